From an optimization exercise on the open Yosys and OpenROAD flow, aimed at small area, a short achievable clock period and few clock cycles; shortcuts taken in it are not production practice.
At most, simulation tests tie the RTL to the original design; equivalence was not proved.
The runs stand in the order in which they began. Some may have run side by side, so a run need not build on the results above it, and the first need not be the original design.
The series may have gaps, and a smaller design here may also do less where the tests do not look.
Function not checked in runs 1 to 4 and 6 to 8: the RTL went through the layout flow alone.

==> design/flow/design.v <==
module cordic_rot_iter (
    input  logic        clk_i,
    input  logic        rst_i,
    input  logic        valid_i,
    output logic        ready_o,
    input  logic [63:0] angle_i,
    output logic        valid_o,
    input  logic        ready_i,
    output logic [63:0] cos_o,
    output logic [63:0] sin_o,
    output logic        range_err_o
);
    localparam logic signed [33:0] HALF_PI = 34'sh1_921F_B544;
    logic en;   
    logic fit0;   
    assign fit0 = (&angle_i[63:33]) | ~(|angle_i[63:33]);
    logic signed [33:0] z0;
    assign z0 = angle_i[33:0];
    logic v_q1;
    logic fit_q1;
    logic signed [33:0] z_q1;
    logic d0;
    assign d0 = ~z_q1[33];
    logic e0;
    assign e0 = ~fit_q1 | (z_q1 > HALF_PI) | (z_q1 < -HALF_PI);
    logic signed [32:0] z1;
    assign z1 = 33'(z_q1 + (d0 ? -34'sd3373259426 : 34'sd3373259426));
    logic d1;
    assign d1 = ~z1[32];
    logic signed [31:0] z2;
    assign z2 = 32'(z1 + (d1 ? -33'sd1991351318 : 33'sd1991351318));
    logic v_q2;
    logic e_q2;
    logic signed [31:0] z_q2;
    logic d0_q2;
    logic d1_q2;
    logic d2;
    assign d2 = ~z_q2[31];
    logic signed [30:0] z3;
    assign z3 = 31'(z_q2 + (d2 ? -32'sd1052175346 : 32'sd1052175346));
    logic d3;
    assign d3 = ~z3[30];
    logic signed [29:0] z4;
    assign z4 = 30'(z3 + (d3 ? -31'sd534100635 : 31'sd534100635));
    logic v_q3;
    logic e_q3;
    logic signed [29:0] z_q3;
    logic d0_q2_q3;
    logic d1_q2_q3;
    logic d2_q3;
    logic d3_q3;
    logic d4;
    assign d4 = ~z_q3[29];
    logic signed [28:0] z5;
    assign z5 = 29'(z_q3 + (d4 ? -30'sd268086748 : 30'sd268086748));
    logic d5;
    assign d5 = ~z5[28];
    logic signed [27:0] z6;
    assign z6 = 28'(z5 + (d5 ? -29'sd134174063 : 29'sd134174063));
    logic v_q4;
    logic e_q4;
    logic signed [27:0] z_q4;
    logic d0_q2_q3_q4;
    logic d1_q2_q3_q4;
    logic d2_q3_q4;
    logic d3_q3_q4;
    logic d4_q4;
    logic d5_q4;
    logic d6;
    assign d6 = ~z_q4[27];
    logic signed [26:0] z7;
    assign z7 = 27'(z_q4 + (d6 ? -28'sd67103403 : 28'sd67103403));
    logic v_q5;
    logic e_q5;
    logic signed [26:0] z_q5;
    logic d0_q2_q3_q4_q5;
    logic d1_q2_q3_q4_q5;
    logic d2_q3_q4_q5;
    logic d3_q3_q4_q5;
    logic d4_q4_q5;
    logic d5_q4_q5;
    logic d6_q5;
    logic signed [32:0] x7, y7;
    always_comb begin
        case ({d6_q5, d5_q4_q5, d4_q4_q5, d3_q3_q4_q5, d2_q3_q4_q5, d1_q2_q3_q4_q5, d0_q2_q3_q4_q5})
            7'd0: x7[15:0] = 16'h309e;
            7'd1: x7[15:0] = 16'hb40c;
            7'd2: x7[15:0] = 16'h46d0;
            7'd3: x7[15:0] = 16'h7853;
            7'd4: x7[15:0] = 16'h3456;
            7'd5: x7[15:0] = 16'h5acf;
            7'd6: x7[15:0] = 16'h680d;
            7'd7: x7[15:0] = 16'hc9c;
            7'd8: x7[15:0] = 16'h6b34;
            7'd9: x7[15:0] = 16'h2093;
            7'd10: x7[15:0] = 16'hf3fb;
            7'd11: x7[15:0] = 16'hf0fc;
            7'd12: x7[15:0] = 16'h8c09;
            7'd13: x7[15:0] = 16'h62c3;
            7'd14: x7[15:0] = 16'ha309;
            7'd15: x7[15:0] = 16'hcb39;
            7'd16: x7[15:0] = 16'h7778;
            7'd17: x7[15:0] = 16'hb98d;
            7'd18: x7[15:0] = 16'ha8ec;
            7'd19: x7[15:0] = 16'ha959;
            7'd20: x7[15:0] = 16'hc0bc;
            7'd21: x7[15:0] = 16'h6b7f;
            7'd22: x7[15:0] = 16'h300a;
            7'd23: x7[15:0] = 16'h731c;
            7'd24: x7[15:0] = 16'hbd0;
            7'd25: x7[15:0] = 16'he925;
            7'd26: x7[15:0] = 16'h2800;
            7'd27: x7[15:0] = 16'h4f3d;
            7'd28: x7[15:0] = 16'h9640;
            7'd29: x7[15:0] = 16'h40a0;
            7'd30: x7[15:0] = 16'hc10d;
            7'd31: x7[15:0] = 16'h14f8;
            7'd32: x7[15:0] = 16'hc362;
            7'd33: x7[15:0] = 16'ha46d;
            7'd34: x7[15:0] = 16'h9260;
            7'd35: x7[15:0] = 16'hf98c;
            7'd36: x7[15:0] = 16'h5421;
            7'd37: x7[15:0] = 16'h9e8c;
            7'd38: x7[15:0] = 16'h7e1f;
            7'd39: x7[15:0] = 16'hb56c;
            7'd40: x7[15:0] = 16'h4850;
            7'd41: x7[15:0] = 16'h82f8;
            7'd42: x7[15:0] = 16'h942b;
            7'd43: x7[15:0] = 16'h14bc;
            7'd44: x7[15:0] = 16'he6d9;
            7'd45: x7[15:0] = 16'hf72e;
            7'd46: x7[15:0] = 16'h5041;
            7'd47: x7[15:0] = 16'hdba0;
            7'd48: x7[15:0] = 16'h4ce1;
            7'd49: x7[15:0] = 16'hf36b;
            7'd50: x7[15:0] = 16'h8a75;
            7'd51: x7[15:0] = 16'h87bf;
            7'd52: x7[15:0] = 16'h7a26;
            7'd53: x7[15:0] = 16'hc1a9;
            7'd54: x7[15:0] = 16'h7dd1;
            7'd55: x7[15:0] = 16'h45ae;
            7'd56: x7[15:0] = 16'hb5b2;
            7'd57: x7[15:0] = 16'h5319;
            7'd58: x7[15:0] = 16'haf7f;
            7'd59: x7[15:0] = 16'ha082;
            7'd60: x7[15:0] = 16'h9a3f;
            7'd61: x7[15:0] = 16'h3f1e;
            7'd62: x7[15:0] = 16'hf570;
            7'd63: x7[15:0] = 16'h7746;
            7'd64: x7[15:0] = 16'h7744;
            7'd65: x7[15:0] = 16'hf56e;
            7'd66: x7[15:0] = 16'h3f1c;
            7'd67: x7[15:0] = 16'h9a3d;
            7'd68: x7[15:0] = 16'ha080;
            7'd69: x7[15:0] = 16'haf7d;
            7'd70: x7[15:0] = 16'h5317;
            7'd71: x7[15:0] = 16'hb5b0;
            7'd72: x7[15:0] = 16'h45ae;
            7'd73: x7[15:0] = 16'h7dd1;
            7'd74: x7[15:0] = 16'hc1a9;
            7'd75: x7[15:0] = 16'h7a26;
            7'd76: x7[15:0] = 16'h87bf;
            7'd77: x7[15:0] = 16'h8a75;
            7'd78: x7[15:0] = 16'hf36b;
            7'd79: x7[15:0] = 16'h4ce1;
            7'd80: x7[15:0] = 16'hdba0;
            7'd81: x7[15:0] = 16'h5041;
            7'd82: x7[15:0] = 16'hf72e;
            7'd83: x7[15:0] = 16'he6d9;
            7'd84: x7[15:0] = 16'h14bc;
            7'd85: x7[15:0] = 16'h942b;
            7'd86: x7[15:0] = 16'h82f8;
            7'd87: x7[15:0] = 16'h4850;
            7'd88: x7[15:0] = 16'hb56e;
            7'd89: x7[15:0] = 16'h7e21;
            7'd90: x7[15:0] = 16'h9e8e;
            7'd91: x7[15:0] = 16'h5423;
            7'd92: x7[15:0] = 16'hf98e;
            7'd93: x7[15:0] = 16'h9262;
            7'd94: x7[15:0] = 16'ha46f;
            7'd95: x7[15:0] = 16'hc364;
            7'd96: x7[15:0] = 16'h14f8;
            7'd97: x7[15:0] = 16'hc10d;
            7'd98: x7[15:0] = 16'h40a0;
            7'd99: x7[15:0] = 16'h9640;
            7'd100: x7[15:0] = 16'h4f3d;
            7'd101: x7[15:0] = 16'h2800;
            7'd102: x7[15:0] = 16'he925;
            7'd103: x7[15:0] = 16'hbd0;
            7'd104: x7[15:0] = 16'h731e;
            7'd105: x7[15:0] = 16'h300c;
            7'd106: x7[15:0] = 16'h6b81;
            7'd107: x7[15:0] = 16'hc0be;
            7'd108: x7[15:0] = 16'ha95b;
            7'd109: x7[15:0] = 16'ha8ee;
            7'd110: x7[15:0] = 16'hb98f;
            7'd111: x7[15:0] = 16'h777a;
            7'd112: x7[15:0] = 16'hcb3b;
            7'd113: x7[15:0] = 16'ha30b;
            7'd114: x7[15:0] = 16'h62c5;
            7'd115: x7[15:0] = 16'h8c0b;
            7'd116: x7[15:0] = 16'hf0fe;
            7'd117: x7[15:0] = 16'hf3fd;
            7'd118: x7[15:0] = 16'h2095;
            7'd119: x7[15:0] = 16'h6b36;
            7'd120: x7[15:0] = 16'hca0;
            7'd121: x7[15:0] = 16'h6811;
            7'd122: x7[15:0] = 16'h5ad3;
            7'd123: x7[15:0] = 16'h345a;
            7'd124: x7[15:0] = 16'h7857;
            7'd125: x7[15:0] = 16'h46d4;
            7'd126: x7[15:0] = 16'hb410;
            7'd127: x7[15:0] = 16'h30a2;
        endcase
    end
    always_comb begin
        case ({d6_q5, d5_q4_q5, d4_q4_q5, d3_q3_q4_q5, d2_q3_q4_q5, d1_q2_q3_q4_q5, d0_q2_q3_q4_q5})
            7'd0: x7[31:16] = 16'hd802;
            7'd1: x7[31:16] = 16'hfcd8;
            7'd2: x7[31:16] = 16'hb248;
            7'd3: x7[31:16] = 16'hb7b3;
            7'd4: x7[31:16] = 16'h53b3;
            7'd5: x7[31:16] = 16'hf1eb;
            7'd6: x7[31:16] = 16'hf3c1;
            7'd7: x7[31:16] = 16'h4e31;
            7'd8: x7[31:16] = 16'h177a;
            7'd9: x7[31:16] = 16'hfee9;
            7'd10: x7[31:16] = 16'hda03;
            7'd11: x7[31:16] = 16'h8629;
            7'd12: x7[31:16] = 16'h8cac;
            7'd13: x7[31:16] = 16'hd5df;
            7'd14: x7[31:16] = 16'hff80;
            7'd15: x7[31:16] = 16'hfc8;
            7'd16: x7[31:16] = 16'hf7cd;
            7'd17: x7[31:16] = 16'hffdb;
            7'd18: x7[31:16] = 16'hc7c4;
            7'd19: x7[31:16] = 16'ha012;
            7'd20: x7[31:16] = 16'h712b;
            7'd21: x7[31:16] = 16'he59d;
            7'd22: x7[31:16] = 16'hfb98;
            7'd23: x7[31:16] = 16'h2f3b;
            7'd24: x7[31:16] = 16'h3709;
            7'd25: x7[31:16] = 16'hfa00;
            7'd26: x7[31:16] = 16'he906;
            7'd27: x7[31:16] = 16'h69f9;
            7'd28: x7[31:16] = 16'ha635;
            7'd29: x7[31:16] = 16'hc2b1;
            7'd30: x7[31:16] = 16'hff7a;
            7'd31: x7[31:16] = 16'hefd9;
            7'd32: x7[31:16] = 16'he7df;
            7'd33: x7[31:16] = 16'hfed9;
            7'd34: x7[31:16] = 16'hbd67;
            7'd35: x7[31:16] = 16'hac35;
            7'd36: x7[31:16] = 16'h62a4;
            7'd37: x7[31:16] = 16'hec38;
            7'd38: x7[31:16] = 16'hf829;
            7'd39: x7[31:16] = 16'h3ed1;
            7'd40: x7[31:16] = 16'h2759;
            7'd41: x7[31:16] = 16'hfcf2;
            7'd42: x7[31:16] = 16'he1f7;
            7'd43: x7[31:16] = 16'h784a;
            7'd44: x7[31:16] = 16'h99c0;
            7'd45: x7[31:16] = 16'hccab;
            7'd46: x7[31:16] = 16'hfffd;
            7'd47: x7[31:16] = 16'hffcc;
            7'd48: x7[31:16] = 16'h7cb;
            7'd49: x7[31:16] = 16'hffde;
            7'd50: x7[31:16] = 16'hd15f;
            7'd51: x7[31:16] = 16'h9349;
            7'd52: x7[31:16] = 16'h7f49;
            7'd53: x7[31:16] = 16'hde19;
            7'd54: x7[31:16] = 16'hfe0d;
            7'd55: x7[31:16] = 16'h1f6e;
            7'd56: x7[31:16] = 16'h4689;
            7'd57: x7[31:16] = 16'hf614;
            7'd58: x7[31:16] = 16'hef2f;
            7'd59: x7[31:16] = 16'h5b37;
            7'd60: x7[31:16] = 16'hb20a;
            7'd61: x7[31:16] = 16'hb7ef;
            7'd62: x7[31:16] = 16'hfdf8;
            7'd63: x7[31:16] = 16'hdfed;
            7'd64: x7[31:16] = 16'hdfed;
            7'd65: x7[31:16] = 16'hfdf8;
            7'd66: x7[31:16] = 16'hb7ef;
            7'd67: x7[31:16] = 16'hb20a;
            7'd68: x7[31:16] = 16'h5b37;
            7'd69: x7[31:16] = 16'hef2f;
            7'd70: x7[31:16] = 16'hf614;
            7'd71: x7[31:16] = 16'h4689;
            7'd72: x7[31:16] = 16'h1f6e;
            7'd73: x7[31:16] = 16'hfe0d;
            7'd74: x7[31:16] = 16'hde19;
            7'd75: x7[31:16] = 16'h7f49;
            7'd76: x7[31:16] = 16'h9349;
            7'd77: x7[31:16] = 16'hd15f;
            7'd78: x7[31:16] = 16'hffde;
            7'd79: x7[31:16] = 16'h7cb;
            7'd80: x7[31:16] = 16'hffcc;
            7'd81: x7[31:16] = 16'hfffd;
            7'd82: x7[31:16] = 16'hccab;
            7'd83: x7[31:16] = 16'h99c0;
            7'd84: x7[31:16] = 16'h784a;
            7'd85: x7[31:16] = 16'he1f7;
            7'd86: x7[31:16] = 16'hfcf2;
            7'd87: x7[31:16] = 16'h2759;
            7'd88: x7[31:16] = 16'h3ed1;
            7'd89: x7[31:16] = 16'hf829;
            7'd90: x7[31:16] = 16'hec38;
            7'd91: x7[31:16] = 16'h62a4;
            7'd92: x7[31:16] = 16'hac35;
            7'd93: x7[31:16] = 16'hbd67;
            7'd94: x7[31:16] = 16'hfed9;
            7'd95: x7[31:16] = 16'he7df;
            7'd96: x7[31:16] = 16'hefd9;
            7'd97: x7[31:16] = 16'hff7a;
            7'd98: x7[31:16] = 16'hc2b1;
            7'd99: x7[31:16] = 16'ha635;
            7'd100: x7[31:16] = 16'h69f9;
            7'd101: x7[31:16] = 16'he906;
            7'd102: x7[31:16] = 16'hfa00;
            7'd103: x7[31:16] = 16'h3709;
            7'd104: x7[31:16] = 16'h2f3b;
            7'd105: x7[31:16] = 16'hfb98;
            7'd106: x7[31:16] = 16'he59d;
            7'd107: x7[31:16] = 16'h712b;
            7'd108: x7[31:16] = 16'ha012;
            7'd109: x7[31:16] = 16'hc7c4;
            7'd110: x7[31:16] = 16'hffdb;
            7'd111: x7[31:16] = 16'hf7cd;
            7'd112: x7[31:16] = 16'hfc8;
            7'd113: x7[31:16] = 16'hff80;
            7'd114: x7[31:16] = 16'hd5df;
            7'd115: x7[31:16] = 16'h8cac;
            7'd116: x7[31:16] = 16'h8629;
            7'd117: x7[31:16] = 16'hda03;
            7'd118: x7[31:16] = 16'hfee9;
            7'd119: x7[31:16] = 16'h177a;
            7'd120: x7[31:16] = 16'h4e31;
            7'd121: x7[31:16] = 16'hf3c1;
            7'd122: x7[31:16] = 16'hf1eb;
            7'd123: x7[31:16] = 16'h53b3;
            7'd124: x7[31:16] = 16'hb7b3;
            7'd125: x7[31:16] = 16'hb248;
            7'd126: x7[31:16] = 16'hfcd8;
            7'd127: x7[31:16] = 16'hd802;
        endcase
    end
    always_comb begin
        case ({d6_q5, d5_q4_q5, d4_q4_q5, d3_q3_q4_q5, d2_q3_q4_q5, d1_q2_q3_q4_q5, d0_q2_q3_q4_q5})
            7'd0: x7[32:32] = 1'h1;
            7'd1: x7[32:32] = 1'h0;
            7'd2: x7[32:32] = 1'h0;
            7'd3: x7[32:32] = 1'h0;
            7'd4: x7[32:32] = 1'h0;
            7'd5: x7[32:32] = 1'h0;
            7'd6: x7[32:32] = 1'h0;
            7'd7: x7[32:32] = 1'h0;
            7'd8: x7[32:32] = 1'h0;
            7'd9: x7[32:32] = 1'h0;
            7'd10: x7[32:32] = 1'h0;
            7'd11: x7[32:32] = 1'h0;
            7'd12: x7[32:32] = 1'h0;
            7'd13: x7[32:32] = 1'h0;
            7'd14: x7[32:32] = 1'h0;
            7'd15: x7[32:32] = 1'h0;
            7'd16: x7[32:32] = 1'h1;
            7'd17: x7[32:32] = 1'h0;
            7'd18: x7[32:32] = 1'h0;
            7'd19: x7[32:32] = 1'h0;
            7'd20: x7[32:32] = 1'h0;
            7'd21: x7[32:32] = 1'h0;
            7'd22: x7[32:32] = 1'h0;
            7'd23: x7[32:32] = 1'h0;
            7'd24: x7[32:32] = 1'h0;
            7'd25: x7[32:32] = 1'h0;
            7'd26: x7[32:32] = 1'h0;
            7'd27: x7[32:32] = 1'h0;
            7'd28: x7[32:32] = 1'h0;
            7'd29: x7[32:32] = 1'h0;
            7'd30: x7[32:32] = 1'h0;
            7'd31: x7[32:32] = 1'h1;
            7'd32: x7[32:32] = 1'h1;
            7'd33: x7[32:32] = 1'h0;
            7'd34: x7[32:32] = 1'h0;
            7'd35: x7[32:32] = 1'h0;
            7'd36: x7[32:32] = 1'h0;
            7'd37: x7[32:32] = 1'h0;
            7'd38: x7[32:32] = 1'h0;
            7'd39: x7[32:32] = 1'h0;
            7'd40: x7[32:32] = 1'h0;
            7'd41: x7[32:32] = 1'h0;
            7'd42: x7[32:32] = 1'h0;
            7'd43: x7[32:32] = 1'h0;
            7'd44: x7[32:32] = 1'h0;
            7'd45: x7[32:32] = 1'h0;
            7'd46: x7[32:32] = 1'h0;
            7'd47: x7[32:32] = 1'h1;
            7'd48: x7[32:32] = 1'h0;
            7'd49: x7[32:32] = 1'h0;
            7'd50: x7[32:32] = 1'h0;
            7'd51: x7[32:32] = 1'h0;
            7'd52: x7[32:32] = 1'h0;
            7'd53: x7[32:32] = 1'h0;
            7'd54: x7[32:32] = 1'h0;
            7'd55: x7[32:32] = 1'h0;
            7'd56: x7[32:32] = 1'h0;
            7'd57: x7[32:32] = 1'h0;
            7'd58: x7[32:32] = 1'h0;
            7'd59: x7[32:32] = 1'h0;
            7'd60: x7[32:32] = 1'h0;
            7'd61: x7[32:32] = 1'h0;
            7'd62: x7[32:32] = 1'h0;
            7'd63: x7[32:32] = 1'h1;
            7'd64: x7[32:32] = 1'h1;
            7'd65: x7[32:32] = 1'h0;
            7'd66: x7[32:32] = 1'h0;
            7'd67: x7[32:32] = 1'h0;
            7'd68: x7[32:32] = 1'h0;
            7'd69: x7[32:32] = 1'h0;
            7'd70: x7[32:32] = 1'h0;
            7'd71: x7[32:32] = 1'h0;
            7'd72: x7[32:32] = 1'h0;
            7'd73: x7[32:32] = 1'h0;
            7'd74: x7[32:32] = 1'h0;
            7'd75: x7[32:32] = 1'h0;
            7'd76: x7[32:32] = 1'h0;
            7'd77: x7[32:32] = 1'h0;
            7'd78: x7[32:32] = 1'h0;
            7'd79: x7[32:32] = 1'h0;
            7'd80: x7[32:32] = 1'h1;
            7'd81: x7[32:32] = 1'h0;
            7'd82: x7[32:32] = 1'h0;
            7'd83: x7[32:32] = 1'h0;
            7'd84: x7[32:32] = 1'h0;
            7'd85: x7[32:32] = 1'h0;
            7'd86: x7[32:32] = 1'h0;
            7'd87: x7[32:32] = 1'h0;
            7'd88: x7[32:32] = 1'h0;
            7'd89: x7[32:32] = 1'h0;
            7'd90: x7[32:32] = 1'h0;
            7'd91: x7[32:32] = 1'h0;
            7'd92: x7[32:32] = 1'h0;
            7'd93: x7[32:32] = 1'h0;
            7'd94: x7[32:32] = 1'h0;
            7'd95: x7[32:32] = 1'h1;
            7'd96: x7[32:32] = 1'h1;
            7'd97: x7[32:32] = 1'h0;
            7'd98: x7[32:32] = 1'h0;
            7'd99: x7[32:32] = 1'h0;
            7'd100: x7[32:32] = 1'h0;
            7'd101: x7[32:32] = 1'h0;
            7'd102: x7[32:32] = 1'h0;
            7'd103: x7[32:32] = 1'h0;
            7'd104: x7[32:32] = 1'h0;
            7'd105: x7[32:32] = 1'h0;
            7'd106: x7[32:32] = 1'h0;
            7'd107: x7[32:32] = 1'h0;
            7'd108: x7[32:32] = 1'h0;
            7'd109: x7[32:32] = 1'h0;
            7'd110: x7[32:32] = 1'h0;
            7'd111: x7[32:32] = 1'h1;
            7'd112: x7[32:32] = 1'h0;
            7'd113: x7[32:32] = 1'h0;
            7'd114: x7[32:32] = 1'h0;
            7'd115: x7[32:32] = 1'h0;
            7'd116: x7[32:32] = 1'h0;
            7'd117: x7[32:32] = 1'h0;
            7'd118: x7[32:32] = 1'h0;
            7'd119: x7[32:32] = 1'h0;
            7'd120: x7[32:32] = 1'h0;
            7'd121: x7[32:32] = 1'h0;
            7'd122: x7[32:32] = 1'h0;
            7'd123: x7[32:32] = 1'h0;
            7'd124: x7[32:32] = 1'h0;
            7'd125: x7[32:32] = 1'h0;
            7'd126: x7[32:32] = 1'h0;
            7'd127: x7[32:32] = 1'h1;
        endcase
    end
    always_comb begin
        case ({d6_q5, d5_q4_q5, d4_q4_q5, d3_q3_q4_q5, d2_q3_q4_q5, d1_q2_q3_q4_q5, d0_q2_q3_q4_q5})
            7'd0: y7[15:0] = 16'h4bf4;
            7'd1: y7[15:0] = 16'h30a2;
            7'd2: y7[15:0] = 16'h87ad;
            7'd3: y7[15:0] = 16'h46d4;
            7'd4: y7[15:0] = 16'ha531;
            7'd5: y7[15:0] = 16'h345a;
            7'd6: y7[15:0] = 16'hf364;
            7'd7: y7[15:0] = 16'h6811;
            7'd8: y7[15:0] = 16'hdf6d;
            7'd9: y7[15:0] = 16'h6b36;
            7'd10: y7[15:0] = 16'hf04;
            7'd11: y7[15:0] = 16'hf3fd;
            7'd12: y7[15:0] = 16'h9d3d;
            7'd13: y7[15:0] = 16'h8c0b;
            7'd14: y7[15:0] = 16'h34c7;
            7'd15: y7[15:0] = 16'ha30b;
            7'd16: y7[15:0] = 16'h4673;
            7'd17: y7[15:0] = 16'h777a;
            7'd18: y7[15:0] = 16'h56a7;
            7'd19: y7[15:0] = 16'ha8ee;
            7'd20: y7[15:0] = 16'h9481;
            7'd21: y7[15:0] = 16'hc0be;
            7'd22: y7[15:0] = 16'h8ce4;
            7'd23: y7[15:0] = 16'h300c;
            7'd24: y7[15:0] = 16'h16db;
            7'd25: y7[15:0] = 16'hbd0;
            7'd26: y7[15:0] = 16'hb0c3;
            7'd27: y7[15:0] = 16'h2800;
            7'd28: y7[15:0] = 16'hbf60;
            7'd29: y7[15:0] = 16'h9640;
            7'd30: y7[15:0] = 16'heb08;
            7'd31: y7[15:0] = 16'hc10d;
            7'd32: y7[15:0] = 16'h5b93;
            7'd33: y7[15:0] = 16'hc364;
            7'd34: y7[15:0] = 16'h674;
            7'd35: y7[15:0] = 16'h9262;
            7'd36: y7[15:0] = 16'h6174;
            7'd37: y7[15:0] = 16'h5423;
            7'd38: y7[15:0] = 16'h4a94;
            7'd39: y7[15:0] = 16'h7e21;
            7'd40: y7[15:0] = 16'h7d08;
            7'd41: y7[15:0] = 16'h4850;
            7'd42: y7[15:0] = 16'heb44;
            7'd43: y7[15:0] = 16'h942b;
            7'd44: y7[15:0] = 16'h8d2;
            7'd45: y7[15:0] = 16'he6d9;
            7'd46: y7[15:0] = 16'h2460;
            7'd47: y7[15:0] = 16'h5041;
            7'd48: y7[15:0] = 16'hc95;
            7'd49: y7[15:0] = 16'h4ce1;
            7'd50: y7[15:0] = 16'h7841;
            7'd51: y7[15:0] = 16'h8a75;
            7'd52: y7[15:0] = 16'h3e57;
            7'd53: y7[15:0] = 16'h7a26;
            7'd54: y7[15:0] = 16'hba52;
            7'd55: y7[15:0] = 16'h7dd1;
            7'd56: y7[15:0] = 16'hace7;
            7'd57: y7[15:0] = 16'hb5b0;
            7'd58: y7[15:0] = 16'h5f7e;
            7'd59: y7[15:0] = 16'haf7d;
            7'd60: y7[15:0] = 16'hc0e2;
            7'd61: y7[15:0] = 16'h9a3d;
            7'd62: y7[15:0] = 16'h88b9;
            7'd63: y7[15:0] = 16'hf56e;
            7'd64: y7[15:0] = 16'ha92;
            7'd65: y7[15:0] = 16'h7746;
            7'd66: y7[15:0] = 16'h65c3;
            7'd67: y7[15:0] = 16'h3f1e;
            7'd68: y7[15:0] = 16'h5083;
            7'd69: y7[15:0] = 16'ha082;
            7'd70: y7[15:0] = 16'h4a50;
            7'd71: y7[15:0] = 16'h5319;
            7'd72: y7[15:0] = 16'h822f;
            7'd73: y7[15:0] = 16'h45ae;
            7'd74: y7[15:0] = 16'h85da;
            7'd75: y7[15:0] = 16'hc1a9;
            7'd76: y7[15:0] = 16'h758b;
            7'd77: y7[15:0] = 16'h87bf;
            7'd78: y7[15:0] = 16'hb31f;
            7'd79: y7[15:0] = 16'hf36b;
            7'd80: y7[15:0] = 16'hafbf;
            7'd81: y7[15:0] = 16'hdba0;
            7'd82: y7[15:0] = 16'h1927;
            7'd83: y7[15:0] = 16'hf72e;
            7'd84: y7[15:0] = 16'h6bd5;
            7'd85: y7[15:0] = 16'h14bc;
            7'd86: y7[15:0] = 16'hb7b0;
            7'd87: y7[15:0] = 16'h82f8;
            7'd88: y7[15:0] = 16'h81df;
            7'd89: y7[15:0] = 16'hb56c;
            7'd90: y7[15:0] = 16'habdd;
            7'd91: y7[15:0] = 16'h9e8c;
            7'd92: y7[15:0] = 16'h6d9e;
            7'd93: y7[15:0] = 16'hf98c;
            7'd94: y7[15:0] = 16'h3c9c;
            7'd95: y7[15:0] = 16'ha46d;
            7'd96: y7[15:0] = 16'h3ef3;
            7'd97: y7[15:0] = 16'h14f8;
            7'd98: y7[15:0] = 16'h69c0;
            7'd99: y7[15:0] = 16'h40a0;
            7'd100: y7[15:0] = 16'hd800;
            7'd101: y7[15:0] = 16'h4f3d;
            7'd102: y7[15:0] = 16'hf430;
            7'd103: y7[15:0] = 16'he925;
            7'd104: y7[15:0] = 16'hcff4;
            7'd105: y7[15:0] = 16'h731c;
            7'd106: y7[15:0] = 16'h3f42;
            7'd107: y7[15:0] = 16'h6b7f;
            7'd108: y7[15:0] = 16'h5712;
            7'd109: y7[15:0] = 16'ha959;
            7'd110: y7[15:0] = 16'h8886;
            7'd111: y7[15:0] = 16'hb98d;
            7'd112: y7[15:0] = 16'h5cf5;
            7'd113: y7[15:0] = 16'hcb39;
            7'd114: y7[15:0] = 16'h73f5;
            7'd115: y7[15:0] = 16'h62c3;
            7'd116: y7[15:0] = 16'hc03;
            7'd117: y7[15:0] = 16'hf0fc;
            7'd118: y7[15:0] = 16'h94ca;
            7'd119: y7[15:0] = 16'h2093;
            7'd120: y7[15:0] = 16'h97ef;
            7'd121: y7[15:0] = 16'hc9c;
            7'd122: y7[15:0] = 16'hcba6;
            7'd123: y7[15:0] = 16'h5acf;
            7'd124: y7[15:0] = 16'hb92c;
            7'd125: y7[15:0] = 16'h7853;
            7'd126: y7[15:0] = 16'hcf5f;
            7'd127: y7[15:0] = 16'hb40c;
        endcase
    end
    always_comb begin
        case ({d6_q5, d5_q4_q5, d4_q4_q5, d3_q3_q4_q5, d2_q3_q4_q5, d1_q2_q3_q4_q5, d0_q2_q3_q4_q5})
            7'd0: y7[31:16] = 16'h327;
            7'd1: y7[31:16] = 16'hd802;
            7'd2: y7[31:16] = 16'h484c;
            7'd3: y7[31:16] = 16'hb248;
            7'd4: y7[31:16] = 16'he14;
            7'd5: y7[31:16] = 16'h53b3;
            7'd6: y7[31:16] = 16'hb1ce;
            7'd7: y7[31:16] = 16'hf3c1;
            7'd8: y7[31:16] = 16'h116;
            7'd9: y7[31:16] = 16'h177a;
            7'd10: y7[31:16] = 16'h79d6;
            7'd11: y7[31:16] = 16'hda03;
            7'd12: y7[31:16] = 16'h2a20;
            7'd13: y7[31:16] = 16'h8cac;
            7'd14: y7[31:16] = 16'hf037;
            7'd15: y7[31:16] = 16'hff80;
            7'd16: y7[31:16] = 16'h24;
            7'd17: y7[31:16] = 16'hf7cd;
            7'd18: y7[31:16] = 16'h5fed;
            7'd19: y7[31:16] = 16'hc7c4;
            7'd20: y7[31:16] = 16'h1a62;
            7'd21: y7[31:16] = 16'h712b;
            7'd22: y7[31:16] = 16'hd0c4;
            7'd23: y7[31:16] = 16'hfb98;
            7'd24: y7[31:16] = 16'h5ff;
            7'd25: y7[31:16] = 16'h3709;
            7'd26: y7[31:16] = 16'h9606;
            7'd27: y7[31:16] = 16'he906;
            7'd28: y7[31:16] = 16'h3d4e;
            7'd29: y7[31:16] = 16'ha635;
            7'd30: y7[31:16] = 16'h1026;
            7'd31: y7[31:16] = 16'hff7a;
            7'd32: y7[31:16] = 16'h126;
            7'd33: y7[31:16] = 16'he7df;
            7'd34: y7[31:16] = 16'h53ca;
            7'd35: y7[31:16] = 16'hbd67;
            7'd36: y7[31:16] = 16'h13c7;
            7'd37: y7[31:16] = 16'h62a4;
            7'd38: y7[31:16] = 16'hc12e;
            7'd39: y7[31:16] = 16'hf829;
            7'd40: y7[31:16] = 16'h30d;
            7'd41: y7[31:16] = 16'h2759;
            7'd42: y7[31:16] = 16'h87b5;
            7'd43: y7[31:16] = 16'he1f7;
            7'd44: y7[31:16] = 16'h3354;
            7'd45: y7[31:16] = 16'h99c0;
            7'd46: y7[31:16] = 16'h33;
            7'd47: y7[31:16] = 16'hfffd;
            7'd48: y7[31:16] = 16'h21;
            7'd49: y7[31:16] = 16'h7cb;
            7'd50: y7[31:16] = 16'h6cb6;
            7'd51: y7[31:16] = 16'hd15f;
            7'd52: y7[31:16] = 16'h21e6;
            7'd53: y7[31:16] = 16'h7f49;
            7'd54: y7[31:16] = 16'he091;
            7'd55: y7[31:16] = 16'hfe0d;
            7'd56: y7[31:16] = 16'h9eb;
            7'd57: y7[31:16] = 16'h4689;
            7'd58: y7[31:16] = 16'ha4c8;
            7'd59: y7[31:16] = 16'hef2f;
            7'd60: y7[31:16] = 16'h4810;
            7'd61: y7[31:16] = 16'hb20a;
            7'd62: y7[31:16] = 16'h2012;
            7'd63: y7[31:16] = 16'hfdf8;
            7'd64: y7[31:16] = 16'h207;
            7'd65: y7[31:16] = 16'hdfed;
            7'd66: y7[31:16] = 16'h4df5;
            7'd67: y7[31:16] = 16'hb7ef;
            7'd68: y7[31:16] = 16'h10d0;
            7'd69: y7[31:16] = 16'h5b37;
            7'd70: y7[31:16] = 16'hb976;
            7'd71: y7[31:16] = 16'hf614;
            7'd72: y7[31:16] = 16'h1f2;
            7'd73: y7[31:16] = 16'h1f6e;
            7'd74: y7[31:16] = 16'h80b6;
            7'd75: y7[31:16] = 16'hde19;
            7'd76: y7[31:16] = 16'h2ea0;
            7'd77: y7[31:16] = 16'h9349;
            7'd78: y7[31:16] = 16'hf834;
            7'd79: y7[31:16] = 16'hffde;
            7'd80: y7[31:16] = 16'h2;
            7'd81: y7[31:16] = 16'hffcc;
            7'd82: y7[31:16] = 16'h663f;
            7'd83: y7[31:16] = 16'hccab;
            7'd84: y7[31:16] = 16'h1e08;
            7'd85: y7[31:16] = 16'h784a;
            7'd86: y7[31:16] = 16'hd8a6;
            7'd87: y7[31:16] = 16'hfcf2;
            7'd88: y7[31:16] = 16'h7d6;
            7'd89: y7[31:16] = 16'h3ed1;
            7'd90: y7[31:16] = 16'h9d5b;
            7'd91: y7[31:16] = 16'hec38;
            7'd92: y7[31:16] = 16'h4298;
            7'd93: y7[31:16] = 16'hac35;
            7'd94: y7[31:16] = 16'h1820;
            7'd95: y7[31:16] = 16'hfed9;
            7'd96: y7[31:16] = 16'h85;
            7'd97: y7[31:16] = 16'hefd9;
            7'd98: y7[31:16] = 16'h59ca;
            7'd99: y7[31:16] = 16'hc2b1;
            7'd100: y7[31:16] = 16'h16f9;
            7'd101: y7[31:16] = 16'h69f9;
            7'd102: y7[31:16] = 16'hc8f6;
            7'd103: y7[31:16] = 16'hfa00;
            7'd104: y7[31:16] = 16'h467;
            7'd105: y7[31:16] = 16'h2f3b;
            7'd106: y7[31:16] = 16'h8ed4;
            7'd107: y7[31:16] = 16'he59d;
            7'd108: y7[31:16] = 16'h383b;
            7'd109: y7[31:16] = 16'ha012;
            7'd110: y7[31:16] = 16'h832;
            7'd111: y7[31:16] = 16'hffdb;
            7'd112: y7[31:16] = 16'h7f;
            7'd113: y7[31:16] = 16'hfc8;
            7'd114: y7[31:16] = 16'h7353;
            7'd115: y7[31:16] = 16'hd5df;
            7'd116: y7[31:16] = 16'h25fc;
            7'd117: y7[31:16] = 16'h8629;
            7'd118: y7[31:16] = 16'he885;
            7'd119: y7[31:16] = 16'hfee9;
            7'd120: y7[31:16] = 16'hc3e;
            7'd121: y7[31:16] = 16'h4e31;
            7'd122: y7[31:16] = 16'hac4c;
            7'd123: y7[31:16] = 16'hf1eb;
            7'd124: y7[31:16] = 16'h4db7;
            7'd125: y7[31:16] = 16'hb7b3;
            7'd126: y7[31:16] = 16'h27fd;
            7'd127: y7[31:16] = 16'hfcd8;
        endcase
    end
    always_comb begin
        case ({d6_q5, d5_q4_q5, d4_q4_q5, d3_q3_q4_q5, d2_q3_q4_q5, d1_q2_q3_q4_q5, d0_q2_q3_q4_q5})
            7'd0: y7[32:32] = 1'h1;
            7'd1: y7[32:32] = 1'h1;
            7'd2: y7[32:32] = 1'h1;
            7'd3: y7[32:32] = 1'h0;
            7'd4: y7[32:32] = 1'h1;
            7'd5: y7[32:32] = 1'h0;
            7'd6: y7[32:32] = 1'h1;
            7'd7: y7[32:32] = 1'h0;
            7'd8: y7[32:32] = 1'h1;
            7'd9: y7[32:32] = 1'h0;
            7'd10: y7[32:32] = 1'h1;
            7'd11: y7[32:32] = 1'h0;
            7'd12: y7[32:32] = 1'h1;
            7'd13: y7[32:32] = 1'h0;
            7'd14: y7[32:32] = 1'h1;
            7'd15: y7[32:32] = 1'h0;
            7'd16: y7[32:32] = 1'h1;
            7'd17: y7[32:32] = 1'h1;
            7'd18: y7[32:32] = 1'h1;
            7'd19: y7[32:32] = 1'h0;
            7'd20: y7[32:32] = 1'h1;
            7'd21: y7[32:32] = 1'h0;
            7'd22: y7[32:32] = 1'h1;
            7'd23: y7[32:32] = 1'h0;
            7'd24: y7[32:32] = 1'h1;
            7'd25: y7[32:32] = 1'h0;
            7'd26: y7[32:32] = 1'h1;
            7'd27: y7[32:32] = 1'h0;
            7'd28: y7[32:32] = 1'h1;
            7'd29: y7[32:32] = 1'h0;
            7'd30: y7[32:32] = 1'h0;
            7'd31: y7[32:32] = 1'h0;
            7'd32: y7[32:32] = 1'h1;
            7'd33: y7[32:32] = 1'h1;
            7'd34: y7[32:32] = 1'h1;
            7'd35: y7[32:32] = 1'h0;
            7'd36: y7[32:32] = 1'h1;
            7'd37: y7[32:32] = 1'h0;
            7'd38: y7[32:32] = 1'h1;
            7'd39: y7[32:32] = 1'h0;
            7'd40: y7[32:32] = 1'h1;
            7'd41: y7[32:32] = 1'h0;
            7'd42: y7[32:32] = 1'h1;
            7'd43: y7[32:32] = 1'h0;
            7'd44: y7[32:32] = 1'h1;
            7'd45: y7[32:32] = 1'h0;
            7'd46: y7[32:32] = 1'h0;
            7'd47: y7[32:32] = 1'h0;
            7'd48: y7[32:32] = 1'h1;
            7'd49: y7[32:32] = 1'h0;
            7'd50: y7[32:32] = 1'h1;
            7'd51: y7[32:32] = 1'h0;
            7'd52: y7[32:32] = 1'h1;
            7'd53: y7[32:32] = 1'h0;
            7'd54: y7[32:32] = 1'h1;
            7'd55: y7[32:32] = 1'h0;
            7'd56: y7[32:32] = 1'h1;
            7'd57: y7[32:32] = 1'h0;
            7'd58: y7[32:32] = 1'h1;
            7'd59: y7[32:32] = 1'h0;
            7'd60: y7[32:32] = 1'h1;
            7'd61: y7[32:32] = 1'h0;
            7'd62: y7[32:32] = 1'h0;
            7'd63: y7[32:32] = 1'h0;
            7'd64: y7[32:32] = 1'h1;
            7'd65: y7[32:32] = 1'h1;
            7'd66: y7[32:32] = 1'h1;
            7'd67: y7[32:32] = 1'h0;
            7'd68: y7[32:32] = 1'h1;
            7'd69: y7[32:32] = 1'h0;
            7'd70: y7[32:32] = 1'h1;
            7'd71: y7[32:32] = 1'h0;
            7'd72: y7[32:32] = 1'h1;
            7'd73: y7[32:32] = 1'h0;
            7'd74: y7[32:32] = 1'h1;
            7'd75: y7[32:32] = 1'h0;
            7'd76: y7[32:32] = 1'h1;
            7'd77: y7[32:32] = 1'h0;
            7'd78: y7[32:32] = 1'h1;
            7'd79: y7[32:32] = 1'h0;
            7'd80: y7[32:32] = 1'h1;
            7'd81: y7[32:32] = 1'h1;
            7'd82: y7[32:32] = 1'h1;
            7'd83: y7[32:32] = 1'h0;
            7'd84: y7[32:32] = 1'h1;
            7'd85: y7[32:32] = 1'h0;
            7'd86: y7[32:32] = 1'h1;
            7'd87: y7[32:32] = 1'h0;
            7'd88: y7[32:32] = 1'h1;
            7'd89: y7[32:32] = 1'h0;
            7'd90: y7[32:32] = 1'h1;
            7'd91: y7[32:32] = 1'h0;
            7'd92: y7[32:32] = 1'h1;
            7'd93: y7[32:32] = 1'h0;
            7'd94: y7[32:32] = 1'h0;
            7'd95: y7[32:32] = 1'h0;
            7'd96: y7[32:32] = 1'h1;
            7'd97: y7[32:32] = 1'h1;
            7'd98: y7[32:32] = 1'h1;
            7'd99: y7[32:32] = 1'h0;
            7'd100: y7[32:32] = 1'h1;
            7'd101: y7[32:32] = 1'h0;
            7'd102: y7[32:32] = 1'h1;
            7'd103: y7[32:32] = 1'h0;
            7'd104: y7[32:32] = 1'h1;
            7'd105: y7[32:32] = 1'h0;
            7'd106: y7[32:32] = 1'h1;
            7'd107: y7[32:32] = 1'h0;
            7'd108: y7[32:32] = 1'h1;
            7'd109: y7[32:32] = 1'h0;
            7'd110: y7[32:32] = 1'h0;
            7'd111: y7[32:32] = 1'h0;
            7'd112: y7[32:32] = 1'h1;
            7'd113: y7[32:32] = 1'h0;
            7'd114: y7[32:32] = 1'h1;
            7'd115: y7[32:32] = 1'h0;
            7'd116: y7[32:32] = 1'h1;
            7'd117: y7[32:32] = 1'h0;
            7'd118: y7[32:32] = 1'h1;
            7'd119: y7[32:32] = 1'h0;
            7'd120: y7[32:32] = 1'h1;
            7'd121: y7[32:32] = 1'h0;
            7'd122: y7[32:32] = 1'h1;
            7'd123: y7[32:32] = 1'h0;
            7'd124: y7[32:32] = 1'h1;
            7'd125: y7[32:32] = 1'h0;
            7'd126: y7[32:32] = 1'h0;
            7'd127: y7[32:32] = 1'h0;
        endcase
    end
    logic d7;
    assign d7 = ~z_q5[26];
    logic signed [25:0] z8;
    assign z8 = 26'(z_q5 + (d7 ? -27'sd33553749 : 27'sd33553749));
    logic signed [32:0] yp7;
    assign yp7 = y7 ^ {33{d7}};
    logic v_q6;
    logic e_q6;
    logic dcur_q6;
    logic signed [25:0] z_q6;
    logic signed [32:0] x_q6;
    logic signed [32:0] yp_q6;
    logic d8;
    assign d8 = ~z_q6[25];
    logic signed [24:0] z9;
    assign z9 = 25'(z_q6 + (d8 ? -26'sd16777131 : 26'sd16777131));
    logic m7;
    assign m7 = dcur_q6 ^ d8;
    logic signed [32:0] x8, yp8;
    logic [33:0] xt7;
    assign xt7 = {33'(x_q6), 1'b1} + {33'(yp_q6 >>> 7), dcur_q6};
    assign x8 = xt7[33:1];
    assign yp8 = (33'(yp_q6) - 33'(x_q6 >>> 7)) ^ {33{m7}};
    logic v_q7;
    logic e_q7;
    logic dcur_q7;
    logic signed [24:0] z_q7;
    logic signed [32:0] x_q7;
    logic signed [32:0] yp_q7;
    logic d9;
    assign d9 = ~z_q7[24];
    logic signed [23:0] z10;
    assign z10 = 24'(z_q7 + (d9 ? -25'sd8388597 : 25'sd8388597));
    logic m8;
    assign m8 = dcur_q7 ^ d9;
    logic signed [32:0] x9, yp9;
    logic [33:0] xt8;
    assign xt8 = {33'(x_q7), 1'b1} + {33'(yp_q7 >>> 8), dcur_q7};
    assign x9 = xt8[33:1];
    assign yp9 = (33'(yp_q7) - 33'(x_q7 >>> 8)) ^ {33{m8}};
    logic v_q8;
    logic e_q8;
    logic dcur_q8;
    logic signed [23:0] z_q8;
    logic signed [32:0] x_q8;
    logic signed [32:0] yp_q8;
    logic d10;
    assign d10 = ~z_q8[23];
    logic signed [22:0] z11;
    assign z11 = 23'(z_q8 + (d10 ? -24'sd4194303 : 24'sd4194303));
    logic [20:0] zb11;   
    assign zb11 = {~z11[22], z11[21:2]};
    logic m9;
    assign m9 = dcur_q8 ^ d10;
    logic signed [32:0] x10, yp10;
    logic [33:0] xt9;
    assign xt9 = {33'(x_q8), 1'b1} + {33'(yp_q8 >>> 9), dcur_q8};
    assign x10 = xt9[33:1];
    assign yp10 = (33'(yp_q8) - 33'(x_q8 >>> 9)) ^ {33{m9}};
    logic v_q9;
    logic e_q9;
    logic dcur_q9;
    logic [20:0] zb_q9;
    logic signed [32:0] x_q9;
    logic signed [32:0] yp_q9;
    logic d11;
    assign d11 = zb_q9[20];
    logic [19:0] zbd11;
    assign zbd11 = zb_q9[19:0];
    logic m10;
    assign m10 = dcur_q9 ^ d11;
    logic signed [32:0] x11, yp11;
    logic [33:0] xt10;
    assign xt10 = {33'(x_q9), 1'b1} + {33'(yp_q9 >>> 10), dcur_q9};
    assign x11 = xt10[33:1];
    assign yp11 = (33'(yp_q9) - 33'(x_q9 >>> 10)) ^ {33{m10}};
    logic v_q10;
    logic e_q10;
    logic dcur_q10;
    logic [19:0] zb_q10;
    logic signed [32:0] x_q10;
    logic signed [32:0] yp_q10;
    logic d12;
    assign d12 = zb_q10[19];
    logic [18:0] zbd12;
    assign zbd12 = zb_q10[18:0];
    logic m11;
    assign m11 = dcur_q10 ^ d12;
    logic signed [32:0] x12, yp12;
    logic [33:0] xt11;
    assign xt11 = {33'(x_q10), 1'b1} + {33'(yp_q10 >>> 11), dcur_q10};
    assign x12 = xt11[33:1];
    assign yp12 = (33'(yp_q10) - 33'(x_q10 >>> 11)) ^ {33{m11}};
    logic v_q11;
    logic e_q11;
    logic dcur_q11;
    logic [18:0] zb_q11;
    logic signed [32:0] x_q11;
    logic signed [32:0] yp_q11;
    logic d13;
    assign d13 = zb_q11[18];
    logic [17:0] zbd13;
    assign zbd13 = zb_q11[17:0];
    logic m12;
    assign m12 = dcur_q11 ^ d13;
    logic signed [33:0] x13, yp13;
    logic [34:0] xt12;
    assign xt12 = {34'(x_q11), 1'b1} + {34'(yp_q11 >>> 12), dcur_q11};
    assign x13 = xt12[34:1];
    assign yp13 = (34'(yp_q11) - 34'(x_q11 >>> 12)) ^ {34{m12}};
    logic v_q12;
    logic e_q12;
    logic dcur_q12;
    logic [17:0] zb_q12;
    logic signed [33:0] x_q12;
    logic signed [33:0] yp_q12;
    logic d14;
    assign d14 = zb_q12[17];
    logic [16:0] zbd14;
    assign zbd14 = zb_q12[16:0];
    logic m13;
    assign m13 = dcur_q12 ^ d14;
    logic signed [33:0] x14, yp14;
    logic [34:0] xt13;
    assign xt13 = {34'(x_q12), 1'b1} + {34'(yp_q12 >>> 13), dcur_q12};
    assign x14 = xt13[34:1];
    assign yp14 = (34'(yp_q12) - 34'(x_q12 >>> 13)) ^ {34{m13}};
    logic v_q13;
    logic e_q13;
    logic dcur_q13;
    logic [16:0] zb_q13;
    logic signed [33:0] x_q13;
    logic signed [33:0] yp_q13;
    logic d15;
    assign d15 = zb_q13[16];
    logic [15:0] zbd15;
    assign zbd15 = zb_q13[15:0];
    logic m14;
    assign m14 = dcur_q13 ^ d15;
    logic signed [33:0] x15, yp15;
    logic [34:0] xt14;
    assign xt14 = {34'(x_q13), 1'b1} + {34'(yp_q13 >>> 14), dcur_q13};
    assign x15 = xt14[34:1];
    assign yp15 = (34'(yp_q13) - 34'(x_q13 >>> 14)) ^ {34{m14}};
    logic v_q14;
    logic e_q14;
    logic dcur_q14;
    logic [15:0] zb_q14;
    logic signed [33:0] x_q14;
    logic signed [33:0] yp_q14;
    logic d16;
    assign d16 = zb_q14[15];
    logic [14:0] zbd16;
    assign zbd16 = zb_q14[14:0];
    logic m15;
    assign m15 = dcur_q14 ^ d16;
    logic signed [33:0] x16, yp16;
    logic [34:0] xt15;
    assign xt15 = {34'(x_q14), 1'b1} + {34'(yp_q14 >>> 15), dcur_q14};
    assign x16 = xt15[34:1];
    assign yp16 = (34'(yp_q14) - 34'(x_q14 >>> 15)) ^ {34{m15}};
    logic v_q15;
    logic e_q15;
    logic dcur_q15;
    logic [14:0] zb_q15;
    logic signed [33:0] x_q15;
    logic signed [33:0] yp_q15;
    logic d17;
    assign d17 = zb_q15[14];
    logic [13:0] zbd17;
    assign zbd17 = zb_q15[13:0];
    logic m16;
    assign m16 = dcur_q15 ^ d17;
    logic signed [33:0] x17, yp17;
    logic [34:0] xt16;
    assign xt16 = {34'(x_q15), 1'b1} + {34'(yp_q15 >>> 16), dcur_q15};
    assign x17 = xt16[34:1];
    assign yp17 = (34'(yp_q15) - 34'(x_q15 >>> 16)) ^ {34{m16}};
    logic v_q16;
    logic e_q16;
    logic dcur_q16;
    logic [13:0] zb_q16;
    logic signed [33:0] x_q16;
    logic signed [33:0] yp_q16;
    logic d18;
    assign d18 = zb_q16[13];
    logic [12:0] zbd18;
    assign zbd18 = zb_q16[12:0];
    logic m17;
    assign m17 = dcur_q16 ^ d18;
    logic signed [33:0] x18, yp18;
    logic [34:0] xt17;
    assign xt17 = {34'(x_q16), 1'b1} + {34'(yp_q16 >>> 17), dcur_q16};
    assign x18 = xt17[34:1];
    assign yp18 = (34'(yp_q16) - 34'(x_q16 >>> 17)) ^ {34{m17}};
    logic v_q17;
    logic e_q17;
    logic dcur_q17;
    logic [12:0] zb_q17;
    logic signed [33:0] x_q17;
    logic signed [33:0] yp_q17;
    logic d19;
    assign d19 = zb_q17[12];
    logic [11:0] zbd19;
    assign zbd19 = zb_q17[11:0];
    logic m18;
    assign m18 = dcur_q17 ^ d19;
    logic signed [33:0] x19, yp19;
    logic [34:0] xt18;
    assign xt18 = {34'(x_q17), 1'b1} + {34'(yp_q17 >>> 18), dcur_q17};
    assign x19 = xt18[34:1];
    assign yp19 = (34'(yp_q17) - 34'(x_q17 >>> 18)) ^ {34{m18}};
    logic v_q18;
    logic e_q18;
    logic dcur_q18;
    logic [11:0] zb_q18;
    logic signed [33:0] x_q18;
    logic signed [33:0] yp_q18;
    logic d20;
    assign d20 = zb_q18[11];
    logic [10:0] zbd20;
    assign zbd20 = zb_q18[10:0];
    logic m19;
    assign m19 = dcur_q18 ^ d20;
    logic signed [33:0] x20, yp20;
    logic [34:0] xt19;
    assign xt19 = {34'(x_q18), 1'b1} + {34'(yp_q18 >>> 19), dcur_q18};
    assign x20 = xt19[34:1];
    assign yp20 = (34'(yp_q18) - 34'(x_q18 >>> 19)) ^ {34{m19}};
    logic v_q19;
    logic e_q19;
    logic dcur_q19;
    logic [10:0] zb_q19;
    logic signed [33:0] x_q19;
    logic signed [33:0] yp_q19;
    logic d21;
    assign d21 = zb_q19[10];
    logic [9:0] zbd21;
    assign zbd21 = zb_q19[9:0];
    logic m20;
    assign m20 = dcur_q19 ^ d21;
    logic signed [33:0] x21, yp21;
    logic [34:0] xt20;
    assign xt20 = {34'(x_q19), 1'b1} + {34'(yp_q19 >>> 20), dcur_q19};
    assign x21 = xt20[34:1];
    assign yp21 = (34'(yp_q19) - 34'(x_q19 >>> 20)) ^ {34{m20}};
    logic v_q20;
    logic e_q20;
    logic dcur_q20;
    logic [9:0] zb_q20;
    logic signed [33:0] x_q20;
    logic signed [33:0] yp_q20;
    logic d22;
    assign d22 = zb_q20[9];
    logic [8:0] zbd22;
    assign zbd22 = zb_q20[8:0];
    logic m21;
    assign m21 = dcur_q20 ^ d22;
    logic signed [33:0] x22, yp22;
    logic [34:0] xt21;
    assign xt21 = {34'(x_q20), 1'b1} + {34'(yp_q20 >>> 21), dcur_q20};
    assign x22 = xt21[34:1];
    assign yp22 = (34'(yp_q20) - 34'(x_q20 >>> 21)) ^ {34{m21}};
    logic v_q21;
    logic e_q21;
    logic dcur_q21;
    logic [8:0] zb_q21;
    logic signed [33:0] x_q21;
    logic signed [33:0] yp_q21;
    logic d23;
    assign d23 = zb_q21[8];
    logic [7:0] zbd23;
    assign zbd23 = zb_q21[7:0];
    logic m22;
    assign m22 = dcur_q21 ^ d23;
    logic signed [33:0] x23, yp23;
    logic [34:0] xt22;
    assign xt22 = {34'(x_q21), 1'b1} + {34'(yp_q21 >>> 22), dcur_q21};
    assign x23 = xt22[34:1];
    assign yp23 = (34'(yp_q21) - 34'(x_q21 >>> 22)) ^ {34{m22}};
    logic v_q22;
    logic e_q22;
    logic dcur_q22;
    logic [7:0] zb_q22;
    logic signed [33:0] x_q22;
    logic signed [33:0] yp_q22;
    logic d24;
    assign d24 = zb_q22[7];
    logic [6:0] zbd24;
    assign zbd24 = zb_q22[6:0];
    logic m23;
    assign m23 = dcur_q22 ^ d24;
    logic signed [33:0] x24, yp24;
    logic [34:0] xt23;
    assign xt23 = {34'(x_q22), 1'b1} + {34'(yp_q22 >>> 23), dcur_q22};
    assign x24 = xt23[34:1];
    assign yp24 = (34'(yp_q22) - 34'(x_q22 >>> 23)) ^ {34{m23}};
    logic v_q23;
    logic e_q23;
    logic dcur_q23;
    logic [6:0] zb_q23;
    logic signed [33:0] x_q23;
    logic signed [33:0] yp_q23;
    logic d25;
    assign d25 = zb_q23[6];
    logic [5:0] zbd25;
    assign zbd25 = zb_q23[5:0];
    logic m24;
    assign m24 = dcur_q23 ^ d25;
    logic signed [33:0] x25, yp25;
    logic [34:0] xt24;
    assign xt24 = {34'(x_q23), 1'b1} + {34'(yp_q23 >>> 24), dcur_q23};
    assign x25 = xt24[34:1];
    assign yp25 = (34'(yp_q23) - 34'(x_q23 >>> 24)) ^ {34{m24}};
    logic v_q24;
    logic e_q24;
    logic dcur_q24;
    logic [5:0] zb_q24;
    logic signed [33:0] x_q24;
    logic signed [33:0] yp_q24;
    logic d26;
    assign d26 = zb_q24[5];
    logic [4:0] zbd26;
    assign zbd26 = zb_q24[4:0];
    logic m25;
    assign m25 = dcur_q24 ^ d26;
    logic signed [33:0] x26, yp26;
    logic [34:0] xt25;
    assign xt25 = {34'(x_q24), 1'b1} + {34'(yp_q24 >>> 25), dcur_q24};
    assign x26 = xt25[34:1];
    assign yp26 = (34'(yp_q24) - 34'(x_q24 >>> 25)) ^ {34{m25}};
    logic v_q25;
    logic e_q25;
    logic dcur_q25;
    logic [4:0] zb_q25;
    logic signed [33:0] x_q25;
    logic signed [33:0] yp_q25;
    logic d27;
    assign d27 = zb_q25[4];
    logic [3:0] zbd27;
    assign zbd27 = zb_q25[3:0];
    logic m26;
    assign m26 = dcur_q25 ^ d27;
    logic signed [33:0] x27, yp27;
    logic [34:0] xt26;
    assign xt26 = {34'(x_q25), 1'b1} + {34'(yp_q25 >>> 26), dcur_q25};
    assign x27 = xt26[34:1];
    assign yp27 = (34'(yp_q25) - 34'(x_q25 >>> 26)) ^ {34{m26}};
    logic v_q26;
    logic e_q26;
    logic dcur_q26;
    logic [3:0] zb_q26;
    logic signed [33:0] x_q26;
    logic signed [33:0] yp_q26;
    logic d28;
    assign d28 = zb_q26[3];
    logic [2:0] zbd28;
    assign zbd28 = zb_q26[2:0];
    logic m27;
    assign m27 = dcur_q26 ^ d28;
    logic signed [33:0] x28, yp28;
    logic [34:0] xt27;
    assign xt27 = {34'(x_q26), 1'b1} + {34'(yp_q26 >>> 27), dcur_q26};
    assign x28 = xt27[34:1];
    assign yp28 = (34'(yp_q26) - 34'(x_q26 >>> 27)) ^ {34{m27}};
    logic v_q27;
    logic e_q27;
    logic dcur_q27;
    logic [2:0] zb_q27;
    logic signed [33:0] x_q27;
    logic signed [33:0] yp_q27;
    logic d29;
    assign d29 = zb_q27[2];
    logic [1:0] zbd29;
    assign zbd29 = zb_q27[1:0];
    logic m28;
    assign m28 = dcur_q27 ^ d29;
    logic signed [33:0] x29, yp29;
    logic [34:0] xt28;
    assign xt28 = {34'(x_q27), 1'b1} + {34'(yp_q27 >>> 28), dcur_q27};
    assign x29 = xt28[34:1];
    assign yp29 = (34'(yp_q27) - 34'(x_q27 >>> 28)) ^ {34{m28}};
    logic v_q28;
    logic e_q28;
    logic dcur_q28;
    logic [1:0] zb_q28;
    logic signed [33:0] x_q28;
    logic signed [33:0] yp_q28;
    logic d30;
    assign d30 = zb_q28[1];
    logic [0:0] zbd30;
    assign zbd30 = zb_q28[0:0];
    logic m29;
    assign m29 = dcur_q28 ^ d30;
    logic signed [33:0] x30, yp30;
    logic [34:0] xt29;
    assign xt29 = {34'(x_q28), 1'b1} + {34'(yp_q28 >>> 29), dcur_q28};
    assign x30 = xt29[34:1];
    assign yp30 = (34'(yp_q28) - 34'(x_q28 >>> 29)) ^ {34{m29}};
    logic v_q29;
    logic e_q29;
    logic dcur_q29;
    logic [0:0] zb_q29;
    logic signed [33:0] x_q29;
    logic signed [33:0] yp_q29;
    logic d31;
    assign d31 = zb_q29[0];
    logic m30;
    assign m30 = dcur_q29 ^ d31;
    logic signed [33:0] x31, yp31;
    logic [34:0] xt30;
    assign xt30 = {34'(x_q29), 1'b1} + {34'(yp_q29 >>> 30), dcur_q29};
    assign x31 = xt30[34:1];
    assign yp31 = (34'(yp_q29) - 34'(x_q29 >>> 30)) ^ {34{m30}};
    logic v_q30;
    logic e_q30;
    logic dcur_q30;
    logic signed [33:0] x_q30;
    logic signed [33:0] yp_q30;
    logic signed [33:0] x32, yp32;
    logic [34:0] xt31;
    assign xt31 = {34'(x_q30), 1'b1} + {34'(yp_q30 >>> 31), dcur_q30};
    assign x32 = xt31[34:1];
    assign yp32 = (34'(yp_q30) - 34'(x_q30 >>> 31)) ^ {34{dcur_q30}};
    logic o_v, s_v, o_e, s_e, o_load;
    logic signed [33:0] o_x, o_y, s_x, s_y;
    assign en = ~s_v;
    assign ready_o = en;
    assign o_load = ~o_v | ready_i;
    always_ff @(posedge clk_i or posedge rst_i) begin
        if (rst_i) begin
            v_q1 <= 1'b0;
            v_q2 <= 1'b0;
            v_q3 <= 1'b0;
            v_q4 <= 1'b0;
            v_q5 <= 1'b0;
            v_q6 <= 1'b0;
            v_q7 <= 1'b0;
            v_q8 <= 1'b0;
            v_q9 <= 1'b0;
            v_q10 <= 1'b0;
            v_q11 <= 1'b0;
            v_q12 <= 1'b0;
            v_q13 <= 1'b0;
            v_q14 <= 1'b0;
            v_q15 <= 1'b0;
            v_q16 <= 1'b0;
            v_q17 <= 1'b0;
            v_q18 <= 1'b0;
            v_q19 <= 1'b0;
            v_q20 <= 1'b0;
            v_q21 <= 1'b0;
            v_q22 <= 1'b0;
            v_q23 <= 1'b0;
            v_q24 <= 1'b0;
            v_q25 <= 1'b0;
            v_q26 <= 1'b0;
            v_q27 <= 1'b0;
            v_q28 <= 1'b0;
            v_q29 <= 1'b0;
            v_q30 <= 1'b0;
            o_v <= 1'b0;
            s_v <= 1'b0;
        end else begin
            if (en) begin
                v_q1 <= valid_i;
                v_q2 <= v_q1;
                v_q3 <= v_q2;
                v_q4 <= v_q3;
                v_q5 <= v_q4;
                v_q6 <= v_q5;
                v_q7 <= v_q6;
                v_q8 <= v_q7;
                v_q9 <= v_q8;
                v_q10 <= v_q9;
                v_q11 <= v_q10;
                v_q12 <= v_q11;
                v_q13 <= v_q12;
                v_q14 <= v_q13;
                v_q15 <= v_q14;
                v_q16 <= v_q15;
                v_q17 <= v_q16;
                v_q18 <= v_q17;
                v_q19 <= v_q18;
                v_q20 <= v_q19;
                v_q21 <= v_q20;
                v_q22 <= v_q21;
                v_q23 <= v_q22;
                v_q24 <= v_q23;
                v_q25 <= v_q24;
                v_q26 <= v_q25;
                v_q27 <= v_q26;
                v_q28 <= v_q27;
                v_q29 <= v_q28;
                v_q30 <= v_q29;
            end
            if (o_load) begin
                o_v <= s_v | v_q30;
                s_v <= 1'b0;
            end else if (en) begin
                s_v <= v_q30;
            end
        end
    end
    always_ff @(posedge clk_i) begin
        if (en) begin
            fit_q1 <= fit0;
            z_q1 <= z0;
            e_q2 <= e0;
            z_q2 <= z2;
            d0_q2 <= d0;
            d1_q2 <= d1;
            e_q3 <= e_q2;
            z_q3 <= z4;
            d0_q2_q3 <= d0_q2;
            d1_q2_q3 <= d1_q2;
            d2_q3 <= d2;
            d3_q3 <= d3;
            e_q4 <= e_q3;
            z_q4 <= z6;
            d0_q2_q3_q4 <= d0_q2_q3;
            d1_q2_q3_q4 <= d1_q2_q3;
            d2_q3_q4 <= d2_q3;
            d3_q3_q4 <= d3_q3;
            d4_q4 <= d4;
            d5_q4 <= d5;
            e_q5 <= e_q4;
            z_q5 <= z7;
            d0_q2_q3_q4_q5 <= d0_q2_q3_q4;
            d1_q2_q3_q4_q5 <= d1_q2_q3_q4;
            d2_q3_q4_q5 <= d2_q3_q4;
            d3_q3_q4_q5 <= d3_q3_q4;
            d4_q4_q5 <= d4_q4;
            d5_q4_q5 <= d5_q4;
            d6_q5 <= d6;
            e_q6 <= e_q5;
            dcur_q6 <= d7;
            z_q6 <= z8;
            x_q6 <= x7;
            yp_q6 <= yp7;
            e_q7 <= e_q6;
            dcur_q7 <= d8;
            z_q7 <= z9;
            x_q7 <= x8;
            yp_q7 <= yp8;
            e_q8 <= e_q7;
            dcur_q8 <= d9;
            z_q8 <= z10;
            x_q8 <= x9;
            yp_q8 <= yp9;
            e_q9 <= e_q8;
            dcur_q9 <= d10;
            zb_q9 <= zb11;
            x_q9 <= x10;
            yp_q9 <= yp10;
            e_q10 <= e_q9;
            dcur_q10 <= d11;
            zb_q10 <= zbd11;
            x_q10 <= x11;
            yp_q10 <= yp11;
            e_q11 <= e_q10;
            dcur_q11 <= d12;
            zb_q11 <= zbd12;
            x_q11 <= x12;
            yp_q11 <= yp12;
            e_q12 <= e_q11;
            dcur_q12 <= d13;
            zb_q12 <= zbd13;
            x_q12 <= x13;
            yp_q12 <= yp13;
            e_q13 <= e_q12;
            dcur_q13 <= d14;
            zb_q13 <= zbd14;
            x_q13 <= x14;
            yp_q13 <= yp14;
            e_q14 <= e_q13;
            dcur_q14 <= d15;
            zb_q14 <= zbd15;
            x_q14 <= x15;
            yp_q14 <= yp15;
            e_q15 <= e_q14;
            dcur_q15 <= d16;
            zb_q15 <= zbd16;
            x_q15 <= x16;
            yp_q15 <= yp16;
            e_q16 <= e_q15;
            dcur_q16 <= d17;
            zb_q16 <= zbd17;
            x_q16 <= x17;
            yp_q16 <= yp17;
            e_q17 <= e_q16;
            dcur_q17 <= d18;
            zb_q17 <= zbd18;
            x_q17 <= x18;
            yp_q17 <= yp18;
            e_q18 <= e_q17;
            dcur_q18 <= d19;
            zb_q18 <= zbd19;
            x_q18 <= x19;
            yp_q18 <= yp19;
            e_q19 <= e_q18;
            dcur_q19 <= d20;
            zb_q19 <= zbd20;
            x_q19 <= x20;
            yp_q19 <= yp20;
            e_q20 <= e_q19;
            dcur_q20 <= d21;
            zb_q20 <= zbd21;
            x_q20 <= x21;
            yp_q20 <= yp21;
            e_q21 <= e_q20;
            dcur_q21 <= d22;
            zb_q21 <= zbd22;
            x_q21 <= x22;
            yp_q21 <= yp22;
            e_q22 <= e_q21;
            dcur_q22 <= d23;
            zb_q22 <= zbd23;
            x_q22 <= x23;
            yp_q22 <= yp23;
            e_q23 <= e_q22;
            dcur_q23 <= d24;
            zb_q23 <= zbd24;
            x_q23 <= x24;
            yp_q23 <= yp24;
            e_q24 <= e_q23;
            dcur_q24 <= d25;
            zb_q24 <= zbd25;
            x_q24 <= x25;
            yp_q24 <= yp25;
            e_q25 <= e_q24;
            dcur_q25 <= d26;
            zb_q25 <= zbd26;
            x_q25 <= x26;
            yp_q25 <= yp26;
            e_q26 <= e_q25;
            dcur_q26 <= d27;
            zb_q26 <= zbd27;
            x_q26 <= x27;
            yp_q26 <= yp27;
            e_q27 <= e_q26;
            dcur_q27 <= d28;
            zb_q27 <= zbd28;
            x_q27 <= x28;
            yp_q27 <= yp28;
            e_q28 <= e_q27;
            dcur_q28 <= d29;
            zb_q28 <= zbd29;
            x_q28 <= x29;
            yp_q28 <= yp29;
            e_q29 <= e_q28;
            dcur_q29 <= d30;
            zb_q29 <= zbd30;
            x_q29 <= x30;
            yp_q29 <= yp30;
            e_q30 <= e_q29;
            dcur_q30 <= d31;
            x_q30 <= x31;
            yp_q30 <= yp31;
        end
        if (o_load) begin
            o_x <= s_v ? s_x : x32;
            o_y <= s_v ? s_y : yp32;
            o_e <= s_v ? s_e : e_q30;
        end
        if (en) begin
            s_x <= x32;
            s_y <= yp32;
            s_e <= e_q30;
        end
    end
    assign valid_o = o_v;
    assign cos_o = {{30{o_x[33]}}, o_x};
    assign sin_o = {{30{o_y[33]}}, o_y};
    assign range_err_o = o_e;
endmodule
==> design/flow/run.sh <==
#!/bin/bash
# synth_recipe.tcl (not shown) runs the flow's synth.tcl, then flattens the netlist and writes it again
# the make line also repeats each setting of config.mk as NAME=value (left out here)
make -C /OpenROAD-flow-scripts/flow DESIGN_CONFIG=/design/flow/config.mk WORK_HOME=/design/flow/orfs CLKGATE_MAP_FILE= SYNTH_SCRIPT=/design/flow/synth_recipe.tcl finish
==> design/flow/config.mk <==
export PLATFORM = sky130hd
export DESIGN_NAME = cordic_rot_iter
export DESIGN_NICKNAME = cordic_rot_iter
export VERILOG_FILES = /design/flow/design.v
export SDC_FILE = /design/flow/constraint.sdc
export NUM_CORES = 4
export LEC_CHECK = 0
export CAP_MARGIN = 20
export CORE_MARGIN = 2
export CORE_UTILIZATION = 40
export SLEW_MARGIN = 20
==> design/flow/constraint.sdc <==
create_clock -name core_clock -period 8.0 [get_ports {clk_i}]
set_input_delay 1.6000 -clock core_clock [delete_from_list [all_inputs] [get_ports {clk_i}]]
set_output_delay 1.6000 -clock core_clock [all_outputs]
set_load 0.01 [all_outputs]
==> flow_summary.json, run 1 <==
{
  "min_from": "e_q14",
  "wl_per_cell_um": 19.6,
  "r2r-start": "z_q1[33]",
  "maxSlewHeadroom_pct": 13.3,
  "slew_violations": 0,
  "arrival_ps": 7670,
  "die_h_um": 672,
  "synthTopCellsByArea": "edfxtp_1 (39%), ha_1 (14%), xnor2_1 (10%)",
  "port_buffers": 198,
  "finalSetupViolCount": 0,
  "synth-edff-count": 2288,
  "grt_pass1_wl_um": 733000,
  "io_pins": 199,
  "gp_congestion": 0.959,
  "grt_pass1_vias": 127763,
  "synth_top_area_share_pct": 38.5,
  "ff2ff_path_depth": 25,
  "synth-seq-area-share_pct": 40.1,
  "fin_crit_ps": 6960,
  "yosysMostFrequentCell": "edfxtp_1",
  "grt_setup_unrepaired": "false",
  "yosysUniqueCellTypes": 107,
  "synthFlopType": "edfxtp_1",
  "route.detailed.drc": 0,
  "core_area_um2": 444000,
  "ctsHoldBuffers": 0,
  "hold_class": "register to register",
  "required_ps": 8710,
  "final_nets": 19902,
  "die-area_um2": 451000,
  "route.final.wire_length_um": 471000,
  "clock_skew_ps": 67.7,
  "h-tree-depth": 5,
  "cts_setup_buffers": 0,
  "syn2layout_area_growth_pct": 10.7,
  "max_freq_mhz": 144,
  "worstSetupPathType": "register to register",
  "syn_inst": 17593,
  "die_w_um": 672,
  "ys_top_cells_by_count": "edfxtp_1 (2288), xnor2_1 (2047), ha_1 (1927)",
  "drive_above_1_share_pct": 4.96,
  "num_vias": 131535,
  "clock_latency_ps": 940,
  "worstPathMaxFanout": 29,
  "worstHoldEndpoint": "e_q15",
  "synth_seq_cells": 2422,
  "setup_tns_ps": 0,
  "cts.sinks": 2422,
  "antenna_found_initial": 7,
  "rr_endpoint": "z_q2[28]",
  "syn-num-nets": 19645,
  "tightest_slew_ps": 1300,
  "finalHoldViolations": 0,
  "drt-initial-drc-count": 9490,
  "cts_buffers": 298,
  "worst_setup_path_start_kind": "register",
  "whs_path_depth": 0,
  "synth_area_um2": 178000,
  "maxCapViolCount": 0,
  "synth_warnings": 1,
  "hpwlAfterDp_um": 355000,
  "gr-usage-all-layers_pct": 20.3,
  "post-route-period-util_pct": 87.1,
  "avgSynthCellArea_um2": 10.1,
  "first_pass_iters": 6,
  "cts-root-buf": "clkbuf_16",
  "fillCellCount": 42307,
  "cts_tree": "built",
  "synth_top_cell_by_area": "edfxtp_1",
  "antenna_left": 0,
  "startpoint": "z_q1[33]",
  "outcome": "complete, no violations",
  "start_util_pct": 40.1,
  "worstSetupEndpointType": "register",
  "grt_max_degree": 179,
  "multiInputGateArea_um2": 102000,
  "cts_resized": 0,
  "grt_overflow": 0,
  "seqCellArea_um2": 71600,
  "via_per_inst": 5.48,
  "rows": 245,
  "async_flop_share_pct": 1.32,
  "clk_transition_reported_paths_ps": 60,
  "cts_max_path_buffers": 4,
  "rrSetupSlack_ps": 1040
}
stage by stage:
step	cells	utilization (%)	area [µm²]	hold slack [ps]	setup slack, ps
after floorplan	17593	-	178000	400	28.0
after global placement	23476	42.3	188000	400	1110
after detailed placement	23476	42.3	188000	405	1080
after CTS	24004	44.4	197000	367	1010
after global routing	24008	44.4	197000	383	433
final	24010	44.4	197000	370	1040
placed cells by master (no fill, tap or decap), types with 47 or more instances in the layout:
cell / netlist / layout
edfxtp_1: 2288 / 2288
xnor2_1: 2047 / 2047
ha_1: 1927 / 1926
a21oi_1: 1618 / 1617
nor2_1: 1114 / 1110
inv_1: 985 / 982
nand2_1: 973 / 973
o21ai_0: 914 / 913
a21o_1: 836 / 836
xor2_1: 671 / 647
nor3_1: 377 / 377
nand3_1: 323 / 323
clkbuf_16: 0 / 304
nand2b_1: 220 / 219
o21a_1: 206 / 206
nor2b_1: 204 / 204
clkdlybuf4s50_1: 0 / 198
o21bai_1: 196 / 196
a31oi_1: 167 / 167
buf_4: 63 / 153
a211oi_1: 143 / 143
and3_1: 120 / 120
nand4_1: 118 / 118
dfxtp_1: 102 / 102
and2_1: 100 / 100
o211ai_1: 97 / 97
or2_2: 91 / 91
or3_1: 88 / 88
a21boi_0: 83 / 83
o31ai_1: 64 / 64
mux2_2: 65 / 64
a2111oi_0: 62 / 62
fa_1: 57 / 57
a221oi_1: 53 / 53
clkinv_2: 1 / 51
clkbuf_1: 296 / 51
nor4_1: 48 / 48
a31o_2: 48 / 48
o22ai_1: 47 / 47
how the worst max path moves through the flow:
stage                to  cells after the start
2_1_floorplan   ready_o                      5
3_5_place_dp   z_q2[28]                     25
3_3_place_gp   z_q2[28]                     25
4_1_cts        z_q2[28]                     25
6_report       z_q2[28]                     25
5_1_grt        z_q2[28]                     25
metal layers:
layer / up-vias / GRT usage [%] / part of all wire, %
met5: - / 0 / 0.0057
met4: 4 / 6.71 / 3.6
met3: 890 / 2.61 / 4.6
met2: 2968 / 35.4 / 48
met1: 62270 / 26.0 / 44
li1: 65403 / - / -
worst max-delay path: stages (launching register included):
cell,delay [ps]
edfxtp_1,400
inv_1,570
ha_1,430
a211oi_2,280
o211ai_2,140
nand3b_1,140
a21boi_2,90
o2111ai_1,310
a211o_1,190
and3_4,450
clkinv_2,120
ha_1,350
o21ai_0,180
a21boi_0,290
o21ai_0,150
a21boi_0,330
nor2_1,130
or2_1,240
a2111oi_0,460
a2111o_1,220
o2bb2ai_1,170
o21ai_2,130
o21ai_1,320
nand2_1,150
a21o_1,180
a221oi_1,320
final cells by class:
class                   instances  area share (%)
multi-input cells           13772            51.6
repair buffers                364            1.72
clock inverters               164           0.820
clock buffers                 364            4.01
well taps                    5928            3.76
flip-flops and latches       2422            36.2
diodes                          4         0.00507
inverters                     992            1.89
cell families (layout without fill, tap and decap cells):
family                     after synthesis  count (layout)  share of synthesized area [%]
and+or+nand+nor                       3949            3949                           10.6
other                                    0               4                              0
AOI/OAI and AO/OA                     5036            5036                           18.1
muxes                                   85              85                          0.551
adders and majority gates             1984            1984                           14.2
xor gates and xnor gates              2718            2718                           13.4
DFF                                   2422            2422                           40.1
buffers and inverters                 1399            1884                           3.09
Power of run 1 is not shown: default switching activity piles up to over one toggle a cycle in this logic, so the estimate is an artifact.
==> run 2: changes to the inputs <==
==> design/flow/design.v (replaced) <==
module cordic_rot_iter (
    input  logic        clk_i,
    input  logic        rst_i,
    input  logic        valid_i,
    output logic        ready_o,
    input  logic [63:0] angle_i,
    output logic        valid_o,
    input  logic        ready_i,
    output logic [63:0] cos_o,
    output logic [63:0] sin_o,
    output logic        range_err_o
);
    localparam logic signed [33:0] HALF_PI = 34'sh1_921F_B544;
    logic en;   
    logic fit0;   
    assign fit0 = (&angle_i[63:33]) | ~(|angle_i[63:33]);
    logic signed [33:0] z0;
    assign z0 = angle_i[33:0];
    logic v_q1;
    logic fit_q1;
    logic signed [33:0] z_q1;
    logic d0;
    assign d0 = ~z_q1[33];
    logic e0;
    assign e0 = ~fit_q1 | (z_q1 > HALF_PI) | (z_q1 < -HALF_PI);
    logic signed [32:0] z1;
    assign z1 = 33'(z_q1 + (d0 ? -34'sd3373259426 : 34'sd3373259426));
    logic v_q2;
    logic e_q2;
    logic signed [32:0] z_q2;
    logic d0_q2;
    logic d1;
    assign d1 = ~z_q2[32];
    logic signed [31:0] z2;
    assign z2 = 32'(z_q2 + (d1 ? -33'sd1991351318 : 33'sd1991351318));
    logic v_q3;
    logic e_q3;
    logic signed [31:0] z_q3;
    logic d0_q2_q3;
    logic d1_q3;
    logic d2;
    assign d2 = ~z_q3[31];
    logic signed [30:0] z3;
    assign z3 = 31'(z_q3 + (d2 ? -32'sd1052175346 : 32'sd1052175346));
    logic v_q4;
    logic e_q4;
    logic signed [30:0] z_q4;
    logic d0_q2_q3_q4;
    logic d1_q3_q4;
    logic d2_q4;
    logic d3;
    assign d3 = ~z_q4[30];
    logic signed [29:0] z4;
    assign z4 = 30'(z_q4 + (d3 ? -31'sd534100635 : 31'sd534100635));
    logic v_q5;
    logic e_q5;
    logic signed [29:0] z_q5;
    logic d0_q2_q3_q4_q5;
    logic d1_q3_q4_q5;
    logic d2_q4_q5;
    logic d3_q5;
    logic d4;
    assign d4 = ~z_q5[29];
    logic signed [28:0] z5;
    assign z5 = 29'(z_q5 + (d4 ? -30'sd268086748 : 30'sd268086748));
    logic v_q6;
    logic e_q6;
    logic signed [28:0] z_q6;
    logic d0_q2_q3_q4_q5_q6;
    logic d1_q3_q4_q5_q6;
    logic d2_q4_q5_q6;
    logic d3_q5_q6;
    logic d4_q6;
    logic d5;
    assign d5 = ~z_q6[28];
    logic signed [27:0] z6;
    assign z6 = 28'(z_q6 + (d5 ? -29'sd134174063 : 29'sd134174063));
    logic v_q7;
    logic e_q7;
    logic signed [27:0] z_q7;
    logic d0_q2_q3_q4_q5_q6_q7;
    logic d1_q3_q4_q5_q6_q7;
    logic d2_q4_q5_q6_q7;
    logic d3_q5_q6_q7;
    logic d4_q6_q7;
    logic d5_q7;
    logic d6;
    assign d6 = ~z_q7[27];
    logic signed [26:0] z7;
    assign z7 = 27'(z_q7 + (d6 ? -28'sd67103403 : 28'sd67103403));
    logic v_q8;
    logic e_q8;
    logic signed [26:0] z_q8;
    logic d0_q2_q3_q4_q5_q6_q7_q8;
    logic d1_q3_q4_q5_q6_q7_q8;
    logic d2_q4_q5_q6_q7_q8;
    logic d3_q5_q6_q7_q8;
    logic d4_q6_q7_q8;
    logic d5_q7_q8;
    logic d6_q8;
    logic signed [32:0] x7, y7;
    logic [6:0] sel7;
    assign sel7 = {d6_q8, d5_q7_q8, d4_q6_q7_q8, d3_q5_q6_q7_q8, d2_q4_q5_q6_q7_q8, d1_q3_q4_q5_q6_q7_q8, d0_q2_q3_q4_q5_q6_q7_q8};
    assign x7[0] = 128'h166f54524a2af668166f54524a2af668 >> sel7;
    assign x7[1] = 128'h9c9bf9007d245942bd9a244100602639 >> sel7;
    assign x7[2] = 128'h30f46b52d514396fb49c28ea4ab609f3 >> sel7;
    assign x7[3] = 128'h83bfb13557c552e36aa3eeac8ffdce3 >> sel7;
    assign x7[4] = 128'h7ef1999100d832ec774c1b4089b98f9d >> sel7;
    assign x7[5] = 128'h81b1a855eb75fdaa55bfae97aa358d00 >> sel7;
    assign x7[6] = 128'h3c34b089e1cae223c4475387912d2c3c >> sel7;
    assign x7[7] = 128'ha5746c851459979009e99a28a1162ea5 >> sel7;
    assign x7[8] = 128'ha3d5d2910557e7e7eaa0894babc500 >> sel7;
    assign x7[9] = 128'h24a78598a64d786db61eb26519a1e524 >> sel7;
    assign x7[10] = 128'h690880194f3c93a7e5c93cf298011096 >> sel7;
    assign x7[11] = 128'h178974f01681aa2c345581680f2e91e8 >> sel7;
    assign x7[12] = 128'hdc30c3093f374acff352ecfc90c30c3b >> sel7;
    assign x7[13] = 128'hdaf6f760530c4ab7ed5230ca06ef6f5b >> sel7;
    assign x7[14] = 128'h36b58d569a8fcf43c2f3f1596ab1ad6c >> sel7;
    assign x7[15] = 128'h403b784af56d74ba5d2eb6af521edc02 >> sel7;
    assign x7[16] = 128'h1f74cd9df3a6beb5ad7d65cfb9b32ef8 >> sel7;
    assign x7[17] = 128'h9ca45922a074e13c3c872e05449a2539 >> sel7;
    assign x7[18] = 128'hca428b8236375aec6c41d14253000 >> sel7;
    assign x7[19] = 128'h64ddcf93c697ffaff5ffe963c9f3bb26 >> sel7;
    assign x7[20] = 128'h5984571fd5e264524a2647abf8ea219a >> sel7;
    assign x7[21] = 128'h1dd8091e3e660137ec80667c78901bb8 >> sel7;
    assign x7[22] = 128'h66c5e013e1fbf907e09fdf87c807a366 >> sel7;
    assign x7[23] = 128'h5e4fe615c96fc087e103f693a867f27a >> sel7;
    assign x7[24] = 128'h1e87efb3a0abf937ec9fd505cdf7e178 >> sel7;
    assign x7[25] = 128'h3bf3e3cfc983dffdbffbc193f3c7cfdc >> sel7;
    assign x7[26] = 128'h51dfe58bf5c7cfe7e7f3e3afd1a7fb8a >> sel7;
    assign x7[27] = 128'hc16b4373775f4f33ccf2faeecec2d683 >> sel7;
    assign x7[28] = 128'hfee6cac2635b7f5ffafedac64353677f >> sel7;
    assign x7[29] = 128'h7642dffbfff34a6e7652cfffdffb426e >> sel7;
    assign x7[30] = 128'hcf66ee77ce776ef3cf76ee73ee7766f3 >> sel7;
    assign x7[31] = 128'hf67ef66ff66f766ff66ef66ff66f7e6f >> sel7;
    assign x7[32] = 128'h80008001800100018000800180010001 >> sel7;
    assign y7[0] = 128'h699fa8a18515f994699fa8a18515f994 >> sel7;
    assign y7[1] = 128'h6dd85c01110df73f95701829052fe222 >> sel7;
    assign y7[2] = 128'hdf25cba0ff3d630aad39045680ec5f4d >> sel7;
    assign y7[3] = 128'hdb62aa22ffa9ff88ec002900c1aab924 >> sel7;
    assign y7[4] = 128'h62a73b6355f164c96ed9325503231ab9 >> sel7;
    assign y7[5] = 128'h152709eb82efab00ff2a48be106f1b57 >> sel7;
    assign y7[6] = 128'h696d2d07879084469ddef61e374b4969 >> sel7;
    assign y7[7] = 128'hfedc10f7df33e3553833041077c480f >> sel7;
    assign y7[8] = 128'h5506bfa4375ffe8e8e800513d2029f55 >> sel7;
    assign y7[9] = 128'h4d0e1f210cdbe1cb2c7824cf73078f4d >> sel7;
    assign y7[10] = 128'hc3511563da69360e8f9369a43157753c >> sel7;
    assign y7[11] = 128'h7e13edb57c1700496dff17c15a483781 >> sel7;
    assign y7[12] = 128'hb96596536a6ed09aa6f489a935965962 >> sel7;
    assign y7[13] = 128'hb0acaec5f659d02e8bf465905c8acaf2 >> sel7;
    assign y7[14] = 128'h6c2f1bfc301a9ad694a6a7f3c0270bc9 >> sel7;
    assign y7[15] = 128'hd562e1d0afcbed20fb482c0af478b954 >> sel7;
    assign y7[16] = 128'h7aed9b3ba60c282f0bebcf9a232648a1 >> sel7;
    assign y7[17] = 128'h390df34405ed8769691e485fdd304f63 >> sel7;
    assign y7[18] = 128'h55590d412146c6ef089c9d7b7d4f6555 >> sel7;
    assign y7[19] = 128'hcdbb9a369c3eaa0aafaa83c693a6224c >> sel7;
    assign y7[20] = 128'hf31dfe7abf84cdf4d04cde02a1804730 >> sel7;
    assign y7[21] = 128'h7bb1537868cc576e8915cce9e1357221 >> sel7;
    assign y7[22] = 128'hcc9f857687a2a35e853aba1e915e06cc >> sel7;
    assign y7[23] = 128'hf8da8c7f93ca951e8756ac3601cea4e0 >> sel7;
    assign y7[24] = 128'h781e8a260502a36e893abf5f9bae87e1 >> sel7;
    assign y7[25] = 128'h62a6869a9316baab2aa29736a69e9ab9 >> sel7;
    assign y7[26] = 128'hf7ba8f12af9e9a8e8ea6860ab70ea210 >> sel7;
    assign y7[27] = 128'h97c2d6e6eefada6699a4a0889894bc16 >> sel7;
    assign y7[28] = 128'ha88c9094c6f2eafaa0a8b09cd6f6ceea >> sel7;
    assign y7[29] = 128'hecd4baa2aaa6d0c8ecf49aaabaa2d4c8 >> sel7;
    assign y7[30] = 128'h9acc88ee98eec8a69aec88e688eecca6 >> sel7;
    assign y7[31] = 128'hace8accaaccaeccaacc8accaaccae8ca >> sel7;
    assign y7[32] = 128'h15551557155755571555155715575557 >> sel7;
    logic d7;
    assign d7 = ~z_q8[26];
    logic signed [25:0] z8;
    assign z8 = 26'(z_q8 + (d7 ? -27'sd33553749 : 27'sd33553749));
    logic signed [32:0] yp7;
    assign yp7 = y7 ^ {33{d7}};
    logic v_q9;
    logic e_q9;
    logic dcur_q9;
    logic signed [25:0] z_q9;
    logic signed [32:0] x_q9;
    logic signed [32:0] yp_q9;
    logic d8;
    assign d8 = ~z_q9[25];
    logic signed [24:0] z9;
    assign z9 = 25'(z_q9 + (d8 ? -26'sd16777131 : 26'sd16777131));
    logic m7;
    assign m7 = dcur_q9 ^ d8;
    logic signed [32:0] x8, yp8;
    logic [33:0] xt7;
    assign xt7 = {33'(x_q9), 1'b1} + {33'(yp_q9 >>> 7), dcur_q9};
    assign x8 = xt7[33:1];
    assign yp8 = (33'(yp_q9) - 33'(x_q9 >>> 7)) ^ {33{m7}};
    logic v_q10;
    logic e_q10;
    logic dcur_q10;
    logic signed [24:0] z_q10;
    logic signed [32:0] x_q10;
    logic signed [32:0] yp_q10;
    logic d9;
    assign d9 = ~z_q10[24];
    logic signed [23:0] z10;
    assign z10 = 24'(z_q10 + (d9 ? -25'sd8388597 : 25'sd8388597));
    logic m8;
    assign m8 = dcur_q10 ^ d9;
    logic signed [32:0] x9, yp9;
    logic [33:0] xt8;
    assign xt8 = {33'(x_q10), 1'b1} + {33'(yp_q10 >>> 8), dcur_q10};
    assign x9 = xt8[33:1];
    assign yp9 = (33'(yp_q10) - 33'(x_q10 >>> 8)) ^ {33{m8}};
    logic v_q11;
    logic e_q11;
    logic dcur_q11;
    logic signed [23:0] z_q11;
    logic signed [32:0] x_q11;
    logic signed [32:0] yp_q11;
    logic d10;
    assign d10 = ~z_q11[23];
    logic signed [22:0] z11;
    assign z11 = 23'(z_q11 + (d10 ? -24'sd4194303 : 24'sd4194303));
    logic [20:0] zb11;   
    assign zb11 = {~z11[22], z11[21:2]};
    logic m9;
    assign m9 = dcur_q11 ^ d10;
    logic signed [32:0] x10, yp10;
    logic [33:0] xt9;
    assign xt9 = {33'(x_q11), 1'b1} + {33'(yp_q11 >>> 9), dcur_q11};
    assign x10 = xt9[33:1];
    assign yp10 = (33'(yp_q11) - 33'(x_q11 >>> 9)) ^ {33{m9}};
    logic v_q12;
    logic e_q12;
    logic dcur_q12;
    logic [20:0] zb_q12;
    logic signed [32:0] x_q12;
    logic signed [32:0] yp_q12;
    logic d11;
    assign d11 = zb_q12[20];
    logic [19:0] zbd11;
    assign zbd11 = zb_q12[19:0];
    logic m10;
    assign m10 = dcur_q12 ^ d11;
    logic signed [32:0] x11, yp11;
    logic [33:0] xt10;
    assign xt10 = {33'(x_q12), 1'b1} + {33'(yp_q12 >>> 10), dcur_q12};
    assign x11 = xt10[33:1];
    assign yp11 = (33'(yp_q12) - 33'(x_q12 >>> 10)) ^ {33{m10}};
    logic v_q13;
    logic e_q13;
    logic dcur_q13;
    logic [19:0] zb_q13;
    logic signed [32:0] x_q13;
    logic signed [32:0] yp_q13;
    logic d12;
    assign d12 = zb_q13[19];
    logic [18:0] zbd12;
    assign zbd12 = zb_q13[18:0];
    logic m11;
    assign m11 = dcur_q13 ^ d12;
    logic signed [32:0] x12, yp12;
    logic [33:0] xt11;
    assign xt11 = {33'(x_q13), 1'b1} + {33'(yp_q13 >>> 11), dcur_q13};
    assign x12 = xt11[33:1];
    assign yp12 = (33'(yp_q13) - 33'(x_q13 >>> 11)) ^ {33{m11}};
    logic v_q14;
    logic e_q14;
    logic dcur_q14;
    logic [18:0] zb_q14;
    logic signed [32:0] x_q14;
    logic signed [32:0] yp_q14;
    logic d13;
    assign d13 = zb_q14[18];
    logic [17:0] zbd13;
    assign zbd13 = zb_q14[17:0];
    logic m12;
    assign m12 = dcur_q14 ^ d13;
    logic signed [33:0] x13, yp13;
    logic [34:0] xt12;
    assign xt12 = {34'(x_q14), 1'b1} + {34'(yp_q14 >>> 12), dcur_q14};
    assign x13 = xt12[34:1];
    assign yp13 = (34'(yp_q14) - 34'(x_q14 >>> 12)) ^ {34{m12}};
    logic v_q15;
    logic e_q15;
    logic dcur_q15;
    logic [17:0] zb_q15;
    logic signed [33:0] x_q15;
    logic signed [33:0] yp_q15;
    logic d14;
    assign d14 = zb_q15[17];
    logic [16:0] zbd14;
    assign zbd14 = zb_q15[16:0];
    logic m13;
    assign m13 = dcur_q15 ^ d14;
    logic signed [33:0] x14, yp14;
    logic [34:0] xt13;
    assign xt13 = {34'(x_q15), 1'b1} + {34'(yp_q15 >>> 13), dcur_q15};
    assign x14 = xt13[34:1];
    assign yp14 = (34'(yp_q15) - 34'(x_q15 >>> 13)) ^ {34{m13}};
    logic v_q16;
    logic e_q16;
    logic dcur_q16;
    logic [16:0] zb_q16;
    logic signed [33:0] x_q16;
    logic signed [33:0] yp_q16;
    logic d15;
    assign d15 = zb_q16[16];
    logic [15:0] zbd15;
    assign zbd15 = zb_q16[15:0];
    logic m14;
    assign m14 = dcur_q16 ^ d15;
    logic signed [33:0] x15, yp15;
    logic [34:0] xt14;
    assign xt14 = {34'(x_q16), 1'b1} + {34'(yp_q16 >>> 14), dcur_q16};
    assign x15 = xt14[34:1];
    assign yp15 = (34'(yp_q16) - 34'(x_q16 >>> 14)) ^ {34{m14}};
    logic v_q17;
    logic e_q17;
    logic dcur_q17;
    logic [15:0] zb_q17;
    logic signed [33:0] x_q17;
    logic signed [33:0] yp_q17;
    logic d16;
    assign d16 = zb_q17[15];
    logic [14:0] zbd16;
    assign zbd16 = zb_q17[14:0];
    logic m15;
    assign m15 = dcur_q17 ^ d16;
    logic signed [33:0] x16, yp16;
    logic [34:0] xt15;
    assign xt15 = {34'(x_q17), 1'b1} + {34'(yp_q17 >>> 15), dcur_q17};
    assign x16 = xt15[34:1];
    assign yp16 = (34'(yp_q17) - 34'(x_q17 >>> 15)) ^ {34{m15}};
    logic v_q18;
    logic e_q18;
    logic dcur_q18;
    logic [14:0] zb_q18;
    logic signed [33:0] x_q18;
    logic signed [33:0] yp_q18;
    logic d17;
    assign d17 = zb_q18[14];
    logic [13:0] zbd17;
    assign zbd17 = zb_q18[13:0];
    logic m16;
    assign m16 = dcur_q18 ^ d17;
    logic signed [33:0] x17, yp17;
    logic [34:0] xt16;
    assign xt16 = {34'(x_q18), 1'b1} + {34'(yp_q18 >>> 16), dcur_q18};
    assign x17 = xt16[34:1];
    assign yp17 = (34'(yp_q18) - 34'(x_q18 >>> 16)) ^ {34{m16}};
    logic v_q19;
    logic e_q19;
    logic dcur_q19;
    logic [13:0] zb_q19;
    logic signed [33:0] x_q19;
    logic signed [33:0] yp_q19;
    logic d18;
    assign d18 = zb_q19[13];
    logic [12:0] zbd18;
    assign zbd18 = zb_q19[12:0];
    logic m17;
    assign m17 = dcur_q19 ^ d18;
    logic signed [33:0] x18, yp18;
    logic [34:0] xt17;
    assign xt17 = {34'(x_q19), 1'b1} + {34'(yp_q19 >>> 17), dcur_q19};
    assign x18 = xt17[34:1];
    assign yp18 = (34'(yp_q19) - 34'(x_q19 >>> 17)) ^ {34{m17}};
    logic v_q20;
    logic e_q20;
    logic dcur_q20;
    logic [12:0] zb_q20;
    logic signed [33:0] x_q20;
    logic signed [33:0] yp_q20;
    logic d19;
    assign d19 = zb_q20[12];
    logic [11:0] zbd19;
    assign zbd19 = zb_q20[11:0];
    logic m18;
    assign m18 = dcur_q20 ^ d19;
    logic signed [33:0] x19, yp19;
    logic [34:0] xt18;
    assign xt18 = {34'(x_q20), 1'b1} + {34'(yp_q20 >>> 18), dcur_q20};
    assign x19 = xt18[34:1];
    assign yp19 = (34'(yp_q20) - 34'(x_q20 >>> 18)) ^ {34{m18}};
    logic v_q21;
    logic e_q21;
    logic dcur_q21;
    logic [11:0] zb_q21;
    logic signed [33:0] x_q21;
    logic signed [33:0] yp_q21;
    logic d20;
    assign d20 = zb_q21[11];
    logic [10:0] zbd20;
    assign zbd20 = zb_q21[10:0];
    logic m19;
    assign m19 = dcur_q21 ^ d20;
    logic signed [33:0] x20, yp20;
    logic [34:0] xt19;
    assign xt19 = {34'(x_q21), 1'b1} + {34'(yp_q21 >>> 19), dcur_q21};
    assign x20 = xt19[34:1];
    assign yp20 = (34'(yp_q21) - 34'(x_q21 >>> 19)) ^ {34{m19}};
    logic v_q22;
    logic e_q22;
    logic dcur_q22;
    logic [10:0] zb_q22;
    logic signed [33:0] x_q22;
    logic signed [33:0] yp_q22;
    logic d21;
    assign d21 = zb_q22[10];
    logic [9:0] zbd21;
    assign zbd21 = zb_q22[9:0];
    logic m20;
    assign m20 = dcur_q22 ^ d21;
    logic signed [33:0] x21, yp21;
    logic [34:0] xt20;
    assign xt20 = {34'(x_q22), 1'b1} + {34'(yp_q22 >>> 20), dcur_q22};
    assign x21 = xt20[34:1];
    assign yp21 = (34'(yp_q22) - 34'(x_q22 >>> 20)) ^ {34{m20}};
    logic v_q23;
    logic e_q23;
    logic dcur_q23;
    logic [9:0] zb_q23;
    logic signed [33:0] x_q23;
    logic signed [33:0] yp_q23;
    logic d22;
    assign d22 = zb_q23[9];
    logic [8:0] zbd22;
    assign zbd22 = zb_q23[8:0];
    logic m21;
    assign m21 = dcur_q23 ^ d22;
    logic signed [33:0] x22, yp22;
    logic [34:0] xt21;
    assign xt21 = {34'(x_q23), 1'b1} + {34'(yp_q23 >>> 21), dcur_q23};
    assign x22 = xt21[34:1];
    assign yp22 = (34'(yp_q23) - 34'(x_q23 >>> 21)) ^ {34{m21}};
    logic v_q24;
    logic e_q24;
    logic dcur_q24;
    logic [8:0] zb_q24;
    logic signed [33:0] x_q24;
    logic signed [33:0] yp_q24;
    logic d23;
    assign d23 = zb_q24[8];
    logic [7:0] zbd23;
    assign zbd23 = zb_q24[7:0];
    logic m22;
    assign m22 = dcur_q24 ^ d23;
    logic signed [33:0] x23, yp23;
    logic [34:0] xt22;
    assign xt22 = {34'(x_q24), 1'b1} + {34'(yp_q24 >>> 22), dcur_q24};
    assign x23 = xt22[34:1];
    assign yp23 = (34'(yp_q24) - 34'(x_q24 >>> 22)) ^ {34{m22}};
    logic v_q25;
    logic e_q25;
    logic dcur_q25;
    logic [7:0] zb_q25;
    logic signed [33:0] x_q25;
    logic signed [33:0] yp_q25;
    logic d24;
    assign d24 = zb_q25[7];
    logic [6:0] zbd24;
    assign zbd24 = zb_q25[6:0];
    logic m23;
    assign m23 = dcur_q25 ^ d24;
    logic signed [33:0] x24, yp24;
    logic [34:0] xt23;
    assign xt23 = {34'(x_q25), 1'b1} + {34'(yp_q25 >>> 23), dcur_q25};
    assign x24 = xt23[34:1];
    assign yp24 = (34'(yp_q25) - 34'(x_q25 >>> 23)) ^ {34{m23}};
    logic v_q26;
    logic e_q26;
    logic dcur_q26;
    logic [6:0] zb_q26;
    logic signed [33:0] x_q26;
    logic signed [33:0] yp_q26;
    logic d25;
    assign d25 = zb_q26[6];
    logic [5:0] zbd25;
    assign zbd25 = zb_q26[5:0];
    logic m24;
    assign m24 = dcur_q26 ^ d25;
    logic signed [33:0] x25, yp25;
    logic [34:0] xt24;
    assign xt24 = {34'(x_q26), 1'b1} + {34'(yp_q26 >>> 24), dcur_q26};
    assign x25 = xt24[34:1];
    assign yp25 = (34'(yp_q26) - 34'(x_q26 >>> 24)) ^ {34{m24}};
    logic v_q27;
    logic e_q27;
    logic dcur_q27;
    logic [5:0] zb_q27;
    logic signed [33:0] x_q27;
    logic signed [33:0] yp_q27;
    logic d26;
    assign d26 = zb_q27[5];
    logic [4:0] zbd26;
    assign zbd26 = zb_q27[4:0];
    logic m25;
    assign m25 = dcur_q27 ^ d26;
    logic signed [33:0] x26, yp26;
    logic [34:0] xt25;
    assign xt25 = {34'(x_q27), 1'b1} + {34'(yp_q27 >>> 25), dcur_q27};
    assign x26 = xt25[34:1];
    assign yp26 = (34'(yp_q27) - 34'(x_q27 >>> 25)) ^ {34{m25}};
    logic v_q28;
    logic e_q28;
    logic dcur_q28;
    logic [4:0] zb_q28;
    logic signed [33:0] x_q28;
    logic signed [33:0] yp_q28;
    logic d27;
    assign d27 = zb_q28[4];
    logic [3:0] zbd27;
    assign zbd27 = zb_q28[3:0];
    logic m26;
    assign m26 = dcur_q28 ^ d27;
    logic signed [33:0] x27, yp27;
    logic [34:0] xt26;
    assign xt26 = {34'(x_q28), 1'b1} + {34'(yp_q28 >>> 26), dcur_q28};
    assign x27 = xt26[34:1];
    assign yp27 = (34'(yp_q28) - 34'(x_q28 >>> 26)) ^ {34{m26}};
    logic v_q29;
    logic e_q29;
    logic dcur_q29;
    logic [3:0] zb_q29;
    logic signed [33:0] x_q29;
    logic signed [33:0] yp_q29;
    logic d28;
    assign d28 = zb_q29[3];
    logic [2:0] zbd28;
    assign zbd28 = zb_q29[2:0];
    logic m27;
    assign m27 = dcur_q29 ^ d28;
    logic signed [33:0] x28, yp28;
    logic [34:0] xt27;
    assign xt27 = {34'(x_q29), 1'b1} + {34'(yp_q29 >>> 27), dcur_q29};
    assign x28 = xt27[34:1];
    assign yp28 = (34'(yp_q29) - 34'(x_q29 >>> 27)) ^ {34{m27}};
    logic v_q30;
    logic e_q30;
    logic dcur_q30;
    logic [2:0] zb_q30;
    logic signed [33:0] x_q30;
    logic signed [33:0] yp_q30;
    logic d29;
    assign d29 = zb_q30[2];
    logic [1:0] zbd29;
    assign zbd29 = zb_q30[1:0];
    logic m28;
    assign m28 = dcur_q30 ^ d29;
    logic signed [33:0] x29, yp29;
    logic [34:0] xt28;
    assign xt28 = {34'(x_q30), 1'b1} + {34'(yp_q30 >>> 28), dcur_q30};
    assign x29 = xt28[34:1];
    assign yp29 = (34'(yp_q30) - 34'(x_q30 >>> 28)) ^ {34{m28}};
    logic v_q31;
    logic e_q31;
    logic dcur_q31;
    logic [1:0] zb_q31;
    logic signed [33:0] x_q31;
    logic signed [33:0] yp_q31;
    logic d30;
    assign d30 = zb_q31[1];
    logic [0:0] zbd30;
    assign zbd30 = zb_q31[0:0];
    logic m29;
    assign m29 = dcur_q31 ^ d30;
    logic signed [33:0] x30, yp30;
    logic [34:0] xt29;
    assign xt29 = {34'(x_q31), 1'b1} + {34'(yp_q31 >>> 29), dcur_q31};
    assign x30 = xt29[34:1];
    assign yp30 = (34'(yp_q31) - 34'(x_q31 >>> 29)) ^ {34{m29}};
    logic v_q32;
    logic e_q32;
    logic dcur_q32;
    logic [0:0] zb_q32;
    logic signed [33:0] x_q32;
    logic signed [33:0] yp_q32;
    logic d31;
    assign d31 = zb_q32[0];
    logic m30;
    assign m30 = dcur_q32 ^ d31;
    logic signed [33:0] x31, yp31;
    logic [34:0] xt30;
    assign xt30 = {34'(x_q32), 1'b1} + {34'(yp_q32 >>> 30), dcur_q32};
    assign x31 = xt30[34:1];
    assign yp31 = (34'(yp_q32) - 34'(x_q32 >>> 30)) ^ {34{m30}};
    logic v_q33;
    logic e_q33;
    logic dcur_q33;
    logic signed [33:0] x_q33;
    logic signed [33:0] yp_q33;
    logic signed [33:0] x32, yp32;
    logic [34:0] xt31;
    assign xt31 = {34'(x_q33), 1'b1} + {34'(yp_q33 >>> 31), dcur_q33};
    assign x32 = xt31[34:1];
    assign yp32 = (34'(yp_q33) - 34'(x_q33 >>> 31)) ^ {34{dcur_q33}};
    logic o_v, s_v, o_e, s_e, o_load, rdy_q;
    logic signed [33:0] o_x, o_y, s_x, s_y;
    assign en = ~s_v;
    assign ready_o = rdy_q;   
    assign o_load = ~o_v | ready_i;
    always_ff @(posedge clk_i or posedge rst_i) begin
        if (rst_i) begin
            v_q1 <= 1'b0;
            v_q2 <= 1'b0;
            v_q3 <= 1'b0;
            v_q4 <= 1'b0;
            v_q5 <= 1'b0;
            v_q6 <= 1'b0;
            v_q7 <= 1'b0;
            v_q8 <= 1'b0;
            v_q9 <= 1'b0;
            v_q10 <= 1'b0;
            v_q11 <= 1'b0;
            v_q12 <= 1'b0;
            v_q13 <= 1'b0;
            v_q14 <= 1'b0;
            v_q15 <= 1'b0;
            v_q16 <= 1'b0;
            v_q17 <= 1'b0;
            v_q18 <= 1'b0;
            v_q19 <= 1'b0;
            v_q20 <= 1'b0;
            v_q21 <= 1'b0;
            v_q22 <= 1'b0;
            v_q23 <= 1'b0;
            v_q24 <= 1'b0;
            v_q25 <= 1'b0;
            v_q26 <= 1'b0;
            v_q27 <= 1'b0;
            v_q28 <= 1'b0;
            v_q29 <= 1'b0;
            v_q30 <= 1'b0;
            v_q31 <= 1'b0;
            v_q32 <= 1'b0;
            v_q33 <= 1'b0;
            o_v <= 1'b0;
            s_v <= 1'b0;
            rdy_q <= 1'b1;
        end else begin
            if (en) begin
                v_q1 <= valid_i;
                v_q2 <= v_q1;
                v_q3 <= v_q2;
                v_q4 <= v_q3;
                v_q5 <= v_q4;
                v_q6 <= v_q5;
                v_q7 <= v_q6;
                v_q8 <= v_q7;
                v_q9 <= v_q8;
                v_q10 <= v_q9;
                v_q11 <= v_q10;
                v_q12 <= v_q11;
                v_q13 <= v_q12;
                v_q14 <= v_q13;
                v_q15 <= v_q14;
                v_q16 <= v_q15;
                v_q17 <= v_q16;
                v_q18 <= v_q17;
                v_q19 <= v_q18;
                v_q20 <= v_q19;
                v_q21 <= v_q20;
                v_q22 <= v_q21;
                v_q23 <= v_q22;
                v_q24 <= v_q23;
                v_q25 <= v_q24;
                v_q26 <= v_q25;
                v_q27 <= v_q26;
                v_q28 <= v_q27;
                v_q29 <= v_q28;
                v_q30 <= v_q29;
                v_q31 <= v_q30;
                v_q32 <= v_q31;
                v_q33 <= v_q32;
            end
            if (o_load) begin
                o_v <= s_v | v_q33;
                s_v <= 1'b0;
                rdy_q <= 1'b1;
            end else if (en) begin
                s_v <= v_q33;
                rdy_q <= ~v_q33;
            end
        end
    end
    always_ff @(posedge clk_i) begin
        if (en) begin
            fit_q1 <= fit0;
            z_q1 <= z0;
            e_q2 <= e0;
            z_q2 <= z1;
            d0_q2 <= d0;
            e_q3 <= e_q2;
            z_q3 <= z2;
            d0_q2_q3 <= d0_q2;
            d1_q3 <= d1;
            e_q4 <= e_q3;
            z_q4 <= z3;
            d0_q2_q3_q4 <= d0_q2_q3;
            d1_q3_q4 <= d1_q3;
            d2_q4 <= d2;
            e_q5 <= e_q4;
            z_q5 <= z4;
            d0_q2_q3_q4_q5 <= d0_q2_q3_q4;
            d1_q3_q4_q5 <= d1_q3_q4;
            d2_q4_q5 <= d2_q4;
            d3_q5 <= d3;
            e_q6 <= e_q5;
            z_q6 <= z5;
            d0_q2_q3_q4_q5_q6 <= d0_q2_q3_q4_q5;
            d1_q3_q4_q5_q6 <= d1_q3_q4_q5;
            d2_q4_q5_q6 <= d2_q4_q5;
            d3_q5_q6 <= d3_q5;
            d4_q6 <= d4;
            e_q7 <= e_q6;
            z_q7 <= z6;
            d0_q2_q3_q4_q5_q6_q7 <= d0_q2_q3_q4_q5_q6;
            d1_q3_q4_q5_q6_q7 <= d1_q3_q4_q5_q6;
            d2_q4_q5_q6_q7 <= d2_q4_q5_q6;
            d3_q5_q6_q7 <= d3_q5_q6;
            d4_q6_q7 <= d4_q6;
            d5_q7 <= d5;
            e_q8 <= e_q7;
            z_q8 <= z7;
            d0_q2_q3_q4_q5_q6_q7_q8 <= d0_q2_q3_q4_q5_q6_q7;
            d1_q3_q4_q5_q6_q7_q8 <= d1_q3_q4_q5_q6_q7;
            d2_q4_q5_q6_q7_q8 <= d2_q4_q5_q6_q7;
            d3_q5_q6_q7_q8 <= d3_q5_q6_q7;
            d4_q6_q7_q8 <= d4_q6_q7;
            d5_q7_q8 <= d5_q7;
            d6_q8 <= d6;
            e_q9 <= e_q8;
            dcur_q9 <= d7;
            z_q9 <= z8;
            x_q9 <= x7;
            yp_q9 <= yp7;
            e_q10 <= e_q9;
            dcur_q10 <= d8;
            z_q10 <= z9;
            x_q10 <= x8;
            yp_q10 <= yp8;
            e_q11 <= e_q10;
            dcur_q11 <= d9;
            z_q11 <= z10;
            x_q11 <= x9;
            yp_q11 <= yp9;
            e_q12 <= e_q11;
            dcur_q12 <= d10;
            zb_q12 <= zb11;
            x_q12 <= x10;
            yp_q12 <= yp10;
            e_q13 <= e_q12;
            dcur_q13 <= d11;
            zb_q13 <= zbd11;
            x_q13 <= x11;
            yp_q13 <= yp11;
            e_q14 <= e_q13;
            dcur_q14 <= d12;
            zb_q14 <= zbd12;
            x_q14 <= x12;
            yp_q14 <= yp12;
            e_q15 <= e_q14;
            dcur_q15 <= d13;
            zb_q15 <= zbd13;
            x_q15 <= x13;
            yp_q15 <= yp13;
            e_q16 <= e_q15;
            dcur_q16 <= d14;
            zb_q16 <= zbd14;
            x_q16 <= x14;
            yp_q16 <= yp14;
            e_q17 <= e_q16;
            dcur_q17 <= d15;
            zb_q17 <= zbd15;
            x_q17 <= x15;
            yp_q17 <= yp15;
            e_q18 <= e_q17;
            dcur_q18 <= d16;
            zb_q18 <= zbd16;
            x_q18 <= x16;
            yp_q18 <= yp16;
            e_q19 <= e_q18;
            dcur_q19 <= d17;
            zb_q19 <= zbd17;
            x_q19 <= x17;
            yp_q19 <= yp17;
            e_q20 <= e_q19;
            dcur_q20 <= d18;
            zb_q20 <= zbd18;
            x_q20 <= x18;
            yp_q20 <= yp18;
            e_q21 <= e_q20;
            dcur_q21 <= d19;
            zb_q21 <= zbd19;
            x_q21 <= x19;
            yp_q21 <= yp19;
            e_q22 <= e_q21;
            dcur_q22 <= d20;
            zb_q22 <= zbd20;
            x_q22 <= x20;
            yp_q22 <= yp20;
            e_q23 <= e_q22;
            dcur_q23 <= d21;
            zb_q23 <= zbd21;
            x_q23 <= x21;
            yp_q23 <= yp21;
            e_q24 <= e_q23;
            dcur_q24 <= d22;
            zb_q24 <= zbd22;
            x_q24 <= x22;
            yp_q24 <= yp22;
            e_q25 <= e_q24;
            dcur_q25 <= d23;
            zb_q25 <= zbd23;
            x_q25 <= x23;
            yp_q25 <= yp23;
            e_q26 <= e_q25;
            dcur_q26 <= d24;
            zb_q26 <= zbd24;
            x_q26 <= x24;
            yp_q26 <= yp24;
            e_q27 <= e_q26;
            dcur_q27 <= d25;
            zb_q27 <= zbd25;
            x_q27 <= x25;
            yp_q27 <= yp25;
            e_q28 <= e_q27;
            dcur_q28 <= d26;
            zb_q28 <= zbd26;
            x_q28 <= x26;
            yp_q28 <= yp26;
            e_q29 <= e_q28;
            dcur_q29 <= d27;
            zb_q29 <= zbd27;
            x_q29 <= x27;
            yp_q29 <= yp27;
            e_q30 <= e_q29;
            dcur_q30 <= d28;
            zb_q30 <= zbd28;
            x_q30 <= x28;
            yp_q30 <= yp28;
            e_q31 <= e_q30;
            dcur_q31 <= d29;
            zb_q31 <= zbd29;
            x_q31 <= x29;
            yp_q31 <= yp29;
            e_q32 <= e_q31;
            dcur_q32 <= d30;
            zb_q32 <= zbd30;
            x_q32 <= x30;
            yp_q32 <= yp30;
            e_q33 <= e_q32;
            dcur_q33 <= d31;
            x_q33 <= x31;
            yp_q33 <= yp31;
        end
        if (o_load) begin
            o_x <= s_v ? s_x : x32;
            o_y <= s_v ? s_y : yp32;
            o_e <= s_v ? s_e : e_q33;
        end
        if (en) begin
            s_x <= x32;
            s_y <= yp32;
            s_e <= e_q33;
        end
    end
    assign valid_o = o_v;
    assign cos_o = {{30{o_x[33]}}, o_x};
    assign sin_o = {{30{o_y[33]}}, o_y};
    assign range_err_o = o_e;
endmodule
==> run 2 against run 1 <==
Against the previous run: clock skew is 7.6 ps higher; die area is 4.1% higher; critical path depth is 14 lower; highest routed layer unchanged; worst setup slack better by 1600 ps; synthesized cell count is 4.4% higher; still clean on timing, DRC and antenna; core utilization is 0.098 points higher; global-route usage is 2.5 points higher; largest cell class unchanged; cell area is 4.4% higher; register-to-register slack better by 1600 ps.
==> flow_summary.json, run 2 <==
{
  "maxCapViolCount": 0,
  "drive_above_1_share_pct": 4.87,
  "finalSetupViolCount": 0,
  "synth-edff-count": 2393,
  "max_freq_mhz": 187,
  "rr_endpoint": "yp_q9[21]",
  "hold_class": "register to register",
  "maxSlewHeadroom_pct": 12.8,
  "num_vias": 141160,
  "avgSynthCellArea_um2": 10.1,
  "synth_top_area_share_pct": 38.7,
  "ctsHoldBuffers": 0,
  "post-route-period-util_pct": 66.8,
  "ys_top_cells_by_count": "edfxtp_1 (2393), ha_1 (1949), xnor2_1 (1908)",
  "worst_setup_path_start_kind": "register",
  "cts-root-buf": "clkbuf_16",
  "clock_skew_ps": 75.3,
  "gr-usage-all-layers_pct": 22.8,
  "hpwlAfterDp_um": 421000,
  "cts_buffers": 307,
  "startpoint": "d1_q3_q4_q5_q6_q7_q8",
  "final_common_cell": "edfxtp_1",
  "crit_slowest_cell": "nor2_1",
  "antenna_left": 0,
  "cts_tree": "built",
  "grt_use_met2_pct": 38.3,
  "final_cell_count_no_fill": 25083,
  "pre_cts_ws_ps": 3020,
  "synth_warnings": 1,
  "fillCellCount": 44054,
  "route.detailed.drc": 0,
  "synthFlopType": "edfxtp_1",
  "async_flop_share_pct": 1.44,
  "synth-seq-area-share_pct": 39.9,
  "cts_setup_buffers": 0,
  "antenna_found_initial": 22,
  "die-area_um2": 469000,
  "die_w_um": 685,
  "clock_latency_ps": 990,
  "grt_pass1_vias": 135260,
  "tightest_slew_ps": 1310,
  "setup_tns_ps": 0,
  "arrival_ps": 6020,
  "busiest_layer": "met2",
  "syn_inst": 18367,
  "io_pins": 199,
  "final_nets": 20722,
  "rrSetupSlack_ps": 2650,
  "synth_area_um2": 186000,
  "grt_util_met1_pct": 29.5,
  "outcome": "complete, no violations",
  "setup_slack_ps": 2650,
  "start_util_pct": 40.1,
  "cts.sinks": 2498,
  "port_buffers": 198,
  "via_per_inst": 5.63,
  "rows": 250,
  "dpl_cell_area_um2": 196000,
  "worstPathMaxFanout": 36,
  "yosysMostFrequentCell": "edfxtp_1",
  "slew_violations": 0,
  "synth_seq_cells": 2498,
  "grt_overflow": 0,
  "worstSetupPathType": "register to register",
  "clk_transition_reported_paths_ps": 60,
  "drt-initial-drc-count": 10484,
  "grt_setup_unrepaired": "false",
  "final_cell_area_um2": 206000,
  "required_ps": 8670,
  "synthTopCellsByArea": "edfxtp_1 (39%), ha_1 (13%), xnor2_1 (9.0%)",
  "gp_congestion": 1.05,
  "die_h_um": 685,
  "yosysUniqueCellTypes": 95,
  "ff2ff_path_depth": 11,
  "final_cell_mix": "edfxtp_1 (2393), ha_1 (1945), xnor2_1 (1908)",
  "endpoint": "yp_q9[21]",
  "cts_max_path_buffers": 4,
  "worstSetupEndpointType": "register",
  "grt_pass1_wl_um": 833000,
  "route.final.wire_length_um": 553000,
  "syn-num-nets": 20444,
  "use_met3_pct": 3.05,
  "syn2layout_area_growth_pct": 11.0,
  "finalHoldViolations": 0,
  "synth_top_cell_by_area": "edfxtp_1",
  "wl_per_cell_um": 22.1,
  "grt_max_degree": 188,
  "first_pass_iters": 6,
  "crit_chain": "buf_4, inv_1, ha_2, inv_1, nand2_1, nand2_1, nor2_1, o22ai_1, a21oi_1, a21oi_1, xnor2_1",
  "h-tree-depth": 5,
  "fin_crit_ps": 5350,
  "dp_cells": 24510,
  "r2r-start": "d1_q3_q4_q5_q6_q7_q8",
  "max_stage_delay_ps": 850,
  "core_area_um2": 463000,
  "cts_resized": 0
}
run 2: changes by cell type after synthesis, sizes merged, moves of 34 or more:
cell,change
xnor2,-139
o31ai,+35
xor2,+34
nor4,+44
a21o,+113
a21oi,+66
a211oi,+52
o211ai,+46
nand3,+97
nand2b,+35
o21ai,+63
nor2,-53
edfxtp,+105
and3,+119
run 2: per-layer routing:
metal	wire length, µm	up-vias	share of wire (%)
met4	27000	22	4.9
li1	-	69182	-
met2	257000	3567	47
met1	241000	67333	43
met3	28300	1056	5.1
met5	145	-	0.026
run 2: how the worst min path moves through the flow:
stage	start	to	slack [ps]	depth (start not counted)
2_1_floorplan	d0_q2	d0_q2_q3	400	0
3_3_place_gp	e_q12	e_q13	400	0
3_5_place_dp	d2_q4_q5_q6	d2_q4_q5_q6_q7	400	0
4_1_cts	zb_q28[0]	zb_q29[0]	410	0
5_1_grt	zb_q21[10]	zb_q22[10]	410	0
6_report	zb_q25[0]	zb_q26[0]	400	0
run 2: worst max-delay path: cells and delay by family, from the launching register on:
family                     cells  cell delay (ps)
xor gates and xnor gates       1              180
adders and majority gates      1              530
and+or+nand+nor                3             1790
DFF                            1              320
buffers and inverters          3             1330
AOI/OAI and AO/OA              3              830
run 2: logic make-up after synthesis:
group	share of synthesized area [%]
flops	39.9
buf+inv	2.89
simple gates	11.2
xor+xnor	12.3
fa+ha+maj	13.8
compound gates	19.3
mux	0.605
run 2: metrics by stage:
step	utilization (%)	hold WS, ps
final	44.5	400
after global routing	44.5	413
after CTS	44.5	407
after detailed placement	42.3	405
after global placement	42.3	400
after floorplan	-	400
run 2: layout make-up:
cell class | count | area, µm² | area share [%]
Clock buffer | 383 | 8340 | 4.05
Tap cell | 6174 | 7720 | 3.75
Antenna cell | 13 | 32.5 | 0.0158
Multi-Input combinational cell | 14504 | 107000 | 51.8
Timing Repair Buffer | 375 | 3540 | 1.72
Sequential cell | 2498 | 74100 | 36.0
Clock inverter | 177 | 2020 | 0.978
Inverter | 959 | 3610 | 1.75
Power of run 2 is left out for the same reason.
==> run 3: changes to the inputs <==
==> design/flow/design.v (replaced) <==
module cordic_rot_iter (
    input  logic        clk_i,
    input  logic        rst_i,
    input  logic        valid_i,
    output logic        ready_o,
    input  logic [63:0] angle_i,
    output logic        valid_o,
    input  logic        ready_i,
    output logic [63:0] cos_o,
    output logic [63:0] sin_o,
    output logic        range_err_o
);
    localparam logic signed [33:0] HALF_PI = 34'sh1_921F_B544;
    logic en;   
    logic fit0;   
    assign fit0 = (&angle_i[63:33]) | ~(|angle_i[63:33]);
    logic signed [33:0] z0;
    assign z0 = angle_i[33:0];
    logic d0;
    assign d0 = ~z0[33];
    logic e0;
    assign e0 = ~fit0 | (z0 > HALF_PI) | (z0 < -HALF_PI);
    logic signed [32:0] z1;
    assign z1 = d0 ? 33'(z0 - 34'sd3373259426) : 33'(z0 + 34'sd3373259426);
    logic v_q1;
    logic e_q1;
    logic signed [32:0] z_q1;
    logic d0_q1;
    logic d1;
    assign d1 = ~z_q1[32];
    logic signed [31:0] z2;
    assign z2 = d1 ? 32'(z_q1 - 33'sd1991351318) : 32'(z_q1 + 33'sd1991351318);
    logic v_q2;
    logic e_q2;
    logic signed [31:0] z_q2;
    logic d0_q1_q2;
    logic d1_q2;
    logic d2;
    assign d2 = ~z_q2[31];
    logic signed [30:0] z3;
    assign z3 = d2 ? 31'(z_q2 - 32'sd1052175346) : 31'(z_q2 + 32'sd1052175346);
    logic v_q3;
    logic e_q3;
    logic signed [30:0] z_q3;
    logic d0_q1_q2_q3;
    logic d1_q2_q3;
    logic d2_q3;
    logic d3;
    assign d3 = ~z_q3[30];
    logic signed [29:0] z4;
    assign z4 = d3 ? 30'(z_q3 - 31'sd534100635) : 30'(z_q3 + 31'sd534100635);
    logic v_q4;
    logic e_q4;
    logic signed [29:0] z_q4;
    logic d0_q1_q2_q3_q4;
    logic d1_q2_q3_q4;
    logic d2_q3_q4;
    logic d3_q4;
    logic d4;
    assign d4 = ~z_q4[29];
    logic signed [28:0] z5;
    assign z5 = d4 ? 29'(z_q4 - 30'sd268086748) : 29'(z_q4 + 30'sd268086748);
    logic v_q5;
    logic e_q5;
    logic signed [28:0] z_q5;
    logic d0_q1_q2_q3_q4_q5;
    logic d1_q2_q3_q4_q5;
    logic d2_q3_q4_q5;
    logic d3_q4_q5;
    logic d4_q5;
    logic d5;
    assign d5 = ~z_q5[28];
    logic signed [27:0] z6;
    assign z6 = d5 ? 28'(z_q5 - 29'sd134174063) : 28'(z_q5 + 29'sd134174063);
    logic v_q6;
    logic e_q6;
    logic signed [27:0] z_q6;
    logic d0_q1_q2_q3_q4_q5_q6;
    logic d1_q2_q3_q4_q5_q6;
    logic d2_q3_q4_q5_q6;
    logic d3_q4_q5_q6;
    logic d4_q5_q6;
    logic d5_q6;
    logic d6;
    assign d6 = ~z_q6[27];
    logic signed [26:0] z7;
    assign z7 = d6 ? 27'(z_q6 - 28'sd67103403) : 27'(z_q6 + 28'sd67103403);
    logic v_q7;
    logic e_q7;
    logic signed [26:0] z_q7;
    logic d0_q1_q2_q3_q4_q5_q6_q7;
    logic d1_q2_q3_q4_q5_q6_q7;
    logic d2_q3_q4_q5_q6_q7;
    logic d3_q4_q5_q6_q7;
    logic d4_q5_q6_q7;
    logic d5_q6_q7;
    logic d6_q7;
    logic signed [32:0] x7, y7;
    logic [6:0] sel7;
    assign sel7 = {d6_q7, d5_q6_q7, d4_q5_q6_q7, d3_q4_q5_q6_q7, d2_q3_q4_q5_q6_q7, d1_q2_q3_q4_q5_q6_q7, d0_q1_q2_q3_q4_q5_q6_q7};
    assign x7[0] = 128'h166f54524a2af668166f54524a2af668 >> sel7;
    assign x7[1] = 128'h9c9bf9007d245942bd9a244100602639 >> sel7;
    assign x7[2] = 128'h30f46b52d514396fb49c28ea4ab609f3 >> sel7;
    assign x7[3] = 128'h83bfb13557c552e36aa3eeac8ffdce3 >> sel7;
    assign x7[4] = 128'h7ef1999100d832ec774c1b4089b98f9d >> sel7;
    assign x7[5] = 128'h81b1a855eb75fdaa55bfae97aa358d00 >> sel7;
    assign x7[6] = 128'h3c34b089e1cae223c4475387912d2c3c >> sel7;
    assign x7[7] = 128'ha5746c851459979009e99a28a1162ea5 >> sel7;
    assign x7[8] = 128'ha3d5d2910557e7e7eaa0894babc500 >> sel7;
    assign x7[9] = 128'h24a78598a64d786db61eb26519a1e524 >> sel7;
    assign x7[10] = 128'h690880194f3c93a7e5c93cf298011096 >> sel7;
    assign x7[11] = 128'h178974f01681aa2c345581680f2e91e8 >> sel7;
    assign x7[12] = 128'hdc30c3093f374acff352ecfc90c30c3b >> sel7;
    assign x7[13] = 128'hdaf6f760530c4ab7ed5230ca06ef6f5b >> sel7;
    assign x7[14] = 128'h36b58d569a8fcf43c2f3f1596ab1ad6c >> sel7;
    assign x7[15] = 128'h403b784af56d74ba5d2eb6af521edc02 >> sel7;
    assign x7[16] = 128'h1f74cd9df3a6beb5ad7d65cfb9b32ef8 >> sel7;
    assign x7[17] = 128'h9ca45922a074e13c3c872e05449a2539 >> sel7;
    assign x7[18] = 128'hca428b8236375aec6c41d14253000 >> sel7;
    assign x7[19] = 128'h64ddcf93c697ffaff5ffe963c9f3bb26 >> sel7;
    assign x7[20] = 128'h5984571fd5e264524a2647abf8ea219a >> sel7;
    assign x7[21] = 128'h1dd8091e3e660137ec80667c78901bb8 >> sel7;
    assign x7[22] = 128'h66c5e013e1fbf907e09fdf87c807a366 >> sel7;
    assign x7[23] = 128'h5e4fe615c96fc087e103f693a867f27a >> sel7;
    assign x7[24] = 128'h1e87efb3a0abf937ec9fd505cdf7e178 >> sel7;
    assign x7[25] = 128'h3bf3e3cfc983dffdbffbc193f3c7cfdc >> sel7;
    assign x7[26] = 128'h51dfe58bf5c7cfe7e7f3e3afd1a7fb8a >> sel7;
    assign x7[27] = 128'hc16b4373775f4f33ccf2faeecec2d683 >> sel7;
    assign x7[28] = 128'hfee6cac2635b7f5ffafedac64353677f >> sel7;
    assign x7[29] = 128'h7642dffbfff34a6e7652cfffdffb426e >> sel7;
    assign x7[30] = 128'hcf66ee77ce776ef3cf76ee73ee7766f3 >> sel7;
    assign x7[31] = 128'hf67ef66ff66f766ff66ef66ff66f7e6f >> sel7;
    assign x7[32] = 128'h80008001800100018000800180010001 >> sel7;
    assign y7[0] = 128'h699fa8a18515f994699fa8a18515f994 >> sel7;
    assign y7[1] = 128'h6dd85c01110df73f95701829052fe222 >> sel7;
    assign y7[2] = 128'hdf25cba0ff3d630aad39045680ec5f4d >> sel7;
    assign y7[3] = 128'hdb62aa22ffa9ff88ec002900c1aab924 >> sel7;
    assign y7[4] = 128'h62a73b6355f164c96ed9325503231ab9 >> sel7;
    assign y7[5] = 128'h152709eb82efab00ff2a48be106f1b57 >> sel7;
    assign y7[6] = 128'h696d2d07879084469ddef61e374b4969 >> sel7;
    assign y7[7] = 128'hfedc10f7df33e3553833041077c480f >> sel7;
    assign y7[8] = 128'h5506bfa4375ffe8e8e800513d2029f55 >> sel7;
    assign y7[9] = 128'h4d0e1f210cdbe1cb2c7824cf73078f4d >> sel7;
    assign y7[10] = 128'hc3511563da69360e8f9369a43157753c >> sel7;
    assign y7[11] = 128'h7e13edb57c1700496dff17c15a483781 >> sel7;
    assign y7[12] = 128'hb96596536a6ed09aa6f489a935965962 >> sel7;
    assign y7[13] = 128'hb0acaec5f659d02e8bf465905c8acaf2 >> sel7;
    assign y7[14] = 128'h6c2f1bfc301a9ad694a6a7f3c0270bc9 >> sel7;
    assign y7[15] = 128'hd562e1d0afcbed20fb482c0af478b954 >> sel7;
    assign y7[16] = 128'h7aed9b3ba60c282f0bebcf9a232648a1 >> sel7;
    assign y7[17] = 128'h390df34405ed8769691e485fdd304f63 >> sel7;
    assign y7[18] = 128'h55590d412146c6ef089c9d7b7d4f6555 >> sel7;
    assign y7[19] = 128'hcdbb9a369c3eaa0aafaa83c693a6224c >> sel7;
    assign y7[20] = 128'hf31dfe7abf84cdf4d04cde02a1804730 >> sel7;
    assign y7[21] = 128'h7bb1537868cc576e8915cce9e1357221 >> sel7;
    assign y7[22] = 128'hcc9f857687a2a35e853aba1e915e06cc >> sel7;
    assign y7[23] = 128'hf8da8c7f93ca951e8756ac3601cea4e0 >> sel7;
    assign y7[24] = 128'h781e8a260502a36e893abf5f9bae87e1 >> sel7;
    assign y7[25] = 128'h62a6869a9316baab2aa29736a69e9ab9 >> sel7;
    assign y7[26] = 128'hf7ba8f12af9e9a8e8ea6860ab70ea210 >> sel7;
    assign y7[27] = 128'h97c2d6e6eefada6699a4a0889894bc16 >> sel7;
    assign y7[28] = 128'ha88c9094c6f2eafaa0a8b09cd6f6ceea >> sel7;
    assign y7[29] = 128'hecd4baa2aaa6d0c8ecf49aaabaa2d4c8 >> sel7;
    assign y7[30] = 128'h9acc88ee98eec8a69aec88e688eecca6 >> sel7;
    assign y7[31] = 128'hace8accaaccaeccaacc8accaaccae8ca >> sel7;
    assign y7[32] = 128'h15551557155755571555155715575557 >> sel7;
    logic d7;
    assign d7 = ~z_q7[26];
    logic signed [25:0] z8;
    assign z8 = d7 ? 26'(z_q7 - 27'sd33553749) : 26'(z_q7 + 27'sd33553749);
    logic signed [32:0] yp7;
    assign yp7 = y7 ^ {33{d7}};
    logic v_q8;
    logic e_q8;
    logic dcur_q8;
    logic signed [25:0] z_q8;
    logic signed [32:0] x_q8;
    logic signed [32:0] yp_q8;
    logic d8;
    assign d8 = ~z_q8[25];
    logic signed [24:0] z9;
    assign z9 = d8 ? 25'(z_q8 - 26'sd16777131) : 25'(z_q8 + 26'sd16777131);
    logic m7;
    assign m7 = dcur_q8 ^ d8;
    logic signed [32:0] x8, yp8;
    logic [33:0] xt7;
    assign xt7 = {33'(x_q8), 1'b1} + {33'(yp_q8 >>> 7), dcur_q8};
    assign x8 = xt7[33:1];
    assign yp8 = (33'(yp_q8) - 33'(x_q8 >>> 7)) ^ {33{m7}};
    logic v_q9;
    logic e_q9;
    logic dcur_q9;
    logic signed [24:0] z_q9;
    logic signed [32:0] x_q9;
    logic signed [32:0] yp_q9;
    logic d9;
    assign d9 = ~z_q9[24];
    logic signed [23:0] z10;
    assign z10 = d9 ? 24'(z_q9 - 25'sd8388597) : 24'(z_q9 + 25'sd8388597);
    logic m8;
    assign m8 = dcur_q9 ^ d9;
    logic signed [32:0] x9, yp9;
    logic [33:0] xt8;
    assign xt8 = {33'(x_q9), 1'b1} + {33'(yp_q9 >>> 8), dcur_q9};
    assign x9 = xt8[33:1];
    assign yp9 = (33'(yp_q9) - 33'(x_q9 >>> 8)) ^ {33{m8}};
    logic v_q10;
    logic e_q10;
    logic dcur_q10;
    logic signed [23:0] z_q10;
    logic signed [32:0] x_q10;
    logic signed [32:0] yp_q10;
    logic d10;
    assign d10 = ~z_q10[23];
    logic signed [22:0] z11;
    assign z11 = d10 ? 23'(z_q10 - 24'sd4194303) : 23'(z_q10 + 24'sd4194303);
    logic [20:0] zb11;   
    assign zb11 = {~z11[22], z11[21:2]};
    logic m9;
    assign m9 = dcur_q10 ^ d10;
    logic signed [32:0] x10, yp10;
    logic [33:0] xt9;
    assign xt9 = {33'(x_q10), 1'b1} + {33'(yp_q10 >>> 9), dcur_q10};
    assign x10 = xt9[33:1];
    assign yp10 = (33'(yp_q10) - 33'(x_q10 >>> 9)) ^ {33{m9}};
    logic v_q11;
    logic e_q11;
    logic dcur_q11;
    logic [20:0] zb_q11;
    logic signed [32:0] x_q11;
    logic signed [32:0] yp_q11;
    logic d11;
    assign d11 = zb_q11[20];
    logic [19:0] zbd11;
    assign zbd11 = zb_q11[19:0];
    logic m10;
    assign m10 = dcur_q11 ^ d11;
    logic signed [32:0] x11, yp11;
    logic [33:0] xt10;
    assign xt10 = {33'(x_q11), 1'b1} + {33'(yp_q11 >>> 10), dcur_q11};
    assign x11 = xt10[33:1];
    assign yp11 = (33'(yp_q11) - 33'(x_q11 >>> 10)) ^ {33{m10}};
    logic v_q12;
    logic e_q12;
    logic dcur_q12;
    logic [19:0] zb_q12;
    logic signed [32:0] x_q12;
    logic signed [32:0] yp_q12;
    logic d12;
    assign d12 = zb_q12[19];
    logic [18:0] zbd12;
    assign zbd12 = zb_q12[18:0];
    logic m11;
    assign m11 = dcur_q12 ^ d12;
    logic signed [32:0] x12, yp12;
    logic [33:0] xt11;
    assign xt11 = {33'(x_q12), 1'b1} + {33'(yp_q12 >>> 11), dcur_q12};
    assign x12 = xt11[33:1];
    assign yp12 = (33'(yp_q12) - 33'(x_q12 >>> 11)) ^ {33{m11}};
    logic v_q13;
    logic e_q13;
    logic dcur_q13;
    logic [18:0] zb_q13;
    logic signed [32:0] x_q13;
    logic signed [32:0] yp_q13;
    logic d13;
    assign d13 = zb_q13[18];
    logic [17:0] zbd13;
    assign zbd13 = zb_q13[17:0];
    logic m12;
    assign m12 = dcur_q13 ^ d13;
    logic signed [33:0] x13, yp13;
    logic [34:0] xt12;
    assign xt12 = {34'(x_q13), 1'b1} + {34'(yp_q13 >>> 12), dcur_q13};
    assign x13 = xt12[34:1];
    assign yp13 = (34'(yp_q13) - 34'(x_q13 >>> 12)) ^ {34{m12}};
    logic v_q14;
    logic e_q14;
    logic dcur_q14;
    logic [17:0] zb_q14;
    logic signed [33:0] x_q14;
    logic signed [33:0] yp_q14;
    logic d14;
    assign d14 = zb_q14[17];
    logic [16:0] zbd14;
    assign zbd14 = zb_q14[16:0];
    logic m13;
    assign m13 = dcur_q14 ^ d14;
    logic signed [33:0] x14, yp14;
    logic [34:0] xt13;
    assign xt13 = {34'(x_q14), 1'b1} + {34'(yp_q14 >>> 13), dcur_q14};
    assign x14 = xt13[34:1];
    assign yp14 = (34'(yp_q14) - 34'(x_q14 >>> 13)) ^ {34{m13}};
    logic v_q15;
    logic e_q15;
    logic dcur_q15;
    logic [16:0] zb_q15;
    logic signed [33:0] x_q15;
    logic signed [33:0] yp_q15;
    logic d15;
    assign d15 = zb_q15[16];
    logic [15:0] zbd15;
    assign zbd15 = zb_q15[15:0];
    logic m14;
    assign m14 = dcur_q15 ^ d15;
    logic signed [33:0] x15, yp15;
    logic [34:0] xt14;
    assign xt14 = {34'(x_q15), 1'b1} + {34'(yp_q15 >>> 14), dcur_q15};
    assign x15 = xt14[34:1];
    assign yp15 = (34'(yp_q15) - 34'(x_q15 >>> 14)) ^ {34{m14}};
    logic v_q16;
    logic e_q16;
    logic dcur_q16;
    logic [15:0] zb_q16;
    logic signed [33:0] x_q16;
    logic signed [33:0] yp_q16;
    logic d16;
    assign d16 = zb_q16[15];
    logic [14:0] zbd16;
    assign zbd16 = zb_q16[14:0];
    logic m15;
    assign m15 = dcur_q16 ^ d16;
    logic signed [33:0] x16, yp16;
    logic [34:0] xt15;
    assign xt15 = {34'(x_q16), 1'b1} + {34'(yp_q16 >>> 15), dcur_q16};
    assign x16 = xt15[34:1];
    assign yp16 = (34'(yp_q16) - 34'(x_q16 >>> 15)) ^ {34{m15}};
    logic v_q17;
    logic e_q17;
    logic dcur_q17;
    logic [14:0] zb_q17;
    logic signed [33:0] x_q17;
    logic signed [33:0] yp_q17;
    logic d17;
    assign d17 = zb_q17[14];
    logic [13:0] zbd17;
    assign zbd17 = zb_q17[13:0];
    logic m16;
    assign m16 = dcur_q17 ^ d17;
    logic signed [33:0] x17, yp17;
    logic [34:0] xt16;
    assign xt16 = {34'(x_q17), 1'b1} + {34'(yp_q17 >>> 16), dcur_q17};
    assign x17 = xt16[34:1];
    assign yp17 = (34'(yp_q17) - 34'(x_q17 >>> 16)) ^ {34{m16}};
    logic v_q18;
    logic e_q18;
    logic dcur_q18;
    logic [13:0] zb_q18;
    logic signed [33:0] x_q18;
    logic signed [33:0] yp_q18;
    logic d18;
    assign d18 = zb_q18[13];
    logic [12:0] zbd18;
    assign zbd18 = zb_q18[12:0];
    logic m17;
    assign m17 = dcur_q18 ^ d18;
    logic signed [33:0] x18, yp18;
    logic [34:0] xt17;
    assign xt17 = {34'(x_q18), 1'b1} + {34'(yp_q18 >>> 17), dcur_q18};
    assign x18 = xt17[34:1];
    assign yp18 = (34'(yp_q18) - 34'(x_q18 >>> 17)) ^ {34{m17}};
    logic v_q19;
    logic e_q19;
    logic dcur_q19;
    logic [12:0] zb_q19;
    logic signed [33:0] x_q19;
    logic signed [33:0] yp_q19;
    logic d19;
    assign d19 = zb_q19[12];
    logic [11:0] zbd19;
    assign zbd19 = zb_q19[11:0];
    logic m18;
    assign m18 = dcur_q19 ^ d19;
    logic signed [33:0] x19, yp19;
    logic [34:0] xt18;
    assign xt18 = {34'(x_q19), 1'b1} + {34'(yp_q19 >>> 18), dcur_q19};
    assign x19 = xt18[34:1];
    assign yp19 = (34'(yp_q19) - 34'(x_q19 >>> 18)) ^ {34{m18}};
    logic v_q20;
    logic e_q20;
    logic dcur_q20;
    logic [11:0] zb_q20;
    logic signed [33:0] x_q20;
    logic signed [33:0] yp_q20;
    logic d20;
    assign d20 = zb_q20[11];
    logic [10:0] zbd20;
    assign zbd20 = zb_q20[10:0];
    logic m19;
    assign m19 = dcur_q20 ^ d20;
    logic signed [33:0] x20, yp20;
    logic [34:0] xt19;
    assign xt19 = {34'(x_q20), 1'b1} + {34'(yp_q20 >>> 19), dcur_q20};
    assign x20 = xt19[34:1];
    assign yp20 = (34'(yp_q20) - 34'(x_q20 >>> 19)) ^ {34{m19}};
    logic v_q21;
    logic e_q21;
    logic dcur_q21;
    logic [10:0] zb_q21;
    logic signed [33:0] x_q21;
    logic signed [33:0] yp_q21;
    logic d21;
    assign d21 = zb_q21[10];
    logic [9:0] zbd21;
    assign zbd21 = zb_q21[9:0];
    logic m20;
    assign m20 = dcur_q21 ^ d21;
    logic signed [33:0] x21, yp21;
    logic [34:0] xt20;
    assign xt20 = {34'(x_q21), 1'b1} + {34'(yp_q21 >>> 20), dcur_q21};
    assign x21 = xt20[34:1];
    assign yp21 = (34'(yp_q21) - 34'(x_q21 >>> 20)) ^ {34{m20}};
    logic v_q22;
    logic e_q22;
    logic dcur_q22;
    logic [9:0] zb_q22;
    logic signed [33:0] x_q22;
    logic signed [33:0] yp_q22;
    logic d22;
    assign d22 = zb_q22[9];
    logic [8:0] zbd22;
    assign zbd22 = zb_q22[8:0];
    logic m21;
    assign m21 = dcur_q22 ^ d22;
    logic signed [33:0] x22, yp22;
    logic [34:0] xt21;
    assign xt21 = {34'(x_q22), 1'b1} + {34'(yp_q22 >>> 21), dcur_q22};
    assign x22 = xt21[34:1];
    assign yp22 = (34'(yp_q22) - 34'(x_q22 >>> 21)) ^ {34{m21}};
    logic v_q23;
    logic e_q23;
    logic dcur_q23;
    logic [8:0] zb_q23;
    logic signed [33:0] x_q23;
    logic signed [33:0] yp_q23;
    logic d23;
    assign d23 = zb_q23[8];
    logic [7:0] zbd23;
    assign zbd23 = zb_q23[7:0];
    logic m22;
    assign m22 = dcur_q23 ^ d23;
    logic signed [33:0] x23, yp23;
    logic [34:0] xt22;
    assign xt22 = {34'(x_q23), 1'b1} + {34'(yp_q23 >>> 22), dcur_q23};
    assign x23 = xt22[34:1];
    assign yp23 = (34'(yp_q23) - 34'(x_q23 >>> 22)) ^ {34{m22}};
    logic v_q24;
    logic e_q24;
    logic dcur_q24;
    logic [7:0] zb_q24;
    logic signed [33:0] x_q24;
    logic signed [33:0] yp_q24;
    logic d24;
    assign d24 = zb_q24[7];
    logic [6:0] zbd24;
    assign zbd24 = zb_q24[6:0];
    logic m23;
    assign m23 = dcur_q24 ^ d24;
    logic signed [33:0] x24, yp24;
    logic [34:0] xt23;
    assign xt23 = {34'(x_q24), 1'b1} + {34'(yp_q24 >>> 23), dcur_q24};
    assign x24 = xt23[34:1];
    assign yp24 = (34'(yp_q24) - 34'(x_q24 >>> 23)) ^ {34{m23}};
    logic v_q25;
    logic e_q25;
    logic dcur_q25;
    logic [6:0] zb_q25;
    logic signed [33:0] x_q25;
    logic signed [33:0] yp_q25;
    logic d25;
    assign d25 = zb_q25[6];
    logic [5:0] zbd25;
    assign zbd25 = zb_q25[5:0];
    logic m24;
    assign m24 = dcur_q25 ^ d25;
    logic signed [33:0] x25, yp25;
    logic [34:0] xt24;
    assign xt24 = {34'(x_q25), 1'b1} + {34'(yp_q25 >>> 24), dcur_q25};
    assign x25 = xt24[34:1];
    assign yp25 = (34'(yp_q25) - 34'(x_q25 >>> 24)) ^ {34{m24}};
    logic v_q26;
    logic e_q26;
    logic dcur_q26;
    logic [5:0] zb_q26;
    logic signed [33:0] x_q26;
    logic signed [33:0] yp_q26;
    logic d26;
    assign d26 = zb_q26[5];
    logic [4:0] zbd26;
    assign zbd26 = zb_q26[4:0];
    logic m25;
    assign m25 = dcur_q26 ^ d26;
    logic signed [33:0] x26, yp26;
    logic [34:0] xt25;
    assign xt25 = {34'(x_q26), 1'b1} + {34'(yp_q26 >>> 25), dcur_q26};
    assign x26 = xt25[34:1];
    assign yp26 = (34'(yp_q26) - 34'(x_q26 >>> 25)) ^ {34{m25}};
    logic v_q27;
    logic e_q27;
    logic dcur_q27;
    logic [4:0] zb_q27;
    logic signed [33:0] x_q27;
    logic signed [33:0] yp_q27;
    logic d27;
    assign d27 = zb_q27[4];
    logic [3:0] zbd27;
    assign zbd27 = zb_q27[3:0];
    logic m26;
    assign m26 = dcur_q27 ^ d27;
    logic signed [33:0] x27, yp27;
    logic [34:0] xt26;
    assign xt26 = {34'(x_q27), 1'b1} + {34'(yp_q27 >>> 26), dcur_q27};
    assign x27 = xt26[34:1];
    assign yp27 = (34'(yp_q27) - 34'(x_q27 >>> 26)) ^ {34{m26}};
    logic v_q28;
    logic e_q28;
    logic dcur_q28;
    logic [3:0] zb_q28;
    logic signed [33:0] x_q28;
    logic signed [33:0] yp_q28;
    logic d28;
    assign d28 = zb_q28[3];
    logic [2:0] zbd28;
    assign zbd28 = zb_q28[2:0];
    logic m27;
    assign m27 = dcur_q28 ^ d28;
    logic signed [33:0] x28, yp28;
    logic [34:0] xt27;
    assign xt27 = {34'(x_q28), 1'b1} + {34'(yp_q28 >>> 27), dcur_q28};
    assign x28 = xt27[34:1];
    assign yp28 = (34'(yp_q28) - 34'(x_q28 >>> 27)) ^ {34{m27}};
    logic v_q29;
    logic e_q29;
    logic dcur_q29;
    logic [2:0] zb_q29;
    logic signed [33:0] x_q29;
    logic signed [33:0] yp_q29;
    logic d29;
    assign d29 = zb_q29[2];
    logic [1:0] zbd29;
    assign zbd29 = zb_q29[1:0];
    logic m28;
    assign m28 = dcur_q29 ^ d29;
    logic signed [33:0] x29, yp29;
    logic [34:0] xt28;
    assign xt28 = {34'(x_q29), 1'b1} + {34'(yp_q29 >>> 28), dcur_q29};
    assign x29 = xt28[34:1];
    assign yp29 = (34'(yp_q29) - 34'(x_q29 >>> 28)) ^ {34{m28}};
    logic v_q30;
    logic e_q30;
    logic dcur_q30;
    logic [1:0] zb_q30;
    logic signed [33:0] x_q30;
    logic signed [33:0] yp_q30;
    logic d30;
    assign d30 = zb_q30[1];
    logic [0:0] zbd30;
    assign zbd30 = zb_q30[0:0];
    logic m29;
    assign m29 = dcur_q30 ^ d30;
    logic signed [33:0] x30, yp30;
    logic [34:0] xt29;
    assign xt29 = {34'(x_q30), 1'b1} + {34'(yp_q30 >>> 29), dcur_q30};
    assign x30 = xt29[34:1];
    assign yp30 = (34'(yp_q30) - 34'(x_q30 >>> 29)) ^ {34{m29}};
    logic v_q31;
    logic e_q31;
    logic dcur_q31;
    logic [0:0] zb_q31;
    logic signed [33:0] x_q31;
    logic signed [33:0] yp_q31;
    logic d31;
    assign d31 = zb_q31[0];
    logic m30;
    assign m30 = dcur_q31 ^ d31;
    logic signed [33:0] x31, yp31;
    logic [34:0] xt30;
    assign xt30 = {34'(x_q31), 1'b1} + {34'(yp_q31 >>> 30), dcur_q31};
    assign x31 = xt30[34:1];
    assign yp31 = (34'(yp_q31) - 34'(x_q31 >>> 30)) ^ {34{m30}};
    logic v_q32;
    logic e_q32;
    logic dcur_q32;
    logic signed [33:0] x_q32;
    logic signed [33:0] yp_q32;
    logic signed [33:0] x32, yp32;
    logic [34:0] xt31;
    assign xt31 = {34'(x_q32), 1'b1} + {34'(yp_q32 >>> 31), dcur_q32};
    assign x32 = xt31[34:1];
    assign yp32 = (34'(yp_q32) - 34'(x_q32 >>> 31)) ^ {34{dcur_q32}};
    logic v_q33;
    logic e_q33;
    logic signed [33:0] x_q33;
    logic signed [33:0] yp_q33;
    assign valid_o = v_q33;
    assign en = ~(valid_o & ~ready_i);
    assign ready_o = en;
    always_ff @(posedge clk_i or posedge rst_i) begin
        if (rst_i) begin
            v_q1 <= 1'b0;
            v_q2 <= 1'b0;
            v_q3 <= 1'b0;
            v_q4 <= 1'b0;
            v_q5 <= 1'b0;
            v_q6 <= 1'b0;
            v_q7 <= 1'b0;
            v_q8 <= 1'b0;
            v_q9 <= 1'b0;
            v_q10 <= 1'b0;
            v_q11 <= 1'b0;
            v_q12 <= 1'b0;
            v_q13 <= 1'b0;
            v_q14 <= 1'b0;
            v_q15 <= 1'b0;
            v_q16 <= 1'b0;
            v_q17 <= 1'b0;
            v_q18 <= 1'b0;
            v_q19 <= 1'b0;
            v_q20 <= 1'b0;
            v_q21 <= 1'b0;
            v_q22 <= 1'b0;
            v_q23 <= 1'b0;
            v_q24 <= 1'b0;
            v_q25 <= 1'b0;
            v_q26 <= 1'b0;
            v_q27 <= 1'b0;
            v_q28 <= 1'b0;
            v_q29 <= 1'b0;
            v_q30 <= 1'b0;
            v_q31 <= 1'b0;
            v_q32 <= 1'b0;
            v_q33 <= 1'b0;
        end else if (en) begin
            v_q1 <= valid_i;
            v_q2 <= v_q1;
            v_q3 <= v_q2;
            v_q4 <= v_q3;
            v_q5 <= v_q4;
            v_q6 <= v_q5;
            v_q7 <= v_q6;
            v_q8 <= v_q7;
            v_q9 <= v_q8;
            v_q10 <= v_q9;
            v_q11 <= v_q10;
            v_q12 <= v_q11;
            v_q13 <= v_q12;
            v_q14 <= v_q13;
            v_q15 <= v_q14;
            v_q16 <= v_q15;
            v_q17 <= v_q16;
            v_q18 <= v_q17;
            v_q19 <= v_q18;
            v_q20 <= v_q19;
            v_q21 <= v_q20;
            v_q22 <= v_q21;
            v_q23 <= v_q22;
            v_q24 <= v_q23;
            v_q25 <= v_q24;
            v_q26 <= v_q25;
            v_q27 <= v_q26;
            v_q28 <= v_q27;
            v_q29 <= v_q28;
            v_q30 <= v_q29;
            v_q31 <= v_q30;
            v_q32 <= v_q31;
            v_q33 <= v_q32;
        end
    end
    always_ff @(posedge clk_i) begin
        if (en) begin
            e_q1 <= e0;
            z_q1 <= z1;
            d0_q1 <= d0;
            e_q2 <= e_q1;
            z_q2 <= z2;
            d0_q1_q2 <= d0_q1;
            d1_q2 <= d1;
            e_q3 <= e_q2;
            z_q3 <= z3;
            d0_q1_q2_q3 <= d0_q1_q2;
            d1_q2_q3 <= d1_q2;
            d2_q3 <= d2;
            e_q4 <= e_q3;
            z_q4 <= z4;
            d0_q1_q2_q3_q4 <= d0_q1_q2_q3;
            d1_q2_q3_q4 <= d1_q2_q3;
            d2_q3_q4 <= d2_q3;
            d3_q4 <= d3;
            e_q5 <= e_q4;
            z_q5 <= z5;
            d0_q1_q2_q3_q4_q5 <= d0_q1_q2_q3_q4;
            d1_q2_q3_q4_q5 <= d1_q2_q3_q4;
            d2_q3_q4_q5 <= d2_q3_q4;
            d3_q4_q5 <= d3_q4;
            d4_q5 <= d4;
            e_q6 <= e_q5;
            z_q6 <= z6;
            d0_q1_q2_q3_q4_q5_q6 <= d0_q1_q2_q3_q4_q5;
            d1_q2_q3_q4_q5_q6 <= d1_q2_q3_q4_q5;
            d2_q3_q4_q5_q6 <= d2_q3_q4_q5;
            d3_q4_q5_q6 <= d3_q4_q5;
            d4_q5_q6 <= d4_q5;
            d5_q6 <= d5;
            e_q7 <= e_q6;
            z_q7 <= z7;
            d0_q1_q2_q3_q4_q5_q6_q7 <= d0_q1_q2_q3_q4_q5_q6;
            d1_q2_q3_q4_q5_q6_q7 <= d1_q2_q3_q4_q5_q6;
            d2_q3_q4_q5_q6_q7 <= d2_q3_q4_q5_q6;
            d3_q4_q5_q6_q7 <= d3_q4_q5_q6;
            d4_q5_q6_q7 <= d4_q5_q6;
            d5_q6_q7 <= d5_q6;
            d6_q7 <= d6;
            e_q8 <= e_q7;
            dcur_q8 <= d7;
            z_q8 <= z8;
            x_q8 <= x7;
            yp_q8 <= yp7;
            e_q9 <= e_q8;
            dcur_q9 <= d8;
            z_q9 <= z9;
            x_q9 <= x8;
            yp_q9 <= yp8;
            e_q10 <= e_q9;
            dcur_q10 <= d9;
            z_q10 <= z10;
            x_q10 <= x9;
            yp_q10 <= yp9;
            e_q11 <= e_q10;
            dcur_q11 <= d10;
            zb_q11 <= zb11;
            x_q11 <= x10;
            yp_q11 <= yp10;
            e_q12 <= e_q11;
            dcur_q12 <= d11;
            zb_q12 <= zbd11;
            x_q12 <= x11;
            yp_q12 <= yp11;
            e_q13 <= e_q12;
            dcur_q13 <= d12;
            zb_q13 <= zbd12;
            x_q13 <= x12;
            yp_q13 <= yp12;
            e_q14 <= e_q13;
            dcur_q14 <= d13;
            zb_q14 <= zbd13;
            x_q14 <= x13;
            yp_q14 <= yp13;
            e_q15 <= e_q14;
            dcur_q15 <= d14;
            zb_q15 <= zbd14;
            x_q15 <= x14;
            yp_q15 <= yp14;
            e_q16 <= e_q15;
            dcur_q16 <= d15;
            zb_q16 <= zbd15;
            x_q16 <= x15;
            yp_q16 <= yp15;
            e_q17 <= e_q16;
            dcur_q17 <= d16;
            zb_q17 <= zbd16;
            x_q17 <= x16;
            yp_q17 <= yp16;
            e_q18 <= e_q17;
            dcur_q18 <= d17;
            zb_q18 <= zbd17;
            x_q18 <= x17;
            yp_q18 <= yp17;
            e_q19 <= e_q18;
            dcur_q19 <= d18;
            zb_q19 <= zbd18;
            x_q19 <= x18;
            yp_q19 <= yp18;
            e_q20 <= e_q19;
            dcur_q20 <= d19;
            zb_q20 <= zbd19;
            x_q20 <= x19;
            yp_q20 <= yp19;
            e_q21 <= e_q20;
            dcur_q21 <= d20;
            zb_q21 <= zbd20;
            x_q21 <= x20;
            yp_q21 <= yp20;
            e_q22 <= e_q21;
            dcur_q22 <= d21;
            zb_q22 <= zbd21;
            x_q22 <= x21;
            yp_q22 <= yp21;
            e_q23 <= e_q22;
            dcur_q23 <= d22;
            zb_q23 <= zbd22;
            x_q23 <= x22;
            yp_q23 <= yp22;
            e_q24 <= e_q23;
            dcur_q24 <= d23;
            zb_q24 <= zbd23;
            x_q24 <= x23;
            yp_q24 <= yp23;
            e_q25 <= e_q24;
            dcur_q25 <= d24;
            zb_q25 <= zbd24;
            x_q25 <= x24;
            yp_q25 <= yp24;
            e_q26 <= e_q25;
            dcur_q26 <= d25;
            zb_q26 <= zbd25;
            x_q26 <= x25;
            yp_q26 <= yp25;
            e_q27 <= e_q26;
            dcur_q27 <= d26;
            zb_q27 <= zbd26;
            x_q27 <= x26;
            yp_q27 <= yp26;
            e_q28 <= e_q27;
            dcur_q28 <= d27;
            zb_q28 <= zbd27;
            x_q28 <= x27;
            yp_q28 <= yp27;
            e_q29 <= e_q28;
            dcur_q29 <= d28;
            zb_q29 <= zbd28;
            x_q29 <= x28;
            yp_q29 <= yp28;
            e_q30 <= e_q29;
            dcur_q30 <= d29;
            zb_q30 <= zbd29;
            x_q30 <= x29;
            yp_q30 <= yp29;
            e_q31 <= e_q30;
            dcur_q31 <= d30;
            zb_q31 <= zbd30;
            x_q31 <= x30;
            yp_q31 <= yp30;
            e_q32 <= e_q31;
            dcur_q32 <= d31;
            x_q32 <= x31;
            yp_q32 <= yp31;
            e_q33 <= e_q32;
            x_q33 <= x32;
            yp_q33 <= yp32;
        end
    end
    assign cos_o = {{30{x_q33[33]}}, x_q33};
    assign sin_o = {{30{yp_q33[33]}}, yp_q33};
    assign range_err_o = e_q33;
endmodule
==> run 3 against run 2 <==
Against the previous run: fmax is 8.1% lower; sequential share of layout area is 0.23 points lower; routed wire length is 10% lower; synthesized cell count is 3.1% lower; core utilization is 0.17 points lower; first-iteration DRC count is 5.2% lower; via count is 4.1% lower; area after synthesis is 2.4% lower; register-to-register slack better by 600 ps; worst setup slack worse by 470 ps; highest routed layer unchanged; clock skew is 6.3 ps lower.
==> flow_summary.json, run 3 <==
{
  "cts.sinks": 2391,
  "via_per_inst": 5.59,
  "ctsHoldBuffers": 0,
  "slew_violations": 0,
  "synth-seq-area-share_pct": 39.5,
  "synth_area_um2": 181000,
  "max_freq_mhz": 172,
  "hpwlAfterDp_um": 378000,
  "h-tree-depth": 5,
  "fillCellCount": 42913,
  "ys_top_cells_by_count": "edfxtp_1 (2358), xnor2_1 (1986), ha_1 (1950)",
  "route.detailed.drc": 0,
  "worst_setup_path_start_kind": "input port",
  "cts_resized": 0,
  "grt_max_degree": 196,
  "cts_tree": "built",
  "yosysMostFrequentCell": "edfxtp_1",
  "cts-root-buf": "clkbuf_16",
  "finalSetupViolCount": 0,
  "route.final.wire_length_um": 497000,
  "gr-usage-all-layers_pct": 20.9,
  "rows": 247,
  "avgSynthCellArea_um2": 10.2,
  "final_common_cell": "edfxtp_1",
  "yosysUniqueCellTypes": 96,
  "synthTopCellsByArea": "edfxtp_1 (39%), ha_1 (13%), xnor2_1 (9.6%)",
  "gp_congestion": 0.997,
  "cts_max_path_buffers": 4,
  "setup_slack_ps": 2180,
  "start_util_pct": 40.1,
  "grt_pass1_vias": 129550,
  "grt_setup_unrepaired": "false",
  "required_ps": 6400,
  "cts_setup_buffers": 0,
  "synthFlopType": "edfxtp_1",
  "worstPathMaxFanout": 34,
  "final_nets": 20079,
  "hold_slack_ps": 396,
  "final_cell_mix": "edfxtp_1 (2358), xnor2_1 (1986), ha_1 (1949)",
  "grt_pass1_wl_um": 761000,
  "arrival_ps": 4220,
  "die_w_um": 677,
  "synth_warnings": 1,
  "clock_skew_ps": 69.0,
  "synth_top_area_share_pct": 39.1,
  "syn_inst": 17798,
  "maxSlewHeadroom_pct": 14.5,
  "worstSetupEndpointType": "output port",
  "die-area_um2": 458000,
  "finalHoldViolations": 0,
  "drive_above_1_share_pct": 4.62,
  "syn-num-nets": 19880,
  "clk_transition_reported_paths_ps": 60,
  "die_h_um": 677,
  "hold_class": "register to register",
  "drt-initial-drc-count": 9944,
  "synth_seq_cells": 2391,
  "post-route-period-util_pct": 72.7,
  "maxCapViolCount": 0,
  "pre_cts_ws_ps": 1800,
  "num_vias": 135418,
  "synth-edff-count": 2358,
  "clock_latency_ps": 960,
  "async_flop_share_pct": 1.38,
  "wl_per_cell_um": 20.5,
  "tightest_slew_ps": 1280,
  "antenna_found_initial": 7,
  "fin_crit_ps": 5820,
  "outcome": "complete, no violations",
  "io_pins": 199,
  "synth_top_cell_by_area": "edfxtp_1",
  "grt_overflow": 0,
  "antenna_left": 0,
  "cts_buffers": 289,
  "port_buffers": 198,
  "core_area_um2": 452000,
  "worstSetupPathType": "input port to output port",
  "setup_tns_ps": 0,
  "syn2layout_area_growth_pct": 10.6,
  "first_pass_iters": 8
}
## run 3: cell count changes in the layout (fill, tap and decap cells not counted), sizes merged, moves of 37 or more
cell,change
nor2b,+59
nor4,-55
inv,-103
nor3,-135
nand2,-101
a2111oi,-50
nand3,-84
nor2,-38
clkbuf,-50
or3,-37
and3,-73
dfxtp,-69
xnor2,+78
a21o,+148
## run 3: worst paths after layout
check	startpoint	to	slack [ps]	cells after the start
min	zb_q16[13]	zb_q17[13]	400	0
min in group asynchronous	rst_i	v_q33	1080	3
max	ready_i	ready_o	2180	5
min reg2reg	zb_q16[13]	zb_q17[13]	400	0
max reg2reg	d1_q2_q3_q4_q5_q6_q7	yp_q8[25]	3250	10
max in group asynchronous	rst_i	v_q18	6620	3
## run 3: cells by family after synthesis
group | share of synthesized area, %
fa+ha+maj | 14.2
compound gates | 19.8
xor+xnor | 13.1
buf+inv | 2.83
flops | 39.5
simple gates | 10.1
mux | 0.357
## run 3: area by class of cell
cell class / count / area (µm²) / area share (%)
sequential: 2391 / 71600 / 35.8
inverter: 849 / 3190 / 1.59
tap: 5976 / 7480 / 3.73
multi-input combinational: 14106 / 105000 / 52.4
timing repair buffer: 360 / 3410 / 1.70
clock inverter: 187 / 2160 / 1.08
clock buffer: 333 / 7540 / 3.77
antenna: 11 / 27.5 / 0.0137
## run 3: metal layers
layer / GRT usage, % / share of wire (%) / wire [µm] / vias up
met5: 0 / 0.0016 / 8 / -
met1: 27.8 / 45 / 222000 / 64533
li1: - / - / - / 66728
met4: 6.51 / 3.5 / 17200 / 2
met3: 3.14 / 5.5 / 27100 / 830
met2: 35.0 / 46 / 231000 / 3325
## run 3: through the flow
stage                     util (%)  instances  instance area, µm²
after floorplan                  -      17798              181000
after global placement        42.2      23682              191000
after detailed placement      42.2      23682              191000
after CTS                     44.3      24202              200000
after global routing          44.3      24204              200000
final                         44.3      24213              200000
## run 3: worst max-delay path, stage by stage
cell	delay (ps)
clkdlybuf4s50_1	420
nor2b_2	110
buf_4	370
clkinvlp_4	590
clkdlybuf4s50_1	1040
Power of run 3 is left out for the same reason.
==> run 4: changes to the inputs <==
--- a/design/flow/design.v
+++ b/design/flow/design.v
@@ -96,74 +96,798 @@
     logic d5_q6_q7;
     logic d6_q7;
     logic signed [32:0] x7, y7;
-    logic [6:0] sel7;
-    assign sel7 = {d6_q7, d5_q6_q7, d4_q5_q6_q7, d3_q4_q5_q6_q7, d2_q3_q4_q5_q6_q7, d1_q2_q3_q4_q5_q6_q7, d0_q1_q2_q3_q4_q5_q6_q7};
-    assign x7[0] = 128'h166f54524a2af668166f54524a2af668 >> sel7;
-    assign x7[1] = 128'h9c9bf9007d245942bd9a244100602639 >> sel7;
-    assign x7[2] = 128'h30f46b52d514396fb49c28ea4ab609f3 >> sel7;
-    assign x7[3] = 128'h83bfb13557c552e36aa3eeac8ffdce3 >> sel7;
-    assign x7[4] = 128'h7ef1999100d832ec774c1b4089b98f9d >> sel7;
-    assign x7[5] = 128'h81b1a855eb75fdaa55bfae97aa358d00 >> sel7;
-    assign x7[6] = 128'h3c34b089e1cae223c4475387912d2c3c >> sel7;
-    assign x7[7] = 128'ha5746c851459979009e99a28a1162ea5 >> sel7;
-    assign x7[8] = 128'ha3d5d2910557e7e7eaa0894babc500 >> sel7;
-    assign x7[9] = 128'h24a78598a64d786db61eb26519a1e524 >> sel7;
-    assign x7[10] = 128'h690880194f3c93a7e5c93cf298011096 >> sel7;
-    assign x7[11] = 128'h178974f01681aa2c345581680f2e91e8 >> sel7;
-    assign x7[12] = 128'hdc30c3093f374acff352ecfc90c30c3b >> sel7;
-    assign x7[13] = 128'hdaf6f760530c4ab7ed5230ca06ef6f5b >> sel7;
-    assign x7[14] = 128'h36b58d569a8fcf43c2f3f1596ab1ad6c >> sel7;
-    assign x7[15] = 128'h403b784af56d74ba5d2eb6af521edc02 >> sel7;
-    assign x7[16] = 128'h1f74cd9df3a6beb5ad7d65cfb9b32ef8 >> sel7;
-    assign x7[17] = 128'h9ca45922a074e13c3c872e05449a2539 >> sel7;
-    assign x7[18] = 128'hca428b8236375aec6c41d14253000 >> sel7;
-    assign x7[19] = 128'h64ddcf93c697ffaff5ffe963c9f3bb26 >> sel7;
-    assign x7[20] = 128'h5984571fd5e264524a2647abf8ea219a >> sel7;
-    assign x7[21] = 128'h1dd8091e3e660137ec80667c78901bb8 >> sel7;
-    assign x7[22] = 128'h66c5e013e1fbf907e09fdf87c807a366 >> sel7;
-    assign x7[23] = 128'h5e4fe615c96fc087e103f693a867f27a >> sel7;
-    assign x7[24] = 128'h1e87efb3a0abf937ec9fd505cdf7e178 >> sel7;
-    assign x7[25] = 128'h3bf3e3cfc983dffdbffbc193f3c7cfdc >> sel7;
-    assign x7[26] = 128'h51dfe58bf5c7cfe7e7f3e3afd1a7fb8a >> sel7;
-    assign x7[27] = 128'hc16b4373775f4f33ccf2faeecec2d683 >> sel7;
-    assign x7[28] = 128'hfee6cac2635b7f5ffafedac64353677f >> sel7;
-    assign x7[29] = 128'h7642dffbfff34a6e7652cfffdffb426e >> sel7;
-    assign x7[30] = 128'hcf66ee77ce776ef3cf76ee73ee7766f3 >> sel7;
-    assign x7[31] = 128'hf67ef66ff66f766ff66ef66ff66f7e6f >> sel7;
-    assign x7[32] = 128'h80008001800100018000800180010001 >> sel7;
-    assign y7[0] = 128'h699fa8a18515f994699fa8a18515f994 >> sel7;
-    assign y7[1] = 128'h6dd85c01110df73f95701829052fe222 >> sel7;
-    assign y7[2] = 128'hdf25cba0ff3d630aad39045680ec5f4d >> sel7;
-    assign y7[3] = 128'hdb62aa22ffa9ff88ec002900c1aab924 >> sel7;
-    assign y7[4] = 128'h62a73b6355f164c96ed9325503231ab9 >> sel7;
-    assign y7[5] = 128'h152709eb82efab00ff2a48be106f1b57 >> sel7;
-    assign y7[6] = 128'h696d2d07879084469ddef61e374b4969 >> sel7;
-    assign y7[7] = 128'hfedc10f7df33e3553833041077c480f >> sel7;
-    assign y7[8] = 128'h5506bfa4375ffe8e8e800513d2029f55 >> sel7;
-    assign y7[9] = 128'h4d0e1f210cdbe1cb2c7824cf73078f4d >> sel7;
-    assign y7[10] = 128'hc3511563da69360e8f9369a43157753c >> sel7;
-    assign y7[11] = 128'h7e13edb57c1700496dff17c15a483781 >> sel7;
-    assign y7[12] = 128'hb96596536a6ed09aa6f489a935965962 >> sel7;
-    assign y7[13] = 128'hb0acaec5f659d02e8bf465905c8acaf2 >> sel7;
-    assign y7[14] = 128'h6c2f1bfc301a9ad694a6a7f3c0270bc9 >> sel7;
-    assign y7[15] = 128'hd562e1d0afcbed20fb482c0af478b954 >> sel7;
-    assign y7[16] = 128'h7aed9b3ba60c282f0bebcf9a232648a1 >> sel7;
-    assign y7[17] = 128'h390df34405ed8769691e485fdd304f63 >> sel7;
-    assign y7[18] = 128'h55590d412146c6ef089c9d7b7d4f6555 >> sel7;
-    assign y7[19] = 128'hcdbb9a369c3eaa0aafaa83c693a6224c >> sel7;
-    assign y7[20] = 128'hf31dfe7abf84cdf4d04cde02a1804730 >> sel7;
-    assign y7[21] = 128'h7bb1537868cc576e8915cce9e1357221 >> sel7;
-    assign y7[22] = 128'hcc9f857687a2a35e853aba1e915e06cc >> sel7;
-    assign y7[23] = 128'hf8da8c7f93ca951e8756ac3601cea4e0 >> sel7;
-    assign y7[24] = 128'h781e8a260502a36e893abf5f9bae87e1 >> sel7;
-    assign y7[25] = 128'h62a6869a9316baab2aa29736a69e9ab9 >> sel7;
-    assign y7[26] = 128'hf7ba8f12af9e9a8e8ea6860ab70ea210 >> sel7;
-    assign y7[27] = 128'h97c2d6e6eefada6699a4a0889894bc16 >> sel7;
-    assign y7[28] = 128'ha88c9094c6f2eafaa0a8b09cd6f6ceea >> sel7;
-    assign y7[29] = 128'hecd4baa2aaa6d0c8ecf49aaabaa2d4c8 >> sel7;
-    assign y7[30] = 128'h9acc88ee98eec8a69aec88e688eecca6 >> sel7;
-    assign y7[31] = 128'hace8accaaccaeccaacc8accaaccae8ca >> sel7;
-    assign y7[32] = 128'h15551557155755571555155715575557 >> sel7;
+    always_comb begin
+        case ({d6_q7, d5_q6_q7, d4_q5_q6_q7, d3_q4_q5_q6_q7, d2_q3_q4_q5_q6_q7, d1_q2_q3_q4_q5_q6_q7, d0_q1_q2_q3_q4_q5_q6_q7})
+            7'd0: x7[15:0] = 16'h309e;
+            7'd1: x7[15:0] = 16'hb40c;
+            7'd2: x7[15:0] = 16'h46d0;
+            7'd3: x7[15:0] = 16'h7853;
+            7'd4: x7[15:0] = 16'h3456;
+            7'd5: x7[15:0] = 16'h5acf;
+            7'd6: x7[15:0] = 16'h680d;
+            7'd7: x7[15:0] = 16'hc9c;
+            7'd8: x7[15:0] = 16'h6b34;
+            7'd9: x7[15:0] = 16'h2093;
+            7'd10: x7[15:0] = 16'hf3fb;
+            7'd11: x7[15:0] = 16'hf0fc;
+            7'd12: x7[15:0] = 16'h8c09;
+            7'd13: x7[15:0] = 16'h62c3;
+            7'd14: x7[15:0] = 16'ha309;
+            7'd15: x7[15:0] = 16'hcb39;
+            7'd16: x7[15:0] = 16'h7778;
+            7'd17: x7[15:0] = 16'hb98d;
+            7'd18: x7[15:0] = 16'ha8ec;
+            7'd19: x7[15:0] = 16'ha959;
+            7'd20: x7[15:0] = 16'hc0bc;
+            7'd21: x7[15:0] = 16'h6b7f;
+            7'd22: x7[15:0] = 16'h300a;
+            7'd23: x7[15:0] = 16'h731c;
+            7'd24: x7[15:0] = 16'hbd0;
+            7'd25: x7[15:0] = 16'he925;
+            7'd26: x7[15:0] = 16'h2800;
+            7'd27: x7[15:0] = 16'h4f3d;
+            7'd28: x7[15:0] = 16'h9640;
+            7'd29: x7[15:0] = 16'h40a0;
+            7'd30: x7[15:0] = 16'hc10d;
+            7'd31: x7[15:0] = 16'h14f8;
+            7'd32: x7[15:0] = 16'hc362;
+            7'd33: x7[15:0] = 16'ha46d;
+            7'd34: x7[15:0] = 16'h9260;
+            7'd35: x7[15:0] = 16'hf98c;
+            7'd36: x7[15:0] = 16'h5421;
+            7'd37: x7[15:0] = 16'h9e8c;
+            7'd38: x7[15:0] = 16'h7e1f;
+            7'd39: x7[15:0] = 16'hb56c;
+            7'd40: x7[15:0] = 16'h4850;
+            7'd41: x7[15:0] = 16'h82f8;
+            7'd42: x7[15:0] = 16'h942b;
+            7'd43: x7[15:0] = 16'h14bc;
+            7'd44: x7[15:0] = 16'he6d9;
+            7'd45: x7[15:0] = 16'hf72e;
+            7'd46: x7[15:0] = 16'h5041;
+            7'd47: x7[15:0] = 16'hdba0;
+            7'd48: x7[15:0] = 16'h4ce1;
+            7'd49: x7[15:0] = 16'hf36b;
+            7'd50: x7[15:0] = 16'h8a75;
+            7'd51: x7[15:0] = 16'h87bf;
+            7'd52: x7[15:0] = 16'h7a26;
+            7'd53: x7[15:0] = 16'hc1a9;
+            7'd54: x7[15:0] = 16'h7dd1;
+            7'd55: x7[15:0] = 16'h45ae;
+            7'd56: x7[15:0] = 16'hb5b2;
+            7'd57: x7[15:0] = 16'h5319;
+            7'd58: x7[15:0] = 16'haf7f;
+            7'd59: x7[15:0] = 16'ha082;
+            7'd60: x7[15:0] = 16'h9a3f;
+            7'd61: x7[15:0] = 16'h3f1e;
+            7'd62: x7[15:0] = 16'hf570;
+            7'd63: x7[15:0] = 16'h7746;
+            7'd64: x7[15:0] = 16'h7744;
+            7'd65: x7[15:0] = 16'hf56e;
+            7'd66: x7[15:0] = 16'h3f1c;
+            7'd67: x7[15:0] = 16'h9a3d;
+            7'd68: x7[15:0] = 16'ha080;
+            7'd69: x7[15:0] = 16'haf7d;
+            7'd70: x7[15:0] = 16'h5317;
+            7'd71: x7[15:0] = 16'hb5b0;
+            7'd72: x7[15:0] = 16'h45ae;
+            7'd73: x7[15:0] = 16'h7dd1;
+            7'd74: x7[15:0] = 16'hc1a9;
+            7'd75: x7[15:0] = 16'h7a26;
+            7'd76: x7[15:0] = 16'h87bf;
+            7'd77: x7[15:0] = 16'h8a75;
+            7'd78: x7[15:0] = 16'hf36b;
+            7'd79: x7[15:0] = 16'h4ce1;
+            7'd80: x7[15:0] = 16'hdba0;
+            7'd81: x7[15:0] = 16'h5041;
+            7'd82: x7[15:0] = 16'hf72e;
+            7'd83: x7[15:0] = 16'he6d9;
+            7'd84: x7[15:0] = 16'h14bc;
+            7'd85: x7[15:0] = 16'h942b;
+            7'd86: x7[15:0] = 16'h82f8;
+            7'd87: x7[15:0] = 16'h4850;
+            7'd88: x7[15:0] = 16'hb56e;
+            7'd89: x7[15:0] = 16'h7e21;
+            7'd90: x7[15:0] = 16'h9e8e;
+            7'd91: x7[15:0] = 16'h5423;
+            7'd92: x7[15:0] = 16'hf98e;
+            7'd93: x7[15:0] = 16'h9262;
+            7'd94: x7[15:0] = 16'ha46f;
+            7'd95: x7[15:0] = 16'hc364;
+            7'd96: x7[15:0] = 16'h14f8;
+            7'd97: x7[15:0] = 16'hc10d;
+            7'd98: x7[15:0] = 16'h40a0;
+            7'd99: x7[15:0] = 16'h9640;
+            7'd100: x7[15:0] = 16'h4f3d;
+            7'd101: x7[15:0] = 16'h2800;
+            7'd102: x7[15:0] = 16'he925;
+            7'd103: x7[15:0] = 16'hbd0;
+            7'd104: x7[15:0] = 16'h731e;
+            7'd105: x7[15:0] = 16'h300c;
+            7'd106: x7[15:0] = 16'h6b81;
+            7'd107: x7[15:0] = 16'hc0be;
+            7'd108: x7[15:0] = 16'ha95b;
+            7'd109: x7[15:0] = 16'ha8ee;
+            7'd110: x7[15:0] = 16'hb98f;
+            7'd111: x7[15:0] = 16'h777a;
+            7'd112: x7[15:0] = 16'hcb3b;
+            7'd113: x7[15:0] = 16'ha30b;
+            7'd114: x7[15:0] = 16'h62c5;
+            7'd115: x7[15:0] = 16'h8c0b;
+            7'd116: x7[15:0] = 16'hf0fe;
+            7'd117: x7[15:0] = 16'hf3fd;
+            7'd118: x7[15:0] = 16'h2095;
+            7'd119: x7[15:0] = 16'h6b36;
+            7'd120: x7[15:0] = 16'hca0;
+            7'd121: x7[15:0] = 16'h6811;
+            7'd122: x7[15:0] = 16'h5ad3;
+            7'd123: x7[15:0] = 16'h345a;
+            7'd124: x7[15:0] = 16'h7857;
+            7'd125: x7[15:0] = 16'h46d4;
+            7'd126: x7[15:0] = 16'hb410;
+            7'd127: x7[15:0] = 16'h30a2;
+        endcase
+    end
+    always_comb begin
+        case ({d6_q7, d5_q6_q7, d4_q5_q6_q7, d3_q4_q5_q6_q7, d2_q3_q4_q5_q6_q7, d1_q2_q3_q4_q5_q6_q7, d0_q1_q2_q3_q4_q5_q6_q7})
+            7'd0: x7[31:16] = 16'hd802;
+            7'd1: x7[31:16] = 16'hfcd8;
+            7'd2: x7[31:16] = 16'hb248;
+            7'd3: x7[31:16] = 16'hb7b3;
+            7'd4: x7[31:16] = 16'h53b3;
+            7'd5: x7[31:16] = 16'hf1eb;
+            7'd6: x7[31:16] = 16'hf3c1;
+            7'd7: x7[31:16] = 16'h4e31;
+            7'd8: x7[31:16] = 16'h177a;
+            7'd9: x7[31:16] = 16'hfee9;
+            7'd10: x7[31:16] = 16'hda03;
+            7'd11: x7[31:16] = 16'h8629;
+            7'd12: x7[31:16] = 16'h8cac;
+            7'd13: x7[31:16] = 16'hd5df;
+            7'd14: x7[31:16] = 16'hff80;
+            7'd15: x7[31:16] = 16'hfc8;
+            7'd16: x7[31:16] = 16'hf7cd;
+            7'd17: x7[31:16] = 16'hffdb;
+            7'd18: x7[31:16] = 16'hc7c4;
+            7'd19: x7[31:16] = 16'ha012;
+            7'd20: x7[31:16] = 16'h712b;
+            7'd21: x7[31:16] = 16'he59d;
+            7'd22: x7[31:16] = 16'hfb98;
+            7'd23: x7[31:16] = 16'h2f3b;
+            7'd24: x7[31:16] = 16'h3709;
+            7'd25: x7[31:16] = 16'hfa00;
+            7'd26: x7[31:16] = 16'he906;
+            7'd27: x7[31:16] = 16'h69f9;
+            7'd28: x7[31:16] = 16'ha635;
+            7'd29: x7[31:16] = 16'hc2b1;
+            7'd30: x7[31:16] = 16'hff7a;
+            7'd31: x7[31:16] = 16'hefd9;
+            7'd32: x7[31:16] = 16'he7df;
+            7'd33: x7[31:16] = 16'hfed9;
+            7'd34: x7[31:16] = 16'hbd67;
+            7'd35: x7[31:16] = 16'hac35;
+            7'd36: x7[31:16] = 16'h62a4;
+            7'd37: x7[31:16] = 16'hec38;
+            7'd38: x7[31:16] = 16'hf829;
+            7'd39: x7[31:16] = 16'h3ed1;
+            7'd40: x7[31:16] = 16'h2759;
+            7'd41: x7[31:16] = 16'hfcf2;
+            7'd42: x7[31:16] = 16'he1f7;
+            7'd43: x7[31:16] = 16'h784a;
+            7'd44: x7[31:16] = 16'h99c0;
+            7'd45: x7[31:16] = 16'hccab;
+            7'd46: x7[31:16] = 16'hfffd;
+            7'd47: x7[31:16] = 16'hffcc;
+            7'd48: x7[31:16] = 16'h7cb;
+            7'd49: x7[31:16] = 16'hffde;
+            7'd50: x7[31:16] = 16'hd15f;
+            7'd51: x7[31:16] = 16'h9349;
+            7'd52: x7[31:16] = 16'h7f49;
+            7'd53: x7[31:16] = 16'hde19;
+            7'd54: x7[31:16] = 16'hfe0d;
+            7'd55: x7[31:16] = 16'h1f6e;
+            7'd56: x7[31:16] = 16'h4689;
+            7'd57: x7[31:16] = 16'hf614;
+            7'd58: x7[31:16] = 16'hef2f;
+            7'd59: x7[31:16] = 16'h5b37;
+            7'd60: x7[31:16] = 16'hb20a;
+            7'd61: x7[31:16] = 16'hb7ef;
+            7'd62: x7[31:16] = 16'hfdf8;
+            7'd63: x7[31:16] = 16'hdfed;
+            7'd64: x7[31:16] = 16'hdfed;
+            7'd65: x7[31:16] = 16'hfdf8;
+            7'd66: x7[31:16] = 16'hb7ef;
+            7'd67: x7[31:16] = 16'hb20a;
+            7'd68: x7[31:16] = 16'h5b37;
+            7'd69: x7[31:16] = 16'hef2f;
+            7'd70: x7[31:16] = 16'hf614;
+            7'd71: x7[31:16] = 16'h4689;
+            7'd72: x7[31:16] = 16'h1f6e;
+            7'd73: x7[31:16] = 16'hfe0d;
+            7'd74: x7[31:16] = 16'hde19;
+            7'd75: x7[31:16] = 16'h7f49;
+            7'd76: x7[31:16] = 16'h9349;
+            7'd77: x7[31:16] = 16'hd15f;
+            7'd78: x7[31:16] = 16'hffde;
+            7'd79: x7[31:16] = 16'h7cb;
+            7'd80: x7[31:16] = 16'hffcc;
+            7'd81: x7[31:16] = 16'hfffd;
+            7'd82: x7[31:16] = 16'hccab;
+            7'd83: x7[31:16] = 16'h99c0;
+            7'd84: x7[31:16] = 16'h784a;
+            7'd85: x7[31:16] = 16'he1f7;
+            7'd86: x7[31:16] = 16'hfcf2;
+            7'd87: x7[31:16] = 16'h2759;
+            7'd88: x7[31:16] = 16'h3ed1;
+            7'd89: x7[31:16] = 16'hf829;
+            7'd90: x7[31:16] = 16'hec38;
+            7'd91: x7[31:16] = 16'h62a4;
+            7'd92: x7[31:16] = 16'hac35;
+            7'd93: x7[31:16] = 16'hbd67;
+            7'd94: x7[31:16] = 16'hfed9;
+            7'd95: x7[31:16] = 16'he7df;
+            7'd96: x7[31:16] = 16'hefd9;
+            7'd97: x7[31:16] = 16'hff7a;
+            7'd98: x7[31:16] = 16'hc2b1;
+            7'd99: x7[31:16] = 16'ha635;
+            7'd100: x7[31:16] = 16'h69f9;
+            7'd101: x7[31:16] = 16'he906;
+            7'd102: x7[31:16] = 16'hfa00;
+            7'd103: x7[31:16] = 16'h3709;
+            7'd104: x7[31:16] = 16'h2f3b;
+            7'd105: x7[31:16] = 16'hfb98;
+            7'd106: x7[31:16] = 16'he59d;
+            7'd107: x7[31:16] = 16'h712b;
+            7'd108: x7[31:16] = 16'ha012;
+            7'd109: x7[31:16] = 16'hc7c4;
+            7'd110: x7[31:16] = 16'hffdb;
+            7'd111: x7[31:16] = 16'hf7cd;
+            7'd112: x7[31:16] = 16'hfc8;
+            7'd113: x7[31:16] = 16'hff80;
+            7'd114: x7[31:16] = 16'hd5df;
+            7'd115: x7[31:16] = 16'h8cac;
+            7'd116: x7[31:16] = 16'h8629;
+            7'd117: x7[31:16] = 16'hda03;
+            7'd118: x7[31:16] = 16'hfee9;
+            7'd119: x7[31:16] = 16'h177a;
+            7'd120: x7[31:16] = 16'h4e31;
+            7'd121: x7[31:16] = 16'hf3c1;
+            7'd122: x7[31:16] = 16'hf1eb;
+            7'd123: x7[31:16] = 16'h53b3;
+            7'd124: x7[31:16] = 16'hb7b3;
+            7'd125: x7[31:16] = 16'hb248;
+            7'd126: x7[31:16] = 16'hfcd8;
+            7'd127: x7[31:16] = 16'hd802;
+        endcase
+    end
+    always_comb begin
+        case ({d6_q7, d5_q6_q7, d4_q5_q6_q7, d3_q4_q5_q6_q7, d2_q3_q4_q5_q6_q7, d1_q2_q3_q4_q5_q6_q7, d0_q1_q2_q3_q4_q5_q6_q7})
+            7'd0: x7[32:32] = 1'h1;
+            7'd1: x7[32:32] = 1'h0;
+            7'd2: x7[32:32] = 1'h0;
+            7'd3: x7[32:32] = 1'h0;
+            7'd4: x7[32:32] = 1'h0;
+            7'd5: x7[32:32] = 1'h0;
+            7'd6: x7[32:32] = 1'h0;
+            7'd7: x7[32:32] = 1'h0;
+            7'd8: x7[32:32] = 1'h0;
+            7'd9: x7[32:32] = 1'h0;
+            7'd10: x7[32:32] = 1'h0;
+            7'd11: x7[32:32] = 1'h0;
+            7'd12: x7[32:32] = 1'h0;
+            7'd13: x7[32:32] = 1'h0;
+            7'd14: x7[32:32] = 1'h0;
+            7'd15: x7[32:32] = 1'h0;
+            7'd16: x7[32:32] = 1'h1;
+            7'd17: x7[32:32] = 1'h0;
+            7'd18: x7[32:32] = 1'h0;
+            7'd19: x7[32:32] = 1'h0;
+            7'd20: x7[32:32] = 1'h0;
+            7'd21: x7[32:32] = 1'h0;
+            7'd22: x7[32:32] = 1'h0;
+            7'd23: x7[32:32] = 1'h0;
+            7'd24: x7[32:32] = 1'h0;
+            7'd25: x7[32:32] = 1'h0;
+            7'd26: x7[32:32] = 1'h0;
+            7'd27: x7[32:32] = 1'h0;
+            7'd28: x7[32:32] = 1'h0;
+            7'd29: x7[32:32] = 1'h0;
+            7'd30: x7[32:32] = 1'h0;
+            7'd31: x7[32:32] = 1'h1;
+            7'd32: x7[32:32] = 1'h1;
+            7'd33: x7[32:32] = 1'h0;
+            7'd34: x7[32:32] = 1'h0;
+            7'd35: x7[32:32] = 1'h0;
+            7'd36: x7[32:32] = 1'h0;
+            7'd37: x7[32:32] = 1'h0;
+            7'd38: x7[32:32] = 1'h0;
+            7'd39: x7[32:32] = 1'h0;
+            7'd40: x7[32:32] = 1'h0;
+            7'd41: x7[32:32] = 1'h0;
+            7'd42: x7[32:32] = 1'h0;
+            7'd43: x7[32:32] = 1'h0;
+            7'd44: x7[32:32] = 1'h0;
+            7'd45: x7[32:32] = 1'h0;
+            7'd46: x7[32:32] = 1'h0;
+            7'd47: x7[32:32] = 1'h1;
+            7'd48: x7[32:32] = 1'h0;
+            7'd49: x7[32:32] = 1'h0;
+            7'd50: x7[32:32] = 1'h0;
+            7'd51: x7[32:32] = 1'h0;
+            7'd52: x7[32:32] = 1'h0;
+            7'd53: x7[32:32] = 1'h0;
+            7'd54: x7[32:32] = 1'h0;
+            7'd55: x7[32:32] = 1'h0;
+            7'd56: x7[32:32] = 1'h0;
+            7'd57: x7[32:32] = 1'h0;
+            7'd58: x7[32:32] = 1'h0;
+            7'd59: x7[32:32] = 1'h0;
+            7'd60: x7[32:32] = 1'h0;
+            7'd61: x7[32:32] = 1'h0;
+            7'd62: x7[32:32] = 1'h0;
+            7'd63: x7[32:32] = 1'h1;
+            7'd64: x7[32:32] = 1'h1;
+            7'd65: x7[32:32] = 1'h0;
+            7'd66: x7[32:32] = 1'h0;
+            7'd67: x7[32:32] = 1'h0;
+            7'd68: x7[32:32] = 1'h0;
+            7'd69: x7[32:32] = 1'h0;
+            7'd70: x7[32:32] = 1'h0;
+            7'd71: x7[32:32] = 1'h0;
+            7'd72: x7[32:32] = 1'h0;
+            7'd73: x7[32:32] = 1'h0;
+            7'd74: x7[32:32] = 1'h0;
+            7'd75: x7[32:32] = 1'h0;
+            7'd76: x7[32:32] = 1'h0;
+            7'd77: x7[32:32] = 1'h0;
+            7'd78: x7[32:32] = 1'h0;
+            7'd79: x7[32:32] = 1'h0;
+            7'd80: x7[32:32] = 1'h1;
+            7'd81: x7[32:32] = 1'h0;
+            7'd82: x7[32:32] = 1'h0;
+            7'd83: x7[32:32] = 1'h0;
+            7'd84: x7[32:32] = 1'h0;
+            7'd85: x7[32:32] = 1'h0;
+            7'd86: x7[32:32] = 1'h0;
+            7'd87: x7[32:32] = 1'h0;
+            7'd88: x7[32:32] = 1'h0;
+            7'd89: x7[32:32] = 1'h0;
+            7'd90: x7[32:32] = 1'h0;
+            7'd91: x7[32:32] = 1'h0;
+            7'd92: x7[32:32] = 1'h0;
+            7'd93: x7[32:32] = 1'h0;
+            7'd94: x7[32:32] = 1'h0;
+            7'd95: x7[32:32] = 1'h1;
+            7'd96: x7[32:32] = 1'h1;
+            7'd97: x7[32:32] = 1'h0;
+            7'd98: x7[32:32] = 1'h0;
+            7'd99: x7[32:32] = 1'h0;
+            7'd100: x7[32:32] = 1'h0;
+            7'd101: x7[32:32] = 1'h0;
+            7'd102: x7[32:32] = 1'h0;
+            7'd103: x7[32:32] = 1'h0;
+            7'd104: x7[32:32] = 1'h0;
+            7'd105: x7[32:32] = 1'h0;
+            7'd106: x7[32:32] = 1'h0;
+            7'd107: x7[32:32] = 1'h0;
+            7'd108: x7[32:32] = 1'h0;
+            7'd109: x7[32:32] = 1'h0;
+            7'd110: x7[32:32] = 1'h0;
+            7'd111: x7[32:32] = 1'h1;
+            7'd112: x7[32:32] = 1'h0;
+            7'd113: x7[32:32] = 1'h0;
+            7'd114: x7[32:32] = 1'h0;
+            7'd115: x7[32:32] = 1'h0;
+            7'd116: x7[32:32] = 1'h0;
+            7'd117: x7[32:32] = 1'h0;
+            7'd118: x7[32:32] = 1'h0;
+            7'd119: x7[32:32] = 1'h0;
+            7'd120: x7[32:32] = 1'h0;
+            7'd121: x7[32:32] = 1'h0;
+            7'd122: x7[32:32] = 1'h0;
+            7'd123: x7[32:32] = 1'h0;
+            7'd124: x7[32:32] = 1'h0;
+            7'd125: x7[32:32] = 1'h0;
+            7'd126: x7[32:32] = 1'h0;
+            7'd127: x7[32:32] = 1'h1;
+        endcase
+    end
+    always_comb begin
+        case ({d6_q7, d5_q6_q7, d4_q5_q6_q7, d3_q4_q5_q6_q7, d2_q3_q4_q5_q6_q7, d1_q2_q3_q4_q5_q6_q7, d0_q1_q2_q3_q4_q5_q6_q7})
+            7'd0: y7[15:0] = 16'h4bf4;
+            7'd1: y7[15:0] = 16'h30a2;
+            7'd2: y7[15:0] = 16'h87ad;
+            7'd3: y7[15:0] = 16'h46d4;
+            7'd4: y7[15:0] = 16'ha531;
+            7'd5: y7[15:0] = 16'h345a;
+            7'd6: y7[15:0] = 16'hf364;
+            7'd7: y7[15:0] = 16'h6811;
+            7'd8: y7[15:0] = 16'hdf6d;
+            7'd9: y7[15:0] = 16'h6b36;
+            7'd10: y7[15:0] = 16'hf04;
+            7'd11: y7[15:0] = 16'hf3fd;
+            7'd12: y7[15:0] = 16'h9d3d;
+            7'd13: y7[15:0] = 16'h8c0b;
+            7'd14: y7[15:0] = 16'h34c7;
+            7'd15: y7[15:0] = 16'ha30b;
+            7'd16: y7[15:0] = 16'h4673;
+            7'd17: y7[15:0] = 16'h777a;
+            7'd18: y7[15:0] = 16'h56a7;
+            7'd19: y7[15:0] = 16'ha8ee;
+            7'd20: y7[15:0] = 16'h9481;
+            7'd21: y7[15:0] = 16'hc0be;
+            7'd22: y7[15:0] = 16'h8ce4;
+            7'd23: y7[15:0] = 16'h300c;
+            7'd24: y7[15:0] = 16'h16db;
+            7'd25: y7[15:0] = 16'hbd0;
+            7'd26: y7[15:0] = 16'hb0c3;
+            7'd27: y7[15:0] = 16'h2800;
+            7'd28: y7[15:0] = 16'hbf60;
+            7'd29: y7[15:0] = 16'h9640;
+            7'd30: y7[15:0] = 16'heb08;
+            7'd31: y7[15:0] = 16'hc10d;
+            7'd32: y7[15:0] = 16'h5b93;
+            7'd33: y7[15:0] = 16'hc364;
+            7'd34: y7[15:0] = 16'h674;
+            7'd35: y7[15:0] = 16'h9262;
+            7'd36: y7[15:0] = 16'h6174;
+            7'd37: y7[15:0] = 16'h5423;
+            7'd38: y7[15:0] = 16'h4a94;
+            7'd39: y7[15:0] = 16'h7e21;
+            7'd40: y7[15:0] = 16'h7d08;
+            7'd41: y7[15:0] = 16'h4850;
+            7'd42: y7[15:0] = 16'heb44;
+            7'd43: y7[15:0] = 16'h942b;
+            7'd44: y7[15:0] = 16'h8d2;
+            7'd45: y7[15:0] = 16'he6d9;
+            7'd46: y7[15:0] = 16'h2460;
+            7'd47: y7[15:0] = 16'h5041;
+            7'd48: y7[15:0] = 16'hc95;
+            7'd49: y7[15:0] = 16'h4ce1;
+            7'd50: y7[15:0] = 16'h7841;
+            7'd51: y7[15:0] = 16'h8a75;
+            7'd52: y7[15:0] = 16'h3e57;
+            7'd53: y7[15:0] = 16'h7a26;
+            7'd54: y7[15:0] = 16'hba52;
+            7'd55: y7[15:0] = 16'h7dd1;
+            7'd56: y7[15:0] = 16'hace7;
+            7'd57: y7[15:0] = 16'hb5b0;
+            7'd58: y7[15:0] = 16'h5f7e;
+            7'd59: y7[15:0] = 16'haf7d;
+            7'd60: y7[15:0] = 16'hc0e2;
+            7'd61: y7[15:0] = 16'h9a3d;
+            7'd62: y7[15:0] = 16'h88b9;
+            7'd63: y7[15:0] = 16'hf56e;
+            7'd64: y7[15:0] = 16'ha92;
+            7'd65: y7[15:0] = 16'h7746;
+            7'd66: y7[15:0] = 16'h65c3;
+            7'd67: y7[15:0] = 16'h3f1e;
+            7'd68: y7[15:0] = 16'h5083;
+            7'd69: y7[15:0] = 16'ha082;
+            7'd70: y7[15:0] = 16'h4a50;
+            7'd71: y7[15:0] = 16'h5319;
+            7'd72: y7[15:0] = 16'h822f;
+            7'd73: y7[15:0] = 16'h45ae;
+            7'd74: y7[15:0] = 16'h85da;
+            7'd75: y7[15:0] = 16'hc1a9;
+            7'd76: y7[15:0] = 16'h758b;
+            7'd77: y7[15:0] = 16'h87bf;
+            7'd78: y7[15:0] = 16'hb31f;
+            7'd79: y7[15:0] = 16'hf36b;
+            7'd80: y7[15:0] = 16'hafbf;
+            7'd81: y7[15:0] = 16'hdba0;
+            7'd82: y7[15:0] = 16'h1927;
+            7'd83: y7[15:0] = 16'hf72e;
+            7'd84: y7[15:0] = 16'h6bd5;
+            7'd85: y7[15:0] = 16'h14bc;
+            7'd86: y7[15:0] = 16'hb7b0;
+            7'd87: y7[15:0] = 16'h82f8;
+            7'd88: y7[15:0] = 16'h81df;
+            7'd89: y7[15:0] = 16'hb56c;
+            7'd90: y7[15:0] = 16'habdd;
+            7'd91: y7[15:0] = 16'h9e8c;
+            7'd92: y7[15:0] = 16'h6d9e;
+            7'd93: y7[15:0] = 16'hf98c;
+            7'd94: y7[15:0] = 16'h3c9c;
+            7'd95: y7[15:0] = 16'ha46d;
+            7'd96: y7[15:0] = 16'h3ef3;
+            7'd97: y7[15:0] = 16'h14f8;
+            7'd98: y7[15:0] = 16'h69c0;
+            7'd99: y7[15:0] = 16'h40a0;
+            7'd100: y7[15:0] = 16'hd800;
+            7'd101: y7[15:0] = 16'h4f3d;
+            7'd102: y7[15:0] = 16'hf430;
+            7'd103: y7[15:0] = 16'he925;
+            7'd104: y7[15:0] = 16'hcff4;
+            7'd105: y7[15:0] = 16'h731c;
+            7'd106: y7[15:0] = 16'h3f42;
+            7'd107: y7[15:0] = 16'h6b7f;
+            7'd108: y7[15:0] = 16'h5712;
+            7'd109: y7[15:0] = 16'ha959;
+            7'd110: y7[15:0] = 16'h8886;
+            7'd111: y7[15:0] = 16'hb98d;
+            7'd112: y7[15:0] = 16'h5cf5;
+            7'd113: y7[15:0] = 16'hcb39;
+            7'd114: y7[15:0] = 16'h73f5;
+            7'd115: y7[15:0] = 16'h62c3;
+            7'd116: y7[15:0] = 16'hc03;
+            7'd117: y7[15:0] = 16'hf0fc;
+            7'd118: y7[15:0] = 16'h94ca;
+            7'd119: y7[15:0] = 16'h2093;
+            7'd120: y7[15:0] = 16'h97ef;
+            7'd121: y7[15:0] = 16'hc9c;
+            7'd122: y7[15:0] = 16'hcba6;
+            7'd123: y7[15:0] = 16'h5acf;
+            7'd124: y7[15:0] = 16'hb92c;
+            7'd125: y7[15:0] = 16'h7853;
+            7'd126: y7[15:0] = 16'hcf5f;
+            7'd127: y7[15:0] = 16'hb40c;
+        endcase
+    end
+    always_comb begin
+        case ({d6_q7, d5_q6_q7, d4_q5_q6_q7, d3_q4_q5_q6_q7, d2_q3_q4_q5_q6_q7, d1_q2_q3_q4_q5_q6_q7, d0_q1_q2_q3_q4_q5_q6_q7})
+            7'd0: y7[31:16] = 16'h327;
+            7'd1: y7[31:16] = 16'hd802;
+            7'd2: y7[31:16] = 16'h484c;
+            7'd3: y7[31:16] = 16'hb248;
+            7'd4: y7[31:16] = 16'he14;
+            7'd5: y7[31:16] = 16'h53b3;
+            7'd6: y7[31:16] = 16'hb1ce;
+            7'd7: y7[31:16] = 16'hf3c1;
+            7'd8: y7[31:16] = 16'h116;
+            7'd9: y7[31:16] = 16'h177a;
+            7'd10: y7[31:16] = 16'h79d6;
+            7'd11: y7[31:16] = 16'hda03;
+            7'd12: y7[31:16] = 16'h2a20;
+            7'd13: y7[31:16] = 16'h8cac;
+            7'd14: y7[31:16] = 16'hf037;
+            7'd15: y7[31:16] = 16'hff80;
+            7'd16: y7[31:16] = 16'h24;
+            7'd17: y7[31:16] = 16'hf7cd;
+            7'd18: y7[31:16] = 16'h5fed;
+            7'd19: y7[31:16] = 16'hc7c4;
+            7'd20: y7[31:16] = 16'h1a62;
+            7'd21: y7[31:16] = 16'h712b;
+            7'd22: y7[31:16] = 16'hd0c4;
+            7'd23: y7[31:16] = 16'hfb98;
+            7'd24: y7[31:16] = 16'h5ff;
+            7'd25: y7[31:16] = 16'h3709;
+            7'd26: y7[31:16] = 16'h9606;
+            7'd27: y7[31:16] = 16'he906;
+            7'd28: y7[31:16] = 16'h3d4e;
+            7'd29: y7[31:16] = 16'ha635;
+            7'd30: y7[31:16] = 16'h1026;
+            7'd31: y7[31:16] = 16'hff7a;
+            7'd32: y7[31:16] = 16'h126;
+            7'd33: y7[31:16] = 16'he7df;
+            7'd34: y7[31:16] = 16'h53ca;
+            7'd35: y7[31:16] = 16'hbd67;
+            7'd36: y7[31:16] = 16'h13c7;
+            7'd37: y7[31:16] = 16'h62a4;
+            7'd38: y7[31:16] = 16'hc12e;
+            7'd39: y7[31:16] = 16'hf829;
+            7'd40: y7[31:16] = 16'h30d;
+            7'd41: y7[31:16] = 16'h2759;
+            7'd42: y7[31:16] = 16'h87b5;
+            7'd43: y7[31:16] = 16'he1f7;
+            7'd44: y7[31:16] = 16'h3354;
+            7'd45: y7[31:16] = 16'h99c0;
+            7'd46: y7[31:16] = 16'h33;
+            7'd47: y7[31:16] = 16'hfffd;
+            7'd48: y7[31:16] = 16'h21;
+            7'd49: y7[31:16] = 16'h7cb;
+            7'd50: y7[31:16] = 16'h6cb6;
+            7'd51: y7[31:16] = 16'hd15f;
+            7'd52: y7[31:16] = 16'h21e6;
+            7'd53: y7[31:16] = 16'h7f49;
+            7'd54: y7[31:16] = 16'he091;
+            7'd55: y7[31:16] = 16'hfe0d;
+            7'd56: y7[31:16] = 16'h9eb;
+            7'd57: y7[31:16] = 16'h4689;
+            7'd58: y7[31:16] = 16'ha4c8;
+            7'd59: y7[31:16] = 16'hef2f;
+            7'd60: y7[31:16] = 16'h4810;
+            7'd61: y7[31:16] = 16'hb20a;
+            7'd62: y7[31:16] = 16'h2012;
+            7'd63: y7[31:16] = 16'hfdf8;
+            7'd64: y7[31:16] = 16'h207;
+            7'd65: y7[31:16] = 16'hdfed;
+            7'd66: y7[31:16] = 16'h4df5;
+            7'd67: y7[31:16] = 16'hb7ef;
+            7'd68: y7[31:16] = 16'h10d0;
+            7'd69: y7[31:16] = 16'h5b37;
+            7'd70: y7[31:16] = 16'hb976;
+            7'd71: y7[31:16] = 16'hf614;
+            7'd72: y7[31:16] = 16'h1f2;
+            7'd73: y7[31:16] = 16'h1f6e;
+            7'd74: y7[31:16] = 16'h80b6;
+            7'd75: y7[31:16] = 16'hde19;
+            7'd76: y7[31:16] = 16'h2ea0;
+            7'd77: y7[31:16] = 16'h9349;
+            7'd78: y7[31:16] = 16'hf834;
+            7'd79: y7[31:16] = 16'hffde;
+            7'd80: y7[31:16] = 16'h2;
+            7'd81: y7[31:16] = 16'hffcc;
+            7'd82: y7[31:16] = 16'h663f;
+            7'd83: y7[31:16] = 16'hccab;
+            7'd84: y7[31:16] = 16'h1e08;
+            7'd85: y7[31:16] = 16'h784a;
+            7'd86: y7[31:16] = 16'hd8a6;
+            7'd87: y7[31:16] = 16'hfcf2;
+            7'd88: y7[31:16] = 16'h7d6;
+            7'd89: y7[31:16] = 16'h3ed1;
+            7'd90: y7[31:16] = 16'h9d5b;
+            7'd91: y7[31:16] = 16'hec38;
+            7'd92: y7[31:16] = 16'h4298;
+            7'd93: y7[31:16] = 16'hac35;
+            7'd94: y7[31:16] = 16'h1820;
+            7'd95: y7[31:16] = 16'hfed9;
+            7'd96: y7[31:16] = 16'h85;
+            7'd97: y7[31:16] = 16'hefd9;
+            7'd98: y7[31:16] = 16'h59ca;
+            7'd99: y7[31:16] = 16'hc2b1;
+            7'd100: y7[31:16] = 16'h16f9;
+            7'd101: y7[31:16] = 16'h69f9;
+            7'd102: y7[31:16] = 16'hc8f6;
+            7'd103: y7[31:16] = 16'hfa00;
+            7'd104: y7[31:16] = 16'h467;
+            7'd105: y7[31:16] = 16'h2f3b;
+            7'd106: y7[31:16] = 16'h8ed4;
+            7'd107: y7[31:16] = 16'he59d;
+            7'd108: y7[31:16] = 16'h383b;
+            7'd109: y7[31:16] = 16'ha012;
+            7'd110: y7[31:16] = 16'h832;
+            7'd111: y7[31:16] = 16'hffdb;
+            7'd112: y7[31:16] = 16'h7f;
+            7'd113: y7[31:16] = 16'hfc8;
+            7'd114: y7[31:16] = 16'h7353;
+            7'd115: y7[31:16] = 16'hd5df;
+            7'd116: y7[31:16] = 16'h25fc;
+            7'd117: y7[31:16] = 16'h8629;
+            7'd118: y7[31:16] = 16'he885;
+            7'd119: y7[31:16] = 16'hfee9;
+            7'd120: y7[31:16] = 16'hc3e;
+            7'd121: y7[31:16] = 16'h4e31;
+            7'd122: y7[31:16] = 16'hac4c;
+            7'd123: y7[31:16] = 16'hf1eb;
+            7'd124: y7[31:16] = 16'h4db7;
+            7'd125: y7[31:16] = 16'hb7b3;
+            7'd126: y7[31:16] = 16'h27fd;
+            7'd127: y7[31:16] = 16'hfcd8;
+        endcase
+    end
+    always_comb begin
+        case ({d6_q7, d5_q6_q7, d4_q5_q6_q7, d3_q4_q5_q6_q7, d2_q3_q4_q5_q6_q7, d1_q2_q3_q4_q5_q6_q7, d0_q1_q2_q3_q4_q5_q6_q7})
+            7'd0: y7[32:32] = 1'h1;
+            7'd1: y7[32:32] = 1'h1;
+            7'd2: y7[32:32] = 1'h1;
+            7'd3: y7[32:32] = 1'h0;
+            7'd4: y7[32:32] = 1'h1;
+            7'd5: y7[32:32] = 1'h0;
+            7'd6: y7[32:32] = 1'h1;
+            7'd7: y7[32:32] = 1'h0;
+            7'd8: y7[32:32] = 1'h1;
+            7'd9: y7[32:32] = 1'h0;
+            7'd10: y7[32:32] = 1'h1;
+            7'd11: y7[32:32] = 1'h0;
+            7'd12: y7[32:32] = 1'h1;
+            7'd13: y7[32:32] = 1'h0;
+            7'd14: y7[32:32] = 1'h1;
+            7'd15: y7[32:32] = 1'h0;
+            7'd16: y7[32:32] = 1'h1;
+            7'd17: y7[32:32] = 1'h1;
+            7'd18: y7[32:32] = 1'h1;
+            7'd19: y7[32:32] = 1'h0;
+            7'd20: y7[32:32] = 1'h1;
+            7'd21: y7[32:32] = 1'h0;
+            7'd22: y7[32:32] = 1'h1;
+            7'd23: y7[32:32] = 1'h0;
+            7'd24: y7[32:32] = 1'h1;
+            7'd25: y7[32:32] = 1'h0;
+            7'd26: y7[32:32] = 1'h1;
+            7'd27: y7[32:32] = 1'h0;
+            7'd28: y7[32:32] = 1'h1;
+            7'd29: y7[32:32] = 1'h0;
+            7'd30: y7[32:32] = 1'h0;
+            7'd31: y7[32:32] = 1'h0;
+            7'd32: y7[32:32] = 1'h1;
+            7'd33: y7[32:32] = 1'h1;
+            7'd34: y7[32:32] = 1'h1;
+            7'd35: y7[32:32] = 1'h0;
+            7'd36: y7[32:32] = 1'h1;
+            7'd37: y7[32:32] = 1'h0;
+            7'd38: y7[32:32] = 1'h1;
+            7'd39: y7[32:32] = 1'h0;
+            7'd40: y7[32:32] = 1'h1;
+            7'd41: y7[32:32] = 1'h0;
+            7'd42: y7[32:32] = 1'h1;
+            7'd43: y7[32:32] = 1'h0;
+            7'd44: y7[32:32] = 1'h1;
+            7'd45: y7[32:32] = 1'h0;
+            7'd46: y7[32:32] = 1'h0;
+            7'd47: y7[32:32] = 1'h0;
+            7'd48: y7[32:32] = 1'h1;
+            7'd49: y7[32:32] = 1'h0;
+            7'd50: y7[32:32] = 1'h1;
+            7'd51: y7[32:32] = 1'h0;
+            7'd52: y7[32:32] = 1'h1;
+            7'd53: y7[32:32] = 1'h0;
+            7'd54: y7[32:32] = 1'h1;
+            7'd55: y7[32:32] = 1'h0;
+            7'd56: y7[32:32] = 1'h1;
+            7'd57: y7[32:32] = 1'h0;
+            7'd58: y7[32:32] = 1'h1;
+            7'd59: y7[32:32] = 1'h0;
+            7'd60: y7[32:32] = 1'h1;
+            7'd61: y7[32:32] = 1'h0;
+            7'd62: y7[32:32] = 1'h0;
+            7'd63: y7[32:32] = 1'h0;
+            7'd64: y7[32:32] = 1'h1;
+            7'd65: y7[32:32] = 1'h1;
+            7'd66: y7[32:32] = 1'h1;
+            7'd67: y7[32:32] = 1'h0;
+            7'd68: y7[32:32] = 1'h1;
+            7'd69: y7[32:32] = 1'h0;
+            7'd70: y7[32:32] = 1'h1;
+            7'd71: y7[32:32] = 1'h0;
+            7'd72: y7[32:32] = 1'h1;
+            7'd73: y7[32:32] = 1'h0;
+            7'd74: y7[32:32] = 1'h1;
+            7'd75: y7[32:32] = 1'h0;
+            7'd76: y7[32:32] = 1'h1;
+            7'd77: y7[32:32] = 1'h0;
+            7'd78: y7[32:32] = 1'h1;
+            7'd79: y7[32:32] = 1'h0;
+            7'd80: y7[32:32] = 1'h1;
+            7'd81: y7[32:32] = 1'h1;
+            7'd82: y7[32:32] = 1'h1;
+            7'd83: y7[32:32] = 1'h0;
+            7'd84: y7[32:32] = 1'h1;
+            7'd85: y7[32:32] = 1'h0;
+            7'd86: y7[32:32] = 1'h1;
+            7'd87: y7[32:32] = 1'h0;
+            7'd88: y7[32:32] = 1'h1;
+            7'd89: y7[32:32] = 1'h0;
+            7'd90: y7[32:32] = 1'h1;
+            7'd91: y7[32:32] = 1'h0;
+            7'd92: y7[32:32] = 1'h1;
+            7'd93: y7[32:32] = 1'h0;
+            7'd94: y7[32:32] = 1'h0;
+            7'd95: y7[32:32] = 1'h0;
+            7'd96: y7[32:32] = 1'h1;
+            7'd97: y7[32:32] = 1'h1;
+            7'd98: y7[32:32] = 1'h1;
+            7'd99: y7[32:32] = 1'h0;
+            7'd100: y7[32:32] = 1'h1;
+            7'd101: y7[32:32] = 1'h0;
+            7'd102: y7[32:32] = 1'h1;
+            7'd103: y7[32:32] = 1'h0;
+            7'd104: y7[32:32] = 1'h1;
+            7'd105: y7[32:32] = 1'h0;
+            7'd106: y7[32:32] = 1'h1;
+            7'd107: y7[32:32] = 1'h0;
+            7'd108: y7[32:32] = 1'h1;
+            7'd109: y7[32:32] = 1'h0;
+            7'd110: y7[32:32] = 1'h0;
+            7'd111: y7[32:32] = 1'h0;
+            7'd112: y7[32:32] = 1'h1;
+            7'd113: y7[32:32] = 1'h0;
+            7'd114: y7[32:32] = 1'h1;
+            7'd115: y7[32:32] = 1'h0;
+            7'd116: y7[32:32] = 1'h1;
+            7'd117: y7[32:32] = 1'h0;
+            7'd118: y7[32:32] = 1'h1;
+            7'd119: y7[32:32] = 1'h0;
+            7'd120: y7[32:32] = 1'h1;
+            7'd121: y7[32:32] = 1'h0;
+            7'd122: y7[32:32] = 1'h1;
+            7'd123: y7[32:32] = 1'h0;
+            7'd124: y7[32:32] = 1'h1;
+            7'd125: y7[32:32] = 1'h0;
+            7'd126: y7[32:32] = 1'h0;
+            7'd127: y7[32:32] = 1'h0;
+        endcase
+    end
     logic d7;
     assign d7 = ~z_q7[26];
     logic signed [25:0] z8;
==> run 4 against run 3 <==
Against the previous run: first-iteration DRC count increased by 8.7%; cell count increased by 4.2%; still clean; die area increased by 2.5%; largest cell class unchanged; count of clock-buffer cells in the layout increased by 18; hold slack improved by 5.4 ps; highest routed layer is now met4.
==> flow_summary.json, run 4 <==
{
  "syn2layout_area_growth_pct": 10.3,
  "grt_pass1_vias": 135592,
  "die_h_um": 685,
  "async_flop_share_pct": 1.36,
  "final_cell_area_um2": 205000,
  "antenna_found_initial": 6,
  "num_vias": 140695,
  "via_per_inst": 5.58,
  "r2r-start": "v_q33",
  "max_freq_mhz": 184,
  "dp_cells": 24693,
  "hpwlAfterDp_um": 385000,
  "cts_tree": "built",
  "grt_overflow": 0,
  "maxSlewHeadroom_pct": 21.0,
  "slew_violations": 0,
  "dpl_cell_area_um2": 195000,
  "io_pins": 199,
  "syn_inst": 18687,
  "port_buffers": 198,
  "h-tree-depth": 5,
  "clk_transition_reported_paths_ps": 60,
  "finalSetupViolCount": 0,
  "grt_pass1_wl_um": 783000,
  "worstSetupPathType": "input port to register",
  "die-area_um2": 470000,
  "worst_setup_path_start_kind": "input port",
  "route.final.wire_length_um": 507000,
  "endpoint": "y7[30]",
  "core_area_um2": 463000,
  "rr_endpoint": "y7[30]",
  "synthTopCellsByArea": "edfxtp_1 (38%), ha_1 (13%), xnor2_1 (9.3%)",
  "cts-root-buf": "clkbuf_16",
  "drive_above_1_share_pct": 4.35,
  "final_nets": 20901,
  "synth_area_um2": 186000,
  "synth_warnings": 1,
  "start_util_pct": 40.1,
  "synth_seq_cells": 2424,
  "syn-num-nets": 20771,
  "arrival_ps": 6230,
  "worstPathMaxFanout": 105,
  "tightest_slew_ps": 1170,
  "yosysMostFrequentCell": "edfxtp_1",
  "synth-seq-area-share_pct": 38.9,
  "ff2ff_path_depth": 12,
  "cts_buffers": 295,
  "rrSetupSlack_ps": 3310,
  "final_cell_mix": "edfxtp_1 (2358), xnor2_1 (1977), ha_1 (1955)",
  "max_stage_delay_ps": 870,
  "gr-usage-all-layers_pct": 20.8,
  "worstSetupEndpointType": "register",
  "synth_top_area_share_pct": 38.1,
  "cts_max_path_buffers": 4,
  "synth_top_cell_by_area": "edfxtp_1",
  "final_common_cell": "edfxtp_1",
  "maxCapViolCount": 0,
  "antenna_left": 0,
  "fin_crit_ps": 5430,
  "grt_setup_unrepaired": "false",
  "required_ps": 8810,
  "cts_setup_buffers": 0,
  "finalHoldViolations": 0,
  "grt_max_degree": 181,
  "gp_congestion": 0.974,
  "avgSynthCellArea_um2": 9.93,
  "first_pass_iters": 8,
  "yosysUniqueCellTypes": 99,
  "clock_latency_ps": 950,
  "cpMostUsedCell": "nand2_1",
  "crit_chain": "clkdlybuf4s50_1, nor2b_4, inv_16, nand2_1, o21ai_0, buf_4, inv_1, ha_1, nand2_1, nand2_1, o22ai_1, a2111oi_0, a31oi_1",
  "rows": 250,
  "ys_top_cells_by_count": "edfxtp_1 (2358), xnor2_1 (1977), ha_1 (1956)",
  "ctsHoldBuffers": 0,
  "startpoint": "ready_i",
  "die_w_um": 685,
  "cts.sinks": 2424,
  "outcome": "complete, no violations",
  "synth-edff-count": 2358,
  "route.detailed.drc": 0,
  "clock_skew_ps": 50.5,
  "drt-initial-drc-count": 10806,
  "wl_per_cell_um": 20.1,
  "synthFlopType": "edfxtp_1",
  "hold_class": "register to register",
  "cts_resized": 0,
  "post-route-period-util_pct": 67.8,
  "crit_slowest_cell": "a2111oi_0",
  "final_cell_count_no_fill": 25223
}
[run 4: cell types whose count changed in the layout (fill, tap and decap cells not counted), sizes merged, moves of 29 or more]
cell    before   now
a21oi     1667  1889
nand2      869  1075
o21ai      963  1083
o21bai     202   254
dfxtp        0    33
inv        873   927
o21a       264   215
xor2       729   771
buf        162   191
nand2b     255   294
a31oi      213   246
nor2b      284   322
mux2        33     0
[run 4: critical path, delay by kind of cell]
family | cells | cell delay, ps
and+or+nand+nor | 4 | 1360
buffers and inverters | 4 | 1300
AOI/OAI and AO/OA | 4 | 1210
adders and majority gates | 1 | 690
[run 4: how the worst min path moves through the flow]
stage                                 to  cells after the start               from
floorplan                       d0_q1_q2                      0              d0_q1
global placement               zb_q12[1]                      0          zb_q11[1]
detailed placement                 e_q28                      0              e_q27
CTS                            zb_q26[4]                      0          zb_q25[4]
global route                   zb_q26[4]                      0          zb_q25[4]
finish              d0_q1_q2_q3_q4_q5_q6                      0  d0_q1_q2_q3_q4_q5
[run 4: through the flow]
stage / utilization (%) / setup TNS [ps] / setup WS, ps / hold slack [ps]
after floorplan: - / -378570 / -1120 / 400
after global placement: 42.2 / 0 / 1610 / 400
after detailed placement: 42.2 / 0 / 1730 / 405
after CTS: 44.2 / 0 / 2730 / 401
after global routing: 44.2 / 0 / 2480 / 399
final: 44.2 / 0 / 2570 / 402
[run 4: area by class of cell]
cell class	instances	area [µm²]
antenna	7	17.5
clock buffer	351	7780
clock inverter	171	1800
fill	44240	258000
inverter	915	3450
multi-input combinational	14792	108000
sequential	2424	72300
tap	6174	7720
timing repair buffer	389	3540
[run 4: cell families (layout without fill, tap and decap cells)]
logic type	count (synthesis)	count (layout)	share of synthesized area (%)
compound gates	5953	5953	20.5
other cells	0	7	0
fa+ha+maj	2016	2016	13.8
simple gates	4067	4067	10.6
flops	2424	2424	38.9
buf+inv	1471	1826	3.10
mux	8	8	0.0768
xor+xnor	2748	2748	13.0
[run 4: routing by layer]
metal | GRT usage, % | share of wire (%) | vias up
li1 | - | - | 69492
met1 | 27.4 | 44 | 66839
met2 | 35.1 | 47 | 3440
met3 | 2.66 | 5.1 | 924
met4 | 7.70 | 4.0 | 0
met5 | 0 | 0 | -
Power of run 4 is left out for the same reason.
==> run 5: changes to the inputs <==
--- a/design/flow/design.v
+++ b/design/flow/design.v
@@ -16,88 +16,91 @@
     assign fit0 = (&angle_i[63:33]) | ~(|angle_i[63:33]);
     logic signed [33:0] z0;
     assign z0 = angle_i[33:0];
+    logic v_q1;
+    logic fit_q1;
+    logic signed [33:0] z_q1;
     logic d0;
-    assign d0 = ~z0[33];
+    assign d0 = ~z_q1[33];
     logic e0;
-    assign e0 = ~fit0 | (z0 > HALF_PI) | (z0 < -HALF_PI);
+    assign e0 = ~fit_q1 | (z_q1 > HALF_PI) | (z_q1 < -HALF_PI);
     logic signed [32:0] z1;
-    assign z1 = d0 ? 33'(z0 - 34'sd3373259426) : 33'(z0 + 34'sd3373259426);
-    logic v_q1;
-    logic e_q1;
-    logic signed [32:0] z_q1;
-    logic d0_q1;
-    logic d1;
-    assign d1 = ~z_q1[32];
-    logic signed [31:0] z2;
-    assign z2 = d1 ? 32'(z_q1 - 33'sd1991351318) : 32'(z_q1 + 33'sd1991351318);
+    assign z1 = 33'(z_q1 + (d0 ? -34'sd3373259426 : 34'sd3373259426));
     logic v_q2;
     logic e_q2;
-    logic signed [31:0] z_q2;
-    logic d0_q1_q2;
-    logic d1_q2;
-    logic d2;
-    assign d2 = ~z_q2[31];
-    logic signed [30:0] z3;
-    assign z3 = d2 ? 31'(z_q2 - 32'sd1052175346) : 31'(z_q2 + 32'sd1052175346);
+    logic signed [32:0] z_q2;
+    logic d0_q2;
+    logic d1;
+    assign d1 = ~z_q2[32];
+    logic signed [31:0] z2;
+    assign z2 = 32'(z_q2 + (d1 ? -33'sd1991351318 : 33'sd1991351318));
     logic v_q3;
     logic e_q3;
-    logic signed [30:0] z_q3;
-    logic d0_q1_q2_q3;
-    logic d1_q2_q3;
-    logic d2_q3;
-    logic d3;
-    assign d3 = ~z_q3[30];
-    logic signed [29:0] z4;
-    assign z4 = d3 ? 30'(z_q3 - 31'sd534100635) : 30'(z_q3 + 31'sd534100635);
+    logic signed [31:0] z_q3;
+    logic d0_q2_q3;
+    logic d1_q3;
+    logic d2;
+    assign d2 = ~z_q3[31];
+    logic signed [30:0] z3;
+    assign z3 = 31'(z_q3 + (d2 ? -32'sd1052175346 : 32'sd1052175346));
     logic v_q4;
     logic e_q4;
-    logic signed [29:0] z_q4;
-    logic d0_q1_q2_q3_q4;
-    logic d1_q2_q3_q4;
-    logic d2_q3_q4;
-    logic d3_q4;
-    logic d4;
-    assign d4 = ~z_q4[29];
-    logic signed [28:0] z5;
-    assign z5 = d4 ? 29'(z_q4 - 30'sd268086748) : 29'(z_q4 + 30'sd268086748);
+    logic signed [30:0] z_q4;
+    logic d0_q2_q3_q4;
+    logic d1_q3_q4;
+    logic d2_q4;
+    logic d3;
+    assign d3 = ~z_q4[30];
+    logic signed [29:0] z4;
+    assign z4 = 30'(z_q4 + (d3 ? -31'sd534100635 : 31'sd534100635));
     logic v_q5;
     logic e_q5;
-    logic signed [28:0] z_q5;
-    logic d0_q1_q2_q3_q4_q5;
-    logic d1_q2_q3_q4_q5;
-    logic d2_q3_q4_q5;
-    logic d3_q4_q5;
-    logic d4_q5;
-    logic d5;
-    assign d5 = ~z_q5[28];
-    logic signed [27:0] z6;
-    assign z6 = d5 ? 28'(z_q5 - 29'sd134174063) : 28'(z_q5 + 29'sd134174063);
+    logic signed [29:0] z_q5;
+    logic d0_q2_q3_q4_q5;
+    logic d1_q3_q4_q5;
+    logic d2_q4_q5;
+    logic d3_q5;
+    logic d4;
+    assign d4 = ~z_q5[29];
+    logic signed [28:0] z5;
+    assign z5 = 29'(z_q5 + (d4 ? -30'sd268086748 : 30'sd268086748));
     logic v_q6;
     logic e_q6;
-    logic signed [27:0] z_q6;
-    logic d0_q1_q2_q3_q4_q5_q6;
-    logic d1_q2_q3_q4_q5_q6;
-    logic d2_q3_q4_q5_q6;
-    logic d3_q4_q5_q6;
-    logic d4_q5_q6;
-    logic d5_q6;
-    logic d6;
-    assign d6 = ~z_q6[27];
-    logic signed [26:0] z7;
-    assign z7 = d6 ? 27'(z_q6 - 28'sd67103403) : 27'(z_q6 + 28'sd67103403);
+    logic signed [28:0] z_q6;
+    logic d0_q2_q3_q4_q5_q6;
+    logic d1_q3_q4_q5_q6;
+    logic d2_q4_q5_q6;
+    logic d3_q5_q6;
+    logic d4_q6;
+    logic d5;
+    assign d5 = ~z_q6[28];
+    logic signed [27:0] z6;
+    assign z6 = 28'(z_q6 + (d5 ? -29'sd134174063 : 29'sd134174063));
     logic v_q7;
     logic e_q7;
-    logic signed [26:0] z_q7;
-    logic d0_q1_q2_q3_q4_q5_q6_q7;
-    logic d1_q2_q3_q4_q5_q6_q7;
-    logic d2_q3_q4_q5_q6_q7;
-    logic d3_q4_q5_q6_q7;
-    logic d4_q5_q6_q7;
-    logic d5_q6_q7;
-    logic d6_q7;
+    logic signed [27:0] z_q7;
+    logic d0_q2_q3_q4_q5_q6_q7;
+    logic d1_q3_q4_q5_q6_q7;
+    logic d2_q4_q5_q6_q7;
+    logic d3_q5_q6_q7;
+    logic d4_q6_q7;
+    logic d5_q7;
+    logic d6;
+    assign d6 = ~z_q7[27];
+    logic signed [26:0] z7;
+    assign z7 = 27'(z_q7 + (d6 ? -28'sd67103403 : 28'sd67103403));
+    logic v_q8;
+    logic e_q8;
+    logic signed [26:0] z_q8;
+    logic d0_q2_q3_q4_q5_q6_q7_q8;
+    logic d1_q3_q4_q5_q6_q7_q8;
+    logic d2_q4_q5_q6_q7_q8;
+    logic d3_q5_q6_q7_q8;
+    logic d4_q6_q7_q8;
+    logic d5_q7_q8;
+    logic d6_q8;
     logic signed [32:0] x7, y7;
     always_comb begin
-        case ({d6_q7, d5_q6_q7, d4_q5_q6_q7, d3_q4_q5_q6_q7, d2_q3_q4_q5_q6_q7, d1_q2_q3_q4_q5_q6_q7, d0_q1_q2_q3_q4_q5_q6_q7})
+        case ({d6_q8, d5_q7_q8, d4_q6_q7_q8, d3_q5_q6_q7_q8, d2_q4_q5_q6_q7_q8, d1_q3_q4_q5_q6_q7_q8, d0_q2_q3_q4_q5_q6_q7_q8})
             7'd0: x7[15:0] = 16'h309e;
             7'd1: x7[15:0] = 16'hb40c;
             7'd2: x7[15:0] = 16'h46d0;
@@ -229,7 +232,7 @@
         endcase
     end
     always_comb begin
-        case ({d6_q7, d5_q6_q7, d4_q5_q6_q7, d3_q4_q5_q6_q7, d2_q3_q4_q5_q6_q7, d1_q2_q3_q4_q5_q6_q7, d0_q1_q2_q3_q4_q5_q6_q7})
+        case ({d6_q8, d5_q7_q8, d4_q6_q7_q8, d3_q5_q6_q7_q8, d2_q4_q5_q6_q7_q8, d1_q3_q4_q5_q6_q7_q8, d0_q2_q3_q4_q5_q6_q7_q8})
             7'd0: x7[31:16] = 16'hd802;
             7'd1: x7[31:16] = 16'hfcd8;
             7'd2: x7[31:16] = 16'hb248;
@@ -361,7 +364,7 @@
         endcase
     end
     always_comb begin
-        case ({d6_q7, d5_q6_q7, d4_q5_q6_q7, d3_q4_q5_q6_q7, d2_q3_q4_q5_q6_q7, d1_q2_q3_q4_q5_q6_q7, d0_q1_q2_q3_q4_q5_q6_q7})
+        case ({d6_q8, d5_q7_q8, d4_q6_q7_q8, d3_q5_q6_q7_q8, d2_q4_q5_q6_q7_q8, d1_q3_q4_q5_q6_q7_q8, d0_q2_q3_q4_q5_q6_q7_q8})
             7'd0: x7[32:32] = 1'h1;
             7'd1: x7[32:32] = 1'h0;
             7'd2: x7[32:32] = 1'h0;
@@ -493,7 +496,7 @@
         endcase
     end
     always_comb begin
-        case ({d6_q7, d5_q6_q7, d4_q5_q6_q7, d3_q4_q5_q6_q7, d2_q3_q4_q5_q6_q7, d1_q2_q3_q4_q5_q6_q7, d0_q1_q2_q3_q4_q5_q6_q7})
+        case ({d6_q8, d5_q7_q8, d4_q6_q7_q8, d3_q5_q6_q7_q8, d2_q4_q5_q6_q7_q8, d1_q3_q4_q5_q6_q7_q8, d0_q2_q3_q4_q5_q6_q7_q8})
             7'd0: y7[15:0] = 16'h4bf4;
             7'd1: y7[15:0] = 16'h30a2;
             7'd2: y7[15:0] = 16'h87ad;
@@ -625,7 +628,7 @@
         endcase
     end
     always_comb begin
-        case ({d6_q7, d5_q6_q7, d4_q5_q6_q7, d3_q4_q5_q6_q7, d2_q3_q4_q5_q6_q7, d1_q2_q3_q4_q5_q6_q7, d0_q1_q2_q3_q4_q5_q6_q7})
+        case ({d6_q8, d5_q7_q8, d4_q6_q7_q8, d3_q5_q6_q7_q8, d2_q4_q5_q6_q7_q8, d1_q3_q4_q5_q6_q7_q8, d0_q2_q3_q4_q5_q6_q7_q8})
             7'd0: y7[31:16] = 16'h327;
             7'd1: y7[31:16] = 16'hd802;
             7'd2: y7[31:16] = 16'h484c;
@@ -757,7 +760,7 @@
         endcase
     end
     always_comb begin
-        case ({d6_q7, d5_q6_q7, d4_q5_q6_q7, d3_q4_q5_q6_q7, d2_q3_q4_q5_q6_q7, d1_q2_q3_q4_q5_q6_q7, d0_q1_q2_q3_q4_q5_q6_q7})
+        case ({d6_q8, d5_q7_q8, d4_q6_q7_q8, d3_q5_q6_q7_q8, d2_q4_q5_q6_q7_q8, d1_q3_q4_q5_q6_q7_q8, d0_q2_q3_q4_q5_q6_q7_q8})
             7'd0: y7[32:32] = 1'h1;
             7'd1: y7[32:32] = 1'h1;
             7'd2: y7[32:32] = 1'h1;
@@ -889,436 +892,434 @@
         endcase
     end
     logic d7;
-    assign d7 = ~z_q7[26];
+    assign d7 = ~z_q8[26];
     logic signed [25:0] z8;
-    assign z8 = d7 ? 26'(z_q7 - 27'sd33553749) : 26'(z_q7 + 27'sd33553749);
+    assign z8 = 26'(z_q8 + (d7 ? -27'sd33553749 : 27'sd33553749));
     logic signed [32:0] yp7;
     assign yp7 = y7 ^ {33{d7}};
-    logic v_q8;
-    logic e_q8;
-    logic dcur_q8;
-    logic signed [25:0] z_q8;
-    logic signed [32:0] x_q8;
-    logic signed [32:0] yp_q8;
+    logic v_q9;
+    logic e_q9;
+    logic dcur_q9;
+    logic signed [25:0] z_q9;
+    logic signed [32:0] x_q9;
+    logic signed [32:0] yp_q9;
     logic d8;
-    assign d8 = ~z_q8[25];
+    assign d8 = ~z_q9[25];
     logic signed [24:0] z9;
-    assign z9 = d8 ? 25'(z_q8 - 26'sd16777131) : 25'(z_q8 + 26'sd16777131);
+    assign z9 = 25'(z_q9 + (d8 ? -26'sd16777131 : 26'sd16777131));
     logic m7;
-    assign m7 = dcur_q8 ^ d8;
+    assign m7 = dcur_q9 ^ d8;
     logic signed [32:0] x8, yp8;
     logic [33:0] xt7;
-    assign xt7 = {33'(x_q8), 1'b1} + {33'(yp_q8 >>> 7), dcur_q8};
+    assign xt7 = {33'(x_q9), 1'b1} + {33'(yp_q9 >>> 7), dcur_q9};
     assign x8 = xt7[33:1];
-    assign yp8 = (33'(yp_q8) - 33'(x_q8 >>> 7)) ^ {33{m7}};
-    logic v_q9;
-    logic e_q9;
-    logic dcur_q9;
-    logic signed [24:0] z_q9;
-    logic signed [32:0] x_q9;
-    logic signed [32:0] yp_q9;
+    assign yp8 = (33'(yp_q9) - 33'(x_q9 >>> 7)) ^ {33{m7}};
+    logic v_q10;
+    logic e_q10;
+    logic dcur_q10;
+    logic signed [24:0] z_q10;
+    logic signed [32:0] x_q10;
+    logic signed [32:0] yp_q10;
     logic d9;
-    assign d9 = ~z_q9[24];
+    assign d9 = ~z_q10[24];
     logic signed [23:0] z10;
-    assign z10 = d9 ? 24'(z_q9 - 25'sd8388597) : 24'(z_q9 + 25'sd8388597);
+    assign z10 = 24'(z_q10 + (d9 ? -25'sd8388597 : 25'sd8388597));
     logic m8;
-    assign m8 = dcur_q9 ^ d9;
+    assign m8 = dcur_q10 ^ d9;
     logic signed [32:0] x9, yp9;
     logic [33:0] xt8;
-    assign xt8 = {33'(x_q9), 1'b1} + {33'(yp_q9 >>> 8), dcur_q9};
+    assign xt8 = {33'(x_q10), 1'b1} + {33'(yp_q10 >>> 8), dcur_q10};
     assign x9 = xt8[33:1];
-    assign yp9 = (33'(yp_q9) - 33'(x_q9 >>> 8)) ^ {33{m8}};
-    logic v_q10;
-    logic e_q10;
-    logic dcur_q10;
-    logic signed [23:0] z_q10;
-    logic signed [32:0] x_q10;
-    logic signed [32:0] yp_q10;
+    assign yp9 = (33'(yp_q10) - 33'(x_q10 >>> 8)) ^ {33{m8}};
+    logic v_q11;
+    logic e_q11;
+    logic dcur_q11;
+    logic signed [23:0] z_q11;
+    logic signed [32:0] x_q11;
+    logic signed [32:0] yp_q11;
     logic d10;
-    assign d10 = ~z_q10[23];
+    assign d10 = ~z_q11[23];
     logic signed [22:0] z11;
-    assign z11 = d10 ? 23'(z_q10 - 24'sd4194303) : 23'(z_q10 + 24'sd4194303);
+    assign z11 = 23'(z_q11 + (d10 ? -24'sd4194303 : 24'sd4194303));
     logic [20:0] zb11;   
     assign zb11 = {~z11[22], z11[21:2]};
     logic m9;
-    assign m9 = dcur_q10 ^ d10;
+    assign m9 = dcur_q11 ^ d10;
     logic signed [32:0] x10, yp10;
     logic [33:0] xt9;
-    assign xt9 = {33'(x_q10), 1'b1} + {33'(yp_q10 >>> 9), dcur_q10};
+    assign xt9 = {33'(x_q11), 1'b1} + {33'(yp_q11 >>> 9), dcur_q11};
     assign x10 = xt9[33:1];
-    assign yp10 = (33'(yp_q10) - 33'(x_q10 >>> 9)) ^ {33{m9}};
-    logic v_q11;
-    logic e_q11;
-    logic dcur_q11;
-    logic [20:0] zb_q11;
-    logic signed [32:0] x_q11;
-    logic signed [32:0] yp_q11;
+    assign yp10 = (33'(yp_q11) - 33'(x_q11 >>> 9)) ^ {33{m9}};
+    logic v_q12;
+    logic e_q12;
+    logic dcur_q12;
+    logic [20:0] zb_q12;
+    logic signed [32:0] x_q12;
+    logic signed [32:0] yp_q12;
     logic d11;
-    assign d11 = zb_q11[20];
+    assign d11 = zb_q12[20];
     logic [19:0] zbd11;
-    assign zbd11 = zb_q11[19:0];
+    assign zbd11 = zb_q12[19:0];
     logic m10;
-    assign m10 = dcur_q11 ^ d11;
+    assign m10 = dcur_q12 ^ d11;
     logic signed [32:0] x11, yp11;
     logic [33:0] xt10;
-    assign xt10 = {33'(x_q11), 1'b1} + {33'(yp_q11 >>> 10), dcur_q11};
+    assign xt10 = {33'(x_q12), 1'b1} + {33'(yp_q12 >>> 10), dcur_q12};
     assign x11 = xt10[33:1];
-    assign yp11 = (33'(yp_q11) - 33'(x_q11 >>> 10)) ^ {33{m10}};
-    logic v_q12;
-    logic e_q12;
-    logic dcur_q12;
-    logic [19:0] zb_q12;
-    logic signed [32:0] x_q12;
-    logic signed [32:0] yp_q12;
+    assign yp11 = (33'(yp_q12) - 33'(x_q12 >>> 10)) ^ {33{m10}};
+    logic v_q13;
+    logic e_q13;
+    logic dcur_q13;
+    logic [19:0] zb_q13;
+    logic signed [32:0] x_q13;
+    logic signed [32:0] yp_q13;
     logic d12;
-    assign d12 = zb_q12[19];
+    assign d12 = zb_q13[19];
     logic [18:0] zbd12;
-    assign zbd12 = zb_q12[18:0];
+    assign zbd12 = zb_q13[18:0];
     logic m11;
-    assign m11 = dcur_q12 ^ d12;
+    assign m11 = dcur_q13 ^ d12;
     logic signed [32:0] x12, yp12;
     logic [33:0] xt11;
-    assign xt11 = {33'(x_q12), 1'b1} + {33'(yp_q12 >>> 11), dcur_q12};
+    assign xt11 = {33'(x_q13), 1'b1} + {33'(yp_q13 >>> 11), dcur_q13};
     assign x12 = xt11[33:1];
-    assign yp12 = (33'(yp_q12) - 33'(x_q12 >>> 11)) ^ {33{m11}};
-    logic v_q13;
-    logic e_q13;
-    logic dcur_q13;
-    logic [18:0] zb_q13;
-    logic signed [32:0] x_q13;
-    logic signed [32:0] yp_q13;
+    assign yp12 = (33'(yp_q13) - 33'(x_q13 >>> 11)) ^ {33{m11}};
+    logic v_q14;
+    logic e_q14;
+    logic dcur_q14;
+    logic [18:0] zb_q14;
+    logic signed [32:0] x_q14;
+    logic signed [32:0] yp_q14;
     logic d13;
-    assign d13 = zb_q13[18];
+    assign d13 = zb_q14[18];
     logic [17:0] zbd13;
-    assign zbd13 = zb_q13[17:0];
+    assign zbd13 = zb_q14[17:0];
     logic m12;
-    assign m12 = dcur_q13 ^ d13;
+    assign m12 = dcur_q14 ^ d13;
     logic signed [33:0] x13, yp13;
     logic [34:0] xt12;
-    assign xt12 = {34'(x_q13), 1'b1} + {34'(yp_q13 >>> 12), dcur_q13};
+    assign xt12 = {34'(x_q14), 1'b1} + {34'(yp_q14 >>> 12), dcur_q14};
     assign x13 = xt12[34:1];
-    assign yp13 = (34'(yp_q13) - 34'(x_q13 >>> 12)) ^ {34{m12}};
-    logic v_q14;
-    logic e_q14;
-    logic dcur_q14;
-    logic [17:0] zb_q14;
-    logic signed [33:0] x_q14;
-    logic signed [33:0] yp_q14;
+    assign yp13 = (34'(yp_q14) - 34'(x_q14 >>> 12)) ^ {34{m12}};
+    logic v_q15;
+    logic e_q15;
+    logic dcur_q15;
+    logic [17:0] zb_q15;
+    logic signed [33:0] x_q15;
+    logic signed [33:0] yp_q15;
     logic d14;
-    assign d14 = zb_q14[17];
+    assign d14 = zb_q15[17];
     logic [16:0] zbd14;
-    assign zbd14 = zb_q14[16:0];
+    assign zbd14 = zb_q15[16:0];
     logic m13;
-    assign m13 = dcur_q14 ^ d14;
+    assign m13 = dcur_q15 ^ d14;
     logic signed [33:0] x14, yp14;
     logic [34:0] xt13;
-    assign xt13 = {34'(x_q14), 1'b1} + {34'(yp_q14 >>> 13), dcur_q14};
+    assign xt13 = {34'(x_q15), 1'b1} + {34'(yp_q15 >>> 13), dcur_q15};
     assign x14 = xt13[34:1];
-    assign yp14 = (34'(yp_q14) - 34'(x_q14 >>> 13)) ^ {34{m13}};
-    logic v_q15;
-    logic e_q15;
-    logic dcur_q15;
-    logic [16:0] zb_q15;
-    logic signed [33:0] x_q15;
-    logic signed [33:0] yp_q15;
+    assign yp14 = (34'(yp_q15) - 34'(x_q15 >>> 13)) ^ {34{m13}};
+    logic v_q16;
+    logic e_q16;
+    logic dcur_q16;
+    logic [16:0] zb_q16;
+    logic signed [33:0] x_q16;
+    logic signed [33:0] yp_q16;
     logic d15;
-    assign d15 = zb_q15[16];
+    assign d15 = zb_q16[16];
     logic [15:0] zbd15;
-    assign zbd15 = zb_q15[15:0];
+    assign zbd15 = zb_q16[15:0];
     logic m14;
-    assign m14 = dcur_q15 ^ d15;
+    assign m14 = dcur_q16 ^ d15;
     logic signed [33:0] x15, yp15;
     logic [34:0] xt14;
-    assign xt14 = {34'(x_q15), 1'b1} + {34'(yp_q15 >>> 14), dcur_q15};
+    assign xt14 = {34'(x_q16), 1'b1} + {34'(yp_q16 >>> 14), dcur_q16};
     assign x15 = xt14[34:1];
-    assign yp15 = (34'(yp_q15) - 34'(x_q15 >>> 14)) ^ {34{m14}};
-    logic v_q16;
-    logic e_q16;
-    logic dcur_q16;
-    logic [15:0] zb_q16;
-    logic signed [33:0] x_q16;
-    logic signed [33:0] yp_q16;
+    assign yp15 = (34'(yp_q16) - 34'(x_q16 >>> 14)) ^ {34{m14}};
+    logic v_q17;
+    logic e_q17;
+    logic dcur_q17;
+    logic [15:0] zb_q17;
+    logic signed [33:0] x_q17;
+    logic signed [33:0] yp_q17;
     logic d16;
-    assign d16 = zb_q16[15];
+    assign d16 = zb_q17[15];
     logic [14:0] zbd16;
-    assign zbd16 = zb_q16[14:0];
+    assign zbd16 = zb_q17[14:0];
     logic m15;
-    assign m15 = dcur_q16 ^ d16;
+    assign m15 = dcur_q17 ^ d16;
     logic signed [33:0] x16, yp16;
     logic [34:0] xt15;
-    assign xt15 = {34'(x_q16), 1'b1} + {34'(yp_q16 >>> 15), dcur_q16};
+    assign xt15 = {34'(x_q17), 1'b1} + {34'(yp_q17 >>> 15), dcur_q17};
     assign x16 = xt15[34:1];
-    assign yp16 = (34'(yp_q16) - 34'(x_q16 >>> 15)) ^ {34{m15}};
-    logic v_q17;
-    logic e_q17;
-    logic dcur_q17;
-    logic [14:0] zb_q17;
-    logic signed [33:0] x_q17;
-    logic signed [33:0] yp_q17;
+    assign yp16 = (34'(yp_q17) - 34'(x_q17 >>> 15)) ^ {34{m15}};
+    logic v_q18;
+    logic e_q18;
+    logic dcur_q18;
+    logic [14:0] zb_q18;
+    logic signed [33:0] x_q18;
+    logic signed [33:0] yp_q18;
     logic d17;
-    assign d17 = zb_q17[14];
+    assign d17 = zb_q18[14];
     logic [13:0] zbd17;
-    assign zbd17 = zb_q17[13:0];
+    assign zbd17 = zb_q18[13:0];
     logic m16;
-    assign m16 = dcur_q17 ^ d17;
+    assign m16 = dcur_q18 ^ d17;
     logic signed [33:0] x17, yp17;
     logic [34:0] xt16;
-    assign xt16 = {34'(x_q17), 1'b1} + {34'(yp_q17 >>> 16), dcur_q17};
+    assign xt16 = {34'(x_q18), 1'b1} + {34'(yp_q18 >>> 16), dcur_q18};
     assign x17 = xt16[34:1];
-    assign yp17 = (34'(yp_q17) - 34'(x_q17 >>> 16)) ^ {34{m16}};
-    logic v_q18;
-    logic e_q18;
-    logic dcur_q18;
-    logic [13:0] zb_q18;
-    logic signed [33:0] x_q18;
-    logic signed [33:0] yp_q18;
+    assign yp17 = (34'(yp_q18) - 34'(x_q18 >>> 16)) ^ {34{m16}};
+    logic v_q19;
+    logic e_q19;
+    logic dcur_q19;
+    logic [13:0] zb_q19;
+    logic signed [33:0] x_q19;
+    logic signed [33:0] yp_q19;
     logic d18;
-    assign d18 = zb_q18[13];
+    assign d18 = zb_q19[13];
     logic [12:0] zbd18;
-    assign zbd18 = zb_q18[12:0];
+    assign zbd18 = zb_q19[12:0];
     logic m17;
-    assign m17 = dcur_q18 ^ d18;
+    assign m17 = dcur_q19 ^ d18;
     logic signed [33:0] x18, yp18;
     logic [34:0] xt17;
-    assign xt17 = {34'(x_q18), 1'b1} + {34'(yp_q18 >>> 17), dcur_q18};
+    assign xt17 = {34'(x_q19), 1'b1} + {34'(yp_q19 >>> 17), dcur_q19};
     assign x18 = xt17[34:1];
-    assign yp18 = (34'(yp_q18) - 34'(x_q18 >>> 17)) ^ {34{m17}};
-    logic v_q19;
-    logic e_q19;
-    logic dcur_q19;
-    logic [12:0] zb_q19;
-    logic signed [33:0] x_q19;
-    logic signed [33:0] yp_q19;
+    assign yp18 = (34'(yp_q19) - 34'(x_q19 >>> 17)) ^ {34{m17}};
+    logic v_q20;
+    logic e_q20;
+    logic dcur_q20;
+    logic [12:0] zb_q20;
+    logic signed [33:0] x_q20;
+    logic signed [33:0] yp_q20;
     logic d19;
-    assign d19 = zb_q19[12];
+    assign d19 = zb_q20[12];
     logic [11:0] zbd19;
-    assign zbd19 = zb_q19[11:0];
+    assign zbd19 = zb_q20[11:0];
     logic m18;
-    assign m18 = dcur_q19 ^ d19;
+    assign m18 = dcur_q20 ^ d19;
     logic signed [33:0] x19, yp19;
     logic [34:0] xt18;
-    assign xt18 = {34'(x_q19), 1'b1} + {34'(yp_q19 >>> 18), dcur_q19};
+    assign xt18 = {34'(x_q20), 1'b1} + {34'(yp_q20 >>> 18), dcur_q20};
     assign x19 = xt18[34:1];
-    assign yp19 = (34'(yp_q19) - 34'(x_q19 >>> 18)) ^ {34{m18}};
-    logic v_q20;
-    logic e_q20;
-    logic dcur_q20;
-    logic [11:0] zb_q20;
-    logic signed [33:0] x_q20;
-    logic signed [33:0] yp_q20;
+    assign yp19 = (34'(yp_q20) - 34'(x_q20 >>> 18)) ^ {34{m18}};
+    logic v_q21;
+    logic e_q21;
+    logic dcur_q21;
+    logic [11:0] zb_q21;
+    logic signed [33:0] x_q21;
+    logic signed [33:0] yp_q21;
     logic d20;
-    assign d20 = zb_q20[11];
+    assign d20 = zb_q21[11];
     logic [10:0] zbd20;
-    assign zbd20 = zb_q20[10:0];
+    assign zbd20 = zb_q21[10:0];
     logic m19;
-    assign m19 = dcur_q20 ^ d20;
+    assign m19 = dcur_q21 ^ d20;
     logic signed [33:0] x20, yp20;
     logic [34:0] xt19;
-    assign xt19 = {34'(x_q20), 1'b1} + {34'(yp_q20 >>> 19), dcur_q20};
+    assign xt19 = {34'(x_q21), 1'b1} + {34'(yp_q21 >>> 19), dcur_q21};
     assign x20 = xt19[34:1];
-    assign yp20 = (34'(yp_q20) - 34'(x_q20 >>> 19)) ^ {34{m19}};
-    logic v_q21;
-    logic e_q21;
-    logic dcur_q21;
-    logic [10:0] zb_q21;
-    logic signed [33:0] x_q21;
-    logic signed [33:0] yp_q21;
+    assign yp20 = (34'(yp_q21) - 34'(x_q21 >>> 19)) ^ {34{m19}};
+    logic v_q22;
+    logic e_q22;
+    logic dcur_q22;
+    logic [10:0] zb_q22;
+    logic signed [33:0] x_q22;
+    logic signed [33:0] yp_q22;
     logic d21;
-    assign d21 = zb_q21[10];
+    assign d21 = zb_q22[10];
     logic [9:0] zbd21;
-    assign zbd21 = zb_q21[9:0];
+    assign zbd21 = zb_q22[9:0];
     logic m20;
-    assign m20 = dcur_q21 ^ d21;
+    assign m20 = dcur_q22 ^ d21;
     logic signed [33:0] x21, yp21;
     logic [34:0] xt20;
-    assign xt20 = {34'(x_q21), 1'b1} + {34'(yp_q21 >>> 20), dcur_q21};
+    assign xt20 = {34'(x_q22), 1'b1} + {34'(yp_q22 >>> 20), dcur_q22};
     assign x21 = xt20[34:1];
-    assign yp21 = (34'(yp_q21) - 34'(x_q21 >>> 20)) ^ {34{m20}};
-    logic v_q22;
-    logic e_q22;
-    logic dcur_q22;
-    logic [9:0] zb_q22;
-    logic signed [33:0] x_q22;
-    logic signed [33:0] yp_q22;
+    assign yp21 = (34'(yp_q22) - 34'(x_q22 >>> 20)) ^ {34{m20}};
+    logic v_q23;
+    logic e_q23;
+    logic dcur_q23;
+    logic [9:0] zb_q23;
+    logic signed [33:0] x_q23;
+    logic signed [33:0] yp_q23;
     logic d22;
-    assign d22 = zb_q22[9];
+    assign d22 = zb_q23[9];
     logic [8:0] zbd22;
-    assign zbd22 = zb_q22[8:0];
+    assign zbd22 = zb_q23[8:0];
     logic m21;
-    assign m21 = dcur_q22 ^ d22;
+    assign m21 = dcur_q23 ^ d22;
     logic signed [33:0] x22, yp22;
     logic [34:0] xt21;
-    assign xt21 = {34'(x_q22), 1'b1} + {34'(yp_q22 >>> 21), dcur_q22};
+    assign xt21 = {34'(x_q23), 1'b1} + {34'(yp_q23 >>> 21), dcur_q23};
     assign x22 = xt21[34:1];
-    assign yp22 = (34'(yp_q22) - 34'(x_q22 >>> 21)) ^ {34{m21}};
-    logic v_q23;
-    logic e_q23;
-    logic dcur_q23;
-    logic [8:0] zb_q23;
-    logic signed [33:0] x_q23;
-    logic signed [33:0] yp_q23;
+    assign yp22 = (34'(yp_q23) - 34'(x_q23 >>> 21)) ^ {34{m21}};
+    logic v_q24;
+    logic e_q24;
+    logic dcur_q24;
+    logic [8:0] zb_q24;
+    logic signed [33:0] x_q24;
+    logic signed [33:0] yp_q24;
     logic d23;
-    assign d23 = zb_q23[8];
+    assign d23 = zb_q24[8];
     logic [7:0] zbd23;
-    assign zbd23 = zb_q23[7:0];
+    assign zbd23 = zb_q24[7:0];
     logic m22;
-    assign m22 = dcur_q23 ^ d23;
+    assign m22 = dcur_q24 ^ d23;
     logic signed [33:0] x23, yp23;
     logic [34:0] xt22;
-    assign xt22 = {34'(x_q23), 1'b1} + {34'(yp_q23 >>> 22), dcur_q23};
+    assign xt22 = {34'(x_q24), 1'b1} + {34'(yp_q24 >>> 22), dcur_q24};
     assign x23 = xt22[34:1];
-    assign yp23 = (34'(yp_q23) - 34'(x_q23 >>> 22)) ^ {34{m22}};
-    logic v_q24;
-    logic e_q24;
-    logic dcur_q24;
-    logic [7:0] zb_q24;
-    logic signed [33:0] x_q24;
-    logic signed [33:0] yp_q24;
+    assign yp23 = (34'(yp_q24) - 34'(x_q24 >>> 22)) ^ {34{m22}};
+    logic v_q25;
+    logic e_q25;
+    logic dcur_q25;
+    logic [7:0] zb_q25;
+    logic signed [33:0] x_q25;
+    logic signed [33:0] yp_q25;
     logic d24;
-    assign d24 = zb_q24[7];
+    assign d24 = zb_q25[7];
     logic [6:0] zbd24;
-    assign zbd24 = zb_q24[6:0];
+    assign zbd24 = zb_q25[6:0];
     logic m23;
-    assign m23 = dcur_q24 ^ d24;
+    assign m23 = dcur_q25 ^ d24;
     logic signed [33:0] x24, yp24;
     logic [34:0] xt23;
-    assign xt23 = {34'(x_q24), 1'b1} + {34'(yp_q24 >>> 23), dcur_q24};
+    assign xt23 = {34'(x_q25), 1'b1} + {34'(yp_q25 >>> 23), dcur_q25};
     assign x24 = xt23[34:1];
-    assign yp24 = (34'(yp_q24) - 34'(x_q24 >>> 23)) ^ {34{m23}};
-    logic v_q25;
-    logic e_q25;
-    logic dcur_q25;
-    logic [6:0] zb_q25;
-    logic signed [33:0] x_q25;
-    logic signed [33:0] yp_q25;
+    assign yp24 = (34'(yp_q25) - 34'(x_q25 >>> 23)) ^ {34{m23}};
+    logic v_q26;
+    logic e_q26;
+    logic dcur_q26;
+    logic [6:0] zb_q26;
+    logic signed [33:0] x_q26;
+    logic signed [33:0] yp_q26;
     logic d25;
-    assign d25 = zb_q25[6];
+    assign d25 = zb_q26[6];
     logic [5:0] zbd25;
-    assign zbd25 = zb_q25[5:0];
+    assign zbd25 = zb_q26[5:0];
     logic m24;
-    assign m24 = dcur_q25 ^ d25;
+    assign m24 = dcur_q26 ^ d25;
     logic signed [33:0] x25, yp25;
     logic [34:0] xt24;
-    assign xt24 = {34'(x_q25), 1'b1} + {34'(yp_q25 >>> 24), dcur_q25};
+    assign xt24 = {34'(x_q26), 1'b1} + {34'(yp_q26 >>> 24), dcur_q26};
     assign x25 = xt24[34:1];
-    assign yp25 = (34'(yp_q25) - 34'(x_q25 >>> 24)) ^ {34{m24}};
-    logic v_q26;
-    logic e_q26;
-    logic dcur_q26;
-    logic [5:0] zb_q26;
-    logic signed [33:0] x_q26;
-    logic signed [33:0] yp_q26;
+    assign yp25 = (34'(yp_q26) - 34'(x_q26 >>> 24)) ^ {34{m24}};
+    logic v_q27;
+    logic e_q27;
+    logic dcur_q27;
+    logic [5:0] zb_q27;
+    logic signed [33:0] x_q27;
+    logic signed [33:0] yp_q27;
     logic d26;
-    assign d26 = zb_q26[5];
+    assign d26 = zb_q27[5];
     logic [4:0] zbd26;
-    assign zbd26 = zb_q26[4:0];
+    assign zbd26 = zb_q27[4:0];
     logic m25;
-    assign m25 = dcur_q26 ^ d26;
+    assign m25 = dcur_q27 ^ d26;
     logic signed [33:0] x26, yp26;
     logic [34:0] xt25;
-    assign xt25 = {34'(x_q26), 1'b1} + {34'(yp_q26 >>> 25), dcur_q26};
+    assign xt25 = {34'(x_q27), 1'b1} + {34'(yp_q27 >>> 25), dcur_q27};
     assign x26 = xt25[34:1];
-    assign yp26 = (34'(yp_q26) - 34'(x_q26 >>> 25)) ^ {34{m25}};
-    logic v_q27;
-    logic e_q27;
-    logic dcur_q27;
-    logic [4:0] zb_q27;
-    logic signed [33:0] x_q27;
-    logic signed [33:0] yp_q27;
+    assign yp26 = (34'(yp_q27) - 34'(x_q27 >>> 25)) ^ {34{m25}};
+    logic v_q28;
+    logic e_q28;
+    logic dcur_q28;
+    logic [4:0] zb_q28;
+    logic signed [33:0] x_q28;
+    logic signed [33:0] yp_q28;
     logic d27;
-    assign d27 = zb_q27[4];
+    assign d27 = zb_q28[4];
     logic [3:0] zbd27;
-    assign zbd27 = zb_q27[3:0];
+    assign zbd27 = zb_q28[3:0];
     logic m26;
-    assign m26 = dcur_q27 ^ d27;
+    assign m26 = dcur_q28 ^ d27;
     logic signed [33:0] x27, yp27;
     logic [34:0] xt26;
-    assign xt26 = {34'(x_q27), 1'b1} + {34'(yp_q27 >>> 26), dcur_q27};
+    assign xt26 = {34'(x_q28), 1'b1} + {34'(yp_q28 >>> 26), dcur_q28};
     assign x27 = xt26[34:1];
-    assign yp27 = (34'(yp_q27) - 34'(x_q27 >>> 26)) ^ {34{m26}};
-    logic v_q28;
-    logic e_q28;
-    logic dcur_q28;
-    logic [3:0] zb_q28;
-    logic signed [33:0] x_q28;
-    logic signed [33:0] yp_q28;
+    assign yp27 = (34'(yp_q28) - 34'(x_q28 >>> 26)) ^ {34{m26}};
+    logic v_q29;
+    logic e_q29;
+    logic dcur_q29;
+    logic [3:0] zb_q29;
+    logic signed [33:0] x_q29;
+    logic signed [33:0] yp_q29;
     logic d28;
-    assign d28 = zb_q28[3];
+    assign d28 = zb_q29[3];
     logic [2:0] zbd28;
-    assign zbd28 = zb_q28[2:0];
+    assign zbd28 = zb_q29[2:0];
     logic m27;
-    assign m27 = dcur_q28 ^ d28;
+    assign m27 = dcur_q29 ^ d28;
     logic signed [33:0] x28, yp28;
     logic [34:0] xt27;
-    assign xt27 = {34'(x_q28), 1'b1} + {34'(yp_q28 >>> 27), dcur_q28};
+    assign xt27 = {34'(x_q29), 1'b1} + {34'(yp_q29 >>> 27), dcur_q29};
     assign x28 = xt27[34:1];
-    assign yp28 = (34'(yp_q28) - 34'(x_q28 >>> 27)) ^ {34{m27}};
-    logic v_q29;
-    logic e_q29;
-    logic dcur_q29;
-    logic [2:0] zb_q29;
-    logic signed [33:0] x_q29;
-    logic signed [33:0] yp_q29;
+    assign yp28 = (34'(yp_q29) - 34'(x_q29 >>> 27)) ^ {34{m27}};
+    logic v_q30;
+    logic e_q30;
+    logic dcur_q30;
+    logic [2:0] zb_q30;
+    logic signed [33:0] x_q30;
+    logic signed [33:0] yp_q30;
     logic d29;
-    assign d29 = zb_q29[2];
+    assign d29 = zb_q30[2];
     logic [1:0] zbd29;
-    assign zbd29 = zb_q29[1:0];
+    assign zbd29 = zb_q30[1:0];
     logic m28;
-    assign m28 = dcur_q29 ^ d29;
+    assign m28 = dcur_q30 ^ d29;
     logic signed [33:0] x29, yp29;
     logic [34:0] xt28;
-    assign xt28 = {34'(x_q29), 1'b1} + {34'(yp_q29 >>> 28), dcur_q29};
+    assign xt28 = {34'(x_q30), 1'b1} + {34'(yp_q30 >>> 28), dcur_q30};
     assign x29 = xt28[34:1];
-    assign yp29 = (34'(yp_q29) - 34'(x_q29 >>> 28)) ^ {34{m28}};
-    logic v_q30;
-    logic e_q30;
-    logic dcur_q30;
-    logic [1:0] zb_q30;
-    logic signed [33:0] x_q30;
-    logic signed [33:0] yp_q30;
+    assign yp29 = (34'(yp_q30) - 34'(x_q30 >>> 28)) ^ {34{m28}};
+    logic v_q31;
+    logic e_q31;
+    logic dcur_q31;
+    logic [1:0] zb_q31;
+    logic signed [33:0] x_q31;
+    logic signed [33:0] yp_q31;
     logic d30;
-    assign d30 = zb_q30[1];
+    assign d30 = zb_q31[1];
     logic [0:0] zbd30;
-    assign zbd30 = zb_q30[0:0];
+    assign zbd30 = zb_q31[0:0];
     logic m29;
-    assign m29 = dcur_q30 ^ d30;
+    assign m29 = dcur_q31 ^ d30;
     logic signed [33:0] x30, yp30;
     logic [34:0] xt29;
-    assign xt29 = {34'(x_q30), 1'b1} + {34'(yp_q30 >>> 29), dcur_q30};
+    assign xt29 = {34'(x_q31), 1'b1} + {34'(yp_q31 >>> 29), dcur_q31};
     assign x30 = xt29[34:1];
-    assign yp30 = (34'(yp_q30) - 34'(x_q30 >>> 29)) ^ {34{m29}};
-    logic v_q31;
-    logic e_q31;
-    logic dcur_q31;
-    logic [0:0] zb_q31;
-    logic signed [33:0] x_q31;
-    logic signed [33:0] yp_q31;
-    logic d31;
-    assign d31 = zb_q31[0];
-    logic m30;
-    assign m30 = dcur_q31 ^ d31;
-    logic signed [33:0] x31, yp31;
-    logic [34:0] xt30;
-    assign xt30 = {34'(x_q31), 1'b1} + {34'(yp_q31 >>> 30), dcur_q31};
-    assign x31 = xt30[34:1];
-    assign yp31 = (34'(yp_q31) - 34'(x_q31 >>> 30)) ^ {34{m30}};
+    assign yp30 = (34'(yp_q31) - 34'(x_q31 >>> 29)) ^ {34{m29}};
     logic v_q32;
     logic e_q32;
     logic dcur_q32;
+    logic [0:0] zb_q32;
     logic signed [33:0] x_q32;
     logic signed [33:0] yp_q32;
-    logic signed [33:0] x32, yp32;
-    logic [34:0] xt31;
-    assign xt31 = {34'(x_q32), 1'b1} + {34'(yp_q32 >>> 31), dcur_q32};
-    assign x32 = xt31[34:1];
-    assign yp32 = (34'(yp_q32) - 34'(x_q32 >>> 31)) ^ {34{dcur_q32}};
+    logic d31;
+    assign d31 = zb_q32[0];
+    logic m30;
+    assign m30 = dcur_q32 ^ d31;
+    logic signed [33:0] x31, yp31;
+    logic [34:0] xt30;
+    assign xt30 = {34'(x_q32), 1'b1} + {34'(yp_q32 >>> 30), dcur_q32};
+    assign x31 = xt30[34:1];
+    assign yp31 = (34'(yp_q32) - 34'(x_q32 >>> 30)) ^ {34{m30}};
     logic v_q33;
     logic e_q33;
+    logic dcur_q33;
     logic signed [33:0] x_q33;
     logic signed [33:0] yp_q33;
-    assign valid_o = v_q33;
-    assign en = ~(valid_o & ~ready_i);
+    logic signed [33:0] x32, yp32;
+    logic [34:0] xt31;
+    assign xt31 = {34'(x_q33), 1'b1} + {34'(yp_q33 >>> 31), dcur_q33};
+    assign x32 = xt31[34:1];
+    assign yp32 = (34'(yp_q33) - 34'(x_q33 >>> 31)) ^ {34{dcur_q33}};
+    logic o_v, s_v, o_e, s_e, o_load;
+    logic signed [33:0] o_x, o_y, s_x, s_y;
+    assign en = ~s_v;
     assign ready_o = en;
+    assign o_load = ~o_v | ready_i;
     always_ff @(posedge clk_i or posedge rst_i) begin
         if (rst_i) begin
             v_q1 <= 1'b0;
@@ -1354,216 +1355,236 @@
             v_q31 <= 1'b0;
             v_q32 <= 1'b0;
             v_q33 <= 1'b0;
-        end else if (en) begin
-            v_q1 <= valid_i;
-            v_q2 <= v_q1;
-            v_q3 <= v_q2;
-            v_q4 <= v_q3;
-            v_q5 <= v_q4;
-            v_q6 <= v_q5;
-            v_q7 <= v_q6;
-            v_q8 <= v_q7;
-            v_q9 <= v_q8;
-            v_q10 <= v_q9;
-            v_q11 <= v_q10;
-            v_q12 <= v_q11;
-            v_q13 <= v_q12;
-            v_q14 <= v_q13;
-            v_q15 <= v_q14;
-            v_q16 <= v_q15;
-            v_q17 <= v_q16;
-            v_q18 <= v_q17;
-            v_q19 <= v_q18;
-            v_q20 <= v_q19;
-            v_q21 <= v_q20;
-            v_q22 <= v_q21;
-            v_q23 <= v_q22;
-            v_q24 <= v_q23;
-            v_q25 <= v_q24;
-            v_q26 <= v_q25;
-            v_q27 <= v_q26;
-            v_q28 <= v_q27;
-            v_q29 <= v_q28;
-            v_q30 <= v_q29;
-            v_q31 <= v_q30;
-            v_q32 <= v_q31;
-            v_q33 <= v_q32;
+            o_v <= 1'b0;
+            s_v <= 1'b0;
+        end else begin
+            if (en) begin
+                v_q1 <= valid_i;
+                v_q2 <= v_q1;
+                v_q3 <= v_q2;
+                v_q4 <= v_q3;
+                v_q5 <= v_q4;
+                v_q6 <= v_q5;
+                v_q7 <= v_q6;
+                v_q8 <= v_q7;
+                v_q9 <= v_q8;
+                v_q10 <= v_q9;
+                v_q11 <= v_q10;
+                v_q12 <= v_q11;
+                v_q13 <= v_q12;
+                v_q14 <= v_q13;
+                v_q15 <= v_q14;
+                v_q16 <= v_q15;
+                v_q17 <= v_q16;
+                v_q18 <= v_q17;
+                v_q19 <= v_q18;
+                v_q20 <= v_q19;
+                v_q21 <= v_q20;
+                v_q22 <= v_q21;
+                v_q23 <= v_q22;
+                v_q24 <= v_q23;
+                v_q25 <= v_q24;
+                v_q26 <= v_q25;
+                v_q27 <= v_q26;
+                v_q28 <= v_q27;
+                v_q29 <= v_q28;
+                v_q30 <= v_q29;
+                v_q31 <= v_q30;
+                v_q32 <= v_q31;
+                v_q33 <= v_q32;
+            end
+            if (o_load) begin
+                o_v <= s_v | v_q33;
+                s_v <= 1'b0;
+            end else if (en) begin
+                s_v <= v_q33;
+            end
         end
     end
     always_ff @(posedge clk_i) begin
         if (en) begin
-            e_q1 <= e0;
-            z_q1 <= z1;
-            d0_q1 <= d0;
-            e_q2 <= e_q1;
-            z_q2 <= z2;
-            d0_q1_q2 <= d0_q1;
-            d1_q2 <= d1;
+            fit_q1 <= fit0;
+            z_q1 <= z0;
+            e_q2 <= e0;
+            z_q2 <= z1;
+            d0_q2 <= d0;
             e_q3 <= e_q2;
-            z_q3 <= z3;
-            d0_q1_q2_q3 <= d0_q1_q2;
-            d1_q2_q3 <= d1_q2;
-            d2_q3 <= d2;
+            z_q3 <= z2;
+            d0_q2_q3 <= d0_q2;
+            d1_q3 <= d1;
             e_q4 <= e_q3;
-            z_q4 <= z4;
-            d0_q1_q2_q3_q4 <= d0_q1_q2_q3;
-            d1_q2_q3_q4 <= d1_q2_q3;
-            d2_q3_q4 <= d2_q3;
-            d3_q4 <= d3;
+            z_q4 <= z3;
+            d0_q2_q3_q4 <= d0_q2_q3;
+            d1_q3_q4 <= d1_q3;
+            d2_q4 <= d2;
             e_q5 <= e_q4;
-            z_q5 <= z5;
-            d0_q1_q2_q3_q4_q5 <= d0_q1_q2_q3_q4;
-            d1_q2_q3_q4_q5 <= d1_q2_q3_q4;
-            d2_q3_q4_q5 <= d2_q3_q4;
-            d3_q4_q5 <= d3_q4;
-            d4_q5 <= d4;
+            z_q5 <= z4;
+            d0_q2_q3_q4_q5 <= d0_q2_q3_q4;
+            d1_q3_q4_q5 <= d1_q3_q4;
+            d2_q4_q5 <= d2_q4;
+            d3_q5 <= d3;
             e_q6 <= e_q5;
-            z_q6 <= z6;
-            d0_q1_q2_q3_q4_q5_q6 <= d0_q1_q2_q3_q4_q5;
-            d1_q2_q3_q4_q5_q6 <= d1_q2_q3_q4_q5;
-            d2_q3_q4_q5_q6 <= d2_q3_q4_q5;
-            d3_q4_q5_q6 <= d3_q4_q5;
-            d4_q5_q6 <= d4_q5;
-            d5_q6 <= d5;
+            z_q6 <= z5;
+            d0_q2_q3_q4_q5_q6 <= d0_q2_q3_q4_q5;
+            d1_q3_q4_q5_q6 <= d1_q3_q4_q5;
+            d2_q4_q5_q6 <= d2_q4_q5;
+            d3_q5_q6 <= d3_q5;
+            d4_q6 <= d4;
             e_q7 <= e_q6;
-            z_q7 <= z7;
-            d0_q1_q2_q3_q4_q5_q6_q7 <= d0_q1_q2_q3_q4_q5_q6;
-            d1_q2_q3_q4_q5_q6_q7 <= d1_q2_q3_q4_q5_q6;
-            d2_q3_q4_q5_q6_q7 <= d2_q3_q4_q5_q6;
-            d3_q4_q5_q6_q7 <= d3_q4_q5_q6;
-            d4_q5_q6_q7 <= d4_q5_q6;
-            d5_q6_q7 <= d5_q6;
-            d6_q7 <= d6;
+            z_q7 <= z6;
+            d0_q2_q3_q4_q5_q6_q7 <= d0_q2_q3_q4_q5_q6;
+            d1_q3_q4_q5_q6_q7 <= d1_q3_q4_q5_q6;
+            d2_q4_q5_q6_q7 <= d2_q4_q5_q6;
+            d3_q5_q6_q7 <= d3_q5_q6;
+            d4_q6_q7 <= d4_q6;
+            d5_q7 <= d5;
             e_q8 <= e_q7;
-            dcur_q8 <= d7;
-            z_q8 <= z8;
-            x_q8 <= x7;
-            yp_q8 <= yp7;
+            z_q8 <= z7;
+            d0_q2_q3_q4_q5_q6_q7_q8 <= d0_q2_q3_q4_q5_q6_q7;
+            d1_q3_q4_q5_q6_q7_q8 <= d1_q3_q4_q5_q6_q7;
+            d2_q4_q5_q6_q7_q8 <= d2_q4_q5_q6_q7;
+            d3_q5_q6_q7_q8 <= d3_q5_q6_q7;
+            d4_q6_q7_q8 <= d4_q6_q7;
+            d5_q7_q8 <= d5_q7;
+            d6_q8 <= d6;
             e_q9 <= e_q8;
-            dcur_q9 <= d8;
-            z_q9 <= z9;
-            x_q9 <= x8;
-            yp_q9 <= yp8;
+            dcur_q9 <= d7;
+            z_q9 <= z8;
+            x_q9 <= x7;
+            yp_q9 <= yp7;
             e_q10 <= e_q9;
-            dcur_q10 <= d9;
-            z_q10 <= z10;
-            x_q10 <= x9;
-            yp_q10 <= yp9;
+            dcur_q10 <= d8;
+            z_q10 <= z9;
+            x_q10 <= x8;
+            yp_q10 <= yp8;
             e_q11 <= e_q10;
-            dcur_q11 <= d10;
-            zb_q11 <= zb11;
-            x_q11 <= x10;
-            yp_q11 <= yp10;
+            dcur_q11 <= d9;
+            z_q11 <= z10;
+            x_q11 <= x9;
+            yp_q11 <= yp9;
             e_q12 <= e_q11;
-            dcur_q12 <= d11;
-            zb_q12 <= zbd11;
-            x_q12 <= x11;
-            yp_q12 <= yp11;
+            dcur_q12 <= d10;
+            zb_q12 <= zb11;
+            x_q12 <= x10;
+            yp_q12 <= yp10;
             e_q13 <= e_q12;
-            dcur_q13 <= d12;
-            zb_q13 <= zbd12;
-            x_q13 <= x12;
-            yp_q13 <= yp12;
+            dcur_q13 <= d11;
+            zb_q13 <= zbd11;
+            x_q13 <= x11;
+            yp_q13 <= yp11;
             e_q14 <= e_q13;
-            dcur_q14 <= d13;
-            zb_q14 <= zbd13;
-            x_q14 <= x13;
-            yp_q14 <= yp13;
+            dcur_q14 <= d12;
+            zb_q14 <= zbd12;
+            x_q14 <= x12;
+            yp_q14 <= yp12;
             e_q15 <= e_q14;
-            dcur_q15 <= d14;
-            zb_q15 <= zbd14;
-            x_q15 <= x14;
-            yp_q15 <= yp14;
+            dcur_q15 <= d13;
+            zb_q15 <= zbd13;
+            x_q15 <= x13;
+            yp_q15 <= yp13;
             e_q16 <= e_q15;
-            dcur_q16 <= d15;
-            zb_q16 <= zbd15;
-            x_q16 <= x15;
-            yp_q16 <= yp15;
+            dcur_q16 <= d14;
+            zb_q16 <= zbd14;
+            x_q16 <= x14;
+            yp_q16 <= yp14;
             e_q17 <= e_q16;
-            dcur_q17 <= d16;
-            zb_q17 <= zbd16;
-            x_q17 <= x16;
-            yp_q17 <= yp16;
+            dcur_q17 <= d15;
+            zb_q17 <= zbd15;
+            x_q17 <= x15;
+            yp_q17 <= yp15;
             e_q18 <= e_q17;
-            dcur_q18 <= d17;
-            zb_q18 <= zbd17;
-            x_q18 <= x17;
-            yp_q18 <= yp17;
+            dcur_q18 <= d16;
+            zb_q18 <= zbd16;
+            x_q18 <= x16;
+            yp_q18 <= yp16;
             e_q19 <= e_q18;
-            dcur_q19 <= d18;
-            zb_q19 <= zbd18;
-            x_q19 <= x18;
-            yp_q19 <= yp18;
+            dcur_q19 <= d17;
+            zb_q19 <= zbd17;
+            x_q19 <= x17;
+            yp_q19 <= yp17;
             e_q20 <= e_q19;
-            dcur_q20 <= d19;
-            zb_q20 <= zbd19;
-            x_q20 <= x19;
-            yp_q20 <= yp19;
+            dcur_q20 <= d18;
+            zb_q20 <= zbd18;
+            x_q20 <= x18;
+            yp_q20 <= yp18;
             e_q21 <= e_q20;
-            dcur_q21 <= d20;
-            zb_q21 <= zbd20;
-            x_q21 <= x20;
-            yp_q21 <= yp20;
+            dcur_q21 <= d19;
+            zb_q21 <= zbd19;
+            x_q21 <= x19;
+            yp_q21 <= yp19;
             e_q22 <= e_q21;
-            dcur_q22 <= d21;
-            zb_q22 <= zbd21;
-            x_q22 <= x21;
-            yp_q22 <= yp21;
+            dcur_q22 <= d20;
+            zb_q22 <= zbd20;
+            x_q22 <= x20;
+            yp_q22 <= yp20;
             e_q23 <= e_q22;
-            dcur_q23 <= d22;
-            zb_q23 <= zbd22;
-            x_q23 <= x22;
-            yp_q23 <= yp22;
+            dcur_q23 <= d21;
+            zb_q23 <= zbd21;
+            x_q23 <= x21;
+            yp_q23 <= yp21;
             e_q24 <= e_q23;
-            dcur_q24 <= d23;
-            zb_q24 <= zbd23;
-            x_q24 <= x23;
-            yp_q24 <= yp23;
+            dcur_q24 <= d22;
+            zb_q24 <= zbd22;
+            x_q24 <= x22;
+            yp_q24 <= yp22;
             e_q25 <= e_q24;
-            dcur_q25 <= d24;
-            zb_q25 <= zbd24;
-            x_q25 <= x24;
-            yp_q25 <= yp24;
+            dcur_q25 <= d23;
+            zb_q25 <= zbd23;
+            x_q25 <= x23;
+            yp_q25 <= yp23;
             e_q26 <= e_q25;
-            dcur_q26 <= d25;
-            zb_q26 <= zbd25;
-            x_q26 <= x25;
-            yp_q26 <= yp25;
+            dcur_q26 <= d24;
+            zb_q26 <= zbd24;
+            x_q26 <= x24;
+            yp_q26 <= yp24;
             e_q27 <= e_q26;
-            dcur_q27 <= d26;
-            zb_q27 <= zbd26;
-            x_q27 <= x26;
-            yp_q27 <= yp26;
+            dcur_q27 <= d25;
+            zb_q27 <= zbd25;
+            x_q27 <= x25;
+            yp_q27 <= yp25;
             e_q28 <= e_q27;
-            dcur_q28 <= d27;
-            zb_q28 <= zbd27;
-            x_q28 <= x27;
-            yp_q28 <= yp27;
+            dcur_q28 <= d26;
+            zb_q28 <= zbd26;
+            x_q28 <= x26;
+            yp_q28 <= yp26;
             e_q29 <= e_q28;
-            dcur_q29 <= d28;
-            zb_q29 <= zbd28;
-            x_q29 <= x28;
-            yp_q29 <= yp28;
+            dcur_q29 <= d27;
+            zb_q29 <= zbd27;
+            x_q29 <= x27;
+            yp_q29 <= yp27;
             e_q30 <= e_q29;
-            dcur_q30 <= d29;
-            zb_q30 <= zbd29;
-            x_q30 <= x29;
-            yp_q30 <= yp29;
+            dcur_q30 <= d28;
+            zb_q30 <= zbd28;
+            x_q30 <= x28;
+            yp_q30 <= yp28;
             e_q31 <= e_q30;
-            dcur_q31 <= d30;
-            zb_q31 <= zbd30;
-            x_q31 <= x30;
-            yp_q31 <= yp30;
+            dcur_q31 <= d29;
+            zb_q31 <= zbd29;
+            x_q31 <= x29;
+            yp_q31 <= yp29;
             e_q32 <= e_q31;
-            dcur_q32 <= d31;
-            x_q32 <= x31;
-            yp_q32 <= yp31;
+            dcur_q32 <= d30;
+            zb_q32 <= zbd30;
+            x_q32 <= x30;
+            yp_q32 <= yp30;
             e_q33 <= e_q32;
-            x_q33 <= x32;
-            yp_q33 <= yp32;
+            dcur_q33 <= d31;
+            x_q33 <= x31;
+            yp_q33 <= yp31;
+        end
+        if (o_load) begin
+            o_x <= s_v ? s_x : x32;
+            o_y <= s_v ? s_y : yp32;
+            o_e <= s_v ? s_e : e_q33;
+        end
+        if (en) begin
+            s_x <= x32;
+            s_y <= yp32;
+            s_e <= e_q33;
         end
     end
-    assign cos_o = {{30{x_q33[33]}}, x_q33};
-    assign sin_o = {{30{yp_q33[33]}}, yp_q33};
-    assign range_err_o = e_q33;
+    assign valid_o = o_v;
+    assign cos_o = {{30{o_x[33]}}, o_x};
+    assign sin_o = {{30{o_y[33]}}, o_y};
+    assign range_err_o = o_e;
 endmodule
==> run 5 against run 4 <==
Against the previous run: cell area fell by 0.59%; first-iteration DRC count shrank 9.6%; sequential cell count up 106; count of clock-buffer cells in the layout is 31 higher; still clean.
==> flow_summary.json, run 5 <==
{
  "rows": 248,
  "ctsHoldBuffers": 0,
  "final_nets": 20232,
  "synth_warnings": 1,
  "synth_top_area_share_pct": 39.1,
  "async_flop_share_pct": 1.38,
  "antenna_left": 0,
  "hpwlAfterDp_um": 363000,
  "final_cell_mix": "edfxtp_1 (2393), ha_1 (1955), xnor2_1 (1945)",
  "worst_setup_path_start_kind": "register",
  "cts_tree": "built",
  "setup_tns_ps": 0,
  "worstSetupEndpointType": "output port",
  "route.final.wire_length_um": 485000,
  "syn_inst": 17895,
  "cts.sinks": 2530,
  "cts-root-buf": "clkbuf_16",
  "syn-num-nets": 19979,
  "clk_transition_reported_paths_ps": 60,
  "cts_resized": 0,
  "grt_setup_unrepaired": "false",
  "yosysMostFrequentCell": "edfxtp_1",
  "syn2layout_area_growth_pct": 10.9,
  "ys_top_cells_by_count": "edfxtp_1 (2393), ha_1 (1956), xnor2_1 (1945)",
  "maxCapViolCount": 0,
  "clock_skew_ps": 46.2,
  "die_h_um": 682,
  "finalHoldViolations": 0,
  "gr-usage-all-layers_pct": 20.2,
  "die_w_um": 682,
  "finalSetupViolCount": 0,
  "synthFlopType": "edfxtp_1",
  "drive_above_1_share_pct": 4.79,
  "worstSetupPathType": "register to output port",
  "start_util_pct": 40.2,
  "grt_overflow": 0,
  "synth_area_um2": 184000,
  "io_pins": 199,
  "max_freq_mhz": 205,
  "grt_max_degree": 191,
  "yosysUniqueCellTypes": 89,
  "first_pass_iters": 6,
  "post-route-period-util_pct": 61.1,
  "hold_class": "register to register",
  "clock_latency_ps": 950,
  "wl_per_cell_um": 19.8,
  "cts_buffers": 306,
  "core_area_um2": 457000,
  "synth-seq-area-share_pct": 40.7,
  "h-tree-depth": 5,
  "drt-initial-drc-count": 9768,
  "die-area_um2": 465000,
  "tightest_slew_ps": 1210,
  "required_ps": 6400,
  "port_buffers": 198,
  "grt_pass1_vias": 131391,
  "arrival_ps": 3290,
  "worstPathMaxFanout": 61,
  "cts_setup_buffers": 0,
  "maxSlewHeadroom_pct": 18.9,
  "avgSynthCellArea_um2": 10.3,
  "cts_max_path_buffers": 4,
  "grt_pass1_wl_um": 750000,
  "synth_top_cell_by_area": "edfxtp_1",
  "slew_violations": 0,
  "route.detailed.drc": 0,
  "num_vias": 135102,
  "synth-edff-count": 2393,
  "synth_seq_cells": 2530,
  "antenna_found_initial": 9,
  "final_common_cell": "edfxtp_1",
  "gp_congestion": 0.948,
  "fin_crit_ps": 4890,
  "synthTopCellsByArea": "edfxtp_1 (39%), ha_1 (13%), xnor2_1 (9.3%)",
  "outcome": "complete, no violations",
  "via_per_inst": 5.51
}
==> run 5: changes by cell type after synthesis, sizes merged, moves of 45 or more <==
cell    delta
o21bai    -74
a21o     -123
dfxtp     +69
nand2    -126
nand2b    -50
o21ai     -47
nor2b     -71
mux2      +67
nand4     -45
clkbuf   -129
a21oi    -194
o21a      +64
nand3     -53
==> run 5: path summary, 6_finish.rpt <==
path | endpoint | startpoint | depth (start not counted) | slack (ps)
hold reg to reg | zb_q22[8] | zb_q21[8] | 0 | 390
setup reg to reg | z_q10[23] | z_q9[25] | 13 | 3380
min in group asynchronous | o_v | rst_i | 3 | 1050
hold / removal | zb_q22[8] | zb_q21[8] | 0 | 390
setup / recovery | ready_o | s_v | 3 | 3110
max in group asynchronous | s_v | rst_i | 3 | 6580
==> run 5: through the flow <==
| stage | utilization (%) | hold WS, ps | setup slack (ps) | cells | instance area, µm² |
|---|---|---|---|---|---|
| global route | 44.6 | 403 | 2900 | 24517 | 204000 |
| finish | 44.6 | 386 | 3110 | 24520 | 204000 |
| CTS | 44.6 | 387 | 2980 | 24513 | 204000 |
| floorplan | - | 400 | 29.7 | 17895 | 184000 |
| detailed placement | 42.3 | 405 | 3430 | 23964 | 193000 |
| global placement | 42.3 | 401 | 3420 | 23964 | 193000 |
==> run 5: area by class of cell <==
class	count	area [µm²]
antenna	6	15.0
clock buffer	382	8260
clock inverter	167	1880
fill	43301	253000
inverter	881	3330
multi-input combinational	14069	104000
sequential	2530	74800
tap	6125	7660
timing repair buffer	360	3320
==> run 5: kinds of logic (layout without fill, tap and decap cells) <==
family	count (synthesis)	count (layout)	share of synthesized area, %
compound gates	5570	5570	19.4
mux	82	82	0.527
buf+inv	1296	1790	2.77
other cells	0	6	0
xor+xnor	2703	2703	12.9
fa+ha+maj	2016	2016	14.0
flops	2530	2530	40.7
simple gates	3698	3698	9.67
==> run 5: per-layer routing <==
layer	wire, µm	GRT usage (%)
met5	53	0
met4	18700	7.27
met3	22200	2.56
met2	230000	34.5
met1	214000	26.0
==> run 5: worst max-delay path, stage by stage, from the launching register on <==
cell and delay (ps):
dfrtp_4 740, buf_4 560, clkinv_16 330, clkdlybuf4s50_1 650
Testbench counts for the RTL of run 5, summed over its fixed seeds: cycles 1,872.
Power of run 5 is left out for the same reason.
==> run 6: changes to the inputs <==
==> design/flow/design.v: back to that of run 4 <==
--- a/design/flow/config.mk
+++ b/design/flow/config.mk
@@ -8,4 +8,5 @@
 export CAP_MARGIN = 20
 export CORE_MARGIN = 2
 export CORE_UTILIZATION = 40
+export SETUP_SLACK_MARGIN = 3.6
 export SLEW_MARGIN = 20
==> run 6 against run 5 <==
Against the previous run: still clean; area after synthesis grew 1.1%; global-route usage rose by 0.72 points; critical path depth grew 12; core utilization is 0.17 points lower; die area up 1.1%; largest cell class unchanged.
==> flow_summary.json, run 6 <==
{
  "outcome": "complete, no violations",
  "avgSynthCellArea_um2": 9.93,
  "cts-root-buf": "clkbuf_16",
  "worst_setup_path_start_kind": "input port",
  "maxCapViolCount": 0,
  "cts_max_path_buffers": 4,
  "antenna_left": 0,
  "start_util_pct": 40.1,
  "grt_pass1_wl_um": 784000,
  "synth-simple-area-share_pct": 10.6,
  "cpMostUsedCell": "nor2_1",
  "die-area_um2": 470000,
  "ys_top_cells_by_count": "edfxtp_1 (2358), xnor2_1 (1977), ha_1 (1956)",
  "route.detailed.drc": 0,
  "die_h_um": 685,
  "synth_warnings": 1,
  "yosysUniqueCellTypes": 99,
  "final_core_util_pct": 44.4,
  "worstSetupPathType": "input port to register",
  "drt-initial-drc-count": 10839,
  "slew_violations": 0,
  "die_w_um": 685,
  "hold_class": "register to register",
  "clock_latency_ps": 950,
  "yosysMostFrequentCell": "edfxtp_1",
  "gp_congestion": 0.974,
  "synthFlopType": "edfxtp_1",
  "synth-compound-area-share_pct": 20.5,
  "cts_buffers": 295,
  "syn-num-nets": 20771,
  "core_area_um2": 463000,
  "cts.sinks": 2424,
  "async_flop_share_pct": 1.36,
  "worstSetupEndpointType": "register",
  "dp_cells": 24693,
  "antenna_found_initial": 7,
  "final_nets": 20930,
  "finalSetupViolCount": 0,
  "rrSetupSlack_ps": 3630,
  "gr-usage-all-layers_pct": 20.9,
  "finalHoldViolations": 0,
  "tightest_slew_ps": 1280,
  "route.final.wire_length_um": 511000,
  "synth-seq-area-share_pct": 38.9,
  "max_stage_delay_ps": 500,
  "synth_top_area_share_pct": 38.1,
  "startpoint": "ready_i",
  "arrival_ps": 5260,
  "ff2ff_path_depth": 9,
  "worst-path-stages": 15,
  "drive_above_1_share_pct": 4.76,
  "syn_inst": 18687,
  "syn2layout_area_growth_pct": 10.7,
  "synth_seq_cells": 2424,
  "synth_xor_area_share_pct": 13.0,
  "wl_per_cell_um": 20.2,
  "endpoint": "y7[14]",
  "final_cell_mix": "edfxtp_1 (2358), xnor2_1 (1976), ha_1 (1948)",
  "maxSlewHeadroom_pct": 14.1,
  "rows": 250,
  "rr_endpoint": "x_q8[14]",
  "grt_pass1_vias": 135693,
  "synth_area_um2": 186000,
  "grt_setup_unrepaired": "true",
  "synth_top_cell_by_area": "edfxtp_1",
  "port_buffers": 198,
  "crit_chain": "clkdlybuf4s50_1, nor2b_4, buf_12, buf_4, nor2_1, a21oi_4, buf_12, ha_4, buf_4, nor2_1, a21oi_1, a21oi_1, o221ai_1, nor2_1, a31oi_1",
  "clk_transition_reported_paths_ps": 60,
  "synthAdderAreaFrac_pct": 13.8,
  "worstPathMaxFanout": 22,
  "required_ps": 8840,
  "io_pins": 199,
  "critPathBufInv": 5,
  "final_cell_count_no_fill": 25252,
  "clock_skew_ps": 48.9,
  "max_freq_mhz": 226,
  "first_pass_iters": 8,
  "synth-edff-count": 2358,
  "crit_slowest_cell": "nor2_1",
  "setup_tns_ps": 0,
  "h-tree-depth": 5,
  "num_vias": 141127,
  "crit_family": "buffers and inverters",
  "post-route-period-util_pct": 55.2,
  "r2r-start": "d2_q3_q4_q5_q6_q7",
  "fin_crit_ps": 4420,
  "grt_max_degree": 181,
  "via_per_inst": 5.59,
  "final_common_cell": "edfxtp_1",
  "cts_tree": "built",
  "synth.area.mux_share_pct": 0.0768,
  "hpwlAfterDp_um": 385000,
  "synthTopCellsByArea": "edfxtp_1 (38%), ha_1 (13%), xnor2_1 (9.3%)",
  "synth_comb_area_leader": "compound AO/OA/AOI/OAI gates",
  "grt_overflow": 0
}
-- run 6: cell types whose count changed in the layout (fill, tap and decap cells not counted), moves of 44 or more --
cell | before | now
a21o_1 | 990 | 1115
a21oi_1 | 1692 | 1873
dfxtp_1 | 102 | 33
mux2_2 | 66 | 0
nand2_1 | 949 | 1073
nand2b_1 | 243 | 294
nand3_1 | 309 | 362
nand4_1 | 130 | 174
nor2b_1 | 251 | 321
o21a_1 | 279 | 215
o21bai_1 | 180 | 254
-- run 6: cell type report --
| class | instances | area [µm²] |
|---|---|---|
| antenna | 7 | 17.5 |
| clock buffer | 351 | 7780 |
| clock inverter | 171 | 1800 |
| fill | 44164 | 257000 |
| inverter | 915 | 3490 |
| multi-input combinational | 14793 | 108000 |
| sequential | 2424 | 72300 |
| tap | 6174 | 7720 |
| timing repair buffer | 414 | 3950 |
| timing repair inverter | 3 | 21.3 |
-- run 6: what timing repair did --
action                     in CTS  in global routing
hold buffers                    0                  0
setup endpoints to repair     705                721
gates resized for setup        50                 63
pin swaps                       3                  3
cloned                          2                  6
setup buffers                   5                 16
hold endpoints to repair        0                  0
-- run 6: layer usage --
layer / vias to the layer above / track usage (%) / wire, µm
met5: - / 0 / 12
met4: 2 / 7.76 / 21600
met3: 987 / 2.73 / 25500
met2: 3526 / 35.2 / 237000
met1: 67035 / 27.4 / 226000
li1: 69577 / - / -
-- run 6: worst register-to-register path, cell delays in order, from the launching register on --
cell	delay [ps]
edfxtp_1	910
buf_12	530
nor2_1	260
buf_4	210
nor2_1	660
o21ai_0	180
a21oi_1	390
nor2_1	70
a2111oi_0	580
a41oi_1	220
-- run 6: how the worst min path moves through the flow --
stage	end	startpoint	cells after the start
floorplan	d0_q1_q2	d0_q1	0
global placement	zb_q12[1]	zb_q11[1]	0
detailed placement	e_q28	e_q27	0
CTS	zb_q26[4]	zb_q25[4]	0
global route	zb_q26[4]	zb_q25[4]	0
finish	d0_q1_q2_q3_q4_q5_q6	d0_q1_q2_q3_q4_q5	0
-- run 6: stage by stage --
step	setup slack, ps	hold WS, ps	area, µm²
floorplan	-1120	400	186000
global route	3560	399	206000
detailed placement	1730	405	195000
global placement	1610	400	195000
CTS	3380	401	205000
finish	3580	399	206000
-- run 6: cells by family after synthesis --
| logic type | Yosys count |
|---|---|
| multiplexers | 8 |
| adder cells (fa/ha/maj) | 2016 |
| XOR/XNOR | 2748 |
| AO/OA/AOI/OAI | 5953 |
| flip-flops | 2424 |
| buffers and inverters | 1471 |
| AND/OR/NAND/NOR | 4067 |
Power of run 6 is left out for the same reason.
==> run 7: changes to the inputs <==
==> design/flow/design.v: back to that of run 3 <==
--- a/design/flow/config.mk
+++ b/design/flow/config.mk
@@ -8,5 +8,6 @@
 export CAP_MARGIN = 20
 export CORE_MARGIN = 2
 export CORE_UTILIZATION = 40
+export CTS_BUF_LIST = sky130_fd_sc_hd__clkbuf_4 sky130_fd_sc_hd__clkbuf_8
 export SETUP_SLACK_MARGIN = 3.6
 export SLEW_MARGIN = 20
==> run 7 against run 6 <==
Against the previous run: core utilization decreased by 0.091 points; sequential share of layout area increased by 0.61 points; synthesized cell count decreased by 4.8%; sequential cell count decreased by 33; clock skew increased by 83 ps; die area decreased by 2.4%; non-clock buffer count decreased by 27; cell count decreased by 3.0%; critical path type is now input port to output port; first-iteration DRC count decreased by 5.3%; largest cell class unchanged; via count decreased by 3.3%.
==> flow_summary.json, run 7 <==
{
  "arrival_ps": 2770,
  "synth_xor_area_share_pct": 13.1,
  "die-area_um2": 458000,
  "synth-simple-area-share_pct": 10.1,
  "rows": 247,
  "start_util_pct": 40.1,
  "fin_crit_ps": 4370,
  "port_buffers": 198,
  "required_ps": 6400,
  "synth-seq-area-share_pct": 39.5,
  "async_flop_share_pct": 1.38,
  "synth_warnings": 1,
  "route.detailed.drc": 0,
  "final_cell_area_um2": 200000,
  "cts-root-buf": "clkbuf_8",
  "antenna_left": 0,
  "crit_family": "buffers and inverters",
  "hold_class": "register to register",
  "grt_setup_unrepaired": "true",
  "synthTopCellsByArea": "edfxtp_1 (39%), ha_1 (13%), xnor2_1 (9.6%)",
  "slew_violations": 0,
  "dp_cells": 23682,
  "syn-num-nets": 19880,
  "final_common_cell": "edfxtp_1",
  "yosysMostFrequentCell": "edfxtp_1",
  "synth_top_cell_by_area": "edfxtp_1",
  "gp_congestion": 0.997,
  "maxCapViolCount": 0,
  "antenna_found_initial": 10,
  "drive_above_1_share_pct": 6.12,
  "hpwlAfterDp_um": 378000,
  "maxSlewHeadroom_pct": 19.6,
  "rrSetupSlack_ps": 3630,
  "avgSynthCellArea_um2": 10.2,
  "syn2layout_area_growth_pct": 10.5,
  "grt_pass1_wl_um": 766000,
  "final_cell_mix": "edfxtp_1 (2358), xnor2_1 (1984), ha_1 (1947)",
  "finalHoldViolations": 0,
  "die_h_um": 677,
  "core_area_um2": 452000,
  "synth-compound-area-share_pct": 19.8,
  "seqCellArea_um2": 71600,
  "yosysUniqueCellTypes": 96,
  "io_pins": 199,
  "clock_skew_ps": 132,
  "critPathBufInv": 5,
  "crit_slowest_cell": "clkdlybuf4s50_1",
  "grt_overflow": 0,
  "outcome": "complete, no violations",
  "grt_max_degree": 196,
  "h-tree-depth": 5,
  "route.final.wire_length_um": 500000,
  "fillCellCount": 43115,
  "synth.area.mux_share_pct": 0.357,
  "multiInputGateArea_um2": 105000,
  "final_cell_count_no_fill": 24486,
  "worstSetupEndpointType": "output port",
  "finalSetupViolCount": 0,
  "cts_tree": "built",
  "tightest_slew_ps": 1210,
  "synth_area_um2": 181000,
  "syn_inst": 17798,
  "clock_latency_ps": 1190,
  "synthAdderAreaFrac_pct": 14.2,
  "die_w_um": 677,
  "cts_max_path_buffers": 4,
  "cpMostUsedCell": "buf_12",
  "worstPathMaxFanout": 6,
  "num_vias": 136402,
  "cts_buffers": 427,
  "synthFlopType": "edfxtp_1",
  "ys_top_cells_by_count": "edfxtp_1 (2358), xnor2_1 (1986), ha_1 (1950)",
  "drt-initial-drc-count": 10261,
  "synth_top_area_share_pct": 39.1,
  "wl_per_cell_um": 20.4,
  "synth-edff-count": 2358,
  "cts.sinks": 2391,
  "dpl_cell_area_um2": 191000,
  "via_per_inst": 5.57,
  "worst_setup_path_start_kind": "input port",
  "synth_seq_cells": 2391,
  "post-route-period-util_pct": 54.7,
  "synth_comb_area_leader": "compound AO/OA/AOI/OAI gates",
  "crit_chain": "clkdlybuf4s50_1, nor2b_4, buf_12, clkinvlp_4, buf_12, buf_8",
  "grt_pass1_vias": 131116,
  "max_stage_delay_ps": 460,
  "first_pass_iters": 6,
  "worstSetupPathType": "input port to output port",
  "max_freq_mhz": 229,
  "final_nets": 20244,
  "setup_tns_ps": 0,
  "clk_transition_reported_paths_ps": 60,
  "gr-usage-all-layers_pct": 21.0
}
[run 7: cell count changes after synthesis, sizes merged, moves of 25 or more]
| cell | previous run | this run |
|---|---|---|
| a21oi | 1889 | 1667 |
| nand2 | 1075 | 869 |
| o21ai | 1083 | 963 |
| clkbuf | 445 | 341 |
| inv | 911 | 844 |
| o21bai | 254 | 202 |
| o21a | 215 | 264 |
| xor2 | 771 | 729 |
| nand2b | 294 | 255 |
| nor2b | 322 | 284 |
| a31oi | 246 | 213 |
| dfxtp | 33 | 0 |
| mux2 | 0 | 33 |
| nand3 | 362 | 337 |
[run 7: logic make-up (layout without fill, tap and decap cells)]
logic type | Yosys count | in the layout
XOR/XNOR | 2715 | 2715
adder cells (fa/ha/maj) | 2014 | 2014
buffers and inverters | 1301 | 2005
multiplexers | 48 | 48
AND/OR/NAND/NOR | 3769 | 3769
AO/OA/AOI/OAI | 5560 | 5560
other | 0 | 8
flip-flops | 2391 | 2391
[run 7: area by class of cell]
cell class,instances,share of cell area [%]
sequential,2391,35.8
inverter,849,1.61
antenna,8,0.0100
clock buffer,524,3.32
timing repair buffer,387,1.86
multi-input combinational,14106,52.5
tap,5976,3.74
clock inverter,245,1.19
[run 7: timing repair]
| action | 4_1_cts | 5_1_grt |
|---|---|---|
| gates resized for setup | 24 | 49 |
| hold buffers | 0 | 0 |
| setup buffers | 13 | 12 |
| cloned | 1 | 1 |
| pin swaps | 4 | 2 |
| endpoints found under the hold margin | 0 | 0 |
| setup endpoints to repair | 131 | 137 |
[run 7: final timing paths]
path	end	startpoint	cells after the start
hold reg to reg	zb_q17[13]	zb_q16[13]	0
min in group asynchronous	v_q7	rst_i	3
setup reg to reg	x_q8[4]	d1_q2_q3_q4_q5_q6_q7	11
setup / recovery	ready_o	ready_i	6
max in group asynchronous	v_q15	rst_i	3
hold / removal	zb_q17[13]	zb_q16[13]	0
[run 7: routing by layer]
layer,routed length (µm),share of wire [%],GRT usage (%),vias up
met5,68,0.014,0,-
li1,-,-,-,67094
met3,27400,5.5,3.18,866
met4,18000,3.6,6.87,10
met1,222000,44,27.9,65019
met2,232000,46,35.1,3413
[run 7: per-stage QoR]
stage | hold slack, ps | utilization (%) | setup WS [ps]
global placement | 400 | 42.2 | 1720
global route | 351 | 44.3 | 3550
finish | 338 | 44.3 | 3630
CTS | 332 | 44.2 | 3490
floorplan | 400 | - | -30000
detailed placement | 405 | 42.2 | 1800
Power of run 7 is left out for the same reason.
==> run 8: changes to the inputs <==
--- a/design/flow/config.mk
+++ b/design/flow/config.mk
@@ -9,5 +9,5 @@
 export CORE_MARGIN = 2
 export CORE_UTILIZATION = 40
 export CTS_BUF_LIST = sky130_fd_sc_hd__clkbuf_4 sky130_fd_sc_hd__clkbuf_8
-export SETUP_SLACK_MARGIN = 3.6
+export SETUP_SLACK_MARGIN = 4.0
 export SLEW_MARGIN = 20
==> run 8 against run 7 <==
Against the previous run: routed wire length up 0.80%; core utilization up 0.38 points; first-iteration DRC count down 0.35%; critical path type is now register to register; largest cell class unchanged; critical path depth up 5; non-clock buffer count up 58; count of clock-buffer cells in the layout unchanged; hold slack better by 8.1 ps; area after synthesis unchanged; worst setup slack better by 12 ps; sequential share of layout area down 0.30 points; register-to-register slack about the same.
==> flow_summary.json, run 8 <==
{
  "outcome": "complete, no violations",
  "fillCellCount": 42998,
  "crit_family": "compound AO/OA/AOI/OAI gates",
  "maxSlewHeadroom_pct": 20.4,
  "synth_seq_cells": 2391,
  "route.final.wire_length_um": 504000,
  "hpwlAfterDp_um": 378000,
  "synth-edff-count": 2358,
  "num_vias": 136812,
  "clock_latency_ps": 1200,
  "setup_slack_ps": 3640,
  "antenna_left": 0,
  "grt_max_degree": 196,
  "critPathBufInv": 3,
  "worst_setup_path_start_kind": "register",
  "required_ps": 8870,
  "syn2layout_area_growth_pct": 11.5,
  "worstPathMaxFanout": 21,
  "cts.sinks": 2391,
  "busiest_layer": "met2",
  "syn_inst": 17798,
  "post-route-period-util_pct": 54.5,
  "cts_tree": "built",
  "io_pins": 199,
  "max_stage_delay_ps": 760,
  "pre_cts_ws_ps": 1800,
  "use_met3_pct": 3.29,
  "grt_pass1_vias": 131420,
  "gr-usage-all-layers_pct": 21.1,
  "cpMostUsedCell": "buf_4",
  "synth_top_cell_by_area": "edfxtp_1",
  "cts_buffers": 427,
  "die_w_um": 677,
  "cts_max_path_buffers": 4,
  "grt_util_met1_pct": 27.8,
  "route.detailed.drc": 0,
  "ctsHoldBuffers": 0,
  "synth_top_area_share_pct": 39.1,
  "clk_transition_reported_paths_ps": 60,
  "grt_use_met2_pct": 35.2,
  "grt_overflow": 0,
  "die-area_um2": 458000,
  "rows": 247,
  "async_flop_share_pct": 1.38,
  "grt_setup_unrepaired": "true",
  "final_common_cell": "edfxtp_1",
  "drive_above_1_share_pct": 7.34,
  "synthFlopType": "edfxtp_1",
  "synthTopCellsByArea": "edfxtp_1 (39%), ha_1 (13%), xnor2_1 (9.6%)",
  "via_per_inst": 5.57,
  "finalHoldViolations": 0,
  "hold_class": "register to register",
  "slew_violations": 0,
  "final_nets": 20307,
  "port_buffers": 198,
  "final_cell_mix": "edfxtp_1 (2358), xnor2_1 (1981), ha_1 (1935)",
  "gp_congestion": 0.997,
  "crit_slowest_cell": "nor3_1",
  "arrival_ps": 5230,
  "die_h_um": 677,
  "crit_chain": "clkinvlp_4, buf_4, ha_1, buf_4, nor2_1, nor3_1, a21oi_1, o22ai_1, o21ai_0, o21ai_1, xnor2_1",
  "h-tree-depth": 5,
  "core_area_um2": 452000,
  "start_util_pct": 40.1,
  "clock_skew_ps": 128,
  "syn-num-nets": 19880,
  "hold_slack_ps": 346,
  "ys_top_cells_by_count": "edfxtp_1 (2358), xnor2_1 (1986), ha_1 (1950)",
  "yosysUniqueCellTypes": 96,
  "avgSynthCellArea_um2": 10.2,
  "setup_tns_ps": 0,
  "synth-seq-area-share_pct": 39.5,
  "drt-initial-drc-count": 10225,
  "worstSetupPathType": "register to register",
  "first_pass_iters": 7,
  "maxCapViolCount": 0,
  "fin_crit_ps": 4360,
  "cts-root-buf": "clkbuf_8",
  "worstSetupEndpointType": "register",
  "grt_pass1_wl_um": 768000,
  "yosysMostFrequentCell": "edfxtp_1",
  "finalSetupViolCount": 0,
  "wl_per_cell_um": 20.5,
  "max_freq_mhz": 229,
  "synth_warnings": 1,
  "antenna_found_initial": 7,
  "synth_area_um2": 181000,
  "tightest_slew_ps": 1190
}
-- run 8: final timing paths --
path | from | end | cells after the start | slack (ps)
setup reg to reg | d1_q2_q3_q4_q5_q6_q7 | yp_q8[25] | 11 | 3640
hold reg to reg | zb_q16[13] | zb_q17[13] | 0 | 350
min in group asynchronous | rst_i | v_q7 | 3 | 900
hold / removal | zb_q16[13] | zb_q17[13] | 0 | 350
setup / recovery | d1_q2_q3_q4_q5_q6_q7 | yp_q8[25] | 11 | 3640
max in group asynchronous | rst_i | v_q15 | 3 | 6790
-- run 8: kinds of logic after synthesis --
| family | Yosys count | share of synthesized area (%) |
|---|---|---|
| compound gates | 5560 | 19.8 |
| xor+xnor | 2715 | 13.1 |
| fa+ha+maj | 2014 | 14.2 |
| buf+inv | 1301 | 2.83 |
| flops | 2391 | 39.5 |
| mux | 48 | 0.357 |
| simple gates | 3769 | 10.1 |
-- run 8: metal layers --
metal | vias up | part of all wire [%] | wire (µm)
li1 | 67217 | - | -
met1 | 65152 | 44 | 223000
met2 | 3530 | 46 | 234000
met3 | 911 | 5.7 | 28600
met4 | 2 | 3.6 | 18300
met5 | - | 0.0022 | 11
-- run 8: what timing repair did --
item | in CTS | in global routing
cloned | 5 | 8
endpoints found under the setup margin | 335 | 359
setup buffers | 33 | 44
pin swaps | 12 | 42
hold endpoints to repair | 0 | 0
gates resized for setup | 156 | 215
-- run 8: area by class of cell --
cell class                 count  area (µm²)  share of cell area [%]
clock buffer                 524        6640                    3.29
timing repair inverter         5        25.0                  0.0124
inverter                     849        3240                    1.61
tap                         5976        7480                    3.70
timing repair buffer         445        4400                    2.18
clock inverter               245        2380                    1.18
sequential                  2391       71600                    35.5
antenna                       11        27.5                  0.0136
multi-input combinational  14106      106000                    52.5
-- run 8: per-stage QoR --
step / instances / util, % / instance area (µm²)
after floorplan: 17798 / - / 181000
after global placement: 23682 / 42.2 / 191000
after detailed placement: 23682 / 42.2 / 191000
after CTS: 24489 / 44.4 / 200000
after global routing: 24548 / 44.7 / 202000
final: 24552 / 44.7 / 202000
Power of run 8 is left out for the same reason.
==> run 9: changes to the inputs <==
--- a/design/flow/design.v
+++ b/design/flow/design.v
@@ -96,74 +96,798 @@
     logic d5_q6_q7;
     logic d6_q7;
     logic signed [32:0] x7, y7;
-    logic [6:0] sel7;
-    assign sel7 = {d6_q7, d5_q6_q7, d4_q5_q6_q7, d3_q4_q5_q6_q7, d2_q3_q4_q5_q6_q7, d1_q2_q3_q4_q5_q6_q7, d0_q1_q2_q3_q4_q5_q6_q7};
-    assign x7[0] = 128'h166f54524a2af668166f54524a2af668 >> sel7;
-    assign x7[1] = 128'h9c9bf9007d245942bd9a244100602639 >> sel7;
-    assign x7[2] = 128'h30f46b52d514396fb49c28ea4ab609f3 >> sel7;
-    assign x7[3] = 128'h83bfb13557c552e36aa3eeac8ffdce3 >> sel7;
-    assign x7[4] = 128'h7ef1999100d832ec774c1b4089b98f9d >> sel7;
-    assign x7[5] = 128'h81b1a855eb75fdaa55bfae97aa358d00 >> sel7;
-    assign x7[6] = 128'h3c34b089e1cae223c4475387912d2c3c >> sel7;
-    assign x7[7] = 128'ha5746c851459979009e99a28a1162ea5 >> sel7;
-    assign x7[8] = 128'ha3d5d2910557e7e7eaa0894babc500 >> sel7;
-    assign x7[9] = 128'h24a78598a64d786db61eb26519a1e524 >> sel7;
-    assign x7[10] = 128'h690880194f3c93a7e5c93cf298011096 >> sel7;
-    assign x7[11] = 128'h178974f01681aa2c345581680f2e91e8 >> sel7;
-    assign x7[12] = 128'hdc30c3093f374acff352ecfc90c30c3b >> sel7;
-    assign x7[13] = 128'hdaf6f760530c4ab7ed5230ca06ef6f5b >> sel7;
-    assign x7[14] = 128'h36b58d569a8fcf43c2f3f1596ab1ad6c >> sel7;
-    assign x7[15] = 128'h403b784af56d74ba5d2eb6af521edc02 >> sel7;
-    assign x7[16] = 128'h1f74cd9df3a6beb5ad7d65cfb9b32ef8 >> sel7;
-    assign x7[17] = 128'h9ca45922a074e13c3c872e05449a2539 >> sel7;
-    assign x7[18] = 128'hca428b8236375aec6c41d14253000 >> sel7;
-    assign x7[19] = 128'h64ddcf93c697ffaff5ffe963c9f3bb26 >> sel7;
-    assign x7[20] = 128'h5984571fd5e264524a2647abf8ea219a >> sel7;
-    assign x7[21] = 128'h1dd8091e3e660137ec80667c78901bb8 >> sel7;
-    assign x7[22] = 128'h66c5e013e1fbf907e09fdf87c807a366 >> sel7;
-    assign x7[23] = 128'h5e4fe615c96fc087e103f693a867f27a >> sel7;
-    assign x7[24] = 128'h1e87efb3a0abf937ec9fd505cdf7e178 >> sel7;
-    assign x7[25] = 128'h3bf3e3cfc983dffdbffbc193f3c7cfdc >> sel7;
-    assign x7[26] = 128'h51dfe58bf5c7cfe7e7f3e3afd1a7fb8a >> sel7;
-    assign x7[27] = 128'hc16b4373775f4f33ccf2faeecec2d683 >> sel7;
-    assign x7[28] = 128'hfee6cac2635b7f5ffafedac64353677f >> sel7;
-    assign x7[29] = 128'h7642dffbfff34a6e7652cfffdffb426e >> sel7;
-    assign x7[30] = 128'hcf66ee77ce776ef3cf76ee73ee7766f3 >> sel7;
-    assign x7[31] = 128'hf67ef66ff66f766ff66ef66ff66f7e6f >> sel7;
-    assign x7[32] = 128'h80008001800100018000800180010001 >> sel7;
-    assign y7[0] = 128'h699fa8a18515f994699fa8a18515f994 >> sel7;
-    assign y7[1] = 128'h6dd85c01110df73f95701829052fe222 >> sel7;
-    assign y7[2] = 128'hdf25cba0ff3d630aad39045680ec5f4d >> sel7;
-    assign y7[3] = 128'hdb62aa22ffa9ff88ec002900c1aab924 >> sel7;
-    assign y7[4] = 128'h62a73b6355f164c96ed9325503231ab9 >> sel7;
-    assign y7[5] = 128'h152709eb82efab00ff2a48be106f1b57 >> sel7;
-    assign y7[6] = 128'h696d2d07879084469ddef61e374b4969 >> sel7;
-    assign y7[7] = 128'hfedc10f7df33e3553833041077c480f >> sel7;
-    assign y7[8] = 128'h5506bfa4375ffe8e8e800513d2029f55 >> sel7;
-    assign y7[9] = 128'h4d0e1f210cdbe1cb2c7824cf73078f4d >> sel7;
-    assign y7[10] = 128'hc3511563da69360e8f9369a43157753c >> sel7;
-    assign y7[11] = 128'h7e13edb57c1700496dff17c15a483781 >> sel7;
-    assign y7[12] = 128'hb96596536a6ed09aa6f489a935965962 >> sel7;
-    assign y7[13] = 128'hb0acaec5f659d02e8bf465905c8acaf2 >> sel7;
-    assign y7[14] = 128'h6c2f1bfc301a9ad694a6a7f3c0270bc9 >> sel7;
-    assign y7[15] = 128'hd562e1d0afcbed20fb482c0af478b954 >> sel7;
-    assign y7[16] = 128'h7aed9b3ba60c282f0bebcf9a232648a1 >> sel7;
-    assign y7[17] = 128'h390df34405ed8769691e485fdd304f63 >> sel7;
-    assign y7[18] = 128'h55590d412146c6ef089c9d7b7d4f6555 >> sel7;
-    assign y7[19] = 128'hcdbb9a369c3eaa0aafaa83c693a6224c >> sel7;
-    assign y7[20] = 128'hf31dfe7abf84cdf4d04cde02a1804730 >> sel7;
-    assign y7[21] = 128'h7bb1537868cc576e8915cce9e1357221 >> sel7;
-    assign y7[22] = 128'hcc9f857687a2a35e853aba1e915e06cc >> sel7;
-    assign y7[23] = 128'hf8da8c7f93ca951e8756ac3601cea4e0 >> sel7;
-    assign y7[24] = 128'h781e8a260502a36e893abf5f9bae87e1 >> sel7;
-    assign y7[25] = 128'h62a6869a9316baab2aa29736a69e9ab9 >> sel7;
-    assign y7[26] = 128'hf7ba8f12af9e9a8e8ea6860ab70ea210 >> sel7;
-    assign y7[27] = 128'h97c2d6e6eefada6699a4a0889894bc16 >> sel7;
-    assign y7[28] = 128'ha88c9094c6f2eafaa0a8b09cd6f6ceea >> sel7;
-    assign y7[29] = 128'hecd4baa2aaa6d0c8ecf49aaabaa2d4c8 >> sel7;
-    assign y7[30] = 128'h9acc88ee98eec8a69aec88e688eecca6 >> sel7;
-    assign y7[31] = 128'hace8accaaccaeccaacc8accaaccae8ca >> sel7;
-    assign y7[32] = 128'h15551557155755571555155715575557 >> sel7;
+    always_comb begin
+        case ({d6_q7, d5_q6_q7, d4_q5_q6_q7, d3_q4_q5_q6_q7, d2_q3_q4_q5_q6_q7, d1_q2_q3_q4_q5_q6_q7, d0_q1_q2_q3_q4_q5_q6_q7})
+            7'd0: x7[15:0] = 16'h309e;
+            7'd1: x7[15:0] = 16'hb40c;
+            7'd2: x7[15:0] = 16'h46d0;
+            7'd3: x7[15:0] = 16'h7853;
+            7'd4: x7[15:0] = 16'h3456;
+            7'd5: x7[15:0] = 16'h5acf;
+            7'd6: x7[15:0] = 16'h680d;
+            7'd7: x7[15:0] = 16'hc9c;
+            7'd8: x7[15:0] = 16'h6b34;
+            7'd9: x7[15:0] = 16'h2093;
+            7'd10: x7[15:0] = 16'hf3fb;
+            7'd11: x7[15:0] = 16'hf0fc;
+            7'd12: x7[15:0] = 16'h8c09;
+            7'd13: x7[15:0] = 16'h62c3;
+            7'd14: x7[15:0] = 16'ha309;
+            7'd15: x7[15:0] = 16'hcb39;
+            7'd16: x7[15:0] = 16'h7778;
+            7'd17: x7[15:0] = 16'hb98d;
+            7'd18: x7[15:0] = 16'ha8ec;
+            7'd19: x7[15:0] = 16'ha959;
+            7'd20: x7[15:0] = 16'hc0bc;
+            7'd21: x7[15:0] = 16'h6b7f;
+            7'd22: x7[15:0] = 16'h300a;
+            7'd23: x7[15:0] = 16'h731c;
+            7'd24: x7[15:0] = 16'hbd0;
+            7'd25: x7[15:0] = 16'he925;
+            7'd26: x7[15:0] = 16'h2800;
+            7'd27: x7[15:0] = 16'h4f3d;
+            7'd28: x7[15:0] = 16'h9640;
+            7'd29: x7[15:0] = 16'h40a0;
+            7'd30: x7[15:0] = 16'hc10d;
+            7'd31: x7[15:0] = 16'h14f8;
+            7'd32: x7[15:0] = 16'hc362;
+            7'd33: x7[15:0] = 16'ha46d;
+            7'd34: x7[15:0] = 16'h9260;
+            7'd35: x7[15:0] = 16'hf98c;
+            7'd36: x7[15:0] = 16'h5421;
+            7'd37: x7[15:0] = 16'h9e8c;
+            7'd38: x7[15:0] = 16'h7e1f;
+            7'd39: x7[15:0] = 16'hb56c;
+            7'd40: x7[15:0] = 16'h4850;
+            7'd41: x7[15:0] = 16'h82f8;
+            7'd42: x7[15:0] = 16'h942b;
+            7'd43: x7[15:0] = 16'h14bc;
+            7'd44: x7[15:0] = 16'he6d9;
+            7'd45: x7[15:0] = 16'hf72e;
+            7'd46: x7[15:0] = 16'h5041;
+            7'd47: x7[15:0] = 16'hdba0;
+            7'd48: x7[15:0] = 16'h4ce1;
+            7'd49: x7[15:0] = 16'hf36b;
+            7'd50: x7[15:0] = 16'h8a75;
+            7'd51: x7[15:0] = 16'h87bf;
+            7'd52: x7[15:0] = 16'h7a26;
+            7'd53: x7[15:0] = 16'hc1a9;
+            7'd54: x7[15:0] = 16'h7dd1;
+            7'd55: x7[15:0] = 16'h45ae;
+            7'd56: x7[15:0] = 16'hb5b2;
+            7'd57: x7[15:0] = 16'h5319;
+            7'd58: x7[15:0] = 16'haf7f;
+            7'd59: x7[15:0] = 16'ha082;
+            7'd60: x7[15:0] = 16'h9a3f;
+            7'd61: x7[15:0] = 16'h3f1e;
+            7'd62: x7[15:0] = 16'hf570;
+            7'd63: x7[15:0] = 16'h7746;
+            7'd64: x7[15:0] = 16'h7744;
+            7'd65: x7[15:0] = 16'hf56e;
+            7'd66: x7[15:0] = 16'h3f1c;
+            7'd67: x7[15:0] = 16'h9a3d;
+            7'd68: x7[15:0] = 16'ha080;
+            7'd69: x7[15:0] = 16'haf7d;
+            7'd70: x7[15:0] = 16'h5317;
+            7'd71: x7[15:0] = 16'hb5b0;
+            7'd72: x7[15:0] = 16'h45ae;
+            7'd73: x7[15:0] = 16'h7dd1;
+            7'd74: x7[15:0] = 16'hc1a9;
+            7'd75: x7[15:0] = 16'h7a26;
+            7'd76: x7[15:0] = 16'h87bf;
+            7'd77: x7[15:0] = 16'h8a75;
+            7'd78: x7[15:0] = 16'hf36b;
+            7'd79: x7[15:0] = 16'h4ce1;
+            7'd80: x7[15:0] = 16'hdba0;
+            7'd81: x7[15:0] = 16'h5041;
+            7'd82: x7[15:0] = 16'hf72e;
+            7'd83: x7[15:0] = 16'he6d9;
+            7'd84: x7[15:0] = 16'h14bc;
+            7'd85: x7[15:0] = 16'h942b;
+            7'd86: x7[15:0] = 16'h82f8;
+            7'd87: x7[15:0] = 16'h4850;
+            7'd88: x7[15:0] = 16'hb56e;
+            7'd89: x7[15:0] = 16'h7e21;
+            7'd90: x7[15:0] = 16'h9e8e;
+            7'd91: x7[15:0] = 16'h5423;
+            7'd92: x7[15:0] = 16'hf98e;
+            7'd93: x7[15:0] = 16'h9262;
+            7'd94: x7[15:0] = 16'ha46f;
+            7'd95: x7[15:0] = 16'hc364;
+            7'd96: x7[15:0] = 16'h14f8;
+            7'd97: x7[15:0] = 16'hc10d;
+            7'd98: x7[15:0] = 16'h40a0;
+            7'd99: x7[15:0] = 16'h9640;
+            7'd100: x7[15:0] = 16'h4f3d;
+            7'd101: x7[15:0] = 16'h2800;
+            7'd102: x7[15:0] = 16'he925;
+            7'd103: x7[15:0] = 16'hbd0;
+            7'd104: x7[15:0] = 16'h731e;
+            7'd105: x7[15:0] = 16'h300c;
+            7'd106: x7[15:0] = 16'h6b81;
+            7'd107: x7[15:0] = 16'hc0be;
+            7'd108: x7[15:0] = 16'ha95b;
+            7'd109: x7[15:0] = 16'ha8ee;
+            7'd110: x7[15:0] = 16'hb98f;
+            7'd111: x7[15:0] = 16'h777a;
+            7'd112: x7[15:0] = 16'hcb3b;
+            7'd113: x7[15:0] = 16'ha30b;
+            7'd114: x7[15:0] = 16'h62c5;
+            7'd115: x7[15:0] = 16'h8c0b;
+            7'd116: x7[15:0] = 16'hf0fe;
+            7'd117: x7[15:0] = 16'hf3fd;
+            7'd118: x7[15:0] = 16'h2095;
+            7'd119: x7[15:0] = 16'h6b36;
+            7'd120: x7[15:0] = 16'hca0;
+            7'd121: x7[15:0] = 16'h6811;
+            7'd122: x7[15:0] = 16'h5ad3;
+            7'd123: x7[15:0] = 16'h345a;
+            7'd124: x7[15:0] = 16'h7857;
+            7'd125: x7[15:0] = 16'h46d4;
+            7'd126: x7[15:0] = 16'hb410;
+            7'd127: x7[15:0] = 16'h30a2;
+        endcase
+    end
+    always_comb begin
+        case ({d6_q7, d5_q6_q7, d4_q5_q6_q7, d3_q4_q5_q6_q7, d2_q3_q4_q5_q6_q7, d1_q2_q3_q4_q5_q6_q7, d0_q1_q2_q3_q4_q5_q6_q7})
+            7'd0: x7[31:16] = 16'hd802;
+            7'd1: x7[31:16] = 16'hfcd8;
+            7'd2: x7[31:16] = 16'hb248;
+            7'd3: x7[31:16] = 16'hb7b3;
+            7'd4: x7[31:16] = 16'h53b3;
+            7'd5: x7[31:16] = 16'hf1eb;
+            7'd6: x7[31:16] = 16'hf3c1;
+            7'd7: x7[31:16] = 16'h4e31;
+            7'd8: x7[31:16] = 16'h177a;
+            7'd9: x7[31:16] = 16'hfee9;
+            7'd10: x7[31:16] = 16'hda03;
+            7'd11: x7[31:16] = 16'h8629;
+            7'd12: x7[31:16] = 16'h8cac;
+            7'd13: x7[31:16] = 16'hd5df;
+            7'd14: x7[31:16] = 16'hff80;
+            7'd15: x7[31:16] = 16'hfc8;
+            7'd16: x7[31:16] = 16'hf7cd;
+            7'd17: x7[31:16] = 16'hffdb;
+            7'd18: x7[31:16] = 16'hc7c4;
+            7'd19: x7[31:16] = 16'ha012;
+            7'd20: x7[31:16] = 16'h712b;
+            7'd21: x7[31:16] = 16'he59d;
+            7'd22: x7[31:16] = 16'hfb98;
+            7'd23: x7[31:16] = 16'h2f3b;
+            7'd24: x7[31:16] = 16'h3709;
+            7'd25: x7[31:16] = 16'hfa00;
+            7'd26: x7[31:16] = 16'he906;
+            7'd27: x7[31:16] = 16'h69f9;
+            7'd28: x7[31:16] = 16'ha635;
+            7'd29: x7[31:16] = 16'hc2b1;
+            7'd30: x7[31:16] = 16'hff7a;
+            7'd31: x7[31:16] = 16'hefd9;
+            7'd32: x7[31:16] = 16'he7df;
+            7'd33: x7[31:16] = 16'hfed9;
+            7'd34: x7[31:16] = 16'hbd67;
+            7'd35: x7[31:16] = 16'hac35;
+            7'd36: x7[31:16] = 16'h62a4;
+            7'd37: x7[31:16] = 16'hec38;
+            7'd38: x7[31:16] = 16'hf829;
+            7'd39: x7[31:16] = 16'h3ed1;
+            7'd40: x7[31:16] = 16'h2759;
+            7'd41: x7[31:16] = 16'hfcf2;
+            7'd42: x7[31:16] = 16'he1f7;
+            7'd43: x7[31:16] = 16'h784a;
+            7'd44: x7[31:16] = 16'h99c0;
+            7'd45: x7[31:16] = 16'hccab;
+            7'd46: x7[31:16] = 16'hfffd;
+            7'd47: x7[31:16] = 16'hffcc;
+            7'd48: x7[31:16] = 16'h7cb;
+            7'd49: x7[31:16] = 16'hffde;
+            7'd50: x7[31:16] = 16'hd15f;
+            7'd51: x7[31:16] = 16'h9349;
+            7'd52: x7[31:16] = 16'h7f49;
+            7'd53: x7[31:16] = 16'hde19;
+            7'd54: x7[31:16] = 16'hfe0d;
+            7'd55: x7[31:16] = 16'h1f6e;
+            7'd56: x7[31:16] = 16'h4689;
+            7'd57: x7[31:16] = 16'hf614;
+            7'd58: x7[31:16] = 16'hef2f;
+            7'd59: x7[31:16] = 16'h5b37;
+            7'd60: x7[31:16] = 16'hb20a;
+            7'd61: x7[31:16] = 16'hb7ef;
+            7'd62: x7[31:16] = 16'hfdf8;
+            7'd63: x7[31:16] = 16'hdfed;
+            7'd64: x7[31:16] = 16'hdfed;
+            7'd65: x7[31:16] = 16'hfdf8;
+            7'd66: x7[31:16] = 16'hb7ef;
+            7'd67: x7[31:16] = 16'hb20a;
+            7'd68: x7[31:16] = 16'h5b37;
+            7'd69: x7[31:16] = 16'hef2f;
+            7'd70: x7[31:16] = 16'hf614;
+            7'd71: x7[31:16] = 16'h4689;
+            7'd72: x7[31:16] = 16'h1f6e;
+            7'd73: x7[31:16] = 16'hfe0d;
+            7'd74: x7[31:16] = 16'hde19;
+            7'd75: x7[31:16] = 16'h7f49;
+            7'd76: x7[31:16] = 16'h9349;
+            7'd77: x7[31:16] = 16'hd15f;
+            7'd78: x7[31:16] = 16'hffde;
+            7'd79: x7[31:16] = 16'h7cb;
+            7'd80: x7[31:16] = 16'hffcc;
+            7'd81: x7[31:16] = 16'hfffd;
+            7'd82: x7[31:16] = 16'hccab;
+            7'd83: x7[31:16] = 16'h99c0;
+            7'd84: x7[31:16] = 16'h784a;
+            7'd85: x7[31:16] = 16'he1f7;
+            7'd86: x7[31:16] = 16'hfcf2;
+            7'd87: x7[31:16] = 16'h2759;
+            7'd88: x7[31:16] = 16'h3ed1;
+            7'd89: x7[31:16] = 16'hf829;
+            7'd90: x7[31:16] = 16'hec38;
+            7'd91: x7[31:16] = 16'h62a4;
+            7'd92: x7[31:16] = 16'hac35;
+            7'd93: x7[31:16] = 16'hbd67;
+            7'd94: x7[31:16] = 16'hfed9;
+            7'd95: x7[31:16] = 16'he7df;
+            7'd96: x7[31:16] = 16'hefd9;
+            7'd97: x7[31:16] = 16'hff7a;
+            7'd98: x7[31:16] = 16'hc2b1;
+            7'd99: x7[31:16] = 16'ha635;
+            7'd100: x7[31:16] = 16'h69f9;
+            7'd101: x7[31:16] = 16'he906;
+            7'd102: x7[31:16] = 16'hfa00;
+            7'd103: x7[31:16] = 16'h3709;
+            7'd104: x7[31:16] = 16'h2f3b;
+            7'd105: x7[31:16] = 16'hfb98;
+            7'd106: x7[31:16] = 16'he59d;
+            7'd107: x7[31:16] = 16'h712b;
+            7'd108: x7[31:16] = 16'ha012;
+            7'd109: x7[31:16] = 16'hc7c4;
+            7'd110: x7[31:16] = 16'hffdb;
+            7'd111: x7[31:16] = 16'hf7cd;
+            7'd112: x7[31:16] = 16'hfc8;
+            7'd113: x7[31:16] = 16'hff80;
+            7'd114: x7[31:16] = 16'hd5df;
+            7'd115: x7[31:16] = 16'h8cac;
+            7'd116: x7[31:16] = 16'h8629;
+            7'd117: x7[31:16] = 16'hda03;
+            7'd118: x7[31:16] = 16'hfee9;
+            7'd119: x7[31:16] = 16'h177a;
+            7'd120: x7[31:16] = 16'h4e31;
+            7'd121: x7[31:16] = 16'hf3c1;
+            7'd122: x7[31:16] = 16'hf1eb;
+            7'd123: x7[31:16] = 16'h53b3;
+            7'd124: x7[31:16] = 16'hb7b3;
+            7'd125: x7[31:16] = 16'hb248;
+            7'd126: x7[31:16] = 16'hfcd8;
+            7'd127: x7[31:16] = 16'hd802;
+        endcase
+    end
+    always_comb begin
+        case ({d6_q7, d5_q6_q7, d4_q5_q6_q7, d3_q4_q5_q6_q7, d2_q3_q4_q5_q6_q7, d1_q2_q3_q4_q5_q6_q7, d0_q1_q2_q3_q4_q5_q6_q7})
+            7'd0: x7[32:32] = 1'h1;
+            7'd1: x7[32:32] = 1'h0;
+            7'd2: x7[32:32] = 1'h0;
+            7'd3: x7[32:32] = 1'h0;
+            7'd4: x7[32:32] = 1'h0;
+            7'd5: x7[32:32] = 1'h0;
+            7'd6: x7[32:32] = 1'h0;
+            7'd7: x7[32:32] = 1'h0;
+            7'd8: x7[32:32] = 1'h0;
+            7'd9: x7[32:32] = 1'h0;
+            7'd10: x7[32:32] = 1'h0;
+            7'd11: x7[32:32] = 1'h0;
+            7'd12: x7[32:32] = 1'h0;
+            7'd13: x7[32:32] = 1'h0;
+            7'd14: x7[32:32] = 1'h0;
+            7'd15: x7[32:32] = 1'h0;
+            7'd16: x7[32:32] = 1'h1;
+            7'd17: x7[32:32] = 1'h0;
+            7'd18: x7[32:32] = 1'h0;
+            7'd19: x7[32:32] = 1'h0;
+            7'd20: x7[32:32] = 1'h0;
+            7'd21: x7[32:32] = 1'h0;
+            7'd22: x7[32:32] = 1'h0;
+            7'd23: x7[32:32] = 1'h0;
+            7'd24: x7[32:32] = 1'h0;
+            7'd25: x7[32:32] = 1'h0;
+            7'd26: x7[32:32] = 1'h0;
+            7'd27: x7[32:32] = 1'h0;
+            7'd28: x7[32:32] = 1'h0;
+            7'd29: x7[32:32] = 1'h0;
+            7'd30: x7[32:32] = 1'h0;
+            7'd31: x7[32:32] = 1'h1;
+            7'd32: x7[32:32] = 1'h1;
+            7'd33: x7[32:32] = 1'h0;
+            7'd34: x7[32:32] = 1'h0;
+            7'd35: x7[32:32] = 1'h0;
+            7'd36: x7[32:32] = 1'h0;
+            7'd37: x7[32:32] = 1'h0;
+            7'd38: x7[32:32] = 1'h0;
+            7'd39: x7[32:32] = 1'h0;
+            7'd40: x7[32:32] = 1'h0;
+            7'd41: x7[32:32] = 1'h0;
+            7'd42: x7[32:32] = 1'h0;
+            7'd43: x7[32:32] = 1'h0;
+            7'd44: x7[32:32] = 1'h0;
+            7'd45: x7[32:32] = 1'h0;
+            7'd46: x7[32:32] = 1'h0;
+            7'd47: x7[32:32] = 1'h1;
+            7'd48: x7[32:32] = 1'h0;
+            7'd49: x7[32:32] = 1'h0;
+            7'd50: x7[32:32] = 1'h0;
+            7'd51: x7[32:32] = 1'h0;
+            7'd52: x7[32:32] = 1'h0;
+            7'd53: x7[32:32] = 1'h0;
+            7'd54: x7[32:32] = 1'h0;
+            7'd55: x7[32:32] = 1'h0;
+            7'd56: x7[32:32] = 1'h0;
+            7'd57: x7[32:32] = 1'h0;
+            7'd58: x7[32:32] = 1'h0;
+            7'd59: x7[32:32] = 1'h0;
+            7'd60: x7[32:32] = 1'h0;
+            7'd61: x7[32:32] = 1'h0;
+            7'd62: x7[32:32] = 1'h0;
+            7'd63: x7[32:32] = 1'h1;
+            7'd64: x7[32:32] = 1'h1;
+            7'd65: x7[32:32] = 1'h0;
+            7'd66: x7[32:32] = 1'h0;
+            7'd67: x7[32:32] = 1'h0;
+            7'd68: x7[32:32] = 1'h0;
+            7'd69: x7[32:32] = 1'h0;
+            7'd70: x7[32:32] = 1'h0;
+            7'd71: x7[32:32] = 1'h0;
+            7'd72: x7[32:32] = 1'h0;
+            7'd73: x7[32:32] = 1'h0;
+            7'd74: x7[32:32] = 1'h0;
+            7'd75: x7[32:32] = 1'h0;
+            7'd76: x7[32:32] = 1'h0;
+            7'd77: x7[32:32] = 1'h0;
+            7'd78: x7[32:32] = 1'h0;
+            7'd79: x7[32:32] = 1'h0;
+            7'd80: x7[32:32] = 1'h1;
+            7'd81: x7[32:32] = 1'h0;
+            7'd82: x7[32:32] = 1'h0;
+            7'd83: x7[32:32] = 1'h0;
+            7'd84: x7[32:32] = 1'h0;
+            7'd85: x7[32:32] = 1'h0;
+            7'd86: x7[32:32] = 1'h0;
+            7'd87: x7[32:32] = 1'h0;
+            7'd88: x7[32:32] = 1'h0;
+            7'd89: x7[32:32] = 1'h0;
+            7'd90: x7[32:32] = 1'h0;
+            7'd91: x7[32:32] = 1'h0;
+            7'd92: x7[32:32] = 1'h0;
+            7'd93: x7[32:32] = 1'h0;
+            7'd94: x7[32:32] = 1'h0;
+            7'd95: x7[32:32] = 1'h1;
+            7'd96: x7[32:32] = 1'h1;
+            7'd97: x7[32:32] = 1'h0;
+            7'd98: x7[32:32] = 1'h0;
+            7'd99: x7[32:32] = 1'h0;
+            7'd100: x7[32:32] = 1'h0;
+            7'd101: x7[32:32] = 1'h0;
+            7'd102: x7[32:32] = 1'h0;
+            7'd103: x7[32:32] = 1'h0;
+            7'd104: x7[32:32] = 1'h0;
+            7'd105: x7[32:32] = 1'h0;
+            7'd106: x7[32:32] = 1'h0;
+            7'd107: x7[32:32] = 1'h0;
+            7'd108: x7[32:32] = 1'h0;
+            7'd109: x7[32:32] = 1'h0;
+            7'd110: x7[32:32] = 1'h0;
+            7'd111: x7[32:32] = 1'h1;
+            7'd112: x7[32:32] = 1'h0;
+            7'd113: x7[32:32] = 1'h0;
+            7'd114: x7[32:32] = 1'h0;
+            7'd115: x7[32:32] = 1'h0;
+            7'd116: x7[32:32] = 1'h0;
+            7'd117: x7[32:32] = 1'h0;
+            7'd118: x7[32:32] = 1'h0;
+            7'd119: x7[32:32] = 1'h0;
+            7'd120: x7[32:32] = 1'h0;
+            7'd121: x7[32:32] = 1'h0;
+            7'd122: x7[32:32] = 1'h0;
+            7'd123: x7[32:32] = 1'h0;
+            7'd124: x7[32:32] = 1'h0;
+            7'd125: x7[32:32] = 1'h0;
+            7'd126: x7[32:32] = 1'h0;
+            7'd127: x7[32:32] = 1'h1;
+        endcase
+    end
+    always_comb begin
+        case ({d6_q7, d5_q6_q7, d4_q5_q6_q7, d3_q4_q5_q6_q7, d2_q3_q4_q5_q6_q7, d1_q2_q3_q4_q5_q6_q7, d0_q1_q2_q3_q4_q5_q6_q7})
+            7'd0: y7[15:0] = 16'h4bf4;
+            7'd1: y7[15:0] = 16'h30a2;
+            7'd2: y7[15:0] = 16'h87ad;
+            7'd3: y7[15:0] = 16'h46d4;
+            7'd4: y7[15:0] = 16'ha531;
+            7'd5: y7[15:0] = 16'h345a;
+            7'd6: y7[15:0] = 16'hf364;
+            7'd7: y7[15:0] = 16'h6811;
+            7'd8: y7[15:0] = 16'hdf6d;
+            7'd9: y7[15:0] = 16'h6b36;
+            7'd10: y7[15:0] = 16'hf04;
+            7'd11: y7[15:0] = 16'hf3fd;
+            7'd12: y7[15:0] = 16'h9d3d;
+            7'd13: y7[15:0] = 16'h8c0b;
+            7'd14: y7[15:0] = 16'h34c7;
+            7'd15: y7[15:0] = 16'ha30b;
+            7'd16: y7[15:0] = 16'h4673;
+            7'd17: y7[15:0] = 16'h777a;
+            7'd18: y7[15:0] = 16'h56a7;
+            7'd19: y7[15:0] = 16'ha8ee;
+            7'd20: y7[15:0] = 16'h9481;
+            7'd21: y7[15:0] = 16'hc0be;
+            7'd22: y7[15:0] = 16'h8ce4;
+            7'd23: y7[15:0] = 16'h300c;
+            7'd24: y7[15:0] = 16'h16db;
+            7'd25: y7[15:0] = 16'hbd0;
+            7'd26: y7[15:0] = 16'hb0c3;
+            7'd27: y7[15:0] = 16'h2800;
+            7'd28: y7[15:0] = 16'hbf60;
+            7'd29: y7[15:0] = 16'h9640;
+            7'd30: y7[15:0] = 16'heb08;
+            7'd31: y7[15:0] = 16'hc10d;
+            7'd32: y7[15:0] = 16'h5b93;
+            7'd33: y7[15:0] = 16'hc364;
+            7'd34: y7[15:0] = 16'h674;
+            7'd35: y7[15:0] = 16'h9262;
+            7'd36: y7[15:0] = 16'h6174;
+            7'd37: y7[15:0] = 16'h5423;
+            7'd38: y7[15:0] = 16'h4a94;
+            7'd39: y7[15:0] = 16'h7e21;
+            7'd40: y7[15:0] = 16'h7d08;
+            7'd41: y7[15:0] = 16'h4850;
+            7'd42: y7[15:0] = 16'heb44;
+            7'd43: y7[15:0] = 16'h942b;
+            7'd44: y7[15:0] = 16'h8d2;
+            7'd45: y7[15:0] = 16'he6d9;
+            7'd46: y7[15:0] = 16'h2460;
+            7'd47: y7[15:0] = 16'h5041;
+            7'd48: y7[15:0] = 16'hc95;
+            7'd49: y7[15:0] = 16'h4ce1;
+            7'd50: y7[15:0] = 16'h7841;
+            7'd51: y7[15:0] = 16'h8a75;
+            7'd52: y7[15:0] = 16'h3e57;
+            7'd53: y7[15:0] = 16'h7a26;
+            7'd54: y7[15:0] = 16'hba52;
+            7'd55: y7[15:0] = 16'h7dd1;
+            7'd56: y7[15:0] = 16'hace7;
+            7'd57: y7[15:0] = 16'hb5b0;
+            7'd58: y7[15:0] = 16'h5f7e;
+            7'd59: y7[15:0] = 16'haf7d;
+            7'd60: y7[15:0] = 16'hc0e2;
+            7'd61: y7[15:0] = 16'h9a3d;
+            7'd62: y7[15:0] = 16'h88b9;
+            7'd63: y7[15:0] = 16'hf56e;
+            7'd64: y7[15:0] = 16'ha92;
+            7'd65: y7[15:0] = 16'h7746;
+            7'd66: y7[15:0] = 16'h65c3;
+            7'd67: y7[15:0] = 16'h3f1e;
+            7'd68: y7[15:0] = 16'h5083;
+            7'd69: y7[15:0] = 16'ha082;
+            7'd70: y7[15:0] = 16'h4a50;
+            7'd71: y7[15:0] = 16'h5319;
+            7'd72: y7[15:0] = 16'h822f;
+            7'd73: y7[15:0] = 16'h45ae;
+            7'd74: y7[15:0] = 16'h85da;
+            7'd75: y7[15:0] = 16'hc1a9;
+            7'd76: y7[15:0] = 16'h758b;
+            7'd77: y7[15:0] = 16'h87bf;
+            7'd78: y7[15:0] = 16'hb31f;
+            7'd79: y7[15:0] = 16'hf36b;
+            7'd80: y7[15:0] = 16'hafbf;
+            7'd81: y7[15:0] = 16'hdba0;
+            7'd82: y7[15:0] = 16'h1927;
+            7'd83: y7[15:0] = 16'hf72e;
+            7'd84: y7[15:0] = 16'h6bd5;
+            7'd85: y7[15:0] = 16'h14bc;
+            7'd86: y7[15:0] = 16'hb7b0;
+            7'd87: y7[15:0] = 16'h82f8;
+            7'd88: y7[15:0] = 16'h81df;
+            7'd89: y7[15:0] = 16'hb56c;
+            7'd90: y7[15:0] = 16'habdd;
+            7'd91: y7[15:0] = 16'h9e8c;
+            7'd92: y7[15:0] = 16'h6d9e;
+            7'd93: y7[15:0] = 16'hf98c;
+            7'd94: y7[15:0] = 16'h3c9c;
+            7'd95: y7[15:0] = 16'ha46d;
+            7'd96: y7[15:0] = 16'h3ef3;
+            7'd97: y7[15:0] = 16'h14f8;
+            7'd98: y7[15:0] = 16'h69c0;
+            7'd99: y7[15:0] = 16'h40a0;
+            7'd100: y7[15:0] = 16'hd800;
+            7'd101: y7[15:0] = 16'h4f3d;
+            7'd102: y7[15:0] = 16'hf430;
+            7'd103: y7[15:0] = 16'he925;
+            7'd104: y7[15:0] = 16'hcff4;
+            7'd105: y7[15:0] = 16'h731c;
+            7'd106: y7[15:0] = 16'h3f42;
+            7'd107: y7[15:0] = 16'h6b7f;
+            7'd108: y7[15:0] = 16'h5712;
+            7'd109: y7[15:0] = 16'ha959;
+            7'd110: y7[15:0] = 16'h8886;
+            7'd111: y7[15:0] = 16'hb98d;
+            7'd112: y7[15:0] = 16'h5cf5;
+            7'd113: y7[15:0] = 16'hcb39;
+            7'd114: y7[15:0] = 16'h73f5;
+            7'd115: y7[15:0] = 16'h62c3;
+            7'd116: y7[15:0] = 16'hc03;
+            7'd117: y7[15:0] = 16'hf0fc;
+            7'd118: y7[15:0] = 16'h94ca;
+            7'd119: y7[15:0] = 16'h2093;
+            7'd120: y7[15:0] = 16'h97ef;
+            7'd121: y7[15:0] = 16'hc9c;
+            7'd122: y7[15:0] = 16'hcba6;
+            7'd123: y7[15:0] = 16'h5acf;
+            7'd124: y7[15:0] = 16'hb92c;
+            7'd125: y7[15:0] = 16'h7853;
+            7'd126: y7[15:0] = 16'hcf5f;
+            7'd127: y7[15:0] = 16'hb40c;
+        endcase
+    end
+    always_comb begin
+        case ({d6_q7, d5_q6_q7, d4_q5_q6_q7, d3_q4_q5_q6_q7, d2_q3_q4_q5_q6_q7, d1_q2_q3_q4_q5_q6_q7, d0_q1_q2_q3_q4_q5_q6_q7})
+            7'd0: y7[31:16] = 16'h327;
+            7'd1: y7[31:16] = 16'hd802;
+            7'd2: y7[31:16] = 16'h484c;
+            7'd3: y7[31:16] = 16'hb248;
+            7'd4: y7[31:16] = 16'he14;
+            7'd5: y7[31:16] = 16'h53b3;
+            7'd6: y7[31:16] = 16'hb1ce;
+            7'd7: y7[31:16] = 16'hf3c1;
+            7'd8: y7[31:16] = 16'h116;
+            7'd9: y7[31:16] = 16'h177a;
+            7'd10: y7[31:16] = 16'h79d6;
+            7'd11: y7[31:16] = 16'hda03;
+            7'd12: y7[31:16] = 16'h2a20;
+            7'd13: y7[31:16] = 16'h8cac;
+            7'd14: y7[31:16] = 16'hf037;
+            7'd15: y7[31:16] = 16'hff80;
+            7'd16: y7[31:16] = 16'h24;
+            7'd17: y7[31:16] = 16'hf7cd;
+            7'd18: y7[31:16] = 16'h5fed;
+            7'd19: y7[31:16] = 16'hc7c4;
+            7'd20: y7[31:16] = 16'h1a62;
+            7'd21: y7[31:16] = 16'h712b;
+            7'd22: y7[31:16] = 16'hd0c4;
+            7'd23: y7[31:16] = 16'hfb98;
+            7'd24: y7[31:16] = 16'h5ff;
+            7'd25: y7[31:16] = 16'h3709;
+            7'd26: y7[31:16] = 16'h9606;
+            7'd27: y7[31:16] = 16'he906;
+            7'd28: y7[31:16] = 16'h3d4e;
+            7'd29: y7[31:16] = 16'ha635;
+            7'd30: y7[31:16] = 16'h1026;
+            7'd31: y7[31:16] = 16'hff7a;
+            7'd32: y7[31:16] = 16'h126;
+            7'd33: y7[31:16] = 16'he7df;
+            7'd34: y7[31:16] = 16'h53ca;
+            7'd35: y7[31:16] = 16'hbd67;
+            7'd36: y7[31:16] = 16'h13c7;
+            7'd37: y7[31:16] = 16'h62a4;
+            7'd38: y7[31:16] = 16'hc12e;
+            7'd39: y7[31:16] = 16'hf829;
+            7'd40: y7[31:16] = 16'h30d;
+            7'd41: y7[31:16] = 16'h2759;
+            7'd42: y7[31:16] = 16'h87b5;
+            7'd43: y7[31:16] = 16'he1f7;
+            7'd44: y7[31:16] = 16'h3354;
+            7'd45: y7[31:16] = 16'h99c0;
+            7'd46: y7[31:16] = 16'h33;
+            7'd47: y7[31:16] = 16'hfffd;
+            7'd48: y7[31:16] = 16'h21;
+            7'd49: y7[31:16] = 16'h7cb;
+            7'd50: y7[31:16] = 16'h6cb6;
+            7'd51: y7[31:16] = 16'hd15f;
+            7'd52: y7[31:16] = 16'h21e6;
+            7'd53: y7[31:16] = 16'h7f49;
+            7'd54: y7[31:16] = 16'he091;
+            7'd55: y7[31:16] = 16'hfe0d;
+            7'd56: y7[31:16] = 16'h9eb;
+            7'd57: y7[31:16] = 16'h4689;
+            7'd58: y7[31:16] = 16'ha4c8;
+            7'd59: y7[31:16] = 16'hef2f;
+            7'd60: y7[31:16] = 16'h4810;
+            7'd61: y7[31:16] = 16'hb20a;
+            7'd62: y7[31:16] = 16'h2012;
+            7'd63: y7[31:16] = 16'hfdf8;
+            7'd64: y7[31:16] = 16'h207;
+            7'd65: y7[31:16] = 16'hdfed;
+            7'd66: y7[31:16] = 16'h4df5;
+            7'd67: y7[31:16] = 16'hb7ef;
+            7'd68: y7[31:16] = 16'h10d0;
+            7'd69: y7[31:16] = 16'h5b37;
+            7'd70: y7[31:16] = 16'hb976;
+            7'd71: y7[31:16] = 16'hf614;
+            7'd72: y7[31:16] = 16'h1f2;
+            7'd73: y7[31:16] = 16'h1f6e;
+            7'd74: y7[31:16] = 16'h80b6;
+            7'd75: y7[31:16] = 16'hde19;
+            7'd76: y7[31:16] = 16'h2ea0;
+            7'd77: y7[31:16] = 16'h9349;
+            7'd78: y7[31:16] = 16'hf834;
+            7'd79: y7[31:16] = 16'hffde;
+            7'd80: y7[31:16] = 16'h2;
+            7'd81: y7[31:16] = 16'hffcc;
+            7'd82: y7[31:16] = 16'h663f;
+            7'd83: y7[31:16] = 16'hccab;
+            7'd84: y7[31:16] = 16'h1e08;
+            7'd85: y7[31:16] = 16'h784a;
+            7'd86: y7[31:16] = 16'hd8a6;
+            7'd87: y7[31:16] = 16'hfcf2;
+            7'd88: y7[31:16] = 16'h7d6;
+            7'd89: y7[31:16] = 16'h3ed1;
+            7'd90: y7[31:16] = 16'h9d5b;
+            7'd91: y7[31:16] = 16'hec38;
+            7'd92: y7[31:16] = 16'h4298;
+            7'd93: y7[31:16] = 16'hac35;
+            7'd94: y7[31:16] = 16'h1820;
+            7'd95: y7[31:16] = 16'hfed9;
+            7'd96: y7[31:16] = 16'h85;
+            7'd97: y7[31:16] = 16'hefd9;
+            7'd98: y7[31:16] = 16'h59ca;
+            7'd99: y7[31:16] = 16'hc2b1;
+            7'd100: y7[31:16] = 16'h16f9;
+            7'd101: y7[31:16] = 16'h69f9;
+            7'd102: y7[31:16] = 16'hc8f6;
+            7'd103: y7[31:16] = 16'hfa00;
+            7'd104: y7[31:16] = 16'h467;
+            7'd105: y7[31:16] = 16'h2f3b;
+            7'd106: y7[31:16] = 16'h8ed4;
+            7'd107: y7[31:16] = 16'he59d;
+            7'd108: y7[31:16] = 16'h383b;
+            7'd109: y7[31:16] = 16'ha012;
+            7'd110: y7[31:16] = 16'h832;
+            7'd111: y7[31:16] = 16'hffdb;
+            7'd112: y7[31:16] = 16'h7f;
+            7'd113: y7[31:16] = 16'hfc8;
+            7'd114: y7[31:16] = 16'h7353;
+            7'd115: y7[31:16] = 16'hd5df;
+            7'd116: y7[31:16] = 16'h25fc;
+            7'd117: y7[31:16] = 16'h8629;
+            7'd118: y7[31:16] = 16'he885;
+            7'd119: y7[31:16] = 16'hfee9;
+            7'd120: y7[31:16] = 16'hc3e;
+            7'd121: y7[31:16] = 16'h4e31;
+            7'd122: y7[31:16] = 16'hac4c;
+            7'd123: y7[31:16] = 16'hf1eb;
+            7'd124: y7[31:16] = 16'h4db7;
+            7'd125: y7[31:16] = 16'hb7b3;
+            7'd126: y7[31:16] = 16'h27fd;
+            7'd127: y7[31:16] = 16'hfcd8;
+        endcase
+    end
+    always_comb begin
+        case ({d6_q7, d5_q6_q7, d4_q5_q6_q7, d3_q4_q5_q6_q7, d2_q3_q4_q5_q6_q7, d1_q2_q3_q4_q5_q6_q7, d0_q1_q2_q3_q4_q5_q6_q7})
+            7'd0: y7[32:32] = 1'h1;
+            7'd1: y7[32:32] = 1'h1;
+            7'd2: y7[32:32] = 1'h1;
+            7'd3: y7[32:32] = 1'h0;
+            7'd4: y7[32:32] = 1'h1;
+            7'd5: y7[32:32] = 1'h0;
+            7'd6: y7[32:32] = 1'h1;
+            7'd7: y7[32:32] = 1'h0;
+            7'd8: y7[32:32] = 1'h1;
+            7'd9: y7[32:32] = 1'h0;
+            7'd10: y7[32:32] = 1'h1;
+            7'd11: y7[32:32] = 1'h0;
+            7'd12: y7[32:32] = 1'h1;
+            7'd13: y7[32:32] = 1'h0;
+            7'd14: y7[32:32] = 1'h1;
+            7'd15: y7[32:32] = 1'h0;
+            7'd16: y7[32:32] = 1'h1;
+            7'd17: y7[32:32] = 1'h1;
+            7'd18: y7[32:32] = 1'h1;
+            7'd19: y7[32:32] = 1'h0;
+            7'd20: y7[32:32] = 1'h1;
+            7'd21: y7[32:32] = 1'h0;
+            7'd22: y7[32:32] = 1'h1;
+            7'd23: y7[32:32] = 1'h0;
+            7'd24: y7[32:32] = 1'h1;
+            7'd25: y7[32:32] = 1'h0;
+            7'd26: y7[32:32] = 1'h1;
+            7'd27: y7[32:32] = 1'h0;
+            7'd28: y7[32:32] = 1'h1;
+            7'd29: y7[32:32] = 1'h0;
+            7'd30: y7[32:32] = 1'h0;
+            7'd31: y7[32:32] = 1'h0;
+            7'd32: y7[32:32] = 1'h1;
+            7'd33: y7[32:32] = 1'h1;
+            7'd34: y7[32:32] = 1'h1;
+            7'd35: y7[32:32] = 1'h0;
+            7'd36: y7[32:32] = 1'h1;
+            7'd37: y7[32:32] = 1'h0;
+            7'd38: y7[32:32] = 1'h1;
+            7'd39: y7[32:32] = 1'h0;
+            7'd40: y7[32:32] = 1'h1;
+            7'd41: y7[32:32] = 1'h0;
+            7'd42: y7[32:32] = 1'h1;
+            7'd43: y7[32:32] = 1'h0;
+            7'd44: y7[32:32] = 1'h1;
+            7'd45: y7[32:32] = 1'h0;
+            7'd46: y7[32:32] = 1'h0;
+            7'd47: y7[32:32] = 1'h0;
+            7'd48: y7[32:32] = 1'h1;
+            7'd49: y7[32:32] = 1'h0;
+            7'd50: y7[32:32] = 1'h1;
+            7'd51: y7[32:32] = 1'h0;
+            7'd52: y7[32:32] = 1'h1;
+            7'd53: y7[32:32] = 1'h0;
+            7'd54: y7[32:32] = 1'h1;
+            7'd55: y7[32:32] = 1'h0;
+            7'd56: y7[32:32] = 1'h1;
+            7'd57: y7[32:32] = 1'h0;
+            7'd58: y7[32:32] = 1'h1;
+            7'd59: y7[32:32] = 1'h0;
+            7'd60: y7[32:32] = 1'h1;
+            7'd61: y7[32:32] = 1'h0;
+            7'd62: y7[32:32] = 1'h0;
+            7'd63: y7[32:32] = 1'h0;
+            7'd64: y7[32:32] = 1'h1;
+            7'd65: y7[32:32] = 1'h1;
+            7'd66: y7[32:32] = 1'h1;
+            7'd67: y7[32:32] = 1'h0;
+            7'd68: y7[32:32] = 1'h1;
+            7'd69: y7[32:32] = 1'h0;
+            7'd70: y7[32:32] = 1'h1;
+            7'd71: y7[32:32] = 1'h0;
+            7'd72: y7[32:32] = 1'h1;
+            7'd73: y7[32:32] = 1'h0;
+            7'd74: y7[32:32] = 1'h1;
+            7'd75: y7[32:32] = 1'h0;
+            7'd76: y7[32:32] = 1'h1;
+            7'd77: y7[32:32] = 1'h0;
+            7'd78: y7[32:32] = 1'h1;
+            7'd79: y7[32:32] = 1'h0;
+            7'd80: y7[32:32] = 1'h1;
+            7'd81: y7[32:32] = 1'h1;
+            7'd82: y7[32:32] = 1'h1;
+            7'd83: y7[32:32] = 1'h0;
+            7'd84: y7[32:32] = 1'h1;
+            7'd85: y7[32:32] = 1'h0;
+            7'd86: y7[32:32] = 1'h1;
+            7'd87: y7[32:32] = 1'h0;
+            7'd88: y7[32:32] = 1'h1;
+            7'd89: y7[32:32] = 1'h0;
+            7'd90: y7[32:32] = 1'h1;
+            7'd91: y7[32:32] = 1'h0;
+            7'd92: y7[32:32] = 1'h1;
+            7'd93: y7[32:32] = 1'h0;
+            7'd94: y7[32:32] = 1'h0;
+            7'd95: y7[32:32] = 1'h0;
+            7'd96: y7[32:32] = 1'h1;
+            7'd97: y7[32:32] = 1'h1;
+            7'd98: y7[32:32] = 1'h1;
+            7'd99: y7[32:32] = 1'h0;
+            7'd100: y7[32:32] = 1'h1;
+            7'd101: y7[32:32] = 1'h0;
+            7'd102: y7[32:32] = 1'h1;
+            7'd103: y7[32:32] = 1'h0;
+            7'd104: y7[32:32] = 1'h1;
+            7'd105: y7[32:32] = 1'h0;
+            7'd106: y7[32:32] = 1'h1;
+            7'd107: y7[32:32] = 1'h0;
+            7'd108: y7[32:32] = 1'h1;
+            7'd109: y7[32:32] = 1'h0;
+            7'd110: y7[32:32] = 1'h0;
+            7'd111: y7[32:32] = 1'h0;
+            7'd112: y7[32:32] = 1'h1;
+            7'd113: y7[32:32] = 1'h0;
+            7'd114: y7[32:32] = 1'h1;
+            7'd115: y7[32:32] = 1'h0;
+            7'd116: y7[32:32] = 1'h1;
+            7'd117: y7[32:32] = 1'h0;
+            7'd118: y7[32:32] = 1'h1;
+            7'd119: y7[32:32] = 1'h0;
+            7'd120: y7[32:32] = 1'h1;
+            7'd121: y7[32:32] = 1'h0;
+            7'd122: y7[32:32] = 1'h1;
+            7'd123: y7[32:32] = 1'h0;
+            7'd124: y7[32:32] = 1'h1;
+            7'd125: y7[32:32] = 1'h0;
+            7'd126: y7[32:32] = 1'h0;
+            7'd127: y7[32:32] = 1'h0;
+        endcase
+    end
     logic d7;
     assign d7 = ~z_q7[26];
     logic signed [25:0] z8;
@@ -588,13 +1312,11 @@
     assign xt31 = {34'(x_q32), 1'b1} + {34'(yp_q32 >>> 31), dcur_q32};
     assign x32 = xt31[34:1];
     assign yp32 = (34'(yp_q32) - 34'(x_q32 >>> 31)) ^ {34{dcur_q32}};
-    logic v_q33;
-    logic e_q33;
-    logic signed [33:0] x_q33;
-    logic signed [33:0] yp_q33;
-    assign valid_o = v_q33;
-    assign en = ~(valid_o & ~ready_i);
-    assign ready_o = en;
+    logic o_v, s_v, o_e, s_e, o_load, rdy_q;
+    logic signed [33:0] o_x, o_y, s_x, s_y;
+    assign en = ~s_v;
+    assign ready_o = rdy_q;   
+    assign o_load = ~o_v | ready_i;
     always_ff @(posedge clk_i or posedge rst_i) begin
         if (rst_i) begin
             v_q1 <= 1'b0;
@@ -629,41 +1351,52 @@
             v_q30 <= 1'b0;
             v_q31 <= 1'b0;
             v_q32 <= 1'b0;
-            v_q33 <= 1'b0;
-        end else if (en) begin
-            v_q1 <= valid_i;
-            v_q2 <= v_q1;
-            v_q3 <= v_q2;
-            v_q4 <= v_q3;
-            v_q5 <= v_q4;
-            v_q6 <= v_q5;
-            v_q7 <= v_q6;
-            v_q8 <= v_q7;
-            v_q9 <= v_q8;
-            v_q10 <= v_q9;
-            v_q11 <= v_q10;
-            v_q12 <= v_q11;
-            v_q13 <= v_q12;
-            v_q14 <= v_q13;
-            v_q15 <= v_q14;
-            v_q16 <= v_q15;
-            v_q17 <= v_q16;
-            v_q18 <= v_q17;
-            v_q19 <= v_q18;
-            v_q20 <= v_q19;
-            v_q21 <= v_q20;
-            v_q22 <= v_q21;
-            v_q23 <= v_q22;
-            v_q24 <= v_q23;
-            v_q25 <= v_q24;
-            v_q26 <= v_q25;
-            v_q27 <= v_q26;
-            v_q28 <= v_q27;
-            v_q29 <= v_q28;
-            v_q30 <= v_q29;
-            v_q31 <= v_q30;
-            v_q32 <= v_q31;
-            v_q33 <= v_q32;
+            o_v <= 1'b0;
+            s_v <= 1'b0;
+            rdy_q <= 1'b1;
+        end else begin
+            if (en) begin
+                v_q1 <= valid_i;
+                v_q2 <= v_q1;
+                v_q3 <= v_q2;
+                v_q4 <= v_q3;
+                v_q5 <= v_q4;
+                v_q6 <= v_q5;
+                v_q7 <= v_q6;
+                v_q8 <= v_q7;
+                v_q9 <= v_q8;
+                v_q10 <= v_q9;
+                v_q11 <= v_q10;
+                v_q12 <= v_q11;
+                v_q13 <= v_q12;
+                v_q14 <= v_q13;
+                v_q15 <= v_q14;
+                v_q16 <= v_q15;
+                v_q17 <= v_q16;
+                v_q18 <= v_q17;
+                v_q19 <= v_q18;
+                v_q20 <= v_q19;
+                v_q21 <= v_q20;
+                v_q22 <= v_q21;
+                v_q23 <= v_q22;
+                v_q24 <= v_q23;
+                v_q25 <= v_q24;
+                v_q26 <= v_q25;
+                v_q27 <= v_q26;
+                v_q28 <= v_q27;
+                v_q29 <= v_q28;
+                v_q30 <= v_q29;
+                v_q31 <= v_q30;
+                v_q32 <= v_q31;
+            end
+            if (o_load) begin
+                o_v <= s_v | v_q32;
+                s_v <= 1'b0;
+                rdy_q <= 1'b1;
+            end else if (en) begin
+                s_v <= v_q32;
+                rdy_q <= ~v_q32;
+            end
         end
     end
     always_ff @(posedge clk_i) begin
@@ -834,12 +1567,20 @@
             dcur_q32 <= d31;
             x_q32 <= x31;
             yp_q32 <= yp31;
-            e_q33 <= e_q32;
-            x_q33 <= x32;
-            yp_q33 <= yp32;
+        end
+        if (o_load) begin
+            o_x <= s_v ? s_x : x32;
+            o_y <= s_v ? s_y : yp32;
+            o_e <= s_v ? s_e : e_q32;
+        end
+        if (en) begin
+            s_x <= x32;
+            s_y <= yp32;
+            s_e <= e_q32;
         end
     end
-    assign cos_o = {{30{x_q33[33]}}, x_q33};
-    assign sin_o = {{30{yp_q33[33]}}, yp_q33};
-    assign range_err_o = e_q33;
+    assign valid_o = o_v;
+    assign cos_o = {{30{o_x[33]}}, o_x};
+    assign sin_o = {{30{o_y[33]}}, o_y};
+    assign range_err_o = o_e;
 endmodule
==> run 9 against run 8 <==
Against the previous run: area after synthesis up 2.9%; count of clock-buffer cells in the layout increased by 36; clock skew fell by 57 ps; largest cell class unchanged; critical path depth fell by 3.
==> flow_summary.json, run 9 <==
{
  "grt_max_degree": 189,
  "die-area_um2": 471000,
  "min_from": "e_q11",
  "wl_per_cell_um": 19.5,
  "cts_buffers": 437,
  "grt_pass1_vias": 136416,
  "rrSetupSlack_ps": 4010,
  "gr-usage-all-layers_pct": 20.2,
  "yosysMostFrequentCell": "edfxtp_1",
  "cts-root-buf": "clkbuf_8",
  "grt_overflow": 0,
  "arrival_ps": 4880,
  "maxCapViolCount": 0,
  "final_cell_mix": "edfxtp_1 (2358), ha_1 (1950), xnor2_1 (1907)",
  "slew_violations": 0,
  "final_cell_count_no_fill": 25493,
  "synth-edff-count": 2358,
  "r2r-start": "d0_q1_q2_q3_q4_q5_q6_q7",
  "outcome": "complete, no violations",
  "yosysUniqueCellTypes": 106,
  "synthTopCellsByArea": "edfxtp_1 (38%), ha_1 (13%), xnor2_1 (9.0%)",
  "max_freq_mhz": 250,
  "clk_transition_reported_paths_ps": 70,
  "synth_seq_cells": 2495,
  "antenna_found_initial": 7,
  "drt-initial-drc-count": 10009,
  "worst_setup_path_start_kind": "register",
  "clock_skew_ps": 70.4,
  "syn2layout_area_growth_pct": 10.7,
  "gp_congestion": 0.988,
  "rows": 250,
  "final_core_util_pct": 44.5,
  "tightest_slew_ps": 1240,
  "route.final.wire_length_um": 497000,
  "antenna_left": 0,
  "synth_top_area_share_pct": 38.0,
  "synth_warnings": 1,
  "die_w_um": 687,
  "setup_tns_ps": 0,
  "via_per_inst": 5.58,
  "port_buffers": 198,
  "startpoint": "d0_q1_q2_q3_q4_q5_q6_q7",
  "whs_path_depth": 0,
  "synth_area_um2": 186000,
  "hold_class": "register to register",
  "synthFlopType": "edfxtp_1",
  "grt_setup_unrepaired": "true",
  "worstPathMaxFanout": 33,
  "num_vias": 142367,
  "synth_top_cell_by_area": "edfxtp_1",
  "syn-num-nets": 20645,
  "ys_top_cells_by_count": "edfxtp_1 (2358), ha_1 (1956), xnor2_1 (1908)",
  "async_flop_share_pct": 1.40,
  "io_pins": 199,
  "hpwlAfterDp_um": 371000,
  "syn_inst": 18561,
  "first_pass_iters": 6,
  "clock_latency_ps": 1180,
  "die_h_um": 687,
  "post-route-period-util_pct": 49.9,
  "core_area_um2": 464000,
  "ctsHoldBuffers": 0,
  "worstSetupPathType": "register to register",
  "required_ps": 8880,
  "cts_max_path_buffers": 4,
  "avgSynthCellArea_um2": 10.0,
  "rr_endpoint": "x_q8[23]",
  "maxSlewHeadroom_pct": 17.3,
  "route.detailed.drc": 0,
  "dp_cells": 24617,
  "final_common_cell": "edfxtp_1",
  "finalSetupViolCount": 0,
  "start_util_pct": 40.2,
  "cts_tree": "built",
  "setup_slack_ps": 4010,
  "pre_cts_ws_ps": 1640,
  "fillCellCount": 44008,
  "final_nets": 21035,
  "endpoint": "x_q8[23]",
  "cts.sinks": 2495,
  "fin_crit_ps": 3990,
  "worstSetupEndpointType": "register",
  "h-tree-depth": 5,
  "finalHoldViolations": 0,
  "synth-seq-area-share_pct": 39.6,
  "ff2ff_path_depth": 8,
  "grt_pass1_wl_um": 768000,
  "drive_above_1_share_pct": 6.89
}
==> run 9: through the flow <==
stage	cell area, µm²	hold WS (ps)
after CTS	206000	382
final	206000	389
after floorplan	186000	400
after global routing	206000	386
after detailed placement	196000	405
after global placement	196000	401
==> run 9: critical path, cell delays in order (launching register included) <==
cell and delay [ps]:
edfxtp_1 420, buf_6 240, ha_1 240, buf_4 230
nor2_1 650, a211oi_1 300, o311ai_0 900, o31ai_1 170
a21oi_1 530
==> run 9: worst min path at each step <==
stage,endpoint,slack (ps)
floorplan,d0_q1_q2,400
global placement,zb_q19[9],400
detailed placement,d1_q2_q3,400
CTS,e_q12,380
global route,e_q30,390
finish,e_q12,390
==> run 9: cells by family (layout without fill, tap and decap cells) <==
kind of cell             Yosys count  count (layout)  share of synthesized area (%)
buffers and inverters           1395            2144                           2.94
multiplexers                      79              79                          0.483
AO/OA/AOI/OAI                   5707            5707                           19.9
flip-flops                      2495            2495                           39.6
XOR/XNOR                        2594            2594                           12.2
AND/OR/NAND/NOR                 4275            4275                           11.2
adder cells (fa/ha/maj)         2016            2016                           13.8
other                              0               9                              0
==> run 9: cell type report <==
type                    instances  area [µm²]  area share [%]
multi-input cells           14671      108000            52.4
diodes                          9        22.5          0.0109
inverters                     923        3520            1.71
repair inverters                2        10.0         0.00485
clock inverters               238        2230            1.08
repair buffers                421        3900            1.89
well taps                    6174        7720            3.74
clock buffers                 560        7050            3.42
flip-flops and latches       2495       73700            35.7
==> run 9: routing by layer <==
metal | routed length (µm) | share of wire [%] | track usage (%) | up-vias
li1 | - | - | - | 70329
met2 | 231000 | 47 | 34.0 | 3659
met5 | 11 | 0.0022 | 0 | -
met1 | 218000 | 44 | 26.3 | 67262
met4 | 21400 | 4.3 | 8.04 | 2
met3 | 25600 | 5.2 | 2.64 | 1115
==> run 9: repair_timing <==
action                                  CTS  global route
setup buffers                            29            36
endpoints found under the setup margin  151           186
gates resized for setup                 101           139
pin swaps                                 0             9
cloned                                    1             3
hold endpoints to repair                  0             0
Testbench counts for the RTL of run 9, summed over its fixed seeds: cycles 1,864.
Power of run 9 is left out for the same reason.
==> run 10: changes to the inputs <==
--- a/design/flow/config.mk
+++ b/design/flow/config.mk
@@ -9,5 +9,5 @@
 export CORE_MARGIN = 2
 export CORE_UTILIZATION = 40
 export CTS_BUF_LIST = sky130_fd_sc_hd__clkbuf_4 sky130_fd_sc_hd__clkbuf_8
-export SETUP_SLACK_MARGIN = 4.0
+export SETUP_SLACK_MARGIN = 4.5
 export SLEW_MARGIN = 20
==> run 10 against run 9 <==
Against the previous run: non-clock buffer count increased by 261; sequential share of layout area decreased by 0.97 points; core utilization increased by 1.2 points; largest cell class unchanged.
==> flow_summary.json, run 10 <==
{
  "cts_tree": "built",
  "route.detailed.drc": 0,
  "slew_violations": 0,
  "dpl_cell_area_um2": 196000,
  "synthTopCellsByArea": "edfxtp_1 (38%), ha_1 (13%), xnor2_1 (9.0%)",
  "final_nets": 21301,
  "fin_crit_ps": 3630,
  "wl_per_cell_um": 19.8,
  "setup_tns_ps": 0,
  "num_vias": 144384,
  "yosysUniqueCellTypes": 106,
  "critPathBufInv": 3,
  "final_core_util_pct": 45.7,
  "final_cell_area_um2": 212000,
  "route.final.wire_length_um": 509000,
  "grt_pass1_wl_um": 779000,
  "rows": 250,
  "post-route-period-util_pct": 45.4,
  "hpwlAfterDp_um": 371000,
  "maxCapViolCount": 0,
  "worstSetupPathType": "register to output port",
  "finalSetupViolCount": 0,
  "ys_top_cells_by_count": "edfxtp_1 (2358), ha_1 (1956), xnor2_1 (1908)",
  "synth_area_um2": 186000,
  "max_freq_mhz": 275,
  "cts.sinks": 2495,
  "io_pins": 199,
  "worst_setup_path_start_kind": "register",
  "clock_skew_ps": 78.3,
  "synthAdderAreaFrac_pct": 13.8,
  "tightest_slew_ps": 1180,
  "synth_top_area_share_pct": 38.0,
  "async_flop_share_pct": 1.40,
  "die-area_um2": 471000,
  "start_util_pct": 40.2,
  "max_stage_delay_ps": 420,
  "hold_class": "register to register",
  "antenna_left": 0,
  "synthFlopType": "edfxtp_1",
  "required_ps": 6400,
  "final_common_cell": "edfxtp_1",
  "synth.area.mux_share_pct": 0.483,
  "final_cell_mix": "edfxtp_1 (2358), xnor2_1 (1904), ha_1 (1894)",
  "cts_max_path_buffers": 4,
  "antenna_found_initial": 6,
  "port_buffers": 198,
  "synth_top_cell_by_area": "edfxtp_1",
  "synth-seq-area-share_pct": 39.6,
  "arrival_ps": 2030,
  "synth-edff-count": 2358,
  "h-tree-depth": 5,
  "cpMostUsedCell": "buf_6",
  "outcome": "complete, no violations",
  "synth_xor_area_share_pct": 12.2,
  "clock_latency_ps": 1170,
  "synth_warnings": 1,
  "gr-usage-all-layers_pct": 20.5,
  "gp_congestion": 0.988,
  "avgSynthCellArea_um2": 10.0,
  "syn2layout_area_growth_pct": 13.8,
  "drive_above_1_share_pct": 11.4,
  "grt_pass1_vias": 137868,
  "drt-initial-drc-count": 10459,
  "final_cell_count_no_fill": 25758,
  "cts-root-buf": "clkbuf_8",
  "syn_inst": 18561,
  "cts_buffers": 437,
  "grt_max_degree": 189,
  "yosysMostFrequentCell": "edfxtp_1",
  "via_per_inst": 5.61,
  "maxSlewHeadroom_pct": 21.2,
  "synth-compound-area-share_pct": 19.9,
  "grt_setup_unrepaired": "true",
  "dp_cells": 24617,
  "grt_overflow": 0,
  "crit_family": "buffers and inverters",
  "crit_chain": "buf_6, buf_6, buf_2",
  "synth-simple-area-share_pct": 11.2,
  "crit_slowest_cell": "edfxtp_1",
  "worstPathMaxFanout": 8,
  "die_h_um": 687,
  "synth_comb_area_leader": "compound AO/OA/AOI/OAI gates",
  "core_area_um2": 464000,
  "worstSetupEndpointType": "output port",
  "first_pass_iters": 9,
  "syn-num-nets": 20645,
  "synth_seq_cells": 2495,
  "die_w_um": 687,
  "clk_transition_reported_paths_ps": 70,
  "finalHoldViolations": 0
}
[run 10: cell counts after synthesis]
No cell type changed its count.
[run 10: timing repair]
item / 4_1_cts / 5_1_grt
cloned: 12 / 6
resized for setup: 1036 / 536
hold buffers: 0 / 0
setup buffers: 166 / 151
setup endpoints to repair: 1038 / 427
pin swaps: 82 / 193
[run 10: metrics by stage]
step                hold WS (ps)  setup WS [ps]
global placement             401           1650
detailed placement           405           1640
CTS                          382           4210
floorplan                    400            803
global route                 386           4230
finish                       383           4370
[run 10: routing by layer]
layer / wire (µm) / vias up / global-route usage [%] / share of wire, %
met5: 13 / - / 0 / 0.0026
met1: 222000 / 68552 / 26.7 / 44
li1: - / 70858 / - / -
met4: 22200 / 2 / 8.20 / 4.3
met2: 239000 / 3785 / 34.6 / 47
met3: 26900 / 1187 / 2.76 / 5.3
[run 10: final timing paths]
kind	from	endpoint	slack, ps	depth (start not counted)
hold / removal	e_q11	e_q12	380	0
max in group asynchronous	rst_i	s_v	6820	3
setup reg to reg	d0_q1_q2_q3_q4_q5_q6_q7	x_q8[23]	4400	8
hold reg to reg	e_q11	e_q12	380	0
min in group asynchronous	rst_i	v_q1	840	3
setup / recovery	o_y[33]	sin_o[63]	4370	3
[run 10: cells by family after synthesis]
kind of cell	Yosys count
adder cells (fa/ha/maj)	2016
buffers and inverters	1395
AO/OA/AOI/OAI	5707
XOR/XNOR	2594
flip-flops	2495
AND/OR/NAND/NOR	4275
multiplexers	79
[run 10: worst reg2reg max path: cells and delay by family, from the launching register on]
family                     cells  cell delay, ps
and+or+nand+nor                1             450
adders and majority gates      1             220
buffers and inverters          2             480
DFF                            1             470
AOI/OAI and AO/OA              4            1700
[run 10: final cells by class]
cell class / count / area, µm²
Fill cell: 43571 / 252000
Multi-Input combinational cell: 14672 / 112000
Sequential cell: 2495 / 73700
Tap cell: 6174 / 7720
Clock buffer: 560 / 7050
Timing Repair Buffer: 682 / 6120
Inverter: 923 / 3550
Clock inverter: 238 / 2230
Timing Repair inverter: 6 / 41.3
Antenna cell: 8 / 20.0
Power of run 10 is left out for the same reason.
## Run 11: large edit since run 10, in outline
design/flow/design.v: 1586 -> 2489 lines; modules unchanged: 0
  cordic_rot_iter: edited, 1586 -> 2489 lines, shown in part
==> module cordic_rot_iter, changes in run 11, first 44 of 1711 lines <==
@@ -96,6 +96,11 @@
     logic d5_q6_q7;
     logic d6_q7;
     logic signed [32:0] x7, y7;
+    logic d7;
+    assign d7 = ~z_q7[26];
+    logic signed [25:0] z8;
+    assign z8 = d7 ? 26'(z_q7 - 27'sd33553749) : 26'(z_q7 + 27'sd33553749);
+    logic signed [32:0] yp7;
     always_comb begin
         case ({d6_q7, d5_q6_q7, d4_q5_q6_q7, d3_q4_q5_q6_q7, d2_q3_q4_q5_q6_q7, d1_q2_q3_q4_q5_q6_q7, d0_q1_q2_q3_q4_q5_q6_q7})
             7'd0: x7[15:0] = 16'h309e;
@@ -493,407 +498,1305 @@
         endcase
     end
     always_comb begin
-        case ({d6_q7, d5_q6_q7, d4_q5_q6_q7, d3_q4_q5_q6_q7, d2_q3_q4_q5_q6_q7, d1_q2_q3_q4_q5_q6_q7, d0_q1_q2_q3_q4_q5_q6_q7})
-            7'd0: y7[15:0] = 16'h4bf4;
-            7'd1: y7[15:0] = 16'h30a2;
-            7'd2: y7[15:0] = 16'h87ad;
-            7'd3: y7[15:0] = 16'h46d4;
-            7'd4: y7[15:0] = 16'ha531;
-            7'd5: y7[15:0] = 16'h345a;
-            7'd6: y7[15:0] = 16'hf364;
-            7'd7: y7[15:0] = 16'h6811;
-            7'd8: y7[15:0] = 16'hdf6d;
-            7'd9: y7[15:0] = 16'h6b36;
-            7'd10: y7[15:0] = 16'hf04;
-            7'd11: y7[15:0] = 16'hf3fd;
-            7'd12: y7[15:0] = 16'h9d3d;
-            7'd13: y7[15:0] = 16'h8c0b;
-            7'd14: y7[15:0] = 16'h34c7;
-            7'd15: y7[15:0] = 16'ha30b;
-            7'd16: y7[15:0] = 16'h4673;
-            7'd17: y7[15:0] = 16'h777a;
-            7'd18: y7[15:0] = 16'h56a7;
-            7'd19: y7[15:0] = 16'ha8ee;
-            7'd20: y7[15:0] = 16'h9481;
-            7'd21: y7[15:0] = 16'hc0be;
-            7'd22: y7[15:0] = 16'h8ce4;
-            7'd23: y7[15:0] = 16'h300c;
-            7'd24: y7[15:0] = 16'h16db;
-            7'd25: y7[15:0] = 16'hbd0;
-            7'd26: y7[15:0] = 16'hb0c3;
==> run 11 against run 10 <==
Against the previous run: fmax fell by 3.8%; highest routed layer unchanged; largest cell class unchanged; synthesized cell count fell by 0.92%; hold slack got worse by 27 ps; core utilization rose by 1.4 points; via count rose by 2.9%; cell area rose by 2.3%; cell count rose by 1.0%; critical endpoint unchanged; critical path depth rose by 1; still clean.
==> flow_summary.json, run 11 <==
{
  "h-tree-depth": 5,
  "final_common_cell": "edfxtp_1",
  "setup_tns_ps": 0,
  "antenna_found_initial": 49,
  "syn-num-nets": 20467,
  "post-route-period-util_pct": 47.2,
  "async_flop_share_pct": 1.42,
  "rows": 249,
  "whs_path_depth": 0,
  "cts_tree": "built",
  "antenna_left": 0,
  "num_vias": 148527,
  "cts-root-buf": "clkbuf_8",
  "syn_inst": 18391,
  "ff2ff_path_depth": 14,
  "finalHoldViolations": 0,
  "yosysMostFrequentCell": "edfxtp_1",
  "synth-seq-area-share_pct": 39.6,
  "final_nets": 21541,
  "cts_max_path_buffers": 4,
  "hpwlAfterDp_um": 458000,
  "core_area_um2": 460000,
  "finalSetupViolCount": 0,
  "maxSlewHeadroom_pct": 10.7,
  "required_ps": 6400,
  "wl_per_cell_um": 24.5,
  "r2r-start": "d0_q1_q2_q3_q4_q5_q6_q7",
  "first_pass_iters": 7,
  "grt_setup_unrepaired": "true",
  "cts.sinks": 2462,
  "arrival_ps": 2180,
  "final_cell_mix": "edfxtp_1 (2358), xnor2_1 (1899), ha_1 (1813)",
  "ctsHoldBuffers": 0,
  "clock_skew_ps": 126,
  "worstSetupPathType": "register to output port",
  "rrSetupSlack_ps": 4250,
  "synth_top_area_share_pct": 38.3,
  "synthFlopType": "edfxtp_1",
  "synth_warnings": 1,
  "clock_latency_ps": 1230,
  "synthTopCellsByArea": "edfxtp_1 (38%), ha_1 (13%), xnor2_1 (9.0%)",
  "clk_transition_reported_paths_ps": 60,
  "die-area_um2": 467000,
  "hold_class": "register to register",
  "outcome": "complete, no violations",
  "die_h_um": 684,
  "grt_overflow": 0,
  "grt_pass1_wl_um": 918000,
  "synth_seq_cells": 2462,
  "syn2layout_area_growth_pct": 17.4,
  "gr-usage-all-layers_pct": 26.0,
  "synth_top_cell_by_area": "edfxtp_1",
  "drive_above_1_share_pct": 14.9,
  "maxCapViolCount": 0,
  "route.final.wire_length_um": 637000,
  "synth-edff-count": 2358,
  "io_pins": 199,
  "gp_congestion": 1.09,
  "yosysUniqueCellTypes": 105,
  "grt_max_degree": 213,
  "worstPathMaxFanout": 16,
  "worstSetupEndpointType": "output port",
  "avgSynthCellArea_um2": 10.0,
  "min_from": "e_q27",
  "ys_top_cells_by_count": "edfxtp_1 (2358), ha_1 (1948), xnor2_1 (1906)",
  "rr_endpoint": "yp_q8[9]",
  "worst_setup_path_start_kind": "register",
  "via_per_inst": 5.71,
  "drt-initial-drc-count": 11588,
  "route.detailed.drc": 0,
  "fin_crit_ps": 3780,
  "cts_buffers": 445,
  "max_freq_mhz": 265,
  "slew_violations": 0,
  "synth_area_um2": 185000,
  "port_buffers": 198,
  "tightest_slew_ps": 1330,
  "start_util_pct": 40.2,
  "grt_pass1_vias": 141583,
  "worstHoldEndpoint": "e_q28",
  "die_w_um": 684
}
==> run 11: worst max path at each step <==
stage / startpoint / endpoint / slack (ps) / depth (start not counted)
6_report: o_y[33] / sin_o[63] / 4220 / 4
5_1_grt: o_y[33] / sin_o[63] / 4080 / 4
4_1_cts: o_y[33] / sin_o[63] / 4090 / 4
3_5_place_dp: angle_i[33] / z_q1[32] / 2230 / 15
3_3_place_gp: angle_i[33] / z_q1[31] / 2160 / 14
2_1_floorplan: s_v / o_x[14] / 1000 / 4
==> run 11: worst max-delay path, cell delays in order, from the launching register on <==
cell and delay [ps]:
edfxtp_1 420, buf_6 140, buf_6 110, buf_12 140, buf_2 140
==> run 11: logic make-up (layout without fill, tap and decap cells) <==
logic type / Yosys count / in the layout / synth area share [%]
AO/OA/AOI/OAI: 5834 / 5834 / 20.4
XOR/XNOR: 2651 / 2651 / 12.6
adder cells (fa/ha/maj): 2008 / 2008 / 13.8
buffers and inverters: 1360 / 2796 / 2.89
flip-flops: 2462 / 2462 / 39.6
multiplexers: 67 / 67 / 0.404
other: 0 / 45 / 0
AND/OR/NAND/NOR: 4009 / 4009 / 10.3
==> run 11: cell type report <==
type	instances	area, µm²
well taps	6149	7690
clock inverters	237	2320
flip-flops and latches	2462	73100
clock buffers	572	7200
repair buffers	1077	9940
multi-input cells	14569	113000
repair inverters	5	35.0
fillers	43000	243000
inverters	905	3510
diodes	45	113
==> run 11: per-layer routing <==
| metal | GRT usage [%] | up-vias | wire length [µm] |
|---|---|---|---|
| met2 | 42.1 | 4874 | 290000 |
| met4 | 14.0 | 10 | 40500 |
| met3 | 5.87 | 1604 | 43800 |
| met5 | 0 | - | 71 |
| met1 | 32.2 | 71292 | 263000 |
| li1 | - | 70747 | - |
==> run 11: timing repair <==
item	in CTS	in global routing
cloned	19	13
pin swaps	220	399
gates resized for setup	1318	718
setup buffers	301	271
setup endpoints to repair	656	441
==> run 11: per-stage QoR <==
| stage | util (%) | area [µm²] | cells | hold WS, ps | setup WS, ps |
|---|---|---|---|---|---|
| floorplan | - | 185000 | 18391 | 400 | 1000 |
| global placement | 42.5 | 195000 | 24562 | 400 | 2160 |
| detailed placement | 42.5 | 195000 | 24562 | 405 | 2230 |
| CTS | 45.9 | 211000 | 25691 | 343 | 4090 |
| global route | 47.1 | 217000 | 25987 | 368 | 4080 |
| finish | 47.2 | 217000 | 26021 | 357 | 4220 |
Testbench counts for the RTL of run 11, summed over its fixed seeds: cycles 1,864.
Power of run 11 is left out for the same reason.
==> run 12: changes to the inputs <==
--- a/design/flow/config.mk
+++ b/design/flow/config.mk
@@ -9,5 +9,5 @@
 export CORE_MARGIN = 2
 export CORE_UTILIZATION = 40
 export CTS_BUF_LIST = sky130_fd_sc_hd__clkbuf_4 sky130_fd_sc_hd__clkbuf_8
-export SETUP_SLACK_MARGIN = 4.5
+export SETUP_SLACK_MARGIN = 5.0
 export SLEW_MARGIN = 20
==> run 12 against run 11 <==
Against the previous run: cell area is 13% higher; global-route usage is 1.7 points higher; largest cell class unchanged; hold slack better by 12 ps; count of clock-buffer cells in the layout stayed put; die area stayed put; still clean; fmax is 0.46% lower; via count is 5.9% higher; register-to-register slack better by 110 ps; core utilization is 6.0 points higher; cell count is 5.3% higher; sequential share of layout area is 3.8 points lower.
==> flow_summary.json, run 12 <==
{
  "outcome": "complete, no violations",
  "worstSetupPathType": "register to output port",
  "synth-seq-area-share_pct": 39.6,
  "gp_congestion": 1.09,
  "worstSetupEndpointType": "output port",
  "hold_slack_ps": 368,
  "first_pass_iters": 7,
  "dp_cells": 24562,
  "clock_skew_ps": 121,
  "port_buffers": 198,
  "cts_tree": "built",
  "synth_area_um2": 185000,
  "cts-root-buf": "clkbuf_8",
  "finalSetupViolCount": 0,
  "final_cell_count_no_fill": 27402,
  "post-route-period-util_pct": 47.5,
  "avgSynthCellArea_um2": 10.0,
  "worstPathMaxFanout": 16,
  "core_area_um2": 460000,
  "route.final.wire_length_um": 688000,
  "cts.sinks": 2462,
  "rows": 249,
  "route.detailed.drc": 0,
  "synth_top_cell_by_area": "edfxtp_1",
  "cts_buffers": 445,
  "hold_class": "register to register",
  "fin_crit_ps": 3800,
  "maxCapViolCount": 0,
  "clk_transition_reported_paths_ps": 60,
  "h-tree-depth": 5,
  "grt_max_degree": 167,
  "finalHoldViolations": 0,
  "synthTopCellsByArea": "edfxtp_1 (38%), ha_1 (13%), xnor2_1 (9.0%)",
  "die_w_um": 684,
  "syn_inst": 18391,
  "slew_violations": 0,
  "synth_warnings": 1,
  "setup_tns_ps": 0,
  "arrival_ps": 2200,
  "drive_above_1_share_pct": 29.2,
  "gr-usage-all-layers_pct": 27.7,
  "grt_pass1_wl_um": 978000,
  "cts_max_path_buffers": 4,
  "final_core_util_pct": 53.2,
  "grt_setup_unrepaired": "true",
  "tightest_slew_ps": 1330,
  "grt_pass1_vias": 150474,
  "synthFlopType": "edfxtp_1",
  "maxSlewHeadroom_pct": 11.5,
  "num_vias": 157222,
  "die_h_um": 684,
  "via_per_inst": 5.74,
  "final_cell_mix": "edfxtp_1 (2358), xnor2_1 (1784), buf_4 (1574)",
  "required_ps": 6400,
  "yosysUniqueCellTypes": 105,
  "start_util_pct": 40.2,
  "final_nets": 22922,
  "antenna_left": 0,
  "hpwlAfterDp_um": 458000,
  "max_freq_mhz": 263,
  "antenna_found_initial": 47,
  "synth_seq_cells": 2462,
  "syn-num-nets": 20467,
  "wl_per_cell_um": 25.1,
  "async_flop_share_pct": 1.42,
  "ys_top_cells_by_count": "edfxtp_1 (2358), ha_1 (1948), xnor2_1 (1906)",
  "die-area_um2": 467000,
  "final_common_cell": "edfxtp_1",
  "synth-edff-count": 2358,
  "clock_latency_ps": 1240,
  "yosysMostFrequentCell": "edfxtp_1",
  "synth_top_area_share_pct": 38.3,
  "io_pins": 199,
  "worst_setup_path_start_kind": "register",
  "drt-initial-drc-count": 11975,
  "grt_overflow": 0,
  "syn2layout_area_growth_pct": 32.4
}
-- run 12: changes by cell type in the layout (fill, tap and decap cells not counted), moves of 281 or more --
cell	change
ha_1	-361
a21oi_2	+281
ha_4	+293
a21oi_1	-337
buf_6	+396
buf_4	+845
o21ai_0	-286
-- run 12: worst max-delay path, cell delays in order, from the launching register on --
cell	delay [ps]
edfxtp_1	420
buf_6	140
buf_6	110
buf_12	140
buf_2	140
-- run 12: logic make-up (layout without fill, tap and decap cells) --
group                    count (synthesis)  in the layout  share of synthesized area, %
adder cells (fa/ha/maj)               2008           2008                          13.8
buffers and inverters                 1360           4177                          2.89
AO/OA/AOI/OAI                         5834           5834                          20.4
XOR/XNOR                              2651           2651                          12.6
other                                    0             45                             0
multiplexers                            67             67                         0.404
AND/OR/NAND/NOR                       4009           4009                          10.3
flip-flops                            2462           2462                          39.6
-- run 12: routing by layer --
metal | wire length [µm] | up-vias | global-route usage (%)
met5 | 138 | - | 0.0306
met4 | 44200 | 20 | 15.0
met3 | 51500 | 1871 | 7.16
met2 | 316000 | 5567 | 45.0
met1 | 276000 | 76238 | 33.5
li1 | - | 73526 | -
-- run 12: timing repair --
item	in CTS	in global routing
cloned	52	12
pin swaps	1281	1346
setup endpoints to repair	1953	1423
hold buffers	0	0
gates resized for setup	3672	1745
setup buffers	1231	688
-- run 12: area by class of cell --
cell class	instances	area (µm²)
sequential	2462	73100
clock buffer	572	7200
timing repair inverter	6	51.3
tap	6149	7690
inverter	905	3590
fill	40258	215000
timing repair buffer	2457	23800
clock inverter	237	2320
antenna	45	113
multi-input combinational	14569	127000
-- run 12: final timing paths --
path | startpoint | to | slack [ps] | cells after the start
max in group asynchronous | rst_i | s_v | 6890 | 3
worst max register to register | z_q6[27] | z_q7[25] | 4360 | 14
worst min register to register | e_q27 | e_q28 | 370 | 0
worst max-delay path | o_y[33] | sin_o[63] | 4200 | 4
min in group asynchronous | rst_i | s_v | 770 | 3
worst min-delay path | e_q27 | e_q28 | 370 | 0
-- run 12: stage by stage --
step | area (µm²) | worst slack [ps]
global route | 244000 | 4080
detailed placement | 195000 | 2230
CTS | 230000 | 4090
global placement | 195000 | 2160
finish | 244000 | 4200
floorplan | 185000 | 1000
Power of run 12 is left out for the same reason.
==> run 13: changes to the inputs <==
==> design/flow/design.v: back to that of run 9 <==
==> run 13 against run 12 <==
Against the previous run: cell area is 2.1% lower; register-to-register slack better by 80 ps; core utilization shrank 1.6 points.
==> flow_summary.json, run 13 <==
{
  "die_h_um": 687,
  "rr_endpoint": "z_q4[24]",
  "r2r-start": "z_q3[30]",
  "cts-root-buf": "clkbuf_8",
  "final_cell_area_um2": 239000,
  "finalHoldViolations": 0,
  "route.final.wire_length_um": 559000,
  "h-tree-depth": 5,
  "startpoint": "o_y[33]",
  "synth_top_area_share_pct": 38.0,
  "antenna_left": 0,
  "setup_tns_ps": 0,
  "outcome": "complete, no violations",
  "via_per_inst": 5.64,
  "syn2layout_area_growth_pct": 28.5,
  "first_pass_iters": 6,
  "cts_buffers": 437,
  "synth_top_cell_by_area": "edfxtp_1",
  "yosysMostFrequentCell": "edfxtp_1",
  "cts_max_path_buffers": 4,
  "worstSetupPathType": "register to output port",
  "hpwlAfterDp_um": 371000,
  "final_common_cell": "edfxtp_1",
  "die-area_um2": 471000,
  "synthTopCellsByArea": "edfxtp_1 (38%), ha_1 (13%), xnor2_1 (9.0%)",
  "grt_pass1_wl_um": 829000,
  "wl_per_cell_um": 20.6,
  "grt_overflow": 0,
  "rows": 250,
  "ctsHoldBuffers": 0,
  "gp_congestion": 0.988,
  "clk_transition_reported_paths_ps": 70,
  "synth_area_um2": 186000,
  "start_util_pct": 40.2,
  "tightest_slew_ps": 1060,
  "synth_seq_cells": 2495,
  "drt-initial-drc-count": 11332,
  "arrival_ps": 2050,
  "port_buffers": 198,
  "synthFlopType": "edfxtp_1",
  "final_cell_count_no_fill": 27123,
  "post-route-period-util_pct": 45.7,
  "endpoint": "sin_o[63]",
  "worstPathMaxFanout": 8,
  "maxCapViolCount": 0,
  "syn_inst": 18561,
  "async_flop_share_pct": 1.40,
  "antenna_found_initial": 12,
  "cts.sinks": 2495,
  "seqCellArea_um2": 73700,
  "dpl_cell_area_um2": 196000,
  "avgSynthCellArea_um2": 10.0,
  "grt_max_degree": 182,
  "maxSlewHeadroom_pct": 29.0,
  "core_area_um2": 464000,
  "synth-seq-area-share_pct": 39.6,
  "fin_crit_ps": 3650,
  "yosysUniqueCellTypes": 106,
  "gr-usage-all-layers_pct": 21.9,
  "num_vias": 153087,
  "syn-num-nets": 20645,
  "grt_setup_unrepaired": "true",
  "required_ps": 6400,
  "die_w_um": 687,
  "worst_setup_path_start_kind": "register",
  "setup_slack_ps": 4350,
  "cts_tree": "built",
  "slew_violations": 0,
  "synth-edff-count": 2358,
  "rrSetupSlack_ps": 4440,
  "final_cell_mix": "edfxtp_1 (2358), xnor2_1 (1826), ha_1 (1425)",
  "grt_pass1_vias": 146339,
  "pre_cts_ws_ps": 1640,
  "clock_skew_ps": 76.2,
  "finalSetupViolCount": 0,
  "dp_cells": 24617,
  "synth_warnings": 1,
  "route.detailed.drc": 0,
  "ff2ff_path_depth": 13,
  "ys_top_cells_by_count": "edfxtp_1 (2358), ha_1 (1956), xnor2_1 (1908)",
  "drive_above_1_share_pct": 26.3,
  "max_freq_mhz": 274,
  "multiInputGateArea_um2": 126000,
  "worstSetupEndpointType": "output port",
  "clock_latency_ps": 1190,
  "hold_class": "register to register",
  "io_pins": 199,
  "fillCellCount": 40683,
  "final_nets": 22668
}
## run 13: cells by family after synthesis
kind of cell             after synthesis  share of synthesized area, %
AO/OA/AOI/OAI                       5707                          19.9
XOR/XNOR                            2594                          12.2
adder cells (fa/ha/maj)             2016                          13.8
buffers and inverters               1395                          2.94
flip-flops                          2495                          39.6
multiplexers                          79                         0.483
AND/OR/NAND/NOR                     4275                          11.2
## run 13: per-stage QoR
stage                     hold slack [ps]  utilization (%)
after floorplan                       400                -
after global placement                401             42.2
after detailed placement              405             42.2
after CTS                             382             48.6
after global routing                  389             51.6
final                                 382             51.6
## run 13: layout make-up
class / count / share of cell area, %
Timing Repair inverter: 7 / 0.0204
Inverter: 923 / 1.52
Antenna cell: 6 / 0.00627
Timing Repair Buffer: 2048 / 8.11
Sequential cell: 2495 / 30.8
Clock inverter: 238 / 0.931
Tap cell: 6174 / 3.23
Clock buffer: 560 / 2.94
Multi-Input combinational cell: 14672 / 52.4
## run 13: worst min-delay path by stage
stage	startpoint	to	slack [ps]	depth (start not counted)
final	e_q11	e_q12	380	0
after global routing	e_q11	e_q12	390	0
after CTS	e_q11	e_q12	380	0
after detailed placement	d1_q2	d1_q2_q3	400	0
after global placement	zb_q18[9]	zb_q19[9]	400	0
after floorplan	d0_q1	d0_q1_q2	400	0
## run 13: routing by layer
layer | vias up | part of all wire (%) | track usage (%)
met5 | - | 0.0077 | 0
met4 | 8 | 4.7 | 9.05
met3 | 1454 | 5.6 | 3.05
met2 | 4433 | 48 | 37.3
met1 | 73574 | 42 | 27.9
li1 | 73618 | - | -
## run 13: critical path: stages, from the launching register on
cell	delay [ps]
edfxtp_1	420
buf_6	150
buf_6	140
buf_2	150
## run 13: timing repair
item / 4_1_cts / 5_1_grt
pin swaps: 1018 / 1253
setup buffers: 957 / 679
endpoints found under the setup margin: 2875 / 1221
resized for setup: 3093 / 1755
gates cloned: 43 / 23
Testbench counts for the RTL of run 13, summed over its fixed seeds: cycles 1,864.
Power of run 13 is left out for the same reason.
==> run 14: changes to the inputs <==
--- a/design/flow/config.mk
+++ b/design/flow/config.mk
@@ -7,7 +7,7 @@
 export LEC_CHECK = 0
 export CAP_MARGIN = 20
 export CORE_MARGIN = 2
-export CORE_UTILIZATION = 40
+export CORE_UTILIZATION = 55
 export CTS_BUF_LIST = sky130_fd_sc_hd__clkbuf_4 sky130_fd_sc_hd__clkbuf_8
-export SETUP_SLACK_MARGIN = 5.0
+export SETUP_SLACK_MARGIN = 4.5
 export SLEW_MARGIN = 20
==> run 14 against run 13 <==
Against the previous run: still clean on timing, DRC and antenna; clock skew is 2.0 ps lower; global-route usage grew 6.9 points; hold slack better by 1.0 ps; fmax increased by 1.8%.
==> flow_summary.json, run 14 <==
{
  "maxCapViolCount": 0,
  "required_ps": 8850,
  "slew_violations": 0,
  "core_area_um2": 337000,
  "synth_top_cell_by_area": "edfxtp_1",
  "drt-initial-drc-count": 12045,
  "startpoint": "z_q3[30]",
  "rows": 213,
  "worstSetupEndpointType": "register",
  "dpl_cell_area_um2": 194000,
  "avgSynthCellArea_um2": 10.0,
  "max_freq_mhz": 279,
  "final_cell_area_um2": 210000,
  "h-tree-depth": 5,
  "crit_slowest_cell": "edfxtp_1",
  "start_util_pct": 55.3,
  "async_flop_share_pct": 1.40,
  "fin_crit_ps": 3590,
  "grt_max_degree": 186,
  "yosysUniqueCellTypes": 106,
  "clock_skew_ps": 74.2,
  "syn2layout_area_growth_pct": 12.6,
  "drive_above_1_share_pct": 10.4,
  "first_pass_iters": 9,
  "cts-root-buf": "clkbuf_8",
  "cts_tree": "built",
  "rrSetupSlack_ps": 4410,
  "hold_class": "register to register",
  "num_vias": 145339,
  "rr_endpoint": "z_q4[24]",
  "antenna_found_initial": 13,
  "io_pins": 199,
  "route.detailed.drc": 0,
  "synth_warnings": 1,
  "antenna_left": 0,
  "grt_setup_unrepaired": "true",
  "synthFlopType": "edfxtp_1",
  "tightest_slew_ps": 1220,
  "worstSetupPathType": "register to register",
  "hpwlAfterDp_um": 372000,
  "synth_area_um2": 186000,
  "die-area_um2": 343000,
  "route.final.wire_length_um": 514000,
  "cts_buffers": 433,
  "synth_top_area_share_pct": 38.0,
  "wl_per_cell_um": 21.3,
  "ff2ff_path_depth": 12,
  "syn_inst": 18561,
  "maxSlewHeadroom_pct": 18.3,
  "crit_chain": "clkinvlp_4, ha_4, a21o_1, or3_1, o21a_1, a2111o_1, a311o_2, a31oi_4, o21ai_4, nor4_4, nor3b_1, o311a_1",
  "gp_congestion": 0.969,
  "ys_top_cells_by_count": "edfxtp_1 (2358), ha_1 (1956), xnor2_1 (1908)",
  "final_nets": 21267,
  "crit_family": "compound AO/OA/AOI/OAI gates",
  "finalSetupViolCount": 0,
  "port_buffers": 198,
  "synth-seq-area-share_pct": 39.6,
  "setup_tns_ps": 0,
  "worst-path-stages": 12,
  "ctsHoldBuffers": 0,
  "r2r-start": "z_q3[30]",
  "hold_slack_ps": 383,
  "max_stage_delay_ps": 430,
  "clock_latency_ps": 1160,
  "grt_overflow": 0,
  "cts.sinks": 2495,
  "gr-usage-all-layers_pct": 28.8,
  "die_w_um": 586,
  "syn-num-nets": 20645,
  "final_core_util_pct": 62.3,
  "critPathBufInv": 1,
  "final_cell_mix": "edfxtp_1 (2358), xnor2_1 (1904), ha_1 (1900)",
  "worstPathMaxFanout": 4,
  "arrival_ps": 4440,
  "via_per_inst": 6.04,
  "outcome": "complete, no violations",
  "synthTopCellsByArea": "edfxtp_1 (38%), ha_1 (13%), xnor2_1 (9.0%)",
  "finalHoldViolations": 0,
  "synth_seq_cells": 2495,
  "synth-edff-count": 2358,
  "final_common_cell": "edfxtp_1",
  "endpoint": "z_q4[24]",
  "yosysMostFrequentCell": "edfxtp_1",
  "worst_setup_path_start_kind": "register",
  "fillCellCount": 28621,
  "cts_max_path_buffers": 4,
  "grt_pass1_vias": 138123,
  "post-route-period-util_pct": 44.8,
  "clk_transition_reported_paths_ps": 60,
  "die_h_um": 586,
  "grt_pass1_wl_um": 785000
}
run 14: layer usage:
layer  global-route usage (%)  vias to the layer above  part of all wire [%]
met5                        0                        -                 0.021
met4                     10.8                       12                   4.1
met3                     4.16                     1266                   5.6
met2                     48.5                     4206                    47
met1                     37.5                    69002                    43
li1                         -                    70853                     -
run 14: worst min path at each step:
stage / startpoint / to / slack, ps / cells past startpoint
6_report: zb_q13[10] / zb_q14[10] / 380 / 0
5_1_grt: zb_q15[5] / zb_q16[5] / 360 / 0
4_1_cts: zb_q13[10] / zb_q14[10] / 350 / 0
3_5_place_dp: d2_q3_q4 / d2_q3_q4_q5 / 400 / 0
3_3_place_gp: zb_q15[0] / zb_q16[0] / 400 / 0
2_1_floorplan: d0_q1 / d0_q1_q2 / 400 / 0
run 14: area by class of cell:
cell class              instances  area (µm²)  share of cell area, %
clock inverters               245        2440                   1.16
well taps                    4515        5650                   2.69
clock buffers                 561        7060                   3.36
flip-flops and latches       2495       73700                   35.1
inverters                     923        3550                   1.69
diodes                          9        22.5                 0.0107
multi-input cells           14672      111000                   52.9
repair buffers                653        6300                   3.00
repair inverters                5        30.0                 0.0143
run 14: what timing repair did:
action                                  4_1_cts  5_1_grt
pin swaps                                    61      193
endpoints found under the setup margin      646      809
resized for setup                           687      512
setup buffers                               113      186
gates cloned                                 13        7
run 14: cell families (layout without fill, tap and decap cells):
| group | count (synthesis) | count (layout) | share of synthesized area [%] |
|---|---|---|---|
| other cells | 0 | 9 | 0 |
| simple gates | 4275 | 4275 | 11.2 |
| compound gates | 5707 | 5708 | 19.9 |
| fa+ha+maj | 2016 | 2016 | 13.8 |
| buf+inv | 1395 | 2387 | 2.94 |
| flops | 2495 | 2495 | 39.6 |
| xor+xnor | 2594 | 2594 | 12.2 |
| mux | 79 | 79 | 0.483 |
run 14: stage by stage:
stage / std cells / worst slack [ps]
2_1_floorplan: 18561 / 803
3_3_place_gp: 22944 / 2170
3_5_place_dp: 22944 / 2270
4_1_cts: 23876 / 4270
5_1_grt: 24071 / 4290
6_report: 24078 / 4410
Power of run 14 is left out for the same reason.

separate check: timing with driven ports:
How much do the figures lean on ideal ports? The routed layouts below were timed once more, with nothing changed but the port constraints. Step 1: set_driving_cell puts a clkbuf_16 on clk_i and a buf_2 on each other input, an assumption about the parent block. Step 2 times the ports against the registers' clock, not the clock port: input delays grow and output delays shrink by t, the midpoint of the rising clock arrivals with the driver on. Slacks: ideal / step 1 / step 2; pairs: ideal / step 1.
| run | shift t [ns] | setup WS [ns] | hold slack, ns | clock arrival spread, ns | cell pins on the clock port's net |
|---|---|---|---|---|---|
| run 1 | 1.013 | 1.035 / 1.035 / 1.035 | 0.370 / 0.370 / 0.370 | 0.070 / 0.070 | 1 |
| run 2 | 1.058 | 2.654 / 2.654 / 2.654 | 0.400 / 0.400 / 0.400 | 0.081 / 0.081 | 1 |
| run 3 | 1.044 | 2.181 / 2.159 / 1.834 | 0.396 / 0.396 / 0.396 | 0.073 / 0.074 | 1 |
| run 4 | 1.042 | 2.574 / 2.666 / 1.624 | 0.402 / 0.402 / 0.402 | 0.064 / 0.063 | 1 |
| run 5 | 1.042 | 3.111 / 2.995 / 3.380 | 0.386 / 0.386 / 0.386 | 0.054 / 0.054 | 1 |
| run 6 | 1.052 | 3.585 / 3.630 / 2.631 | 0.399 / 0.399 / 0.399 | 0.065 / 0.066 | 1 |
| run 7 | 1.236 | 3.627 / 3.605 / 2.518 | 0.338 / 0.338 / 0.338 | 0.156 / 0.155 | 1 |
| run 8 | 1.248 | 3.639 / 3.639 / 2.893 | 0.346 / 0.346 / 0.346 | 0.148 / 0.149 | 1 |
| run 9 | 1.267 | 4.007 / 3.983 / 3.060 | 0.389 / 0.389 / 0.389 | 0.087 / 0.087 | 1 |
| run 10 | 1.257 | 4.365 / 4.249 / 3.292 | 0.383 / 0.383 / 0.383 | 0.099 / 0.098 | 1 |
| run 11 | 1.308 | 4.221 / 4.089 / 3.340 | 0.357 / 0.357 / 0.357 | 0.133 / 0.133 | 1 |
| run 12 | 1.325 | 4.204 / 4.070 / 3.531 | 0.368 / 0.368 / 0.368 | 0.150 / 0.150 | 1 |
| run 13 | 1.290 | 4.347 / 4.228 / 3.424 | 0.382 / 0.382 / 0.382 | 0.113 / 0.113 | 1 |
| run 14 | 1.216 | 4.412 / 4.315 / 3.413 | 0.383 / 0.383 / 0.383 | 0.088 / 0.088 | 1 |
After both steps setup and hold are still met in every run listed. For run 7, which loses most, drivers alone change the setup slack by -0.022 ns; drivers and shift together by -1.109 ns.
